Background: an optimization exercise with open tools, aiming at small area and a short achievable clock period. Do not read the settings as production practice.
Where RTL was checked, it was by simulation tests only, not by an equivalence proof against the original.
Order is by start time. A run may have started before the one above it ended, and the first run may already hold edits.
Not every run is shown, and edits may drop behaviour that the tests do not exercise.
No functional check of the RTL was part of runs 7 to 10, 13, 14, 16, 18 to 31 and 34 to 36.
No activity file was given, so power comes from the tool's default toggle rates.

===== design/flow/run.sh =====
#!/bin/bash
# synth_recipe.tcl (not shown) runs the flow's synth.tcl, then flattens the netlist and writes it again
# the make line also repeats each setting of config.mk as NAME=value (left out here)
make -C /OpenROAD-flow-scripts/flow DESIGN_CONFIG=/design/flow/config.mk WORK_HOME=/design/flow/orfs CLKGATE_MAP_FILE= SYNTH_SCRIPT=/design/flow/synth_recipe.tcl finish

===== design/flow/constraint.sdc =====
create_clock -name core_clock -period 10.0 [get_ports {clk}]
set_input_delay 2.0000 -clock core_clock [delete_from_list [all_inputs] [get_ports {clk}]]
set_output_delay 2.0000 -clock core_clock [all_outputs]
set_load 0.01 [all_outputs]

===== design/flow/config.mk =====
export PLATFORM = sky130hd
export DESIGN_NAME = tawas
export DESIGN_NICKNAME = tawas
export VERILOG_FILES = /design/flow/design.v
export SDC_FILE = /design/flow/constraint.sdc
export NUM_CORES = 4
export LEC_CHECK = 0
export CAP_MARGIN = 20
export CORE_MARGIN = 2
export CORE_UTILIZATION = 40
export SLEW_MARGIN = 20

===== design/flow/design.v =====
package tawas_isa_pkg;
  typedef enum logic [3:0] {
    op_nop  = 4'd0,
    op_ldi  = 4'd1,
    op_add  = 4'd2,
    op_sub  = 4'd3,
    op_and  = 4'd4,
    op_or   = 4'd5,
    op_xor  = 4'd6,
    op_shl  = 4'd7,
    op_ld   = 4'd8,
    op_st   = 4'd9,
    op_bz   = 4'd10,
    op_bnz  = 4'd11,
    op_halt = 4'd12
  } tawas_op_e;
  typedef logic [2:0] reg_sel_t;
  typedef logic [15:0] imm_t;
  typedef struct packed {
    tawas_op_e  op;
    reg_sel_t   rd;
    reg_sel_t   ra;
    reg_sel_t   rb;
    logic [2:0] rsvd;
    imm_t       imm;
  } tawas_instr_t;
endpackage
package tawas_pipe_pkg;
  typedef logic [1:0] slice_t;
  typedef enum logic {
    ls_load  = 1'b0,
    ls_store = 1'b1
  } ls_kind_e;
endpackage
module tawas_fetch
(
  input  logic                      clk,
  input  logic                      reset,
  output logic [24-1:0]    iaddr,
  input  logic [31:0]               idata,
  input  logic [4-1:0] au_flags,
  output tawas_pipe_pkg::slice_t                    slice,
  output logic [4-1:0] halted,
  output logic                      rf_imm_vld,
  output tawas_isa_pkg::reg_sel_t                  rf_imm_sel,
  output logic [31:0]               rf_imm,
  output logic                      au_op_vld,
  output tawas_isa_pkg::tawas_op_e                 au_op,
  output tawas_isa_pkg::reg_sel_t                  au_rd,
  output tawas_isa_pkg::reg_sel_t                  au_ra,
  output tawas_isa_pkg::reg_sel_t                  au_rb,
  output logic                      ls_op_vld,
  output tawas_pipe_pkg::ls_kind_e                  ls_kind,
  output tawas_isa_pkg::reg_sel_t                  ls_rd,
  output tawas_isa_pkg::reg_sel_t                  ls_ra,
  output tawas_isa_pkg::reg_sel_t                  ls_rb,
  output logic [31:0]               ls_imm,
  output tawas_pipe_pkg::slice_t                    dec_slice
);
  logic [24-1:0] pc [4];
  logic                   dec_vld;
  tawas_isa_pkg::tawas_instr_t           instr;
  tawas_isa_pkg::imm_t                   imm;
  logic [31:0]            imm_sext;
  logic [24-1:0] dec_pc;
  logic                   dec_zero;
  logic                   br_taken;
  logic                   dec_halt;
  assign iaddr = pc[slice];
  assign instr    = idata;
  assign imm      = instr.imm;
  assign imm_sext = {{16{imm[15]}}, imm};
  assign dec_pc   = pc[dec_slice];
  assign dec_zero = au_flags[dec_slice];
  assign br_taken = dec_vld && (((instr.op == tawas_isa_pkg::op_bz) && dec_zero) ||
                                ((instr.op == tawas_isa_pkg::op_bnz) && !dec_zero));
  assign dec_halt = dec_vld && (instr.op == tawas_isa_pkg::op_halt);
  assign rf_imm_vld = dec_vld && (instr.op == tawas_isa_pkg::op_ldi);
  assign rf_imm_sel = instr.rd;
  assign rf_imm     = imm_sext;
  assign au_op_vld = dec_vld && ((instr.op == tawas_isa_pkg::op_add) || (instr.op == tawas_isa_pkg::op_sub) ||
                                (instr.op == tawas_isa_pkg::op_and) || (instr.op == tawas_isa_pkg::op_or) ||
                                (instr.op == tawas_isa_pkg::op_xor) || (instr.op == tawas_isa_pkg::op_shl));
  assign au_op     = instr.op;
  assign au_rd     = instr.rd;
  assign au_ra     = instr.ra;
  assign au_rb     = instr.rb;
  assign ls_op_vld = dec_vld && ((instr.op == tawas_isa_pkg::op_ld) || (instr.op == tawas_isa_pkg::op_st));
  assign ls_kind   = (instr.op == tawas_isa_pkg::op_st) ? tawas_pipe_pkg::ls_store : tawas_pipe_pkg::ls_load;
  assign ls_rd     = instr.rd;
  assign ls_ra     = instr.ra;
  assign ls_rb     = instr.rb;
  assign ls_imm    = imm_sext;
  always_ff @(posedge clk) begin
    if (reset) begin
      slice     <= '0;
      dec_slice <= '0;
      dec_vld   <= 1'b0;
      halted    <= '0;
      for (int t = 0; t < 4; t++) begin
        pc[t] <= 24'(t * 64);
      end
    end else begin
      slice     <= tawas_pipe_pkg::slice_t'(slice + 1'b1);
      dec_slice <= slice;
      dec_vld   <= !halted[slice];
      if (dec_halt) begin
        halted[dec_slice] <= 1'b1;
      end else if (br_taken) begin
        pc[dec_slice] <= dec_pc + imm_sext[24-1:0];
      end else if (dec_vld) begin
        pc[dec_slice] <= dec_pc + 1'b1;
      end
    end
  end
endmodule
module tawas_regfile
(
  input  logic        clk,
  input  logic        reset,
  input  tawas_pipe_pkg::slice_t      dec_slice,
  input  logic        rf_imm_vld,
  input  tawas_isa_pkg::reg_sel_t    rf_imm_sel,
  input  logic [31:0] rf_imm,
  input  tawas_isa_pkg::reg_sel_t    au_ra_sel,
  output logic [31:0] au_ra_data,
  input  tawas_isa_pkg::reg_sel_t    au_rb_sel,
  output logic [31:0] au_rb_data,
  input  logic        au_rc_vld,
  input  tawas_pipe_pkg::slice_t      au_rc_slice,
  input  tawas_isa_pkg::reg_sel_t    au_rc_sel,
  input  logic [31:0] au_rc,
  input  tawas_isa_pkg::reg_sel_t    ls_ptr_sel,
  output logic [31:0] ls_ptr,
  input  tawas_isa_pkg::reg_sel_t    ls_store_sel,
  output logic [31:0] ls_store,
  input  logic        ls_load_vld,
  input  tawas_pipe_pkg::slice_t      ls_load_slice,
  input  tawas_isa_pkg::reg_sel_t    ls_load_sel,
  input  logic [31:0] ls_load
);
  logic [31:0] regs [4][8];
  assign au_ra_data = regs[dec_slice][au_ra_sel];
  assign au_rb_data = regs[dec_slice][au_rb_sel];
  assign ls_ptr     = regs[dec_slice][ls_ptr_sel];
  assign ls_store   = regs[dec_slice][ls_store_sel];
  always_ff @(posedge clk) begin
    if (reset) begin
      for (int t = 0; t < 4; t++) begin
        for (int r = 0; r < 8; r++) begin
          regs[t][r] <= '0;
        end
      end
    end else begin
      if (rf_imm_vld) begin
        regs[dec_slice][rf_imm_sel] <= rf_imm;
      end
      if (au_rc_vld) begin
        regs[au_rc_slice][au_rc_sel] <= au_rc;
      end
      if (ls_load_vld) begin
        regs[ls_load_slice][ls_load_sel] <= ls_load;
      end
    end
  end
endmodule
module tawas_au
(
  input  logic                      clk,
  input  logic                      reset,
  input  tawas_pipe_pkg::slice_t                    dec_slice,
  input  logic                      au_op_vld,
  input  tawas_isa_pkg::tawas_op_e                 au_op,
  input  tawas_isa_pkg::reg_sel_t                  au_rd,
  input  tawas_isa_pkg::reg_sel_t                  au_ra,
  input  tawas_isa_pkg::reg_sel_t                  au_rb,
  output tawas_isa_pkg::reg_sel_t                  au_ra_sel,
  input  logic [31:0]               au_ra_data,
  output tawas_isa_pkg::reg_sel_t                  au_rb_sel,
  input  logic [31:0]               au_rb_data,
  output logic                      au_rc_vld,
  output tawas_pipe_pkg::slice_t                    au_rc_slice,
  output tawas_isa_pkg::reg_sel_t                  au_rc_sel,
  output logic [31:0]               au_rc,
  output logic [4-1:0] au_flags
);
  logic [31:0] result;
  assign au_ra_sel = au_ra;
  assign au_rb_sel = au_rb;
  always_comb begin
    case (au_op)
      tawas_isa_pkg::op_add:  result = au_ra_data + au_rb_data;
      tawas_isa_pkg::op_sub:  result = au_ra_data - au_rb_data;
      tawas_isa_pkg::op_and:  result = au_ra_data & au_rb_data;
      tawas_isa_pkg::op_or:   result = au_ra_data | au_rb_data;
      tawas_isa_pkg::op_xor:  result = au_ra_data ^ au_rb_data;
      tawas_isa_pkg::op_shl:  result = au_ra_data << au_rb_data[4:0];
      default: result = '0;
    endcase
  end
  always_ff @(posedge clk) begin
    if (reset) begin
      au_rc_vld <= 1'b0;
      au_flags  <= '0;
    end else begin
      au_rc_vld <= au_op_vld;
      if (au_op_vld) begin
        au_flags[dec_slice] <= (result == 32'd0);
      end
    end
  end
  always_ff @(posedge clk) begin
    au_rc_slice <= dec_slice;
    au_rc_sel   <= au_rd;
    au_rc       <= result;
  end
endmodule
module tawas_ls
(
  input  logic        clk,
  input  logic        reset,
  input  tawas_pipe_pkg::slice_t      dec_slice,
  input  logic        ls_op_vld,
  input  tawas_pipe_pkg::ls_kind_e    ls_kind,
  input  tawas_isa_pkg::reg_sel_t    ls_rd,
  input  tawas_isa_pkg::reg_sel_t    ls_ra,
  input  tawas_isa_pkg::reg_sel_t    ls_rb,
  input  logic [31:0] ls_imm,
  output tawas_isa_pkg::reg_sel_t    ls_ptr_sel,
  input  logic [31:0] ls_ptr,
  output tawas_isa_pkg::reg_sel_t    ls_store_sel,
  input  logic [31:0] ls_store,
  output logic [31:0] daddr,
  output logic        dcs,
  output logic        dwr,
  output logic [31:0] dout,
  input  logic [31:0] din,
  output logic        ls_load_vld,
  output tawas_pipe_pkg::slice_t      ls_load_slice,
  output tawas_isa_pkg::reg_sel_t    ls_load_sel,
  output logic [31:0] ls_load
);
  logic     is_store;
  tawas_pipe_pkg::slice_t   req_slice;
  tawas_isa_pkg::reg_sel_t req_sel;
  assign ls_ptr_sel   = ls_ra;
  assign ls_store_sel = ls_rb;
  assign is_store     = (ls_kind == tawas_pipe_pkg::ls_store);
  assign ls_load = din;
  always_ff @(posedge clk) begin
    if (reset) begin
      dcs         <= 1'b0;
      dwr         <= 1'b0;
      ls_load_vld <= 1'b0;
    end else begin
      dcs         <= ls_op_vld;
      dwr         <= ls_op_vld && is_store;
      ls_load_vld <= dcs && !dwr;
    end
  end
  always_ff @(posedge clk) begin
    daddr         <= ls_ptr + ls_imm;
    dout          <= ls_store;
    req_slice     <= dec_slice;
    req_sel       <= ls_rd;
    ls_load_slice <= req_slice;
    ls_load_sel   <= req_sel;
  end
endmodule
module tawas
(
  input  logic                      clk,
  input  logic                      reset,
  output logic [24-1:0]    iaddr,
  input  logic [31:0]               idata,
  output logic [31:0]               daddr,
  output logic                      dcs,
  output logic                      dwr,
  output logic [31:0]               dout,
  input  logic [31:0]               din,
  output logic [4-1:0] halted
);
  logic [4-1:0] au_flags;
  tawas_pipe_pkg::slice_t                    dec_slice;
  logic                      rf_imm_vld;
  tawas_isa_pkg::reg_sel_t                  rf_imm_sel;
  logic [31:0]               rf_imm;
  logic                      au_op_vld;
  tawas_isa_pkg::tawas_op_e                 au_op;
  tawas_isa_pkg::reg_sel_t                  au_rd;
  tawas_isa_pkg::reg_sel_t                  au_ra;
  tawas_isa_pkg::reg_sel_t                  au_rb;
  logic                      ls_op_vld;
  tawas_pipe_pkg::ls_kind_e                  ls_kind;
  tawas_isa_pkg::reg_sel_t                  ls_rd;
  tawas_isa_pkg::reg_sel_t                  ls_ra;
  tawas_isa_pkg::reg_sel_t                  ls_rb;
  logic [31:0]               ls_imm;
  tawas_fetch tawas_fetch (
    .clk        (clk),
    .reset      (reset),
    .iaddr      (iaddr),
    .idata      (idata),
    .au_flags   (au_flags),
    .slice      (),
    .halted     (halted),
    .rf_imm_vld (rf_imm_vld),
    .rf_imm_sel (rf_imm_sel),
    .rf_imm     (rf_imm),
    .au_op_vld  (au_op_vld),
    .au_op      (au_op),
    .au_rd      (au_rd),
    .au_ra      (au_ra),
    .au_rb      (au_rb),
    .ls_op_vld  (ls_op_vld),
    .ls_kind    (ls_kind),
    .ls_rd      (ls_rd),
    .ls_ra      (ls_ra),
    .ls_rb      (ls_rb),
    .ls_imm     (ls_imm),
    .dec_slice  (dec_slice)
  );
  tawas_isa_pkg::reg_sel_t    au_ra_sel;
  logic [31:0] au_ra_data;
  tawas_isa_pkg::reg_sel_t    au_rb_sel;
  logic [31:0] au_rb_data;
  logic        au_rc_vld;
  tawas_pipe_pkg::slice_t      au_rc_slice;
  tawas_isa_pkg::reg_sel_t    au_rc_sel;
  logic [31:0] au_rc;
  tawas_au tawas_au (
    .clk         (clk),
    .reset       (reset),
    .dec_slice   (dec_slice),
    .au_op_vld   (au_op_vld),
    .au_op       (au_op),
    .au_rd       (au_rd),
    .au_ra       (au_ra),
    .au_rb       (au_rb),
    .au_ra_sel   (au_ra_sel),
    .au_ra_data  (au_ra_data),
    .au_rb_sel   (au_rb_sel),
    .au_rb_data  (au_rb_data),
    .au_rc_vld   (au_rc_vld),
    .au_rc_slice (au_rc_slice),
    .au_rc_sel   (au_rc_sel),
    .au_rc       (au_rc),
    .au_flags    (au_flags)
  );
  tawas_isa_pkg::reg_sel_t    ls_ptr_sel;
  logic [31:0] ls_ptr;
  tawas_isa_pkg::reg_sel_t    ls_store_sel;
  logic [31:0] ls_store;
  logic        ls_load_vld;
  tawas_pipe_pkg::slice_t      ls_load_slice;
  tawas_isa_pkg::reg_sel_t    ls_load_sel;
  logic [31:0] ls_load;
  tawas_ls tawas_ls (
    .clk           (clk),
    .reset         (reset),
    .dec_slice     (dec_slice),
    .ls_op_vld     (ls_op_vld),
    .ls_kind       (ls_kind),
    .ls_rd         (ls_rd),
    .ls_ra         (ls_ra),
    .ls_rb         (ls_rb),
    .ls_imm        (ls_imm),
    .ls_ptr_sel    (ls_ptr_sel),
    .ls_ptr        (ls_ptr),
    .ls_store_sel  (ls_store_sel),
    .ls_store      (ls_store),
    .daddr         (daddr),
    .dcs           (dcs),
    .dwr           (dwr),
    .dout          (dout),
    .din           (din),
    .ls_load_vld   (ls_load_vld),
    .ls_load_slice (ls_load_slice),
    .ls_load_sel   (ls_load_sel),
    .ls_load       (ls_load)
  );
  tawas_regfile tawas_regfile (
    .clk           (clk),
    .reset         (reset),
    .dec_slice     (dec_slice),
    .rf_imm_vld    (rf_imm_vld),
    .rf_imm_sel    (rf_imm_sel),
    .rf_imm        (rf_imm),
    .au_ra_sel     (au_ra_sel),
    .au_ra_data    (au_ra_data),
    .au_rb_sel     (au_rb_sel),
    .au_rb_data    (au_rb_data),
    .au_rc_vld     (au_rc_vld),
    .au_rc_slice   (au_rc_slice),
    .au_rc_sel     (au_rc_sel),
    .au_rc         (au_rc),
    .ls_ptr_sel    (ls_ptr_sel),
    .ls_ptr        (ls_ptr),
    .ls_store_sel  (ls_store_sel),
    .ls_store      (ls_store),
    .ls_load_vld   (ls_load_vld),
    .ls_load_slice (ls_load_slice),
    .ls_load_sel   (ls_load_sel),
    .ls_load       (ls_load)
  );
endmodule

==> results of run 1 <==
## stage by stage
stage,cells,utilization (%),hold slack (ps),cell area (um2),setup slack [ps]
floorplan,8064,-,329.0,81480,1882
global placement,10461,43.03,385.9,87050,280.7
detailed placement,10462,43.04,391.6,87080,304.6
CTS,10715,45.23,398.4,91500,1116
global route,10717,45.23,414.1,91510,550.9
finish,10719,45.23,403.6,91510,800.1
## where the power goes
group | internal [mW] | total [mW] | switching [mW]
combinational | 1.19 | 3.36 | 2.17
sequential | 5.93 | 6.10 | 0.165
clock | 2.86 | 5.19 | 2.32
## critical path: stages
cell	delay, ps
sky130_fd_sc_hd__buf_4	370
sky130_fd_sc_hd__buf_4	380
sky130_fd_sc_hd__nand2b_1	720
sky130_fd_sc_hd__a21oi_1	350
sky130_fd_sc_hd__nor4b_1	700
sky130_fd_sc_hd__buf_4	290
sky130_fd_sc_hd__and4_1	250
sky130_fd_sc_hd__and2_1	150
sky130_fd_sc_hd__and3_1	210
sky130_fd_sc_hd__buf_4	170
sky130_fd_sc_hd__a41oi_1	140
sky130_fd_sc_hd__xnor2_1	190
sky130_fd_sc_hd__ha_1	260
sky130_fd_sc_hd__a211oi_1	230
sky130_fd_sc_hd__nand2_1	100
sky130_fd_sc_hd__o31ai_1	500
sky130_fd_sc_hd__a211oi_1	200
sky130_fd_sc_hd__o31ai_1	470
sky130_fd_sc_hd__o21ai_0	230
sky130_fd_sc_hd__mux2_2	320
sky130_fd_sc_hd__or3_1	410
sky130_fd_sc_hd__nor4_1	570
sky130_fd_sc_hd__buf_4	210
sky130_fd_sc_hd__nand2_1	210
sky130_fd_sc_hd__o21ai_1	210
## worst min path at each step
stage	end	depth (start not counted)
detailed placement	tawas_ls.ls_load_sel[1]	0
floorplan	tawas_ls.ls_load_sel[2]	0
CTS	tawas_ls.ls_load_sel[1]	0
global route	tawas_ls.ls_load_sel[1]	0
finish	tawas_ls.ls_load_sel[1]	0
global placement	tawas_ls.ls_load_sel[1]	0
## cells by family (layout without fill, tap and decap cells)
family | count (synthesis) | after routing
compound gates | 1930 | 1930
xor+xnor | 95 | 95
fa+ha+maj | 167 | 167
buf+inv | 964 | 943
flops | 1243 | 1243
mux | 871 | 871
other cells | 0 | 4
simple gates | 2794 | 2794
## sequential cells by signal (all words and copies together), names as in the netlist, 4 cells and up
| register | flops |
|---|---|
| tawas_au.au_flags | 4 |
| tawas_fetch.pc | 96 |
| tawas_ls.daddr | 32 |
| tawas_ls.dout | 32 |
| tawas_fetch.halted | 4 |
| tawas_au.au_rc | 32 |
| tawas_regfile.regs | 1024 |
## cell type report
type | instances | area [um2]
Multi-Input combinational cell | 5857 | 42380
Antenna cell | 4 | 10.01
Fill cell | 18546 | 110800
Clock buffer | 183 | 3820
Inverter | 106 | 400.4
Sequential cell | 1243 | 36110
Timing Repair Buffer | 584 | 4850
Clock inverter | 70 | 601.8
Tap cell | 2672 | 3343
## cells in the mapped netlist (18+ instances only)
master / count / area share, %
sky130_fd_sc_hd__xnor2_1: 77 / 0.83
sky130_fd_sc_hd__buf_2: 52 / 0.32
sky130_fd_sc_hd__dfxtp_1: 123 / 3.0
sky130_fd_sc_hd__nand2b_1: 39 / 0.30
sky130_fd_sc_hd__and3_1: 26 / 0.20
sky130_fd_sc_hd__o22ai_1: 43 / 0.33
sky130_fd_sc_hd__xor2_1: 18 / 0.19
sky130_fd_sc_hd__a21oi_1: 877 / 5.4
sky130_fd_sc_hd__nand4_1: 25 / 0.19
sky130_fd_sc_hd__mux2_2: 25 / 0.35
sky130_fd_sc_hd__o211ai_1: 38 / 0.35
sky130_fd_sc_hd__buf_1: 91 / 0.42
sky130_fd_sc_hd__mux2i_1: 382 / 4.7
sky130_fd_sc_hd__clkbuf_1: 687 / 3.2
sky130_fd_sc_hd__nor3_1: 84 / 0.52
sky130_fd_sc_hd__buf_6: 20 / 0.28
sky130_fd_sc_hd__nor2_1: 1551 / 7.1
sky130_fd_sc_hd__o21a_1: 20 / 0.18
sky130_fd_sc_hd__inv_1: 101 / 0.47
sky130_fd_sc_hd__edfxtp_1: 1120 / 41
sky130_fd_sc_hd__nor2b_1: 21 / 0.16
sky130_fd_sc_hd__and2_1: 34 / 0.26
sky130_fd_sc_hd__a21o_1: 23 / 0.21
sky130_fd_sc_hd__a22oi_1: 383 / 3.5
sky130_fd_sc_hd__nand3b_1: 19 / 0.18
sky130_fd_sc_hd__o21ai_0: 102 / 0.63
sky130_fd_sc_hd__a221oi_1: 273 / 2.9
sky130_fd_sc_hd__ha_1: 164 / 2.5
sky130_fd_sc_hd__nand3_1: 105 / 0.64
sky130_fd_sc_hd__mux4_2: 455 / 13
sky130_fd_sc_hd__nand2_1: 806 / 3.7
## layer usage
metal  vias to the layer above  GRT usage, %  routed length [um]  share of wire, %
li1                      29821             -                   -                 -
met1                     35487         42.24              124500                34
met2                      6458         52.21              160300                44
met3                      1460         11.66               54800                15
met4                        20         18.59               23560               6.5
met5                         -             0                 130             0.036
==> notes.md, run 1 <==
Setup crit end tawas_au.au_flags[3]; outcome finished clean; leading cell type in the layout, fill and taps excluded sky130_fd_sc_hd__nor2_1; average wire per standard cell 33.88 um; xor/xnor cell area share of the yosys netlist under 10%; Worst Setup Path Type in -> reg; count of TritonRoute iterations in the first routing pass 6; kind of end point of the critical path flip-flop; complex-gate fraction of the synthesized area around 15%; post-detailed-route DRC marker count 0; Die Area 207,300 um2; highest clock rate 0.1087 GHz; Worst IR Drop VDD 0.0001060 V; sum of net half-perimeters after detailed placement 240,200 um; syn avg cell area 10.10 um2; Worst EP arrival approximately 10000 ps; hold_buf cts 0; horizontal extent of the die about 460 um; cell area after synthesis 81,480 um2; register clock-pin slew on the reported worst setup and hold paths 70 ps; number of unique standard cell types used by synthesis between 80 and 90; total routing resource utilization after global routing between 30% and 40%; area of the core 202,300 um2; most used cells in the layout excluding fill and tap cells 1,515 x sky130_fd_sc_hd__nor2_1, 1,120 x sky130_fd_sc_hd__edfxtp_1, 859 x sky130_fd_sc_hd__a21oi_1; total clock sinks roughly 1,200; starting density of the core between 40% and 50%; detailed-route vias per instance 6.833; max-cap viol count 0; I/O pins 160; Longest Clk Path Bufs 3; Setup crit start kind primary input; number of global-route vias before repair ~70,000; wire length of the first global-routing pass between 500,000 and 600,000 um; TritonCTS clock tree built; fraction of layout instances using a drive strength above 1 about 16%; number of storage elements in the synthesis netlist between 1,000 and 1,500; sequential fraction of the synthesis area roughly 44%; Final Setup Violations 0; Max FO, Critical Path 23; CTS buffer count 141; HP Start tawas_ls.req_sel[1]; number of levels the H-tree was split into 4; PortBufs around 160; final max-slew violation count 0; clock latency on the worst-skew pair 830 ps; die height ~460 um; classification of the worst-slack hold path reg -> reg; fraction of synthesis flops using an asynchronous set or reset pin 0%; Final Cycle Share 92.00%; Leak Pwr approximately 34 nW; buffer cell driving the clock tree root sky130_fd_sc_hd__clkbuf_16; total setup buffers inserted after CTS 0; basic-gate share of the synthesized area counting and, or, nand and nor cells between 10% and 20%; Post-synth EDFFs 1,120; setup TNS 0 ps; net count of the finished layout between 8,000 and 9,000; synthesized instance count around 8,100; r2r setup slk ~1700 ps; critical register-to-register path endpoint tawas_au.au_flags[3]; largest net degree at the start of global routing 88; number of gates given a new drive strength after cts 0; setup clock skew after layout roughly 25 ps; shortest clock period the worst path allows after layout between 9000 and 10,000 ps; DRT iter0 DRCs 12,599; overall via count from detail_route around 73,000; total grt overflow 0; drt total wl between 300,000 and 400,000 um; worst reg2reg startpoint tawas_fetch.dec_slice[0]; number of cells traversed by the worst register-to-register path 23; required time of the worst setup path about 11,000 ps; portion of netlist area occupied by mux cells 17.89%; main flop type after synthesis sky130_fd_sc_hd__edfxtp_1; max-slew headroom at the worst pin 18.00%; number of antenna violations at the first check in global routing 22; Placer Congestion between 1 and 1.5; worst-margin pin slew 1227 ps; total power after layout 14.64 mW; layout overhead on the synthesized area 12.32%; ratio of total power to cell area ~160 nW/um2; Final ANT Viol Nets 0; Hold Fails Final Rpt 0; Synth warnings 4; Adder-Cell Fraction of Synth Area 2.592%; largest family of logic cells by synthesized area multiplexers; Worst Setup SP idata[21]; setup repair after global routing missed its margin false; number of core rows 165
==> run 2, diff against run 1 <==
==> design/flow/design.v (replaced) <==
package tawas_isa_pkg;
  typedef enum logic [3:0] {
    op_nop  = 4'd0,
    op_ldi  = 4'd1,
    op_add  = 4'd2,
    op_sub  = 4'd3,
    op_and  = 4'd4,
    op_or   = 4'd5,
    op_xor  = 4'd6,
    op_shl  = 4'd7,
    op_ld   = 4'd8,
    op_st   = 4'd9,
    op_bz   = 4'd10,
    op_bnz  = 4'd11,
    op_halt = 4'd12
  } tawas_op_e;
  typedef logic [2:0] reg_sel_t;
  typedef logic [15:0] imm_t;
  typedef struct packed {
    tawas_op_e  op;
    reg_sel_t   rd;
    reg_sel_t   ra;
    reg_sel_t   rb;
    logic [2:0] rsvd;
    imm_t       imm;
  } tawas_instr_t;
endpackage
package tawas_pipe_pkg;
  typedef logic [1:0] slice_t;
  typedef enum logic {
    ls_load  = 1'b0,
    ls_store = 1'b1
  } ls_kind_e;
endpackage
module tawas
(
  input  logic                      clk,
  input  logic                      reset,
  output logic [24-1:0]    iaddr,
  input  logic [31:0]               idata,
  output logic [31:0]               daddr,
  output logic                      dcs,
  output logic                      dwr,
  output logic [31:0]               dout,
  input  logic [31:0]               din,
  output logic [4-1:0] halted
);
  localparam int PW = 24;
  logic [1:0] slice;
  logic [1:0] dec_slice;
  logic       dec_vld;
  logic [255:0] bank0, bank1, bank2, bank3;
  logic [7:0]   vld0, vld1, vld2, vld3;      
  logic         z0, z1, z2, z3;
  logic [PW-1:0] pc0, pc1, pc2, pc3;
  logic [3:0]  op;
  logic [2:0]  rd, ra, rb;
  logic [15:0] imm;
  assign op  = idata[31:28];
  assign rd  = idata[27:25];
  assign ra  = idata[24:22];
  assign rb  = idata[21:19];
  assign imm = idata[15:0];
  logic [31:0] ra_data, rb_data;
  assign ra_data = bank0[{ra, 5'd0} +: 32] & {32{vld0[ra]}};
  assign rb_data = bank0[{rb, 5'd0} +: 32] & {32{vld0[rb]}};
  logic d_ldi, d_add, d_sub, d_and, d_or, d_xor, d_shl, d_ld, d_st, d_halt, d_taken;
  assign d_ldi  = dec_vld && (op == 4'd1);
  assign d_add  = dec_vld && (op == 4'd2);
  assign d_sub  = dec_vld && (op == 4'd3);
  assign d_and  = dec_vld && (op == 4'd4);
  assign d_or   = dec_vld && (op == 4'd5);
  assign d_xor  = dec_vld && (op == 4'd6);
  assign d_shl  = dec_vld && (op == 4'd7);
  assign d_ld   = dec_vld && (op == 4'd8);
  assign d_st   = dec_vld && (op == 4'd9);
  assign d_halt = dec_vld && (op == 4'd12);
  assign d_taken = dec_vld && (((op == 4'd10) && z0) || ((op == 4'd11) && !z0));
  logic        e_ldi, e_arith, e_sub, e_and, e_or, e_xor, e_shl, e_ld, e_st;
  logic        e_br, e_adv;
  logic [2:0]  e_rd;
  logic [31:0] e_a, e_b;    
  logic [15:0] e_imm;
  always_ff @(posedge clk) begin
    if (reset) begin
      slice     <= 2'd0;
      dec_slice <= 2'd0;
      dec_vld   <= 1'b0;
      halted    <= '0;
      e_ldi     <= 1'b0;
      e_arith   <= 1'b0;
      e_and     <= 1'b0;
      e_or      <= 1'b0;
      e_xor     <= 1'b0;
      e_shl     <= 1'b0;
      e_ld      <= 1'b0;
      e_st      <= 1'b0;
      e_br      <= 1'b0;
      e_adv     <= 1'b0;
    end else begin
      slice     <= slice + 2'd1;
      dec_slice <= slice;
      dec_vld   <= !halted[slice];
      if (d_halt) halted[dec_slice] <= 1'b1;
      e_ldi     <= d_ldi;
      e_arith   <= d_add || d_sub;
      e_and     <= d_and;
      e_or      <= d_or;
      e_xor     <= d_xor;
      e_shl     <= d_shl;
      e_ld      <= d_ld;
      e_st      <= d_st;
      e_br      <= d_taken;
      e_adv     <= dec_vld && !d_halt && !d_taken;
    end
  end
  always_ff @(posedge clk) begin
    e_sub <= (op == 4'd3);
    e_rd  <= rd;
    e_a   <= ra_data;
    e_b   <= rb_data ^ {32{op == 4'd3}};
    e_imm <= imm;
  end
  logic [31:0] e_simm;
  assign e_simm = {{16{e_imm[15]}}, e_imm};
  assign dcs   = e_ld || e_st;
  assign dwr   = e_st;
  assign daddr = e_a + e_simm;
  assign dout  = e_b;
  logic [32:0] sum_x;
  logic [31:0] result;
  assign sum_x = {e_a, 1'b1} + {e_b, e_sub};
  always_comb begin
    result = '0;
    if (e_arith) result = result | sum_x[32:1];
    if (e_and)   result = result | (e_a & e_b);
    if (e_or)    result = result | (e_a | e_b);
    if (e_xor)   result = result | (e_a ^ e_b);
    if (e_shl)   result = result | (e_a << e_b[4:0]);
    if (e_ldi)   result = result | e_simm;
  end
  logic        w_we, w_ld, w_z;
  logic [2:0]  w_rd;
  logic [31:0] w_res;
  always_ff @(posedge clk) begin
    if (reset) begin
      w_we <= 1'b0;
      w_ld <= 1'b0;
      w_z  <= 1'b0;
    end else begin
      w_we <= e_ldi || e_arith || e_and || e_or || e_xor || e_shl || e_ld;
      w_ld <= e_ld;
      w_z  <= e_arith || e_and || e_or || e_xor || e_shl;
    end
  end
  always_ff @(posedge clk) begin
    w_rd  <= e_rd;
    w_res <= result;
  end
  logic [31:0] wdata;
  assign wdata = w_ld ? din : w_res;
  always_ff @(posedge clk) begin
    bank0 <= bank3;
    bank1 <= bank0;
    bank2 <= bank1;
    for (int r = 0; r < 8; r++) begin
      bank3[r*32 +: 32] <= (w_we && (w_rd == 3'(r))) ? wdata : bank2[r*32 +: 32];
    end
  end
  always_ff @(posedge clk) begin
    if (reset) begin
      vld0 <= '0;
      vld1 <= '0;
      vld2 <= '0;
      vld3 <= '0;
      z0   <= 1'b0;
      z1   <= 1'b0;
      z2   <= 1'b0;
      z3   <= 1'b0;
    end else begin
      vld0 <= vld3;
      vld1 <= vld0;
      vld2 <= vld1;
      for (int r = 0; r < 8; r++) begin
        vld3[r] <= vld2[r] || (w_we && (w_rd == 3'(r)));
      end
      z0 <= z3;
      z1 <= z0;
      z2 <= z1;
      z3 <= w_z ? (w_res == 32'd0) : z2;
    end
  end
  always_ff @(posedge clk) begin
    if (reset) begin
      pc0 <= PW'(0);
      pc1 <= PW'(3 * 64);
      pc2 <= PW'(2 * 64);
      pc3 <= PW'(1 * 64);
    end else begin
      pc0 <= pc3;
      pc1 <= pc0;
      pc2 <= pc1;
      pc3 <= pc2 + (e_br ? {{(PW-16){e_imm[15]}}, e_imm} : {{(PW-1){1'b0}}, e_adv});
    end
  end
  assign iaddr = pc0;
endmodule
==> run 2 against run 1 <==
- still clean on timing, DRC and antenna
- core utilization rose by 1.8 points
- register-to-register slack improved by 4100 ps
- setup slack improved by 2700 ps
- sequential share of layout area rose by 13 points
- synthesized cell count fell by 55%
- routed wire length fell by 70%
- count of clock-buffer cells in the layout fell by 21
- non-clock buffer count fell by 395
- clock power fell by 6.2%
- final cell count fell by 51%
- sequential cell count rose by 54
- critical path depth fell by 13
==> notes.md, run 2 <==
clock group share of total power a little under half; area of the core approximately 110,000 um2; number of storage elements in the synthesis netlist 1,297; average wire per standard cell about 21 um; buffer cell driving the clock tree root sky130_fd_sc_hd__clkbuf_16; sequential fraction of the synthesis area between 60% and 70%; max-slew headroom at the worst pin between 20% and 30%; total routing resource utilization after global routing ~20%; Final ANT Viol Nets 0; Post-synth EDFFs 0; Setup crit start kind flip-flop; top cells by area, synth sky130_fd_sc_hd__dfxtp_1 61%, sky130_fd_sc_hd__mux4_2 8.0%, sky130_fd_sc_hd__ha_1 3.5%; CTS buffer count 120; register share of total power between 50 and 60%; die height around 330 um; fraction of layout instances using a drive strength above 1 between 10% and 20%; critical path's slowest cell sky130_fd_sc_hd__clkdlybuf4s50_1; Synth warnings 1; leading cell type in the layout, fill and taps excluded sky130_fd_sc_hd__dfxtp_1; crit-path max cell delay between 500 and 600 ps; count of TritonRoute iterations in the first routing pass 5; Max FO, Critical Path 6; largest net degree at the start of global routing between 80 and 90; top cell type's share of synthesized area between 60% and 70%; DRT iter0 DRCs a little over 2,000; Longest Clk Path Bufs 3; total setup buffers inserted after CTS 0; shortest clock period the worst path allows after layout approximately 6500 ps; total grt overflow 0; Worst IR Drop VDD 0.0001778 V; most common cell in the netlist sky130_fd_sc_hd__dfxtp_1; total clock sinks 1,297; setup clock skew after layout between 20 and 30 ps; count of antenna diodes in the layout 0; combinational share of power about 3.8%; cell repeated most along the worst path sky130_fd_sc_hd__a21oi_1; net switching power 2.325 mW; final max-slew violation count 0; fraction of synthesis flops using an asynchronous set or reset pin 0%; number of unique standard cell types used by synthesis 76; max-cap viol count 0; drt total wl roughly 110,000 um; number of antenna violations at the first check in global routing 1; worst-margin pin slew 1085 ps; overall via count from detail_route between 20,000 and 30,000; I/O pins 160; detailed-route vias per instance between 5 and 6; syn avg cell area around 12 um2; ratio of total power to cell area between 200 and 250 nW/um2; number of gates given a new drive strength after cts 0; cell area after synthesis roughly 42,000 um2; net count of the finished layout 3,946; synthesized instance count between 3,000 and 4,000; setup TNS 0 ps; classification of the worst-slack hold path reg -> reg; Final Setup Violations 0; number of global-route vias before repair around 26,000; Hold Fails Final Rpt 0; most used cells in the layout excluding fill and tap cells 1,295 x sky130_fd_sc_hd__dfxtp_1, 295 x sky130_fd_sc_hd__nor2_1, 267 x sky130_fd_sc_hd__nand2_1; TritonCTS clock tree built; hold_buf cts 0; required time of the worst setup path around 8000 ps; Worst EP arrival 4490 ps; highest clock rate around 0.15 GHz; PortBufs approximately 160; total power after layout around 11 mW; Placer Congestion just over 0.9; horizontal extent of the die roughly 330 um; kind of cell adding the most delay to the critical path compound AO/OA/AOI/OAI gates; Die Area 108,300 um2; outcome finished clean; Final Cycle Share approximately 65%; setup repair after global routing missed its margin false; number of levels the H-tree was split into 3; layout overhead on the synthesized area 17.00%; main flop type after synthesis sky130_fd_sc_hd__dfxtp_1; Leak Pwr 19.67 nW; register clock-pin slew on the reported worst setup and hold paths around 70 ps; wire length of the first global-routing pass about 160,000 um; kind of end point of the critical path output pin; starting density of the core between 40% and 50%; post-detailed-route DRC marker count 0; internal power of the cells about 8.5 mW; number of core rows 119; list of most frequent post-synthesis cells 1,297 x sky130_fd_sc_hd__dfxtp_1, 295 x sky130_fd_sc_hd__nor2_1, 267 x sky130_fd_sc_hd__nand2_1; CP cell instances ha_1 -> inv_1 -> fa_1 -> nor2b_1 -> o2111ai_1 -> a31oi_1 -> a221o_1 -> a21oi_1 -> o21ai_0 -> a21oi_1 -> xnor2_1 -> clkdlybuf4s50_1; Worst Setup Path Type reg -> out; Crit path buffers/inverters 2; net switching share of the total power 21.54%; sum of net half-perimeters after detailed placement approximately 71,000 um; clock latency on the worst-skew pair roughly 710 ps; Synth area leader sky130_fd_sc_hd__dfxtp_1
==> run 2: final timing paths <==
check | from | slack [ps] | endpoint | depth (start not counted)
max reg2reg | e_b[3] | 5840 | w_res[31] | 11
max | e_a[0] | 3510 | daddr[26] | 12
min reg2reg | bank3[37] | 310 | bank0[37] | 0
min | bank3[37] | 310 | bank0[37] | 0
==> run 2: worst register-to-register path, cell delays in order (launching register included) <==
cell and delay (ps):
sky130_fd_sc_hd__dfxtp_1 320, sky130_fd_sc_hd__buf_4 350, sky130_fd_sc_hd__inv_1 500, sky130_fd_sc_hd__ha_1 530, sky130_fd_sc_hd__o211ai_1 110, sky130_fd_sc_hd__a21oi_1 90, sky130_fd_sc_hd__o211ai_1 400, sky130_fd_sc_hd__a21oi_1 180
sky130_fd_sc_hd__nor4_1 680, sky130_fd_sc_hd__o31ai_1 250, sky130_fd_sc_hd__mux2i_1 160, sky130_fd_sc_hd__a221o_1 440
==> run 2: stage by stage <==
stage | instance area (um2) | util [%] | setup WS [ps] | instances | hold slack [ps]
after floorplan | 42280 | - | 5394 | 3631 | 309.6
after global placement | 45160 | 42.96 | 4173 | 5027 | 309.6
after detailed placement | 45160 | 42.96 | 4119 | 5027 | 312.1
after CTS | 49470 | 47.06 | 3348 | 5251 | 308.4
after global routing | 49470 | 47.06 | 3144 | 5251 | 313.6
final | 49470 | 47.06 | 3508 | 5251 | 306.7
==> run 2: layout make-up <==
type / count / area [um2]
multi-input combinational: 2044 / 15260
clock inverter: 62 / 882.1
sequential: 1297 / 25970
tap: 1391 / 1740
clock buffer: 162 / 3431
fill: 9583 / 55650
timing repair buffer: 189 / 1787
inverter: 106 / 397.9
==> run 2: kinds of logic (layout without fill, tap and decap cells) <==
group,after synthesis,in the layout,share of synthesized area [%]
fa+ha+maj,122,122,3.663
flops,1297,1297,61.41
buf+inv,290,519,2.607
xor+xnor,93,93,1.926
compound gates,693,693,9.845
mux,287,287,11.30
simple gates,849,849,9.253
==> run 2: routing by layer <==
metal  GRT usage [%]  wire, um
met1           29.05     52220
met2           30.87     47880
met3           2.674      6008
met5               0         0
met4           6.186      2802
==> run 2: power groups by stage <==
stage               clock, mW  combinational, mW  sequential (mW)
global placement            0              0.406             5.62
detailed placement          0              0.408             5.63
global route             5.17              0.437             5.54
CTS                      4.96              0.410             5.52
floorplan                   0              0.267             5.58
finish                   4.87              0.407             5.52
==> run 3, diff against run 2 <==
--- a/design/flow/design.v
+++ b/design/flow/design.v
@@ -50,7 +50,7 @@
   logic [1:0] dec_slice;
   logic       dec_vld;
   logic [255:0] bank0, bank1, bank2, bank3;
-  logic [7:0]   vld0, vld1, vld2, vld3;      
+  logic [2:0]   clr;                         
   logic         z0, z1, z2, z3;
   logic [PW-1:0] pc0, pc1, pc2, pc3;
   logic [3:0]  op;
@@ -62,8 +62,10 @@
   assign rb  = idata[21:19];
   assign imm = idata[15:0];
   logic [31:0] ra_data, rb_data;
-  assign ra_data = bank0[{ra, 5'd0} +: 32] & {32{vld0[ra]}};
-  assign rb_data = bank0[{rb, 5'd0} +: 32] & {32{vld0[rb]}};
+  assign ra_data = bank0[{ra, 5'd0} +: 32];
+  assign rb_data = bank0[{rb, 5'd0} +: 32];
+  logic [16:0] d_alo;
+  assign d_alo = {1'b0, ra_data[15:0]} + {1'b0, imm};
   logic d_ldi, d_add, d_sub, d_and, d_or, d_xor, d_shl, d_ld, d_st, d_halt, d_taken;
   assign d_ldi  = dec_vld && (op == 4'd1);
   assign d_add  = dec_vld && (op == 4'd2);
@@ -81,6 +83,8 @@
   logic [2:0]  e_rd;
   logic [31:0] e_a, e_b;    
   logic [15:0] e_imm;
+  logic [15:0] e_alo, e_ahp, e_ahm;
+  logic        e_ac;
   always_ff @(posedge clk) begin
     if (reset) begin
       slice     <= 2'd0;
@@ -120,12 +124,16 @@
     e_a   <= ra_data;
     e_b   <= rb_data ^ {32{op == 4'd3}};
     e_imm <= imm;
+    e_alo <= d_alo[15:0];
+    e_ac  <= d_alo[16];
+    e_ahp <= ra_data[31:16] + 16'd1;
+    e_ahm <= ra_data[31:16] - 16'd1;
   end
   logic [31:0] e_simm;
   assign e_simm = {{16{e_imm[15]}}, e_imm};
   assign dcs   = e_ld || e_st;
   assign dwr   = e_st;
-  assign daddr = e_a + e_simm;
+  assign daddr = {(e_imm[15] == e_ac) ? e_a[31:16] : (e_ac ? e_ahp : e_ahm), e_alo};
   assign dout  = e_b;
   logic [32:0] sum_x;
   logic [31:0] result;
@@ -159,31 +167,28 @@
   end
   logic [31:0] wdata;
   assign wdata = w_ld ? din : w_res;
+  logic clearing;
+  assign clearing = reset || clr[0];
   always_ff @(posedge clk) begin
     bank0 <= bank3;
     bank1 <= bank0;
     bank2 <= bank1;
     for (int r = 0; r < 8; r++) begin
-      bank3[r*32 +: 32] <= (w_we && (w_rd == 3'(r))) ? wdata : bank2[r*32 +: 32];
-    end
-  end
-  always_ff @(posedge clk) begin
-    if (reset) begin
-      vld0 <= '0;
-      vld1 <= '0;
-      vld2 <= '0;
-      vld3 <= '0;
+      if (w_we && !reset && (w_rd == 3'(r)))
+        bank3[r*32 +: 32] <= wdata;
+      else
+        bank3[r*32 +: 32] <= bank2[r*32 +: 32] & {32{!clearing}};
+    end
+  end
+  always_ff @(posedge clk) begin
+    if (reset) begin
+      clr  <= 3'b111;
       z0   <= 1'b0;
       z1   <= 1'b0;
       z2   <= 1'b0;
       z3   <= 1'b0;
     end else begin
-      vld0 <= vld3;
-      vld1 <= vld0;
-      vld2 <= vld1;
-      for (int r = 0; r < 8; r++) begin
-        vld3[r] <= vld2[r] || (w_we && (w_rd == 3'(r)));
-      end
+      clr  <= {1'b0, clr[2:1]};
       z0 <= z3;
       z1 <= z0;
       z2 <= z1;
==> run 3 against run 2 <==
- final cell count is 1.9% lower
- routed wire length is 2.5% higher
- area after synthesis is 0.29% higher
- first-iteration DRC count is 8.8% higher
- hold slack worse by 4.8 ps
- count of clock-buffer cells in the layout is 16 higher
- setup slack better by 600 ps
- die area is 0.29% higher
- maximum frequency is 10% higher
- non-clock buffer count is 2 lower
- via count is 0.25% higher
- core utilization is 0.23 points lower
- critical path type unchanged
- largest cell class unchanged
==> notes.md, run 3 <==
outcome finished clean; Final ANT Viol Nets 0; wire length of the first global-routing pass ~170,000 um; starting density of the core a little over 40%; ratio of total power to cell area between 200 and 250 nW/um2; DRT iter0 DRCs ~2,300; shortest clock period the worst path allows after layout around 5900 ps; total setup buffers inserted after CTS 0; max-cap viol count 0; number of global-route vias before repair between 20,000 and 30,000; count of TritonRoute iterations in the first routing pass 5; Hold Fails Final Rpt 0; kind of end point of the critical path output pin; list of most frequent post-synthesis cells 1,316 x sky130_fd_sc_hd__dfxtp_1, 337 x sky130_fd_sc_hd__o21ai_0, 282 x sky130_fd_sc_hd__nand3_1; total routing resource utilization after global routing between 20% and 30%; final non-filler cell total between 5,000 and 6,000; instance area after placement between 40,000 and 50,000 um2; number of storage elements in the synthesis netlist 1,316; xor/xnor cell area share of the yosys netlist 2.269%; hold_buf cts 0; Worst EP arrival a little under 4000 ps; net count of the finished layout between 3,000 and 4,000; die height about 330 um; detailed-route vias per instance approximately 5.2; number of unique standard cell types used by synthesis 74; fraction of synthesis flops using an asynchronous set or reset pin 0%; sequential fraction of the synthesis area about 62%; Worst Setup Path Type reg -> out; final max-slew violation count 0; HP Start bank1[12]; register clock-pin slew on the reported worst setup and hold paths around 60 ps; required time of the worst setup path 8000 ps; top cell type's share of synthesized area 62.13%; overall via count from detail_route between 20,000 and 30,000; complex-gate fraction of the synthesized area 9.230%; Synth warnings 1; setup TNS 0 ps; basic-gate share of the synthesized area counting and, or, nand and nor cells 9.295%; dpl cells 4,929; CTS buffer count between 100 and 150; Placer Congestion between 0.9 and 1; number of gates given a new drive strength after cts 0; Adder-Cell Fraction of Synth Area 3.269%; number of antenna violations at the first check in global routing 4; Synth area leader sky130_fd_sc_hd__dfxtp_1; PortBufs approximately 160; layout overhead on the synthesized area 16.25%; Final Setup Violations 0; syn avg cell area between 10 and 15 um2; total power after layout around 10 mW; net switching share of the total power approximately a fifth; area of the core 105,300 um2; classification of the worst-slack hold path reg -> reg; average wire per standard cell between 20 and 25 um; net switching power between 2 and 2.5 mW; largest net degree at the start of global routing 170; horizontal extent of the die ~330 um; Worst IR Drop VDD 0.0001662 V; largest family of logic cells by synthesized area multiplexers; number of cells traversed by the worst register-to-register path 11; most used cells in the layout excluding fill and tap cells 1,313 x sky130_fd_sc_hd__dfxtp_1, 337 x sky130_fd_sc_hd__o21ai_0, 280 x sky130_fd_sc_hd__nand3_1; number of core rows around 120; sum of net half-perimeters after detailed placement between 70,000 and 80,000 um; total clock sinks about 1,300; synthesized instance count roughly 3,600; I/O pins 160; clock group share of total power ~46%; hold_ws roughly 300 ps; Worst Setup SP e_imm[15]; Layout Cell Area excl Fill approximately 50,000 um2; top cells by area, synth sky130_fd_sc_hd__dfxtp_1 62%, sky130_fd_sc_hd__mux4_2 7.7%, sky130_fd_sc_hd__o21ai_0 4.0%; Setup crit start kind flip-flop; Die Area roughly 110,000 um2; main flop type after synthesis sky130_fd_sc_hd__dfxtp_1; register share of total power between 50% and 60%; buffer cell driving the clock tree root sky130_fd_sc_hd__clkbuf_16; Post-synth EDFFs 0; clock latency on the worst-skew pair approximately 710 ps; cell area after synthesis approximately 42,000 um2; worst reg2reg startpoint e_b[0]; total grt overflow 0; setup repair after global routing missed its margin false; Longest Clk Path Bufs 3; fraction of layout instances using a drive strength above 1 11.82%; number of levels the H-tree was split into 3; highest clock rate roughly 0.17 GHz; worst-margin pin slew approximately 1200 ps; most common cell in the netlist sky130_fd_sc_hd__dfxtp_1; number of fill cells in the layout around 9,400; Worst Hold Depth 0; portion of netlist area occupied by mux cells 10.96%; post-detailed-route DRC marker count 0; Final Cycle Share approximately 60%; leading cell type in the layout, fill and taps excluded sky130_fd_sc_hd__dfxtp_1; Max FO, Critical Path 17; Leak Pwr around 19 nW; setup clock skew after layout ~51 ps; drt total wl between 100,000 and 150,000 um; internal power of the cells 8.089 mW; combinational share of power 2.6%; TritonCTS clock tree built; max-slew headroom at the worst pin a little under a fifth
==> run 3: through the flow <==
stage          utilization, %  setup WS (ps)
2_1_floorplan               -           3825
3_3_place_gp            42.91           3782
3_5_place_dp            42.91           3738
4_1_cts                 46.81           4017
5_1_grt                 46.83           4035
6_report                46.83           4112
==> run 3: critical path, cell delays in order (launching register included) <==
cell	delay, ps
sky130_fd_sc_hd__dfxtp_1	620
sky130_fd_sc_hd__nand2b_1	680
sky130_fd_sc_hd__nand2_1	620
sky130_fd_sc_hd__o21ai_0	630
sky130_fd_sc_hd__clkdlybuf4s50_1	650
==> run 3: kinds of logic (layout without fill, tap and decap cells) <==
group / count (synthesis) / count (layout)
xor+xnor: 109 / 109
other cells: 0 / 1
flops: 1316 / 1316
buf+inv: 313 / 512
fa+ha+maj: 109 / 109
simple gates: 784 / 784
compound gates: 653 / 653
mux: 274 / 274
==> run 3: path summary, 6_finish.rpt <==
path | to | slack (ps)
worst max-delay path | daddr[16] | 4110
worst min-delay path | bank2[12] | 300
worst max register to register | w_res[26] | 5110
worst min register to register | bank2[12] | 300
==> run 3: cell type report <==
type	instances	area [um2]	area share, %
diodes	1	2.502	0.005076
clock buffers	178	3508	7.117
clock inverters	40	591.8	1.201
inverters	107	401.6	0.8148
multi-input cells	1929	14910	30.25
flip-flops and latches	1316	26350	53.45
well taps	1391	1740	3.531
repair buffers	187	1792	3.635
==> run 3: power by group through the flow <==
stage | clock [mW] | sequential [mW] | combinational (mW)
floorplan | 0 | 5.40 | 0.150
global placement | 0 | 5.41 | 0.270
detailed placement | 0 | 5.41 | 0.270
CTS | 4.76 | 5.29 | 0.271
global route | 4.97 | 5.29 | 0.286
finish | 4.67 | 5.29 | 0.270
==> run 3: per-layer routing <==
metal / share of wire, % / track usage, % / wire (um) / vias up
li1: - / - / - / 12733
met1: 47 / 28.70 / 52020 / 13127
met2: 46 / 32.44 / 51190 / 724
met3: 4.9 / 2.475 / 5480 / 153
met4: 2.6 / 6.453 / 2948 / 0
met5: 0 / 0 / 0 / -
==> run 4, diff against run 3 <==
--- a/design/flow/config.mk
+++ b/design/flow/config.mk
@@ -5,7 +5,9 @@
 export SDC_FILE = /design/flow/constraint.sdc
 export NUM_CORES = 4
 export LEC_CHECK = 0
+export ABC_CLOCK_PERIOD_IN_PS = 4000
 export CAP_MARGIN = 20
 export CORE_MARGIN = 2
 export CORE_UTILIZATION = 40
+export SETUP_SLACK_MARGIN = 5
 export SLEW_MARGIN = 20
==> run 4 against run 3 <==
- still clean on timing, DRC and antenna
- sequential cell count unchanged
- combinational power is essentially flat
- setup slack improved by 970 ps
- critical path type is now in -> reg
- largest power group unchanged
==> notes.md, run 4 <==
DRT iter0 DRCs 2,058; setup TNS 0 ps; classification of the worst-slack hold path reg -> reg; largest family of logic cells by synthesized area multiplexers; number of unique standard cell types used by synthesis 74; Adder-Cell Fraction of Synth Area between 3 and 4%; setup clock skew after layout approximately 22 ps; Final Cycle Share between 40 and 50%; number of fill cells in the layout roughly 9,400; register area approximately 26,000 um2; number of core rows about 120; total routing resource utilization after global routing between 20% and 30%; outcome finished clean; hold_buf cts 0; max-cap viol count 0; xor/xnor cell area share of the yosys netlist approximately 2.3%; detailed-route vias per instance around 5.2; total grt overflow 0; setup repair after global routing missed its margin false; Hold Fails Final Rpt 0; metal1 wirelength between 50,000 and 60,000 um; worst-margin pin slew roughly 1000 ps; layout overhead on the synthesized area 16.64%; Max FO, Critical Path 28; portion of netlist area occupied by mux cells 10.96%; Placer Congestion between 0.9 and 1; final max-slew violation count 0; number of storage elements in the synthesis netlist 1,316; leading cell type in the layout, fill and taps excluded sky130_fd_sc_hd__dfxtp_1; Worst IR Drop VDD about 0.00015 V; buffer cell driving the clock tree root sky130_fd_sc_hd__clkbuf_16; TritonCTS clock tree built; drt total wl 111,700 um; fraction of layout instances using a drive strength above 1 approximately an eighth; shortest clock period the worst path allows after layout a little under 5000 ps; overall via count from detail_route between 20,000 and 30,000; Final Setup Violations 0; HP Start bank3[252]; Final ANT Viol Nets 0; Longest Clk Path Bufs 3; Die Area around 110,000 um2; worst reg2reg startpoint e_b[0]; Worst Setup Path Type in -> reg; Layout Cell Area excl Fill between 40,000 and 50,000 um2; most common cell in the netlist sky130_fd_sc_hd__dfxtp_1; number of global-route vias before repair ~26,000; count of TritonRoute iterations in the first routing pass 6; top cells by area, synth sky130_fd_sc_hd__dfxtp_1 62%, sky130_fd_sc_hd__mux4_2 7.7%, sky130_fd_sc_hd__o21ai_0 4.0%; largest net degree at the start of global routing 171; cell area after synthesis 42,400 um2; area of the core 105,300 um2; top cell type's share of synthesized area around 62%; total clock sinks around 1,300; number of levels the H-tree was split into 3; average wire per standard cell 21.71 um; wire length of the first global-routing pass roughly 160,000 um; sequential fraction of the synthesis area 62.13%; kind of end point of the critical path flip-flop; starting density of the core 40.28%; count of antenna diodes in the layout 0; Leak Pwr between 15 and 20 nW; most used cells in the layout excluding fill and tap cells 1,312 x sky130_fd_sc_hd__dfxtp_1, 332 x sky130_fd_sc_hd__o21ai_0, 280 x sky130_fd_sc_hd__nand3_1; routed wire length on met3 5988 um; fraction of synthesis flops using an asynchronous set or reset pin 0%; syn avg cell area around 12 um2; horizontal extent of the die 329.6 um; Worst EP arrival ~5500 ps; ratio of total power to cell area between 200 and 250 nW/um2; highest layer used for signal routing met5; clock latency on the worst-skew pair 700 ps; basic-gate share of the synthesized area counting and, or, nand and nor cells approximately 9.3%; detailed route wirelength on metal2 approximately 50,000 um; required time of the worst setup path between 10,000 and 15,000 ps; main flop type after synthesis sky130_fd_sc_hd__dfxtp_1; Synth warnings 1; CTS buffer count 120; PortBufs roughly 160; highest clock rate 0.2032 GHz; total power after layout just over 10 mW; number of antenna violations at the first check in global routing 2; die height approximately 330 um; sum of net half-perimeters after detailed placement 73,050 um; Synth area leader sky130_fd_sc_hd__dfxtp_1; I/O pins 160; instance area after placement between 40,000 and 50,000 um2; area of the multi-input gates about 15,000 um2; Post-synth EDFFs 0; list of most frequent post-synthesis cells 1,316 x sky130_fd_sc_hd__dfxtp_1, 337 x sky130_fd_sc_hd__o21ai_0, 282 x sky130_fd_sc_hd__nand3_1; register clock-pin slew on the reported worst setup and hold paths around 60 ps; synthesized instance count roughly 3,600; Worst Setup SP idata[24]; post-detailed-route DRC marker count 0; max-slew headroom at the worst pin between 20% and 30%; hold_ws ~310 ps; net count of the finished layout ~3,800; Setup crit start kind primary input; complex-gate fraction of the synthesized area 9.230%
-- run 4: changes by cell type in the layout (fill, tap and decap cells not counted), sizes merged --
cell,previous run,this run
clkbuf,178,152
clkinv,18,33
diode,1,0
bufinv,11,18
buf,38,35
clkinvlp,4,10
inv,114,111
-- run 4: metrics by stage --
step                      std cells  utilization (%)  worst slack (ps)
after floorplan                3558                -              4706
after global placement         4927            42.94              3978
after detailed placement       4927            42.94              3956
after CTS                      5143            46.96              5041
after global routing           5144            46.99              5018
final                          5144            46.99              5079
-- run 4: cells by family (layout without fill, tap and decap cells) --
logic type | Yosys count | after routing
compound gates | 653 | 653
xor+xnor | 109 | 109
fa+ha+maj | 109 | 109
buf+inv | 313 | 508
flops | 1316 | 1316
mux | 274 | 274
simple gates | 784 | 784
-- run 4: worst max-delay path: stages --
cell                        delay [ps]
sky130_fd_sc_hd__buf_4             340
sky130_fd_sc_hd__buf_4             600
sky130_fd_sc_hd__mux2_2            490
sky130_fd_sc_hd__ha_1              380
sky130_fd_sc_hd__a21o_1            200
sky130_fd_sc_hd__a21oi_1           150
sky130_fd_sc_hd__o21ai_1           140
sky130_fd_sc_hd__a21o_1            250
sky130_fd_sc_hd__a2111oi_1         580
sky130_fd_sc_hd__a2111oi_2          90
sky130_fd_sc_hd__o41ai_1            90
sky130_fd_sc_hd__nor2_1            120
-- run 4: layer usage --
layer,track usage [%],vias up
met5,0,-
met4,7.609,4
met3,2.951,219
met2,32.35,736
met1,27.95,13191
li1,-,12719
-- run 4: path summary, 6_finish.rpt --
kind | end | slack (ps) | depth (start not counted)
setup / recovery | e_alo[14] | 5080 | 12
hold / removal | bank0[252] | 310 | 0
setup reg to reg | w_res[26] | 5340 | 11
hold reg to reg | bank0[252] | 310 | 0
-- run 4: what timing repair did --
action,4_1_cts,5_1_grt
setup buffers,0,0
gates resized for setup,9,2
endpoints found under the setup margin,20,4
-- run 4: power by group --
part | switching (mW) | internal (mW) | total, mW
clock | 2.00 | 2.81 | 4.81
sequential | 0.0238 | 5.27 | 5.29
combinational | 0.163 | 0.109 | 0.273
total | 2.19 | 8.19 | 10.4
-- run 4: final cells by class --
class                           count  area share (%)
Inverter                          107          0.8120
Multi-Input combinational cell   1929           30.26
Tap cell                         1391           3.519
Clock inverter                     65           1.832
Clock buffer                      151           6.673
Sequential cell                  1316           53.28
Timing Repair Buffer              185           3.628
==> run 5, diff against run 4 <==
==> design/flow/flow/run.sh (new file) <==
#!/bin/bash
set -euo pipefail
export BUFFER_PORTS_ARGS="-buffer_cell sky130_fd_sc_hd__buf_2"
bash standard.sh > standard_flow.log 2>&1
==> design/flow/standard.sh (new file) <==
#!/bin/bash
# synth_recipe.tcl (not shown) runs the flow's synth.tcl, then flattens the netlist and writes it again
# the make line also repeats each setting of config.mk as NAME=value (left out here)
make -C /OpenROAD-flow-scripts/flow DESIGN_CONFIG=/design/flow/config.mk WORK_HOME=/design/flow/orfs CLKGATE_MAP_FILE= SYNTH_SCRIPT=/design/flow/synth_recipe.tcl "${@:-finish}"
removed: design/flow/run.sh
==> run 5 against run 4 <==
- non-clock buffer count down 2
- via count down 0.62%
- final area is 1.7% lower
- hold slack lost 20 ps
- setup slack better by 81 ps
==> notes.md, run 5 <==
Longest Clk Path Bufs 3; number of antenna violations at the first check in global routing 3; critical path's slowest cell sky130_fd_sc_hd__mux4_2; minimum setup slack in the final design ~5200 ps; post-detailed-route DRC marker count 0; cell area after synthesis about 42,000 um2; list of most frequent post-synthesis cells 1,316 x sky130_fd_sc_hd__dfxtp_1, 337 x sky130_fd_sc_hd__o21ai_0, 282 x sky130_fd_sc_hd__nand3_1; wire length of the first global-routing pass 164,200 um; total routing resource utilization after global routing 20.23%; number of unique standard cell types used by synthesis 74; Max FO, Critical Path 33; most common cell in the netlist sky130_fd_sc_hd__dfxtp_1; Util after Layout a little under half; top cell type's share of synthesized area ~62%; Placer Congestion ~0.96; sum of net half-perimeters after detailed placement just over 70,000 um; outcome finished clean; area of the core 105,300 um2; setup TNS 0 ps; starting density of the core between 40% and 50%; cell repeated most along the worst path sky130_fd_sc_hd__a21oi_1; Synth warnings 1; register clock-pin slew on the reported worst setup and hold paths approximately 60 ps; kind of end point of the critical path flip-flop; number of storage elements in the synthesis netlist roughly 1,300; total setup buffers inserted after CTS 0; Crit path buffers/inverters 2; CTS buffer count 120; Worst IR Drop VDD approximately 0.00016 V; Final Setup Violations 0; required time of the worst setup path ~11,000 ps; setup clock skew after layout around 53 ps; clock latency on the worst-skew pair between 700 and 800 ps; Final Cycle Share between 40% and 50%; worst reg2reg startpoint e_b[0]; final max-slew violation count 0; count of TritonRoute iterations in the first routing pass 7; number of global-route vias before repair 25,803; layer with the highest usage met2; Hold Fails Final Rpt 0; average wire per standard cell 21.62 um; layout overhead on the synthesized area 14.60%; detailed-route vias per instance 5.187; die height 329.6 um; Leak Pwr 18.87 nW; met1 Usage GRT between 20% and 30%; PortBufs approximately 160; shortest clock period the worst path allows after layout 4840 ps; TritonCTS clock tree built; Final ANT Viol Nets 0; synthesized instance count between 3,000 and 4,000; number of fill cells in the layout around 9,500; Setup crit start kind primary input; Worst EP arrival 5450 ps; max-slew headroom at the worst pin between 8 and 9%; setup repair after global routing missed its margin false; HP Start bank1[77]; fraction of layout instances using a drive strength above 1 16.27%; Die Area about 110,000 um2; total grt overflow 0; Post-synth EDFFs 0; Place WS 3993 ps; net count of the finished layout around 3,800; Worst Setup SP idata[22]; sequential fraction of the synthesis area 62.13%; Synth area leader sky130_fd_sc_hd__dfxtp_1; largest net degree at the start of global routing approximately 180; total clock sinks roughly 1,300; DRT iter0 DRCs 2,280; fraction of synthesis flops using an asynchronous set or reset pin 0%; horizontal extent of the die roughly 330 um; top cells by area, synth sky130_fd_sc_hd__dfxtp_1 62%, sky130_fd_sc_hd__mux4_2 7.7%, sky130_fd_sc_hd__o21ai_0 4.0%; classification of the worst-slack hold path reg -> reg; drt total wl 111,300 um; highest clock rate a little over 0.2 GHz; syn avg cell area 11.92 um2; max-cap viol count 0; most used cells in the layout excluding fill and tap cells 1,313 x sky130_fd_sc_hd__dfxtp_1, 332 x sky130_fd_sc_hd__o21ai_0, 280 x sky130_fd_sc_hd__nand3_1; number of levels the H-tree was split into 3; kind of cell adding the most delay to the critical path compound AO/OA/AOI/OAI gates; main flop type after synthesis sky130_fd_sc_hd__dfxtp_1; met2 global-route usage 32.31%; CP cell instances buf_6 -> mux4_2 -> mux2i_2 -> inv_1 -> ha_1 -> a21o_1 -> a21oi_1 -> o21a_1 -> o21ai_1 -> a211oi_2 -> o31ai_1 -> a21oi_1 -> xnor2_1; met3 track demand over resource in global routing ~2.9%; leading cell type in the layout, fill and taps excluded sky130_fd_sc_hd__dfxtp_1; I/O pins 160; worst-margin pin slew ~1400 ps; Worst Setup Path Type in -> reg; overall via count from detail_route 26,702; number of core rows 119; buffer cell driving the clock tree root sky130_fd_sc_hd__clkbuf_16; ratio of total power to cell area between 200 and 250 nW/um2; crit-path max cell delay about 590 ps
## run 5: kinds of logic (layout without fill, tap and decap cells)
kind of cell    after synthesis  in the layout  share of synthesized area (%)
compound gates              653            653                          9.230
fa+ha+maj                   109            109                          3.269
flops                      1316           1316                          62.13
buf+inv                     313            510                          2.844
other cells                   0              2                              0
xor+xnor                    109            109                          2.269
simple gates                784            784                          9.295
mux                         274            274                          10.96
## run 5: what timing repair did
item,in CTS,in global routing
resized for setup,5,2
hold endpoints to repair,0,0
setup endpoints to repair,18,3
hold buffers,0,0
## run 5: cell type report
type | count | area, um2 | share of cell area, %
diodes | 2 | 5.005 | 0.01030
clock buffers | 167 | 3470 | 7.140
clock inverters | 53 | 648.1 | 1.334
inverters | 107 | 401.6 | 0.8265
multi-input cells | 1929 | 14960 | 30.79
flip-flops and latches | 1316 | 26350 | 54.22
well taps | 1391 | 1740 | 3.581
repair buffers | 183 | 1021 | 2.101
## run 5: worst paths after layout
| check | endpoint | slack [ps] | cells past startpoint |
|---|---|---|---|
| max | e_alo[15] | 5160 | 13 |
| min | bank2[77] | 290 | 0 |
| max reg2reg | w_res[26] | 5500 | 11 |
| min reg2reg | bank2[77] | 290 | 0 |
## run 5: power by group
part / total (mW) / internal [mW] / switching [mW] / leakage, nW
Clock: 4.67 / 2.67 / 2.00 / 2.01
Sequential: 5.29 / 5.27 / 0.0227 / 10.6
Combinational: 0.250 / 0.0858 / 0.165 / 6.23
## run 5: through the flow
step / area (um2) / instances / power (mW) / hold slack [ps]
after global placement: 44450 / 4926 / 5.656 / 309.6
final: 48600 / 5148 / 10.21 / 294.1
after floorplan: 42540 / 3558 / 5.551 / 309.6
after CTS: 48580 / 5146 / 10.29 / 299.7
after detailed placement: 44450 / 4926 / 5.657 / 312.1
after global routing: 48590 / 5146 / 10.52 / 299.6
## run 5: per-layer routing
| metal | wire [um] | vias to the layer above |
|---|---|---|
| met1 | 50850 | 13030 |
| met5 | 10 | - |
| met4 | 3597 | 2 |
| li1 | - | 12714 |
| met2 | 50570 | 750 |
| met3 | 6278 | 206 |
==> run 6, diff against run 5 <==
==> design/flow/flow/run.sh (replaced) <==
#!/bin/bash
set -euo pipefail
export BUFFER_PORTS_ARGS="-buffer_cell sky130_fd_sc_hd__buf_2"
export SETUP_SLACK_MARGIN=6.3
bash standard.sh > standard_flow.log 2>&1
==> design/flow/config.mk (replaced) <==
export PLATFORM = sky130hd
export DESIGN_NAME = tawas
export DESIGN_NICKNAME = tawas
export VERILOG_FILES = /design/flow/design.v
export SDC_FILE = /design/flow/constraint.sdc
export NUM_CORES = 4
export LEC_CHECK = 0
export CAP_MARGIN = 20
export CORE_MARGIN = 2
export CORE_UTILIZATION = 40
export SLEW_MARGIN = 20
==> run 6 against run 5 <==
- critical endpoint is now e_alo[12]
- sequential cell count is the same
- combinational power is 28% higher
- largest power group unchanged
- power increased by 1.8%
- hold slack gained 8.0 ps
- core utilization grew 2.4 points
- setup slack better by 530 ps
- maximum frequency grew 12%
- clock skew down 16 ps
- clock power is 2% higher
- via count up 3.1%
==> notes.md, run 6 <==
outcome finished clean; sequential fraction of the synthesis area 62.13%; clock latency on the worst-skew pair 720 ps; Setup crit start kind primary input; fraction of layout instances using a drive strength above 1 between 20% and 30%; cell area after synthesis 42,400 um2; PortBufs 156; worst-margin pin slew 1135 ps; overall via count from detail_route around 28,000; number of cells traversed by the worst register-to-register path 12; Placer Congestion about 0.95; leading cell type in the layout, fill and taps excluded sky130_fd_sc_hd__dfxtp_1; setup TNS 0 ps; main flop type after synthesis sky130_fd_sc_hd__dfxtp_1; most used cells in the layout excluding fill and tap cells 1,309 x sky130_fd_sc_hd__dfxtp_1, 328 x sky130_fd_sc_hd__o21ai_0, 279 x sky130_fd_sc_hd__nand3_1; Final Cycle Share between 40% and 50%; Util after Layout between 40% and 50%; highest clock rate ~0.23 GHz; ratio of total power to cell area slightly above 200 nW/um2; largest net degree at the start of global routing around 160; CTS buffer count ~120; Max FO, Critical Path 5; Worst IR Drop VDD ~0.00018 V; number of unique standard cell types used by synthesis 74; wire length of the first global-routing pass roughly 170,000 um; required time of the worst setup path about 11,000 ps; total routing resource utilization after global routing between 20% and 30%; syn avg cell area about 12 um2; number of global-route vias before repair about 27,000; Layout Cell Area excl Fill 51,100 um2; instance area after placement roughly 45,000 um2; area of the core approximately 110,000 um2; dpl cells about 4,900; drt total wl 117,100 um; Hold Fails Final Rpt 0; number of antenna violations at the first check in global routing 5; shortest clock period the worst path allows after layout 4308 ps; buffer cell driving the clock tree root sky130_fd_sc_hd__clkbuf_16; kind of end point of the critical path flip-flop; detailed-route vias per instance around 5.2; most common cell in the netlist sky130_fd_sc_hd__dfxtp_1; net count of the finished layout 3,943; classification of the worst-slack hold path reg -> reg; Longest Clk Path Bufs 3; fraction of synthesis flops using an asynchronous set or reset pin 0%; total grt overflow 0; r2r setup slk 6410 ps; final max-slew violation count 0; Die Area roughly 110,000 um2; horizontal extent of the die between 300 and 400 um; setup clock skew after layout 36.77 ps; post-detailed-route DRC marker count 0; top cell type's share of synthesized area between 60% and 70%; die height 329.6 um; register clock-pin slew on the reported worst setup and hold paths about 60 ps; max-slew headroom at the worst pin about 22%; Synth warnings 1; final non-filler cell total about 5,300; Synth area leader sky130_fd_sc_hd__dfxtp_1; hold_buf cts 0; number of storage elements in the synthesis netlist 1,316; Final Setup Violations 0; I/O pins 160; Place WS approximately 4000 ps; number of core rows roughly 120; average wire per standard cell ~22 um; count of TritonRoute iterations in the first routing pass 6; starting density of the core 40.28%; minimum setup slack in the final design 5692 ps; Worst EP arrival approximately 5000 ps; total clock sinks 1,316; list of most frequent post-synthesis cells 1,316 x sky130_fd_sc_hd__dfxtp_1, 337 x sky130_fd_sc_hd__o21ai_0, 282 x sky130_fd_sc_hd__nand3_1; DRT iter0 DRCs 1,938; hold_ws around 300 ps; TritonCTS clock tree built; top cells by area, synth sky130_fd_sc_hd__dfxtp_1 62%, sky130_fd_sc_hd__mux4_2 7.7%, sky130_fd_sc_hd__o21ai_0 4.0%; Worst Setup Path Type in -> reg; total power after layout 10.39 mW; Final ANT Viol Nets 0; Worst Hold Depth 0; number of levels the H-tree was split into 3; setup repair after global routing missed its margin true; sum of net half-perimeters after detailed placement 72,810 um; max-cap viol count 0; synthesized instance count roughly 3,600; Post-synth EDFFs 0; layout overhead on the synthesized area 20.52%; Leak Pwr 19.80 nW
run 6: cell counts after synthesis:
No cell type changed its count.
run 6: critical path, cell delays in order:
cell,delay (ps)
sky130_fd_sc_hd__buf_16,120
sky130_fd_sc_hd__buf_6,110
sky130_fd_sc_hd__mux4_2,480
sky130_fd_sc_hd__mux2_4,320
sky130_fd_sc_hd__ha_4,180
sky130_fd_sc_hd__inv_2,50
sky130_fd_sc_hd__fa_2,230
sky130_fd_sc_hd__nor2b_4,50
sky130_fd_sc_hd__o21ai_2,150
sky130_fd_sc_hd__a21oi_2,90
sky130_fd_sc_hd__o21ai_1,170
sky130_fd_sc_hd__a21boi_1,100
sky130_fd_sc_hd__o21a_1,210
sky130_fd_sc_hd__or4_1,440
sky130_fd_sc_hd__o211a_1,160
run 6: repair_timing:
item                       in CTS  in global routing
resized for setup             171                108
pin swaps                      45                 58
setup endpoints to repair     105                 54
cloned                         13                  0
setup buffers                  59                 36
run 6: path summary, 6_finish.rpt:
check / start / endpoint
max reg2reg: e_b[3] / w_res[23]
min: bank1[91] / bank2[91]
max: idata[22] / e_alo[12]
min reg2reg: bank1[91] / bank2[91]
run 6: cell families (layout without fill, tap and decap cells):
family                     Yosys count  count (layout)  synth area share, %
buffers and inverters              313             615                2.844
muxes                              274             274                10.96
AOI/OAI and AO/OA                  653             653                9.230
other                                0               3                    0
and+or+nand+nor                    784             791                9.295
DFF                               1316            1316                62.13
xor gates and xnor gates           109             109                2.269
adders and majority gates          109             109                3.269
run 6: cell type report:
cell class,count,area [um2]
diodes,3,7.507
clock buffers,162,3413
clock inverters,58,793.3
fillers,9242,54160
inverters,107,411.6
multi-input cells,1936,16080
flip-flops and latches,1316,26360
well taps,1391,1740
repair buffers,287,2298
repair inverters,1,5.005
run 6: metal layers:
layer / vias up / GRT usage, % / share of wire (%)
met2: 798 / 34.12 / 46
met5: - / 0 / 0.020
met3: 213 / 3.288 / 5.6
li1: 12970 / - / -
met4: 4 / 6.324 / 2.8
met1: 13535 / 29.06 / 45
run 6: power by group:
part	internal [mW]	switching, mW	total, mW
combinational	0.130	0.189	0.319
clock	2.77	2.01	4.78
sequential	5.26	0.0260	5.29
==> run 7, diff against run 6 <==
--- a/design/flow/design.v
+++ b/design/flow/design.v
@@ -64,8 +64,16 @@
   logic [31:0] ra_data, rb_data;
   assign ra_data = bank0[{ra, 5'd0} +: 32];
   assign rb_data = bank0[{rb, 5'd0} +: 32];
-  logic [16:0] d_alo;
-  assign d_alo = {1'b0, ra_data[15:0]} + {1'b0, imm};
+  logic [8:0] d_lo, d_m0;
+  logic [9:0] d_m1;
+  logic [7:0] d_mid;
+  logic       d_c16, d_s;
+  assign d_lo  = {1'b0, ra_data[7:0]} + {1'b0, imm[7:0]};
+  assign d_m0  = {1'b0, ra_data[15:8]} + {1'b0, imm[15:8]};
+  assign d_m1  = {1'b0, ra_data[15:8], 1'b1} + {1'b0, imm[15:8], 1'b1};
+  assign d_mid = d_lo[8] ? d_m1[8:1] : d_m0[7:0];
+  assign d_c16 = d_lo[8] ? d_m1[9] : d_m0[8];
+  assign d_s   = imm[15];
   logic d_ldi, d_add, d_sub, d_and, d_or, d_xor, d_shl, d_ld, d_st, d_halt, d_taken;
   assign d_ldi  = dec_vld && (op == 4'd1);
   assign d_add  = dec_vld && (op == 4'd2);
@@ -84,7 +92,7 @@
   logic [31:0] e_a, e_b;    
   logic [15:0] e_imm;
   logic [15:0] e_alo, e_ahp, e_ahm;
-  logic        e_ac;
+  logic        e_hsel0, e_hselp, e_hselm;
   always_ff @(posedge clk) begin
     if (reset) begin
       slice     <= 2'd0;
@@ -124,8 +132,10 @@
     e_a   <= ra_data;
     e_b   <= rb_data ^ {32{op == 4'd3}};
     e_imm <= imm;
-    e_alo <= d_alo[15:0];
-    e_ac  <= d_alo[16];
+    e_alo   <= {d_mid, d_lo[7:0]};
+    e_hsel0 <= (d_s == d_c16);
+    e_hselp <= d_c16 && !d_s;
+    e_hselm <= d_s && !d_c16;
     e_ahp <= ra_data[31:16] + 16'd1;
     e_ahm <= ra_data[31:16] - 16'd1;
   end
@@ -133,23 +143,29 @@
   assign e_simm = {{16{e_imm[15]}}, e_imm};
   assign dcs   = e_ld || e_st;
   assign dwr   = e_st;
-  assign daddr = {(e_imm[15] == e_ac) ? e_a[31:16] : (e_ac ? e_ahp : e_ahm), e_alo};
+  assign daddr = {({16{e_hsel0}} & e_a[31:16]) | ({16{e_hselp}} & e_ahp) | ({16{e_hselm}} & e_ahm),
+                   e_alo};
   assign dout  = e_b;
-  logic [32:0] sum_x;
+  logic [17:0] sum_lo;
+  logic [15:0] sum_h0;
+  logic [16:0] sum_h1;
   logic [31:0] result;
-  assign sum_x = {e_a, 1'b1} + {e_b, e_sub};
+  assign sum_lo = {1'b0, e_a[15:0], 1'b1} + {1'b0, e_b[15:0], e_sub};
+  assign sum_h0 = e_a[31:16] + e_b[31:16];
+  assign sum_h1 = {e_a[31:16], 1'b1} + {e_b[31:16], 1'b1};
   always_comb begin
     result = '0;
-    if (e_arith) result = result | sum_x[32:1];
+    if (e_arith) result = result | {sum_h0, sum_lo[16:1]};
     if (e_and)   result = result | (e_a & e_b);
     if (e_or)    result = result | (e_a | e_b);
     if (e_xor)   result = result | (e_a ^ e_b);
     if (e_shl)   result = result | (e_a << e_b[4:0]);
     if (e_ldi)   result = result | e_simm;
   end
-  logic        w_we, w_ld, w_z;
+  logic        w_we, w_ld, w_z, w_csel;
   logic [2:0]  w_rd;
   logic [31:0] w_res;
+  logic [15:0] w_hi1;
   always_ff @(posedge clk) begin
     if (reset) begin
       w_we <= 1'b0;
@@ -162,11 +178,14 @@
     end
   end
   always_ff @(posedge clk) begin
-    w_rd  <= e_rd;
-    w_res <= result;
-  end
-  logic [31:0] wdata;
-  assign wdata = w_ld ? din : w_res;
+    w_rd   <= e_rd;
+    w_res  <= result;
+    w_hi1  <= sum_h1[16:1];
+    w_csel <= e_arith && sum_lo[17];
+  end
+  logic [31:0] w_val, wdata;
+  assign w_val = {w_csel ? w_hi1 : w_res[31:16], w_res[15:0]};
+  assign wdata = w_ld ? din : w_val;
   logic clearing;
   assign clearing = reset || clr[0];
   always_ff @(posedge clk) begin
@@ -192,7 +211,7 @@
       z0 <= z3;
       z1 <= z0;
       z2 <= z1;
-      z3 <= w_z ? (w_res == 32'd0) : z2;
+      z3 <= w_z ? (w_val == 32'd0) : z2;
     end
   end
   always_ff @(posedge clk) begin
==> run 7 against run 6 <==
- count of clock-buffer cells in the layout increased by 32
- combinational power decreased by 15%
- setup slack got worse by 64 ps
- die area grew 1.8%
- sequential cell count up 19
- final cell count is 0.11% higher
- core utilization decreased by 1.3 points
- power is 2.8% higher
- via count up 1.3%
- critical path depth down 2
- critical path type unchanged
- largest cell class unchanged
==> notes.md, run 7 <==
outcome finished clean; hold_ws slightly above 300 ps; horizontal extent of the die roughly 330 um; Crit path buffers/inverters 2; total routing resource utilization after global routing a little over a fifth; CP cell instances buf_16 -> buf_4 -> mux4_2 -> mux2_4 -> ha_4 -> nor2b_2 -> o2111a_2 -> o21ai_2 -> and3_4 -> o311ai_2 -> nand2_2 -> o21ai_4 -> ha_1; kind of cell adding the most delay to the critical path multiplexers; area of the core about 110,000 um2; sum of net half-perimeters after detailed placement about 75,000 um; fraction of layout instances using a drive strength above 1 17.43%; PortBufs roughly 160; largest net degree at the start of global routing 80; list of most frequent post-synthesis cells 1,335 x sky130_fd_sc_hd__dfxtp_1, 311 x sky130_fd_sc_hd__o21ai_0, 280 x sky130_fd_sc_hd__nand3_1; register clock-pin slew on the reported worst setup and hold paths roughly 60 ps; Util after Layout a little under half; Die Area between 100,000 and 150,000 um2; buffer cell driving the clock tree root sky130_fd_sc_hd__clkbuf_16; Hold Fails Final Rpt 0; average wire per standard cell approximately 23 um; Placer Congestion about 0.95; shortest clock period the worst path allows after layout between 4000 and 5000 ps; Max FO, Critical Path 7; complex-gate fraction of the synthesized area a little under a tenth; total grt overflow 0; number of levels the H-tree was split into 4; top cells by area, synth sky130_fd_sc_hd__dfxtp_1 62%, sky130_fd_sc_hd__mux4_2 7.8%, sky130_fd_sc_hd__o21ai_0 3.6%; Final ANT Viol Nets 0; syn avg cell area roughly 12 um2; portion of netlist area occupied by mux cells between 10 and 15%; leading cell type in the layout, fill and taps excluded sky130_fd_sc_hd__dfxtp_1; clock latency on the worst-skew pair roughly 750 ps; count of TritonRoute iterations in the first routing pass 6; ratio of total power to cell area between 200 and 250 nW/um2; top cell type's share of synthesized area between 60 and 70%; highest clock rate around 0.23 GHz; synthesized instance count approximately 3,600; net count of the finished layout between 3,000 and 4,000; number of storage elements in the synthesis netlist around 1,300; overall via count from detail_route ~28,000; Final Cycle Share between 40% and 50%; total power after layout about 11 mW; total clock sinks 1,335; Worst IR Drop VDD 0.0001921 V; drt total wl 118,800 um; basic-gate share of the synthesized area counting and, or, nand and nor cells slightly below 9%; Layout Cell Area excl Fill between 50,000 and 60,000 um2; max-slew headroom at the worst pin between 20% and 30%; instance area after placement roughly 45,000 um2; setup clock skew after layout 30.00 ps; xor/xnor cell area share of the yosys netlist 2.413%; post-detailed-route DRC marker count 0; setup TNS 0 ps; detailed-route vias per instance 5.292; critical path's slowest cell sky130_fd_sc_hd__mux4_2; layout overhead on the synthesized area 17.04%; number of global-route vias before repair 27,075; most used cells in the layout excluding fill and tap cells 1,323 x sky130_fd_sc_hd__dfxtp_1, 308 x sky130_fd_sc_hd__o21ai_0, 278 x sky130_fd_sc_hd__nand3_1; fraction of synthesis flops using an asynchronous set or reset pin 0%; Post-synth EDFFs 0; Worst EP arrival approximately 5000 ps; required time of the worst setup path about 11,000 ps; classification of the worst-slack hold path reg -> reg; I/O pins 160; largest family of logic cells by synthesized area multiplexers; die height between 300 and 400 um; main flop type after synthesis sky130_fd_sc_hd__dfxtp_1; Adder-Cell Fraction of Synth Area around 3.5%; cell area after synthesis 43,200 um2; Leak Pwr about 20 nW; sequential fraction of the synthesis area between 60% and 70%; DRT iter0 DRCs about 2,500; TritonCTS clock tree built; crit-path max cell delay between 500 and 600 ps; starting density of the core between 40% and 50%; Longest Clk Path Bufs 3; Worst Setup Path Type in -> reg; number of unique standard cell types used by synthesis 80; Synth warnings 1; Synth area leader sky130_fd_sc_hd__dfxtp_1; kind of end point of the critical path flip-flop; Final Setup Violations 0; Setup crit start kind primary input; wire length of the first global-routing pass 175,000 um; worst-margin pin slew roughly 1100 ps; most common cell in the netlist sky130_fd_sc_hd__dfxtp_1; number of antenna violations at the first check in global routing 9; max-cap viol count 0; setup repair after global routing missed its margin true; number of core rows 120; r2r setup slk 6500 ps; CTS buffer count about 140; final max-slew violation count 0
==> run 7: changes by cell type after synthesis, sizes merged, moves of 15 or more <==
cell / previous run / this run
xnor2: 87 / 102
dfxtp: 1316 / 1335
nor3: 22 / 40
inv: 107 / 143
a222oi: 0 / 17
mux2i: 97 / 112
o22ai: 21 / 3
==> run 7: worst paths after layout <==
check,start,end,cells after the start
worst max-delay path,idata[22],e_hsel0,13
worst min register to register,bank3[100],bank0[100],0
worst max register to register,e_br,pc3[22],12
worst min-delay path,bank3[100],bank0[100],0
==> run 7: metrics by stage <==
| step | setup slack [ps] | std cells |
|---|---|---|
| global route | 5592 | 5266 |
| finish | 5629 | 5267 |
| floorplan | 4735 | 3620 |
| detailed placement | 4025 | 5001 |
| CTS | 5641 | 5259 |
| global placement | 4040 | 5001 |
==> run 7: layer usage <==
layer | wire [um] | vias to the layer above | GRT usage, % | part of all wire, %
li1 | - | 13010 | - | -
met5 | 13 | - | 0 | 0.011
met2 | 53910 | 862 | 33.43 | 45
met3 | 6811 | 208 | 3.696 | 5.7
met4 | 3526 | 2 | 7.108 | 3.0
met1 | 54500 | 13791 | 29.30 | 46
==> run 7: where the power goes <==
part	leakage [nW]	internal (mW)	switching (mW)	total [mW]
registers	10.8	5.34	0.0286	5.37
logic	6.89	0.104	0.167	0.271
clock network	2.19	2.98	2.06	5.04
==> run 7: worst reg2reg max path, delay by kind of cell (launching register included) <==
family,cells,cell delay (ps)
and+or+nand+nor,1,80
muxes,2,740
AOI/OAI and AO/OA,5,1320
adders and majority gates,2,470
buffers and inverters,2,270
DFF,1,520
==> run 7: what timing repair did <==
action,CTS,global route
setup buffers,16,6
hold buffers,0,0
pin swaps,23,10
cloned,7,0
hold endpoints to repair,0,0
resized for setup,84,14
endpoints found under the setup margin,289,175
==> run 7: cell type report <==
class / count / area [um2]
diodes: 2 / 5.005
multi-input cells: 1938 / 15520
clock inverters: 41 / 493.0
repair buffers: 211 / 1516
well taps: 1403 / 1755
fillers: 9534 / 56500
flip-flops and latches: 1335 / 26760
inverters: 143 / 536.8
clock buffers: 194 / 3976
==> run 7: cell families after synthesis <==
| family | after synthesis |
|---|---|
| buffers and inverters | 351 |
| xor gates and xnor gates | 119 |
| adders and majority gates | 117 |
| AOI/OAI and AO/OA | 662 |
| muxes | 286 |
| DFF | 1335 |
| and+or+nand+nor | 750 |
==> run 8, diff against run 7 <==
--- a/design/flow/design.v
+++ b/design/flow/design.v
@@ -32,6 +32,65 @@
     ls_store = 1'b1
   } ls_kind_e;
 endpackage
+module tawas_rdmux
+(
+  input  logic [255:0] bank,
+  input  logic [2:0]   sel,
+  output logic [31:0]  q
+);
+  assign q = bank[{sel, 5'd0} +: 32];
+endmodule
+module tawas_alu
+(
+  input  logic [31:0] a,
+  input  logic [31:0] b,
+  input  logic        sub,
+  input  logic        arith,
+  input  logic        op_and,
+  input  logic        op_or,
+  input  logic        op_xor,
+  input  logic        op_shl,
+  input  logic        op_ldi,
+  input  logic [15:0] imm,
+  output logic [31:0] result,    
+  output logic [15:0] hi1,       
+  output logic        csel       
+);
+  logic [17:0] sum_lo;
+  logic [15:0] sum_h0;
+  logic [16:0] sum_h1;
+  assign sum_lo = {1'b0, a[15:0], 1'b1} + {1'b0, b[15:0], sub};
+  assign sum_h0 = a[31:16] + b[31:16];
+  assign sum_h1 = {a[31:16], 1'b1} + {b[31:16], 1'b1};
+  always_comb begin
+    result = '0;
+    if (arith)  result = result | {sum_h0, sum_lo[16:1]};
+    if (op_and) result = result | (a & b);
+    if (op_or)  result = result | (a | b);
+    if (op_xor) result = result | (a ^ b);
+    if (op_shl) result = result | (a << b[4:0]);
+    if (op_ldi) result = result | {{16{imm[15]}}, imm};
+  end
+  assign hi1  = sum_h1[16:1];
+  assign csel = arith && sum_lo[17];
+endmodule
+module tawas_agen
+(
+  input  logic [31:0] a,
+  input  logic [15:0] imm,
+  output logic [15:0] lo,
+  output logic        c16,
+  output logic [15:0] hi0,
+  output logic [15:0] hi1
+);
+  logic [15:0] a_hi, a_inc, a_dec;
+  assign {c16, lo} = {1'b0, a[15:0]} + {1'b0, imm};
+  assign a_hi  = a[31:16];
+  assign a_inc = a_hi + 16'd1;
+  assign a_dec = a_hi - 16'd1;
+  assign hi0   = imm[15] ? a_dec : a_hi;
+  assign hi1   = imm[15] ? a_hi : a_inc;
+endmodule
 module tawas
 (
   input  logic                      clk,
@@ -62,18 +121,11 @@
   assign rb  = idata[21:19];
   assign imm = idata[15:0];
   logic [31:0] ra_data, rb_data;
-  assign ra_data = bank0[{ra, 5'd0} +: 32];
-  assign rb_data = bank0[{rb, 5'd0} +: 32];
-  logic [8:0] d_lo, d_m0;
-  logic [9:0] d_m1;
-  logic [7:0] d_mid;
-  logic       d_c16, d_s;
-  assign d_lo  = {1'b0, ra_data[7:0]} + {1'b0, imm[7:0]};
-  assign d_m0  = {1'b0, ra_data[15:8]} + {1'b0, imm[15:8]};
-  assign d_m1  = {1'b0, ra_data[15:8], 1'b1} + {1'b0, imm[15:8], 1'b1};
-  assign d_mid = d_lo[8] ? d_m1[8:1] : d_m0[7:0];
-  assign d_c16 = d_lo[8] ? d_m1[9] : d_m0[8];
-  assign d_s   = imm[15];
+  tawas_rdmux rdmux_a (.bank(bank0), .sel(ra), .q(ra_data));
+  tawas_rdmux rdmux_b (.bank(bank0), .sel(rb), .q(rb_data));
+  logic [15:0] d_lo, d_hi0, d_hi1;
+  logic        d_c16;
+  tawas_agen agen (.a(ra_data), .imm(imm), .lo(d_lo), .c16(d_c16), .hi0(d_hi0), .hi1(d_hi1));
   logic d_ldi, d_add, d_sub, d_and, d_or, d_xor, d_shl, d_ld, d_st, d_halt, d_taken;
   assign d_ldi  = dec_vld && (op == 4'd1);
   assign d_add  = dec_vld && (op == 4'd2);
@@ -91,8 +143,8 @@
   logic [2:0]  e_rd;
   logic [31:0] e_a, e_b;    
   logic [15:0] e_imm;
-  logic [15:0] e_alo, e_ahp, e_ahm;
-  logic        e_hsel0, e_hselp, e_hselm;
+  logic [15:0] e_dlo, e_dhi0, e_dhi1;
+  logic        e_dc16;
   always_ff @(posedge clk) begin
     if (reset) begin
       slice     <= 2'd0;
@@ -127,41 +179,28 @@
     end
   end
   always_ff @(posedge clk) begin
-    e_sub <= (op == 4'd3);
-    e_rd  <= rd;
-    e_a   <= ra_data;
-    e_b   <= rb_data ^ {32{op == 4'd3}};
-    e_imm <= imm;
-    e_alo   <= {d_mid, d_lo[7:0]};
-    e_hsel0 <= (d_s == d_c16);
-    e_hselp <= d_c16 && !d_s;
-    e_hselm <= d_s && !d_c16;
-    e_ahp <= ra_data[31:16] + 16'd1;
-    e_ahm <= ra_data[31:16] - 16'd1;
-  end
-  logic [31:0] e_simm;
-  assign e_simm = {{16{e_imm[15]}}, e_imm};
+    e_sub  <= (op == 4'd3);
+    e_rd   <= rd;
+    e_a    <= ra_data;
+    e_b    <= rb_data ^ {32{op == 4'd3}};
+    e_imm  <= imm;
+    e_dlo  <= d_lo;
+    e_dc16 <= d_c16;
+    e_dhi0 <= d_hi0;
+    e_dhi1 <= d_hi1;
+  end
   assign dcs   = e_ld || e_st;
   assign dwr   = e_st;
-  assign daddr = {({16{e_hsel0}} & e_a[31:16]) | ({16{e_hselp}} & e_ahp) | ({16{e_hselm}} & e_ahm),
-                   e_alo};
+  assign daddr = {e_dc16 ? e_dhi1 : e_dhi0, e_dlo};
   assign dout  = e_b;
-  logic [17:0] sum_lo;
-  logic [15:0] sum_h0;
-  logic [16:0] sum_h1;
   logic [31:0] result;
-  assign sum_lo = {1'b0, e_a[15:0], 1'b1} + {1'b0, e_b[15:0], e_sub};
-  assign sum_h0 = e_a[31:16] + e_b[31:16];
-  assign sum_h1 = {e_a[31:16], 1'b1} + {e_b[31:16], 1'b1};
-  always_comb begin
-    result = '0;
-    if (e_arith) result = result | {sum_h0, sum_lo[16:1]};
-    if (e_and)   result = result | (e_a & e_b);
-    if (e_or)    result = result | (e_a | e_b);
-    if (e_xor)   result = result | (e_a ^ e_b);
-    if (e_shl)   result = result | (e_a << e_b[4:0]);
-    if (e_ldi)   result = result | e_simm;
-  end
+  logic [15:0] hi1;
+  logic        csel;
+  tawas_alu alu (
+    .a(e_a), .b(e_b), .sub(e_sub), .arith(e_arith), .op_and(e_and), .op_or(e_or),
+    .op_xor(e_xor), .op_shl(e_shl), .op_ldi(e_ldi), .imm(e_imm),
+    .result(result), .hi1(hi1), .csel(csel)
+  );
   logic        w_we, w_ld, w_z, w_csel;
   logic [2:0]  w_rd;
   logic [31:0] w_res;
@@ -180,8 +219,8 @@
   always_ff @(posedge clk) begin
     w_rd   <= e_rd;
     w_res  <= result;
-    w_hi1  <= sum_h1[16:1];
-    w_csel <= e_arith && sum_lo[17];
+    w_hi1  <= hi1;
+    w_csel <= csel;
   end
   logic [31:0] w_val, wdata;
   assign w_val = {w_csel ? w_hi1 : w_res[31:16], w_res[15:0]};
--- a/design/flow/config.mk
+++ b/design/flow/config.mk
@@ -9,3 +9,5 @@
 export CORE_MARGIN = 2
 export CORE_UTILIZATION = 40
 export SLEW_MARGIN = 20
+export SYNTH_HIERARCHICAL = 1
+export SYNTH_MINIMUM_KEEP_SIZE = 0
==> run 8 against run 7 <==
- core utilization is 0.34 points higher
- first-iteration DRC count is 3.5% lower
- sequential share of layout area is 1.3 points lower
- sequential cell count is 1 lower
- largest power group unchanged
- area after synthesis is 1.7% higher
- sequential power hardly changed
- clock skew is 3.3 ps higher
- final cell count is 1.3% higher
- count of clock-buffer cells in the layout is 11 lower
==> notes.md, run 8 <==
outcome finished clean; synthesized instance count 3,643; total routing resource utilization after global routing around a fifth; required time of the worst setup path roughly 11,000 ps; total grt overflow 0; Synth warnings 8; top cells by area, synth sky130_fd_sc_hd__dfxtp_1 61%, sky130_fd_sc_hd__mux4_1 5.0%, sky130_fd_sc_hd__o21ai_0 3.8%; leading cell type in the layout, fill and taps excluded sky130_fd_sc_hd__dfxtp_1; Worst Setup SP idata[22]; classification of the worst-slack hold path reg -> reg; number of fill cells in the layout 9,624; main flop type after synthesis sky130_fd_sc_hd__dfxtp_1; final max-slew violation count 0; Final ANT Viol Nets 0; kind of end point of the critical path flip-flop; number of antenna violations at the first check in global routing 5; cell area after synthesis around 44,000 um2; number of global-route vias before repair 27,085; syn avg cell area ~12 um2; setup clock skew after layout around 33 ps; number of storage elements in the synthesis netlist ~1,300; dpl cells 5,028; post-detailed-route DRC marker count 0; setup repair after global routing missed its margin true; fraction of synthesis flops using an asynchronous set or reset pin 0%; Worst Setup Path Type in -> reg; Post-synth EDFFs 0; highest clock rate 0.2545 GHz; Hold Fails Final Rpt 0; Leak Pwr between 20 and 25 nW; net count of the finished layout between 3,000 and 4,000; Max FO, Critical Path 6; fraction of layout instances using a drive strength above 1 between 10% and 20%; worst-margin pin slew between 1000 and 1500 ps; number of levels the H-tree was split into 4; Layout Cell Area excl Fill 51,770 um2; Synth area leader sky130_fd_sc_hd__dfxtp_1; number of unique standard cell types used by synthesis between 90 and 100; horizontal extent of the die 335.5 um; met3 track demand over resource in global routing under 10%; most used cells in the layout excluding fill and tap cells 1,328 x sky130_fd_sc_hd__dfxtp_1, 327 x sky130_fd_sc_hd__o21ai_0, 277 x sky130_fd_sc_hd__nand3_1; layer with the highest usage met2; ratio of total power to cell area around 210 nW/um2; Final Cycle Share 39.29%; met1 Usage GRT 28.25%; average wire per standard cell 22.04 um; largest net degree at the start of global routing around 170; wire length of the first global-routing pass ~170,000 um; list of most frequent post-synthesis cells 1,334 x sky130_fd_sc_hd__dfxtp_1, 334 x sky130_fd_sc_hd__o21ai_0, 281 x sky130_fd_sc_hd__nand3_1; total clock sinks approximately 1,300; I/O pins 160; drt total wl roughly 120,000 um; die height 335.5 um; detailed-route vias per instance ~5.3; final non-filler cell total ~5,300; Setup crit start kind primary input; most common cell in the netlist sky130_fd_sc_hd__dfxtp_1; starting density of the core between 40 and 50%; CTS buffer count roughly 140; shortest clock period the worst path allows after layout slightly below 4000 ps; count of TritonRoute iterations in the first routing pass 5; overall via count from detail_route 28,063; sum of net half-perimeters after detailed placement about 73,000 um; met2 global-route usage 32.29%; Worst IR Drop VDD ~0.00018 V; Worst EP arrival around 4600 ps; minimum setup slack in the final design around 6100 ps; Longest Clk Path Bufs 3; Die Area around 110,000 um2; Place WS about 4100 ps; Final Setup Violations 0; top cell type's share of synthesized area 60.77%; sequential fraction of the synthesis area between 60 and 70%; TritonCTS clock tree built; max-slew headroom at the worst pin 24.13%; instance area after placement 46,010 um2; HP Start bank1[9]; PortBufs ~160; DRT iter0 DRCs 2,372; area of the core between 100,000 and 150,000 um2; worst reg2reg startpoint e_b[2]; clock latency on the worst-skew pair 750 ps; layout overhead on the synthesized area 17.81%; Placer Congestion between 0.9 and 1; buffer cell driving the clock tree root sky130_fd_sc_hd__clkbuf_16; register clock-pin slew on the reported worst setup and hold paths 60 ps; setup TNS 0 ps; max-cap viol count 0; number of core rows 121
run 8: changes by cell type after synthesis, sizes merged, moves of 10 or more:
cell,before,now
mux2,24,91
xor2,17,73
inv,143,91
mux2i,112,61
xnor2,102,53
buf,57,91
nand2,117,144
clkbuf,151,129
a222oi,17,0
a21o,40,25
o21ai,326,341
ha,110,99
nor4,9,19
run 8: layout make-up:
| class | instances | area [um2] | share of cell area [%] |
|---|---|---|---|
| clock inverters | 54 | 845.8 | 1.634 |
| clock buffers | 183 | 3791 | 7.323 |
| repair buffers | 254 | 1906 | 3.681 |
| flip-flops and latches | 1334 | 26720 | 51.60 |
| well taps | 1414 | 1769 | 3.417 |
| multi-input cells | 1998 | 16390 | 31.66 |
| inverters | 92 | 345.3 | 0.6670 |
| diodes | 4 | 10.01 | 0.01933 |
run 8: path summary, 6_finish.rpt:
kind	endpoint	slack, ps	cells after the start
max	e_dc16	6070	11
min	bank2[9]	310	0
max reg2reg	w_res[15]	6480	10
min reg2reg	bank2[9]	310	0
run 8: metal layers:
layer / wire length (um) / part of all wire (%) / vias to the layer above
met3: 6331 / 5.4 / 265
met4: 4613 / 3.9 / 4
li1: - / - / 13292
met1: 54020 / 46 / 13717
met5: 23 / 0.020 / -
met2: 52570 / 45 / 785
run 8: modules after synthesis (local to each module, per instance):
module / cell area, um2 / copies in the design
tawas_alu: 5324 / 1
tawas: 33070 / 1
tawas_rdmux: 2073 / 2
tawas_agen: 1406 / 1
run 8: kinds of logic (layout without fill, tap and decap cells):
family | after synthesis | count (layout) | share of synthesized area [%]
DFF | 1334 | 1334 | 60.77
and+or+nand+nor | 799 | 800 | 9.205
AOI/OAI and AO/OA | 664 | 664 | 9.137
buffers and inverters | 312 | 583 | 3.109
muxes | 304 | 304 | 12.22
xor gates and xnor gates | 126 | 126 | 2.511
adders and majority gates | 104 | 104 | 3.047
other | 0 | 4 | 0
run 8: worst max-delay path: stages:
cell	delay (ps)
sky130_fd_sc_hd__buf_16	110
sky130_fd_sc_hd__buf_16	140
sky130_fd_sc_hd__mux4_2	490
sky130_fd_sc_hd__mux2_4	320
sky130_fd_sc_hd__ha_4	200
sky130_fd_sc_hd__fa_2	400
sky130_fd_sc_hd__a21oi_4	160
sky130_fd_sc_hd__o211ai_1	130
sky130_fd_sc_hd__a21oi_2	220
sky130_fd_sc_hd__o21ai_2	90
sky130_fd_sc_hd__a221o_1	300
run 8: timing repair:
item	CTS	global route
gates resized for setup	77	48
hold buffers	0	0
gates cloned	5	0
setup endpoints to repair	163	64
pin swaps	23	24
setup buffers	39	20
run 8: metrics by stage:
step	util (%)	total power [mW]	hold slack, ps
floorplan	-	5.618	309.6
global placement	42.27	5.712	309.7
detailed placement	42.27	5.714	312.1
CTS	47.23	10.90	310.5
global route	47.55	11.14	318.7
finish	47.56	10.82	309.8
run 8: report_power, final:
| part | switching [mW] | internal, mW |
|---|---|---|
| Clock | 2.11 | 3.08 |
| Combinational | 0.163 | 0.104 |
| Sequential | 0.0238 | 5.34 |
==> run 9, diff against run 8 <==
==> design/flow/flow/run.sh (replaced) <==
#!/bin/bash
set -euo pipefail
export BUFFER_PORTS_ARGS="-buffer_cell sky130_fd_sc_hd__buf_2"
export SETUP_SLACK_MARGIN=6.3
export CTS_ARGS="-sink_clustering_enable -repair_clock_nets -dont_use_dummy_load -sink_clustering_size 24 -sink_clustering_max_diameter 80"
bash standard.sh > standard_flow.log 2>&1
==> run 9 against run 8 <==
- hold slack got worse by 59 ps
- area after synthesis is the same
- sequential power about the same
- critical path depth shrank 1
- final cell count shrank 2.9%
- critical path type unchanged
- clock skew rose by 42 ps
- clock power fell by 44%
- sequential cell count unchanged
==> notes.md, run 9 <==
Place WS 4088 ps; Worst EP arrival ~4600 ps; setup TNS 0 ps; r2r setup slk ~6600 ps; highest clock rate roughly 0.25 GHz; max-cap viol count 0; Synth warnings 8; most used cells in the layout excluding fill and tap cells 1,328 x sky130_fd_sc_hd__dfxtp_1, 327 x sky130_fd_sc_hd__o21ai_0, 276 x sky130_fd_sc_hd__nand3_1; Max FO, Critical Path 7; critical register-to-register path endpoint w_res[12]; critical path's slowest cell sky130_fd_sc_hd__or4_4; most common cell in the netlist sky130_fd_sc_hd__dfxtp_1; outcome finished clean; Final Setup Violations 0; post-detailed-route DRC marker count 0; detailed-route vias per instance between 5 and 6; minimum setup slack in the final design 5969 ps; area of the core 108,900 um2; Worst Hold Depth 0; fraction of layout instances using a drive strength above 1 between 15 and 20%; number of unique standard cell types used by synthesis between 90 and 100; total clock sinks 1,334; number of storage elements in the synthesis netlist approximately 1,300; HP Start bank1[12]; top cell type's share of synthesized area roughly three fifths; drt total wl between 100,000 and 150,000 um; crit-path max cell delay roughly 540 ps; Synth area leader sky130_fd_sc_hd__dfxtp_1; ratio of total power to cell area 173.7 nW/um2; Worst Setup Path Type in -> reg; cell area after synthesis 43,940 um2; kind of end point of the critical path flip-flop; number of global-route vias before repair ~26,000; main flop type after synthesis sky130_fd_sc_hd__dfxtp_1; kind of cell adding the most delay to the critical path simple AND/OR/NAND/NOR gates; sum of net half-perimeters after detailed placement approximately 73,000 um; Util after Layout a little under half; Crit path buffers/inverters 4; leading cell type in the layout, fill and taps excluded sky130_fd_sc_hd__dfxtp_1; Worst IR Drop VDD ~0.00012 V; worst-margin pin slew 1147 ps; total grt overflow 0; total power after layout ~8.5 mW; number of core rows 121; setup repair after global routing missed its margin true; average wire per standard cell approximately 22 um; worst reg2reg startpoint e_b[3]; layout overhead on the synthesized area 11.61%; largest net degree at the start of global routing between 150 and 200; cell repeated most along the worst path sky130_fd_sc_hd__buf_16; setup clock skew after layout around 75 ps; buffer cell driving the clock tree root sky130_fd_sc_hd__clkbuf_16; CTS buffer count 71; required time of the worst setup path 10,570 ps; number of cells traversed by the worst register-to-register path 10; sequential fraction of the synthesis area around three fifths; register clock-pin slew on the reported worst setup and hold paths about 90 ps; metal1 wirelength 53,840 um; CP cell instances buf_16 -> buf_16 -> buf_12 -> buf_6 -> mux4_2 -> mux2_4 -> or3b_4 -> or4_4 -> nor3_4 -> xor2_1; Hold Fails Final Rpt 0; max-slew headroom at the worst pin a little over a fifth; Final Cycle Share 40.31%; Die Area around 110,000 um2; synthesized instance count between 3,000 and 4,000; highest layer used for signal routing met4; top cells by area, synth sky130_fd_sc_hd__dfxtp_1 61%, sky130_fd_sc_hd__mux4_1 5.0%, sky130_fd_sc_hd__o21ai_0 3.8%; classification of the worst-slack hold path reg -> reg; Setup crit start kind primary input; Leak Pwr around 19 nW; final max-slew violation count 0; fraction of synthesis flops using an asynchronous set or reset pin 0%; PortBufs roughly 160; starting density of the core roughly 40%; clock latency on the worst-skew pair about 660 ps; worst min-delay path endpoint bank2[12]; DRT iter0 DRCs between 2,000 and 2,500; Post-synth EDFFs 0; total routing resource utilization after global routing between 20% and 30%; Final ANT Viol Nets 0; detailed route wirelength on metal2 51,900 um; syn avg cell area approximately 12 um2; routed wire length on met3 just over 6000 um; number of levels the H-tree was split into 3; TritonCTS clock tree built; wire length of the first global-routing pass about 170,000 um; Longest Clk Path Bufs 3; hold_buf cts 0; shortest clock period the worst path allows after layout slightly above 4000 ps; list of most frequent post-synthesis cells 1,334 x sky130_fd_sc_hd__dfxtp_1, 334 x sky130_fd_sc_hd__o21ai_0, 281 x sky130_fd_sc_hd__nand3_1; I/O pins between 150 and 200; number of antenna violations at the first check in global routing 3; overall via count from detail_route 27,525; die height approximately 340 um; count of TritonRoute iterations in the first routing pass 5; horizontal extent of the die 335.5 um; Placer Congestion 0.9592; net count of the finished layout about 4,000
[run 9: cell counts after synthesis]
No cell type changed its count.
[run 9: timing repair]
| action | CTS | global route |
|---|---|---|
| setup endpoints to repair | 164 | 49 |
| pin swaps | 30 | 26 |
| cloned | 6 | 0 |
| setup buffers | 48 | 20 |
| resized for setup | 89 | 29 |
[run 9: metrics by stage]
stage / cell area [um2] / cells / hold slack (ps)
6_report: 49040 / 5178 / 250.3
5_1_grt: 49030 / 5173 / 253.8
4_1_cts: 48750 / 5153 / 243.4
3_5_place_dp: 46010 / 5028 / 312.1
3_3_place_gp: 46010 / 5028 / 309.7
2_1_floorplan: 44180 / 3643 / 309.6
[run 9: Yosys stat by module (local to each module, per instance)]
module / cell area, um2 / flops+latches / cells
tawas_rdmux: 2073 / 0 / 114
tawas_agen: 1406 / 0 / 195
tawas_alu: 5324 / 0 / 762
tawas: 33070 / 1334 / 2458
[run 9: cell type report]
type | count | area, um2
Fill cell | 9902 | 59810
Antenna cell | 5 | 12.51
Tap cell | 1414 | 1769
Inverter | 92 | 346.6
Sequential cell | 1334 | 26720
Timing Repair Buffer | 264 | 2031
Clock buffer | 71 | 1777
Multi-Input combinational cell | 1998 | 16390
[run 9: worst max path at each step]
stage,startpoint,end,slack (ps),depth (start not counted)
after floorplan,idata[22],e_dlo[8],5500,11
after global placement,idata[22],e_dc16,4120,11
after detailed placement,idata[22],e_dc16,4090,11
after CTS,idata[22],e_dc16,6030,11
after global routing,idata[22],e_dhi0[7],5940,10
final,idata[22],e_dhi0[7],5970,10
[run 9: cell families after synthesis]
family,share of synthesized area [%]
adder cells (fa/ha/maj),3.047
XOR/XNOR,2.511
buffers and inverters,3.109
AO/OA/AOI/OAI,9.137
flip-flops,60.77
multiplexers,12.22
AND/OR/NAND/NOR,9.205
[run 9: per-layer routing]
layer,GRT usage (%),vias to the layer above
li1,-,13078
met2,31.69,703
met1,28.27,13545
met5,0,-
met3,3.101,199
met4,7.003,0
[run 9: report_power, final]
part	switching (mW)	internal, mW	leakage [nW]
clock network	1.61	1.27	0.875
logic	0.165	0.110	7.58
registers	0.0236	5.33	10.8
total	1.80	6.71	19.2
==> run 10, diff against run 9 <==
--- a/design/flow/design.v
+++ b/design/flow/design.v
@@ -51,28 +51,19 @@
   input  logic        op_xor,
   input  logic        op_shl,
   input  logic        op_ldi,
-  input  logic [15:0] imm,
-  output logic [31:0] result,    
-  output logic [15:0] hi1,       
-  output logic        csel       
-);
-  logic [17:0] sum_lo;
-  logic [15:0] sum_h0;
-  logic [16:0] sum_h1;
-  assign sum_lo = {1'b0, a[15:0], 1'b1} + {1'b0, b[15:0], sub};
-  assign sum_h0 = a[31:16] + b[31:16];
-  assign sum_h1 = {a[31:16], 1'b1} + {b[31:16], 1'b1};
+  output logic [31:0] result
+);
+  logic [32:0] sum;
+  assign sum = {a, 1'b1} + {b, sub};
   always_comb begin
     result = '0;
-    if (arith)  result = result | {sum_h0, sum_lo[16:1]};
+    if (arith)  result = result | sum[32:1];
     if (op_and) result = result | (a & b);
     if (op_or)  result = result | (a | b);
     if (op_xor) result = result | (a ^ b);
     if (op_shl) result = result | (a << b[4:0]);
-    if (op_ldi) result = result | {{16{imm[15]}}, imm};
-  end
-  assign hi1  = sum_h1[16:1];
-  assign csel = arith && sum_lo[17];
+    if (op_ldi) result = result | b;
+  end
 endmodule
 module tawas_agen
 (
@@ -126,6 +117,15 @@
   logic [15:0] d_lo, d_hi0, d_hi1;
   logic        d_c16;
   tawas_agen agen (.a(ra_data), .imm(imm), .lo(d_lo), .c16(d_c16), .hi0(d_hi0), .hi1(d_hi1));
+  logic [PW-1:0] d_pc_next;
+  always_comb begin
+    if (d_taken)
+      d_pc_next = pc1 + {{(PW-16){imm[15]}}, imm};
+    else if (dec_vld && !d_halt)
+      d_pc_next = pc1 + PW'(1);
+    else
+      d_pc_next = pc1;
+  end
   logic d_ldi, d_add, d_sub, d_and, d_or, d_xor, d_shl, d_ld, d_st, d_halt, d_taken;
   assign d_ldi  = dec_vld && (op == 4'd1);
   assign d_add  = dec_vld && (op == 4'd2);
@@ -139,10 +139,8 @@
   assign d_halt = dec_vld && (op == 4'd12);
   assign d_taken = dec_vld && (((op == 4'd10) && z0) || ((op == 4'd11) && !z0));
   logic        e_ldi, e_arith, e_sub, e_and, e_or, e_xor, e_shl, e_ld, e_st;
-  logic        e_br, e_adv;
   logic [2:0]  e_rd;
   logic [31:0] e_a, e_b;    
-  logic [15:0] e_imm;
   logic [15:0] e_dlo, e_dhi0, e_dhi1;
   logic        e_dc16;
   always_ff @(posedge clk) begin
@@ -159,8 +157,6 @@
       e_shl     <= 1'b0;
       e_ld      <= 1'b0;
       e_st      <= 1'b0;
-      e_br      <= 1'b0;
-      e_adv     <= 1'b0;
     end else begin
       slice     <= slice + 2'd1;
       dec_slice <= slice;
@@ -174,16 +170,13 @@
       e_shl     <= d_shl;
       e_ld      <= d_ld;
       e_st      <= d_st;
-      e_br      <= d_taken;
-      e_adv     <= dec_vld && !d_halt && !d_taken;
     end
   end
   always_ff @(posedge clk) begin
     e_sub  <= (op == 4'd3);
     e_rd   <= rd;
     e_a    <= ra_data;
-    e_b    <= rb_data ^ {32{op == 4'd3}};
-    e_imm  <= imm;
+    e_b    <= (op == 4'd1) ? {{16{imm[15]}}, imm} : (rb_data ^ {32{op == 4'd3}});
     e_dlo  <= d_lo;
     e_dc16 <= d_c16;
     e_dhi0 <= d_hi0;
@@ -194,17 +187,13 @@
   assign daddr = {e_dc16 ? e_dhi1 : e_dhi0, e_dlo};
   assign dout  = e_b;
   logic [31:0] result;
-  logic [15:0] hi1;
-  logic        csel;
   tawas_alu alu (
     .a(e_a), .b(e_b), .sub(e_sub), .arith(e_arith), .op_and(e_and), .op_or(e_or),
-    .op_xor(e_xor), .op_shl(e_shl), .op_ldi(e_ldi), .imm(e_imm),
-    .result(result), .hi1(hi1), .csel(csel)
+    .op_xor(e_xor), .op_shl(e_shl), .op_ldi(e_ldi), .result(result)
   );
-  logic        w_we, w_ld, w_z, w_csel;
+  logic        w_we, w_ld, w_z;
   logic [2:0]  w_rd;
   logic [31:0] w_res;
-  logic [15:0] w_hi1;
   always_ff @(posedge clk) begin
     if (reset) begin
       w_we <= 1'b0;
@@ -219,12 +208,9 @@
   always_ff @(posedge clk) begin
     w_rd   <= e_rd;
     w_res  <= result;
-    w_hi1  <= hi1;
-    w_csel <= csel;
-  end
-  logic [31:0] w_val, wdata;
-  assign w_val = {w_csel ? w_hi1 : w_res[31:16], w_res[15:0]};
-  assign wdata = w_ld ? din : w_val;
+  end
+  logic [31:0] wdata;
+  assign wdata = w_ld ? din : w_res;
   logic clearing;
   assign clearing = reset || clr[0];
   always_ff @(posedge clk) begin
@@ -250,7 +236,7 @@
       z0 <= z3;
       z1 <= z0;
       z2 <= z1;
-      z3 <= w_z ? (w_val == 32'd0) : z2;
+      z3 <= w_z ? (w_res == 32'd0) : z2;
     end
   end
   always_ff @(posedge clk) begin
@@ -262,8 +248,8 @@
     end else begin
       pc0 <= pc3;
       pc1 <= pc0;
-      pc2 <= pc1;
-      pc3 <= pc2 + (e_br ? {{(PW-16){e_imm[15]}}, e_imm} : {{(PW-1){1'b0}}, e_adv});
+      pc2 <= d_pc_next;
+      pc3 <= pc2;
     end
   end
   assign iaddr = pc0;
==> run 10 against run 9 <==
- still clean
- final area about the same
- clock skew rose by 24 ps
- routed wire length rose by 1.4%
- die area decreased by 0.45%
- global-route usage grew 0.42 points
- largest power group unchanged
- highest routed layer is now met5
==> notes.md, run 10 <==
final max-slew violation count 0; sum of net half-perimeters after detailed placement approximately 74,000 um; number of cells traversed by the worst register-to-register path 10; count of TritonRoute iterations in the first routing pass 5; layout overhead on the synthesized area 12.03%; routed wire length on met3 slightly below 6000 um; fraction of layout instances using a drive strength above 1 between 15 and 20%; I/O pins 160; main flop type after synthesis sky130_fd_sc_hd__dfxtp_1; post-detailed-route DRC marker count 0; outcome finished clean; number of storage elements in the synthesis netlist 1,299; metal1 wirelength roughly 53,000 um; worst-margin pin slew 1092 ps; Final ANT Viol Nets 0; buffer cell driving the clock tree root sky130_fd_sc_hd__clkbuf_16; largest net degree at the start of global routing between 150 and 200; sequential fraction of the synthesis area 59.44%; worst reg2reg startpoint e_b[4]; Setup crit end e_dc16; number of antenna violations at the first check in global routing 7; net count of the finished layout approximately 4,000; Longest Clk Path Bufs 3; number of global-route vias before repair about 27,000; max-slew headroom at the worst pin approximately a quarter; Worst Setup SP idata[22]; Leak Pwr 19.03 nW; total routing resource utilization after global routing between 20 and 25%; Worst IR Drop VDD 0.0001097 V; number of fill cells in the layout around 10,000; horizontal extent of the die 334.7 um; top cells by area, synth sky130_fd_sc_hd__dfxtp_1 59%, sky130_fd_sc_hd__mux4_1 4.9%, sky130_fd_sc_hd__o21ai_0 4.0%; number of core rows between 100 and 150; cell area after synthesis 43,750 um2; setup clock skew after layout 99.86 ps; Synth area leader sky130_fd_sc_hd__dfxtp_1; setup TNS 0 ps; CTS buffer count 70; TritonCTS clock tree built; leading cell type in the layout, fill and taps excluded sky130_fd_sc_hd__dfxtp_1; number of levels the H-tree was split into 3; DRT iter0 DRCs around 2,100; Setup crit start kind primary input; critical register-to-register path endpoint w_res[29]; r2r setup slk around 6400 ps; clock latency on the worst-skew pair 670 ps; max-cap viol count 0; list of most frequent post-synthesis cells 1,299 x sky130_fd_sc_hd__dfxtp_1, 353 x sky130_fd_sc_hd__o21ai_0, 289 x sky130_fd_sc_hd__nand3_1; Final Setup Violations 0; syn avg cell area about 12 um2; detailed route wirelength on metal2 54,370 um; classification of the worst-slack hold path reg -> reg; most used cells in the layout excluding fill and tap cells 1,294 x sky130_fd_sc_hd__dfxtp_1, 346 x sky130_fd_sc_hd__o21ai_0, 285 x sky130_fd_sc_hd__nand3_1; Final Cycle Share between 40% and 50%; highest clock rate 0.2430 GHz; area of the core about 110,000 um2; starting density of the core about two fifths; HP Start bank3[215]; Max FO, Critical Path 5; Synth warnings 8; highest layer used for signal routing met5; Hold Fails Final Rpt 0; wire length of the first global-routing pass ~170,000 um; top cell type's share of synthesized area 59.44%; Placer Congestion ~0.95; die height roughly 330 um; Worst Setup Path Type in -> reg; PortBufs 156; average wire per standard cell 22.41 um; Worst EP arrival roughly 4600 ps; most common cell in the netlist sky130_fd_sc_hd__dfxtp_1; overall via count from detail_route approximately 28,000; detailed-route vias per instance about 5.3; register clock-pin slew on the reported worst setup and hold paths 90 ps; ratio of total power to cell area about 170 nW/um2; synthesized instance count approximately 3,700; drt total wl between 100,000 and 150,000 um; total clock sinks roughly 1,300; minimum setup slack in the final design around 6000 ps; kind of end point of the critical path flip-flop; Place WS roughly 4400 ps; total grt overflow 0; Post-synth EDFFs 0; shortest clock period the worst path allows after layout roughly 4100 ps; hold_buf cts 0; setup repair after global routing missed its margin true; fraction of synthesis flops using an asynchronous set or reset pin 0%; Die Area roughly 110,000 um2; required time of the worst setup path around 11,000 ps; number of unique standard cell types used by synthesis 89
run 10: cell count changes in the layout (fill, tap and decap cells not counted), moves of 18 or more:
cell,previous run,this run
sky130_fd_sc_hd__o21ai_1,9,30
sky130_fd_sc_hd__xor2_1,73,51
sky130_fd_sc_hd__nand2_1,136,170
sky130_fd_sc_hd__inv_1,90,115
sky130_fd_sc_hd__a21oi_1,97,117
sky130_fd_sc_hd__mux2_2,73,53
sky130_fd_sc_hd__a211oi_1,15,38
sky130_fd_sc_hd__buf_2,151,133
sky130_fd_sc_hd__dfxtp_1,1328,1294
sky130_fd_sc_hd__mux2_4,17,35
sky130_fd_sc_hd__o21ai_0,327,346
run 10: worst min path at each step:
stage / to / slack [ps] / cells after the start
2_1_floorplan: bank0[0] / 310 / 0
3_3_place_gp: bank2[249] / 310 / 0
3_5_place_dp: bank0[130] / 310 / 0
4_1_cts: bank0[19] / 250 / 0
5_1_grt: bank0[19] / 250 / 0
6_report: bank0[215] / 260 / 0
run 10: report_power, final:
group / leakage [nW] / internal, mW / switching (mW)
Combinational: 7.69 / 0.135 / 0.210
Sequential: 10.5 / 5.19 / 0.0224
Clock: 0.863 / 1.25 / 1.58
run 10: routing by layer:
metal	vias to the layer above	track usage, %
met5	-	0
met4	2	7.328
met3	188	2.741
met2	698	33.48
met1	13676	28.16
li1	13353	-
run 10: worst max-delay path, stage by stage:
cell and delay, ps:
sky130_fd_sc_hd__buf_16 100, sky130_fd_sc_hd__buf_16 140, sky130_fd_sc_hd__buf_12 130, sky130_fd_sc_hd__buf_8 110
sky130_fd_sc_hd__mux4_2 480, sky130_fd_sc_hd__mux2_4 320, sky130_fd_sc_hd__fa_2 440, sky130_fd_sc_hd__a21oi_4 170
sky130_fd_sc_hd__o211ai_1 120, sky130_fd_sc_hd__a21oi_2 230, sky130_fd_sc_hd__o21ai_2 90, sky130_fd_sc_hd__a221o_1 300
run 10: what timing repair did:
item | in CTS | in global routing
resized for setup | 120 | 51
gates cloned | 6 | 0
pin swaps | 22 | 18
setup buffers | 40 | 13
setup endpoints to repair | 111 | 61
run 10: logic make-up after synthesis:
logic type	count (synthesis)	synth area share (%)
flops	1299	59.44
xor+xnor	104	2.082
buf+inv	344	3.363
compound gates	737	10.17
simple gates	815	9.367
mux	313	12.38
fa+ha+maj	110	3.198
run 10: layout make-up:
cell class              count  area (um2)  area share, %
repair inverters            1       5.005        0.01021
flip-flops and latches   1299       26020          53.09
inverters                 120       457.9         0.9344
diodes                      5       12.51        0.02553
well taps                1414        1769          3.610
clock buffers              70        1752          3.574
multi-input cells        2079       16920          34.52
repair buffers            250        2079          4.243
run 10: through the flow:
stage	utilization (%)	std cells	hold WS, ps	power, mW	cell area, um2
after floorplan	-	3722	309.6	5.518	44060
after global placement	42.20	5102	309.6	5.631	45870
after detailed placement	42.20	5102	312.1	5.633	45870
after CTS	44.75	5218	250.5	8.461	48650
after global routing	45.08	5235	254.6	8.671	49000
final	45.09	5238	260.1	8.390	49010
run 10: modules after synthesis (local to each module, per instance):
module       cell area [um2]  copies in the design
tawas_alu               5186                     1
tawas_agen              1406                     1
tawas                  33010                     1
tawas_rdmux             2073                     2
==> run 11, diff against run 10 <==
--- a/design/flow/design.v
+++ b/design/flow/design.v
@@ -32,13 +32,25 @@
     ls_store = 1'b1
   } ls_kind_e;
 endpackage
+module tawas_rdsel
+(
+  input  logic [2:0] sel,
+  output logic [7:0] onehot
+);
+  assign onehot = 8'd1 << sel;
+endmodule
 module tawas_rdmux
 (
   input  logic [255:0] bank,
-  input  logic [2:0]   sel,
+  input  logic [7:0]   onehot,
   output logic [31:0]  q
 );
-  assign q = bank[{sel, 5'd0} +: 32];
+  always_comb begin
+    q = '0;
+    for (int k = 0; k < 8; k++) begin
+      q = q | (bank[k*32 +: 32] & {32{onehot[k]}});
+    end
+  end
 endmodule
 module tawas_alu
 (
@@ -112,8 +124,11 @@
   assign rb  = idata[21:19];
   assign imm = idata[15:0];
   logic [31:0] ra_data, rb_data;
-  tawas_rdmux rdmux_a (.bank(bank0), .sel(ra), .q(ra_data));
-  tawas_rdmux rdmux_b (.bank(bank0), .sel(rb), .q(rb_data));
+  logic [7:0] ra_oh, rb_oh;
+  tawas_rdsel rdsel_a (.sel(ra), .onehot(ra_oh));
+  tawas_rdsel rdsel_b (.sel(rb), .onehot(rb_oh));
+  tawas_rdmux rdmux_a (.bank(bank0), .onehot(ra_oh), .q(ra_data));
+  tawas_rdmux rdmux_b (.bank(bank0), .onehot(rb_oh), .q(rb_data));
   logic [15:0] d_lo, d_hi0, d_hi1;
   logic        d_c16;
   tawas_agen agen (.a(ra_data), .imm(imm), .lo(d_lo), .c16(d_c16), .hi0(d_hi0), .hi1(d_hi1));
==> run 11 against run 10 <==
- still clean
- setup slack better by 140 ps
- power is 2.5% lower
- global-route usage is 2.5 points higher
- clock power is 7.1% lower
- non-clock buffer count is 71 higher
- final cell count is 2.3% higher
- largest power group unchanged
==> notes.md, run 11 <==
portion of netlist area occupied by mux cells between 3 and 4%; count of TritonRoute iterations in the first routing pass 6; horizontal extent of the die around 330 um; max-cap viol count 0; net switching share of the total power 21.94%; sequential fraction of the synthesis area 61.51%; largest net degree at the start of global routing 68; Worst Setup Path Type in -> reg; Worst EP arrival 4540 ps; Max FO, Critical Path 8; number of levels the H-tree was split into 2; internal power of the cells 6.389 mW; I/O pins between 150 and 200; die height around 330 um; clock latency on the worst-skew pair between 600 and 700 ps; register share of total power 63.7%; starting density of the core approximately 40%; kind of end point of the critical path flip-flop; worst-margin pin slew between 1000 and 1500 ps; most used cells in the layout excluding fill and tap cells 1,294 x sky130_fd_sc_hd__dfxtp_1, 329 x sky130_fd_sc_hd__o21ai_0, 284 x sky130_fd_sc_hd__nand3_1; combinational share of power 4.2%; Placer Congestion between 0.9 and 1; buffer cell driving the clock tree root sky130_fd_sc_hd__clkbuf_16; CTS buffer count slightly above 60; basic-gate share of the synthesized area counting and, or, nand and nor cells 10.77%; register clock-pin slew on the reported worst setup and hold paths roughly 90 ps; PortBufs between 150 and 200; net count of the finished layout 4,144; drt total wl 130,900 um; clock group share of total power 32.2%; total clock sinks ~1,300; register area 26,010 um2; final max-slew violation count 0; Final Cycle Share about two fifths; average wire per standard cell 24.42 um; syn avg cell area 11.10 um2; net switching power approximately 1.8 mW; synthesized instance count about 3,800; TritonCTS clock tree built; setup repair after global routing missed its margin true; top cells by area, synth sky130_fd_sc_hd__dfxtp_1 62%, sky130_fd_sc_hd__a22oi_1 4.7%, sky130_fd_sc_hd__o21ai_0 4.0%; wire length of the first global-routing pass 185,900 um; Longest Clk Path Bufs 3; number of storage elements in the synthesis netlist between 1,000 and 1,500; max-slew headroom at the worst pin between 20% and 30%; most common cell in the netlist sky130_fd_sc_hd__dfxtp_1; ratio of total power to cell area between 150 and 200 nW/um2; list of most frequent post-synthesis cells 1,299 x sky130_fd_sc_hd__dfxtp_1, 336 x sky130_fd_sc_hd__o21ai_0, 288 x sky130_fd_sc_hd__nand3_1; cell area after synthesis between 40,000 and 50,000 um2; setup clock skew after layout 74.73 ps; setup TNS 0 ps; Die Area about 110,000 um2; DRT iter0 DRCs 3,068; main flop type after synthesis sky130_fd_sc_hd__dfxtp_1; cell repeated most along the worst path sky130_fd_sc_hd__buf_12; Post-synth EDFFs 0; leading cell type in the layout, fill and taps excluded sky130_fd_sc_hd__dfxtp_1; instance area after placement between 40,000 and 50,000 um2; shortest clock period the worst path allows after layout between 3000 and 4000 ps; detailed-route vias per instance 5.579; number of core rows 119; outcome finished clean; largest family of logic cells by synthesized area compound AO/OA/AOI/OAI gates; Leak Pwr ~18 nW; top cell type's share of synthesized area 61.51%; number of fill cells in the layout 9,790; Setup crit start kind primary input; highest clock rate around 0.25 GHz; CP cell instances buf_12 -> and3b_2 -> buf_12 -> buf_12 -> a22oi_2 -> nand4_1 -> buf_6 -> ha_4 -> a21oi_4 -> nand2_4 -> or4_4 -> a221oi_4 -> xnor2_1; Synth area leader sky130_fd_sc_hd__dfxtp_1; critical path's slowest cell sky130_fd_sc_hd__or4_4; number of antenna violations at the first check in global routing 1; fraction of layout instances using a drive strength above 1 ~15%; hold_buf cts 0; layout overhead on the synthesized area 13.63%; crit-path max cell delay between 500 and 600 ps; number of global-route vias before repair approximately 28,000; total grt overflow 0; Hold Fails Final Rpt 0; required time of the worst setup path about 11,000 ps; Synth warnings 9; classification of the worst-slack hold path reg -> reg; area of the multi-input gates 15,640 um2; Layout Cell Area excl Fill just under 50,000 um2; sum of net half-perimeters after detailed placement between 70,000 and 80,000 um; complex-gate fraction of the synthesized area about 15%; number of unique standard cell types used by synthesis 96; Final ANT Viol Nets 0; xor/xnor cell area share of the yosys netlist slightly above 2%; post-detailed-route DRC marker count 0; Final Setup Violations 0; total routing resource utilization after global routing about 23%; area of the core about 110,000 um2; overall via count from detail_route between 20,000 and 30,000; Worst IR Drop VDD between 0.0001 and 0.00015 V; Adder-Cell Fraction of Synth Area 3.309%; fraction of synthesis flops using an asynchronous set or reset pin 0%
run 11: per-module statistics from Yosys (local to each module, per instance):
module | cells inside | flip-flops and latches
tawas | 2521 | 1299
tawas_agen | 195 | 0
tawas_alu | 707 | 0
tawas_rdmux | 184 | 0
tawas_rdsel | 8 | 0
run 11: cells by family (layout without fill, tap and decap cells):
kind of cell,Yosys count,in the layout
DFF,1299,1299
AOI/OAI and AO/OA,960,960
and+or+nand+nor,878,881
buffers and inverters,340,496
muxes,120,120
adders and majority gates,110,110
xor gates and xnor gates,100,100
other,0,1
run 11: per-stage QoR:
step	hold WS, ps	power [mW]	setup WS (ps)	std cells	utilization (%)
6_report	298.6	8.184	6026	5358	45.70
4_1_cts	289.9	8.199	6077	5319	45.00
5_1_grt	313.9	8.411	5968	5357	45.69
3_3_place_gp	309.8	5.610	4715	5173	42.25
2_1_floorplan	309.6	5.491	5845	3807	-
3_5_place_dp	312.1	5.611	4660	5174	42.26
run 11: cell type report:
type | instances | area share [%]
diodes | 1 | 0.005210
clock buffers | 61 | 3.178
multi-input cells | 2171 | 32.56
repair buffers | 321 | 5.572
well taps | 1391 | 3.623
inverters | 114 | 0.9091
flip-flops and latches | 1299 | 54.16
run 11: what timing repair did:
item | in CTS | in global routing
endpoints found under the setup margin | 256 | 162
setup buffers | 73 | 35
resized for setup | 108 | 75
gates cloned | 11 | 3
endpoints found under the hold margin | 0 | 0
pin swaps | 42 | 59
run 11: power groups by stage:
stage	logic [mW]	registers [mW]	clock network, mW
after floorplan	0.165	5.33	0
after global placement	0.281	5.33	0
after detailed placement	0.282	5.33	0
after CTS	0.321	5.21	2.67
after global routing	0.355	5.21	2.84
final	0.340	5.21	2.63
run 11: path summary, 6_finish.rpt:
check,slack (ps),from,to,depth (start not counted)
worst min register to register,300,bank1[114],bank2[114],0
worst min-delay path,300,bank1[114],bank2[114],0
worst max register to register,6450,e_b[3],w_res[23],11
worst max-delay path,6030,idata[23],e_dlo[13],13
run 11: per-layer routing:
metal / GRT usage [%] / routed length (um) / vias up
li1: - / - / 13852
met5: 0 / 0 / -
met1: 32.13 / 58110 / 14599
met4: 9.536 / 5906 / 0
met3: 3.890 / 9739 / 268
met2: 35.61 / 57100 / 1173
run 11: worst max-delay path: cells and delay by family:
kind | cells | cell delay, ps
AND/OR/NAND/NOR | 4 | 970
XOR/XNOR | 1 | 170
buffers and inverters | 4 | 590
AO/OA/AOI/OAI | 3 | 520
adder cells (fa/ha/maj) | 1 | 270
==> run 12, diff against run 11 <==
==> design/flow/flow/run.sh (replaced) <==
#!/bin/bash
set -euo pipefail
export BUFFER_PORTS_ARGS="-buffer_cell sky130_fd_sc_hd__buf_2"
export SETUP_SLACK_MARGIN=6.3
export CTS_ARGS="-sink_clustering_enable -repair_clock_nets -dont_use_dummy_load -sink_clustering_size 30 -sink_clustering_max_diameter 60"
bash standard.sh > standard_flow.log 2>&1
==> run 12 against run 11 <==
- first-iteration DRC count down 2.6%
- sequential power about the same
- core utilization decreased by 0.33 points
- sequential share of layout area rose by 0.40 points
- power decreased by 0.15%
- count of clock-buffer cells in the layout stayed put
- synthesized cell count did not move
- critical path depth shrank 1
- non-clock buffer count is 20 lower
- die area did not move
- critical endpoint unchanged
==> notes.md, run 12 <==
number of global-route vias before repair 27,543; total routing resource utilization after global routing between 20% and 30%; area of the core 105,100 um2; Synth area leader sky130_fd_sc_hd__dfxtp_1; leading cell type in the layout, fill and taps excluded sky130_fd_sc_hd__dfxtp_1; required time of the worst setup path about 11,000 ps; total power after layout 8.172 mW; max-slew headroom at the worst pin a little under a third; drt total wl between 100,000 and 150,000 um; number of cells traversed by the worst register-to-register path 9; Max FO, Critical Path 8; count of antenna diodes in the layout 0; setup TNS 0 ps; synthesized instance count approximately 3,800; outcome finished clean; Setup crit start kind primary input; sequential fraction of the synthesis area 61.51%; CTS buffer count 61; max-cap viol count 0; Crit path buffers/inverters 3; area of the multi-input gates ~16,000 um2; number of antenna violations at the first check in global routing 2; main flop type after synthesis sky130_fd_sc_hd__dfxtp_1; CP cell instances buf_12 -> and3b_2 -> buf_12 -> a22oi_1 -> nand4_1 -> buf_6 -> ha_4 -> a21oi_4 -> nand2_4 -> or4_4 -> a221oi_4 -> xnor2_1; Post-synth EDFFs 0; Final Setup Violations 0; TritonCTS clock tree built; post-detailed-route DRC marker count 0; horizontal extent of the die ~330 um; register area approximately 26,000 um2; number of unique standard cell types used by synthesis between 90 and 100; crit-path max cell delay 540 ps; instance area after placement 44,420 um2; net count of the finished layout 4,124; Final Cycle Share between 30% and 40%; shortest clock period the worst path allows after layout about 3900 ps; critical path's slowest cell sky130_fd_sc_hd__or4_4; top cell type's share of synthesized area slightly above 60%; most used cells in the layout excluding fill and tap cells 1,294 x sky130_fd_sc_hd__dfxtp_1, 328 x sky130_fd_sc_hd__o21ai_0, 283 x sky130_fd_sc_hd__nand3_1; count of TritonRoute iterations in the first routing pass 6; detailed-route vias per instance roughly 5.6; number of core rows between 100 and 150; Worst Setup Path Type in -> reg; setup clock skew after layout 90.12 ps; classification of the worst-slack hold path reg -> reg; register clock-pin slew on the reported worst setup and hold paths ~90 ps; Worst path depth 12; Util after Layout about 45%; Hold Fails Final Rpt 0; list of most frequent post-synthesis cells 1,299 x sky130_fd_sc_hd__dfxtp_1, 336 x sky130_fd_sc_hd__o21ai_0, 288 x sky130_fd_sc_hd__nand3_1; Leak Pwr ~18 nW; final max-slew violation count 0; Layout Cell Area excl Fill between 40,000 and 50,000 um2; PortBufs between 150 and 200; worst-margin pin slew between 1000 and 1500 ps; layout overhead on the synthesized area 12.80%; number of storage elements in the synthesis netlist approximately 1,300; average wire per standard cell 24.25 um; cell area after synthesis around 42,000 um2; Worst IR Drop VDD approximately 0.00016 V; total grt overflow 0; Synth warnings 9; most common cell in the netlist sky130_fd_sc_hd__dfxtp_1; cell repeated most along the worst path sky130_fd_sc_hd__buf_12; clock latency on the worst-skew pair 720 ps; DRT iter0 DRCs 2,987; syn avg cell area ~11 um2; ratio of total power to cell area ~170 nW/um2; starting density of the core 40.22%; kind of cell adding the most delay to the critical path simple AND/OR/NAND/NOR gates; largest net degree at the start of global routing 68; highest clock rate between 0.2 and 0.3 GHz; Worst EP arrival ~4500 ps; Final ANT Viol Nets 0; Placer Congestion about 0.93; I/O pins 160; number of fill cells in the layout just under 10,000; overall via count from detail_route 29,695; fraction of synthesis flops using an asynchronous set or reset pin 0%; Worst Hold Depth 0; kind of end point of the critical path flip-flop; Longest Clk Path Bufs 3; Die Area 108,300 um2; setup repair after global routing missed its margin true; total clock sinks 1,299; top cells by area, synth sky130_fd_sc_hd__dfxtp_1 62%, sky130_fd_sc_hd__a22oi_1 4.7%, sky130_fd_sc_hd__o21ai_0 4.0%; number of levels the H-tree was split into 2; fraction of layout instances using a drive strength above 1 between 10% and 20%; sum of net half-perimeters after detailed placement between 70,000 and 80,000 um; buffer cell driving the clock tree root sky130_fd_sc_hd__clkbuf_16; wire length of the first global-routing pass 184,400 um; die height 329.1 um
run 12: cell counts after synthesis:
Identical to the previous run, type by type.
run 12: kinds of logic after synthesis:
family / synth area share [%]
DFF: 61.51
AOI/OAI and AO/OA: 14.79
and+or+nand+nor: 10.77
buffers and inverters: 3.640
muxes: 3.904
adders and majority gates: 3.309
xor gates and xnor gates: 2.072
run 12: worst paths after layout:
check	from	to	slack [ps]
max	idata[24]	e_dlo[13]	6060
min	bank3[173]	bank0[173]	260
max reg2reg	e_b[2]	w_res[31]	6570
min reg2reg	bank3[173]	bank0[173]	260
run 12: power breakdown:
part	switching, mW	internal, mW
registers	0.0197	5.19
logic	0.222	0.109
clock network	1.55	1.08
run 12: layout make-up:
| type | instances | area share, % |
|---|---|---|
| Inverter | 114 | 0.9210 |
| Timing Repair Buffer | 301 | 5.124 |
| Multi-Input combinational cell | 2171 | 32.55 |
| Tap cell | 1391 | 3.650 |
| Sequential cell | 1299 | 54.55 |
| Clock buffer | 61 | 3.201 |
run 12: metrics by stage:
step                setup slack [ps]  std cells  hold slack (ps)
floorplan                       5845       3807            309.6
global placement                4715       5173            309.8
detailed placement              4660       5174            312.1
CTS                             6085       5322            266.1
global route                    6002       5337            274.0
finish                          6056       5337            258.2
run 12: Yosys stat by module, one instance, submodules excluded:
module	area, um2	flip-flops and latches	copies in the design	cells
tawas	33010	1299	1	2521
tawas_rdsel	65.06	0	2	8
tawas_rdmux	1319	0	2	184
tawas_alu	5092	0	1	707
tawas_agen	1406	0	1	195
run 12: metal layers:
metal / part of all wire, % / global-route usage, %
met5: 0.012 / 0
met4: 4.1 / 8.992
met3: 6.8 / 3.649
met2: 44 / 35.51
met1: 45 / 32.01
run 12: timing repair:
action                                  in CTS  in global routing
hold endpoints to repair                     0                  0
gates resized for setup                    106                 57
hold buffers                                 0                  0
setup buffers                               78                 13
endpoints found under the setup margin     244                123
gates cloned                                 9                  2
pin swaps                                   48                 32
==> run 13, diff against run 12 <==
--- a/design/flow/design.v
+++ b/design/flow/design.v
@@ -86,13 +86,66 @@
   output logic [15:0] hi0,
   output logic [15:0] hi1
 );
-  logic [15:0] a_hi, a_inc, a_dec;
-  assign {c16, lo} = {1'b0, a[15:0]} + {1'b0, imm};
-  assign a_hi  = a[31:16];
-  assign a_inc = a_hi + 16'd1;
-  assign a_dec = a_hi - 16'd1;
-  assign hi0   = imm[15] ? a_dec : a_hi;
-  assign hi1   = imm[15] ? a_hi : a_inc;
+  logic [15:0] g, p, x;
+  logic [16:0] c;
+  tawas_pg16    pg    (.a(a[15:0]), .b(imm), .g(g), .p(p), .x(x));
+  tawas_carry16 carry (.g(g), .p(p), .c(c));
+  assign lo  = x ^ c[15:0];
+  assign c16 = c[16];
+  tawas_incdec16 incdec (.a(a[31:16]), .dec(imm[15]), .hi0(hi0), .hi1(hi1));
+endmodule
+module tawas_pg16
+(
+  input  logic [15:0] a,
+  input  logic [15:0] b,
+  output logic [15:0] g,
+  output logic [15:0] p,
+  output logic [15:0] x
+);
+  assign g = a & b;
+  assign p = a | b;
+  assign x = a ^ b;
+endmodule
+module tawas_carry16
+(
+  input  logic [15:0] g,
+  input  logic [15:0] p,
+  output logic [16:0] c
+);
+  logic [15:0] gl [5];
+  logic [15:0] pl [5];
+  always_comb begin
+    gl[0] = g;
+    pl[0] = p;
+    for (int l = 0; l < 4; l++) begin
+      for (int i = 0; i < 16; i++) begin
+        if (i >= (1 << l)) begin
+          gl[l+1][i] = gl[l][i] | (pl[l][i] & gl[l][i - (1 << l)]);
+          pl[l+1][i] = pl[l][i] & pl[l][i - (1 << l)];
+        end else begin
+          gl[l+1][i] = gl[l][i];
+          pl[l+1][i] = pl[l][i];
+        end
+      end
+    end
+  end
+  assign c = {gl[4], 1'b0};
+endmodule
+module tawas_incdec16
+(
+  input  logic [15:0] a,
+  input  logic        dec,
+  output logic [15:0] hi0,
+  output logic [15:0] hi1
+);
+  logic [15:0] u, t;
+  assign u = a ^ {16{dec}};
+  always_comb begin
+    t[0] = 1'b1;
+    for (int i = 1; i < 16; i++) t[i] = t[i-1] & u[i-1];
+  end
+  assign hi0 = a ^ (t & {16{dec}});
+  assign hi1 = a ^ (t & {16{!dec}});
 endmodule
 module tawas
 (
==> run 13 against run 12 <==
- final cell count increased by 2.8%
- setup slack got worse by 97 ps
- still clean
- combinational power up 9.7%
- global-route usage grew 1.3 points
- sequential power hardly changed
- routed wire length rose by 4.8%
- critical path type unchanged
- first-iteration DRC count is 16% higher
- synthesized cell count rose by 2.2%
- sequential share of layout area shrank 1.4 points
- largest power group unchanged
- final area increased by 2.6%
- core utilization rose by 1.1 points
- clock skew up 8.2 ps
==> notes.md, run 13 <==
cell area after synthesis ~43,000 um2; TritonCTS clock tree built; horizontal extent of the die 330.0 um; largest net degree at the start of global routing about 180; net count of the finished layout between 4,000 and 5,000; register share of total power between 60% and 70%; kind of cell adding the most delay to the critical path compound AO/OA/AOI/OAI gates; critical path's slowest cell sky130_fd_sc_hd__ha_2; Max FO, Critical Path 7; classification of the worst-slack hold path reg -> reg; Final Cycle Share between 40% and 50%; buffer cell driving the clock tree root sky130_fd_sc_hd__clkbuf_16; clock group share of total power roughly a third; number of levels the H-tree was split into 3; Crit path buffers/inverters 3; hold_ws around 280 ps; Worst Setup Path Type in -> reg; most used cells in the layout excluding fill and tap cells 1,294 x sky130_fd_sc_hd__dfxtp_1, 351 x sky130_fd_sc_hd__o21ai_0, 287 x sky130_fd_sc_hd__nand3_1; Final Setup Violations 0; shortest clock period the worst path allows after layout a little over 4000 ps; required time of the worst setup path approximately 11,000 ps; internal power of the cells around 6.5 mW; setup clock skew after layout slightly below 100 ps; outcome finished clean; net switching power ~1.8 mW; Placer Congestion ~0.94; die height roughly 330 um; post-detailed-route DRC marker count 0; worst-margin pin slew roughly 1400 ps; cell repeated most along the worst path sky130_fd_sc_hd__buf_12; Longest Clk Path Bufs 3; sum of net half-perimeters after detailed placement 78,040 um; CTS buffer count 66; PortBufs between 150 and 200; average wire per standard cell 24.73 um; net switching share of the total power 22.09%; max-cap viol count 0; number of antenna violations at the first check in global routing 8; drt total wl 135,600 um; setup TNS 0 ps; area of the core between 100,000 and 150,000 um2; overall via count from detail_route just over 30,000; fraction of layout instances using a drive strength above 1 16.45%; crit-path max cell delay between 300 and 400 ps; I/O pins 160; setup repair after global routing missed its margin true; ratio of total power to cell area 170.4 nW/um2; Die Area around 110,000 um2; Util after Layout a little under half; kind of end point of the critical path flip-flop; wire length of the first global-routing pass 194,100 um; worst reg2reg startpoint e_b[0]; Synth warnings 13; Worst EP arrival about 4600 ps; total grt overflow 0; layout overhead on the synthesized area 15.09%; register clock-pin slew on the reported worst setup and hold paths 110 ps; DRT iter0 DRCs about 3,500; CP cell instances buf_12 -> and3b_2 -> buf_12 -> buf_12 -> a22oi_2 -> nand4_1 -> ha_2 -> a211oi_4 -> o21ai_4 -> a21oi_4 -> a21oi_4 -> a221o_1 -> xor2_1; Hold Fails Final Rpt 0; Worst Setup SP idata[22]; Leak Pwr roughly 19 nW; synthesized instance count between 3,000 and 4,000; syn avg cell area 10.92 um2; final max-slew violation count 0; number of global-route vias before repair approximately 29,000; HP Start bank1[225]; total clock sinks 1,299; highest clock rate ~0.25 GHz; starting density of the core between 40% and 50%; clock latency on the worst-skew pair 680 ps; final non-filler cell total 5,485; detailed-route vias per instance roughly 5.6; count of TritonRoute iterations in the first routing pass 27; total routing resource utilization after global routing 24.23%; number of core rows about 120; leading cell type in the layout, fill and taps excluded sky130_fd_sc_hd__dfxtp_1; Worst IR Drop VDD ~0.00013 V; max-slew headroom at the worst pin 9.852%; dpl cells 5,245; Setup crit start kind primary input; hold_buf cts 0; combinational share of power between 4 and 5%; Final ANT Viol Nets 0
-- run 13: cell count changes in the layout (fill, tap and decap cells not counted), moves of 11 or more --
cell	before	now
sky130_fd_sc_hd__buf_4	92	136
sky130_fd_sc_hd__buf_6	24	37
sky130_fd_sc_hd__ha_1	88	109
sky130_fd_sc_hd__inv_1	107	119
sky130_fd_sc_hd__mux4_2	31	15
sky130_fd_sc_hd__nand4_1	91	80
sky130_fd_sc_hd__nor2_1	89	105
sky130_fd_sc_hd__o21ai_0	328	351
sky130_fd_sc_hd__o21ai_1	23	12
sky130_fd_sc_hd__xnor2_1	47	36
sky130_fd_sc_hd__xor2_1	51	70
-- run 13: path summary, 6_finish.rpt --
kind	slack, ps	endpoint	cells after the start
worst min-delay path	280	bank2[225]	0
worst max-delay path	5960	e_dlo[15]	13
worst min register to register	280	bank2[225]	0
worst max register to register	6410	w_res[31]	11
-- run 13: power groups by stage --
stage / logic [mW] / registers (mW) / clock network (mW)
detailed placement: 0.286 / 5.33 / 0
floorplan: 0.164 / 5.33 / 0
global route: 0.378 / 5.22 / 2.99
global placement: 0.286 / 5.33 / 0
CTS: 0.345 / 5.21 / 2.80
finish: 0.363 / 5.21 / 2.76
-- run 13: layout make-up --
type,count,area (um2)
fill,9748,56490
sequential,1299,26010
multi-input combinational,2223,15860
timing repair buffer,364,3123
tap,1391,1740
clock buffer,66,1652
inverter,137,529.3
timing repair inverter,2,10.01
antenna,3,7.507
-- run 13: per-stage QoR --
step / cell area [um2] / power [mW] / setup slack, ps
detailed placement: 44590 / 5.617 / 4824
floorplan: 42790 / 5.489 / 5931
global route: 48930 / 8.581 / 5946
finish: 48930 / 8.340 / 5959
global placement: 44590 / 5.617 / 4836
CTS: 48320 / 8.362 / 5996
-- run 13: per-layer routing --
layer  vias to the layer above  wire (um)  global-route usage [%]
li1                      14175          -                       -
met1                     15015      60480                   34.00
met2                      1237      58980                   36.97
met3                       293      10470                   4.594
met4                         8       5639                   9.197
met5                         -         55                       0
-- run 13: what timing repair did --
action | CTS | global route
setup endpoints to repair | 196 | 65
gates cloned | 16 | 0
pin swaps | 91 | 55
setup buffers | 125 | 29
gates resized for setup | 157 | 75
==> run 14, diff against run 13 <==
--- a/design/flow/design.v
+++ b/design/flow/design.v
@@ -52,6 +52,22 @@
     end
   end
 endmodule
+module tawas_wrsel
+(
+  input  logic       we,
+  input  logic [2:0] rd,
+  input  logic       reset,
+  input  logic       clearing,
+  output logic [7:0] take,
+  output logic [7:0] keep
+);
+  always_comb begin
+    for (int r = 0; r < 8; r++) begin
+      take[r] = we && !reset && (rd == 3'(r));
+      keep[r] = !take[r] && !clearing;
+    end
+  end
+endmodule
 module tawas_alu
 (
   input  logic [31:0] a,
@@ -86,66 +102,13 @@
   output logic [15:0] hi0,
   output logic [15:0] hi1
 );
-  logic [15:0] g, p, x;
-  logic [16:0] c;
-  tawas_pg16    pg    (.a(a[15:0]), .b(imm), .g(g), .p(p), .x(x));
-  tawas_carry16 carry (.g(g), .p(p), .c(c));
-  assign lo  = x ^ c[15:0];
-  assign c16 = c[16];
-  tawas_incdec16 incdec (.a(a[31:16]), .dec(imm[15]), .hi0(hi0), .hi1(hi1));
-endmodule
-module tawas_pg16
-(
-  input  logic [15:0] a,
-  input  logic [15:0] b,
-  output logic [15:0] g,
-  output logic [15:0] p,
-  output logic [15:0] x
-);
-  assign g = a & b;
-  assign p = a | b;
-  assign x = a ^ b;
-endmodule
-module tawas_carry16
-(
-  input  logic [15:0] g,
-  input  logic [15:0] p,
-  output logic [16:0] c
-);
-  logic [15:0] gl [5];
-  logic [15:0] pl [5];
-  always_comb begin
-    gl[0] = g;
-    pl[0] = p;
-    for (int l = 0; l < 4; l++) begin
-      for (int i = 0; i < 16; i++) begin
-        if (i >= (1 << l)) begin
-          gl[l+1][i] = gl[l][i] | (pl[l][i] & gl[l][i - (1 << l)]);
-          pl[l+1][i] = pl[l][i] & pl[l][i - (1 << l)];
-        end else begin
-          gl[l+1][i] = gl[l][i];
-          pl[l+1][i] = pl[l][i];
-        end
-      end
-    end
-  end
-  assign c = {gl[4], 1'b0};
-endmodule
-module tawas_incdec16
-(
-  input  logic [15:0] a,
-  input  logic        dec,
-  output logic [15:0] hi0,
-  output logic [15:0] hi1
-);
-  logic [15:0] u, t;
-  assign u = a ^ {16{dec}};
-  always_comb begin
-    t[0] = 1'b1;
-    for (int i = 1; i < 16; i++) t[i] = t[i-1] & u[i-1];
-  end
-  assign hi0 = a ^ (t & {16{dec}});
-  assign hi1 = a ^ (t & {16{!dec}});
+  logic [15:0] a_hi, a_inc, a_dec;
+  assign {c16, lo} = {1'b0, a[15:0]} + {1'b0, imm};
+  assign a_hi  = a[31:16];
+  assign a_inc = a_hi + 16'd1;
+  assign a_dec = a_hi - 16'd1;
+  assign hi0   = imm[15] ? a_dec : a_hi;
+  assign hi1   = imm[15] ? a_hi : a_inc;
 endmodule
 module tawas
 (
@@ -281,15 +244,16 @@
   assign wdata = w_ld ? din : w_res;
   logic clearing;
   assign clearing = reset || clr[0];
+  logic [7:0] w_take, w_keep;
+  tawas_wrsel wrsel (
+    .we(w_we), .rd(w_rd), .reset(reset), .clearing(clearing), .take(w_take), .keep(w_keep)
+  );
   always_ff @(posedge clk) begin
     bank0 <= bank3;
     bank1 <= bank0;
     bank2 <= bank1;
     for (int r = 0; r < 8; r++) begin
-      if (w_we && !reset && (w_rd == 3'(r)))
-        bank3[r*32 +: 32] <= wdata;
-      else
-        bank3[r*32 +: 32] <= bank2[r*32 +: 32] & {32{!clearing}};
+      bank3[r*32 +: 32] <= (wdata & {32{w_take[r]}}) | (bank2[r*32 +: 32] & {32{w_keep[r]}});
     end
   end
   always_ff @(posedge clk) begin
==> run 14 against run 13 <==
- still clean on timing, DRC and antenna
- hold slack lost 33 ps
- global-route usage shrank 0.84 points
- synthesized cell count shrank 8.7%
- core utilization grew 0.15 points
- sequential share of layout area grew 0.66 points
- sequential power is essentially flat
- die area shrank 1.2%
- clock skew grew 55 ps
- sequential cell count is the same
- setup slack lost 42 ps
- final cell count shrank 6.3%
- critical endpoint is now e_dlo[14]
==> notes.md, run 14 <==
Synth area leader sky130_fd_sc_hd__dfxtp_1; cell repeated most along the worst path sky130_fd_sc_hd__buf_12; Placer Congestion approximately 0.94; Final ANT Viol Nets 0; count of TritonRoute iterations in the first routing pass 8; die height around 330 um; detailed-route vias per instance around 5.7; starting density of the core around two fifths; kind of end point of the critical path flip-flop; final max-slew violation count 0; drt total wl roughly 130,000 um; layout overhead on the synthesized area 15.13%; sequential fraction of the synthesis area about three fifths; setup repair after global routing missed its margin true; outcome finished clean; number of global-route vias before repair between 20,000 and 30,000; Leak Pwr ~19 nW; Worst EP arrival 4530 ps; crit-path max cell delay about 370 ps; clock latency on the worst-skew pair approximately 700 ps; number of unique standard cell types used by synthesis 99; register share of total power about three fifths; TritonCTS clock tree built; wire length of the first global-routing pass around 190,000 um; number of antenna violations at the first check in global routing 2; horizontal extent of the die around 330 um; number of fill cells in the layout 9,365; CTS buffer count 74; required time of the worst setup path around 10,000 ps; I/O pins 160; Longest Clk Path Bufs 3; Setup crit start kind primary input; post-detailed-route DRC marker count 0; Hold Fails Final Rpt 0; r2r setup slk 6460 ps; ratio of total power to cell area 175.3 nW/um2; most used cells in the layout excluding fill and tap cells 1,294 x sky130_fd_sc_hd__dfxtp_1, 258 x sky130_fd_sc_hd__a22o_1, 235 x sky130_fd_sc_hd__a22oi_1; Die Area 107,600 um2; leading cell type in the layout, fill and taps excluded sky130_fd_sc_hd__dfxtp_1; total grt overflow 0; fraction of synthesis flops using an asynchronous set or reset pin 0%; PortBufs around 160; number of levels the H-tree was split into 3; net switching power 1.847 mW; synthesized instance count between 3,000 and 4,000; Util after Layout 46.57%; sum of net half-perimeters after detailed placement slightly above 80,000 um; worst-margin pin slew 1262 ps; setup clock skew after layout between 150 and 200 ps; net count of the finished layout between 3,000 and 4,000; Worst IR Drop VDD 0.0001806 V; net switching share of the total power 21.79%; critical path's slowest cell sky130_fd_sc_hd__fa_2; Post-synth EDFFs 0; syn avg cell area roughly 12 um2; Max FO, Critical Path 8; top cell type's share of synthesized area between 60% and 70%; Worst Setup Path Type in -> reg; number of storage elements in the synthesis netlist roughly 1,300; Crit path buffers/inverters 3; total clock sinks 1,299; total routing resource utilization after global routing between 20% and 30%; hold_buf cts 0; CP cell instances buf_12 -> and3b_2 -> buf_12 -> a22oi_2 -> nand4_1 -> ha_2 -> fa_2 -> a21oi_4 -> o211ai_1 -> a21oi_2 -> buf_4 -> o21ai_1 -> xor2_1; clock group share of total power between 30 and 40%; overall via count from detail_route just under 30,000; top cells by area, synth sky130_fd_sc_hd__dfxtp_1 62%, sky130_fd_sc_hd__a22o_1 5.4%, sky130_fd_sc_hd__a22oi_1 4.8%; internal power of the cells 6.627 mW; combinational share of power about 4.0%; shortest clock period the worst path allows after layout 4083 ps; fraction of layout instances using a drive strength above 1 approximately 18%; classification of the worst-slack hold path reg -> reg; register clock-pin slew on the reported worst setup and hold paths between 100 and 150 ps; average wire per standard cell 25.36 um; max-cap viol count 0; highest clock rate roughly 0.24 GHz; kind of cell adding the most delay to the critical path compound AO/OA/AOI/OAI gates; main flop type after synthesis sky130_fd_sc_hd__dfxtp_1; area of the core 103,800 um2; max-slew headroom at the worst pin roughly 16%; buffer cell driving the clock tree root sky130_fd_sc_hd__clkbuf_16; Final Setup Violations 0; list of most frequent post-synthesis cells 1,299 x sky130_fd_sc_hd__dfxtp_1, 266 x sky130_fd_sc_hd__a22oi_1, 258 x sky130_fd_sc_hd__a22o_1; Synth warnings 10; Final Cycle Share between 40% and 50%; largest net degree at the start of global routing between 70 and 80; most common cell in the netlist sky130_fd_sc_hd__dfxtp_1; cell area after synthesis between 40,000 and 50,000 um2; DRT iter0 DRCs between 3,000 and 4,000; number of core rows between 100 and 150; setup TNS 0 ps
run 14: cell types whose count changed in the layout (fill, tap and decap cells not counted), moves of 15 or more:
cell,before,now
sky130_fd_sc_hd__nand3_1,287,32
sky130_fd_sc_hd__ha_1,109,83
sky130_fd_sc_hd__xnor2_1,36,54
sky130_fd_sc_hd__inv_1,119,98
sky130_fd_sc_hd__mux2_2,21,52
sky130_fd_sc_hd__mux2i_1,62,17
sky130_fd_sc_hd__a22o_1,0,258
sky130_fd_sc_hd__mux4_2,15,31
sky130_fd_sc_hd__o21ai_0,351,78
sky130_fd_sc_hd__xor2_1,70,45
sky130_fd_sc_hd__buf_4,136,119
sky130_fd_sc_hd__ha_4,5,20
run 14: cell families (layout without fill, tap and decap cells):
logic type / Yosys count / after routing / synth area share, %
DFF: 1299 / 1299 / 61.94
AOI/OAI and AO/OA: 987 / 987 / 17.53
and+or+nand+nor: 647 / 647 / 8.086
buffers and inverters: 305 / 507 / 3.338
adders and majority gates: 110 / 110 / 3.332
muxes: 105 / 105 / 3.666
xor gates and xnor gates: 101 / 101 / 2.107
other: 0 / 1 / 0
run 14: through the flow:
stage               power (mW)  instances  instance area [um2]  setup slack [ps]  hold slack, ps
floorplan                5.493       3554                42420              5845           309.6
global placement         5.618       4933                44390              4674           309.7
detailed placement       5.619       4933                44390              4669           312.1
CTS                      8.493       5091                47470              5965           260.0
global route             8.708       5136                48330              5879           250.8
finish                   8.474       5137                48330              5917           244.0
run 14: repair_timing:
item                       4_1_cts  5_1_grt
setup buffers                   76       41
gates resized for setup         81       90
gates cloned                     8        4
setup endpoints to repair       82       58
pin swaps                       39       62
run 14: path summary, 6_finish.rpt:
check	from	endpoint	cells past startpoint
worst max-delay path	idata[23]	e_dlo[14]	13
worst min-delay path	bank3[239]	bank0[239]	0
worst max register to register	e_b[3]	w_res[31]	11
worst min register to register	bank3[239]	bank0[239]	0
run 14: final cells by class:
class                   count  area [um2]  share of cell area [%]
repair buffers            329        2683                   5.550
inverters                 104       400.4                  0.8284
diodes                      1       2.502                0.005178
clock buffers              74        1852                   3.831
well taps                1380        1727                   3.573
flip-flops and latches   1299       26010                   53.82
multi-input cells        1950       15650                   32.39
run 14: Yosys stat by module, one instance, submodules excluded:
module | cells | copies in the design
tawas_agen | 195 | 1
tawas_rdmux | 184 | 2
tawas_rdsel | 8 | 2
tawas | 2239 | 1
tawas_alu | 707 | 1
tawas_wrsel | 29 | 1
run 14: power by group through the flow:
| stage | Sequential [mW] | Combinational, mW | Clock (mW) |
|---|---|---|---|
| final | 5.22 | 0.341 | 2.92 |
| after global routing | 5.22 | 0.357 | 3.13 |
| after CTS | 5.22 | 0.313 | 2.96 |
| after detailed placement | 5.33 | 0.284 | 0 |
| after global placement | 5.33 | 0.283 | 0 |
| after floorplan | 5.33 | 0.167 | 0 |
run 14: metal layers:
layer / vias to the layer above / track usage, % / part of all wire, %
met5: - / 0 / 0
met4: 0 / 8.965 / 4.1
met3: 257 / 3.146 / 6.9
met2: 1185 / 35.81 / 44
met1: 14394 / 33.50 / 45
li1: 13239 / - / -
==> run 15, diff against run 14 <==
--- a/design/flow/design.v
+++ b/design/flow/design.v
@@ -52,22 +52,6 @@
     end
   end
 endmodule
-module tawas_wrsel
-(
-  input  logic       we,
-  input  logic [2:0] rd,
-  input  logic       reset,
-  input  logic       clearing,
-  output logic [7:0] take,
-  output logic [7:0] keep
-);
-  always_comb begin
-    for (int r = 0; r < 8; r++) begin
-      take[r] = we && !reset && (rd == 3'(r));
-      keep[r] = !take[r] && !clearing;
-    end
-  end
-endmodule
 module tawas_alu
 (
   input  logic [31:0] a,
@@ -244,16 +228,15 @@
   assign wdata = w_ld ? din : w_res;
   logic clearing;
   assign clearing = reset || clr[0];
-  logic [7:0] w_take, w_keep;
-  tawas_wrsel wrsel (
-    .we(w_we), .rd(w_rd), .reset(reset), .clearing(clearing), .take(w_take), .keep(w_keep)
-  );
   always_ff @(posedge clk) begin
     bank0 <= bank3;
     bank1 <= bank0;
     bank2 <= bank1;
     for (int r = 0; r < 8; r++) begin
-      bank3[r*32 +: 32] <= (wdata & {32{w_take[r]}}) | (bank2[r*32 +: 32] & {32{w_keep[r]}});
+      if (w_we && !reset && (w_rd == 3'(r)))
+        bank3[r*32 +: 32] <= wdata;
+      else
+        bank3[r*32 +: 32] <= bank2[r*32 +: 32] & {32{!clearing}};
     end
   end
   always_ff @(posedge clk) begin
==> design/flow/flow/run.sh (replaced) <==
#!/bin/bash
set -euo pipefail
export BUFFER_PORTS_ARGS="-buffer_cell sky130_fd_sc_hd__buf_2"
export SETUP_SLACK_MARGIN=6.0
export CTS_ARGS="-sink_clustering_enable -repair_clock_nets -dont_use_dummy_load -sink_clustering_size 30 -sink_clustering_max_diameter 60"
bash standard.sh > standard_flow.log 2>&1
==> run 15 against run 14 <==
- power decreased by 2.2%
- routed wire length decreased by 3.3%
- synthesized cell count increased by 7.1%
- global-route usage decreased by 0.98 points
- critical endpoint is now e_dc16
- largest power group unchanged
==> notes.md, run 15 <==
top cells by area, synth sky130_fd_sc_hd__dfxtp_1 62%, sky130_fd_sc_hd__a22oi_1 4.7%, sky130_fd_sc_hd__o21ai_0 4.0%; synthesized instance count 3,807; max-cap viol count 0; net switching share of the total power between 20 and 25%; clock group share of total power 33.3%; post-detailed-route DRC marker count 0; setup clock skew after layout roughly 92 ps; xor/xnor cell area share of the yosys netlist around 2.1%; combinational share of power 3.8%; wire length of the first global-routing pass 181,400 um; Setup crit start kind primary input; hold_buf cts 0; number of global-route vias before repair approximately 28,000; Leak Pwr between 15 and 20 nW; total grt overflow 0; most used cells in the layout excluding fill and tap cells 1,294 x sky130_fd_sc_hd__dfxtp_1, 332 x sky130_fd_sc_hd__o21ai_0, 285 x sky130_fd_sc_hd__nand3_1; Final ANT Viol Nets 0; internal power of the cells between 6 and 7 mW; starting density of the core about 40%; minimum setup slack in the final design approximately 6000 ps; average wire per standard cell ~24 um; number of levels the H-tree was split into 3; sum of net half-perimeters after detailed placement between 70,000 and 80,000 um; number of core rows around 120; drt total wl approximately 130,000 um; count of antenna diodes in the layout 0; TritonCTS clock tree built; setup TNS 0 ps; required time of the worst setup path between 10,000 and 15,000 ps; classification of the worst-slack hold path reg -> reg; total clock sinks between 1,000 and 1,500; Synth warnings 9; number of storage elements in the synthesis netlist between 1,000 and 1,500; total routing resource utilization after global routing 22.41%; die height ~330 um; syn avg cell area 11.10 um2; horizontal extent of the die about 330 um; dpl cells 5,172; I/O pins 160; worst-margin pin slew about 1100 ps; PortBufs between 150 and 200; Worst EP arrival about 4500 ps; overall via count from detail_route between 20,000 and 30,000; Final Cycle Share 40.19%; fraction of layout instances using a drive strength above 1 about an eighth; count of TritonRoute iterations in the first routing pass 6; sequential fraction of the synthesis area between 60% and 70%; register clock-pin slew on the reported worst setup and hold paths between 100 and 150 ps; clock latency on the worst-skew pair between 600 and 700 ps; Place WS about 4600 ps; portion of netlist area occupied by mux cells 3.904%; net count of the finished layout around 4,000; layout overhead on the synthesized area 11.77%; leading cell type in the layout, fill and taps excluded sky130_fd_sc_hd__dfxtp_1; largest net degree at the start of global routing 190; kind of end point of the critical path flip-flop; most common cell in the netlist sky130_fd_sc_hd__dfxtp_1; Synth area leader sky130_fd_sc_hd__dfxtp_1; Final Setup Violations 0; Max FO, Critical Path 8; Longest Clk Path Bufs 3; Layout Cell Area excl Fill approximately 47,000 um2; setup repair after global routing missed its margin true; highest clock rate between 0.2 and 0.25 GHz; CTS buffer count 67; final non-filler cell total approximately 5,300; instance area after placement approximately 44,000 um2; Hold Fails Final Rpt 0; number of fill cells in the layout a little under 10,000; Worst Setup Path Type in -> reg; register share of total power around 63%; max-slew headroom at the worst pin between 20% and 30%; largest family of logic cells by synthesized area compound AO/OA/AOI/OAI gates; buffer cell driving the clock tree root sky130_fd_sc_hd__clkbuf_16; ratio of total power to cell area between 150 and 200 nW/um2; area of the core 105,100 um2; net switching power 1.790 mW; number of unique standard cell types used by synthesis 96; list of most frequent post-synthesis cells 1,299 x sky130_fd_sc_hd__dfxtp_1, 336 x sky130_fd_sc_hd__o21ai_0, 288 x sky130_fd_sc_hd__nand3_1; main flop type after synthesis sky130_fd_sc_hd__dfxtp_1; DRT iter0 DRCs about 3,300; fraction of synthesis flops using an asynchronous set or reset pin 0%; Post-synth EDFFs 0; top cell type's share of synthesized area roughly three fifths; r2r setup slk roughly 6200 ps; complex-gate fraction of the synthesized area between 10% and 20%; Placer Congestion between 0.9 and 1; cell area after synthesis 42,270 um2; basic-gate share of the synthesized area counting and, or, nand and nor cells a little over a tenth; Worst IR Drop VDD 0.0001531 V; detailed-route vias per instance ~5.6; total power after layout 8.286 mW; final max-slew violation count 0; outcome finished clean; number of antenna violations at the first check in global routing 1; Die Area ~110,000 um2; Adder-Cell Fraction of Synth Area ~3.3%; shortest clock period the worst path allows after layout 4019 ps
-- run 15: modules after synthesis, one instance, submodules excluded --
module       cells inside  flops+latches  cell area [um2]  copies in the design
tawas                2521           1299            33010                     1
tawas_agen            195              0             1406                     1
tawas_alu             707              0             5092                     1
tawas_rdmux           184              0             1319                     2
tawas_rdsel             8              0            65.06                     2
-- run 15: cells by family (layout without fill, tap and decap cells) --
family	after synthesis	count (layout)
AO/OA/AOI/OAI	960	960
XOR/XNOR	100	100
flip-flops	1299	1299
adder cells (fa/ha/maj)	110	110
multiplexers	120	120
AND/OR/NAND/NOR	878	878
buffers and inverters	340	461
-- run 15: power by group through the flow --
stage	Combinational, mW	Clock (mW)	Sequential, mW
final	0.318	2.76	5.21
after global routing	0.334	2.99	5.21
after CTS	0.294	2.81	5.21
after detailed placement	0.275	0	5.33
after global placement	0.274	0	5.33
after floorplan	0.161	0	5.33
-- run 15: stage by stage --
step                      utilization (%)  hold WS (ps)
after CTS                           44.24         250.1
after global placement              42.04         309.8
after global routing                44.95         258.9
final                               44.95         245.4
after detailed placement            42.05         312.1
after floorplan                         -         309.6
-- run 15: layer usage --
layer | GRT usage, % | up-vias | wire length, um
met5 | 0 | - | 0
met3 | 3.673 | 178 | 9191
li1 | - | 13782 | -
met1 | 32.44 | 14432 | 57800
met4 | 7.530 | 0 | 3698
met2 | 33.89 | 1172 | 55330
-- run 15: worst paths after layout --
path | end | startpoint | cells past startpoint
min | bank0[144] | bank3[144] | 0
max | e_dc16 | idata[22] | 13
min reg2reg | bank0[144] | bank3[144] | 0
max reg2reg | w_res[19] | e_b[2] | 9
-- run 15: critical path, stage by stage --
cell and delay [ps]:
sky130_fd_sc_hd__buf_12 110, sky130_fd_sc_hd__and3b_2 290, sky130_fd_sc_hd__buf_12 180, sky130_fd_sc_hd__a22oi_2 120
sky130_fd_sc_hd__nand4_1 110, sky130_fd_sc_hd__buf_6 160, sky130_fd_sc_hd__ha_4 170, sky130_fd_sc_hd__fa_2 390
sky130_fd_sc_hd__a21oi_4 170, sky130_fd_sc_hd__o211ai_1 130, sky130_fd_sc_hd__a21oi_2 250, sky130_fd_sc_hd__o21ai_2 100
sky130_fd_sc_hd__a221o_1 330
-- run 15: what timing repair did --
action | 4_1_cts | 5_1_grt
pin swaps | 20 | 36
cloned | 5 | 4
setup buffers | 31 | 39
gates resized for setup | 50 | 53
endpoints found under the setup margin | 52 | 24
-- run 15: cell type report --
cell class | instances | area (um2) | area share (%)
flip-flops and latches | 1299 | 26010 | 55.05
inverters | 114 | 429.2 | 0.9083
clock buffers | 67 | 1677 | 3.548
multi-input cells | 2168 | 15180 | 32.13
well taps | 1391 | 1740 | 3.683
repair buffers | 280 | 2212 | 4.682
==> run 16, diff against run 15 <==
--- a/design/flow/design.v
+++ b/design/flow/design.v
@@ -52,6 +52,22 @@
     end
   end
 endmodule
+module tawas_wrsel
+(
+  input  logic       we,
+  input  logic [2:0] rd,
+  input  logic       reset,
+  input  logic       clearing,
+  output logic [7:0] take,
+  output logic [7:0] keep
+);
+  always_comb begin
+    for (int r = 0; r < 8; r++) begin
+      take[r] = we && !reset && (rd == 3'(r));
+      keep[r] = !take[r] && !clearing;
+    end
+  end
+endmodule
 module tawas_alu
 (
   input  logic [31:0] a,
@@ -82,17 +98,15 @@
   input  logic [31:0] a,
   input  logic [15:0] imm,
   output logic [15:0] lo,
-  output logic        c16,
-  output logic [15:0] hi0,
-  output logic [15:0] hi1
-);
-  logic [15:0] a_hi, a_inc, a_dec;
+  output logic        use_hx,
+  output logic [15:0] hx
+);
+  logic        c16;
+  logic [15:0] a_hi;
   assign {c16, lo} = {1'b0, a[15:0]} + {1'b0, imm};
-  assign a_hi  = a[31:16];
-  assign a_inc = a_hi + 16'd1;
-  assign a_dec = a_hi - 16'd1;
-  assign hi0   = imm[15] ? a_dec : a_hi;
-  assign hi1   = imm[15] ? a_hi : a_inc;
+  assign use_hx    = c16 ^ imm[15];
+  assign a_hi      = a[31:16];
+  assign hx        = imm[15] ? a_hi - 16'd1 : a_hi + 16'd1;
 endmodule
 module tawas
 (
@@ -129,9 +143,9 @@
   tawas_rdsel rdsel_b (.sel(rb), .onehot(rb_oh));
   tawas_rdmux rdmux_a (.bank(bank0), .onehot(ra_oh), .q(ra_data));
   tawas_rdmux rdmux_b (.bank(bank0), .onehot(rb_oh), .q(rb_data));
-  logic [15:0] d_lo, d_hi0, d_hi1;
-  logic        d_c16;
-  tawas_agen agen (.a(ra_data), .imm(imm), .lo(d_lo), .c16(d_c16), .hi0(d_hi0), .hi1(d_hi1));
+  logic [15:0] d_lo, d_hx;
+  logic        d_use_hx;
+  tawas_agen agen (.a(ra_data), .imm(imm), .lo(d_lo), .use_hx(d_use_hx), .hx(d_hx));
   logic [PW-1:0] d_pc_next;
   always_comb begin
     if (d_taken)
@@ -156,8 +170,8 @@
   logic        e_ldi, e_arith, e_sub, e_and, e_or, e_xor, e_shl, e_ld, e_st;
   logic [2:0]  e_rd;
   logic [31:0] e_a, e_b;    
-  logic [15:0] e_dlo, e_dhi0, e_dhi1;
-  logic        e_dc16;
+  logic [15:0] e_dlo, e_dhx;
+  logic        e_duse_hx;
   always_ff @(posedge clk) begin
     if (reset) begin
       slice     <= 2'd0;
@@ -193,13 +207,12 @@
     e_a    <= ra_data;
     e_b    <= (op == 4'd1) ? {{16{imm[15]}}, imm} : (rb_data ^ {32{op == 4'd3}});
     e_dlo  <= d_lo;
-    e_dc16 <= d_c16;
-    e_dhi0 <= d_hi0;
-    e_dhi1 <= d_hi1;
+    e_duse_hx <= d_use_hx;
+    e_dhx  <= d_hx;
   end
   assign dcs   = e_ld || e_st;
   assign dwr   = e_st;
-  assign daddr = {e_dc16 ? e_dhi1 : e_dhi0, e_dlo};
+  assign daddr = {e_duse_hx ? e_dhx : e_a[31:16], e_dlo};
   assign dout  = e_b;
   logic [31:0] result;
   tawas_alu alu (
@@ -228,15 +241,16 @@
   assign wdata = w_ld ? din : w_res;
   logic clearing;
   assign clearing = reset || clr[0];
+  logic [7:0] w_take, w_keep;
+  tawas_wrsel wrsel (
+    .we(w_we), .rd(w_rd), .reset(reset), .clearing(clearing), .take(w_take), .keep(w_keep)
+  );
   always_ff @(posedge clk) begin
     bank0 <= bank3;
     bank1 <= bank0;
     bank2 <= bank1;
     for (int r = 0; r < 8; r++) begin
-      if (w_we && !reset && (w_rd == 3'(r)))
-        bank3[r*32 +: 32] <= wdata;
-      else
-        bank3[r*32 +: 32] <= bank2[r*32 +: 32] & {32{!clearing}};
+      bank3[r*32 +: 32] <= (wdata & {32{w_take[r]}}) | (bank2[r*32 +: 32] & {32{w_keep[r]}});
     end
   end
   always_ff @(posedge clk) begin
==> design/flow/flow/run.sh (replaced) <==
#!/bin/bash
set -euo pipefail
export BUFFER_PORTS_ARGS="-buffer_cell sky130_fd_sc_hd__buf_2"
export SETUP_SLACK_MARGIN=6.3
export CTS_ARGS="-sink_clustering_enable -repair_clock_nets -dont_use_dummy_load -sink_clustering_size 30 -sink_clustering_max_diameter 60"
bash standard.sh > standard_flow.log 2>&1
==> run 16 against run 15 <==
- setup slack worse by 42 ps
- combinational power is 15% higher
- sequential cell count is 16 lower
- register-to-register slack better by 220 ps
- critical path type unchanged
- critical endpoint is now e_dlo[14]
==> notes.md, run 16 <==
number of global-route vias before repair ~28,000; required time of the worst setup path between 10,000 and 15,000 ps; max-cap viol count 0; Die Area about 110,000 um2; crit-path max cell delay between 300 and 400 ps; Synth area leader sky130_fd_sc_hd__dfxtp_1; average wire per standard cell 26.57 um; Crit path buffers/inverters 4; count of TritonRoute iterations in the first routing pass 6; layout overhead on the synthesized area 16.09%; kind of end point of the critical path flip-flop; synthesized instance count ~3,500; Layout Cell Area excl Fill about 48,000 um2; classification of the worst-slack hold path reg -> reg; fraction of synthesis flops using an asynchronous set or reset pin 0%; leading cell type in the layout, fill and taps excluded sky130_fd_sc_hd__dfxtp_1; total clock sinks 1,283; top cell type's share of synthesized area 61.71%; Worst IR Drop VDD around 0.00011 V; PortBufs 156; minimum setup slack in the final design just under 6000 ps; top cells by area, synth sky130_fd_sc_hd__dfxtp_1 62%, sky130_fd_sc_hd__a22o_1 5.5%, sky130_fd_sc_hd__a22oi_1 4.8%; internal power of the cells 6.741 mW; setup clock skew after layout roughly 84 ps; Placer Congestion around 0.92; setup TNS 0 ps; Leak Pwr roughly 19 nW; cell area after synthesis ~42,000 um2; hold_ws approximately 300 ps; Final Setup Violations 0; most used cells in the layout excluding fill and tap cells 1,278 x sky130_fd_sc_hd__dfxtp_1, 259 x sky130_fd_sc_hd__a22o_1, 246 x sky130_fd_sc_hd__a22oi_1; register clock-pin slew on the reported worst setup and hold paths around 90 ps; DRT iter0 DRCs 3,120; TritonCTS clock tree built; Final Cycle Share 40.61%; ratio of total power to cell area about 180 nW/um2; max-slew headroom at the worst pin between 10% and 20%; area of the core 103,300 um2; Hold Fails Final Rpt 0; combinational share of power 4.2%; CTS buffer count 84; total routing resource utilization after global routing about a quarter; setup repair after global routing missed its margin true; Max FO, Critical Path 7; list of most frequent post-synthesis cells 1,283 x sky130_fd_sc_hd__dfxtp_1, 266 x sky130_fd_sc_hd__a22oi_1, 259 x sky130_fd_sc_hd__a22o_1; Util after Layout roughly 47%; sum of net half-perimeters after detailed placement 83,620 um; overall via count from detail_route just under 30,000; cell repeated most along the worst path sky130_fd_sc_hd__buf_12; register share of total power 59.7%; post-detailed-route DRC marker count 0; Post-synth EDFFs 0; fraction of layout instances using a drive strength above 1 between 15 and 20%; number of storage elements in the synthesis netlist approximately 1,300; most common cell in the netlist sky130_fd_sc_hd__dfxtp_1; Worst Hold Depth 0; Synth warnings 10; largest net degree at the start of global routing 68; detailed-route vias per instance approximately 5.7; net count of the finished layout 3,915; I/O pins between 150 and 200; worst-margin pin slew approximately 1200 ps; Worst Setup Path Type in -> reg; buffer cell driving the clock tree root sky130_fd_sc_hd__clkbuf_16; clock latency on the worst-skew pair 690 ps; number of unique standard cell types used by synthesis just under 100; total grt overflow 0; net switching share of the total power 21.95%; Place WS about 4600 ps; instance area after placement around 44,000 um2; Setup crit start kind primary input; number of cells traversed by the worst register-to-register path 12; starting density of the core between 40% and 50%; horizontal extent of the die around 330 um; main flop type after synthesis sky130_fd_sc_hd__dfxtp_1; kind of cell adding the most delay to the critical path compound AO/OA/AOI/OAI gates; clock group share of total power between 30% and 40%; CP cell instances buf_12 -> and3b_2 -> buf_12 -> buf_12 -> buf_4 -> a22oi_1 -> nand4_1 -> ha_4 -> a21oi_1 -> nor2_2 -> a22o_1 -> a211o_1 -> a21oi_2 -> xnor2_1; Worst path depth 14; Worst EP arrival roughly 4600 ps; Final ANT Viol Nets 0; net switching power ~1.9 mW; Longest Clk Path Bufs 3; number of levels the H-tree was split into 3; wire length of the first global-routing pass roughly 190,000 um; highest clock rate between 0.2 and 0.25 GHz; critical path's slowest cell sky130_fd_sc_hd__ha_4; syn avg cell area 11.80 um2; sequential fraction of the synthesis area approximately three fifths; number of core rows 118; number of antenna violations at the first check in global routing 11; outcome finished clean; final max-slew violation count 0; drt total wl 135,700 um; die height between 300 and 400 um; shortest clock period the worst path allows after layout a little over 4000 ps
run 16: cell types whose count changed in the layout (fill, tap and decap cells not counted), sizes merged, moves of 30 or more:
cell	previous run	this run
buf	275	305
o21ai	359	112
nand3	288	32
mux2i	63	16
mux2	24	54
a22o	2	259
run 16: modules after synthesis (local to each module, per instance):
module	cells	flops+latches	area (um2)
tawas_alu	707	0	5092
tawas_wrsel	29	0	167.7
tawas_agen	183	0	1368
tawas_rdmux	184	0	1319
tawas	2223	1283	32230
tawas_rdsel	8	0	65.06
run 16: area by class of cell:
type / count / area, um2
antenna: 4 / 10.01
clock buffer: 84 / 2102
fill: 9446 / 55030
inverter: 95 / 361.6
multi-input combinational: 1954 / 15810
sequential: 1283 / 25690
tap: 1380 / 1727
timing repair buffer: 308 / 2618
run 16: path summary, 6_finish.rpt:
path / start / endpoint / slack (ps)
worst max-delay path: idata[23] / e_dlo[14] / 5940
worst min-delay path: bank3[205] / bank0[205] / 290
worst max register to register: e_b[3] / w_res[31] / 6450
worst min register to register: bank3[205] / bank0[205] / 290
run 16: kinds of logic (layout without fill, tap and decap cells):
logic type               count (synthesis)  after routing  share of synthesized area, %
buffers and inverters                  290            487                         3.192
multiplexers                           103            103                         3.646
XOR/XNOR                                89             89                         1.873
adder cells (fa/ha/maj)                123            123                         3.770
AO/OA/AOI/OAI                         1015           1016                         18.13
other                                    0              4                             0
AND/OR/NAND/NOR                        623            623                         7.684
flip-flops                            1283           1283                         61.71
run 16: layer usage:
layer / GRT usage (%) / wire length, um / share of wire, %
met5: 0 / 52 / 0.038
met4: 7.848 / 4417 / 3.3
met3: 4.512 / 10630 / 7.8
met2: 38.49 / 60450 / 45
met1: 34.82 / 60170 / 44
run 16: power groups by stage:
stage	Clock [mW]	Combinational (mW)	Sequential (mW)
2_1_floorplan	0	0.168	5.26
3_3_place_gp	0	0.297	5.27
3_5_place_dp	0	0.300	5.27
4_1_cts	3.15	0.351	5.15
5_1_grt	3.34	0.380	5.16
6_report	3.12	0.366	5.15
run 16: what timing repair did:
item | in CTS | in global routing
cloned | 8 | 1
hold buffers | 0 | 0
setup buffers | 74 | 17
pin swaps | 85 | 54
endpoints found under the setup margin | 166 | 61
gates resized for setup | 165 | 54
run 16: through the flow:
stage / std cells / power [mW]
final: 5108 / 8.636
after global routing: 5105 / 8.880
after CTS: 5086 / 8.659
after detailed placement: 4920 / 5.571
after global placement: 4919 / 5.569
after floorplan: 3526 / 5.428
run 16: worst register-to-register path, delay by kind of cell, from the launching register on:
family / cells / cell delay, ps
AO/OA/AOI/OAI: 6 / 1650
adder cells (fa/ha/maj): 1 / 420
buffers and inverters: 3 / 610
flip-flops: 1 / 420
AND/OR/NAND/NOR: 2 / 320
==> run 17, diff against run 16 <==
==> design/flow/design.v: back to that of run 11 <==
==> design/flow/flow/run.sh (replaced) <==
#!/bin/bash
set -euo pipefail
export BUFFER_PORTS_ARGS="-buffer_cell sky130_fd_sc_hd__buf_2"
export SETUP_SLACK_MARGIN=5.7
export CTS_ARGS="-sink_clustering_enable -repair_clock_nets -dont_use_dummy_load -sink_clustering_size 30 -sink_clustering_max_diameter 60"
bash standard.sh > standard_flow.log 2>&1
==> run 17 against run 16 <==
- still clean on timing, DRC and antenna
- power down 4.2%
- setup slack worse by 280 ps
- final area shrank 4.4%
- non-clock buffer count is 92 lower
- die area rose by 1.5%
- area after synthesis up 1.6%
- synthesized cell count grew 8.0%
- critical path depth down 3
- via count fell by 0.51%
- sequential power increased by 1%
- core utilization is 2.8 points lower
==> notes.md, run 17 <==
max-slew headroom at the worst pin 18.91%; fraction of synthesis flops using an asynchronous set or reset pin 0%; Leak Pwr 17.32 nW; detailed-route vias per instance 5.530; layout overhead on the synthesized area 9.211%; list of most frequent post-synthesis cells 1,299 x sky130_fd_sc_hd__dfxtp_1, 336 x sky130_fd_sc_hd__o21ai_0, 288 x sky130_fd_sc_hd__nand3_1; Longest Clk Path Bufs 3; wire length of the first global-routing pass 178,300 um; PortBufs 156; post-detailed-route DRC marker count 0; net count of the finished layout just over 4,000; outcome finished clean; total routing resource utilization after global routing around 22%; Post-synth EDFFs 0; instance area after placement roughly 44,000 um2; syn avg cell area 11.10 um2; highest clock rate approximately 0.23 GHz; buffer cell driving the clock tree root sky130_fd_sc_hd__clkbuf_16; count of TritonRoute iterations in the first routing pass 6; max-cap viol count 0; setup TNS 0 ps; top cell type's share of synthesized area approximately 60%; final max-slew violation count 0; worst reg2reg startpoint e_b[3]; average wire per standard cell ~23 um; TritonCTS clock tree built; Final ANT Viol Nets 0; top cells by area, synth sky130_fd_sc_hd__dfxtp_1 62%, sky130_fd_sc_hd__a22oi_1 4.7%, sky130_fd_sc_hd__o21ai_0 4.0%; Worst Setup Path Type in -> reg; number of storage elements in the synthesis netlist 1,299; total clock sinks around 1,300; synthesized instance count 3,807; CTS buffer count 68; number of unique standard cell types used by synthesis 96; Hold Fails Final Rpt 0; drt total wl ~120,000 um; Layout Cell Area excl Fill ~46,000 um2; horizontal extent of the die 329.1 um; Worst EP arrival ~4900 ps; area of the core 105,100 um2; ratio of total power to cell area about 180 nW/um2; number of core rows about 120; die height 329.1 um; number of antenna violations at the first check in global routing 4; critical register-to-register path endpoint w_res[19]; Synth area leader sky130_fd_sc_hd__dfxtp_1; Placer Congestion 0.9164; combinational share of power approximately 3.4%; leading cell type in the layout, fill and taps excluded sky130_fd_sc_hd__dfxtp_1; kind of end point of the critical path flip-flop; Synth warnings 9; setup repair after global routing missed its margin true; net switching power about 1.8 mW; Max FO, Critical Path 32; starting density of the core between 40% and 50%; Die Area ~110,000 um2; setup clock skew after layout between 70 and 80 ps; CP cell instances clkbuf_4 -> and3b_2 -> buf_12 -> a22oi_1 -> nand4_1 -> ha_4 -> a21oi_2 -> inv_1 -> or4_1 -> a221oi_2 -> xnor2_1; number of global-route vias before repair 27,098; required time of the worst setup path roughly 11,000 ps; Worst IR Drop VDD roughly 0.00015 V; r2r setup slk a little under 6000 ps; internal power of the cells 6.492 mW; worst-margin pin slew between 1000 and 1500 ps; most used cells in the layout excluding fill and tap cells 1,293 x sky130_fd_sc_hd__dfxtp_1, 333 x sky130_fd_sc_hd__o21ai_0, 286 x sky130_fd_sc_hd__nand3_1; Setup crit start kind primary input; classification of the worst-slack hold path reg -> reg; Final Cycle Share 43.43%; critical path's slowest cell sky130_fd_sc_hd__or4_1; number of cells traversed by the worst register-to-register path 11; cell area after synthesis about 42,000 um2; fraction of layout instances using a drive strength above 1 about 11%; number of levels the H-tree was split into 3; net switching share of the total power roughly 22%; clock latency on the worst-skew pair between 600 and 700 ps; largest net degree at the start of global routing between 150 and 200; register clock-pin slew on the reported worst setup and hold paths 100 ps; register share of total power between 60% and 70%; overall via count from detail_route roughly 29,000; sum of net half-perimeters after detailed placement between 70,000 and 80,000 um; most common cell in the netlist sky130_fd_sc_hd__dfxtp_1; main flop type after synthesis sky130_fd_sc_hd__dfxtp_1; Final Setup Violations 0; DRT iter0 DRCs 2,876; shortest clock period the worst path allows after layout around 4300 ps; worst min-delay path endpoint bank2[39]; hold_buf cts 0; clock group share of total power approximately a third; total grt overflow 0; crit-path max cell delay ~540 ps; Worst Hold Depth 0; HP Start bank1[39]; sequential fraction of the synthesis area 61.51%; I/O pins 160
run 17: cell count changes after synthesis, sizes merged, moves of 23 or more:
cell,previous run,this run
a22o,259,2
o21ai,112,359
buf,87,110
a21oi,142,118
nand3,32,288
nor2,124,99
mux2,54,24
mux2i,16,63
run 17: layer usage:
layer / GRT usage, % / part of all wire [%]
met5: 0 / 0.024
met4: 7.579 / 3.6
met3: 3.336 / 7.1
met2: 34.32 / 44
met1: 31.04 / 45
run 17: power by group through the flow:
stage	clock network (mW)	registers [mW]	logic (mW)
2_1_floorplan	0	5.33	0.159
3_3_place_gp	0	5.33	0.272
3_5_place_dp	0	5.33	0.272
4_1_cts	2.83	5.21	0.277
5_1_grt	3.01	5.21	0.301
6_report	2.78	5.21	0.285
run 17: kinds of logic after synthesis:
kind of cell,after synthesis,synth area share (%)
multiplexers,120,3.904
XOR/XNOR,100,2.072
buffers and inverters,340,3.640
flip-flops,1299,61.51
AO/OA/AOI/OAI,960,14.79
AND/OR/NAND/NOR,878,10.77
adder cells (fa/ha/maj),110,3.309
run 17: area by class of cell:
type | count | area, um2
Clock buffer | 68 | 1702
Inverter | 114 | 431.7
Fill cell | 9975 | 58950
Antenna cell | 2 | 5.005
Sequential cell | 1299 | 26010
Tap cell | 1391 | 1740
Timing Repair Buffer | 216 | 1351
Multi-Input combinational cell | 2169 | 14930
run 17: critical path: cells and delay by family:
| family | cells | cell delay, ps |
|---|---|---|
| AND/OR/NAND/NOR | 3 | 1110 |
| adder cells (fa/ha/maj) | 1 | 380 |
| AO/OA/AOI/OAI | 3 | 750 |
| XOR/XNOR | 1 | 150 |
| buffers and inverters | 3 | 420 |
run 17: worst max-delay path by stage:
| stage | from | to | slack [ps] | depth (start not counted) |
|---|---|---|---|---|
| after floorplan | idata[23] | e_dlo[8] | 5700 | 10 |
| after global placement | idata[22] | e_dlo[8] | 4590 | 12 |
| after detailed placement | idata[22] | e_dlo[8] | 4550 | 12 |
| after CTS | e_dc16 | daddr[25] | 5680 | 2 |
| after global routing | idata[22] | e_dlo[13] | 5590 | 11 |
| final | idata[22] | e_dlo[13] | 5660 | 11 |
run 17: Yosys stat by module, one instance, submodules excluded:
module	cells inside	copies in the design	area [um2]
tawas	2521	1	33010
tawas_alu	707	1	5092
tawas_agen	195	1	1406
tawas_rdmux	184	2	1319
tawas_rdsel	8	2	65.06
run 17: through the flow:
step | worst slack [ps] | power, mW | hold WS (ps) | utilization, % | std cells
finish | 5657 | 8.273 | 265.3 | 43.92 | 5259
global route | 5593 | 8.522 | 267.8 | 43.92 | 5257
CTS | 5679 | 8.316 | 268.0 | 43.72 | 5245
detailed placement | 4554 | 5.602 | 312.1 | 41.95 | 5167
global placement | 4586 | 5.602 | 309.7 | 41.95 | 5167
floorplan | 5701 | 5.484 | 309.6 | - | 3807
run 17: what timing repair did:
item	4_1_cts	5_1_grt
setup buffers	9	12
pin swaps	12	12
cloned	1	0
endpoints found under the setup margin	25	36
gates resized for setup	23	26
==> run 18, diff against run 17 <==
--- a/design/flow/design.v
+++ b/design/flow/design.v
@@ -52,29 +52,42 @@
     end
   end
 endmodule
+module tawas_wrsel
+(
+  input  logic       we,
+  input  logic [2:0] rd,
+  input  logic       reset,
+  input  logic       clearing,
+  output logic [7:0] take,
+  output logic [7:0] keep
+);
+  always_comb begin
+    for (int r = 0; r < 8; r++) begin
+      take[r] = we && !reset && (rd == 3'(r));
+      keep[r] = !take[r] && !clearing;
+    end
+  end
+endmodule
 module tawas_alu
 (
   input  logic [31:0] a,
   input  logic [31:0] b,
   input  logic        sub,
   input  logic        arith,
-  input  logic        op_and,
-  input  logic        op_or,
-  input  logic        op_xor,
   input  logic        op_shl,
-  input  logic        op_ldi,
+  input  logic [3:0]  lut,       
   output logic [31:0] result
 );
   logic [32:0] sum;
+  logic [31:0] bitwise;
   assign sum = {a, 1'b1} + {b, sub};
   always_comb begin
-    result = '0;
+    for (int i = 0; i < 32; i++) bitwise[i] = lut[{a[i], b[i]}];
+  end
+  always_comb begin
+    result = bitwise;
     if (arith)  result = result | sum[32:1];
-    if (op_and) result = result | (a & b);
-    if (op_or)  result = result | (a | b);
-    if (op_xor) result = result | (a ^ b);
     if (op_shl) result = result | (a << b[4:0]);
-    if (op_ldi) result = result | b;
   end
 endmodule
 module tawas_agen
@@ -82,17 +95,15 @@
   input  logic [31:0] a,
   input  logic [15:0] imm,
   output logic [15:0] lo,
-  output logic        c16,
-  output logic [15:0] hi0,
-  output logic [15:0] hi1
-);
-  logic [15:0] a_hi, a_inc, a_dec;
+  output logic        use_hx,
+  output logic [15:0] hx
+);
+  logic        c16;
+  logic [15:0] a_hi;
   assign {c16, lo} = {1'b0, a[15:0]} + {1'b0, imm};
-  assign a_hi  = a[31:16];
-  assign a_inc = a_hi + 16'd1;
-  assign a_dec = a_hi - 16'd1;
-  assign hi0   = imm[15] ? a_dec : a_hi;
-  assign hi1   = imm[15] ? a_hi : a_inc;
+  assign use_hx    = c16 ^ imm[15];
+  assign a_hi      = a[31:16];
+  assign hx        = imm[15] ? a_hi - 16'd1 : a_hi + 16'd1;
 endmodule
 module tawas
 (
@@ -129,9 +140,9 @@
   tawas_rdsel rdsel_b (.sel(rb), .onehot(rb_oh));
   tawas_rdmux rdmux_a (.bank(bank0), .onehot(ra_oh), .q(ra_data));
   tawas_rdmux rdmux_b (.bank(bank0), .onehot(rb_oh), .q(rb_data));
-  logic [15:0] d_lo, d_hi0, d_hi1;
-  logic        d_c16;
-  tawas_agen agen (.a(ra_data), .imm(imm), .lo(d_lo), .c16(d_c16), .hi0(d_hi0), .hi1(d_hi1));
+  logic [15:0] d_lo, d_hx;
+  logic        d_use_hx;
+  tawas_agen agen (.a(ra_data), .imm(imm), .lo(d_lo), .use_hx(d_use_hx), .hx(d_hx));
   logic [PW-1:0] d_pc_next;
   always_comb begin
     if (d_taken)
@@ -153,23 +164,20 @@
   assign d_st   = dec_vld && (op == 4'd9);
   assign d_halt = dec_vld && (op == 4'd12);
   assign d_taken = dec_vld && (((op == 4'd10) && z0) || ((op == 4'd11) && !z0));
-  logic        e_ldi, e_arith, e_sub, e_and, e_or, e_xor, e_shl, e_ld, e_st;
+  logic        e_wr, e_setz, e_arith, e_sub, e_shl, e_ld, e_st;
+  logic [3:0]  e_lut;
   logic [2:0]  e_rd;
   logic [31:0] e_a, e_b;    
-  logic [15:0] e_dlo, e_dhi0, e_dhi1;
-  logic        e_dc16;
+  logic [15:0] e_dlo, e_dhx;
+  logic        e_duse_hx;
   always_ff @(posedge clk) begin
     if (reset) begin
       slice     <= 2'd0;
       dec_slice <= 2'd0;
       dec_vld   <= 1'b0;
       halted    <= '0;
-      e_ldi     <= 1'b0;
-      e_arith   <= 1'b0;
-      e_and     <= 1'b0;
-      e_or      <= 1'b0;
-      e_xor     <= 1'b0;
-      e_shl     <= 1'b0;
+      e_wr      <= 1'b0;
+      e_setz    <= 1'b0;
       e_ld      <= 1'b0;
       e_st      <= 1'b0;
     end else begin
@@ -177,34 +185,38 @@
       dec_slice <= slice;
       dec_vld   <= !halted[slice];
       if (d_halt) halted[dec_slice] <= 1'b1;
-      e_ldi     <= d_ldi;
-      e_arith   <= d_add || d_sub;
-      e_and     <= d_and;
-      e_or      <= d_or;
-      e_xor     <= d_xor;
-      e_shl     <= d_shl;
+      e_wr      <= d_ldi || d_add || d_sub || d_and || d_or || d_xor || d_shl;
+      e_setz    <= d_add || d_sub || d_and || d_or || d_xor || d_shl;
       e_ld      <= d_ld;
       e_st      <= d_st;
     end
   end
   always_ff @(posedge clk) begin
-    e_sub  <= (op == 4'd3);
+    e_sub   <= (op == 4'd3);
+    e_arith <= (op == 4'd2) || (op == 4'd3);
+    e_shl   <= (op == 4'd7);
+    case (op)
+      4'd1:    e_lut <= 4'b1010;    
+      4'd4:    e_lut <= 4'b1000;    
+      4'd5:    e_lut <= 4'b1110;    
+      4'd6:    e_lut <= 4'b0110;    
+      default: e_lut <= 4'b0000;
+    endcase
     e_rd   <= rd;
     e_a    <= ra_data;
     e_b    <= (op == 4'd1) ? {{16{imm[15]}}, imm} : (rb_data ^ {32{op == 4'd3}});
     e_dlo  <= d_lo;
-    e_dc16 <= d_c16;
-    e_dhi0 <= d_hi0;
-    e_dhi1 <= d_hi1;
+    e_duse_hx <= d_use_hx;
+    e_dhx  <= d_hx;
   end
   assign dcs   = e_ld || e_st;
   assign dwr   = e_st;
-  assign daddr = {e_dc16 ? e_dhi1 : e_dhi0, e_dlo};
+  assign daddr = {e_duse_hx ? e_dhx : e_a[31:16], e_dlo};
   assign dout  = e_b;
   logic [31:0] result;
   tawas_alu alu (
-    .a(e_a), .b(e_b), .sub(e_sub), .arith(e_arith), .op_and(e_and), .op_or(e_or),
-    .op_xor(e_xor), .op_shl(e_shl), .op_ldi(e_ldi), .result(result)
+    .a(e_a), .b(e_b), .sub(e_sub), .arith(e_arith), .op_shl(e_shl), .lut(e_lut),
+    .result(result)
   );
   logic        w_we, w_ld, w_z;
   logic [2:0]  w_rd;
@@ -215,9 +227,9 @@
       w_ld <= 1'b0;
       w_z  <= 1'b0;
     end else begin
-      w_we <= e_ldi || e_arith || e_and || e_or || e_xor || e_shl || e_ld;
+      w_we <= e_wr || e_ld;
       w_ld <= e_ld;
-      w_z  <= e_arith || e_and || e_or || e_xor || e_shl;
+      w_z  <= e_setz;
     end
   end
   always_ff @(posedge clk) begin
@@ -228,15 +240,16 @@
   assign wdata = w_ld ? din : w_res;
   logic clearing;
   assign clearing = reset || clr[0];
+  logic [7:0] w_take, w_keep;
+  tawas_wrsel wrsel (
+    .we(w_we), .rd(w_rd), .reset(reset), .clearing(clearing), .take(w_take), .keep(w_keep)
+  );
   always_ff @(posedge clk) begin
     bank0 <= bank3;
     bank1 <= bank0;
     bank2 <= bank1;
     for (int r = 0; r < 8; r++) begin
-      if (w_we && !reset && (w_rd == 3'(r)))
-        bank3[r*32 +: 32] <= wdata;
-      else
-        bank3[r*32 +: 32] <= bank2[r*32 +: 32] & {32{!clearing}};
+      bank3[r*32 +: 32] <= (wdata & {32{w_take[r]}}) | (bank2[r*32 +: 32] & {32{w_keep[r]}});
     end
   end
   always_ff @(posedge clk) begin
==> design/flow/flow/run.sh (replaced) <==
#!/bin/bash
set -euo pipefail
export BUFFER_PORTS_ARGS="-buffer_cell sky130_fd_sc_hd__buf_2"
export SETUP_SLACK_MARGIN=6.3
export CTS_ARGS="-sink_clustering_enable -repair_clock_nets -dont_use_dummy_load -sink_clustering_size 30 -sink_clustering_max_diameter 60"
bash standard.sh > standard_flow.log 2>&1
==> run 18 against run 17 <==
- still clean
- hold slack improved by 7.6 ps
- sequential share of layout area decreased by 2.2 points
- sequential power about the same
- die area decreased by 3.8%
- maximum frequency increased by 5.6%
- area after synthesis decreased by 3.8%
- non-clock buffer count increased by 104
- count of clock-buffer cells in the layout increased by 14
- power increased by 5.7%
- register-to-register slack improved by 540 ps
- combinational power increased by 64%
- critical path depth increased by 3
- critical endpoint is now e_dhx[14]
==> notes.md, run 18 <==
count of antenna diodes in the layout 0; worst reg2reg startpoint e_b[0]; DRT iter0 DRCs approximately 2,300; Setup crit start kind primary input; register clock-pin slew on the reported worst setup and hold paths around 100 ps; sequential fraction of the synthesis area between 60% and 70%; overall via count from detail_route 27,885; setup repair after global routing missed its margin true; count of TritonRoute iterations in the first routing pass 6; Longest Clk Path Bufs 3; Die Area between 100,000 and 150,000 um2; top cells by area, synth sky130_fd_sc_hd__dfxtp_1 63%, sky130_fd_sc_hd__a22o_1 5.6%, sky130_fd_sc_hd__a22oi_1 4.7%; top cell type's share of synthesized area between 60% and 70%; hold_ws about 270 ps; register area between 20,000 and 30,000 um2; classification of the worst-slack hold path reg -> reg; detailed-route vias per instance approximately 5.7; clock group share of total power approximately a third; most common cell in the netlist sky130_fd_sc_hd__dfxtp_1; dpl cells around 4,700; largest net degree at the start of global routing 67; starting density of the core a little over 40%; register share of total power approximately 60%; post-detailed-route DRC marker count 0; ratio of total power to cell area ~180 nW/um2; number of fill cells in the layout 9,116; max-cap viol count 0; number of unique standard cell types used by synthesis 85; number of core rows 116; hold_buf cts 0; Util after Layout a little under half; Leak Pwr about 18 nW; number of storage elements in the synthesis netlist about 1,300; Max FO, Critical Path 8; horizontal extent of the die about 320 um; final max-slew violation count 0; wire length of the first global-routing pass 183,700 um; list of most frequent post-synthesis cells 1,284 x sky130_fd_sc_hd__dfxtp_1, 258 x sky130_fd_sc_hd__a22o_1, 256 x sky130_fd_sc_hd__a22oi_1; synthesized instance count around 3,300; sum of net half-perimeters after detailed placement around 80,000 um; Worst IR Drop VDD 0.0001263 V; Final ANT Viol Nets 0; Worst EP arrival roughly 4700 ps; I/O pins 160; clock latency on the worst-skew pair between 600 and 700 ps; total grt overflow 0; most used cells in the layout excluding fill and tap cells 1,279 x sky130_fd_sc_hd__dfxtp_1, 258 x sky130_fd_sc_hd__a22o_1, 232 x sky130_fd_sc_hd__a22oi_1; highest clock rate ~0.24 GHz; kind of end point of the critical path flip-flop; layout overhead on the synthesized area 16.71%; number of cells traversed by the worst register-to-register path 13; Post-synth EDFFs 0; setup clock skew after layout about 65 ps; TritonCTS clock tree built; net count of the finished layout 3,705; syn avg cell area between 10 and 15 um2; area of the core roughly 100,000 um2; minimum setup slack in the final design between 5000 and 6000 ps; buffer cell driving the clock tree root sky130_fd_sc_hd__clkbuf_16; number of antenna violations at the first check in global routing 8; instance area after placement roughly 43,000 um2; Final Setup Violations 0; total clock sinks between 1,000 and 1,500; worst-margin pin slew 983.4 ps; shortest clock period the worst path allows after layout 4113 ps; cell area after synthesis 40,670 um2; Synth area leader sky130_fd_sc_hd__dfxtp_1; Place WS ~4600 ps; fraction of layout instances using a drive strength above 1 about 19%; drt total wl approximately 130,000 um; total power after layout 8.745 mW; HP Start bank1[231]; critical register-to-register path endpoint w_res[28]; Synth warnings 10; CTS buffer count around 80; Worst Setup Path Type in -> reg; Final Cycle Share a little over 40%; worst min-delay path endpoint bank2[231]; net switching share of the total power a little under a quarter; combinational share of power 5.4%; Worst Hold Depth 0; total routing resource utilization after global routing 24.36%; number of levels the H-tree was split into 3; max-slew headroom at the worst pin between 30% and 40%; outcome finished clean; r2r setup slk between 6000 and 7000 ps; average wire per standard cell around 26 um; PortBufs roughly 160; main flop type after synthesis sky130_fd_sc_hd__dfxtp_1; internal power of the cells slightly below 7 mW; Layout Cell Area excl Fill about 47,000 um2; net switching power roughly 2.0 mW; final non-filler cell total ~4,900; Placer Congestion about 0.91; area of the multi-input gates 15,230 um2; leading cell type in the layout, fill and taps excluded sky130_fd_sc_hd__dfxtp_1; setup TNS 0 ps; required time of the worst setup path 10,540 ps; fraction of synthesis flops using an asynchronous set or reset pin 0%; Hold Fails Final Rpt 0; number of global-route vias before repair between 20,000 and 30,000; die height ~320 um
[run 18: cell families (layout without fill, tap and decap cells)]
logic type / after synthesis / in the layout / share of synthesized area (%)
buf+inv: 209 / 422 / 2.332
mux: 136 / 136 / 4.910
flops: 1284 / 1284 / 63.21
simple gates: 560 / 560 / 7.341
fa+ha+maj: 90 / 90 / 2.843
compound gates: 922 / 922 / 16.60
other cells: 1 / 5 / 0.009221
xor+xnor: 128 / 128 / 2.757
[run 18: final cells by class]
| cell class | count | share of cell area (%) |
|---|---|---|
| flip-flops and latches | 1284 | 54.18 |
| well taps | 1357 | 3.577 |
| repair buffers | 320 | 5.660 |
| inverters | 20 | 0.1661 |
| multi-input cells | 1841 | 32.09 |
| clock buffers | 82 | 4.324 |
[run 18: critical path, cell delays in order]
cell and delay, ps:
sky130_fd_sc_hd__buf_12 120, sky130_fd_sc_hd__and3b_2 240, sky130_fd_sc_hd__buf_12 150, sky130_fd_sc_hd__buf_16 150, sky130_fd_sc_hd__a22oi_2 140, sky130_fd_sc_hd__nand4_1 140
sky130_fd_sc_hd__buf_6 170, sky130_fd_sc_hd__fa_2 360, sky130_fd_sc_hd__a21o_4 250, sky130_fd_sc_hd__a221oi_4 290, sky130_fd_sc_hd__o21ai_2 90, sky130_fd_sc_hd__a41o_1 210
sky130_fd_sc_hd__a211oi_2 220, sky130_fd_sc_hd__xnor2_1 100
[run 18: worst max path at each step]
stage / startpoint / end / slack, ps / cells past startpoint
2_1_floorplan: idata[24] / e_dhx[14] / 5740 / 11
3_3_place_gp: idata[22] / e_dhx[14] / 4650 / 12
3_5_place_dp: idata[22] / e_dhx[14] / 4630 / 12
4_1_cts: idata[23] / e_dhx[14] / 5970 / 14
5_1_grt: idata[24] / e_dhx[15] / 5840 / 13
6_report: idata[22] / e_dhx[14] / 5890 / 14
[run 18: modules after synthesis, one instance, submodules excluded]
module / copies in the design / flip-flops and latches / area, um2
tawas: 1 / 1284 / 32090
tawas_alu: 1 / 0 / 4278
tawas_agen: 1 / 0 / 1368
tawas_rdmux: 2 / 0 / 1319
tawas_wrsel: 1 / 0 / 167.7
tawas_rdsel: 2 / 0 / 65.06
[run 18: timing repair]
| action | CTS | global route |
|---|---|---|
| setup endpoints to repair | 99 | 76 |
| resized for setup | 163 | 61 |
| pin swaps | 62 | 53 |
| setup buffers | 69 | 35 |
| gates cloned | 7 | 0 |
[run 18: power by group through the flow]
stage / Clock (mW) / Combinational, mW / Sequential, mW
after global placement: 0 / 0.394 / 5.32
after global routing: 3.30 / 0.489 / 5.21
final: 3.07 / 0.468 / 5.21
after detailed placement: 0 / 0.396 / 5.32
after floorplan: 0 / 0.230 / 5.30
after CTS: 3.11 / 0.449 / 5.21
[run 18: layer usage]
layer	share of wire, %	routed length, um	vias to the layer above	global-route usage (%)
met5	0.0054	7	-	0
met4	3.6	4625	2	9.075
met3	6.7	8735	261	3.606
met2	45	58550	1087	38.41
met1	45	57690	14010	33.87
li1	-	-	12525	-
==> run 19, diff against run 18 <==
==> design/flow/flow/run.sh (replaced) <==
#!/bin/bash
set -euo pipefail
export BUFFER_PORTS_ARGS="-buffer_cell sky130_fd_sc_hd__buf_2"
export SETUP_SLACK_MARGIN=6.6
export CTS_ARGS="-sink_clustering_enable -repair_clock_nets -dont_use_dummy_load -sink_clustering_size 30 -sink_clustering_max_diameter 60"
bash standard.sh > standard_flow.log 2>&1
==> run 19 against run 18 <==
- clock skew is 6.6 ps higher
- power increased by 0.41%
- core utilization up 0.79 points
- combinational power grew 5.1%
- area after synthesis unchanged
- critical endpoint is now e_dlo[14]
==> notes.md, run 19 <==
outcome finished clean; overall via count from detail_route between 20,000 and 30,000; most common cell in the netlist sky130_fd_sc_hd__dfxtp_1; shortest clock period the worst path allows after layout ~4200 ps; average wire per standard cell around 27 um; total routing resource utilization after global routing 24.58%; number of core rows roughly 120; detailed-route vias per instance roughly 5.7; Worst Hold Depth 0; Placer Congestion between 0.9 and 1; syn avg cell area ~12 um2; setup TNS 0 ps; number of antenna violations at the first check in global routing 8; synthesized instance count between 3,000 and 4,000; drt total wl roughly 130,000 um; r2r setup slk slightly below 7000 ps; register area roughly 26,000 um2; Die Area between 100,000 and 150,000 um2; TritonCTS clock tree built; classification of the worst-slack hold path reg -> reg; setup repair after global routing missed its margin true; critical register-to-register path endpoint w_res[25]; Hold Fails Final Rpt 0; main flop type after synthesis sky130_fd_sc_hd__dfxtp_1; Worst IR Drop VDD 0.0001232 V; list of most frequent post-synthesis cells 1,284 x sky130_fd_sc_hd__dfxtp_1, 258 x sky130_fd_sc_hd__a22o_1, 256 x sky130_fd_sc_hd__a22oi_1; setup clock skew after layout 71.70 ps; max-cap viol count 0; area of the multi-input gates 15,400 um2; number of cells traversed by the worst register-to-register path 10; top cells by area, synth sky130_fd_sc_hd__dfxtp_1 63%, sky130_fd_sc_hd__a22o_1 5.6%, sky130_fd_sc_hd__a22oi_1 4.7%; Synth area leader sky130_fd_sc_hd__dfxtp_1; Longest Clk Path Bufs 3; hold_buf cts 0; area of the core roughly 100,000 um2; die height 322.9 um; I/O pins 160; total clock sinks between 1,000 and 1,500; kind of end point of the critical path flip-flop; sequential fraction of the synthesis area between 60% and 70%; final max-slew violation count 0; fraction of layout instances using a drive strength above 1 between 20% and 30%; fraction of synthesis flops using an asynchronous set or reset pin 0%; number of global-route vias before repair around 27,000; Layout Cell Area excl Fill 48,250 um2; instance area after placement roughly 43,000 um2; number of storage elements in the synthesis netlist around 1,300; worst reg2reg startpoint e_a[3]; Worst Setup Path Type in -> reg; clock latency on the worst-skew pair roughly 680 ps; wire length of the first global-routing pass approximately 190,000 um; CTS buffer count between 80 and 90; highest clock rate between 0.2 and 0.25 GHz; buffer cell driving the clock tree root sky130_fd_sc_hd__clkbuf_16; minimum setup slack in the final design 5836 ps; Leak Pwr 18.70 nW; count of TritonRoute iterations in the first routing pass 6; PortBufs 156; total grt overflow 0; DRT iter0 DRCs around 2,700; register clock-pin slew on the reported worst setup and hold paths around 110 ps; required time of the worst setup path 10,560 ps; number of levels the H-tree was split into 3; final non-filler cell total between 4,000 and 5,000; largest net degree at the start of global routing 78; cell area after synthesis 40,670 um2; worst-margin pin slew roughly 870 ps; net count of the finished layout between 3,000 and 4,000; Worst EP arrival 4720 ps; top cell type's share of synthesized area 63.21%; starting density of the core 40.49%; Final ANT Viol Nets 0; leading cell type in the layout, fill and taps excluded sky130_fd_sc_hd__dfxtp_1; Place WS about 4700 ps; HP Start bank3[32]; layout overhead on the synthesized area 18.65%; horizontal extent of the die around 320 um; max-slew headroom at the worst pin roughly two fifths; number of fill cells in the layout about 9,000; Setup crit start kind primary input; most used cells in the layout excluding fill and tap cells 1,264 x sky130_fd_sc_hd__dfxtp_1, 258 x sky130_fd_sc_hd__a22o_1, 242 x sky130_fd_sc_hd__a22oi_1; Final Setup Violations 0; worst min-delay path endpoint bank0[32]; Final Cycle Share between 40% and 50%; Synth warnings 10; ratio of total power to cell area approximately 180 nW/um2; number of unique standard cell types used by synthesis 85; post-detailed-route DRC marker count 0; sum of net half-perimeters after detailed placement approximately 80,000 um; dpl cells ~4,700; Max FO, Critical Path 8; Post-synth EDFFs 0
[run 19: power breakdown]
| part | total (mW) | internal (mW) | switching (mW) |
|---|---|---|---|
| combinational | 0.492 | 0.184 | 0.308 |
| clock | 3.08 | 1.45 | 1.63 |
| sequential | 5.21 | 5.16 | 0.0513 |
[run 19: modules after synthesis (local to each module, per instance)]
module       cells  copies in the design  flip-flops and latches
tawas_rdsel      8                     2                       0
tawas_agen     183                     1                       0
tawas_alu      566                     1                       0
tawas_rdmux    184                     2                       0
tawas_wrsel     29                     1                       0
tawas         2168                     1                    1284
[run 19: routing by layer]
layer | GRT usage, % | vias up | routed length [um]
met5 | 0 | - | 13
met1 | 34.69 | 14144 | 59040
li1 | - | 12610 | -
met4 | 9.364 | 2 | 4815
met3 | 4.358 | 276 | 10760
met2 | 37.51 | 1230 | 58550
[run 19: kinds of logic (layout without fill, tap and decap cells)]
| family | count (synthesis) | count (layout) | share of synthesized area [%] |
|---|---|---|---|
| compound gates | 922 | 922 | 16.60 |
| xor+xnor | 128 | 128 | 2.757 |
| fa+ha+maj | 90 | 90 | 2.843 |
| buf+inv | 209 | 464 | 2.332 |
| flops | 1284 | 1284 | 63.21 |
| mux | 136 | 136 | 4.910 |
| other cells | 1 | 6 | 0.009221 |
| simple gates | 560 | 560 | 7.341 |
[run 19: through the flow]
| step | hold WS (ps) | total power, mW | util, % |
|---|---|---|---|
| after floorplan | 309.6 | 5.529 | - |
| after global placement | 309.7 | 5.716 | 43.07 |
| after detailed placement | 312.1 | 5.717 | 43.07 |
| after CTS | 281.5 | 8.780 | 47.00 |
| after global routing | 282.8 | 9.037 | 48.04 |
| final | 275.5 | 8.781 | 48.04 |
[run 19: how the worst max path moves through the flow]
stage / from / endpoint / slack [ps]
after detailed placement: idata[22] / e_dhx[14] / 4690
final: idata[24] / e_dlo[14] / 5840
after CTS: idata[23] / e_dhx[14] / 5920
after floorplan: idata[24] / e_dhx[14] / 5740
after global routing: idata[24] / e_dlo[14] / 5800
after global placement: idata[22] / e_dhx[14] / 4690
[run 19: cell type report]
type	instances	share of cell area, %
well taps	1357	3.519
flip-flops and latches	1284	53.36
inverters	20	0.1634
clock buffers	82	4.253
repair buffers	362	6.773
multi-input cells	1841	31.92
diodes	1	0.005186
[run 19: worst max-delay path, stage by stage]
cell	delay, ps
sky130_fd_sc_hd__buf_12	110
sky130_fd_sc_hd__and3b_2	280
sky130_fd_sc_hd__buf_12	170
sky130_fd_sc_hd__buf_12	120
sky130_fd_sc_hd__a22oi_2	140
sky130_fd_sc_hd__nand4_1	220
sky130_fd_sc_hd__ha_2	270
sky130_fd_sc_hd__fa_2	360
sky130_fd_sc_hd__a21o_1	230
sky130_fd_sc_hd__nand3_4	120
sky130_fd_sc_hd__a31oi_4	130
sky130_fd_sc_hd__a211o_1	300
sky130_fd_sc_hd__a21oi_2	140
sky130_fd_sc_hd__xnor2_1	120
[run 19: what timing repair did]
| action | 4_1_cts | 5_1_grt |
|---|---|---|
| pin swaps | 85 | 52 |
| setup endpoints to repair | 307 | 69 |
| gates cloned | 10 | 5 |
| setup buffers | 86 | 54 |
| resized for setup | 210 | 106 |
| hold endpoints to repair | 0 | 0 |
==> run 20, diff against run 19 <==
--- a/design/flow/design.v
+++ b/design/flow/design.v
@@ -99,11 +99,26 @@
   output logic [15:0] hx
 );
   logic        c16;
-  logic [15:0] a_hi;
+  logic [15:0] a_inc, a_dec;
   assign {c16, lo} = {1'b0, a[15:0]} + {1'b0, imm};
   assign use_hx    = c16 ^ imm[15];
-  assign a_hi      = a[31:16];
-  assign hx        = imm[15] ? a_hi - 16'd1 : a_hi + 16'd1;
+  tawas_inc16 inc (.a(a[31:16]), .y(a_inc));
+  tawas_dec16 dec (.a(a[31:16]), .y(a_dec));
+  assign hx = imm[15] ? a_dec : a_inc;
+endmodule
+module tawas_inc16
+(
+  input  logic [15:0] a,
+  output logic [15:0] y
+);
+  assign y = a + 16'd1;
+endmodule
+module tawas_dec16
+(
+  input  logic [15:0] a,
+  output logic [15:0] y
+);
+  assign y = a - 16'd1;
 endmodule
 module tawas
 (
==> design/flow/flow/run.sh (replaced) <==
#!/bin/bash
set -euo pipefail
export BUFFER_PORTS_ARGS="-buffer_cell sky130_fd_sc_hd__buf_2"
export SETUP_SLACK_MARGIN=6.3
export CTS_ARGS="-sink_clustering_enable -repair_clock_nets -dont_use_dummy_load -sink_clustering_size 30 -sink_clustering_max_diameter 60"
bash standard.sh > standard_flow.log 2>&1
==> run 20 against run 19 <==
- still clean
- combinational power is 9.6% lower
- hold slack got worse by 5.8 ps
- count of clock-buffer cells in the layout fell by 10
- core utilization fell by 1.6 points
- clock power fell by 6.8%
- first-iteration DRC count increased by 13%
- setup slack got worse by 25 ps
- clock skew grew 31 ps
- sequential power barely moved
- sequential share of layout area rose by 0.90 points
- largest cell class unchanged
==> notes.md, run 20 <==
Worst EP arrival about 4700 ps; most common cell in the netlist sky130_fd_sc_hd__dfxtp_1; Longest Clk Path Bufs 3; DRT iter0 DRCs ~3,000; max-cap viol count 0; buffer cell driving the clock tree root sky130_fd_sc_hd__clkbuf_16; PortBufs 156; Layout Cell Area excl Fill 47,400 um2; drt total wl between 100,000 and 150,000 um; ratio of total power to cell area between 150 and 200 nW/um2; post-detailed-route DRC marker count 0; internal power of the cells between 6 and 7 mW; net switching power roughly 1.9 mW; setup clock skew after layout between 100 and 150 ps; I/O pins 160; top cells by area, synth sky130_fd_sc_hd__dfxtp_1 62%, sky130_fd_sc_hd__a22o_1 5.5%, sky130_fd_sc_hd__a22oi_1 4.7%; Final ANT Viol Nets 0; clock group share of total power 33.6%; combinational share of power between 5 and 6%; Crit path buffers/inverters 5; hold_buf cts 0; synthesized instance count approximately 3,400; classification of the worst-slack hold path reg -> reg; Hold Fails Final Rpt 0; instance area after placement approximately 44,000 um2; die height roughly 320 um; required time of the worst setup path between 10,000 and 15,000 ps; shortest clock period the worst path allows after layout around 4200 ps; Max FO, Critical Path 8; kind of end point of the critical path flip-flop; Setup crit start kind primary input; overall via count from detail_route around 29,000; crit-path max cell delay roughly 310 ps; max-slew headroom at the worst pin between 20% and 30%; CP cell instances buf_12 -> nor3b_4 -> buf_12 -> buf_16 -> buf_4 -> a22oi_2 -> nand4_1 -> buf_6 -> ha_2 -> a211oi_2 -> o21ai_2 -> o2111a_2 -> a211o_1 -> nor3_2; sequential fraction of the synthesis area roughly 62%; largest net degree at the start of global routing between 60 and 70; total routing resource utilization after global routing between 20% and 30%; fraction of layout instances using a drive strength above 1 20.04%; cell repeated most along the worst path sky130_fd_sc_hd__buf_12; area of the core 102,000 um2; Post-synth EDFFs 0; Worst IR Drop VDD around 0.00018 V; CTS buffer count 72; Leak Pwr ~18 nW; clock latency on the worst-skew pair 670 ps; syn avg cell area between 10 and 15 um2; highest clock rate around 0.24 GHz; Placer Congestion 0.9485; Util after Layout 46.46%; Die Area 105,600 um2; Final Setup Violations 0; Synth area leader sky130_fd_sc_hd__dfxtp_1; net count of the finished layout approximately 3,800; count of TritonRoute iterations in the first routing pass 5; worst-margin pin slew ~1100 ps; cell area after synthesis 41,200 um2; list of most frequent post-synthesis cells 1,284 x sky130_fd_sc_hd__dfxtp_1, 257 x sky130_fd_sc_hd__a22o_1, 256 x sky130_fd_sc_hd__a22oi_1; register clock-pin slew on the reported worst setup and hold paths around 100 ps; Worst Setup Path Type in -> reg; sum of net half-perimeters after detailed placement around 80,000 um; most used cells in the layout excluding fill and tap cells 1,278 x sky130_fd_sc_hd__dfxtp_1, 257 x sky130_fd_sc_hd__a22o_1, 213 x sky130_fd_sc_hd__a22oi_1; kind of cell adding the most delay to the critical path compound AO/OA/AOI/OAI gates; TritonCTS clock tree built; Final Cycle Share a little over two fifths; critical path's slowest cell sky130_fd_sc_hd__ha_2; total grt overflow 0; leading cell type in the layout, fill and taps excluded sky130_fd_sc_hd__dfxtp_1; setup repair after global routing missed its margin true; register share of total power 61.1%; number of storage elements in the synthesis netlist ~1,300; net switching share of the total power 22.61%; wire length of the first global-routing pass 188,800 um; setup TNS 0 ps; hold_ws approximately 270 ps; top cell type's share of synthesized area around 62%; fraction of synthesis flops using an asynchronous set or reset pin 0%; detailed-route vias per instance between 5 and 6; number of core rows 117; starting density of the core between 40 and 50%; number of global-route vias before repair approximately 27,000; horizontal extent of the die approximately 320 um; final max-slew violation count 0; number of unique standard cell types used by synthesis ~100; number of fill cells in the layout 9,361; Synth warnings 10; outcome finished clean; layout overhead on the synthesized area 15.05%; number of levels the H-tree was split into 3; Place WS ~4300 ps; main flop type after synthesis sky130_fd_sc_hd__dfxtp_1; number of antenna violations at the first check in global routing 10; average wire per standard cell about 27 um; minimum setup slack in the final design between 5000 and 6000 ps; total clock sinks between 1,000 and 1,500
## run 20: changes by cell type after synthesis, moves of 13 or more
cell                      change
sky130_fd_sc_hd__o21ai_0     +21
sky130_fd_sc_hd__nand3_1     +18
sky130_fd_sc_hd__a21o_1      -16
sky130_fd_sc_hd__mux2_2      +16
sky130_fd_sc_hd__nor3_1      +16
sky130_fd_sc_hd__o21ai_1     -14
sky130_fd_sc_hd__inv_1       +13
## run 20: final timing paths
check | endpoint | startpoint | cells after the start | slack (ps)
worst min-delay path | bank2[167] | bank1[167] | 0 | 270
worst max register to register | w_res[31] | e_b[2] | 10 | 6600
worst min register to register | bank2[167] | bank1[167] | 0 | 270
worst max-delay path | e_duse_hx | idata[23] | 14 | 5810
## run 20: routing by layer
layer  vias to the layer above  global-route usage, %  part of all wire [%]
met5                         -                      0                0.0083
met4                         2                  9.642                   4.1
met3                       279                  4.201                   8.3
met2                      1294                  36.42                    43
met1                     14313                  35.12                    44
li1                      12780                      -                     -
## run 20: final cells by class
class                   instances  area, um2  area share [%]
multi-input cells            1897      15460           32.61
diodes                          3      7.507         0.01584
well taps                    1368       1712           3.611
flip-flops and latches       1284      25720           54.26
clock buffers                  72       1802           3.801
repair buffers                331       2577           5.438
inverters                      33      123.9          0.2613
## run 20: kinds of logic (layout without fill, tap and decap cells)
family	Yosys count	after routing	share of synthesized area, %
other	1	8	0.009102
buffers and inverters	226	436	2.569
adders and majority gates	77	77	2.393
AOI/OAI and AO/OA	911	911	16.32
DFF	1284	1284	62.39
and+or+nand+nor	620	620	8.236
xor gates and xnor gates	134	134	2.849
muxes	150	150	5.232
## run 20: power by group through the flow
stage / Combinational [mW] / Sequential (mW) / Clock (mW)
finish: 0.445 / 5.21 / 2.87
global route: 0.464 / 5.22 / 3.10
CTS: 0.427 / 5.21 / 2.91
detailed placement: 0.385 / 5.33 / 0
global placement: 0.385 / 5.33 / 0
floorplan: 0.233 / 5.30 / 0
## run 20: per-module statistics from Yosys (local to each module, per instance)
module       flops+latches  cells inside  copies in the design
tawas_dec16              0            40                     1
tawas_alu                0           566                     1
tawas_agen               0           135                     1
tawas_rdsel              0             8                     2
tawas_rdmux              0           184                     2
tawas_wrsel              0            29                     1
tawas_inc16              0            42                     1
tawas                 1284          2207                     1
## run 20: what timing repair did
action,in CTS,in global routing
setup buffers,111,13
setup endpoints to repair,66,49
gates resized for setup,114,84
cloned,4,0
pin swaps,66,43
## run 20: metrics by stage
| stage | total power, mW | instances |
|---|---|---|
| detailed placement | 5.715 | 4785 |
| finish | 8.526 | 4988 |
| floorplan | 5.530 | 3407 |
| CTS | 8.553 | 4972 |
| global placement | 5.715 | 4785 |
| global route | 8.782 | 4985 |
==> run 21, diff against run 20 <==
--- a/design/flow/design.v
+++ b/design/flow/design.v
@@ -52,22 +52,6 @@
     end
   end
 endmodule
-module tawas_wrsel
-(
-  input  logic       we,
-  input  logic [2:0] rd,
-  input  logic       reset,
-  input  logic       clearing,
-  output logic [7:0] take,
-  output logic [7:0] keep
-);
-  always_comb begin
-    for (int r = 0; r < 8; r++) begin
-      take[r] = we && !reset && (rd == 3'(r));
-      keep[r] = !take[r] && !clearing;
-    end
-  end
-endmodule
 module tawas_alu
 (
   input  logic [31:0] a,
@@ -255,16 +239,15 @@
   assign wdata = w_ld ? din : w_res;
   logic clearing;
   assign clearing = reset || clr[0];
-  logic [7:0] w_take, w_keep;
-  tawas_wrsel wrsel (
-    .we(w_we), .rd(w_rd), .reset(reset), .clearing(clearing), .take(w_take), .keep(w_keep)
-  );
   always_ff @(posedge clk) begin
     bank0 <= bank3;
     bank1 <= bank0;
     bank2 <= bank1;
     for (int r = 0; r < 8; r++) begin
-      bank3[r*32 +: 32] <= (wdata & {32{w_take[r]}}) | (bank2[r*32 +: 32] & {32{w_keep[r]}});
+      if (w_we && !reset && (w_rd == 3'(r)))
+        bank3[r*32 +: 32] <= wdata;
+      else
+        bank3[r*32 +: 32] <= bank2[r*32 +: 32] & {32{!clearing}};
     end
   end
   always_ff @(posedge clk) begin
==> run 21 against run 20 <==
- critical path type unchanged
- clock skew shrank 11 ps
- count of clock-buffer cells in the layout grew 2
- critical path depth is the same
- clock power about the same
- setup slack better by 93 ps
- via count up 1.9%
- still clean
==> notes.md, run 21 <==
outcome finished clean; Die Area ~110,000 um2; number of storage elements in the synthesis netlist between 1,000 and 1,500; average wire per standard cell approximately 25 um; number of unique standard cell types used by synthesis slightly below 90; setup repair after global routing missed its margin true; drt total wl 130,800 um; layout overhead on the synthesized area 15.95%; most used cells in the layout excluding fill and tap cells 1,279 x sky130_fd_sc_hd__dfxtp_1, 348 x sky130_fd_sc_hd__o21ai_0, 285 x sky130_fd_sc_hd__nand3_1; cell area after synthesis 41,250 um2; starting density of the core around 40%; ratio of total power to cell area approximately 180 nW/um2; max-cap viol count 0; Synth area leader sky130_fd_sc_hd__dfxtp_1; total grt overflow 0; overall via count from detail_route 29,215; final max-slew violation count 0; clock latency on the worst-skew pair around 680 ps; max-slew headroom at the worst pin 23.99%; leading cell type in the layout, fill and taps excluded sky130_fd_sc_hd__dfxtp_1; register clock-pin slew on the reported worst setup and hold paths around 100 ps; count of TritonRoute iterations in the first routing pass 8; number of levels the H-tree was split into 3; Longest Clk Path Bufs 3; Max FO, Critical Path 8; Worst EP arrival 4590 ps; crit-path max cell delay ~280 ps; fraction of layout instances using a drive strength above 1 a little under a fifth; count of antenna diodes in the layout 0; routed wire length on met3 between 9000 and 10,000 um; Placer Congestion ~0.93; largest net degree at the start of global routing between 100 and 150; highest clock rate about 0.24 GHz; Synth warnings 9; number of core rows roughly 120; worst-margin pin slew about 1100 ps; synthesized instance count 3,643; metal1 wirelength about 60,000 um; number of antenna violations at the first check in global routing 5; top cell type's share of synthesized area between 60% and 70%; CP cell instances buf_12 -> buf_4 -> nor3b_4 -> buf_6 -> buf_16 -> clkbuf_8 -> a22oi_1 -> nand4_1 -> buf_4 -> buf_4 -> nand3_1 -> nor4_4 -> xor2_1 -> mux2_4; kind of end point of the critical path flip-flop; Hold Fails Final Rpt 0; total power after layout 8.543 mW; total clock sinks about 1,300; setup TNS 0 ps; highest layer used for signal routing met4; TritonCTS clock tree built; post-detailed-route DRC marker count 0; die height 325.1 um; Worst IR Drop VDD between 0.0001 and 0.00015 V; Setup crit start kind primary input; detailed-route vias per instance 5.598; required time of the worst setup path around 11,000 ps; Worst Setup Path Type in -> reg; PortBufs between 150 and 200; sum of net half-perimeters after detailed placement approximately 77,000 um; buffer cell driving the clock tree root sky130_fd_sc_hd__clkbuf_16; Leak Pwr ~18 nW; cell repeated most along the worst path sky130_fd_sc_hd__buf_4; Final Cycle Share 40.95%; I/O pins 160; critical path's slowest cell sky130_fd_sc_hd__mux2_4; area of the core slightly above 100,000 um2; horizontal extent of the die roughly 330 um; classification of the worst-slack hold path reg -> reg; syn avg cell area around 11 um2; sequential fraction of the synthesis area 62.31%; Post-synth EDFFs 0; fraction of synthesis flops using an asynchronous set or reset pin 0%; Final Setup Violations 0; main flop type after synthesis sky130_fd_sc_hd__dfxtp_1; shortest clock period the worst path allows after layout about 4100 ps; total routing resource utilization after global routing 23.76%; wire length of the first global-routing pass 186,600 um; CTS buffer count 74; most common cell in the netlist sky130_fd_sc_hd__dfxtp_1; top cells by area, synth sky130_fd_sc_hd__dfxtp_1 62%, sky130_fd_sc_hd__a22oi_1 4.7%, sky130_fd_sc_hd__o21ai_0 4.3%; setup clock skew after layout a little over 90 ps; number of global-route vias before repair between 20,000 and 30,000; DRT iter0 DRCs 2,983; Final ANT Viol Nets 0; net count of the finished layout between 3,000 and 4,000; list of most frequent post-synthesis cells 1,284 x sky130_fd_sc_hd__dfxtp_1, 356 x sky130_fd_sc_hd__o21ai_0, 290 x sky130_fd_sc_hd__nand3_1; detailed route wirelength on metal2 between 50,000 and 60,000 um
-- run 21: cell types whose count changed after synthesis, moves of 6 or more --
cell	before	now
sky130_fd_sc_hd__a22o_1	257	2
sky130_fd_sc_hd__clkbuf_1	113	124
sky130_fd_sc_hd__xnor2_1	85	93
sky130_fd_sc_hd__mux2_2	73	42
sky130_fd_sc_hd__mux2i_1	32	64
sky130_fd_sc_hd__o21ai_0	102	356
sky130_fd_sc_hd__inv_1	32	26
sky130_fd_sc_hd__nor2_1	111	101
sky130_fd_sc_hd__buf_1	7	31
sky130_fd_sc_hd__nand3_1	40	290
-- run 21: timing repair --
item	CTS	global route
gates cloned	14	3
hold buffers	0	0
setup buffers	96	39
gates resized for setup	119	83
pin swaps	63	45
endpoints found under the setup margin	163	42
-- run 21: metal layers --
layer | GRT usage [%] | vias to the layer above
met5 | 0 | -
met4 | 8.283 | 0
met3 | 3.994 | 247
met2 | 36.47 | 1075
met1 | 33.74 | 14452
li1 | - | 13441
-- run 21: power by group --
part	internal (mW)	total, mW	switching (mW)
logic	0.159	0.444	0.285
clock network	1.32	2.89	1.57
registers	5.16	5.21	0.0523
-- run 21: cell families (layout without fill, tap and decap cells) --
family | after synthesis | after routing | synth area share, %
compound gates | 893 | 893 | 13.70
xor+xnor | 138 | 138 | 2.930
fa+ha+maj | 77 | 77 | 2.390
buf+inv | 248 | 448 | 2.654
flops | 1284 | 1284 | 62.31
mux | 151 | 151 | 5.156
other cells | 1 | 5 | 0.009090
simple gates | 851 | 855 | 10.85
-- run 21: cell type report --
| cell class | instances | area, um2 |
|---|---|---|
| multi-input cells | 2119 | 15520 |
| inverters | 27 | 105.1 |
| fillers | 9256 | 54200 |
| flip-flops and latches | 1284 | 25710 |
| well taps | 1368 | 1712 |
| repair buffers | 347 | 2927 |
| clock buffers | 74 | 1852 |
-- run 21: worst paths after layout --
| check | startpoint | to | slack, ps | cells past startpoint |
|---|---|---|---|---|
| worst max-delay path | idata[24] | e_dhx[14] | 5900 | 14 |
| worst min-delay path | bank3[73] | bank0[73] | 280 | 0 |
| worst max register to register | e_b[0] | w_res[25] | 6570 | 11 |
| worst min register to register | bank3[73] | bank0[73] | 280 | 0 |
-- run 21: metrics by stage --
stage,hold slack [ps],area [um2],setup WS [ps],util (%),instances
2_1_floorplan,309.6,41690,5766,-,3647
3_3_place_gp,309.6,43590,4632,42.73,4992
3_5_place_dp,312.1,43590,4598,42.73,4992
4_1_cts,282.9,47070,5979,46.13,5176
5_1_grt,289.4,47830,5863,46.88,5219
6_report,283.7,47830,5905,46.88,5219
-- run 21: per-module statistics from Yosys (local to each module, per instance) --
| module | times used | area, um2 | flops+latches | cells inside |
|---|---|---|---|---|
| tawas_rdsel | 2 | 65.06 | 0 | 8 |
| tawas | 1 | 32590 | 1284 | 2475 |
| tawas_dec16 | 1 | 270.3 | 0 | 40 |
| tawas_agen | 1 | 1047 | 0 | 135 |
| tawas_alu | 1 | 4278 | 0 | 566 |
| tawas_inc16 | 1 | 297.8 | 0 | 43 |
| tawas_rdmux | 2 | 1319 | 0 | 184 |
-- run 21: critical path: cells and delay by family --
kind | cells | cell delay, ps
buffers and inverters | 7 | 1160
and+or+nand+nor | 4 | 910
xor gates and xnor gates | 1 | 110
AOI/OAI and AO/OA | 1 | 110
muxes | 1 | 280
==> run 22, diff against run 21 <==
--- a/design/flow/design.v
+++ b/design/flow/design.v
@@ -52,6 +52,22 @@
     end
   end
 endmodule
+module tawas_wrsel
+(
+  input  logic       we,
+  input  logic [2:0] rd,
+  input  logic       reset,
+  input  logic       clearing,
+  output logic [7:0] take,
+  output logic [7:0] keep
+);
+  always_comb begin
+    for (int r = 0; r < 8; r++) begin
+      take[r] = we && !reset && (rd == 3'(r));
+      keep[r] = !take[r] && !clearing;
+    end
+  end
+endmodule
 module tawas_alu
 (
   input  logic [31:0] a,
@@ -239,15 +255,16 @@
   assign wdata = w_ld ? din : w_res;
   logic clearing;
   assign clearing = reset || clr[0];
+  logic [7:0] w_take, w_keep;
+  tawas_wrsel wrsel (
+    .we(w_we), .rd(w_rd), .reset(reset), .clearing(clearing), .take(w_take), .keep(w_keep)
+  );
   always_ff @(posedge clk) begin
     bank0 <= bank3;
     bank1 <= bank0;
     bank2 <= bank1;
     for (int r = 0; r < 8; r++) begin
-      if (w_we && !reset && (w_rd == 3'(r)))
-        bank3[r*32 +: 32] <= wdata;
-      else
-        bank3[r*32 +: 32] <= bank2[r*32 +: 32] & {32{!clearing}};
+      bank3[r*32 +: 32] <= (wdata & {32{w_take[r]}}) | (bank2[r*32 +: 32] & {32{w_keep[r]}});
     end
   end
   always_ff @(posedge clk) begin
--- a/design/flow/config.mk
+++ b/design/flow/config.mk
@@ -7,7 +7,7 @@
 export LEC_CHECK = 0
 export CAP_MARGIN = 20
 export CORE_MARGIN = 2
-export CORE_UTILIZATION = 40
+export CORE_UTILIZATION = 55
 export SLEW_MARGIN = 20
 export SYNTH_HIERARCHICAL = 1
 export SYNTH_MINIMUM_KEEP_SIZE = 0
==> run 22 against run 21 <==
- critical endpoint is now e_dlo[15]
- area after synthesis is 0.12% lower
- final cell count is 12% lower
- global-route usage is 9.7 points higher
- setup slack better by 17 ps
- highest routed layer unchanged
- clock skew is 34 ps higher
- still clean
- first-iteration DRC count is 11% lower
==> notes.md, run 22 <==
most common cell in the netlist sky130_fd_sc_hd__dfxtp_1; leading cell type in the layout, fill and taps excluded sky130_fd_sc_hd__dfxtp_1; Worst IR Drop VDD about 0.00017 V; wire length of the first global-routing pass 189,700 um; Synth area leader sky130_fd_sc_hd__dfxtp_1; number of storage elements in the synthesis netlist between 1,000 and 1,500; fraction of layout instances using a drive strength above 1 19.91%; register clock-pin slew on the reported worst setup and hold paths between 100 and 150 ps; Synth warnings 10; number of fill cells in the layout a little under 6,000; die height 277.7 um; setup TNS 0 ps; Crit path buffers/inverters 4; Final Cycle Share between 40% and 50%; Hold Fails Final Rpt 0; required time of the worst setup path approximately 11,000 ps; fraction of synthesis flops using an asynchronous set or reset pin 0%; Worst Setup SP idata[23]; Max FO, Critical Path 8; total routing resource utilization after global routing ~33%; kind of cell adding the most delay to the critical path simple AND/OR/NAND/NOR gates; synthesized instance count 3,403; sum of net half-perimeters after detailed placement between 80,000 and 90,000 um; count of TritonRoute iterations in the first routing pass 5; detailed-route vias per instance 6.211; starting density of the core between 50% and 60%; overall via count from detail_route about 29,000; Worst Setup Path Type in -> reg; post-detailed-route DRC marker count 0; number of unique standard cell types used by synthesis 103; DRT iter0 DRCs 2,654; horizontal extent of the die approximately 280 um; crit-path max cell delay just over 500 ps; Leak Pwr approximately 18 nW; Worst EP arrival 4620 ps; max-slew headroom at the worst pin roughly 18%; Final Setup Violations 0; hold_buf cts 0; max-cap viol count 0; total clock sinks between 1,000 and 1,500; net count of the finished layout ~3,800; worst-margin pin slew about 1200 ps; Die Area about 77,000 um2; Setup crit start kind primary input; kind of end point of the critical path flip-flop; top cell type's share of synthesized area ~62%; area of the core between 70,000 and 80,000 um2; hold_ws 281.1 ps; Final ANT Viol Nets 0; clock latency on the worst-skew pair approximately 670 ps; largest net degree at the start of global routing between 70 and 80; Post-synth EDFFs 0; PortBufs approximately 160; TritonCTS clock tree built; CP cell instances buf_12 -> and3b_2 -> buf_12 -> buf_16 -> a22oi_2 -> nand4_1 -> buf_6 -> ha_4 -> nor3_1 -> or4_1 -> a31o_1 -> and2_4 -> o2111a_1; Longest Clk Path Bufs 3; classification of the worst-slack hold path reg -> reg; buffer cell driving the clock tree root sky130_fd_sc_hd__clkbuf_16; cell area after synthesis 41,200 um2; outcome finished clean; critical path's slowest cell sky130_fd_sc_hd__or4_1; final max-slew violation count 0; total grt overflow 0; drt total wl 131,900 um; most used cells in the layout excluding fill and tap cells 1,280 x sky130_fd_sc_hd__dfxtp_1, 257 x sky130_fd_sc_hd__a22o_1, 221 x sky130_fd_sc_hd__a22oi_1; HP Start bank1[59]; top cells by area, synth sky130_fd_sc_hd__dfxtp_1 62%, sky130_fd_sc_hd__a22o_1 5.5%, sky130_fd_sc_hd__a22oi_1 4.7%; average wire per standard cell approximately 29 um; number of global-route vias before repair 27,766; ratio of total power to cell area 180.9 nW/um2; Placer Congestion between 0.9 and 1; sequential fraction of the synthesis area 62.39%; CTS buffer count 71; worst reg2reg startpoint e_b[0]; setup repair after global routing missed its margin true; number of core rows 100; syn avg cell area about 12 um2; setup clock skew after layout 126.6 ps; highest clock rate ~0.25 GHz; number of levels the H-tree was split into 3; layout overhead on the synthesized area 14.15%; main flop type after synthesis sky130_fd_sc_hd__dfxtp_1; cell repeated most along the worst path sky130_fd_sc_hd__buf_12; shortest clock period the worst path allows after layout between 4000 and 5000 ps; list of most frequent post-synthesis cells 1,284 x sky130_fd_sc_hd__dfxtp_1, 257 x sky130_fd_sc_hd__a22o_1, 256 x sky130_fd_sc_hd__a22oi_1; I/O pins 160; number of antenna violations at the first check in global routing 8
[run 22: cell type report]
cell class                 instances  area [um2]  area share, %
timing repair buffer             339        2793          5.938
multi-input combinational       1899       15390          32.73
sequential                      1284       25710          54.67
antenna                            7       17.52        0.03724
tap                              969        1212          2.578
inverter                          33       127.6         0.2713
clock buffer                      71        1777          3.778
[run 22: worst register-to-register path, stage by stage, from the launching register on]
cell	delay [ps]
sky130_fd_sc_hd__dfxtp_2	350
sky130_fd_sc_hd__clkbuf_8	340
sky130_fd_sc_hd__clkinvlp_4	300
sky130_fd_sc_hd__ha_1	320
sky130_fd_sc_hd__nor2b_1	150
sky130_fd_sc_hd__o21ai_0	120
sky130_fd_sc_hd__a21oi_1	400
sky130_fd_sc_hd__o2111ai_2	230
sky130_fd_sc_hd__nand4_1	190
sky130_fd_sc_hd__nand2_1	140
sky130_fd_sc_hd__o311ai_1	520
sky130_fd_sc_hd__nand4b_1	160
sky130_fd_sc_hd__o311ai_0	150
[run 22: per-layer routing]
metal	routed length [um]	GRT usage, %
met3	9678	4.868
met4	6204	14.84
met1	56540	45.80
met2	59460	52.76
met5	0	0
[run 22: path summary, 6_finish.rpt]
check	endpoint	slack, ps	depth (start not counted)
max reg2reg	w_res[30]	6460	12
min	bank2[59]	280	0
max	e_dlo[15]	5920	13
min reg2reg	bank2[59]	280	0
[run 22: cells by family (layout without fill, tap and decap cells)]
group / count (synthesis) / in the layout / synth area share (%)
adders and majority gates: 77 / 77 / 2.393
buffers and inverters: 226 / 443 / 2.569
muxes: 150 / 150 / 5.232
xor gates and xnor gates: 134 / 134 / 2.849
AOI/OAI and AO/OA: 911 / 913 / 16.32
other: 1 / 12 / 0.009102
DFF: 1284 / 1284 / 62.39
and+or+nand+nor: 620 / 620 / 8.236
[run 22: timing repair]
action                     in CTS  in global routing
setup buffers                 105                 20
pin swaps                      69                 29
cloned                          8                  3
setup endpoints to repair      75                 98
resized for setup             122                 46
[run 22: report_power, final]
group / total, mW / switching (mW) / internal (mW)
combinational: 0.468 / 0.306 / 0.162
clock: 2.84 / 1.58 / 1.27
sequential: 5.20 / 0.0398 / 5.16
[run 22: per-module statistics from Yosys, one instance, submodules excluded]
module,cell area [um2],flops+latches,cells inside
tawas_wrsel,167.7,0,29
tawas_rdsel,65.06,0,8
tawas_dec16,270.3,0,40
tawas_inc16,282.8,0,42
tawas_alu,4278,0,566
tawas,32390,1284,2207
tawas_rdmux,1319,0,184
tawas_agen,1047,0,135
[run 22: stage by stage]
step	worst slack, ps	cell area, um2	util, %	std cells	total power, mW
2_1_floorplan	5766	41520	-	3407	5.530
3_3_place_gp	4631	43140	58.04	4388	5.708
3_5_place_dp	4589	43150	58.05	4388	5.713
4_1_cts	5994	46600	62.70	4572	8.498
5_1_grt	5897	47030	63.28	4601	8.730
6_report	5922	47030	63.28	4602	8.506
==> run 23, diff against run 22 <==
--- a/design/flow/design.v
+++ b/design/flow/design.v
@@ -52,22 +52,6 @@
     end
   end
 endmodule
-module tawas_wrsel
-(
-  input  logic       we,
-  input  logic [2:0] rd,
-  input  logic       reset,
-  input  logic       clearing,
-  output logic [7:0] take,
-  output logic [7:0] keep
-);
-  always_comb begin
-    for (int r = 0; r < 8; r++) begin
-      take[r] = we && !reset && (rd == 3'(r));
-      keep[r] = !take[r] && !clearing;
-    end
-  end
-endmodule
 module tawas_alu
 (
   input  logic [31:0] a,
@@ -95,30 +79,17 @@
   input  logic [31:0] a,
   input  logic [15:0] imm,
   output logic [15:0] lo,
-  output logic        use_hx,
-  output logic [15:0] hx
-);
-  logic        c16;
-  logic [15:0] a_inc, a_dec;
+  output logic        c16,
+  output logic [15:0] hi0,
+  output logic [15:0] hi1
+);
+  logic [15:0] a_hi, a_inc, a_dec;
   assign {c16, lo} = {1'b0, a[15:0]} + {1'b0, imm};
-  assign use_hx    = c16 ^ imm[15];
-  tawas_inc16 inc (.a(a[31:16]), .y(a_inc));
-  tawas_dec16 dec (.a(a[31:16]), .y(a_dec));
-  assign hx = imm[15] ? a_dec : a_inc;
-endmodule
-module tawas_inc16
-(
-  input  logic [15:0] a,
-  output logic [15:0] y
-);
-  assign y = a + 16'd1;
-endmodule
-module tawas_dec16
-(
-  input  logic [15:0] a,
-  output logic [15:0] y
-);
-  assign y = a - 16'd1;
+  assign a_hi  = a[31:16];
+  assign a_inc = a_hi + 16'd1;
+  assign a_dec = a_hi - 16'd1;
+  assign hi0   = imm[15] ? a_dec : a_hi;
+  assign hi1   = imm[15] ? a_hi : a_inc;
 endmodule
 module tawas
 (
@@ -155,9 +126,9 @@
   tawas_rdsel rdsel_b (.sel(rb), .onehot(rb_oh));
   tawas_rdmux rdmux_a (.bank(bank0), .onehot(ra_oh), .q(ra_data));
   tawas_rdmux rdmux_b (.bank(bank0), .onehot(rb_oh), .q(rb_data));
-  logic [15:0] d_lo, d_hx;
-  logic        d_use_hx;
-  tawas_agen agen (.a(ra_data), .imm(imm), .lo(d_lo), .use_hx(d_use_hx), .hx(d_hx));
+  logic [15:0] d_lo, d_hi0, d_hi1;
+  logic        d_c16;
+  tawas_agen agen (.a(ra_data), .imm(imm), .lo(d_lo), .c16(d_c16), .hi0(d_hi0), .hi1(d_hi1));
   logic [PW-1:0] d_pc_next;
   always_comb begin
     if (d_taken)
@@ -183,8 +154,8 @@
   logic [3:0]  e_lut;
   logic [2:0]  e_rd;
   logic [31:0] e_a, e_b;    
-  logic [15:0] e_dlo, e_dhx;
-  logic        e_duse_hx;
+  logic [15:0] e_dlo, e_dhi0, e_dhi1;
+  logic        e_dc16;
   always_ff @(posedge clk) begin
     if (reset) begin
       slice     <= 2'd0;
@@ -221,12 +192,13 @@
     e_a    <= ra_data;
     e_b    <= (op == 4'd1) ? {{16{imm[15]}}, imm} : (rb_data ^ {32{op == 4'd3}});
     e_dlo  <= d_lo;
-    e_duse_hx <= d_use_hx;
-    e_dhx  <= d_hx;
+    e_dc16 <= d_c16;
+    e_dhi0 <= d_hi0;
+    e_dhi1 <= d_hi1;
   end
   assign dcs   = e_ld || e_st;
   assign dwr   = e_st;
-  assign daddr = {e_duse_hx ? e_dhx : e_a[31:16], e_dlo};
+  assign daddr = {e_dc16 ? e_dhi1 : e_dhi0, e_dlo};
   assign dout  = e_b;
   logic [31:0] result;
   tawas_alu alu (
@@ -255,16 +227,15 @@
   assign wdata = w_ld ? din : w_res;
   logic clearing;
   assign clearing = reset || clr[0];
-  logic [7:0] w_take, w_keep;
-  tawas_wrsel wrsel (
-    .we(w_we), .rd(w_rd), .reset(reset), .clearing(clearing), .take(w_take), .keep(w_keep)
-  );
   always_ff @(posedge clk) begin
     bank0 <= bank3;
     bank1 <= bank0;
     bank2 <= bank1;
     for (int r = 0; r < 8; r++) begin
-      bank3[r*32 +: 32] <= (wdata & {32{w_take[r]}}) | (bank2[r*32 +: 32] & {32{w_keep[r]}});
+      if (w_we && !reset && (w_rd == 3'(r)))
+        bank3[r*32 +: 32] <= wdata;
+      else
+        bank3[r*32 +: 32] <= bank2[r*32 +: 32] & {32{!clearing}};
     end
   end
   always_ff @(posedge clk) begin
--- a/design/flow/config.mk
+++ b/design/flow/config.mk
@@ -7,7 +7,7 @@
 export LEC_CHECK = 0
 export CAP_MARGIN = 20
 export CORE_MARGIN = 2
-export CORE_UTILIZATION = 55
+export CORE_UTILIZATION = 40
 export SLEW_MARGIN = 20
 export SYNTH_HIERARCHICAL = 1
 export SYNTH_MINIMUM_KEEP_SIZE = 0
==> run 23 against run 22 <==
- register-to-register slack about the same
- area after synthesis rose by 0.59%
- largest power group unchanged
- power is 2.9% lower
- core utilization fell by 17 points
- first-iteration DRC count rose by 0.57%
- final cell count rose by 13%
- non-clock buffer count rose by 2
- still clean
- clock skew shrank 10 ps
- highest routed layer is now met5
- final area grew 1.1%
- combinational power decreased by 7.1%
==> notes.md, run 23 <==
main flop type after synthesis sky130_fd_sc_hd__dfxtp_1; DRT iter0 DRCs around 2,700; number of antenna violations at the first check in global routing 2; Final ANT Viol Nets 0; Worst EP arrival approximately 4500 ps; HP Start bank3[78]; hold_buf cts 0; Max FO, Critical Path 8; required time of the worst setup path 10,510 ps; I/O pins 160; layer with the highest usage met2; kind of end point of the critical path flip-flop; net count of the finished layout ~4,000; critical register-to-register path endpoint w_res[31]; register area between 20,000 and 30,000 um2; total routing resource utilization after global routing between 20 and 25%; fraction of synthesis flops using an asynchronous set or reset pin 0%; highest clock rate 0.2506 GHz; max-slew headroom at the worst pin about a quarter; total power after layout around 8.3 mW; setup repair after global routing missed its margin true; sequential fraction of the synthesis area between 60% and 70%; Leak Pwr ~18 nW; Post-synth EDFFs 0; CTS buffer count 57; wire length of the first global-routing pass about 180,000 um; register clock-pin slew on the reported worst setup and hold paths around 110 ps; worst min-delay path endpoint bank0[78]; number of unique standard cell types used by synthesis a little over 90; top cells by area, synth sky130_fd_sc_hd__dfxtp_1 63%, sky130_fd_sc_hd__a22oi_1 4.6%, sky130_fd_sc_hd__o21ai_0 4.4%; overall via count from detail_route between 20,000 and 30,000; die height 325.9 um; met3 track demand over resource in global routing between 3 and 4%; CP cell instances buf_12 -> and3b_2 -> buf_12 -> buf_16 -> a22oi_2 -> nand4_1 -> buf_6 -> ha_4 -> a21oi_4 -> nand2_4 -> or4_4 -> a221oi_2 -> xnor2_1; detailed-route vias per instance 5.511; number of fill cells in the layout between 9,000 and 10,000; top cell type's share of synthesized area a little over three fifths; Worst IR Drop VDD 0.0001578 V; most common cell in the netlist sky130_fd_sc_hd__dfxtp_1; number of global-route vias before repair ~27,000; total grt overflow 0; PortBufs around 160; drt total wl around 130,000 um; r2r setup slk 6460 ps; layout overhead on the synthesized area 14.69%; starting density of the core between 40% and 50%; Synth area leader sky130_fd_sc_hd__dfxtp_1; critical path's slowest cell sky130_fd_sc_hd__or4_4; leading cell type in the layout, fill and taps excluded sky130_fd_sc_hd__dfxtp_1; sum of net half-perimeters after detailed placement roughly 75,000 um; largest net degree at the start of global routing between 150 and 200; met2 global-route usage 34.95%; ratio of total power to cell area 173.7 nW/um2; crit-path max cell delay between 500 and 600 ps; TritonCTS clock tree built; list of most frequent post-synthesis cells 1,300 x sky130_fd_sc_hd__dfxtp_1, 361 x sky130_fd_sc_hd__o21ai_0, 278 x sky130_fd_sc_hd__nand3_1; cell repeated most along the worst path sky130_fd_sc_hd__buf_12; Longest Clk Path Bufs 3; instance area after placement approximately 44,000 um2; Setup crit start kind primary input; post-detailed-route DRC marker count 0; number of storage elements in the synthesis netlist ~1,300; most used cells in the layout excluding fill and tap cells 1,292 x sky130_fd_sc_hd__dfxtp_1, 349 x sky130_fd_sc_hd__o21ai_0, 274 x sky130_fd_sc_hd__nand3_1; classification of the worst-slack hold path reg -> reg; outcome finished clean; shortest clock period the worst path allows after layout 3990 ps; Final Cycle Share between 30% and 40%; clock latency on the worst-skew pair about 710 ps; Synth warnings 9; worst-margin pin slew between 1000 and 1500 ps; max-cap viol count 0; area of the core around 100,000 um2; Die Area 106,200 um2; area of the multi-input gates between 15,000 and 20,000 um2; number of core rows between 100 and 150; count of TritonRoute iterations in the first routing pass 5; number of cells traversed by the worst register-to-register path 11; horizontal extent of the die roughly 330 um; buffer cell driving the clock tree root sky130_fd_sc_hd__clkbuf_16; met1 Usage GRT 33.16%; Worst Hold Depth 0; Placer Congestion 0.9169; Worst Setup Path Type in -> reg; total clock sinks between 1,000 and 1,500; setup TNS 0 ps; setup clock skew after layout 116.5 ps; fraction of layout instances using a drive strength above 1 between 10% and 20%; Util after Layout a little under half; Layout Cell Area excl Fill ~48,000 um2; cell area after synthesis 41,440 um2; Final Setup Violations 0; synthesized instance count roughly 3,700; syn avg cell area between 10 and 15 um2; number of levels the H-tree was split into 2; average wire per standard cell around 24 um; Hold Fails Final Rpt 0; worst reg2reg startpoint e_b[0]; final max-slew violation count 0
run 23: cell count changes in the layout (fill, tap and decap cells not counted), sizes merged, moves of 16 or more:
cell	change
nand3	+239
o21ai	+255
dfxtp	+16
a22o	-255
mux2i	+34
mux2	-45
run 23: logic make-up after synthesis:
logic type                 share of synthesized area (%)
xor gates and xnor gates                           2.938
buffers and inverters                              2.678
DFF                                                62.80
and+or+nand+nor                                    10.92
adders and majority gates                          2.379
AOI/OAI and AO/OA                                  13.48
muxes                                              4.800
other                                           0.009049
run 23: worst max path at each step:
stage                             to  cells past startpoint       from  slack, ps
after floorplan            e_dlo[13]                     10  idata[24]       5840
after global placement    e_dhi0[14]                     10  idata[22]       4720
after detailed placement  e_dhi0[14]                     10  idata[22]       4670
after CTS                  e_dlo[13]                     13  idata[22]       6070
after global routing       e_dlo[13]                     12  idata[24]       5970
final                      e_dlo[13]                     13  idata[23]       6010
run 23: metal layers:
metal	vias to the layer above	part of all wire [%]
li1	13372	-
met1	14155	46
met2	1026	44
met3	222	7.0
met4	2	3.8
met5	-	0.0094
run 23: worst max-delay path: cells and delay by family:
kind / cells / cell delay, ps
buf+inv: 4 / 560
compound gates: 3 / 570
fa+ha+maj: 1 / 240
simple gates: 4 / 1010
xor+xnor: 1 / 110
run 23: area by class of cell:
| type | instances | share of cell area [%] |
|---|---|---|
| multi-input combinational | 2110 | 31.94 |
| tap | 1380 | 3.633 |
| antenna | 3 | 0.01580 |
| timing repair buffer | 341 | 6.373 |
| inverter | 31 | 0.2527 |
| sequential | 1300 | 54.78 |
| clock buffer | 57 | 3.001 |
run 23: what timing repair did:
item	in CTS	in global routing
setup buffers	96	31
endpoints found under the setup margin	75	99
cloned	14	5
pin swaps	55	51
gates resized for setup	143	65
endpoints found under the hold margin	0	0
run 23: where the power goes:
group	total, mW	switching (mW)	internal [mW]	leakage (nW)
sequential	5.27	0.0532	5.22	10.5
combinational	0.435	0.275	0.159	6.59
clock	2.55	1.53	1.02	0.702
run 23: metrics by stage:
stage	instances	setup WS [ps]	hold WS, ps
after floorplan	3658	5845	309.6
after global placement	5014	4724	309.6
after detailed placement	5016	4674	312.1
after CTS	5183	6068	273.8
after global routing	5219	5969	279.3
final	5222	6010	276.8
run 23: modules after synthesis, one instance, submodules excluded:
| module | copies in the design | flip-flops and latches | area, um2 | cells |
|---|---|---|---|---|
| tawas_rdmux | 2 | 0 | 1319 | 184 |
| tawas_rdsel | 2 | 0 | 65.06 | 8 |
| tawas_agen | 1 | 0 | 1406 | 195 |
| tawas_alu | 1 | 0 | 4278 | 566 |
| tawas | 1 | 1300 | 32990 | 2509 |
==> run 24, diff against run 23 <==
--- a/design/flow/config.mk
+++ b/design/flow/config.mk
@@ -7,7 +7,7 @@
 export LEC_CHECK = 0
 export CAP_MARGIN = 20
 export CORE_MARGIN = 2
-export CORE_UTILIZATION = 40
+export CORE_UTILIZATION = 60
 export SLEW_MARGIN = 20
 export SYNTH_HIERARCHICAL = 1
 export SYNTH_MINIMUM_KEEP_SIZE = 0
==> run 24 against run 23 <==
- die area shrank 33%
- setup slack lost 87 ps
- clock skew shrank 6.4 ps
- via count grew 2.5%
- synthesized cell count is the same
- maximum frequency shrank 2.1%
- register-to-register slack lost 40 ps
- global-route usage grew 11 points
- area after synthesis is the same
- largest power group unchanged
==> notes.md, run 24 <==
outcome finished clean; register clock-pin slew on the reported worst setup and hold paths 110 ps; minimum setup slack in the final design approximately 5900 ps; max-slew headroom at the worst pin approximately 16%; Worst IR Drop VDD approximately 0.00021 V; PortBufs between 150 and 200; net count of the finished layout between 3,000 and 4,000; hold_ws approximately 280 ps; number of storage elements in the synthesis netlist ~1,300; number of global-route vias before repair a little under 30,000; sum of net half-perimeters after detailed placement around 76,000 um; clock group share of total power between 30% and 40%; net switching share of the total power 22.11%; Final Cycle Share between 40% and 50%; number of core rows 96; Post-synth EDFFs 0; post-detailed-route DRC marker count 0; Final ANT Viol Nets 0; fraction of synthesis flops using an asynchronous set or reset pin 0%; syn avg cell area roughly 11 um2; top cell type's share of synthesized area between 60% and 70%; list of most frequent post-synthesis cells 1,300 x sky130_fd_sc_hd__dfxtp_1, 361 x sky130_fd_sc_hd__o21ai_0, 278 x sky130_fd_sc_hd__nand3_1; ratio of total power to cell area 179.0 nW/um2; Place WS between 4000 and 5000 ps; worst-margin pin slew around 1300 ps; number of antenna violations at the first check in global routing 8; Hold Fails Final Rpt 0; total clock sinks about 1,300; average wire per standard cell between 20 and 30 um; sequential fraction of the synthesis area 62.80%; synthesized instance count approximately 3,700; combinational share of power under 10%; CTS buffer count 66; register share of total power 62.5%; highest clock rate roughly 0.25 GHz; final non-filler cell total around 4,700; Final Setup Violations 0; buffer cell driving the clock tree root sky130_fd_sc_hd__clkbuf_16; dpl cells about 4,500; Die Area approximately 71,000 um2; Setup crit start kind primary input; max-cap viol count 0; die height approximately 270 um; Crit path buffers/inverters 4; layout overhead on the synthesized area 13.48%; Layout Cell Area excl Fill 47,030 um2; kind of end point of the critical path flip-flop; DRT iter0 DRCs about 2,600; Worst EP arrival approximately 4600 ps; kind of cell adding the most delay to the critical path simple AND/OR/NAND/NOR gates; most used cells in the layout excluding fill and tap cells 1,294 x sky130_fd_sc_hd__dfxtp_1, 350 x sky130_fd_sc_hd__o21ai_0, 274 x sky130_fd_sc_hd__nand3_1; instance area after placement 43,110 um2; Worst Setup Path Type in -> reg; number of levels the H-tree was split into 3; total routing resource utilization after global routing 34.38%; internal power of the cells 6.557 mW; setup TNS 0 ps; I/O pins 160; critical path's slowest cell sky130_fd_sc_hd__ha_1; Synth area leader sky130_fd_sc_hd__dfxtp_1; Placer Congestion roughly 0.94; area of the core just under 70,000 um2; crit-path max cell delay about 600 ps; largest net degree at the start of global routing roughly 190; overall via count from detail_route about 30,000; most common cell in the netlist sky130_fd_sc_hd__dfxtp_1; setup repair after global routing missed its margin true; classification of the worst-slack hold path reg -> reg; count of TritonRoute iterations in the first routing pass 6; CP cell instances buf_12 -> nor3b_4 -> buf_6 -> buf_16 -> buf_4 -> a22oi_1 -> nand4_1 -> ha_1 -> and4_1 -> a221o_1; net switching power around 1.9 mW; horizontal extent of the die approximately 270 um; wire length of the first global-routing pass 182,300 um; shortest clock period the worst path allows after layout 4076 ps; drt total wl between 100,000 and 150,000 um; TritonCTS clock tree built; detailed-route vias per instance between 6 and 7; number of unique standard cell types used by synthesis between 90 and 100; setup clock skew after layout 110.1 ps; fraction of layout instances using a drive strength above 1 between 10% and 20%; clock latency on the worst-skew pair ~650 ps; main flop type after synthesis sky130_fd_sc_hd__dfxtp_1; Synth warnings 9; Longest Clk Path Bufs 3; Leak Pwr approximately 18 nW; cell area after synthesis about 41,000 um2; starting density of the core between 60% and 70%; top cells by area, synth sky130_fd_sc_hd__dfxtp_1 63%, sky130_fd_sc_hd__a22oi_1 4.6%, sky130_fd_sc_hd__o21ai_0 4.4%; Max FO, Critical Path 11; required time of the worst setup path 10,500 ps; final max-slew violation count 0; total grt overflow 0; leading cell type in the layout, fill and taps excluded sky130_fd_sc_hd__dfxtp_1
run 24: power by group through the flow:
stage	Clock [mW]	Combinational [mW]	Sequential, mW
floorplan	0	0.216	5.36
global placement	0	0.361	5.38
detailed placement	0	0.365	5.38
CTS	2.75	0.410	5.26
global route	2.92	0.451	5.27
finish	2.72	0.432	5.26
run 24: modules after synthesis, one instance, submodules excluded:
module       times used  area, um2  flops+latches
tawas_agen            1       1406              0
tawas_rdmux           2       1319              0
tawas_alu             1       4278              0
tawas_rdsel           2      65.06              0
tawas                 1      32990           1300
run 24: through the flow:
step / util, % / total power [mW]
floorplan: - / 5.579
global placement: 62.95 / 5.738
detailed placement: 62.96 / 5.743
CTS: 68.02 / 8.417
global route: 68.68 / 8.637
finish: 68.69 / 8.417
run 24: layer usage:
layer	GRT usage, %	share of wire (%)
met4	18.78	6.1
met2	54.53	46
met1	45.00	41
met3	5.803	7.6
met5	0	0.030
run 24: cell families after synthesis:
kind of cell    count (synthesis)  synth area share, %
other cells                     1             0.009049
xor+xnor                      139                2.938
mux                           139                4.800
compound gates                895                13.48
fa+ha+maj                      77                2.379
flops                        1300                62.80
buf+inv                       250                2.678
simple gates                  853                10.92
run 24: worst paths after layout:
kind	start	endpoint	slack, ps	cells past startpoint
worst min register to register	bank3[16]	bank0[16]	280	0
worst max register to register	e_b[2]	w_res[25]	6420	11
worst max-delay path	idata[22]	e_dc16	5920	10
worst min-delay path	bank3[16]	bank0[16]	280	0
run 24: what timing repair did:
action | in CTS | in global routing
endpoints found under the setup margin | 131 | 168
gates cloned | 12 | 1
setup buffers | 105 | 21
pin swaps | 58 | 38
hold buffers | 0 | 0
resized for setup | 139 | 57
run 24: cell type report:
class,count,area [um2]
Antenna cell,5,12.51
Clock buffer,66,1652
Fill cell,4971,21440
Inverter,31,122.6
Multi-Input combinational cell,2108,15220
Sequential cell,1300,26040
Tap cell,882,1104
Timing Repair Buffer,345,2888
==> run 25, diff against run 24 <==
--- a/design/flow/design.v
+++ b/design/flow/design.v
@@ -83,13 +83,69 @@
   output logic [15:0] hi0,
   output logic [15:0] hi1
 );
+  logic [15:0] g, p, x;
+  logic [16:0] c;
   logic [15:0] a_hi, a_inc, a_dec;
-  assign {c16, lo} = {1'b0, a[15:0]} + {1'b0, imm};
-  assign a_hi  = a[31:16];
-  assign a_inc = a_hi + 16'd1;
-  assign a_dec = a_hi - 16'd1;
-  assign hi0   = imm[15] ? a_dec : a_hi;
-  assign hi1   = imm[15] ? a_hi : a_inc;
+  tawas_pg16    pg    (.a(a[15:0]), .b(imm), .g(g), .p(p), .x(x));
+  tawas_carry16 carry (.g(g), .p(p), .c(c));
+  assign lo  = x ^ c[15:0];
+  assign c16 = c[16];
+  assign a_hi = a[31:16];
+  tawas_inc16 inc (.a(a_hi), .y(a_inc));
+  tawas_dec16 dec (.a(a_hi), .y(a_dec));
+  assign hi0 = imm[15] ? a_dec : a_hi;
+  assign hi1 = imm[15] ? a_hi : a_inc;
+endmodule
+module tawas_pg16
+(
+  input  logic [15:0] a,
+  input  logic [15:0] b,
+  output logic [15:0] g,
+  output logic [15:0] p,
+  output logic [15:0] x
+);
+  assign g = a & b;
+  assign p = a | b;
+  assign x = a ^ b;
+endmodule
+module tawas_carry16
+(
+  input  logic [15:0] g,
+  input  logic [15:0] p,
+  output logic [16:0] c
+);
+  logic [15:0] gl [5];
+  logic [15:0] pl [5];
+  always_comb begin
+    gl[0] = g;
+    pl[0] = p;
+    for (int l = 0; l < 4; l++) begin
+      for (int i = 0; i < 16; i++) begin
+        if (i >= (1 << l)) begin
+          gl[l+1][i] = gl[l][i] | (pl[l][i] & gl[l][i - (1 << l)]);
+          pl[l+1][i] = pl[l][i] & pl[l][i - (1 << l)];
+        end else begin
+          gl[l+1][i] = gl[l][i];
+          pl[l+1][i] = pl[l][i];
+        end
+      end
+    end
+  end
+  assign c = {gl[4], 1'b0};
+endmodule
+module tawas_inc16
+(
+  input  logic [15:0] a,
+  output logic [15:0] y
+);
+  assign y = a + 16'd1;
+endmodule
+module tawas_dec16
+(
+  input  logic [15:0] a,
+  output logic [15:0] y
+);
+  assign y = a - 16'd1;
 endmodule
 module tawas
 (
--- a/design/flow/config.mk
+++ b/design/flow/config.mk
@@ -7,7 +7,7 @@
 export LEC_CHECK = 0
 export CAP_MARGIN = 20
 export CORE_MARGIN = 2
-export CORE_UTILIZATION = 60
+export CORE_UTILIZATION = 40
 export SLEW_MARGIN = 20
 export SYNTH_HIERARCHICAL = 1
 export SYNTH_MINIMUM_KEEP_SIZE = 0
==> run 25 against run 24 <==
- maximum frequency up 4.8%
- sequential power about the same
- die area up 52%
- critical path depth up 3
- sequential cell count unchanged
- combinational power up 5.3%
- synthesized cell count up 1.5%
- setup slack better by 190 ps
==> notes.md, run 25 <==
TritonCTS clock tree built; Worst Hold Depth 0; DRT iter0 DRCs approximately 2,600; number of antenna violations at the first check in global routing 0; wire length of the first global-routing pass 182,300 um; Synth warnings 12; Max FO, Critical Path 8; total grt overflow 0; setup TNS 0 ps; worst reg2reg startpoint e_b[0]; critical register-to-register path endpoint w_res[31]; critical path's slowest cell sky130_fd_sc_hd__and3b_4; final max-slew violation count 0; total routing resource utilization after global routing 22.56%; Crit path buffers/inverters 5; Setup crit start kind primary input; register clock-pin slew on the reported worst setup and hold paths 100 ps; Leak Pwr ~19 nW; hold_buf cts 0; crit-path max cell delay between 400 and 500 ps; die height around 330 um; outcome finished clean; largest net degree at the start of global routing approximately 180; sum of net half-perimeters after detailed placement 74,900 um; ratio of total power to cell area around 170 nW/um2; most used cells in the layout excluding fill and tap cells 1,296 x sky130_fd_sc_hd__dfxtp_1, 324 x sky130_fd_sc_hd__o21ai_0, 275 x sky130_fd_sc_hd__nand3_1; internal power of the cells ~6.4 mW; total power after layout between 8 and 9 mW; starting density of the core roughly two fifths; count of antenna diodes in the layout 0; setup clock skew after layout around 80 ps; number of cells traversed by the worst register-to-register path 10; kind of end point of the critical path flip-flop; setup repair after global routing missed its margin true; shortest clock period the worst path allows after layout a little under 4000 ps; net count of the finished layout about 4,100; synthesized instance count ~3,700; final non-filler cell total ~5,300; kind of cell adding the most delay to the critical path simple AND/OR/NAND/NOR gates; clock latency on the worst-skew pair between 600 and 700 ps; r2r setup slk around 6600 ps; Hold Fails Final Rpt 0; horizontal extent of the die ~330 um; Worst EP arrival between 4000 and 5000 ps; overall via count from detail_route slightly below 30,000; dpl cells 5,096; Final Cycle Share just under 40%; number of global-route vias before repair about 27,000; Final Setup Violations 0; highest clock rate 0.2571 GHz; worst-margin pin slew around 1100 ps; Util after Layout 46.64%; Placer Congestion just over 0.9; buffer cell driving the clock tree root sky130_fd_sc_hd__clkbuf_16; leading cell type in the layout, fill and taps excluded sky130_fd_sc_hd__dfxtp_1; minimum setup slack in the final design around 6100 ps; net switching share of the total power between 20% and 30%; Final ANT Viol Nets 0; CP cell instances buf_12 -> and3b_4 -> buf_12 -> buf_12 -> a22oi_2 -> nand4_1 -> buf_4 -> buf_6 -> nand2_1 -> nor3_4 -> nand4_1 -> xnor2_1 -> mux2_2; area of the core about 110,000 um2; cell area after synthesis about 42,000 um2; number of core rows ~120; Worst IR Drop VDD about 0.00017 V; Layout Cell Area excl Fill about 49,000 um2; Worst Setup Path Type in -> reg; Longest Clk Path Bufs 3; max-slew headroom at the worst pin 28.03%; cell repeated most along the worst path sky130_fd_sc_hd__buf_12; average wire per standard cell about 24 um; number of levels the H-tree was split into 2; instance area after placement between 40,000 and 50,000 um2; count of TritonRoute iterations in the first routing pass 5; max-cap viol count 0; CTS buffer count slightly below 60; required time of the worst setup path 10,520 ps; drt total wl between 100,000 and 150,000 um; HP Start bank1[160]; detailed-route vias per instance 5.455; layout overhead on the synthesized area 15.78%; worst min-delay path endpoint bank2[160]; net switching power around 1.9 mW; Die Area 108,500 um2; Place WS 4627 ps; hold_ws 254.4 ps; post-detailed-route DRC marker count 0; classification of the worst-slack hold path reg -> reg; register share of total power ~63%; syn avg cell area 11.41 um2; PortBufs ~160; clock group share of total power 31.2%; total clock sinks 1,300; combinational share of power 5.5%; fraction of layout instances using a drive strength above 1 about a fifth; I/O pins 160
run 25: metal layers:
layer	vias to the layer above	routed length (um)	part of all wire [%]	global-route usage [%]
met5	-	0	0	0
met4	0	4414	3.5	7.609
met3	186	8469	6.7	3.276
met2	967	55810	44	34.73
met1	14242	57500	46	32.42
li1	13604	-	-	-
run 25: cell type report:
class / count / area (um2)
multi-input cells: 2130 / 16030
well taps: 1391 / 1740
repair buffers: 363 / 3461
fillers: 9663 / 56090
flip-flops and latches: 1300 / 26030
clock buffers: 59 / 1476
inverters: 73 / 282.8
run 25: worst max path at each step:
stage / start / end / slack [ps] / cells after the start
4_1_cts: idata[22] / e_dhi0[15] / 6100 / 11
5_1_grt: idata[22] / e_dlo[15] / 6070 / 16
3_3_place_gp: idata[23] / e_dhi1[10] / 4660 / 11
2_1_floorplan: idata[23] / e_dlo[15] / 5880 / 13
3_5_place_dp: idata[24] / e_dhi1[10] / 4630 / 11
6_report: idata[24] / e_dhi1[15] / 6110 / 13
run 25: worst register-to-register path: cells and delay by family, from the launching register on:
family / cells / cell delay [ps]
and+or+nand+nor: 1 / 640
AOI/OAI and AO/OA: 6 / 1470
adders and majority gates: 1 / 540
muxes: 1 / 110
buffers and inverters: 1 / 210
DFF: 1 / 320
run 25: what timing repair did:
item                       CTS  global route
resized for setup          201           110
setup endpoints to repair   93           206
pin swaps                   73            74
cloned                      16             1
setup buffers              119            25
run 25: power by group through the flow:
stage	Combinational, mW	Clock [mW]	Sequential, mW
finish	0.455	2.60	5.26
global route	0.478	2.82	5.27
CTS	0.435	2.63	5.26
detailed placement	0.367	0	5.38
global placement	0.367	0	5.38
floorplan	0.221	0	5.36
==> run 26, diff against run 25 <==
--- a/design/flow/design.v
+++ b/design/flow/design.v
@@ -83,69 +83,13 @@
   output logic [15:0] hi0,
   output logic [15:0] hi1
 );
-  logic [15:0] g, p, x;
-  logic [16:0] c;
   logic [15:0] a_hi, a_inc, a_dec;
-  tawas_pg16    pg    (.a(a[15:0]), .b(imm), .g(g), .p(p), .x(x));
-  tawas_carry16 carry (.g(g), .p(p), .c(c));
-  assign lo  = x ^ c[15:0];
-  assign c16 = c[16];
-  assign a_hi = a[31:16];
-  tawas_inc16 inc (.a(a_hi), .y(a_inc));
-  tawas_dec16 dec (.a(a_hi), .y(a_dec));
-  assign hi0 = imm[15] ? a_dec : a_hi;
-  assign hi1 = imm[15] ? a_hi : a_inc;
-endmodule
-module tawas_pg16
-(
-  input  logic [15:0] a,
-  input  logic [15:0] b,
-  output logic [15:0] g,
-  output logic [15:0] p,
-  output logic [15:0] x
-);
-  assign g = a & b;
-  assign p = a | b;
-  assign x = a ^ b;
-endmodule
-module tawas_carry16
-(
-  input  logic [15:0] g,
-  input  logic [15:0] p,
-  output logic [16:0] c
-);
-  logic [15:0] gl [5];
-  logic [15:0] pl [5];
-  always_comb begin
-    gl[0] = g;
-    pl[0] = p;
-    for (int l = 0; l < 4; l++) begin
-      for (int i = 0; i < 16; i++) begin
-        if (i >= (1 << l)) begin
-          gl[l+1][i] = gl[l][i] | (pl[l][i] & gl[l][i - (1 << l)]);
-          pl[l+1][i] = pl[l][i] & pl[l][i - (1 << l)];
-        end else begin
-          gl[l+1][i] = gl[l][i];
-          pl[l+1][i] = pl[l][i];
-        end
-      end
-    end
-  end
-  assign c = {gl[4], 1'b0};
-endmodule
-module tawas_inc16
-(
-  input  logic [15:0] a,
-  output logic [15:0] y
-);
-  assign y = a + 16'd1;
-endmodule
-module tawas_dec16
-(
-  input  logic [15:0] a,
-  output logic [15:0] y
-);
-  assign y = a - 16'd1;
+  assign {c16, lo} = {1'b0, a[15:0]} + {1'b0, imm};
+  assign a_hi  = a[31:16];
+  assign a_inc = a_hi + 16'd1;
+  assign a_dec = a_hi - 16'd1;
+  assign hi0   = imm[15] ? a_dec : a_hi;
+  assign hi1   = imm[15] ? a_hi : a_inc;
 endmodule
 module tawas
 (
@@ -185,15 +129,6 @@
   logic [15:0] d_lo, d_hi0, d_hi1;
   logic        d_c16;
   tawas_agen agen (.a(ra_data), .imm(imm), .lo(d_lo), .c16(d_c16), .hi0(d_hi0), .hi1(d_hi1));
-  logic [PW-1:0] d_pc_next;
-  always_comb begin
-    if (d_taken)
-      d_pc_next = pc1 + {{(PW-16){imm[15]}}, imm};
-    else if (dec_vld && !d_halt)
-      d_pc_next = pc1 + PW'(1);
-    else
-      d_pc_next = pc1;
-  end
   logic d_ldi, d_add, d_sub, d_and, d_or, d_xor, d_shl, d_ld, d_st, d_halt, d_taken;
   assign d_ldi  = dec_vld && (op == 4'd1);
   assign d_add  = dec_vld && (op == 4'd2);
@@ -206,6 +141,12 @@
   assign d_st   = dec_vld && (op == 4'd9);
   assign d_halt = dec_vld && (op == 4'd12);
   assign d_taken = dec_vld && (((op == 4'd10) && z0) || ((op == 4'd11) && !z0));
+  logic [PW-1:0] d_pc_next;
+  logic [PW-1:0] d_pc_step;
+  logic [PW:0]   d_pc_sum;
+  assign d_pc_step = {{(PW-16){imm[15]}}, imm} & {PW{d_taken}};
+  assign d_pc_sum  = {pc1, 1'b1} + {d_pc_step, dec_vld && !d_halt && !d_taken};
+  assign d_pc_next = d_pc_sum[PW:1];
   logic        e_wr, e_setz, e_arith, e_sub, e_shl, e_ld, e_st;
   logic [3:0]  e_lut;
   logic [2:0]  e_rd;
==> run 26 against run 25 <==
- core utilization up 0.42 points
- clock power is about 10% higher
- routed wire length increased by 1.4%
- largest power group unchanged
- sequential power barely moved
- count of clock-buffer cells in the layout increased by 12
- maximum frequency fell by 2.1%
- sequential share of layout area up 1.2 points
- global-route usage up 0.66 points
- hold slack better by 23 ps
- largest cell class unchanged
- synthesized cell count is 2.5% lower
==> notes.md, run 26 <==
outcome finished clean; kind of end point of the critical path flip-flop; buffer cell driving the clock tree root sky130_fd_sc_hd__clkbuf_16; Final Cycle Share between 30 and 40%; number of levels the H-tree was split into 3; Setup crit start kind primary input; Leak Pwr 17.91 nW; Layout Cell Area excl Fill 47,950 um2; largest net degree at the start of global routing ~140; worst reg2reg startpoint e_b[4]; Placer Congestion a little over 0.9; number of cells traversed by the worst register-to-register path 10; total routing resource utilization after global routing between 20 and 25%; max-slew headroom at the worst pin between 20% and 30%; Hold Fails Final Rpt 0; fraction of layout instances using a drive strength above 1 between 10% and 20%; count of TritonRoute iterations in the first routing pass 5; total grt overflow 0; hold_ws 277.7 ps; area of the core slightly above 100,000 um2; Die Area 105,500 um2; worst min-delay path endpoint bank2[35]; PortBufs 156; final max-slew violation count 0; Worst EP arrival about 4500 ps; drt total wl 127,900 um; CTS buffer count 71; Util after Layout ~47%; setup clock skew after layout approximately 97 ps; register area around 26,000 um2; Worst Hold Depth 0; number of unique standard cell types used by synthesis 95; Final Setup Violations 0; Final ANT Viol Nets 0; Worst Setup SP idata[23]; clock latency on the worst-skew pair ~680 ps; HP Start bank1[35]; main flop type after synthesis sky130_fd_sc_hd__dfxtp_1; shortest clock period the worst path allows after layout just under 4000 ps; worst-margin pin slew 1095 ps; detailed-route vias per instance approximately 5.5; Longest Clk Path Bufs 3; critical register-to-register path endpoint w_res[29]; top cells by area, synth sky130_fd_sc_hd__dfxtp_1 63%, sky130_fd_sc_hd__a22oi_1 4.7%, sky130_fd_sc_hd__o21ai_0 4.3%; setup repair after global routing missed its margin true; required time of the worst setup path around 11,000 ps; area of the multi-input gates between 15,000 and 20,000 um2; I/O pins 160; total clock sinks ~1,300; synthesized instance count 3,618; highest clock rate 0.2517 GHz; Worst IR Drop VDD 0.0001516 V; Synth area leader sky130_fd_sc_hd__dfxtp_1; net count of the finished layout roughly 4,000; post-detailed-route DRC marker count 0; setup TNS 0 ps; cell area after synthesis about 41,000 um2; number of global-route vias before repair 26,908; most common cell in the netlist sky130_fd_sc_hd__dfxtp_1; number of core rows roughly 120; number of fill cells in the layout just over 9,000; most used cells in the layout excluding fill and tap cells 1,294 x sky130_fd_sc_hd__dfxtp_1, 338 x sky130_fd_sc_hd__o21ai_0, 278 x sky130_fd_sc_hd__nand3_1; Post-synth EDFFs 0; number of storage elements in the synthesis netlist approximately 1,300; top cell type's share of synthesized area between 60% and 70%; horizontal extent of the die 324.8 um; layout overhead on the synthesized area 16.45%; average wire per standard cell around 25 um; fraction of synthesis flops using an asynchronous set or reset pin 0%; TritonCTS clock tree built; overall via count from detail_route between 20,000 and 30,000; leading cell type in the layout, fill and taps excluded sky130_fd_sc_hd__dfxtp_1; sequential fraction of the synthesis area between 60% and 70%; instance area after placement approximately 44,000 um2; classification of the worst-slack hold path reg -> reg; Max FO, Critical Path 8; sum of net half-perimeters after detailed placement between 70,000 and 80,000 um; number of antenna violations at the first check in global routing 3; r2r setup slk 6510 ps; total power after layout 8.537 mW; syn avg cell area 11.38 um2; list of most frequent post-synthesis cells 1,300 x sky130_fd_sc_hd__dfxtp_1, 354 x sky130_fd_sc_hd__o21ai_0, 282 x sky130_fd_sc_hd__nand3_1; die height between 300 and 400 um; starting density of the core between 40% and 50%; Synth warnings 9; DRT iter0 DRCs 3,149; Worst Setup Path Type in -> reg; ratio of total power to cell area roughly 180 nW/um2; register clock-pin slew on the reported worst setup and hold paths 90 ps; wire length of the first global-routing pass ~180,000 um; max-cap viol count 0
==> run 26: worst max-delay path by stage <==
stage,to,depth (start not counted)
2_1_floorplan,pc2[18],12
3_5_place_dp,e_dlo[13],11
4_1_cts,e_dc16,12
5_1_grt,e_dc16,12
3_3_place_gp,e_dlo[13],11
6_report,e_dlo[13],13
==> run 26: area by class of cell <==
cell class	count	area share, %
clock buffers	71	3.706
diodes	2	0.01044
repair buffers	354	6.159
multi-input cells	2069	31.99
well taps	1368	3.570
inverters	30	0.2557
flip-flops and latches	1300	54.31
==> run 26: layer usage <==
layer / vias up / GRT usage [%] / routed length [um]
li1: 13331 / - / -
met1: 14167 / 33.79 / 58920
met2: 1057 / 34.43 / 54500
met3: 238 / 3.725 / 9397
met4: 0 / 8.927 / 5099
met5: - / 0 / 0
==> run 26: stage by stage <==
| step | instances | worst slack (ps) |
|---|---|---|
| after floorplan | 3622 | 5733 |
| after global routing | 5192 | 5987 |
| after detailed placement | 4958 | 4444 |
| final | 5194 | 6027 |
| after global placement | 4957 | 4477 |
| after CTS | 5142 | 6018 |
==> run 26: timing repair <==
item | in CTS | in global routing
endpoints found under the setup margin | 232 | 98
hold buffers | 0 | 0
pin swaps | 65 | 70
gates cloned | 11 | 3
gates resized for setup | 142 | 84
setup buffers | 102 | 47
==> run 26: cell families after synthesis <==
kind of cell | Yosys count | synth area share [%]
multiplexers | 145 | 4.984
other | 1 | 0.009108
flip-flops | 1300 | 63.21
adder cells (fa/ha/maj) | 68 | 2.121
AO/OA/AOI/OAI | 871 | 13.21
buffers and inverters | 261 | 2.935
AND/OR/NAND/NOR | 852 | 10.96
XOR/XNOR | 120 | 2.571
==> run 26: power breakdown <==
group | switching, mW | leakage [nW] | internal [mW]
Combinational | 0.267 | 6.53 | 0.147
Clock | 1.59 | 0.875 | 1.27
Sequential | 0.0455 | 10.5 | 5.22
==> run 26: critical path, stage by stage <==
cell	delay, ps
sky130_fd_sc_hd__buf_12	120
sky130_fd_sc_hd__and3b_4	240
sky130_fd_sc_hd__buf_4	150
sky130_fd_sc_hd__buf_4	130
sky130_fd_sc_hd__a22oi_2	180
sky130_fd_sc_hd__nand4_1	130
sky130_fd_sc_hd__buf_4	180
sky130_fd_sc_hd__ha_4	260
sky130_fd_sc_hd__nand3_2	90
sky130_fd_sc_hd__nand2_4	90
sky130_fd_sc_hd__or4_4	530
sky130_fd_sc_hd__a221oi_2	260
sky130_fd_sc_hd__xnor2_1	150
==> run 26: per-module statistics from Yosys (local to each module, per instance) <==
module,flops+latches,times used,cell area [um2]
tawas,1300,1,32720
tawas_agen,0,1,1406
tawas_alu,0,1,4278
tawas_rdmux,0,2,1319
tawas_rdsel,0,2,65.06
==> run 27, diff against run 26 <==
--- a/design/flow/design.v
+++ b/design/flow/design.v
@@ -83,13 +83,69 @@
   output logic [15:0] hi0,
   output logic [15:0] hi1
 );
+  logic [15:0] g, p, x;
+  logic [16:0] c;
   logic [15:0] a_hi, a_inc, a_dec;
-  assign {c16, lo} = {1'b0, a[15:0]} + {1'b0, imm};
-  assign a_hi  = a[31:16];
-  assign a_inc = a_hi + 16'd1;
-  assign a_dec = a_hi - 16'd1;
-  assign hi0   = imm[15] ? a_dec : a_hi;
-  assign hi1   = imm[15] ? a_hi : a_inc;
+  tawas_pg16    pg    (.a(a[15:0]), .b(imm), .g(g), .p(p), .x(x));
+  tawas_carry16 carry (.g(g), .p(p), .c(c));
+  assign lo  = x ^ c[15:0];
+  assign c16 = c[16];
+  assign a_hi = a[31:16];
+  tawas_inc16 inc (.a(a_hi), .y(a_inc));
+  tawas_dec16 dec (.a(a_hi), .y(a_dec));
+  assign hi0 = imm[15] ? a_dec : a_hi;
+  assign hi1 = imm[15] ? a_hi : a_inc;
+endmodule
+module tawas_pg16
+(
+  input  logic [15:0] a,
+  input  logic [15:0] b,
+  output logic [15:0] g,
+  output logic [15:0] p,
+  output logic [15:0] x
+);
+  assign g = a & b;
+  assign p = a | b;
+  assign x = a ^ b;
+endmodule
+module tawas_carry16
+(
+  input  logic [15:0] g,
+  input  logic [15:0] p,
+  output logic [16:0] c
+);
+  logic [15:0] gl [5];
+  logic [15:0] pl [5];
+  always_comb begin
+    gl[0] = g;
+    pl[0] = p;
+    for (int l = 0; l < 4; l++) begin
+      for (int i = 0; i < 16; i++) begin
+        if (i >= (1 << l)) begin
+          gl[l+1][i] = gl[l][i] | (pl[l][i] & gl[l][i - (1 << l)]);
+          pl[l+1][i] = pl[l][i] & pl[l][i - (1 << l)];
+        end else begin
+          gl[l+1][i] = gl[l][i];
+          pl[l+1][i] = pl[l][i];
+        end
+      end
+    end
+  end
+  assign c = {gl[4], 1'b0};
+endmodule
+module tawas_inc16
+(
+  input  logic [15:0] a,
+  output logic [15:0] y
+);
+  assign y = a + 16'd1;
+endmodule
+module tawas_dec16
+(
+  input  logic [15:0] a,
+  output logic [15:0] y
+);
+  assign y = a - 16'd1;
 endmodule
 module tawas
 (
==> run 27 against run 26 <==
- still clean
- first-iteration DRC count fell by 11%
- die area rose by 2.2%
- power fell by 1.1%
- core utilization rose by 0.24 points
- sequential cell count did not move
- critical path depth rose by 1
- clock skew fell by 12 ps
- global-route usage fell by 0.19 points
- routed wire length rose by 0.55%
- setup slack improved by 21 ps
- critical endpoint is now e_dhi1[15]
==> notes.md, run 27 <==
outcome finished clean; cell repeated most along the worst path sky130_fd_sc_hd__buf_12; setup TNS 0 ps; total grt overflow 0; PortBufs between 150 and 200; Final ANT Viol Nets 0; Longest Clk Path Bufs 3; Final Cycle Share between 30% and 40%; die height approximately 330 um; clock latency on the worst-skew pair 660 ps; required time of the worst setup path ~11,000 ps; Worst EP arrival 4490 ps; CP cell instances buf_12 -> buf_12 -> nor3b_4 -> buf_12 -> buf_12 -> buf_12 -> a22oi_1 -> nand4_1 -> buf_6 -> nand3_4 -> nor3_4 -> nand4_1 -> xnor2_1 -> mux2_4; average wire per standard cell about 24 um; setup repair after global routing missed its margin true; number of antenna violations at the first check in global routing 4; most used cells in the layout excluding fill and tap cells 1,295 x sky130_fd_sc_hd__dfxtp_1, 309 x sky130_fd_sc_hd__o21ai_0, 279 x sky130_fd_sc_hd__nand3_1; net count of the finished layout 4,069; horizontal extent of the die between 300 and 400 um; Final Setup Violations 0; overall via count from detail_route slightly below 30,000; classification of the worst-slack hold path reg -> reg; Worst IR Drop VDD around 0.00014 V; syn avg cell area 11.45 um2; Hold Fails Final Rpt 0; largest net degree at the start of global routing 149; setup clock skew after layout roughly 85 ps; cell area after synthesis 42,070 um2; count of TritonRoute iterations in the first routing pass 7; Synth warnings 12; critical path's slowest cell sky130_fd_sc_hd__nor3b_4; CTS buffer count 66; r2r setup slk approximately 6500 ps; worst reg2reg startpoint e_b[3]; max-slew headroom at the worst pin between 20 and 30%; I/O pins between 150 and 200; Leak Pwr 18.69 nW; number of global-route vias before repair around 28,000; instance area after placement ~44,000 um2; Worst Setup Path Type in -> reg; hold_buf cts 0; DRT iter0 DRCs approximately 2,800; wire length of the first global-routing pass between 150,000 and 200,000 um; number of levels the H-tree was split into 3; final max-slew violation count 0; number of cells traversed by the worst register-to-register path 9; sum of net half-perimeters after detailed placement approximately 75,000 um; fraction of layout instances using a drive strength above 1 approximately a fifth; highest clock rate around 0.25 GHz; ratio of total power to cell area about 170 nW/um2; Max FO, Critical Path 14; Placer Congestion roughly 0.9; crit-path max cell delay roughly 290 ps; Layout Cell Area excl Fill a little under 50,000 um2; Die Area about 110,000 um2; buffer cell driving the clock tree root sky130_fd_sc_hd__clkbuf_16; detailed-route vias per instance ~5.5; leading cell type in the layout, fill and taps excluded sky130_fd_sc_hd__dfxtp_1; area of the core just over 100,000 um2; total routing resource utilization after global routing 23.02%; max-cap viol count 0; number of core rows 118; TritonCTS clock tree built; worst min-delay path endpoint bank2[203]; register clock-pin slew on the reported worst setup and hold paths 110 ps; starting density of the core just over 40%; critical register-to-register path endpoint w_res[31]; layout overhead on the synthesized area 16.86%; shortest clock period the worst path allows after layout 3953 ps; total clock sinks about 1,300; Setup crit start kind primary input; HP Start bank1[203]; worst-margin pin slew around 1100 ps; post-detailed-route DRC marker count 0; synthesized instance count 3,674; Worst Hold Depth 0; drt total wl ~130,000 um; kind of end point of the critical path flip-flop
-- run 27: per-layer routing --
layer / up-vias / share of wire, % / GRT usage [%]
li1: 13536 / - / -
met1: 14399 / 45 / 32.74
met2: 1023 / 44 / 34.96
met3: 211 / 7.3 / 4.444
met4: 8 / 3.1 / 7.872
met5: - / 0.040 / 0
-- run 27: repair_timing --
item | CTS | global route
endpoints found under the setup margin | 323 | 63
gates cloned | 18 | 3
gates resized for setup | 174 | 82
pin swaps | 95 | 58
setup buffers | 139 | 40
-- run 27: worst max-delay path by stage --
stage / startpoint / endpoint / slack, ps / cells after the start
floorplan: idata[28] / pc2[18] / 5740 / 12
global placement: idata[24] / e_dhi0[13] / 4640 / 10
detailed placement: idata[23] / e_dhi0[13] / 4570 / 10
CTS: idata[24] / e_dlo[15] / 6110 / 15
global route: idata[24] / e_dlo[15] / 5980 / 13
finish: idata[24] / e_dhi1[15] / 6050 / 14
-- run 27: worst max-delay path, delay by kind of cell --
kind	cells	cell delay, ps
buffers and inverters	6	930
and+or+nand+nor	5	1020
AOI/OAI and AO/OA	1	70
muxes	1	290
xor gates and xnor gates	1	170
-- run 27: area by class of cell --
class	count	area (um2)
Antenna cell	1	2.502
Timing Repair Buffer	391	3447
Fill cell	9432	54780
Multi-Input combinational cell	2089	16030
Tap cell	1380	1727
Clock buffer	66	1652
Sequential cell	1300	26030
Inverter	72	277.8
-- run 27: stage by stage --
stage               std cells  power, mW  hold slack [ps]  worst slack (ps)  util, %
floorplan                3678      5.572            309.6              5742        -
global placement         5032      5.724            309.5              4639    42.72
detailed placement       5032      5.724            312.1              4572    42.72
CTS                      5255      8.454            268.8              6111    46.55
global route             5298      8.686            272.4              5985    47.30
finish                   5299      8.442            256.8              6047    47.30
-- run 27: power by group --
group          internal [mW]  leakage, nW  total [mW]  switching [mW]
combinational          0.160         7.37       0.427           0.267
clock                   1.18        0.813        2.75            1.57
sequential              5.22         10.5        5.26          0.0458
==> run 28, diff against run 27 <==
==> design/flow/design.v: back to that of run 23 <==
--- a/design/flow/config.mk
+++ b/design/flow/config.mk
@@ -11,3 +11,4 @@
 export SLEW_MARGIN = 20
 export SYNTH_HIERARCHICAL = 1
 export SYNTH_MINIMUM_KEEP_SIZE = 0
+export TNS_END_PERCENT = 30
==> run 28 against run 27 <==
- hold slack improved by 2.2 ps
- maximum frequency fell by 1.9%
- first-iteration DRC count fell by 2.6%
- final cell count fell by 1.7%
- sequential cell count did not move
- critical path depth fell by 1
- global-route usage fell by 0.063 points
- synthesized cell count fell by 0.54%
- clock skew rose by 20 ps
- critical path type unchanged
- critical endpoint is now e_dlo[13]
- routed wire length fell by 2.4%
==> notes.md, run 28 <==
wire length of the first global-routing pass around 180,000 um; Max FO, Critical Path 8; number of cells traversed by the worst register-to-register path 11; Worst EP arrival about 4500 ps; Leak Pwr between 15 and 20 nW; sum of net half-perimeters after detailed placement roughly 75,000 um; final max-slew violation count 0; Post-synth EDFFs 0; Placer Congestion just over 0.9; max-cap viol count 0; critical register-to-register path endpoint w_res[31]; setup repair after global routing missed its margin true; most common cell in the netlist sky130_fd_sc_hd__dfxtp_1; starting density of the core 40.16%; hold_buf cts 0; largest net degree at the start of global routing 90; portion of netlist area occupied by mux cells under 10%; xor/xnor cell area share of the yosys netlist under 10%; total grt overflow 0; HP Start bank3[49]; count of TritonRoute iterations in the first routing pass 8; complex-gate fraction of the synthesized area a little over an eighth; sequential fraction of the synthesis area between 60% and 70%; basic-gate share of the synthesized area counting and, or, nand and nor cells 10.92%; syn avg cell area 11.34 um2; net switching power around 1.9 mW; die height ~330 um; classification of the worst-slack hold path reg -> reg; average wire per standard cell roughly 24 um; ratio of total power to cell area about 170 nW/um2; horizontal extent of the die roughly 330 um; Worst Hold Depth 0; Worst Setup Path Type in -> reg; top cell type's share of synthesized area roughly 63%; worst reg2reg startpoint e_b[2]; DRT iter0 DRCs about 2,700; Adder-Cell Fraction of Synth Area 2.379%; I/O pins 160; Worst IR Drop VDD 0.0001674 V; buffer cell driving the clock tree root sky130_fd_sc_hd__clkbuf_16; detailed-route vias per instance about 5.5; TritonCTS clock tree built; Worst Setup SP idata[24]; number of levels the H-tree was split into 2; most used cells in the layout excluding fill and tap cells 1,293 x sky130_fd_sc_hd__dfxtp_1, 351 x sky130_fd_sc_hd__o21ai_0, 274 x sky130_fd_sc_hd__nand3_1; Final Cycle Share 40.30%; r2r setup slk 6440 ps; highest clock rate about 0.25 GHz; clock latency on the worst-skew pair approximately 700 ps; PortBufs about 160; kind of end point of the critical path flip-flop; Die Area approximately 110,000 um2; required time of the worst setup path ~11,000 ps; clock group share of total power 31.3%; outcome finished clean; total routing resource utilization after global routing 22.96%; internal power of the cells 6.431 mW; synthesized instance count ~3,700; Hold Fails Final Rpt 0; fraction of layout instances using a drive strength above 1 between 15 and 20%; number of antenna violations at the first check in global routing 4; max-slew headroom at the worst pin between 20% and 30%; overall via count from detail_route about 29,000; net switching share of the total power between 20 and 25%; Synth warnings 9; combinational share of power under 10%; cell area after synthesis 41,440 um2; Final ANT Viol Nets 0; total power after layout 8.298 mW; Final Setup Violations 0; shortest clock period the worst path allows after layout around 4000 ps; Setup crit start kind primary input; area of the core roughly 100,000 um2; setup clock skew after layout approximately 100 ps; top cells by area, synth sky130_fd_sc_hd__dfxtp_1 63%, sky130_fd_sc_hd__a22oi_1 4.6%, sky130_fd_sc_hd__o21ai_0 4.4%; number of global-route vias before repair about 27,000; fraction of synthesis flops using an asynchronous set or reset pin 0%; number of unique standard cell types used by synthesis 91; post-detailed-route DRC marker count 0; main flop type after synthesis sky130_fd_sc_hd__dfxtp_1; drt total wl 125,500 um; Synth area leader sky130_fd_sc_hd__dfxtp_1; layout overhead on the synthesized area 14.65%; worst min-delay path endpoint bank0[49]; register clock-pin slew on the reported worst setup and hold paths between 100 and 150 ps; number of storage elements in the synthesis netlist 1,300; leading cell type in the layout, fill and taps excluded sky130_fd_sc_hd__dfxtp_1; number of core rows 118; total clock sinks ~1,300; CTS buffer count between 50 and 60; setup TNS 0 ps; Longest Clk Path Bufs 3; register share of total power 63.5%; net count of the finished layout about 4,000; worst-margin pin slew roughly 1200 ps; largest family of logic cells by synthesized area compound AO/OA/AOI/OAI gates; list of most frequent post-synthesis cells 1,300 x sky130_fd_sc_hd__dfxtp_1, 361 x sky130_fd_sc_hd__o21ai_0, 278 x sky130_fd_sc_hd__nand3_1
## run 28: worst max-delay path by stage
| stage | to | slack (ps) | cells past startpoint |
|---|---|---|---|
| final | e_dlo[13] | 5970 | 13 |
| after floorplan | e_dlo[13] | 5840 | 10 |
| after global routing | e_dlo[8] | 5920 | 15 |
| after detailed placement | e_dc16 | 4680 | 12 |
| after global placement | e_dc16 | 4690 | 12 |
| after CTS | e_dc16 | 6040 | 13 |
## run 28: through the flow
stage / hold WS, ps / worst slack (ps) / cells / utilization (%) / cell area [um2]
5_1_grt: 268.2 / 5921 / 5208 / 46.04 / 47510
2_1_floorplan: 309.6 / 5845 / 3658 / - / 41710
4_1_cts: 262.3 / 6039 / 5190 / 45.64 / 47100
3_5_place_dp: 312.1 / 4676 / 5013 / 42.23 / 43580
6_report: 259.0 / 5970 / 5209 / 46.04 / 47520
3_3_place_gp: 309.5 / 4685 / 5013 / 42.23 / 43580
## run 28: per-module statistics from Yosys (local to each module, per instance)
module	area, um2	times used	flip-flops and latches	cells
tawas_agen	1406	1	0	195
tawas	32990	1	1300	2509
tawas_rdmux	1319	2	0	184
tawas_rdsel	65.06	2	0	8
tawas_alu	4278	1	0	566
## run 28: kinds of logic after synthesis
family	Yosys count
adder cells (fa/ha/maj)	77
AND/OR/NAND/NOR	853
multiplexers	139
XOR/XNOR	139
flip-flops	1300
other	1
buffers and inverters	250
AO/OA/AOI/OAI	895
## run 28: final cells by class
type	count	area, um2
fill	9424	55690
inverter	31	120.1
antenna	1	2.502
sequential	1300	26040
multi-input combinational	2108	15160
timing repair buffer	330	2994
tap	1380	1727
clock buffer	59	1476
## run 28: critical path, stage by stage
cell                       delay, ps
sky130_fd_sc_hd__buf_12          120
sky130_fd_sc_hd__and3b_2         240
sky130_fd_sc_hd__buf_12          150
sky130_fd_sc_hd__buf_12          140
sky130_fd_sc_hd__a22oi_2         170
sky130_fd_sc_hd__nand4_1         150
sky130_fd_sc_hd__buf_6           160
sky130_fd_sc_hd__ha_4            230
sky130_fd_sc_hd__a21oi_4         180
sky130_fd_sc_hd__nand2_4          80
sky130_fd_sc_hd__or4_4           530
sky130_fd_sc_hd__a221oi_4        250
sky130_fd_sc_hd__xnor2_1         110
## run 28: per-layer routing
metal	share of wire [%]	GRT usage (%)
met5	0.019	0
met4	3.2	6.762
met3	6.8	3.355
met2	44	35.49
met1	46	33.26
## run 28: what timing repair did
action                     4_1_cts  5_1_grt
setup endpoints to repair      190      106
gates resized for setup        165       62
gates cloned                    11        0
setup buffers                  107       17
pin swaps                       62       46
## run 28: power by group through the flow
| stage | sequential [mW] | combinational, mW | clock [mW] |
|---|---|---|---|
| floorplan | 5.36 | 0.214 | 0 |
| global placement | 5.39 | 0.356 | 0 |
| detailed placement | 5.39 | 0.356 | 0 |
| CTS | 5.27 | 0.417 | 2.63 |
| global route | 5.28 | 0.454 | 2.81 |
| finish | 5.27 | 0.431 | 2.59 |
==> run 29, diff against run 28 <==
--- a/design/flow/config.mk
+++ b/design/flow/config.mk
@@ -11,4 +11,4 @@
 export SLEW_MARGIN = 20
 export SYNTH_HIERARCHICAL = 1
 export SYNTH_MINIMUM_KEEP_SIZE = 0
-export TNS_END_PERCENT = 30
+export TNS_END_PERCENT = 10
==> run 29 against run 28 <==
- still clean on timing, DRC and antenna
- area after synthesis stayed put
- count of clock-buffer cells in the layout down 1
- die area stayed put
- sequential share of layout area grew 0.39 points
- synthesized cell count did not move
- final area fell by 0.71%
- clock power hardly changed
- sequential power about the same
- first-iteration DRC count up 8.1%
- routed wire length grew 1.3%
- register-to-register slack lost 80 ps
- power fell by 0.38%
- critical endpoint is now e_dlo[15]
- highest routed layer is now met4
==> notes.md, run 29 <==
number of cells traversed by the worst register-to-register path 12; most common cell in the netlist sky130_fd_sc_hd__dfxtp_1; complex-gate fraction of the synthesized area between 10% and 20%; synthesized instance count 3,654; buffer cell driving the clock tree root sky130_fd_sc_hd__clkbuf_16; Worst EP arrival 4540 ps; die height roughly 330 um; Adder-Cell Fraction of Synth Area under 10%; PortBufs 156; number of core rows around 120; classification of the worst-slack hold path reg -> reg; total grt overflow 0; count of TritonRoute iterations in the first routing pass 7; Layout Cell Area excl Fill ~47,000 um2; horizontal extent of the die 325.9 um; register clock-pin slew on the reported worst setup and hold paths roughly 110 ps; area of the core 103,200 um2; critical path's slowest cell sky130_fd_sc_hd__ha_4; layout overhead on the synthesized area 13.85%; kind of end point of the critical path flip-flop; I/O pins 160; detailed-route vias per instance approximately 5.5; Crit path buffers/inverters 5; syn avg cell area 11.34 um2; total routing resource utilization after global routing between 20% and 30%; cell repeated most along the worst path sky130_fd_sc_hd__buf_8; Worst path depth 13; cell area after synthesis 41,440 um2; worst-margin pin slew approximately 1200 ps; portion of netlist area occupied by mux cells under 10%; setup repair after global routing missed its margin true; clock latency on the worst-skew pair around 700 ps; Hold Fails Final Rpt 0; number of antenna violations at the first check in global routing 2; net count of the finished layout about 4,000; starting density of the core between 40% and 50%; wire length of the first global-routing pass about 180,000 um; Final ANT Viol Nets 0; max-cap viol count 0; required time of the worst setup path about 11,000 ps; shortest clock period the worst path allows after layout between 4000 and 5000 ps; Synth warnings 9; number of levels the H-tree was split into 2; most used cells in the layout excluding fill and tap cells 1,294 x sky130_fd_sc_hd__dfxtp_1, 355 x sky130_fd_sc_hd__o21ai_0, 273 x sky130_fd_sc_hd__nand3_1; fraction of synthesis flops using an asynchronous set or reset pin 0%; basic-gate share of the synthesized area counting and, or, nand and nor cells 10.92%; DRT iter0 DRCs 2,938; top cells by area, synth sky130_fd_sc_hd__dfxtp_1 63%, sky130_fd_sc_hd__a22oi_1 4.6%, sky130_fd_sc_hd__o21ai_0 4.4%; list of most frequent post-synthesis cells 1,300 x sky130_fd_sc_hd__dfxtp_1, 361 x sky130_fd_sc_hd__o21ai_0, 278 x sky130_fd_sc_hd__nand3_1; post-detailed-route DRC marker count 0; number of storage elements in the synthesis netlist roughly 1,300; ratio of total power to cell area about 180 nW/um2; TritonCTS clock tree built; Max FO, Critical Path 9; Setup crit start kind primary input; Die Area ~110,000 um2; dpl cells approximately 5,000; xor/xnor cell area share of the yosys netlist 2.938%; kind of cell adding the most delay to the critical path simple AND/OR/NAND/NOR gates; drt total wl 127,200 um; average wire per standard cell between 20 and 25 um; Synth area leader sky130_fd_sc_hd__dfxtp_1; total clock sinks between 1,000 and 1,500; max-slew headroom at the worst pin roughly a fifth; setup TNS 0 ps; main flop type after synthesis sky130_fd_sc_hd__dfxtp_1; number of unique standard cell types used by synthesis 91; Worst Hold Depth 0; Leak Pwr 17.67 nW; Worst IR Drop VDD about 0.00017 V; Longest Clk Path Bufs 3; hold_buf cts 0; overall via count from detail_route around 29,000; CP cell instances buf_8 -> and3b_2 -> buf_4 -> buf_12 -> buf_16 -> buf_8 -> a22oi_1 -> nand4_1 -> ha_4 -> and4_1 -> nand2_1 -> nor3_2 -> a2111oi_4; largest net degree at the start of global routing between 90 and 100; crit-path max cell delay between 400 and 500 ps; highest clock rate around 0.25 GHz; sequential fraction of the synthesis area between 60 and 70%; sum of net half-perimeters after detailed placement roughly 75,000 um; setup clock skew after layout around 84 ps; fraction of layout instances using a drive strength above 1 16.04%; Placer Congestion 0.9115; number of fill cells in the layout 9,393; number of global-route vias before repair 26,666; outcome finished clean; Worst Setup Path Type in -> reg; hold_ws approximately 280 ps; leading cell type in the layout, fill and taps excluded sky130_fd_sc_hd__dfxtp_1; largest family of logic cells by synthesized area compound AO/OA/AOI/OAI gates; final max-slew violation count 0; Final Setup Violations 0; CTS buffer count 58; Util after Layout approximately 46%; Final Cycle Share between 40% and 50%; instance area after placement roughly 44,000 um2; Post-synth EDFFs 0; final non-filler cell total between 5,000 and 6,000; top cell type's share of synthesized area 62.80%
[run 29: layer usage]
metal,track usage (%),wire [um],part of all wire [%]
met5,0,0,0
met4,7.173,4373,3.4
met3,2.795,8512,6.7
met2,35.25,55060,43
met1,34.09,59240,47
[run 29: kinds of logic after synthesis]
group	count (synthesis)
flops	1300
compound gates	895
simple gates	853
buf+inv	250
xor+xnor	139
mux	139
fa+ha+maj	77
other cells	1
[run 29: cell type report]
class | count | area (um2) | area share [%]
well taps | 1380 | 1727 | 3.660
inverters | 31 | 116.4 | 0.2466
multi-input cells | 2108 | 15030 | 31.86
flip-flops and latches | 1300 | 26040 | 55.18
diodes | 3 | 7.507 | 0.01591
clock buffers | 58 | 1451 | 3.076
repair buffers | 330 | 2810 | 5.956
[run 29: where the power goes]
| group | switching [mW] | internal (mW) |
|---|---|---|
| clock network | 1.54 | 1.03 |
| registers | 0.0502 | 5.22 |
| logic | 0.275 | 0.152 |
| total | 1.86 | 6.41 |
[run 29: per-stage QoR]
step / power, mW / worst slack (ps)
floorplan: 5.577 / 5845
global placement: 5.746 / 4689
detailed placement: 5.746 / 4654
CTS: 8.289 / 6020
global route: 8.504 / 5946
finish: 8.266 / 5959
[run 29: repair_timing]
action                                  CTS  global route
gates resized for setup                 116            48
gates cloned                             12             0
pin swaps                                53            26
hold endpoints to repair                  0             0
setup buffers                           105            13
endpoints found under the setup margin  262           268
[run 29: worst reg2reg max path: cells and delay by family (launching register included)]
kind	cells	cell delay, ps
AOI/OAI and AO/OA	5	1420
buffers and inverters	2	730
and+or+nand+nor	4	660
adders and majority gates	1	390
DFF	1	340
[run 29: per-module statistics from Yosys (local to each module, per instance)]
module | copies in the design | flops+latches
tawas_rdsel | 2 | 0
tawas_alu | 1 | 0
tawas_rdmux | 2 | 0
tawas_agen | 1 | 0
tawas | 1 | 1300
[run 29: final timing paths]
check              end  slack [ps]      start
min reg2reg  bank0[77]         280  bank3[77]
max reg2reg  w_res[30]        6360     e_b[0]
max          e_dlo[15]        5960  idata[23]
min          bank0[77]         280  bank3[77]
==> run 30, diff against run 29 <==
--- a/design/flow/design.v
+++ b/design/flow/design.v
@@ -128,7 +128,9 @@
   tawas_rdmux rdmux_b (.bank(bank0), .onehot(rb_oh), .q(rb_data));
   logic [15:0] d_lo, d_hi0, d_hi1;
   logic        d_c16;
-  tawas_agen agen (.a(ra_data), .imm(imm), .lo(d_lo), .c16(d_c16), .hi0(d_hi0), .hi1(d_hi1));
+  logic [15:0] d_aimm;
+  assign d_aimm = imm & {16{(op == 4'd8) || (op == 4'd9)}};
+  tawas_agen agen (.a(ra_data), .imm(d_aimm), .lo(d_lo), .c16(d_c16), .hi0(d_hi0), .hi1(d_hi1));
   logic [PW-1:0] d_pc_next;
   always_comb begin
     if (d_taken)
@@ -153,7 +155,7 @@
   logic        e_wr, e_setz, e_arith, e_sub, e_shl, e_ld, e_st;
   logic [3:0]  e_lut;
   logic [2:0]  e_rd;
-  logic [31:0] e_a, e_b;    
+  logic [31:0] e_b;         
   logic [15:0] e_dlo, e_dhi0, e_dhi1;
   logic        e_dc16;
   always_ff @(posedge clk) begin
@@ -189,7 +191,6 @@
       default: e_lut <= 4'b0000;
     endcase
     e_rd   <= rd;
-    e_a    <= ra_data;
     e_b    <= (op == 4'd1) ? {{16{imm[15]}}, imm} : (rb_data ^ {32{op == 4'd3}});
     e_dlo  <= d_lo;
     e_dc16 <= d_c16;
@@ -202,7 +203,7 @@
   assign dout  = e_b;
   logic [31:0] result;
   tawas_alu alu (
-    .a(e_a), .b(e_b), .sub(e_sub), .arith(e_arith), .op_shl(e_shl), .lut(e_lut),
+    .a({e_dhi0, e_dlo}), .b(e_b), .sub(e_sub), .arith(e_arith), .op_shl(e_shl), .lut(e_lut),
     .result(result)
   );
   logic        w_we, w_ld, w_z;
--- a/design/flow/config.mk
+++ b/design/flow/config.mk
@@ -11,4 +11,3 @@
 export SLEW_MARGIN = 20
 export SYNTH_HIERARCHICAL = 1
 export SYNTH_MINIMUM_KEEP_SIZE = 0
-export TNS_END_PERCENT = 10
==> run 30 against run 29 <==
- still clean on timing, DRC and antenna
- clock skew grew 18 ps
- sequential power fell by 2%
- clock power is 14% higher
- routed wire length down 1.7%
- via count is essentially flat
- critical path type unchanged
==> notes.md, run 30 <==
TritonCTS clock tree built; synthesized instance count around 3,600; number of storage elements in the synthesis netlist roughly 1,300; setup TNS 0 ps; HP Start bank1[62]; Synth warnings 9; horizontal extent of the die about 320 um; number of core rows 117; worst-margin pin slew 1195 ps; Worst Setup Path Type in -> reg; syn avg cell area 11.23 um2; Post-synth EDFFs 0; count of antenna diodes in the layout 0; total power after layout roughly 8.5 mW; detailed-route vias per instance roughly 5.6; required time of the worst setup path around 11,000 ps; fraction of layout instances using a drive strength above 1 about 16%; leading cell type in the layout, fill and taps excluded sky130_fd_sc_hd__dfxtp_1; setup clock skew after layout between 100 and 150 ps; largest family of logic cells by synthesized area compound AO/OA/AOI/OAI gates; overall via count from detail_route roughly 29,000; xor/xnor cell area share of the yosys netlist around 3.0%; Final Cycle Share just over 40%; Max FO, Critical Path 8; count of TritonRoute iterations in the first routing pass 6; Final Setup Violations 0; Worst IR Drop VDD 0.0001164 V; sequential fraction of the synthesis area around 62%; Synth area leader sky130_fd_sc_hd__dfxtp_1; drt total wl roughly 120,000 um; Worst EP arrival 4690 ps; highest clock rate roughly 0.24 GHz; Placer Congestion approximately 0.91; starting density of the core between 40% and 50%; Final ANT Viol Nets 0; number of unique standard cell types used by synthesis just under 90; detailed route wirelength on metal2 around 55,000 um; post-detailed-route DRC marker count 0; metal1 wirelength between 50,000 and 60,000 um; setup repair after global routing missed its margin true; register clock-pin slew on the reported worst setup and hold paths 100 ps; kind of end point of the critical path flip-flop; area of the core roughly 100,000 um2; worst reg2reg startpoint e_b[0]; r2r setup slk 6480 ps; basic-gate share of the synthesized area counting and, or, nand and nor cells ~11%; die height between 300 and 400 um; highest layer used for signal routing met4; max-cap viol count 0; CTS buffer count 77; net count of the finished layout 3,939; wire length of the first global-routing pass about 180,000 um; final non-filler cell total 5,162; area of the multi-input gates roughly 15,000 um2; portion of netlist area occupied by mux cells between 4 and 5%; total clock sinks approximately 1,300; number of fill cells in the layout 9,302; layout overhead on the synthesized area 14.23%; top cell type's share of synthesized area between 60% and 70%; Die Area around 100,000 um2; classification of the worst-slack hold path reg -> reg; register area between 20,000 and 30,000 um2; cell area after synthesis between 40,000 and 50,000 um2; sum of net half-perimeters after detailed placement roughly 75,000 um; fraction of synthesis flops using an asynchronous set or reset pin 0%; largest net degree at the start of global routing 141; hold_ws approximately 250 ps; Hold Fails Final Rpt 0; Longest Clk Path Bufs 3; dpl cells 4,980; total grt overflow 0; PortBufs 156; top cells by area, synth sky130_fd_sc_hd__dfxtp_1 62%, sky130_fd_sc_hd__a22oi_1 4.7%, sky130_fd_sc_hd__o21ai_0 4.2%; routed wire length on met3 about 9600 um; ratio of total power to cell area between 150 and 200 nW/um2; list of most frequent post-synthesis cells 1,268 x sky130_fd_sc_hd__dfxtp_1, 344 x sky130_fd_sc_hd__o21ai_0, 288 x sky130_fd_sc_hd__nand3_1; clock latency on the worst-skew pair 660 ps; main flop type after synthesis sky130_fd_sc_hd__dfxtp_1; Leak Pwr 17.60 nW; number of levels the H-tree was split into 3; Worst Setup SP idata[23]; outcome finished clean; final max-slew violation count 0; buffer cell driving the clock tree root sky130_fd_sc_hd__clkbuf_16; Setup crit start kind primary input; DRT iter0 DRCs around 2,900; max-slew headroom at the worst pin a little under a fifth; I/O pins 160; total routing resource utilization after global routing about 23%; most used cells in the layout excluding fill and tap cells 1,263 x sky130_fd_sc_hd__dfxtp_1, 337 x sky130_fd_sc_hd__o21ai_0, 283 x sky130_fd_sc_hd__nand3_1; most common cell in the netlist sky130_fd_sc_hd__dfxtp_1; number of antenna violations at the first check in global routing 2; shortest clock period the worst path allows after layout 4149 ps; complex-gate fraction of the synthesized area 13.62%; average wire per standard cell between 20 and 25 um; number of global-route vias before repair 26,239; Adder-Cell Fraction of Synth Area 2.411%; hold_buf cts 0
run 30: cell count changes after synthesis, sizes merged, moves of 3 or more:
cell	delta
dfxtp	-32
and3	+18
nand3	+11
clkbuf	+10
nor2	-9
xor2	+6
a21oi	-5
xnor2	-5
nor3	-4
o21ai	-4
nand2b	-3
nor3b	-3
run 30: modules after synthesis, one instance, submodules excluded:
| module | copies in the design | flops+latches |
|---|---|---|
| tawas_rdmux | 2 | 0 |
| tawas_alu | 1 | 0 |
| tawas_agen | 1 | 0 |
| tawas | 1 | 1268 |
| tawas_rdsel | 2 | 0 |
run 30: final timing paths:
path	endpoint	cells past startpoint
setup / recovery	e_dlo[13]	11
hold / removal	bank2[62]	0
setup reg to reg	w_res[16]	12
hold reg to reg	bank2[62]	0
run 30: logic make-up (layout without fill, tap and decap cells):
| kind of cell | count (synthesis) | in the layout |
|---|---|---|
| AO/OA/AOI/OAI | 892 | 892 |
| other | 1 | 5 |
| adder cells (fa/ha/maj) | 77 | 77 |
| buffers and inverters | 263 | 408 |
| flip-flops | 1268 | 1268 |
| AND/OR/NAND/NOR | 862 | 865 |
| XOR/XNOR | 140 | 140 |
| multiplexers | 139 | 139 |
run 30: metrics by stage:
step	setup WS [ps]	util (%)	cell area, um2
global placement	4841	42.28	42950
floorplan	5896	-	41170
global route	5810	45.99	46720
finish	5851	45.99	46720
detailed placement	4834	42.28	42950
CTS	5947	45.27	45990
run 30: layer usage:
layer  GRT usage (%)  vias up
met3           3.684      236
met2           34.52     1121
met1           33.05    14097
met4           8.364        0
li1                -    13326
met5               0        -
run 30: cell type report:
class                           count  area share, %
Tap cell                         1368          3.663
Multi-Input combinational cell   2118          32.57
Clock buffer                       77          4.124
Timing Repair Buffer              299          5.027
Inverter                           32         0.2651
Sequential cell                  1268          54.35
run 30: critical path: stages:
cell	delay [ps]
sky130_fd_sc_hd__buf_12	120
sky130_fd_sc_hd__and3b_2	260
sky130_fd_sc_hd__buf_12	170
sky130_fd_sc_hd__a22oi_2	150
sky130_fd_sc_hd__nand4_1	330
sky130_fd_sc_hd__ha_4	390
sky130_fd_sc_hd__a21oi_4	220
sky130_fd_sc_hd__nand2_4	90
sky130_fd_sc_hd__or4_4	530
sky130_fd_sc_hd__a221oi_4	260
sky130_fd_sc_hd__xnor2_1	160
run 30: report_power, final:
group	switching, mW	leakage, nW	internal [mW]
Clock	1.56	0.949	1.37
Sequential	0.0621	10.2	5.09
Combinational	0.292	6.41	0.146
Total	1.91	17.6	6.60
run 30: repair_timing:
| item | CTS | global route |
|---|---|---|
| setup buffers | 60 | 35 |
| gates resized for setup | 101 | 79 |
| gates cloned | 7 | 3 |
| pin swaps | 44 | 58 |
| setup endpoints to repair | 168 | 151 |
==> run 31, diff against run 30 <==
--- a/design/flow/design.v
+++ b/design/flow/design.v
@@ -128,9 +128,7 @@
   tawas_rdmux rdmux_b (.bank(bank0), .onehot(rb_oh), .q(rb_data));
   logic [15:0] d_lo, d_hi0, d_hi1;
   logic        d_c16;
-  logic [15:0] d_aimm;
-  assign d_aimm = imm & {16{(op == 4'd8) || (op == 4'd9)}};
-  tawas_agen agen (.a(ra_data), .imm(d_aimm), .lo(d_lo), .c16(d_c16), .hi0(d_hi0), .hi1(d_hi1));
+  tawas_agen agen (.a(ra_data), .imm(imm), .lo(d_lo), .c16(d_c16), .hi0(d_hi0), .hi1(d_hi1));
   logic [PW-1:0] d_pc_next;
   always_comb begin
     if (d_taken)
@@ -155,7 +153,7 @@
   logic        e_wr, e_setz, e_arith, e_sub, e_shl, e_ld, e_st;
   logic [3:0]  e_lut;
   logic [2:0]  e_rd;
-  logic [31:0] e_b;         
+  logic [31:0] e_a, e_b;    
   logic [15:0] e_dlo, e_dhi0, e_dhi1;
   logic        e_dc16;
   always_ff @(posedge clk) begin
@@ -191,6 +189,7 @@
       default: e_lut <= 4'b0000;
     endcase
     e_rd   <= rd;
+    e_a    <= ra_data;
     e_b    <= (op == 4'd1) ? {{16{imm[15]}}, imm} : (rb_data ^ {32{op == 4'd3}});
     e_dlo  <= d_lo;
     e_dc16 <= d_c16;
@@ -203,7 +202,7 @@
   assign dout  = e_b;
   logic [31:0] result;
   tawas_alu alu (
-    .a({e_dhi0, e_dlo}), .b(e_b), .sub(e_sub), .arith(e_arith), .op_shl(e_shl), .lut(e_lut),
+    .a(e_a), .b(e_b), .sub(e_sub), .arith(e_arith), .op_shl(e_shl), .lut(e_lut),
     .result(result)
   );
   logic        w_we, w_ld, w_z;
==> design/flow/flow/run.sh (replaced) <==
#!/bin/bash
set -euo pipefail
export BUFFER_PORTS_ARGS="-buffer_cell sky130_fd_sc_hd__buf_2"
export SETUP_SLACK_MARGIN=6.3
export CTS_ARGS="-sink_clustering_enable -repair_clock_nets -dont_use_dummy_load -sink_clustering_size 16 -sink_clustering_max_diameter 50 -buf_list sky130_fd_sc_hd__clkbuf_8"
bash standard.sh > standard_flow.log 2>&1
==> run 31 against run 30 <==
- final cell count rose by 1.5%
- clock skew fell by 22 ps
- non-clock buffer count rose by 16
- register-to-register slack got worse by 20 ps
- still clean on timing, DRC and antenna
- final area rose by 0.88%
- highest routed layer is now met5
- routed wire length rose by 0.63%
- hold slack improved by 39 ps
- clock power fell by 16%
- sequential power rose by 2%
- largest cell class unchanged
- global-route usage fell by 0.21 points
==> notes.md, run 31 <==
list of most frequent post-synthesis cells 1,300 x sky130_fd_sc_hd__dfxtp_1, 361 x sky130_fd_sc_hd__o21ai_0, 278 x sky130_fd_sc_hd__nand3_1; outcome finished clean; Crit path buffers/inverters 4; classification of the worst-slack hold path reg -> reg; Final ANT Viol Nets 0; number of antenna violations at the first check in global routing 4; Util after Layout 45.67%; leading cell type in the layout, fill and taps excluded sky130_fd_sc_hd__dfxtp_1; most used cells in the layout excluding fill and tap cells 1,292 x sky130_fd_sc_hd__dfxtp_1, 352 x sky130_fd_sc_hd__o21ai_0, 273 x sky130_fd_sc_hd__nand3_1; PortBufs roughly 160; detailed route wirelength on metal2 approximately 55,000 um; overall via count from detail_route 28,712; die height around 330 um; number of levels the H-tree was split into 3; critical path's slowest cell sky130_fd_sc_hd__or4_4; top cell type's share of synthesized area between 60% and 70%; TritonCTS clock tree built; Synth warnings 9; Post-synth EDFFs 0; Synth area leader sky130_fd_sc_hd__dfxtp_1; synthesized instance count 3,654; routed wire length on met3 between 7000 and 8000 um; horizontal extent of the die around 330 um; post-detailed-route DRC marker count 0; area of the core ~100,000 um2; most common cell in the netlist sky130_fd_sc_hd__dfxtp_1; number of unique standard cell types used by synthesis 91; CP cell instances buf_12 -> and3b_2 -> buf_12 -> buf_12 -> a22oi_2 -> nand4_1 -> buf_6 -> ha_4 -> a21oi_4 -> nand2_4 -> or4_4 -> a221oi_2 -> xnor2_1; crit-path max cell delay 520 ps; total routing resource utilization after global routing ~23%; top cells by area, synth sky130_fd_sc_hd__dfxtp_1 63%, sky130_fd_sc_hd__a22oi_1 4.6%, sky130_fd_sc_hd__o21ai_0 4.4%; setup TNS 0 ps; number of core rows ~120; highest clock rate about 0.25 GHz; starting density of the core ~40%; net count of the finished layout approximately 4,000; largest net degree at the start of global routing between 150 and 200; final max-slew violation count 0; total grt overflow 0; wire length of the first global-routing pass between 150,000 and 200,000 um; number of storage elements in the synthesis netlist 1,300; worst-margin pin slew roughly 1000 ps; kind of end point of the critical path flip-flop; cell repeated most along the worst path sky130_fd_sc_hd__buf_12; kind of cell adding the most delay to the critical path simple AND/OR/NAND/NOR gates; fraction of layout instances using a drive strength above 1 between 10% and 20%; dpl cells about 5,000; sum of net half-perimeters after detailed placement roughly 75,000 um; max-slew headroom at the worst pin between 30% and 40%; setup repair after global routing missed its margin true; layout overhead on the synthesized area 13.73%; CTS buffer count 100; metal1 wirelength around 58,000 um; Final Cycle Share around two fifths; number of fill cells in the layout 9,505; number of global-route vias before repair about 27,000; Worst IR Drop VDD ~0.00014 V; Placer Congestion roughly 0.92; average wire per standard cell between 20 and 25 um; max-cap viol count 0; hold_buf cts 0; main flop type after synthesis sky130_fd_sc_hd__dfxtp_1; Longest Clk Path Bufs 3; buffer cell driving the clock tree root sky130_fd_sc_hd__clkbuf_8; fraction of synthesis flops using an asynchronous set or reset pin 0%; cell area after synthesis between 40,000 and 50,000 um2; I/O pins 160; syn avg cell area 11.34 um2; detailed-route vias per instance 5.483; ratio of total power to cell area 173.0 nW/um2; final non-filler cell total approximately 5,200; sequential fraction of the synthesis area a little over three fifths; clock latency on the worst-skew pair ~760 ps; Leak Pwr between 15 and 20 nW; required time of the worst setup path about 11,000 ps; total clock sinks around 1,300; Final Setup Violations 0; Hold Fails Final Rpt 0; Setup crit start kind primary input; DRT iter0 DRCs between 2,000 and 3,000; Max FO, Critical Path 8; drt total wl between 100,000 and 150,000 um; Worst Setup Path Type in -> reg; setup clock skew after layout 79.58 ps; Worst EP arrival around 4500 ps; shortest clock period the worst path allows after layout between 3000 and 4000 ps; register clock-pin slew on the reported worst setup and hold paths 80 ps; count of TritonRoute iterations in the first routing pass 6; Die Area approximately 110,000 um2; highest layer used for signal routing met5
[run 31: changes by cell type in the layout (fill, tap and decap cells not counted), moves of 17 or more]
cell / before / now
sky130_fd_sc_hd__clkbuf_8: 1 / 100
sky130_fd_sc_hd__clkbuf_16: 78 / 6
sky130_fd_sc_hd__dfxtp_1: 1263 / 1292
sky130_fd_sc_hd__buf_6: 14 / 39
sky130_fd_sc_hd__and3_1: 25 / 8
sky130_fd_sc_hd__buf_2: 151 / 134
[run 31: worst paths after layout]
check / from / to / slack (ps) / depth (start not counted)
min: bank1[0] / bank2[0] / 290 / 0
min reg2reg: bank1[0] / bank2[0] / 290 / 0
max: idata[23] / e_dlo[13] / 6080 / 13
max reg2reg: e_b[16] / w_res[30] / 6460 / 9
[run 31: metrics by stage]
step | total power [mW] | hold WS [ps] | cell area (um2) | setup slack, ps
5_1_grt | 8.418 | 289.5 | 47130 | 6022
3_5_place_dp | 5.748 | 312.1 | 43700 | 4674
3_3_place_gp | 5.748 | 309.6 | 43670 | 4724
6_report | 8.152 | 288.2 | 47130 | 6077
2_1_floorplan | 5.579 | 309.6 | 41790 | 5845
4_1_cts | 8.172 | 290.2 | 46390 | 6152
[run 31: kinds of logic (layout without fill, tap and decap cells)]
logic type               Yosys count  after routing  share of synthesized area, %
flip-flops                      1300           1300                         62.80
AO/OA/AOI/OAI                    895            895                         13.48
AND/OR/NAND/NOR                  853            853                         10.92
buffers and inverters            250            446                         2.678
XOR/XNOR                         139            139                         2.938
multiplexers                     139            139                         4.800
adder cells (fa/ha/maj)           77             77                         2.379
other                              1              8                      0.009049
[run 31: power breakdown]
| part | internal, mW | switching, mW | total (mW) |
|---|---|---|---|
| Sequential | 5.22 | 0.0521 | 5.27 |
| Combinational | 0.152 | 0.271 | 0.424 |
| Clock | 0.893 | 1.56 | 2.46 |
[run 31: final cells by class]
cell class	instances	area [um2]	area share [%]
Sequential cell	1300	26040	55.24
Tap cell	1380	1727	3.663
Timing Repair Buffer	315	2724	5.779
Clock buffer	100	1376	2.920
Inverter	31	120.1	0.2549
Multi-Input combinational cell	2108	15140	32.12
Antenna cell	3	7.507	0.01593
[run 31: Yosys stat by module, one instance, submodules excluded]
module       flops+latches  cell area, um2  copies in the design
tawas                 1300           32990                     1
tawas_alu                0            4278                     1
tawas_agen               0            1406                     1
tawas_rdmux              0            1319                     2
tawas_rdsel              0           65.06                     2
[run 31: per-layer routing]
layer | vias to the layer above | GRT usage (%)
met3 | 236 | 3.404
met4 | 2 | 8.976
li1 | 13395 | -
met1 | 14096 | 32.62
met5 | - | 0
met2 | 983 | 34.27
[run 31: repair_timing]
| action | 4_1_cts | 5_1_grt |
|---|---|---|
| setup buffers | 80 | 25 |
| gates resized for setup | 90 | 107 |
| endpoints found under the setup margin | 67 | 121 |
| pin swaps | 39 | 37 |
| hold endpoints to repair | 0 | 0 |
| cloned | 7 | 6 |
==> run 32, diff against run 31 <==
--- a/design/flow/design.v
+++ b/design/flow/design.v
@@ -83,13 +83,69 @@
   output logic [15:0] hi0,
   output logic [15:0] hi1
 );
+  logic [15:0] g, p, x;
+  logic [16:0] c;
   logic [15:0] a_hi, a_inc, a_dec;
-  assign {c16, lo} = {1'b0, a[15:0]} + {1'b0, imm};
-  assign a_hi  = a[31:16];
-  assign a_inc = a_hi + 16'd1;
-  assign a_dec = a_hi - 16'd1;
-  assign hi0   = imm[15] ? a_dec : a_hi;
-  assign hi1   = imm[15] ? a_hi : a_inc;
+  tawas_pg16    pg    (.a(a[15:0]), .b(imm), .g(g), .p(p), .x(x));
+  tawas_carry16 carry (.g(g), .p(p), .c(c));
+  assign lo  = x ^ c[15:0];
+  assign c16 = c[16];
+  assign a_hi = a[31:16];
+  tawas_inc16 inc (.a(a_hi), .y(a_inc));
+  tawas_dec16 dec (.a(a_hi), .y(a_dec));
+  assign hi0 = imm[15] ? a_dec : a_hi;
+  assign hi1 = imm[15] ? a_hi : a_inc;
+endmodule
+module tawas_pg16
+(
+  input  logic [15:0] a,
+  input  logic [15:0] b,
+  output logic [15:0] g,
+  output logic [15:0] p,
+  output logic [15:0] x
+);
+  assign g = a & b;
+  assign p = a | b;
+  assign x = a ^ b;
+endmodule
+module tawas_carry16
+(
+  input  logic [15:0] g,
+  input  logic [15:0] p,
+  output logic [16:0] c
+);
+  logic [15:0] gl [5];
+  logic [15:0] pl [5];
+  always_comb begin
+    gl[0] = g;
+    pl[0] = p;
+    for (int l = 0; l < 4; l++) begin
+      for (int i = 0; i < 16; i++) begin
+        if (i >= (1 << l)) begin
+          gl[l+1][i] = gl[l][i] | (pl[l][i] & gl[l][i - (1 << l)]);
+          pl[l+1][i] = pl[l][i] & pl[l][i - (1 << l)];
+        end else begin
+          gl[l+1][i] = gl[l][i];
+          pl[l+1][i] = pl[l][i];
+        end
+      end
+    end
+  end
+  assign c = {gl[4], 1'b0};
+endmodule
+module tawas_inc16
+(
+  input  logic [15:0] a,
+  output logic [15:0] y
+);
+  assign y = a + 16'd1;
+endmodule
+module tawas_dec16
+(
+  input  logic [15:0] a,
+  output logic [15:0] y
+);
+  assign y = a - 16'd1;
 endmodule
 module tawas
 (
@@ -128,7 +184,9 @@
   tawas_rdmux rdmux_b (.bank(bank0), .onehot(rb_oh), .q(rb_data));
   logic [15:0] d_lo, d_hi0, d_hi1;
   logic        d_c16;
-  tawas_agen agen (.a(ra_data), .imm(imm), .lo(d_lo), .c16(d_c16), .hi0(d_hi0), .hi1(d_hi1));
+  logic [15:0] d_aimm;
+  assign d_aimm = imm & {16{(op == 4'd8) || (op == 4'd9)}};
+  tawas_agen agen (.a(ra_data), .imm(d_aimm), .lo(d_lo), .c16(d_c16), .hi0(d_hi0), .hi1(d_hi1));
   logic [PW-1:0] d_pc_next;
   always_comb begin
     if (d_taken)
@@ -153,7 +211,7 @@
   logic        e_wr, e_setz, e_arith, e_sub, e_shl, e_ld, e_st;
   logic [3:0]  e_lut;
   logic [2:0]  e_rd;
-  logic [31:0] e_a, e_b;    
+  logic [31:0] e_b;         
   logic [15:0] e_dlo, e_dhi0, e_dhi1;
   logic        e_dc16;
   always_ff @(posedge clk) begin
@@ -189,7 +247,6 @@
       default: e_lut <= 4'b0000;
     endcase
     e_rd   <= rd;
-    e_a    <= ra_data;
     e_b    <= (op == 4'd1) ? {{16{imm[15]}}, imm} : (rb_data ^ {32{op == 4'd3}});
     e_dlo  <= d_lo;
     e_dc16 <= d_c16;
@@ -202,7 +259,7 @@
   assign dout  = e_b;
   logic [31:0] result;
   tawas_alu alu (
-    .a(e_a), .b(e_b), .sub(e_sub), .arith(e_arith), .op_shl(e_shl), .lut(e_lut),
+    .a({e_dhi0, e_dlo}), .b(e_b), .sub(e_sub), .arith(e_arith), .op_shl(e_shl), .lut(e_lut),
     .result(result)
   );
   logic        w_we, w_ld, w_z;
==> design/flow/flow/run.sh (replaced) <==
#!/bin/bash
set -euo pipefail
export BUFFER_PORTS_ARGS="-buffer_cell sky130_fd_sc_hd__buf_2"
export SETUP_SLACK_MARGIN=6.3
export CTS_ARGS="-sink_clustering_enable -repair_clock_nets -dont_use_dummy_load -sink_clustering_size 30 -sink_clustering_max_diameter 60"
bash standard.sh > standard_flow.log 2>&1
==> run 32 against run 31 <==
- synthesized cell count grew 1.2%
- register-to-register slack gained 40 ps
- area after synthesis rose by 0.86%
- clock power increased by 14%
- global-route usage grew 0.50 points
- routed wire length up 3.6%
- sequential cell count is 32 lower
- clock skew grew 25 ps
- critical path type unchanged
- highest routed layer is now met4
==> notes.md, run 32 <==
hold_buf cts 0; metal1 wirelength 57,920 um; number of antenna violations at the first check in global routing 6; clock group share of total power 33.3%; area of the core between 100,000 and 150,000 um2; net switching power between 1.5 and 2 mW; clock latency on the worst-skew pair between 600 and 700 ps; synthesized instance count ~3,700; TritonCTS clock tree built; classification of the worst-slack hold path reg -> reg; highest clock rate approximately 0.25 GHz; cell area after synthesis 41,800 um2; PortBufs between 150 and 200; minimum setup slack in the final design between 6000 and 7000 ps; instance area after placement 43,730 um2; highest layer used for signal routing met4; number of levels the H-tree was split into 3; I/O pins between 150 and 200; die height about 330 um; ratio of total power to cell area approximately 180 nW/um2; final max-slew violation count 0; total clock sinks 1,268; horizontal extent of the die roughly 330 um; number of global-route vias before repair roughly 27,000; kind of end point of the critical path flip-flop; final non-filler cell total around 5,200; max-cap viol count 0; buffer cell driving the clock tree root sky130_fd_sc_hd__clkbuf_16; Leak Pwr approximately 18 nW; dpl cells roughly 5,000; required time of the worst setup path between 10,000 and 15,000 ps; combinational share of power about 5.4%; wire length of the first global-routing pass 183,400 um; Final Cycle Share between 30% and 40%; number of core rows 118; setup repair after global routing missed its margin true; setup TNS 0 ps; Final ANT Viol Nets 0; routed wire length on met3 a little over 10,000 um; register share of total power around 60%; layout overhead on the synthesized area 13.05%; max-slew headroom at the worst pin between 10% and 20%; net switching share of the total power 22.83%; outcome finished clean; overall via count from detail_route between 20,000 and 30,000; total power after layout 8.419 mW; DRT iter0 DRCs roughly 3,000; count of TritonRoute iterations in the first routing pass 6; CTS buffer count 70; sum of net half-perimeters after detailed placement 74,820 um; most used cells in the layout excluding fill and tap cells 1,263 x sky130_fd_sc_hd__dfxtp_1, 310 x sky130_fd_sc_hd__o21ai_0, 289 x sky130_fd_sc_hd__nand3_1; Placer Congestion a little over 0.9; register clock-pin slew on the reported worst setup and hold paths approximately 90 ps; setup clock skew after layout approximately 100 ps; total grt overflow 0; starting density of the core slightly above 40%; Worst Setup Path Type in -> reg; post-detailed-route DRC marker count 0; internal power of the cells 6.497 mW; Setup crit start kind primary input; net count of the finished layout 4,014; worst-margin pin slew 1185 ps; drt total wl between 100,000 and 150,000 um; Layout Cell Area excl Fill between 40,000 and 50,000 um2; average wire per standard cell between 20 and 25 um; Synth warnings 12; Final Setup Violations 0; Worst EP arrival around 4500 ps; syn avg cell area roughly 11 um2; Hold Fails Final Rpt 0; fraction of layout instances using a drive strength above 1 between 10% and 20%; detailed-route vias per instance around 5.6; Max FO, Critical Path 8; Longest Clk Path Bufs 3; detailed route wirelength on metal2 roughly 58,000 um; leading cell type in the layout, fill and taps excluded sky130_fd_sc_hd__dfxtp_1; shortest clock period the worst path allows after layout 3973 ps; Place WS between 4000 and 5000 ps; Die Area between 100,000 and 150,000 um2; largest net degree at the start of global routing 160; Worst IR Drop VDD 0.0001207 V; total routing resource utilization after global routing 23.20%
-- run 32: stage by stage --
step	hold slack [ps]	utilization, %
after floorplan	309.6	-
after global placement	309.5	42.19
after detailed placement	312.1	42.19
after CTS	271.5	44.99
after global routing	272.5	45.59
final	263.7	45.59
-- run 32: final cells by class --
| class | count | area, um2 |
|---|---|---|
| antenna | 4 | 10.01 |
| multi-input combinational | 2141 | 15640 |
| tap | 1380 | 1727 |
| inverter | 74 | 282.8 |
| timing repair buffer | 301 | 2456 |
| sequential | 1268 | 25390 |
| fill | 9624 | 56390 |
| clock buffer | 70 | 1752 |
-- run 32: repair_timing --
item                                    4_1_cts  5_1_grt
hold endpoints to repair                      0        0
cloned                                       11        4
setup buffers                                65       27
endpoints found under the setup margin      179       69
pin swaps                                    61       35
gates resized for setup                     108       65
-- run 32: critical path: stages --
cell and delay [ps]:
sky130_fd_sc_hd__buf_12 110, sky130_fd_sc_hd__and3b_2 250, sky130_fd_sc_hd__buf_12 160, sky130_fd_sc_hd__buf_12 150, sky130_fd_sc_hd__a22oi_1 190, sky130_fd_sc_hd__nand4_1 270
sky130_fd_sc_hd__inv_1 130, sky130_fd_sc_hd__ha_1 140, sky130_fd_sc_hd__inv_1 80, sky130_fd_sc_hd__a21oi_1 180, sky130_fd_sc_hd__o21ai_2 100, sky130_fd_sc_hd__a21oi_4 150
sky130_fd_sc_hd__a21oi_2 80, sky130_fd_sc_hd__buf_4 140, sky130_fd_sc_hd__a21o_2 180, sky130_fd_sc_hd__xor2_1 140
-- run 32: final timing paths --
check | slack (ps) | to | from | depth (start not counted)
min | 260 | bank0[233] | bank3[233] | 0
max | 6030 | e_dlo[14] | idata[23] | 16
max reg2reg | 6500 | w_res[24] | e_b[0] | 11
min reg2reg | 260 | bank0[233] | bank3[233] | 0
-- run 32: layer usage --
| layer | vias to the layer above | track usage, % |
|---|---|---|
| met3 | 200 | 3.833 |
| met2 | 1148 | 35.86 |
| met4 | 0 | 8.147 |
| met5 | - | 0 |
| li1 | 13476 | - |
| met1 | 14516 | 32.79 |
-- run 32: power by group through the flow --
| stage | logic (mW) | clock network [mW] | registers [mW] |
|---|---|---|---|
| 6_report | 0.457 | 2.81 | 5.16 |
| 5_1_grt | 0.479 | 3.03 | 5.16 |
| 4_1_cts | 0.432 | 2.85 | 5.15 |
| 3_5_place_dp | 0.399 | 0 | 5.27 |
| 3_3_place_gp | 0.398 | 0 | 5.27 |
| 2_1_floorplan | 0.247 | 0 | 5.23 |
==> run 33, diff against run 32 <==
==> design/flow/flow/run.sh (replaced) <==
#!/bin/bash
set -euo pipefail
export BUFFER_PORTS_ARGS="-buffer_cell sky130_fd_sc_hd__buf_2"
export SETUP_SLACK_MARGIN=6.3
export CTS_ARGS="-sink_clustering_enable -repair_clock_nets -dont_use_dummy_load -sink_clustering_size 16 -sink_clustering_max_diameter 50 -buf_list sky130_fd_sc_hd__clkbuf_8"
bash standard.sh > standard_flow.log 2>&1
==> run 33 against run 32 <==
- non-clock buffer count shrank 17
- still clean
- sequential share of layout area grew 0.50 points
- largest power group unchanged
- final area shrank 0.92%
- largest cell class unchanged
- core utilization shrank 0.42 points
- sequential power is essentially flat
- final cell count grew 0.25%
- critical path depth is the same
- routed wire length shrank 3.7%
==> notes.md, run 33 <==
worst reg2reg startpoint e_b[0]; Leak Pwr roughly 18 nW; Setup crit start kind primary input; net switching power 1.886 mW; leading cell type in the layout, fill and taps excluded sky130_fd_sc_hd__dfxtp_1; Synth warnings 12; Worst Setup SP idata[22]; Placer Congestion 0.9142; dpl cells slightly above 5,000; TritonCTS clock tree built; setup clock skew after layout roughly 120 ps; layout overhead on the synthesized area 12.01%; setup repair after global routing missed its margin true; Crit path buffers/inverters 6; Place WS 4700 ps; die height 327.3 um; drt total wl 125,500 um; Worst EP arrival 4460 ps; Longest Clk Path Bufs 3; register area 25,390 um2; buffer cell driving the clock tree root sky130_fd_sc_hd__clkbuf_8; wire length of the first global-routing pass 179,200 um; area of the multi-input gates ~16,000 um2; classification of the worst-slack hold path reg -> reg; average wire per standard cell ~24 um; Final ANT Viol Nets 0; HP Start bank3[231]; Die Area ~110,000 um2; internal power of the cells about 6 mW; most used cells in the layout excluding fill and tap cells 1,262 x sky130_fd_sc_hd__dfxtp_1, 309 x sky130_fd_sc_hd__o21ai_0, 288 x sky130_fd_sc_hd__nand3_1; starting density of the core 40.33%; cell repeated most along the worst path sky130_fd_sc_hd__buf_12; Max FO, Critical Path 8; area of the core ~100,000 um2; register clock-pin slew on the reported worst setup and hold paths 100 ps; total clock sinks 1,268; number of levels the H-tree was split into 3; synthesized instance count 3,698; clock group share of total power just over 30%; ratio of total power to cell area 171.7 nW/um2; fraction of layout instances using a drive strength above 1 between 15 and 20%; register share of total power 64.1%; Hold Fails Final Rpt 0; final max-slew violation count 0; CTS buffer count 102; count of TritonRoute iterations in the first routing pass 6; total grt overflow 0; Worst Setup Path Type in -> reg; total routing resource utilization after global routing between 20% and 30%; horizontal extent of the die 327.3 um; DRT iter0 DRCs around 2,800; max-slew headroom at the worst pin 21.06%; post-detailed-route DRC marker count 0; CP cell instances buf_12 -> and3b_4 -> buf_12 -> buf_12 -> a22oi_2 -> nand4_1 -> inv_1 -> ha_2 -> inv_2 -> o21ai_1 -> or2b_1 -> a21oi_2 -> a21oi_2 -> buf_4 -> a21o_2 -> xor2_1; shortest clock period the worst path allows after layout 3863 ps; syn avg cell area roughly 11 um2; Final Cycle Share between 30% and 40%; critical path's slowest cell sky130_fd_sc_hd__and3b_4; Worst IR Drop VDD between 0.00009 and 0.0001 V; outcome finished clean; setup TNS 0 ps; final non-filler cell total about 5,300; net switching share of the total power a little under a quarter; cell area after synthesis between 40,000 and 50,000 um2; overall via count from detail_route between 20,000 and 30,000; crit-path max cell delay roughly 270 ps; highest clock rate about 0.26 GHz; I/O pins 160; number of fill cells in the layout around 9,700; PortBufs around 160; hold_ws roughly 220 ps; sum of net half-perimeters after detailed placement ~75,000 um; hold_buf cts 0; number of antenna violations at the first check in global routing 5; kind of cell adding the most delay to the critical path simple AND/OR/NAND/NOR gates; detailed-route vias per instance around 5.5; required time of the worst setup path 10,600 ps; net count of the finished layout just over 4,000; number of core rows around 120; combinational share of power 5.6%; minimum setup slack in the final design ~6100 ps; clock latency on the worst-skew pair 790 ps; max-cap viol count 0; kind of end point of the critical path flip-flop; worst-margin pin slew 1151 ps; Final Setup Violations 0; largest net degree at the start of global routing 160; number of global-route vias before repair 26,934
==> run 33: routing by layer <==
metal / wire, um / part of all wire (%) / vias up / global-route usage (%)
li1: - / - / 13478 / -
met5: 0 / 0 / - / 0
met2: 55400 / 44 / 1111 / 34.82
met3: 9496 / 7.6 / 235 / 3.621
met4: 4387 / 3.5 / 0 / 8.157
met1: 56230 / 45 / 14159 / 31.72
==> run 33: worst paths after layout <==
check                     to  slack [ps]  depth (start not counted)
hold / removal    bank0[231]         220                          0
setup reg to reg   w_res[24]        6550                         11
setup / recovery   e_dlo[14]        6140                         16
hold reg to reg   bank0[231]         220                          0
==> run 33: what timing repair did <==
| action | in CTS | in global routing |
|---|---|---|
| resized for setup | 131 | 56 |
| setup endpoints to repair | 161 | 83 |
| endpoints found under the hold margin | 0 | 0 |
| gates cloned | 5 | 4 |
| pin swaps | 43 | 26 |
| setup buffers | 53 | 24 |
==> run 33: layout make-up <==
class                      count  share of cell area [%]
antenna                        5                 0.02672
clock buffer                 102                   2.998
timing repair buffer         284                   5.112
sequential                  1268                   54.24
multi-input combinational   2138                   33.34
tap                         1380                   3.688
inverter                      74                  0.5933
==> run 33: per-stage QoR <==
step / utilization (%) / area (um2) / total power [mW]
2_1_floorplan: - / 41930 / 5.480
3_3_place_gp: 42.19 / 43730 / 5.663
3_5_place_dp: 42.19 / 43730 / 5.664
4_1_cts: 44.64 / 46270 / 8.067
5_1_grt: 45.17 / 46820 / 8.299
6_report: 45.17 / 46820 / 8.037
==> run 33: power groups by stage <==
stage          Clock, mW  Combinational [mW]  Sequential (mW)
2_1_floorplan          0               0.247             5.23
3_3_place_gp           0               0.398             5.27
3_5_place_dp           0               0.399             5.27
4_1_cts             2.49               0.430             5.15
5_1_grt             2.67               0.472             5.15
6_report            2.44               0.449             5.15
==> run 34, diff against run 33 <==
--- a/design/flow/design.v
+++ b/design/flow/design.v
@@ -52,6 +52,22 @@
     end
   end
 endmodule
+module tawas_wrsel
+(
+  input  logic       we,
+  input  logic [2:0] rd,
+  input  logic       reset,
+  input  logic       clearing,
+  output logic [7:0] take,
+  output logic [7:0] keep
+);
+  always_comb begin
+    for (int r = 0; r < 8; r++) begin
+      take[r] = we && !reset && (rd == 3'(r));
+      keep[r] = !take[r] && !clearing;
+    end
+  end
+endmodule
 module tawas_alu
 (
   input  logic [31:0] a,
@@ -284,15 +300,16 @@
   assign wdata = w_ld ? din : w_res;
   logic clearing;
   assign clearing = reset || clr[0];
+  logic [7:0] w_take, w_keep;
+  tawas_wrsel wrsel (
+    .we(w_we), .rd(w_rd), .reset(reset), .clearing(clearing), .take(w_take), .keep(w_keep)
+  );
   always_ff @(posedge clk) begin
     bank0 <= bank3;
     bank1 <= bank0;
     bank2 <= bank1;
     for (int r = 0; r < 8; r++) begin
-      if (w_we && !reset && (w_rd == 3'(r)))
-        bank3[r*32 +: 32] <= wdata;
-      else
-        bank3[r*32 +: 32] <= bank2[r*32 +: 32] & {32{!clearing}};
+      bank3[r*32 +: 32] <= (wdata & {32{w_take[r]}}) | (bank2[r*32 +: 32] & {32{w_keep[r]}});
     end
   end
   always_ff @(posedge clk) begin
==> run 34 against run 33 <==
- via count shrank 4.0%
- clock power about the same
- critical path depth is 3 lower
- register-to-register slack about the same
- power up 0.28%
- area after synthesis shrank 0.95%
- routed wire length increased by 2.1%
- critical endpoint is now e_dhi0[15]
- largest cell class unchanged
- largest power group unchanged
==> notes.md, run 34 <==
outcome finished clean; Synth warnings 13; hold_buf cts 0; Worst IR Drop VDD 0.0001195 V; overall via count from detail_route about 28,000; Final ANT Viol Nets 0; Die Area 106,100 um2; net switching share of the total power a little under a quarter; CTS buffer count 100; Leak Pwr ~18 nW; buffer cell driving the clock tree root sky130_fd_sc_hd__clkbuf_8; drt total wl 128,100 um; horizontal extent of the die around 330 um; total clock sinks around 1,300; Max FO, Critical Path 8; kind of end point of the critical path flip-flop; layout overhead on the synthesized area 13.27%; area of the core between 100,000 and 150,000 um2; setup clock skew after layout 120.6 ps; minimum setup slack in the final design between 6000 and 7000 ps; register clock-pin slew on the reported worst setup and hold paths 90 ps; most used cells in the layout excluding fill and tap cells 1,260 x sky130_fd_sc_hd__dfxtp_1, 256 x sky130_fd_sc_hd__a22o_1, 226 x sky130_fd_sc_hd__a22oi_1; clock latency on the worst-skew pair between 700 and 800 ps; number of global-route vias before repair approximately 26,000; instance area after placement about 44,000 um2; max-slew headroom at the worst pin 14.75%; max-cap viol count 0; number of fill cells in the layout 9,539; largest net degree at the start of global routing 93; post-detailed-route DRC marker count 0; Worst EP arrival around 4500 ps; combinational share of power just under 6%; Worst Setup SP idata[22]; setup repair after global routing missed its margin true; clock group share of total power 30.2%; internal power of the cells between 6 and 7 mW; Place WS about 4700 ps; Layout Cell Area excl Fill roughly 47,000 um2; average wire per standard cell between 20 and 30 um; shortest clock period the worst path allows after layout approximately 3900 ps; net switching power roughly 1.9 mW; HP Start bank3[158]; Util after Layout between 40% and 50%; number of core rows about 120; total grt overflow 0; Final Cycle Share around two fifths; Worst Setup Path Type in -> reg; final max-slew violation count 0; TritonCTS clock tree built; setup TNS 0 ps; I/O pins 160; syn avg cell area between 10 and 15 um2; worst reg2reg startpoint e_b[0]; cell area after synthesis 41,400 um2; Hold Fails Final Rpt 0; leading cell type in the layout, fill and taps excluded sky130_fd_sc_hd__dfxtp_1; total routing resource utilization after global routing between 20% and 30%; dpl cells roughly 4,800; Final Setup Violations 0; detailed-route vias per instance 5.580; number of antenna violations at the first check in global routing 9; die height approximately 330 um; Longest Clk Path Bufs 3; worst-margin pin slew approximately 1300 ps; register share of total power between 60% and 70%; synthesized instance count ~3,400; Setup crit start kind primary input; number of levels the H-tree was split into 3; fraction of layout instances using a drive strength above 1 approximately a fifth; wire length of the first global-routing pass 181,000 um; PortBufs approximately 160; Placer Congestion about 0.87; r2r setup slk roughly 6600 ps; highest clock rate 0.2582 GHz; sum of net half-perimeters after detailed placement about 80,000 um; classification of the worst-slack hold path reg -> reg; count of TritonRoute iterations in the first routing pass 6; starting density of the core around two fifths; DRT iter0 DRCs ~2,700; net count of the finished layout 3,765; ratio of total power to cell area about 170 nW/um2; final non-filler cell total about 5,000; required time of the worst setup path around 11,000 ps
## run 34: changes by cell type in the layout (fill, tap and decap cells not counted), moves of 8 or more
cell,delta
sky130_fd_sc_hd__a22o_1,+254
sky130_fd_sc_hd__mux2i_1,-34
sky130_fd_sc_hd__nand3_1,-256
sky130_fd_sc_hd__o21ai_0,-248
sky130_fd_sc_hd__o21ai_1,-13
sky130_fd_sc_hd__a21oi_1,-8
sky130_fd_sc_hd__a22oi_1,-8
sky130_fd_sc_hd__ha_1,-11
sky130_fd_sc_hd__mux2_2,+32
## run 34: critical path, cell delays in order
cell and delay, ps:
sky130_fd_sc_hd__buf_12 110, sky130_fd_sc_hd__and3b_4 270, sky130_fd_sc_hd__buf_6 160, sky130_fd_sc_hd__buf_16 150, sky130_fd_sc_hd__a22oi_2 230, sky130_fd_sc_hd__nand4_1 140, sky130_fd_sc_hd__buf_6 160, sky130_fd_sc_hd__nor4_4 300
sky130_fd_sc_hd__nand4b_1 250, sky130_fd_sc_hd__buf_4 220, sky130_fd_sc_hd__nor3_4 120, sky130_fd_sc_hd__xor2_1 90, sky130_fd_sc_hd__mux2_4 260
## run 34: area by class of cell
cell class	count	area (um2)	area share, %
clock buffers	100	1376	2.935
well taps	1380	1727	3.682
inverters	75	286.5	0.6110
multi-input cells	1876	15660	33.40
diodes	2	5.005	0.01067
repair buffers	286	2439	5.200
flip-flops and latches	1268	25400	54.16
## run 34: layer usage
metal	track usage [%]	vias to the layer above	routed length, um
li1	-	12684	-
met1	32.34	13821	56990
met2	35.41	1092	56370
met3	3.666	232	9110
met4	10.04	0	5646
met5	0	-	0
## run 34: through the flow
stage / hold WS, ps / power [mW]
2_1_floorplan: 309.6 / 5.495
3_3_place_gp: 309.5 / 5.687
3_5_place_dp: 312.1 / 5.689
4_1_cts: 287.8 / 8.084
5_1_grt: 299.9 / 8.316
6_report: 283.0 / 8.059
## run 34: worst paths after layout
| kind | endpoint | cells past startpoint |
|---|---|---|
| min reg2reg | bank0[158] | 0 |
| max reg2reg | w_res[30] | 11 |
| max | e_dhi0[15] | 13 |
| min | bank0[158] | 0 |
## run 34: power by group through the flow
stage / clock [mW] / combinational (mW) / sequential [mW]
5_1_grt: 2.66 / 0.492 / 5.16
4_1_cts: 2.49 / 0.442 / 5.16
6_report: 2.44 / 0.467 / 5.16
2_1_floorplan: 0 / 0.262 / 5.23
3_5_place_dp: 0 / 0.416 / 5.27
3_3_place_gp: 0 / 0.414 / 5.27
## run 34: timing repair
action | 4_1_cts | 5_1_grt
endpoints found under the hold margin | 0 | 0
pin swaps | 39 | 41
gates cloned | 7 | 5
endpoints found under the setup margin | 61 | 57
setup buffers | 54 | 19
gates resized for setup | 113 | 92
==> run 35, diff against run 34 <==
--- a/design/flow/design.v
+++ b/design/flow/design.v
@@ -39,32 +39,25 @@
 );
   assign onehot = 8'd1 << sel;
 endmodule
+module tawas_rdsel_hi
+(
+  input  logic [2:0] sel,
+  output logic [7:0] onehot
+);
+  assign onehot = 8'd1 << sel;
+endmodule
 module tawas_rdmux
 (
   input  logic [255:0] bank,
-  input  logic [7:0]   onehot,
+  input  logic [7:0]   onehot_lo,    
+  input  logic [7:0]   onehot_hi,    
   output logic [31:0]  q
 );
   always_comb begin
     q = '0;
     for (int k = 0; k < 8; k++) begin
-      q = q | (bank[k*32 +: 32] & {32{onehot[k]}});
-    end
-  end
-endmodule
-module tawas_wrsel
-(
-  input  logic       we,
-  input  logic [2:0] rd,
-  input  logic       reset,
-  input  logic       clearing,
-  output logic [7:0] take,
-  output logic [7:0] keep
-);
-  always_comb begin
-    for (int r = 0; r < 8; r++) begin
-      take[r] = we && !reset && (rd == 3'(r));
-      keep[r] = !take[r] && !clearing;
+      q[15:0]  = q[15:0]  | (bank[k*32 +: 16]      & {16{onehot_lo[k]}});
+      q[31:16] = q[31:16] | (bank[k*32 + 16 +: 16] & {16{onehot_hi[k]}});
     end
   end
 endmodule
@@ -193,11 +186,12 @@
   assign rb  = idata[21:19];
   assign imm = idata[15:0];
   logic [31:0] ra_data, rb_data;
-  logic [7:0] ra_oh, rb_oh;
-  tawas_rdsel rdsel_a (.sel(ra), .onehot(ra_oh));
-  tawas_rdsel rdsel_b (.sel(rb), .onehot(rb_oh));
-  tawas_rdmux rdmux_a (.bank(bank0), .onehot(ra_oh), .q(ra_data));
-  tawas_rdmux rdmux_b (.bank(bank0), .onehot(rb_oh), .q(rb_data));
+  logic [7:0] ra_oh, ra_oh_hi, rb_oh;
+  tawas_rdsel    rdsel_a    (.sel(ra), .onehot(ra_oh));
+  tawas_rdsel_hi rdsel_a_hi (.sel(ra), .onehot(ra_oh_hi));
+  tawas_rdsel    rdsel_b    (.sel(rb), .onehot(rb_oh));
+  tawas_rdmux rdmux_a (.bank(bank0), .onehot_lo(ra_oh), .onehot_hi(ra_oh_hi), .q(ra_data));
+  tawas_rdmux rdmux_b (.bank(bank0), .onehot_lo(rb_oh), .onehot_hi(rb_oh), .q(rb_data));
   logic [15:0] d_lo, d_hi0, d_hi1;
   logic        d_c16;
   logic [15:0] d_aimm;
@@ -229,7 +223,7 @@
   logic [2:0]  e_rd;
   logic [31:0] e_b;         
   logic [15:0] e_dlo, e_dhi0, e_dhi1;
-  logic        e_dc16;
+  logic        e_dc16, e_dc16_n;    
   always_ff @(posedge clk) begin
     if (reset) begin
       slice     <= 2'd0;
@@ -265,13 +259,15 @@
     e_rd   <= rd;
     e_b    <= (op == 4'd1) ? {{16{imm[15]}}, imm} : (rb_data ^ {32{op == 4'd3}});
     e_dlo  <= d_lo;
-    e_dc16 <= d_c16;
+    e_dc16   <= d_c16;
+    e_dc16_n <= !d_c16;
     e_dhi0 <= d_hi0;
     e_dhi1 <= d_hi1;
   end
   assign dcs   = e_ld || e_st;
   assign dwr   = e_st;
-  assign daddr = {e_dc16 ? e_dhi1 : e_dhi0, e_dlo};
+  assign daddr = {e_dc16 ? e_dhi1[15:8] : e_dhi0[15:8], e_dc16_n ? e_dhi0[7:0] : e_dhi1[7:0],
+                   e_dlo};
   assign dout  = e_b;
   logic [31:0] result;
   tawas_alu alu (
@@ -300,16 +296,15 @@
   assign wdata = w_ld ? din : w_res;
   logic clearing;
   assign clearing = reset || clr[0];
-  logic [7:0] w_take, w_keep;
-  tawas_wrsel wrsel (
-    .we(w_we), .rd(w_rd), .reset(reset), .clearing(clearing), .take(w_take), .keep(w_keep)
-  );
   always_ff @(posedge clk) begin
     bank0 <= bank3;
     bank1 <= bank0;
     bank2 <= bank1;
     for (int r = 0; r < 8; r++) begin
-      bank3[r*32 +: 32] <= (wdata & {32{w_take[r]}}) | (bank2[r*32 +: 32] & {32{w_keep[r]}});
+      if (w_we && !reset && (w_rd == 3'(r)))
+        bank3[r*32 +: 32] <= wdata;
+      else
+        bank3[r*32 +: 32] <= bank2[r*32 +: 32] & {32{!clearing}};
     end
   end
   always_ff @(posedge clk) begin
==> run 35 against run 34 <==
- still clean on timing, DRC and antenna
- sequential cell count increased by 1
- critical path depth down 1
- final area is essentially flat
- maximum frequency grew 0.55%
- critical path type unchanged
- largest power group unchanged
==> notes.md, run 35 <==
outcome finished clean; TritonCTS clock tree built; Synth warnings 12; number of fill cells in the layout ~10,000; die height 329.4 um; PortBufs about 160; horizontal extent of the die approximately 330 um; max-cap viol count 0; Setup crit start kind primary input; cell repeated most along the worst path sky130_fd_sc_hd__a21oi_2; Worst IR Drop VDD ~0.000089 V; CTS buffer count a little over 100; shortest clock period the worst path allows after layout around 3900 ps; required time of the worst setup path around 11,000 ps; kind of cell adding the most delay to the critical path compound AO/OA/AOI/OAI gates; hold_ws ~280 ps; number of antenna violations at the first check in global routing 5; Max FO, Critical Path 17; final max-slew violation count 0; wire length of the first global-routing pass roughly 180,000 um; most used cells in the layout excluding fill and tap cells 1,251 x sky130_fd_sc_hd__dfxtp_1, 320 x sky130_fd_sc_hd__o21ai_0, 288 x sky130_fd_sc_hd__nand3_1; detailed-route vias per instance 5.501; sum of net half-perimeters after detailed placement 77,580 um; kind of end point of the critical path flip-flop; worst-margin pin slew 1083 ps; fraction of layout instances using a drive strength above 1 a little under a fifth; max-slew headroom at the worst pin 25.77%; register clock-pin slew on the reported worst setup and hold paths roughly 100 ps; setup TNS 0 ps; Final Setup Violations 0; overall via count from detail_route 29,014; Placer Congestion between 0.9 and 1; Hold Fails Final Rpt 0; synthesized instance count roughly 3,700; Final Cycle Share between 30 and 40%; number of global-route vias before repair about 28,000; Worst EP arrival about 4500 ps; CP cell instances buf_16 -> and3b_4 -> buf_12 -> a22oi_2 -> nand4_1 -> ha_1 -> o21a_1 -> o211a_1 -> a21oi_2 -> a21oi_2 -> a221o_1 -> xor2_1; DRT iter0 DRCs roughly 2,700; setup clock skew after layout around 94 ps; net count of the finished layout roughly 4,000; total routing resource utilization after global routing between 20 and 25%; drt total wl approximately 130,000 um; number of levels the H-tree was split into 3; setup repair after global routing missed its margin true; classification of the worst-slack hold path reg -> reg; crit-path max cell delay around 340 ps; critical path's slowest cell sky130_fd_sc_hd__ha_1; ratio of total power to cell area around 170 nW/um2; Longest Clk Path Bufs 3; area of the core ~110,000 um2; average wire per standard cell approximately 24 um; I/O pins 160; Crit path buffers/inverters 2; clock latency on the worst-skew pair 770 ps; syn avg cell area roughly 11 um2; cell area after synthesis around 42,000 um2; highest clock rate 0.2596 GHz; Worst Setup Path Type in -> reg; count of TritonRoute iterations in the first routing pass 6; largest net degree at the start of global routing between 100 and 150; post-detailed-route DRC marker count 0; Final ANT Viol Nets 0; leading cell type in the layout, fill and taps excluded sky130_fd_sc_hd__dfxtp_1; total grt overflow 0; starting density of the core around two fifths; total clock sinks around 1,300; Die Area 108,500 um2; buffer cell driving the clock tree root sky130_fd_sc_hd__clkbuf_8; number of core rows 119; layout overhead on the synthesized area 10.71%; Leak Pwr around 18 nW
[run 35: cell count changes in the layout (fill, tap and decap cells not counted), moves of 16 or more]
cell                      change
sky130_fd_sc_hd__nand3_1    +256
sky130_fd_sc_hd__a22oi_1     -16
sky130_fd_sc_hd__a22o_1     -256
sky130_fd_sc_hd__mux2_2      -23
sky130_fd_sc_hd__o21ai_0    +259
sky130_fd_sc_hd__buf_4       +31
sky130_fd_sc_hd__mux2i_1     +31
sky130_fd_sc_hd__a22oi_2     +16
[run 35: where the power goes]
| group | internal (mW) | total (mW) | switching, mW |
|---|---|---|---|
| Sequential | 5.09 | 5.15 | 0.0605 |
| Clock | 0.916 | 2.45 | 1.53 |
| Combinational | 0.152 | 0.441 | 0.289 |
[run 35: final timing paths]
path	startpoint	endpoint	slack, ps	cells past startpoint
max reg2reg	e_b[0]	w_res[30]	6590	11
min	bank3[77]	bank0[77]	280	0
max	idata[23]	e_dlo[15]	6150	12
min reg2reg	bank3[77]	bank0[77]	280	0
[run 35: cell type report]
class | count | area (um2) | share of cell area [%]
tap | 1391 | 1740 | 3.711
multi-input combinational | 2136 | 15820 | 33.73
sequential | 1269 | 25430 | 54.22
timing repair buffer | 298 | 2206 | 4.704
antenna | 2 | 5.005 | 0.01067
inverter | 75 | 281.5 | 0.6003
clock buffer | 103 | 1418 | 3.023
[run 35: worst reg2reg max path, delay by kind of cell, from the launching register on]
family	cells	cell delay (ps)
AND/OR/NAND/NOR	3	540
flip-flops	1	340
AO/OA/AOI/OAI	4	1100
XOR/XNOR	1	170
buffers and inverters	2	690
adder cells (fa/ha/maj)	1	410
[run 35: repair_timing]
item                       in CTS  in global routing
setup buffers                  71                 27
pin swaps                      28                 33
setup endpoints to repair      82                 87
gates cloned                    5                  2
gates resized for setup        74                 52
hold buffers                    0                  0
[run 35: per-stage QoR]
step / util [%] / worst slack (ps) / instances / total power [mW] / cell area (um2)
5_1_grt: 44.61 / 6143 / 5274 / 8.313 / 46900
6_report: 44.61 / 6148 / 5274 / 8.044 / 46900
3_5_place_dp: 41.89 / 4652 / 5064 / 5.666 / 44030
2_1_floorplan: - / 5837 / 3712 / 5.495 / 42570
3_3_place_gp: 41.89 / 4699 / 5064 / 5.665 / 44030
4_1_cts: 44.12 / 6176 / 5243 / 8.080 / 46380
[run 35: layer usage]
layer / share of wire, % / track usage, %
met5: 0.010 / 0
met4: 2.8 / 7.184
met2: 45 / 35.03
met3: 6.9 / 3.469
met1: 46 / 31.95
==> run 36, diff against run 35 <==
--- a/design/flow/design.v
+++ b/design/flow/design.v
@@ -39,7 +39,21 @@
 );
   assign onehot = 8'd1 << sel;
 endmodule
-module tawas_rdsel_hi
+module tawas_rdsel1
+(
+  input  logic [2:0] sel,
+  output logic [7:0] onehot
+);
+  assign onehot = 8'd1 << sel;
+endmodule
+module tawas_rdsel2
+(
+  input  logic [2:0] sel,
+  output logic [7:0] onehot
+);
+  assign onehot = 8'd1 << sel;
+endmodule
+module tawas_rdsel3
 (
   input  logic [2:0] sel,
   output logic [7:0] onehot
@@ -49,15 +63,15 @@
 module tawas_rdmux
 (
   input  logic [255:0] bank,
-  input  logic [7:0]   onehot_lo,    
-  input  logic [7:0]   onehot_hi,    
+  input  logic [31:0]  onehot,       
   output logic [31:0]  q
 );
   always_comb begin
     q = '0;
     for (int k = 0; k < 8; k++) begin
-      q[15:0]  = q[15:0]  | (bank[k*32 +: 16]      & {16{onehot_lo[k]}});
-      q[31:16] = q[31:16] | (bank[k*32 + 16 +: 16] & {16{onehot_hi[k]}});
+      for (int j = 0; j < 4; j++) begin
+        q[8*j +: 8] = q[8*j +: 8] | (bank[k*32 + 8*j +: 8] & {8{onehot[8*j + k]}});
+      end
     end
   end
 endmodule
@@ -186,12 +200,15 @@
   assign rb  = idata[21:19];
   assign imm = idata[15:0];
   logic [31:0] ra_data, rb_data;
-  logic [7:0] ra_oh, ra_oh_hi, rb_oh;
-  tawas_rdsel    rdsel_a    (.sel(ra), .onehot(ra_oh));
-  tawas_rdsel_hi rdsel_a_hi (.sel(ra), .onehot(ra_oh_hi));
-  tawas_rdsel    rdsel_b    (.sel(rb), .onehot(rb_oh));
-  tawas_rdmux rdmux_a (.bank(bank0), .onehot_lo(ra_oh), .onehot_hi(ra_oh_hi), .q(ra_data));
-  tawas_rdmux rdmux_b (.bank(bank0), .onehot_lo(rb_oh), .onehot_hi(rb_oh), .q(rb_data));
+  logic [31:0] ra_oh;
+  logic [7:0]  rb_oh;
+  tawas_rdsel  rdsel_a0 (.sel(ra), .onehot(ra_oh[7:0]));
+  tawas_rdsel1 rdsel_a1 (.sel(ra), .onehot(ra_oh[15:8]));
+  tawas_rdsel2 rdsel_a2 (.sel(ra), .onehot(ra_oh[23:16]));
+  tawas_rdsel3 rdsel_a3 (.sel(ra), .onehot(ra_oh[31:24]));
+  tawas_rdsel  rdsel_b  (.sel(rb), .onehot(rb_oh));
+  tawas_rdmux rdmux_a (.bank(bank0), .onehot(ra_oh), .q(ra_data));
+  tawas_rdmux rdmux_b (.bank(bank0), .onehot({4{rb_oh}}), .q(rb_data));
   logic [15:0] d_lo, d_hi0, d_hi1;
   logic        d_c16;
   logic [15:0] d_aimm;
@@ -223,7 +240,7 @@
   logic [2:0]  e_rd;
   logic [31:0] e_b;         
   logic [15:0] e_dlo, e_dhi0, e_dhi1;
-  logic        e_dc16, e_dc16_n;    
+  logic        e_dc16;
   always_ff @(posedge clk) begin
     if (reset) begin
       slice     <= 2'd0;
@@ -259,15 +276,13 @@
     e_rd   <= rd;
     e_b    <= (op == 4'd1) ? {{16{imm[15]}}, imm} : (rb_data ^ {32{op == 4'd3}});
     e_dlo  <= d_lo;
-    e_dc16   <= d_c16;
-    e_dc16_n <= !d_c16;
+    e_dc16 <= d_c16;
     e_dhi0 <= d_hi0;
     e_dhi1 <= d_hi1;
   end
   assign dcs   = e_ld || e_st;
   assign dwr   = e_st;
-  assign daddr = {e_dc16 ? e_dhi1[15:8] : e_dhi0[15:8], e_dc16_n ? e_dhi0[7:0] : e_dhi1[7:0],
-                   e_dlo};
+  assign daddr = {e_dc16 ? e_dhi1 : e_dhi0, e_dlo};
   assign dout  = e_b;
   logic [31:0] result;
   tawas_alu alu (
==> run 36 against run 35 <==
- still clean
- final cell count is 0.11% lower
- final area hardly changed
- die area is 1.0% lower
==> notes.md, run 36 <==
I/O pins 160; highest clock rate about 0.26 GHz; internal power of the cells just over 6 mW; post-detailed-route DRC marker count 0; count of TritonRoute iterations in the first routing pass 6; syn avg cell area 11.21 um2; Synth warnings 12; net switching power ~1.8 mW; Worst EP arrival approximately 4400 ps; cell repeated most along the worst path sky130_fd_sc_hd__a21oi_2; cell area after synthesis 41,920 um2; drt total wl 120,800 um; hold_buf cts 0; sum of net half-perimeters after detailed placement a little under 80,000 um; setup TNS 0 ps; required time of the worst setup path between 10,000 and 15,000 ps; shortest clock period the worst path allows after layout around 3800 ps; classification of the worst-slack hold path reg -> reg; number of core rows between 100 and 150; net count of the finished layout 4,044; total routing resource utilization after global routing roughly 22%; number of global-route vias before repair between 20,000 and 30,000; outcome finished clean; net switching share of the total power around 23%; max-cap viol count 0; Longest Clk Path Bufs 3; register clock-pin slew on the reported worst setup and hold paths 100 ps; Placer Congestion approximately 0.93; register share of total power 64.3%; dpl cells approximately 5,100; Final Cycle Share between 30% and 40%; Final ANT Viol Nets 0; largest net degree at the start of global routing 181; buffer cell driving the clock tree root sky130_fd_sc_hd__clkbuf_8; crit-path max cell delay approximately 320 ps; setup repair after global routing missed its margin true; number of levels the H-tree was split into 3; final max-slew violation count 0; Hold Fails Final Rpt 0; kind of end point of the critical path flip-flop; clock group share of total power 30.1%; Leak Pwr between 15 and 20 nW; number of antenna violations at the first check in global routing 2; setup clock skew after layout around 110 ps; overall via count from detail_route between 20,000 and 30,000; DRT iter0 DRCs around 2,500; synthesized instance count between 3,000 and 4,000; area of the core between 100,000 and 150,000 um2; total grt overflow 0; leading cell type in the layout, fill and taps excluded sky130_fd_sc_hd__dfxtp_1; TritonCTS clock tree built; PortBufs approximately 160; Setup crit start kind primary input; detailed-route vias per instance 5.452; Worst IR Drop VDD between 0.0001 and 0.00015 V; worst-margin pin slew around 1100 ps; Die Area between 100,000 and 150,000 um2; horizontal extent of the die ~330 um; number of fill cells in the layout between 9,000 and 10,000; critical path's slowest cell sky130_fd_sc_hd__a221o_1; wire length of the first global-routing pass between 150,000 and 200,000 um; CTS buffer count roughly 100; r2r setup slk around 6600 ps; Max FO, Critical Path 16; Final Setup Violations 0; total clock sinks 1,268; final non-filler cell total about 5,300; most used cells in the layout excluding fill and tap cells 1,253 x sky130_fd_sc_hd__dfxtp_1, 310 x sky130_fd_sc_hd__o21ai_0, 290 x sky130_fd_sc_hd__nand3_1; average wire per standard cell 22.93 um; die height around 330 um; Worst Setup Path Type in -> reg; CP cell instances buf_16 -> and3b_4 -> a22oi_2 -> nand4_1 -> inv_1 -> ha_2 -> inv_2 -> and3_4 -> o211a_1 -> a21oi_2 -> a21oi_2 -> a221o_1 -> xor2_1; fraction of layout instances using a drive strength above 1 17.28%; clock latency on the worst-skew pair between 700 and 800 ps; layout overhead on the synthesized area 11.88%; starting density of the core about 40%; max-slew headroom at the worst pin approximately a quarter; ratio of total power to cell area around 170 nW/um2; combinational share of power 5.6%
==> run 36: changes by cell type in the layout (fill, tap and decap cells not counted), sizes merged, moves of 3 or more <==
cell / change
nor3b: +4
buf: -16
and3b: +5
a211oi: -3
and3: +5
a31oi: +3
or3: +3
clkbuf: -5
nor3: +5
xnor2: -3
o21a: +5
==> run 36: final timing paths <==
kind / startpoint / end / cells past startpoint
setup / recovery: idata[22] / e_dlo[15] / 13
hold / removal: bank3[65] / bank0[65] / 0
setup reg to reg: e_b[4] / w_res[30] / 9
hold reg to reg: bank3[65] / bank0[65] / 0
==> run 36: power groups by stage <==
stage | logic (mW) | clock network, mW | registers, mW
2_1_floorplan | 0.252 | 0 | 5.23
3_3_place_gp | 0.402 | 0 | 5.26
3_5_place_dp | 0.401 | 0 | 5.26
4_1_cts | 0.429 | 2.47 | 5.14
5_1_grt | 0.470 | 2.65 | 5.15
6_report | 0.446 | 2.41 | 5.14
==> run 36: repair_timing <==
| action | 4_1_cts | 5_1_grt |
|---|---|---|
| resized for setup | 107 | 55 |
| setup buffers | 56 | 20 |
| pin swaps | 25 | 26 |
| cloned | 5 | 0 |
| endpoints found under the hold margin | 0 | 0 |
| setup endpoints to repair | 75 | 76 |
==> run 36: area by class of cell <==
cell class / instances / area [um2] / area share, %
multi-input cells: 2161 / 15920 / 33.95
clock buffers: 101 / 1390 / 2.964
inverters: 74 / 281.5 / 0.6003
flip-flops and latches: 1268 / 25410 / 54.18
repair buffers: 280 / 2162 / 4.610
diodes: 4 / 10.01 / 0.02134
well taps: 1380 / 1727 / 3.682
==> run 36: through the flow <==
| stage | total power [mW] | util [%] | cell area (um2) | setup slack [ps] | hold WS [ps] |
|---|---|---|---|---|---|
| 6_report | 7.996 | 45.19 | 46900 | 6218 | 262.0 |
| 5_1_grt | 8.269 | 45.19 | 46900 | 6162 | 267.8 |
| 4_1_cts | 8.045 | 44.80 | 46490 | 6263 | 248.9 |
| 3_5_place_dp | 5.661 | 42.46 | 44070 | 4409 | 312.1 |
| 3_3_place_gp | 5.662 | 42.46 | 44070 | 4427 | 309.8 |
| 2_1_floorplan | 5.485 | - | 42290 | 5947 | 309.6 |
==> run 36: critical path: cells and delay by family <==
| family | cells | cell delay, ps |
|---|---|---|
| AOI/OAI and AO/OA | 5 | 950 |
| and+or+nand+nor | 3 | 740 |
| buffers and inverters | 3 | 330 |
| adders and majority gates | 1 | 180 |
| xor gates and xnor gates | 1 | 160 |
==> run 36: layer usage <==
metal / wire, um / share of wire (%) / vias to the layer above / GRT usage [%]
li1: - / - / 13560 / -
met1: 54430 / 45 / 13970 / 29.83
met2: 54780 / 45 / 950 / 34.55
met3: 6907 / 5.7 / 241 / 3.593
met4: 4681 / 3.9 / 0 / 8.626
met5: 0 / 0 / - / 0
==> run 37, diff against run 36 <==
--- a/design/flow/design.v
+++ b/design/flow/design.v
@@ -39,21 +39,7 @@
 );
   assign onehot = 8'd1 << sel;
 endmodule
-module tawas_rdsel1
-(
-  input  logic [2:0] sel,
-  output logic [7:0] onehot
-);
-  assign onehot = 8'd1 << sel;
-endmodule
-module tawas_rdsel2
-(
-  input  logic [2:0] sel,
-  output logic [7:0] onehot
-);
-  assign onehot = 8'd1 << sel;
-endmodule
-module tawas_rdsel3
+module tawas_rdsel_hi
 (
   input  logic [2:0] sel,
   output logic [7:0] onehot
@@ -63,15 +49,15 @@
 module tawas_rdmux
 (
   input  logic [255:0] bank,
-  input  logic [31:0]  onehot,       
+  input  logic [7:0]   onehot_lo,    
+  input  logic [7:0]   onehot_hi,    
   output logic [31:0]  q
 );
   always_comb begin
     q = '0;
     for (int k = 0; k < 8; k++) begin
-      for (int j = 0; j < 4; j++) begin
-        q[8*j +: 8] = q[8*j +: 8] | (bank[k*32 + 8*j +: 8] & {8{onehot[8*j + k]}});
-      end
+      q[15:0]  = q[15:0]  | (bank[k*32 +: 16]      & {16{onehot_lo[k]}});
+      q[31:16] = q[31:16] | (bank[k*32 + 16 +: 16] & {16{onehot_hi[k]}});
     end
   end
 endmodule
@@ -200,15 +186,12 @@
   assign rb  = idata[21:19];
   assign imm = idata[15:0];
   logic [31:0] ra_data, rb_data;
-  logic [31:0] ra_oh;
-  logic [7:0]  rb_oh;
-  tawas_rdsel  rdsel_a0 (.sel(ra), .onehot(ra_oh[7:0]));
-  tawas_rdsel1 rdsel_a1 (.sel(ra), .onehot(ra_oh[15:8]));
-  tawas_rdsel2 rdsel_a2 (.sel(ra), .onehot(ra_oh[23:16]));
-  tawas_rdsel3 rdsel_a3 (.sel(ra), .onehot(ra_oh[31:24]));
-  tawas_rdsel  rdsel_b  (.sel(rb), .onehot(rb_oh));
-  tawas_rdmux rdmux_a (.bank(bank0), .onehot(ra_oh), .q(ra_data));
-  tawas_rdmux rdmux_b (.bank(bank0), .onehot({4{rb_oh}}), .q(rb_data));
+  logic [7:0] ra_oh, ra_oh_hi, rb_oh;
+  tawas_rdsel    rdsel_a    (.sel(ra), .onehot(ra_oh));
+  tawas_rdsel_hi rdsel_a_hi (.sel(ra), .onehot(ra_oh_hi));
+  tawas_rdsel    rdsel_b    (.sel(rb), .onehot(rb_oh));
+  tawas_rdmux rdmux_a (.bank(bank0), .onehot_lo(ra_oh), .onehot_hi(ra_oh_hi), .q(ra_data));
+  tawas_rdmux rdmux_b (.bank(bank0), .onehot_lo(rb_oh), .onehot_hi(rb_oh), .q(rb_data));
   logic [15:0] d_lo, d_hi0, d_hi1;
   logic        d_c16;
   logic [15:0] d_aimm;
==> run 37 against run 36 <==
- area after synthesis up 1.1%
- synthesized cell count fell by 0.43%
- setup slack got worse by 12 ps
- largest cell class unchanged
- global-route usage grew 0.56 points
- still clean on timing, DRC and antenna
- combinational power decreased by 3%
==> notes.md, run 37 <==
DRT iter0 DRCs around 2,500; ratio of total power to cell area about 170 nW/um2; buffer cell driving the clock tree root sky130_fd_sc_hd__clkbuf_8; Synth warnings 12; critical path's slowest cell sky130_fd_sc_hd__a221o_1; r2r setup slk 6690 ps; clock latency on the worst-skew pair approximately 760 ps; setup repair after global routing missed its margin true; final max-slew violation count 0; drt total wl roughly 120,000 um; Max FO, Critical Path 19; total grt overflow 0; max-slew headroom at the worst pin approximately a third; cell area after synthesis ~42,000 um2; required time of the worst setup path ~11,000 ps; Die Area ~110,000 um2; starting density of the core between 40 and 50%; kind of end point of the critical path flip-flop; setup TNS 0 ps; crit-path max cell delay roughly 330 ps; TritonCTS clock tree built; area of the core roughly 110,000 um2; horizontal extent of the die around 330 um; Worst IR Drop VDD approximately 0.00012 V; PortBufs roughly 160; post-detailed-route DRC marker count 0; Final Setup Violations 0; number of fill cells in the layout a little under 10,000; CTS buffer count between 100 and 150; setup clock skew after layout roughly 100 ps; leading cell type in the layout, fill and taps excluded sky130_fd_sc_hd__dfxtp_1; classification of the worst-slack hold path reg -> reg; average wire per standard cell roughly 24 um; Util after Layout between 40% and 50%; Setup crit start kind primary input; Longest Clk Path Bufs 3; Placer Congestion 0.9145; number of core rows approximately 120; detailed-route vias per instance between 5 and 6; highest clock rate about 0.26 GHz; Final ANT Viol Nets 0; number of levels the H-tree was split into 3; fraction of layout instances using a drive strength above 1 17.02%; die height approximately 330 um; cell repeated most along the worst path sky130_fd_sc_hd__a21oi_2; number of global-route vias before repair 27,595; wire length of the first global-routing pass about 180,000 um; CP cell instances buf_12 -> and3b_4 -> buf_4 -> a22oi_2 -> nand4_1 -> inv_1 -> ha_2 -> inv_2 -> and3_4 -> o211a_1 -> a21oi_2 -> a21oi_2 -> a221o_1 -> xor2_1; max-cap viol count 0; total power after layout between 8 and 9 mW; Layout Cell Area excl Fill roughly 47,000 um2; kind of cell adding the most delay to the critical path compound AO/OA/AOI/OAI gates; Hold Fails Final Rpt 0; dpl cells 5,079; synthesized instance count 3,722; Final Cycle Share 37.93%; register clock-pin slew on the reported worst setup and hold paths roughly 100 ps; number of antenna violations at the first check in global routing 6; total clock sinks approximately 1,300; worst-margin pin slew 946.1 ps; layout overhead on the synthesized area 10.26%; net count of the finished layout around 4,000; final non-filler cell total approximately 5,300; most used cells in the layout excluding fill and tap cells 1,256 x sky130_fd_sc_hd__dfxtp_1, 309 x sky130_fd_sc_hd__o21ai_0, 291 x sky130_fd_sc_hd__nand3_1; Leak Pwr ~18 nW; overall via count from detail_route between 20,000 and 30,000; count of TritonRoute iterations in the first routing pass 5; Worst EP arrival roughly 4400 ps; total routing resource utilization after global routing between 20% and 30%; Worst Setup Path Type in -> reg; syn avg cell area ~11 um2; outcome finished clean; hold_buf cts 0; largest net degree at the start of global routing 73; Crit path buffers/inverters 4; shortest clock period the worst path allows after layout approximately 3800 ps; instance area after placement between 40,000 and 50,000 um2; I/O pins between 150 and 200; sum of net half-perimeters after detailed placement about 79,000 um
[run 37: layout make-up]
class | count | area, um2 | share of cell area [%]
Sequential cell | 1268 | 25400 | 54.39
Multi-Input combinational cell | 2149 | 15750 | 33.71
Timing Repair Buffer | 278 | 2115 | 4.527
Tap cell | 1391 | 1740 | 3.726
Clock buffer | 103 | 1418 | 3.035
Inverter | 74 | 281.5 | 0.6027
Antenna cell | 1 | 2.502 | 0.005357
[run 37: final timing paths]
kind / startpoint / end / depth (start not counted)
setup / recovery: idata[23] / e_dlo[15] / 14
hold / removal: bank1[196] / bank2[196] / 0
setup reg to reg: e_b[0] / w_res[31] / 10
hold reg to reg: bank1[196] / bank2[196] / 0
[run 37: per-stage QoR]
step                setup slack [ps]  hold slack (ps)
floorplan                       5837            309.6
CTS                             6238            268.4
global route                    6179            285.1
finish                          6207            280.4
detailed placement              4862            312.1
global placement                4888            309.8
[run 37: routing by layer]
layer | share of wire, % | up-vias | track usage, %
met3 | 6.5 | 265 | 3.234
met2 | 45 | 1116 | 34.89
met1 | 45 | 14104 | 31.37
met5 | 0 | - | 0
li1 | - | 13501 | -
met4 | 4.0 | 0 | 8.765
[run 37: power by group]
group | total [mW] | leakage (nW) | internal, mW | switching (mW)
Combinational | 0.434 | 6.91 | 0.150 | 0.284
Clock | 2.44 | 0.741 | 0.917 | 1.53
Sequential | 5.15 | 10.2 | 5.09 | 0.0644
[run 37: timing repair]
| item | 4_1_cts | 5_1_grt |
|---|---|---|
| gates cloned | 7 | 0 |
| resized for setup | 102 | 35 |
| setup buffers | 51 | 21 |
| setup endpoints to repair | 84 | 63 |
| endpoints found under the hold margin | 0 | 0 |
| pin swaps | 32 | 30 |

[afterwards: timing with drivers on the ports]
Ports are ideal in the flow. The routed layouts listed here were re-timed in OpenROAD.
Step 1 (the two cells are an assumption about what drives the block):
set clk [get_ports {clk}]
set_driving_cell -lib_cell sky130_fd_sc_hd__clkbuf_16 $clk
set_driving_cell -lib_cell sky130_fd_sc_hd__buf_2 [delete_from_list [all_inputs] $clk]
Step 2 adds t to the input delays and takes it off the output delays; t is the mean of the earliest and latest rising clock arrival at the registers after step 1. Input paths then give back, and output paths get back, about the clock's delay inside the block.
a / b / c = ideal ports / drivers / drivers and shift; a / b = the first two.
| run | t, ns | setup WS [ns] | hold WS [ns] | latest minus earliest clock arrival (ns) | slew at the worst register clock pin (ns) |
|---|---|---|---|---|---|
| run 1 | 0.914 | 0.800 / 0.873 / -0.041 | 0.404 / 0.404 / 0.404 | 0.028 / 0.028 | 0.07 / 0.07 |
| run 2 | 0.768 | 3.508 / 3.439 / 4.207 | 0.307 / 0.307 / 0.307 | 0.032 / 0.032 | 0.08 / 0.08 |
| run 3 | 0.754 | 4.112 / 4.044 / 3.732 | 0.302 / 0.302 / 0.302 | 0.052 / 0.052 | 0.07 / 0.07 |
| run 4 | 0.760 | 5.079 / 5.021 / 4.356 | 0.314 / 0.314 / 0.314 | 0.024 / 0.024 | 0.07 / 0.07 |
| run 5 | 0.770 | 5.160 / 5.097 / 4.410 | 0.294 / 0.294 / 0.294 | 0.055 / 0.055 | 0.07 / 0.07 |
| run 6 | 0.766 | 5.692 / 5.536 / 4.770 | 0.302 / 0.302 / 0.302 | 0.037 / 0.037 | 0.07 / 0.07 |
| run 7 | 0.803 | 5.629 / 5.417 / 4.614 | 0.302 / 0.302 / 0.302 | 0.035 / 0.035 | 0.06 / 0.06 |
| run 8 | 0.810 | 6.071 / 5.871 / 5.061 | 0.310 / 0.310 / 0.310 | 0.038 / 0.038 | 0.07 / 0.07 |
| run 9 | 0.690 | 5.969 / 5.741 / 5.051 | 0.250 / 0.250 / 0.250 | 0.095 / 0.095 | 0.10 / 0.10 |
| run 10 | 0.694 | 5.884 / 5.869 / 5.176 | 0.260 / 0.260 / 0.260 | 0.101 / 0.101 | 0.10 / 0.10 |
| run 11 | 0.723 | 6.026 / 6.010 / 5.287 | 0.299 / 0.299 / 0.299 | 0.075 / 0.075 | 0.10 / 0.10 |
| run 12 | 0.733 | 6.056 / 6.046 / 5.313 | 0.258 / 0.258 / 0.258 | 0.110 / 0.110 | 0.11 / 0.11 |
| run 13 | 0.696 | 5.959 / 5.953 / 5.257 | 0.277 / 0.277 / 0.277 | 0.098 / 0.098 | 0.11 / 0.11 |
| run 14 | 0.695 | 5.917 / 5.919 / 5.224 | 0.244 / 0.244 / 0.244 | 0.158 / 0.158 | 0.11 / 0.11 |
| run 15 | 0.686 | 5.981 / 5.960 / 5.274 | 0.245 / 0.245 / 0.245 | 0.092 / 0.092 | 0.11 / 0.11 |
| run 16 | 0.717 | 5.939 / 5.941 / 5.225 | 0.293 / 0.293 / 0.293 | 0.086 / 0.085 | 0.11 / 0.11 |
| run 17 | 0.679 | 5.657 / 5.661 / 4.982 | 0.265 / 0.265 / 0.265 | 0.116 / 0.115 | 0.11 / 0.11 |
| run 18 | 0.715 | 5.887 / 5.905 / 5.191 | 0.273 / 0.273 / 0.273 | 0.076 / 0.075 | 0.11 / 0.11 |
| run 19 | 0.717 | 5.836 / 5.831 / 5.115 | 0.276 / 0.276 / 0.276 | 0.073 / 0.073 | 0.11 / 0.11 |
| run 20 | 0.691 | 5.812 / 5.832 / 5.141 | 0.270 / 0.270 / 0.270 | 0.111 / 0.111 | 0.11 / 0.11 |
| run 21 | 0.701 | 5.905 / 5.927 / 5.226 | 0.284 / 0.284 / 0.284 | 0.103 / 0.102 | 0.11 / 0.11 |
| run 22 | 0.679 | 5.922 / 5.942 / 5.262 | 0.281 / 0.281 / 0.281 | 0.127 / 0.127 | 0.11 / 0.11 |
| run 23 | 0.726 | 6.010 / 5.989 / 5.263 | 0.277 / 0.277 / 0.277 | 0.116 / 0.117 | 0.11 / 0.11 |
| run 24 | 0.663 | 5.924 / 5.928 / 5.265 | 0.277 / 0.277 / 0.277 | 0.118 / 0.117 | 0.11 / 0.11 |
| run 25 | 0.719 | 6.110 / 6.089 / 5.370 | 0.254 / 0.254 / 0.254 | 0.088 / 0.088 | 0.11 / 0.11 |
| run 26 | 0.705 | 6.027 / 6.011 / 5.307 | 0.278 / 0.278 / 0.278 | 0.097 / 0.097 | 0.11 / 0.11 |
| run 27 | 0.694 | 6.047 / 6.054 / 5.360 | 0.257 / 0.257 / 0.257 | 0.094 / 0.095 | 0.11 / 0.11 |
| run 28 | 0.713 | 5.970 / 5.945 / 5.232 | 0.259 / 0.259 / 0.259 | 0.106 / 0.106 | 0.11 / 0.11 |
| run 29 | 0.731 | 5.959 / 5.942 / 5.211 | 0.278 / 0.278 / 0.278 | 0.095 / 0.096 | 0.11 / 0.11 |
| run 30 | 0.680 | 5.851 / 5.820 / 5.140 | 0.250 / 0.250 / 0.250 | 0.111 / 0.110 | 0.11 / 0.11 |
| run 31 | 0.782 | 6.077 / 6.052 / 5.270 | 0.288 / 0.288 / 0.288 | 0.091 / 0.091 | 0.10 / 0.10 |
| run 32 | 0.702 | 6.027 / 6.050 / 5.348 | 0.264 / 0.264 / 0.264 | 0.116 / 0.116 | 0.11 / 0.11 |
| run 33 | 0.796 | 6.137 / 6.144 / 5.347 | 0.219 / 0.219 / 0.219 | 0.118 / 0.117 | 0.10 / 0.10 |
| run 34 | 0.795 | 6.127 / 6.120 / 5.324 | 0.283 / 0.283 / 0.283 | 0.129 / 0.129 | 0.10 / 0.10 |
| run 35 | 0.787 | 6.148 / 6.052 / 5.265 | 0.280 / 0.280 / 0.280 | 0.098 / 0.098 | 0.10 / 0.10 |
| run 36 | 0.777 | 6.218 / 6.026 / 5.248 | 0.262 / 0.262 / 0.262 | 0.109 / 0.109 | 0.10 / 0.10 |
| run 37 | 0.774 | 6.207 / 6.141 / 5.367 | 0.280 / 0.280 / 0.280 | 0.100 / 0.100 | 0.10 / 0.10 |
With both steps, setup timing fails in run 1, where it was met with ideal ports. For run 7, which loses most, drivers alone change the setup slack by -0.212 ns; drivers and shift together by -1.015 ns.
